Source: an optimization exercise on an open RTL-to-GDS flow (aim: small area and a short achievable clock period). Production flows keep margins and buffers that such runs may drop.
Where RTL was checked, it was by simulation tests only, not by an equivalence proof against the original.
Runs are listed by start time; runs that overlapped did not see each other's results, and the first one shown may already differ from the original design.
Not every run is shown, and edits may drop behaviour that the tests do not exercise.
Function not checked in runs 2 to 5, 7 to 11, 17, 22, 23, 29, 31 and 33: the RTL went through the layout flow alone.

File: flow/design.v
`default_nettype none
package fp_pkg;
	parameter int FP_WIDTH = 27;
	parameter int EXP_WIDTH = 8;
	parameter int FRAC_WIDTH = 18;
	parameter int EXP_BIAS = 127;
	parameter int INT_WIDTH = 16;
	typedef logic [FP_WIDTH-1:0] fp_t;
	typedef logic [INT_WIDTH-1:0] int_t;
	parameter fp_t INV_SQRT_MAGIC = 27'd49920718;
	parameter fp_t THREE_HALVES = 27'd33423360;
	parameter int ADD_LATENCY = 2;
	parameter int INV_SQRT_LATENCY = 5;
endpackage
`default_nettype wire
`timescale 1ns/10ps
`default_nettype none
module fp_mul (
	input  fp_pkg::fp_t a,
	input  fp_pkg::fp_t b,
	output fp_pkg::fp_t prod
);
	localparam int PROD_WIDTH = 2 * fp_pkg::FRAC_WIDTH;
	localparam logic [fp_pkg::EXP_WIDTH:0] BIAS_W = (fp_pkg::EXP_WIDTH+1)'(fp_pkg::EXP_BIAS);
	localparam logic [fp_pkg::EXP_WIDTH:0] BIAS_M1 = (fp_pkg::EXP_WIDTH+1)'(fp_pkg::EXP_BIAS - 1);
	logic                  a_sign;
	logic                  b_sign;
	logic [fp_pkg::EXP_WIDTH-1:0]  a_exp;
	logic [fp_pkg::EXP_WIDTH-1:0]  b_exp;
	logic [fp_pkg::FRAC_WIDTH-1:0] a_sig;
	logic [fp_pkg::FRAC_WIDTH-1:0] b_sig;
	logic [PROD_WIDTH-1:0] sig_prod;
	logic [fp_pkg::EXP_WIDTH:0]    exp_sum;
	logic [fp_pkg::EXP_WIDTH:0]    exp_adj;
	logic [fp_pkg::FRAC_WIDTH-1:0] prod_frac;
	logic                  underflow;
	assign a_sign = a[fp_pkg::FP_WIDTH-1];
	assign b_sign = b[fp_pkg::FP_WIDTH-1];
	assign a_exp = a[fp_pkg::FP_WIDTH-2 -: fp_pkg::EXP_WIDTH];
	assign b_exp = b[fp_pkg::FP_WIDTH-2 -: fp_pkg::EXP_WIDTH];
	assign a_sig = {1'b1, a[fp_pkg::FRAC_WIDTH-1:1]};
	assign b_sig = {1'b1, b[fp_pkg::FRAC_WIDTH-1:1]};
	assign sig_prod = a_sig * b_sig;
	assign exp_sum = {1'b0, a_exp} + {1'b0, b_exp};
	assign exp_adj = sig_prod[PROD_WIDTH-1] ? (exp_sum - BIAS_M1) : (exp_sum - BIAS_W);
	assign prod_frac = sig_prod[PROD_WIDTH-1] ? sig_prod[PROD_WIDTH-2 -: fp_pkg::FRAC_WIDTH] :
		sig_prod[PROD_WIDTH-3 -: fp_pkg::FRAC_WIDTH];
	assign underflow = (exp_sum <= BIAS_W);
	assign prod = (underflow || (a_exp == '0) || (b_exp == '0)) ? '0 :
		{a_sign ^ b_sign, exp_adj[fp_pkg::EXP_WIDTH-1:0], prod_frac};
endmodule
`default_nettype wire
`timescale 1ns/10ps
`default_nettype none
module fp_add (
	input  logic clk,
	input  fp_pkg::fp_t  a,
	input  fp_pkg::fp_t  b,
	output fp_pkg::fp_t  sum
);
	localparam int ALIGN_WIDTH = 2 * fp_pkg::FRAC_WIDTH + 1;
	localparam int NORM_WIDTH = ALIGN_WIDTH + fp_pkg::FRAC_WIDTH - 1;
	localparam int FLUSH_LIMIT = ALIGN_WIDTH - 2;
	localparam int SHIFT_WIDTH = $clog2(ALIGN_WIDTH + 1);
	logic                   a_sign;
	logic                   b_sign;
	logic [fp_pkg::EXP_WIDTH-1:0]   a_exp;
	logic [fp_pkg::EXP_WIDTH-1:0]   b_exp;
	logic [fp_pkg::FRAC_WIDTH-1:0]  a_sig;
	logic [fp_pkg::FRAC_WIDTH-1:0]  b_sig;
	logic                   a_larger;
	logic [fp_pkg::EXP_WIDTH-1:0]   diff_a;
	logic [fp_pkg::EXP_WIDTH-1:0]   diff_b;
	logic [fp_pkg::EXP_WIDTH-1:0]   larger_exp;
	logic [ALIGN_WIDTH-1:0] a_aligned;
	logic [ALIGN_WIDTH-1:0] b_aligned;
	logic [ALIGN_WIDTH-1:0] raw_sum;
	logic [ALIGN_WIDTH-1:0] s1_sum;
	logic [fp_pkg::EXP_WIDTH-1:0]   s1_exp;
	logic                   s1_a_zero;
	logic                   s1_b_zero;
	fp_pkg::fp_t                    s1_a;
	fp_pkg::fp_t                    s1_b;
	logic                   s1_sign;
	logic [SHIFT_WIDTH-1:0] norm_shift;
	logic [NORM_WIDTH-1:0]  norm_word;
	logic [fp_pkg::FRAC_WIDTH-1:0]  sum_frac;
	logic [fp_pkg::EXP_WIDTH:0]     exp_up;
	logic [fp_pkg::EXP_WIDTH-1:0]   sum_exp;
	logic                   underflow;
	assign a_sign = a[fp_pkg::FP_WIDTH-1];
	assign b_sign = b[fp_pkg::FP_WIDTH-1];
	assign a_exp = a[fp_pkg::FP_WIDTH-2 -: fp_pkg::EXP_WIDTH];
	assign b_exp = b[fp_pkg::FP_WIDTH-2 -: fp_pkg::EXP_WIDTH];
	assign a_sig = {1'b1, a[fp_pkg::FRAC_WIDTH-1:1]};
	assign b_sig = {1'b1, b[fp_pkg::FRAC_WIDTH-1:1]};
	assign a_larger = (a_exp > b_exp) || ((a_exp == b_exp) && (a_sig > b_sig));
	assign diff_a = b_exp - a_exp;
	assign diff_b = a_exp - b_exp;
	assign larger_exp = (b_exp > a_exp) ? b_exp : a_exp;
	assign a_aligned = a_larger ? {1'b0, a_sig, {fp_pkg::FRAC_WIDTH{1'b0}}} :
		(diff_a > FLUSH_LIMIT) ? '0 : ({1'b0, a_sig, {fp_pkg::FRAC_WIDTH{1'b0}}} >> diff_a);
	assign b_aligned = !a_larger ? {1'b0, b_sig, {fp_pkg::FRAC_WIDTH{1'b0}}} :
		(diff_b > FLUSH_LIMIT) ? '0 : ({1'b0, b_sig, {fp_pkg::FRAC_WIDTH{1'b0}}} >> diff_b);
	assign raw_sum = ((a_sign ^ b_sign) && a_larger) ? (a_aligned - b_aligned) :
		((a_sign ^ b_sign) && !a_larger) ? (b_aligned - a_aligned) :
		(a_aligned + b_aligned);
	always_ff @(posedge clk) begin
		s1_sum <= raw_sum;
		s1_exp <= larger_exp;
		s1_a_zero <= (a_exp == '0);
		s1_b_zero <= (b_exp == '0);
		s1_a <= a;
		s1_b <= b;
		s1_sign <= a_larger ? a_sign : b_sign;
	end
	always_comb begin
		norm_shift = SHIFT_WIDTH'(ALIGN_WIDTH);
		for (int i = 0; i < ALIGN_WIDTH; i++) begin
			if (s1_sum[i]) begin
				norm_shift = SHIFT_WIDTH'(ALIGN_WIDTH - 1 - i);
			end
		end
	end
	assign norm_word = {s1_sum, {(fp_pkg::FRAC_WIDTH-1){1'b0}}} << (norm_shift + 1'b1);
	assign sum_frac = norm_word[NORM_WIDTH-1 -: fp_pkg::FRAC_WIDTH];
	assign exp_up = {1'b0, s1_exp} + 1'b1;
	assign sum_exp = exp_up[fp_pkg::EXP_WIDTH-1:0] - fp_pkg::EXP_WIDTH'(norm_shift);
	assign underflow = (exp_up <= (fp_pkg::EXP_WIDTH+1)'(norm_shift));
	always_ff @(posedge clk) begin
		if (s1_a_zero && s1_b_zero) begin
			sum <= '0;
		end else if (s1_a_zero) begin
			sum <= s1_b;
		end else if (s1_b_zero) begin
			sum <= s1_a;
		end else if (underflow || (s1_sum == '0)) begin
			sum <= '0;
		end else begin
			sum <= {s1_sign, sum_exp, sum_frac};
		end
	end
endmodule
`default_nettype wire
`timescale 1ns/10ps
`default_nettype none
module fp_inv_sqrt (
	input  logic clk,
	input  logic reset,
	input  logic conv_valid,
	input  fp_pkg::fp_t  conv_fp,
	output logic isq_valid,
	output fp_pkg::fp_t  isq_fp
);
	localparam int Y_DEPTH = fp_pkg::ADD_LATENCY + 3;
	logic                  x_sign;
	logic [fp_pkg::EXP_WIDTH-1:0]  x_exp;
	logic [fp_pkg::FRAC_WIDTH-1:0] x_frac;
	fp_pkg::fp_t                   y_guess;
	fp_pkg::fp_t                   half_x;
	fp_pkg::fp_t                   y_sq;
	fp_pkg::fp_t                   half_x_q;
	fp_pkg::fp_t                   y_sq_q;
	fp_pkg::fp_t                   xy2;
	fp_pkg::fp_t                   xy2_q;
	fp_pkg::fp_t                   neg_xy2;
	fp_pkg::fp_t                   newton_term;
	fp_pkg::fp_t                   newton_term_q;
	fp_pkg::fp_t                   y_pipe [Y_DEPTH];
	logic [fp_pkg::INV_SQRT_LATENCY-1:0] valid_pipe;
	assign x_sign = conv_fp[fp_pkg::FP_WIDTH-1];
	assign x_exp = conv_fp[fp_pkg::FP_WIDTH-2 -: fp_pkg::EXP_WIDTH];
	assign x_frac = conv_fp[fp_pkg::FRAC_WIDTH-1:0];
	assign y_guess = fp_pkg::INV_SQRT_MAGIC - (conv_fp >> 1);
	assign half_x = {x_sign, x_exp - 1'b1, x_frac};
	fp_mul u_mul_ysq (.a(y_guess), .b(y_guess), .prod(y_sq));
	always_ff @(posedge clk) begin
		half_x_q <= half_x;
		y_sq_q <= y_sq;
	end
	fp_mul u_mul_xy2 (.a(half_x_q), .b(y_sq_q), .prod(xy2));
	always_ff @(posedge clk) begin
		xy2_q <= xy2;
	end
	assign neg_xy2 = {~xy2_q[fp_pkg::FP_WIDTH-1], xy2_q[fp_pkg::FP_WIDTH-2:0]};
	fp_add u_add_newton (.clk(clk), .a(neg_xy2), .b(fp_pkg::THREE_HALVES), .sum(newton_term));
	always_ff @(posedge clk) begin
		newton_term_q <= newton_term;
	end
	always_ff @(posedge clk) begin
		y_pipe[0] <= y_guess;
		for (int i = 1; i < Y_DEPTH; i++) begin
			y_pipe[i] <= y_pipe[i-1];
		end
	end
	fp_mul u_mul_out (.a(y_pipe[Y_DEPTH-1]), .b(newton_term_q), .prod(isq_fp));
	always_ff @(posedge clk) begin
		if (reset) begin
			valid_pipe <= '0;
		end else begin
			valid_pipe <= {valid_pipe[fp_pkg::INV_SQRT_LATENCY-2:0], conv_valid};
		end
	end
	assign isq_valid = valid_pipe[fp_pkg::INV_SQRT_LATENCY-1];
endmodule
`default_nettype wire
`timescale 1ns/10ps
`default_nettype none
module int_to_fp (
	input  logic clk,
	input  logic reset,
	input  logic in_valid,
	input  fp_pkg::int_t in_value,
	output logic conv_valid,
	output fp_pkg::fp_t  conv_fp
);
	localparam int POS_WIDTH = $clog2(fp_pkg::INT_WIDTH);
	localparam int BUF_WIDTH = fp_pkg::INT_WIDTH + fp_pkg::FRAC_WIDTH;
	logic [POS_WIDTH-1:0] lead_pos;
	logic [BUF_WIDTH-1:0] frac_buf;
	logic [fp_pkg::EXP_WIDTH-1:0] conv_exp;
	always_comb begin
		lead_pos = '0;
		for (int i = 0; i < fp_pkg::INT_WIDTH; i++) begin
			if (in_value[i]) begin
				lead_pos = POS_WIDTH'(i);
			end
		end
	end
	assign frac_buf = {in_value, {fp_pkg::FRAC_WIDTH{1'b0}}} >> lead_pos;
	assign conv_exp = fp_pkg::EXP_WIDTH'(fp_pkg::EXP_BIAS) + fp_pkg::EXP_WIDTH'(lead_pos);
	always_ff @(posedge clk) begin
		if (reset) begin
			conv_valid <= 1'b0;
		end else begin
			conv_valid <= in_valid;
		end
	end
	always_ff @(posedge clk) begin
		if (in_valid) begin
			conv_fp <= (in_value == '0) ? '0 : {1'b0, conv_exp, frac_buf[fp_pkg::FRAC_WIDTH-1:0]};
		end
	end
endmodule
`default_nettype wire
`timescale 1ns/10ps
`default_nettype none
module fp_to_fixed #(
	parameter int OUT_FRAC_BITS = 14
) (
	input  logic clk,
	input  logic reset,
	input  logic isq_valid,
	input  fp_pkg::fp_t  isq_fp,
	output logic out_valid,
	output fp_pkg::fp_t  out_fp,
	output fp_pkg::int_t out_fixed
);
	localparam int BUF_WIDTH = fp_pkg::INT_WIDTH + fp_pkg::FRAC_WIDTH;
	localparam logic [fp_pkg::EXP_WIDTH:0] BIAS_W = (fp_pkg::EXP_WIDTH+1)'(fp_pkg::EXP_BIAS);
	localparam logic [fp_pkg::EXP_WIDTH:0] SAT_EXP = (fp_pkg::EXP_WIDTH+1)'(fp_pkg::EXP_BIAS + fp_pkg::INT_WIDTH - 2);
	localparam fp_pkg::int_t SAT_VALUE = {1'b0, {(fp_pkg::INT_WIDTH-1){1'b1}}};
	logic [fp_pkg::EXP_WIDTH:0]   scaled_exp;
	logic [fp_pkg::EXP_WIDTH:0]   shift_amt;
	logic [BUF_WIDTH-1:0] shift_buf;
	fp_pkg::int_t                 fixed_value;
	assign scaled_exp = {1'b0, isq_fp[fp_pkg::FP_WIDTH-2 -: fp_pkg::EXP_WIDTH]} +
		(fp_pkg::EXP_WIDTH+1)'(OUT_FRAC_BITS);
	assign shift_amt = scaled_exp - BIAS_W;
	assign shift_buf = {{(fp_pkg::INT_WIDTH-1){1'b0}}, 1'b1, isq_fp[fp_pkg::FRAC_WIDTH-1:0]} << shift_amt;
	always_comb begin
		if (scaled_exp < BIAS_W) begin
			fixed_value = '0;
		end else if (scaled_exp > SAT_EXP) begin
			fixed_value = SAT_VALUE;
		end else begin
			fixed_value = shift_buf[BUF_WIDTH-1 -: fp_pkg::INT_WIDTH];
		end
	end
	always_ff @(posedge clk) begin
		if (reset) begin
			out_valid <= 1'b0;
		end else begin
			out_valid <= isq_valid;
		end
	end
	always_ff @(posedge clk) begin
		out_fixed <= fixed_value;
		out_fp <= isq_fp;
	end
endmodule
`default_nettype wire
`timescale 1ns/10ps
`default_nettype none
module inv_sqrt_unit #(
	parameter int OUT_FRAC_BITS = 14
) (
	input  logic clk,
	input  logic reset,
	input  logic in_valid,
	input  fp_pkg::int_t in_value,
	output logic out_valid,
	output fp_pkg::fp_t  out_fp,
	output fp_pkg::int_t out_fixed
);
	logic conv_valid;
	fp_pkg::fp_t  conv_fp;
	logic isq_valid;
	fp_pkg::fp_t  isq_fp;
	int_to_fp u_int_to_fp (
		.clk        (clk),
		.reset      (reset),
		.in_valid   (in_valid),
		.in_value   (in_value),
		.conv_valid (conv_valid),
		.conv_fp    (conv_fp)
	);
	fp_inv_sqrt u_fp_inv_sqrt (
		.clk        (clk),
		.reset      (reset),
		.conv_valid (conv_valid),
		.conv_fp    (conv_fp),
		.isq_valid  (isq_valid),
		.isq_fp     (isq_fp)
	);
	fp_to_fixed #(
		.OUT_FRAC_BITS (OUT_FRAC_BITS)
	) u_fp_to_fixed (
		.clk       (clk),
		.reset     (reset),
		.isq_valid (isq_valid),
		.isq_fp    (isq_fp),
		.out_valid (out_valid),
		.out_fp    (out_fp),
		.out_fixed (out_fixed)
	);
endmodule
`default_nettype wire
File: flow/run.sh
#!/bin/bash
# synth_recipe.tcl (not shown) runs the flow's synth.tcl, then flattens the netlist and writes it again
# the make line also repeats each setting of config.mk as NAME=value (left out here)
make -C /OpenROAD-flow-scripts/flow DESIGN_CONFIG=/design/flow/config.mk WORK_HOME=/design/flow/orfs CLKGATE_MAP_FILE= SYNTH_SCRIPT=/design/flow/synth_recipe.tcl finish
File: flow/config.mk
export PLATFORM = sky130hd
export DESIGN_NAME = inv_sqrt_unit
export DESIGN_NICKNAME = inv_sqrt_unit
export VERILOG_FILES = /design/flow/design.v
export SDC_FILE = /design/flow/constraint.sdc
export NUM_CORES = 4
export LEC_CHECK = 0
export CAP_MARGIN = 20
export CORE_MARGIN = 2
export CORE_UTILIZATION = 40
export SLEW_MARGIN = 20
File: flow/constraint.sdc
create_clock -name core_clock -period 9.5 [get_ports {clk}]
set_input_delay 1.9000 -clock core_clock [delete_from_list [all_inputs] [get_ports {clk}]]
set_output_delay 1.9000 -clock core_clock [all_outputs]
set_load 0.01 [all_outputs]
==> results of run 1 <==
-- synthesized netlist by cell type, types with 64 or more instances --
cell type / number / area [sq um]
nand2_1: 665 / 2496
mux2i_1: 109 / 1091
nand3_1: 83 / 415.4
and2_1: 234 / 1464
fa_1: 702 / 14050
a21oi_1: 256 / 1281
clkbuf_1: 212 / 795.8
nor2_1: 339 / 1272
ha_1: 428 / 5355
dfxtp_1: 342 / 6847
xor2_1: 64 / 560.5
inv_1: 1085 / 4073
o21ai_0: 168 / 840.8
a21o_1: 87 / 653.1
xnor2_1: 95 / 832.1
-- per-stage QoR --
step / std cells / area (sq um) / hold slack, ns / util (%) / setup WS, ns
2_1_floorplan: 5744 / 49670 / 0.3096 / - / 0.5743
3_3_place_gp: 7292 / 52160 / 0.3099 / 42.24 / 0.3750
3_5_place_dp: 7292 / 52160 / 0.3121 / 42.24 / 0.2759
4_1_cts: 7369 / 53670 / 0.3115 / 43.46 / 0.2329
5_1_grt: 7373 / 53740 / 0.3202 / 43.53 / 0.01664
6_report: 7373 / 53740 / 0.3074 / 43.53 / 0.5170
-- placed cells by master (no fill, tap or decap), types with 83 or more instances in the layout --
cell type	n
o21ai_0	167
a21oi_1	256
inv_1	1085
nand3_1	83
buf_4	100
dfxtp_1	329
fa_1	702
xnor2_1	94
nor2_1	339
nand2_1	665
and2_1	234
mux2i_1	109
ha_1	428
a21o_1	87
-- area by class of cell --
class                      count  area [sq um]
fill                       12230         69730
multi-input combinational   4043         37200
sequential                   364          7523
inverter                    1090          4091
tap                         1637          2048
timing repair buffer         162          1371
clock buffer                  51          1177
clock inverter                26         330.3
-- logic make-up (layout without fill, tap and decap cells) --
| group | count (synthesis) | count (layout) |
|---|---|---|
| fa+ha+maj | 1130 | 1130 |
| flops | 364 | 364 |
| buf+inv | 1337 | 1329 |
| compound gates | 935 | 935 |
| mux | 169 | 169 |
| xor+xnor | 159 | 159 |
| simple gates | 1650 | 1650 |
-- repair_timing --
action | 4_1_cts | 5_1_grt
resized for setup | 0 | 17
endpoints found under the hold margin | 0 | 0
setup buffers | 0 | 4
endpoints found under the setup margin | 0 | 34
-- worst register-to-register path, delay by kind of cell, from the launching register on --
kind                       cells  cell delay [ns]
AOI/OAI and AO/OA              8             1.83
xor gates and xnor gates       1             0.29
adders and majority gates      7             3.23
buffers and inverters          7             0.96
DFF                            1             0.69
muxes                          1             0.26
and+or+nand+nor                5             1.69
-- metal layers --
layer / track usage (%) / share of wire [%] / wire length [microns] / up-vias
met2: 36.96 / 47 / 64240 / 1097
met4: 6.565 / 3.0 / 4067 / 2
met1: 29.48 / 45 / 60570 / 19460
met5: 0 / 0.0096 / 13 / -
met3: 2.246 / 4.8 / 6533 / 222
li1: - / - / - / 18460
-- worst paths after layout --
check	slack (ns)	from	to	depth (start not counted)
worst min register to register	0.31	u_fp_inv_sqrt.y_pipe[1][23]	u_fp_inv_sqrt.y_pipe[2][23]	0
worst max register to register	0.52	u_fp_inv_sqrt.newton_term_q[7]	u_fp_to_fixed.out_fixed[3]	29
worst min-delay path	0.31	u_fp_inv_sqrt.y_pipe[1][23]	u_fp_inv_sqrt.y_pipe[2][23]	0
worst max-delay path	0.52	u_fp_inv_sqrt.newton_term_q[7]	u_fp_to_fixed.out_fixed[3]	29
-- flip-flops by register name, indices dropped and copies added (netlist names) --
name                                  count
u_fp_inv_sqrt.half_x_q                   23
u_fp_inv_sqrt.newton_term_q              26
u_fp_inv_sqrt.u_add_newton.s1_a_zero      1
u_fp_inv_sqrt.u_add_newton.s1_exp         8
u_fp_inv_sqrt.u_add_newton.s1_sign        1
u_fp_inv_sqrt.u_add_newton.s1_sum        37
u_fp_inv_sqrt.u_add_newton.sum           26
u_fp_inv_sqrt.valid_pipe                  5
u_fp_inv_sqrt.xy2_q                      25
u_fp_inv_sqrt.y_pipe                    120
u_fp_inv_sqrt.y_sq_q                     25
u_fp_to_fixed.out_fixed                  16
u_fp_to_fixed.out_fp                     27
u_fp_to_fixed.out_valid                   1
u_int_to_fp.conv_fp                      22
u_int_to_fp.conv_valid                    1
==> flow_summary.json, run 1 <==
{
  "skew_ns": 0.05931,
  "area_growth_pct": 8.199,
  "synthSimpleGateAreaFrac_pct": 15.62,
  "antenna_cells": 0,
  "tightestPinTransition_ns": 1.053,
  "cp.required_ns": 10.04,
  "coreArea_sq_mm": 0.1235,
  "die_h_microns": 356.4,
  "cp_top_family": "adder cells",
  "cts_tree": "built",
  "synthArstFlopShare_pct": 0,
  "fin_setup_tns_ns": 0,
  "start_kind": "register",
  "fp.dieW_microns": 356.4,
  "rows": 129,
  "overflow": 0,
  "synth_comb_area_leader": "adder cells",
  "cts-root-buf": "clkbuf_16",
  "max_freq_mhz": 111.3,
  "drt_iter0_markers": 2849,
  "ant_nets": 0,
  "syn_area_sq_mm": 0.04967,
  "drt-wirelength-per-cell_microns": 18.37,
  "cp_max_fo": 13,
  "slowest_delay_ns": 0.69,
  "ctsHoldBuffers": 0,
  "arrival_ns": 9.52,
  "ys_ff_latch": 364,
  "synth-xor-area-share_pct": 2.804,
  "drv_cap": 0,
  "numCtsBuffers": 43,
  "grt_pass1_wl_microns": 222400,
  "netlist_instances": 5744,
  "post-route-drc-count": 0,
  "syn-mean-instance-area_sq_um": 8.648,
  "routed_via_density": 5.322,
  "clkSlewWorstSetupHoldPaths_ns": 0.06,
  "place_congestion": 0.9342,
  "hold_violations": 0,
  "synth_ff_type": "dfxtp_1",
  "rsz0062_at_grt": "false",
  "post_route_cells_drive_above_1_share_pct": 5.544,
  "path_buf_inv": 7,
  "synth-compound-area-share_pct": 12.63,
  "slowest_stage": "dfxtp_1",
  "ios": 63,
  "dp.final_hpwl_microns": 109800,
  "outcome": "complete, no violations",
  "antenna_found_initial": 2,
  "hold_class": "register to register",
  "initial_core_util_pct": 40.23,
  "synth_seq_area_share_pct": 15.11,
  "worstSetupEndpointType": "register",
  "vias": 39240,
  "muxShareOfSynthArea_pct": 4.554,
  "synth_edf_count": 22,
  "drt_wl_total_microns": 135400,
  "clock-sinks": 364,
  "cts_buffer_depth": 3,
  "finalCritPeriodShare_pct": 94.56,
  "grt_pass1_vias": 40570,
  "dieArea_sq_mm": 0.1270,
  "synth_warnings": 6,
  "layout.nets": 6853,
  "setup_violations": 0,
  "drv_slew": 0,
  "grt_max_degree": 41,
  "grt_usage_pct": 21.85,
  "first_pass_iters": 6,
  "finalCriticalPeriod_ns": 8.983,
  "slew_headroom_pct": 29.40,
  "crit_type": "register to register",
  "clk_latency_ns": 0.63,
  "cpMostUsedCell": "fa_1",
  "port_buffers": 62,
  "synth.distinct_cells": 97,
  "cts_max_level": 2,
  "synth_adder_area_share_pct": 39.07
}
Power of run 1 is left out: the tool's default activity adds up to more than one toggle a clock period on the data nets, which glitch-free logic cannot reach.
--- run 2: outline of the changes from run 1 ---
flow/design.v: 338 -> 2621 lines; modules unchanged: 0
  isq_square: new, 488 lines, not shown
  isq_xmul: new, 997 lines, shown in part
  isq_ymul: new, 961 lines, not shown
  csa_fa: new, 10 lines
  csa_ha: new, 9 lines
  inv_sqrt_unit: edited, 43 -> 123 lines
  pipe_reg: new, 16 lines
  removed: fp_mul, fp_add, fp_inv_sqrt, int_to_fp, fp_to_fixed
  code outside the modules changed too, not shown
==> module isq_xmul as of run 2, first 92 of 997 lines <==
module isq_xmul (
	input  logic [14:0] m,
	input  logic [16:0] s,
	output logic [33:15] q
);
	logic w0;
	assign w0 = m[0] & s[0];
	logic w1;
	assign w1 = m[0] & s[1];
	logic w2;
	assign w2 = m[0] & s[2];
	logic w3;
	assign w3 = m[0] & s[3];
	logic w4;
	assign w4 = m[0] & s[4];
	logic w5;
	assign w5 = m[0] & s[5];
	logic w6;
	assign w6 = m[0] & s[6];
	logic w7;
	assign w7 = m[0] & s[7];
	logic w8;
	assign w8 = m[0] & s[8];
	logic w9;
	assign w9 = m[0] & s[9];
	logic w10;
	assign w10 = m[0] & s[10];
	logic w11;
	assign w11 = m[0] & s[11];
	logic w12;
	assign w12 = m[0] & s[12];
	logic w13;
	assign w13 = m[0] & s[13];
	logic w14;
	assign w14 = m[0] & s[14];
	logic w15;
	assign w15 = m[0] & s[15];
	logic w16;
	assign w16 = m[0] & s[16];
	logic w17;
	assign w17 = m[1] & s[0];
	logic w18;
	assign w18 = m[1] & s[1];
	logic w19;
	assign w19 = m[1] & s[2];
	logic w20;
	assign w20 = m[1] & s[3];
	logic w21;
	assign w21 = m[1] & s[4];
	logic w22;
	assign w22 = m[1] & s[5];
	logic w23;
	assign w23 = m[1] & s[6];
	logic w24;
	assign w24 = m[1] & s[7];
	logic w25;
	assign w25 = m[1] & s[8];
	logic w26;
	assign w26 = m[1] & s[9];
	logic w27;
	assign w27 = m[1] & s[10];
	logic w28;
	assign w28 = m[1] & s[11];
	logic w29;
	assign w29 = m[1] & s[12];
	logic w30;
	assign w30 = m[1] & s[13];
	logic w31;
	assign w31 = m[1] & s[14];
	logic w32;
	assign w32 = m[1] & s[15];
	logic w33;
	assign w33 = m[1] & s[16];
	logic w34;
	assign w34 = m[2] & s[0];
	logic w35;
	assign w35 = m[2] & s[1];
	logic w36;
	assign w36 = m[2] & s[2];
	logic w37;
	assign w37 = m[2] & s[3];
	logic w38;
	assign w38 = m[2] & s[4];
	logic w39;
	assign w39 = m[2] & s[5];
	logic w40;
	assign w40 = m[2] & s[6];
	logic w41;
	assign w41 = m[2] & s[7];
	logic w42;
	assign w42 = m[2] & s[8];
	logic w43;
==> module csa_fa as of run 2 <==
module csa_fa (
	input  logic a,
	input  logic b,
	input  logic c,
	output logic s,
	output logic co
);
	assign s = a ^ b ^ c;
	assign co = (a & b) | (a & c) | (b & c);
endmodule
==> module csa_ha as of run 2 <==
module csa_ha (
	input  logic a,
	input  logic b,
	output logic s,
	output logic co
);
	assign s = a ^ b;
	assign co = a & b;
endmodule
==> module inv_sqrt_unit as of run 2 <==
module inv_sqrt_unit #(
	parameter logic [5:0] PIPE = 6'b111111
) (
	input  logic clk,
	input  logic reset,
	input  logic in_valid,
	input  fp_pkg::int_t in_value,
	output logic out_valid,
	output fp_pkg::fp_t  out_fp,
	output fp_pkg::int_t out_fixed
);
	localparam int LAT = $countones(PIPE) + 1;
	logic [15:0] x;
	pipe_reg #(.W(16), .EN(PIPE[0])) u_c0 (.clk(clk), .d(in_value), .q(x));
	logic [15:0] n8, n4, n2, n1;
	logic [3:0]  lz;
	logic [3:0]  p;
	logic        e0;
	logic [15:0] sub;
	logic [15:0] a_u;
	logic        a_b1;
	logic        a_t1;
	logic [3:0]  a_c;
	logic        a_z0;
	logic        a_zn;
	assign lz[3] = (x[15:8] == '0);
	assign n8 = lz[3] ? {x[7:0], 8'd0} : x;
	assign lz[2] = (n8[15:12] == '0);
	assign n4 = lz[2] ? {n8[11:0], 4'd0} : n8;
	assign lz[1] = (n4[15:14] == '0);
	assign n2 = lz[1] ? {n4[13:0], 2'd0} : n4;
	assign lz[0] = ~n2[15];
	assign n1 = lz[0] ? {n2[14:0], 1'b0} : n2;
	assign p = ~lz;
	assign e0 = ~p[0];
	assign sub = {e0, n1[14:0]};
	assign a_u = 16'd28339 - sub;
	assign a_b1 = (sub > 16'd28339);
	assign a_t1 = (a_u >= 16'd27146);
	assign a_c = 4'(({1'b0, p} + 5'd1) >> 1) + {3'd0, a_b1};
	assign a_z0 = (~a_b1 & ~e0 & ~a_t1) | (a_b1 & e0);
	assign a_zn = a_b1 & ~e0;
	logic [15:0] b_u;
	logic [14:0] b_m;
	logic [3:0]  b_c;
	logic        b_t1, b_z0, b_zn;
	pipe_reg #(.W(16+15+4+3), .EN(PIPE[1])) u_c1 (.clk(clk),
		.d({a_u, n1[14:0], a_c, a_t1, a_z0, a_zn}),
		.q({b_u, b_m, b_c, b_t1, b_z0, b_zn}));
	logic [35:17] b_p1;
	logic [16:0] b_ysq;
	isq_square u_square (.u(b_u), .p(b_p1));
	assign b_ysq = b_t1 ? b_p1[34:18] : b_p1[33:17];
	logic [15:0] c_u;
	logic [14:0] c_m;
	logic [16:0] c_ysq;
	logic [3:0]  c_c;
	logic        c_z0, c_zn;
	pipe_reg #(.W(16+15+17+4+2), .EN(PIPE[2])) u_c2 (.clk(clk),
		.d({b_u, b_m, b_ysq, b_c, b_z0, b_zn}),
		.q({c_u, c_m, c_ysq, c_c, c_z0, c_zn}));
	logic [33:15] c_q;
	logic        c_t2;
	logic [16:0] c_xs;
	logic        c_d2;
	isq_xmul u_xmul (.m(c_m), .s(c_ysq), .q(c_q));
	assign c_t2 = c_q[33];
	assign c_xs = c_t2 ? c_q[32:16] : c_q[31:15];
	assign c_d2 = (c_z0 & ~c_t2) | (c_zn & c_t2);
	logic [15:0] d_u;
	logic [16:0] d_xs;
	logic [3:0]  d_c;
	logic        d_d2;
	pipe_reg #(.W(16+17+4+1), .EN(PIPE[3])) u_c3 (.clk(clk),
		.d({c_u, c_xs, c_c, c_d2}),
		.q({d_u, d_xs, d_c, d_d2}));
	logic [17:0] d_h;
	logic [17:0] d_dfull;
	logic [15:0] d_d;
	assign d_h = d_d2 ? 18'(({2'b01, d_xs} + 19'd1) >> 1) : {1'b1, d_xs};
	assign d_dfull = 18'd131072 - d_h;
	assign d_d = {d_dfull[15:1], d_dfull[0] & d_dfull[17]};
	logic [15:0] e_u;
	logic [15:0] e_d;
	logic [3:0]  e_c;
	pipe_reg #(.W(16+16+4), .EN(PIPE[4])) u_c4 (.clk(clk),
		.d({d_u, d_d, d_c}),
		.q({e_u, e_d, e_c}));
	logic [36:17] e_w;
	isq_ymul u_ymul (.u(e_u), .d(e_d[14:0]), .w(e_w));
	logic [19:0] f_w;
	logic [3:0]  f_c;
	pipe_reg #(.W(20+4), .EN(PIPE[5])) u_c5 (.clk(clk),
		.d({e_w[36:17], e_c}),
		.q({f_w, f_c}));
	logic [17:0] f_frac;
	logic [3:0]  f_exp;
	logic [3:0]  f_sh;
	logic [18:0] f_fix;
	assign f_frac = f_w[19] ? f_w[18:1] : f_w[17:0];
	assign f_exp = 4'd15 - f_c + {3'd0, f_w[19]};
	assign f_sh = f_c - {3'd0, f_w[19]};
	assign f_fix = {1'b1, f_frac} >> (5'd4 + {1'b0, f_sh});
	logic [LAT-1:0] vpipe;
	always_ff @(posedge clk) begin
		if (reset) begin
			vpipe <= '0;
		end else begin
			vpipe <= {vpipe[LAT-2:0], in_valid};
		end
	end
	assign out_valid = vpipe[LAT-1];
	logic [3:0]  o_exp;
	logic [17:0] o_frac;
	logic [13:0] o_fix;
	always_ff @(posedge clk) begin
		o_exp <= f_exp;
		o_frac <= f_frac;
		o_fix <= f_fix[13:0];
	end
	assign out_fp = {5'b00111, o_exp, o_frac};
	assign out_fixed = {2'b00, o_fix};
endmodule
==> module pipe_reg as of run 2 <==
module pipe_reg #(
	parameter int W = 1,
	parameter bit EN = 1'b1
) (
	input  logic clk,
	input  logic [W-1:0] d,
	output logic [W-1:0] q
);
	if (EN) begin : g_reg
		always_ff @(posedge clk) begin
			q <= d;
		end
	end else begin : g_wire
		assign q = d;
	end
endmodule
--- a/flow/config.mk
+++ b/flow/config.mk
@@ -5,7 +5,11 @@
 export SDC_FILE = /design/flow/constraint.sdc
 export NUM_CORES = 4
 export LEC_CHECK = 0
+export ABC_CLOCK_PERIOD_IN_PS = 4000
 export CAP_MARGIN = 20
 export CORE_MARGIN = 2
 export CORE_UTILIZATION = 40
+export SETUP_SLACK_MARGIN = 5
 export SLEW_MARGIN = 20
+export SYNTH_HIERARCHICAL = 1
+export SYNTH_MINIMUM_KEEP_SIZE = 0
==> run 2 against run 1 <==
Net effect: global-route usage is essentially flat; critical path depth down 11; critical endpoint is now u_c3.q[16]; clock skew down 0.035 ns; setup slack better by 3.5 ns; area after synthesis shrank 40%; die area shrank 40%; cell count fell by 46%; clock-buffer cell count shrank 18; flip-flop and latch count decreased by 116; final area down 32%; utilization is 6.6 points higher.
==> flow_summary.json, run 2 <==
{
  "outcome": "complete, no violations",
  "rr_startpoint": "u_c2.q[30]",
  "arrival_ns": 5.95,
  "top_regs": "u_c2.q: 54 flops, u_c1.q: 38 flops, u_c3.q: 38 flops",
  "rsz0062_at_grt": "true",
  "grt_usage_pct": 21.81,
  "clk_latency_ns": 0.57,
  "numCtsBuffers": 27,
  "synth_warnings": 12,
  "clkSlewWorstSetupHoldPaths_ns": 0.08,
  "drv_slew": 0,
  "initial_core_util_pct": 40.46,
  "dieArea_sq_mm": 0.07611,
  "post_route_cells_drive_above_1_share_pct": 27.87,
  "cts_max_level": 1,
  "fin_setup_tns_ns": 0,
  "post-route-drc-count": 0,
  "netlist_instances": 2766,
  "worstHoldStart": "u_c3.q[27]",
  "fp.dieW_microns": 275.9,
  "worstSetupEndpointType": "register",
  "dp.final_hpwl_microns": 58420,
  "port_buffers": 55,
  "hold_violations": 0,
  "drv_cap": 0,
  "area_growth_pct": 23.90,
  "ant_nets": 0,
  "mostFrequentLayoutCell": "and2_1",
  "max_freq_mhz": 181.6,
  "slew_headroom_pct": 24.07,
  "hold_class": "register to register",
  "place_ws_ns": 3.141,
  "clock-sinks": 248,
  "rows": 99,
  "cts-root-buf": "clkbuf_16",
  "start_kind": "register",
  "place_congestion": 0.8748,
  "drt_iter0_markers": 1442,
  "cp_max_fo": 8,
  "cp-startpoint": "u_c2.q[30]",
  "slowest_stage": "fa_1",
  "skew_ns": 0.02387,
  "largest_register_ff_count": 54,
  "drt_wl_total_microns": 84400,
  "top_register": "u_c2.q",
  "layout_common_cells": "and2_1 (576), fa_1 (471), buf_4 (214), dfxtp_1 (167), ha_1 (138)",
  "grt_pass1_vias": 23600,
  "crit_type": "register to register",
  "grt_pass1_wl_microns": 130700,
  "ios": 63,
  "cpMostUsedCell": "fa_1",
  "overflow": 0,
  "finalCritPeriodShare_pct": 57.98,
  "drt-wirelength-per-cell_microns": 21.22,
  "fin_ws_ns": 3.992,
  "layout.nets": 3769,
  "grt_max_degree": 25,
  "cp.required_ns": 9.94,
  "slowest_delay_ns": 0.55,
  "cts_buffer_depth": 3,
  "path_cells": "buf_6 -> and2_4 -> fa_1 -> fa_1 -> fa_1 -> fa_2 -> fa_1 -> fa_1 -> ha_4 -> a21o_1 -> a21oi_2 -> nor2b_1 -> a211o_4 -> buf_6 -> a221oi_4 -> o21bai_1 -> xor2_1 -> mux2_4",
  "vias": 21770,
  "first_pass_iters": 7,
  "cts_tree": "built",
  "rrSetupSlack_ns": 3.99,
  "routed_via_density": 5.471,
  "syn_area_sq_mm": 0.02957,
  "finalCriticalPeriod_ns": 5.508,
  "syn-mean-instance-area_sq_um": 10.69,
  "tightestPinTransition_ns": 1.137,
  "setup_violations": 0,
  "die_h_microns": 275.9,
  "antenna_found_initial": 1,
  "coreArea_sq_mm": 0.07308
}
==> run 2: final timing paths <==
| kind | endpoint | depth (start not counted) |
|---|---|---|
| worst max register to register | u_c3.q[16] | 18 |
| worst min-delay path | u_c4.q[25] | 0 |
| worst min register to register | u_c4.q[25] | 0 |
| worst max-delay path | u_c3.q[16] | 18 |
==> run 2: worst max-delay path: cells and delay by family (launching register included) <==
family	cells	cell delay, ns
adder cells (fa/ha/maj)	7	3.01
AO/OA/AOI/OAI	5	1.04
flip-flops	1	0.39
buffers and inverters	2	0.30
multiplexers	1	0.27
AND/OR/NAND/NOR	2	0.23
XOR/XNOR	1	0.17
==> run 2: final cells by class <==
type,instances,area (sq um)
Antenna cell,1,2.502
Clock buffer,33,793.3
Clock inverter,17,193.9
Fill cell,6445,36450
Inverter,72,279.0
Multi-Input combinational cell,2323,26020
Sequential cell,248,5254
Tap cell,959,1200
Timing Repair Buffer,325,2890
==> run 2: layer usage <==
layer / track usage [%] / routed length, microns / vias up / share of wire [%]
li1: - / - / 9784 / -
met1: 28.99 / 36320 / 11220 / 43
met2: 37.65 / 41830 / 630 / 50
met3: 2.914 / 4045 / 136 / 4.8
met4: 5.178 / 2193 / 0 / 2.6
met5: 0 / 0 / - / 0
==> run 2: through the flow <==
stage	cells	utilization, %	instance area (sq um)	hold slack, ns
2_1_floorplan	2771	-	30380	0.3089
3_3_place_gp	3661	42.93	31380	0.3098
3_5_place_dp	3661	42.93	31380	0.3121
4_1_cts	3912	48.56	35490	0.2891
5_1_grt	3978	50.13	36630	0.2917
6_report	3978	50.13	36630	0.3047
==> run 2: repair_timing <==
action / 4_1_cts / 5_1_grt
cloned: 1 / 1
hold buffers: 0 / 0
setup endpoints to repair: 62 / 58
setup buffers: 200 / 64
pin swaps: 130 / 100
gates resized for setup: 375 / 139
Power of run 2 is left out for the same reason.
==> run 3: changes to the inputs <==
--- a/flow/config.mk
+++ b/flow/config.mk
@@ -11,5 +11,3 @@
 export CORE_UTILIZATION = 40
 export SETUP_SLACK_MARGIN = 5
 export SLEW_MARGIN = 20
-export SYNTH_HIERARCHICAL = 1
-export SYNTH_MINIMUM_KEEP_SIZE = 0
==> run 3 against run 2 <==
Net effect: routed wire length down 6.7%; setup slack worse by 0.80 ns; clock-buffer cell count is the same; synthesized cell count grew 22%; die area grew 3.8%; maximum frequency is 13% lower; global-route usage is 1.5 points lower; non-clock buffer count fell by 23; utilization is 1.6 points lower.
==> flow_summary.json, run 3 <==
{
  "outcome": "complete, no violations",
  "worstSetupEndpointType": "register",
  "place_congestion": 0.8631,
  "drt-wirelength-per-cell_microns": 17.00,
  "netlist_instances": 3374,
  "synthArstFlopShare_pct": 0,
  "final_cells": 4631,
  "cts_tree": "built",
  "ys_ff_latch": 246,
  "synth_edf_count": 0,
  "synth_warnings": 6,
  "rsz0062_at_grt": "true",
  "rows": 101,
  "start_kind": "register",
  "hold_violations": 0,
  "nFillCells": 7064,
  "hold_class": "register to register",
  "slew_headroom_pct": 32.32,
  "cp.required_ns": 9.98,
  "dieArea_sq_mm": 0.07903,
  "crit_type": "register to register",
  "first_pass_iters": 5,
  "cts-root-buf": "clkbuf_16",
  "overflow": 0,
  "grt_pass1_wl_microns": 127000,
  "mostFrequentLayoutCell": "inv_1",
  "fin_setup_tns_ns": 0,
  "grt_max_degree": 33,
  "synth_seq_area_share_pct": 16.03,
  "synthTopCellsByArea": "fa_1 (36%), dfxtp_1 (16%), inv_1 (9.2%)",
  "holdPathStages": 0,
  "syn-mean-instance-area_sq_um": 9.104,
  "synth_most_common_cell": "inv_1",
  "post_dp_cell_area_sq_mm": 0.03261,
  "arrival_ns": 6.79,
  "final_util_pct": 48.51,
  "largest_register_ff_count": 53,
  "finalCritPeriodShare_pct": 66.45,
  "placedCellCount": 4336,
  "cts_buffer_depth": 3,
  "synth_ff_type": "dfxtp_1",
  "dp.final_hpwl_microns": 55790,
  "finalCriticalPeriod_ns": 6.313,
  "drt_iter0_markers": 1281,
  "grt_pass1_vias": 23560,
  "post_route_cells_drive_above_1_share_pct": 19.39,
  "synth.distinct_cells": 102,
  "cp_max_fo": 6,
  "clkSlewWorstSetupHoldPaths_ns": 0.07,
  "area_growth_pct": 19.95,
  "antenna_found_initial": 3,
  "drt_wl_total_microns": 78720,
  "post-route-drc-count": 0,
  "hold_end": "u_c2.q[30]",
  "max_freq_mhz": 158.4,
  "drv_cap": 0,
  "coreArea_sq_mm": 0.07595,
  "grt_usage_pct": 20.27,
  "finalInstanceArea_sq_mm": 0.03685,
  "synth_top_cell_area_share_pct": 35.52,
  "numCtsBuffers": 28,
  "reg2reg_to": "u_c5.q[21]",
  "ctsHoldBuffers": 0,
  "initial_core_util_pct": 40.45,
  "top_regs": "u_c2.q: 53 flops, u_c3.q: 38 flops, u_c1.q: 37 flops",
  "routed_via_density": 4.912,
  "clock-sinks": 246,
  "clk_latency_ns": 0.59,
  "rrSetupSlack_ns": 3.19,
  "top_register": "u_c2.q",
  "ios": 63,
  "drv_slew": 0,
  "setup_violations": 0,
  "fp.dieW_microns": 281.1,
  "synthTopCellsByCount": "inv_1 (750), fa_1 (545), nand2_1 (365)",
  "worstHoldStart": "u_c1.q[14]",
  "ant_nets": 0,
  "die_h_microns": 281.1,
  "cts_max_level": 1,
  "rr_startpoint": "u_c4.q[11]",
  "tightestPinTransition_ns": 1.012,
  "layout.nets": 4353,
  "ff2ff_path_depth": 26,
  "yosys.area.top_type": "fa_1",
  "skew_ns": 0.01988,
  "syn_area_sq_mm": 0.03072,
  "layout_common_cells": "inv_1 (729), fa_1 (522), nand2_1 (345), and2_1 (289), buf_4 (202)",
  "port_buffers": 55,
  "vias": 22750
}
## run 3: cell types whose count changed in the layout (fill, tap and decap cells not counted), moves of 15 or more
cell | previous run | this run
fa_2 | 75 | 23
nand4_1 | 30 | 9
ha_1 | 138 | 179
mux2_2 | 45 | 30
mux2_4 | 19 | 0
inv_1 | 55 | 729
nor2_1 | 86 | 114
nand2_1 | 92 | 345
fa_1 | 471 | 522
and2_1 | 576 | 289
a21oi_1 | 86 | 63
ha_4 | 59 | 29
## run 3: final cells by class
type | instances | area [sq um] | share of cell area (%)
antenna | 1 | 2.502 | 0.006791
clock buffer | 33 | 770.7 | 2.092
clock inverter | 19 | 254.0 | 0.6893
inverter | 753 | 2845 | 7.722
multi-input combinational | 2247 | 23880 | 64.82
sequential | 246 | 5179 | 14.05
tap | 1030 | 1289 | 3.498
timing repair buffer | 302 | 2624 | 7.121
## run 3: worst max-delay path, stage by stage (launching register included)
cell	delay (ns)
dfxtp_4	0.39
buf_6	0.15
and2_4	0.16
fa_1	0.55
inv_2	0.05
fa_1	0.48
inv_1	0.06
fa_2	0.35
fa_1	0.49
inv_1	0.05
fa_1	0.49
inv_2	0.05
ha_4	0.21
o2111a_2	0.29
and2_4	0.17
and3_4	0.20
buf_4	0.14
o21ai_1	0.17
o211ai_1	0.22
xor2_1	0.34
nand3_2	0.16
buf_4	0.17
nor4_4	0.20
o2111a_2	0.29
nor2_4	0.06
mux2i_2	0.17
xnor2_1	0.12
## run 3: layer usage
metal / global-route usage [%] / wire [microns] / vias to the layer above
li1: - / - / 10690
met1: 26.48 / 33780 / 11360
met2: 35.80 / 38870 / 572
met3: 2.145 / 3797 / 122
met4: 5.060 / 2271 / 0
met5: 0 / 0 / -
## run 3: kinds of logic after synthesis
group / after synthesis / synth area share, %
adder cells (fa/ha/maj): 757 / 44.14
XOR/XNOR: 72 / 2.053
AND/OR/NAND/NOR: 982 / 16.14
AO/OA/AOI/OAI: 367 / 8.370
multiplexers: 58 / 2.065
flip-flops: 246 / 16.03
buffers and inverters: 890 / 11.17
other: 2 / 0.02445
## run 3: stage by stage
step | hold slack [ns] | setup WS [ns]
after detailed placement | 0.3118 | 2.610
after global placement | 0.3094 | 2.705
after global routing | 0.3259 | 2.953
after CTS | 0.3145 | 3.225
final | 0.3217 | 3.187
after floorplan | 0.3089 | 3.509
## run 3: repair_timing
item | in CTS | in global routing
setup buffers | 167 | 71
cloned | 4 | 0
pin swaps | 46 | 96
endpoints found under the setup margin | 62 | 59
resized for setup | 232 | 123
## run 3: how the worst max path moves through the flow
| stage | start | to | slack, ns | depth (start not counted) |
|---|---|---|---|---|
| after floorplan | u_c4.q[12] | u_c5.q[19] | 3.51 | 23 |
| after global placement | u_c4.q[27] | u_c5.q[19] | 2.70 | 21 |
| after detailed placement | u_c4.q[4] | u_c5.q[19] | 2.61 | 23 |
| after CTS | u_c4.q[11] | u_c5.q[19] | 3.22 | 25 |
| after global routing | u_c4.q[11] | u_c5.q[21] | 2.95 | 24 |
| final | u_c4.q[11] | u_c5.q[21] | 3.19 | 26 |
Power of run 3 is left out for the same reason.
==> run 4: changes to the inputs <==
--- a/flow/design.v
+++ b/flow/design.v
@@ -11,9 +11,11 @@
 `default_nettype wire
 `timescale 1ns/10ps
 `default_nettype none
-module isq_square (
+module isq_square_tree (
 	input  logic [15:0] u,
-	output logic [35:17] p
+	output logic [35:17] ra,
+	output logic [35:17] rb,
+	output logic ci
 );
 	logic w0;
 	assign w0 = u[0] & u[1];
@@ -256,253 +258,261 @@
 	logic w119;
 	assign w119 = u[14] & u[15];
 	logic s120, c120;
-	csa_ha u_ha121 (.a(u[10]), .b(u[5]), .s(s120), .co(c120));
+	assign s120 = ~u[8];
+	assign c120 = u[8];
 	logic s121, c121;
-	csa_ha u_ha122 (.a(u[11]), .b(w22), .s(s121), .co(c121));
+	csa_ha u_ha122 (.a(u[10]), .b(u[5]), .s(s121), .co(c121));
 	logic s122, c122;
-	csa_fa u_fa123 (.a(u[12]), .b(u[6]), .c(w10), .s(s122), .co(c122));
+	csa_ha u_ha123 (.a(u[11]), .b(w22), .s(s122), .co(c122));
 	logic s123, c123;
-	csa_ha u_ha124 (.a(w23), .b(w35), .s(s123), .co(c123));
+	csa_fa u_fa124 (.a(u[12]), .b(u[6]), .c(w10), .s(s123), .co(c123));
 	logic s124, c124;
-	csa_fa u_fa125 (.a(u[13]), .b(w11), .c(w24), .s(s124), .co(c124));
+	csa_ha u_ha125 (.a(w23), .b(w35), .s(s124), .co(c124));
 	logic s125, c125;
-	csa_ha u_ha126 (.a(w36), .b(w47), .s(s125), .co(c125));
+	csa_fa u_fa126 (.a(u[13]), .b(w11), .c(w24), .s(s125), .co(c125));
 	logic s126, c126;
-	csa_fa u_fa127 (.a(u[14]), .b(u[7]), .c(w12), .s(s126), .co(c126));
+	csa_ha u_ha127 (.a(w36), .b(w47), .s(s126), .co(c126));
 	logic s127, c127;
-	csa_fa u_fa128 (.a(w25), .b(w37), .c(w48), .s(s127), .co(c127));
+	csa_fa u_fa128 (.a(u[14]), .b(u[7]), .c(w12), .s(s127), .co(c127));
 	logic s128, c128;
-	csa_ha u_ha129 (.a(w58), .b(w67), .s(s128), .co(c128));
+	csa_fa u_fa129 (.a(w25), .b(w37), .c(w48), .s(s128), .co(c128));
 	logic s129, c129;
-	csa_fa u_fa130 (.a(u[15]), .b(w13), .c(w26), .s(s129), .co(c129));
+	csa_ha u_ha130 (.a(w58), .b(w67), .s(s129), .co(c129));
 	logic s130, c130;
-	csa_fa u_fa131 (.a(w38), .b(w49), .c(w59), .s(s130), .co(c130));
+	csa_fa u_fa131 (.a(u[15]), .b(w13), .c(w26), .s(s130), .co(c130));
 	logic s131, c131;
-	csa_ha u_ha132 (.a(w68), .b(w76), .s(s131), .co(c131));
+	csa_fa u_fa132 (.a(w38), .b(w49), .c(w59), .s(s131), .co(c131));
 	logic s132, c132;
-	csa_fa u_fa133 (.a(u[8]), .b(w14), .c(w27), .s(s132), .co(c132));
+	csa_ha u_ha133 (.a(w68), .b(w76), .s(s132), .co(c132));
 	logic s133, c133;
-	csa_fa u_fa134 (.a(w39), .b(w50), .c(w60), .s(s133), .co(c133));
+	csa_fa u_fa134 (.a(w14), .b(w27), .c(w39), .s(s133), .co(c133));
 	logic s134, c134;
-	csa_fa u_fa135 (.a(w69), .b(w77), .c(w84), .s(s134), .co(c134));
+	csa_fa u_fa135 (.a(w50), .b(w60), .c(w69), .s(s134), .co(c134));
 	logic s135, c135;
-	csa_fa u_fa136 (.a(u[0]), .b(w28), .c(w40), .s(s135), .co(c135));
+	csa_fa u_fa136 (.a(w77), .b(w84), .c(s120), .s(s135), .co(c135));
 	logic s136, c136;
-	csa_fa u_fa137 (.a(w51), .b(w61), .c(w70), .s(s136), .co(c136));
+	csa_fa u_fa137 (.a(u[0]), .b(w28), .c(w40), .s(s136), .co(c136));
 	logic s137, c137;
-	csa_ha u_ha138 (.a(w78), .b(w85), .s(s137), .co(c137));
+	csa_fa u_fa138 (.a(w51), .b(w61), .c(w70), .s(s137), .co(c137));
 	logic s138, c138;
-	csa_fa u_fa139 (.a(u[1]), .b(u[9]), .c(w41), .s(s138), .co(c138));
+	csa_fa u_fa139 (.a(w78), .b(w85), .c(c120), .s(s138), .co(c138));
 	logic s139, c139;
-	csa_fa u_fa140 (.a(w52), .b(w62), .c(w71), .s(s139), .co(c139));
+	csa_fa u_fa140 (.a(u[1]), .b(u[9]), .c(w41), .s(s139), .co(c139));
 	logic s140, c140;
-	csa_fa u_fa141 (.a(w79), .b(w86), .c(w92), .s(s140), .co(c140));
+	csa_fa u_fa141 (.a(w52), .b(w62), .c(w71), .s(s140), .co(c140));
 	logic s141, c141;
-	csa_fa u_fa142 (.a(u[2]), .b(w53), .c(w63), .s(s141), .co(c141));
+	csa_fa u_fa142 (.a(w79), .b(w86), .c(w92), .s(s141), .co(c141));
 	logic s142, c142;
-	csa_fa u_fa143 (.a(w72), .b(w80), .c(w87), .s(s142), .co(c142));
+	csa_fa u_fa143 (.a(u[2]), .b(w53), .c(w63), .s(s142), .co(c142));
 	logic s143, c143;
-	csa_fa u_fa144 (.a(u[10]), .b(u[3]), .c(w64), .s(s143), .co(c143));
+	csa_fa u_fa144 (.a(w72), .b(w80), .c(w87), .s(s143), .co(c143));
 	logic s144, c144;
-	csa_fa u_fa145 (.a(w73), .b(w81), .c(w88), .s(s144), .co(c144));
+	csa_fa u_fa145 (.a(u[10]), .b(u[3]), .c(w64), .s(s144), .co(c144));
 	logic s145, c145;
-	csa_fa u_fa146 (.a(u[4]), .b(w100), .c(w74), .s(s145), .co(c145));
+	csa_fa u_fa146 (.a(w73), .b(w81), .c(w88), .s(s145), .co(c145));
 	logic s146, c146;
-	csa_fa u_fa147 (.a(u[11]), .b(u[5]), .c(w101), .s(s146), .co(c146));
+	csa_fa u_fa147 (.a(u[4]), .b(w100), .c(w74), .s(s146), .co(c146));
 	logic s147, c147;
-	csa_ha u_ha148 (.a(u[3]), .b(u[6]), .s(s147), .co(c147));
+	csa_fa u_fa148 (.a(u[11]), .b(u[5]), .c(w101), .s(s147), .co(c147));
 	logic s148, c148;
-	csa_ha u_ha149 (.a(u[7]), .b(w18), .s(s148), .co(c148));
+	csa_ha u_ha149 (.a(u[3]), .b(u[6]), .s(s148), .co(c148));
 	logic s149, c149;
-	csa_fa u_fa150 (.a(u[4]), .b(u[8]), .c(w19), .s(s149), .co(c149));
+	csa_ha u_ha150 (.a(u[7]), .b(w18), .s(s149), .co(c149));
 	logic s150, c150;
-	csa_ha u_ha151 (.a(w31), .b(w42), .s(s150), .co(c150));
+	csa_fa u_fa151 (.a(u[4]), .b(u[8]), .c(w19), .s(s150), .co(c150));
 	logic s151, c151;
-	csa_fa u_fa152 (.a(u[9]), .b(w20), .c(w32), .s(s151), .co(c151));
+	csa_ha u_ha152 (.a(w31), .b(w42), .s(s151), .co(c151));
 	logic s152, c152;
-	csa_ha u_ha153 (.a(w43), .b(w7), .s(s152), .co(c152));
+	csa_fa u_fa153 (.a(u[9]), .b(w20), .c(w32), .s(s152), .co(c152));
 	logic s153, c153;
-	csa_fa u_fa154 (.a(w21), .b(w33), .c(w44), .s(s153), .co(c153));
+	csa_ha u_ha154 (.a(w43), .b(w7), .s(s153), .co(c153));
 	logic s154, c154;
-	csa_fa u_fa155 (.a(w54), .b(w8), .c(s120), .s(s154), .co(c154));
+	csa_fa u_fa155 (.a(w21), .b(w33), .c(w44), .s(s154), .co(c154));
 	logic s155, c155;
-	csa_fa u_fa156 (.a(w34), .b(w45), .c(w55), .s(s155), .co(c155));
+	csa_fa u_fa156 (.a(w54), .b(w8), .c(s121), .s(s155), .co(c155));
 	logic s156, c156;
-	csa_fa u_fa157 (.a(w9), .b(c120), .c(s121), .s(s156), .co(c156));
+	csa_fa u_fa157 (.a(w34), .b(w45), .c(w55), .s(s156), .co(c156));
 	logic s157, c157;
-	csa_fa u_fa158 (.a(w46), .b(w56), .c(w65), .s(s157), .co(c157));
+	csa_fa u_fa158 (.a(w9), .b(c121), .c(s122), .s(s157), .co(c157));
 	logic s158, c158;
-	csa_fa u_fa159 (.a(c121), .b(s123), .c(s122), .s(s158), .co(c158));
+	csa_fa u_fa159 (.a(w46), .b(w56), .c(w65), .s(s158), .co(c158));
 	logic s159, c159;
-	csa_fa u_fa160 (.a(w57), .b(w66), .c(c123), .s(s159), .co(c159));
+	csa_fa u_fa160 (.a(c122), .b(s124), .c(s123), .s(s159), .co(c159));
 	logic s160, c160;
-	csa_fa u_fa161 (.a(s125), .b(c122), .c(s124), .s(s160), .co(c160));
+	csa_fa u_fa161 (.a(w57), .b(w66), .c(c124), .s(s160), .co(c160));
 	logic s161, c161;
-	csa_fa u_fa162 (.a(w75), .b(c125), .c(s128), .s(s161), .co(c161));
+	csa_fa u_fa162 (.a(s126), .b(c123), .c(s125), .s(s161), .co(c161));
 	logic s162, c162;
-	csa_fa u_fa163 (.a(c124), .b(s126), .c(s127), .s(s162), .co(c162));
+	csa_fa u_fa163 (.a(w75), .b(c126), .c(s129), .s(s162), .co(c162));
 	logic s163, c163;
-	csa_fa u_fa164 (.a(c128), .b(s131), .c(c126), .s(s163), .co(c163));
+	csa_fa u_fa164 (.a(c125), .b(s127), .c(s128), .s(s163), .co(c163));
 	logic s164, c164;
-	csa_fa u_fa165 (.a(c127), .b(s129), .c(s130), .s(s164), .co(c164));
+	csa_fa u_fa165 (.a(c129), .b(s132), .c(c127), .s(s164), .co(c164));
 	logic s165, c165;
-	csa_fa u_fa166 (.a(c131), .b(c129), .c(c130), .s(s165), .co(c165));
+	csa_fa u_fa166 (.a(c128), .b(s130), .c(s131), .s(s165), .co(c165));
 	logic s166, c166;
-	csa_fa u_fa167 (.a(s132), .b(s133), .c(s134), .s(s166), .co(c166));
+	csa_fa u_fa167 (.a(c132), .b(c130), .c(c131), .s(s166), .co(c166));
 	logic s167, c167;
-	csa_fa u_fa168 (.a(s137), .b(c132), .c(c133), .s(s167), .co(c167));
+	csa_fa u_fa168 (.a(s133), .b(s134), .c(s135), .s(s167), .co(c167));
 	logic s168, c168;
-	csa_fa u_fa169 (.a(c134), .b(s135), .c(s136), .s(s168), .co(c168));
+	csa_fa u_fa169 (.a(c133), .b(c134), .c(s136), .s(s168), .co(c168));
 	logic s169, c169;
-	csa_fa u_fa170 (.a(c137), .b(c135), .c(c136), .s(s169), .co(c169));
+	csa_fa u_fa170 (.a(s137), .b(c135), .c(s138), .s(s169), .co(c169));
 	logic s170, c170;
-	csa_fa u_fa171 (.a(s138), .b(s139), .c(s140), .s(s170), .co(c170));
+	csa_fa u_fa171 (.a(c136), .b(c137), .c(s139), .s(s170), .co(c170));
 	logic s171, c171;
-	csa_fa u_fa172 (.a(w93), .b(c138), .c(c139), .s(s171), .co(c171));
+	csa_fa u_fa172 (.a(s140), .b(s141), .c(c138), .s(s171), .co(c171));
 	logic s172, c172;
-	csa_fa u_fa173 (.a(c140), .b(s141), .c(s142), .s(s172), .co(c172));
+	csa_fa u_fa173 (.a(w93), .b(c139), .c(c140), .s(s172), .co(c172));
 	logic s173, c173;
-	csa_fa u_fa174 (.a(w94), .b(w99), .c(c141), .s(s173), .co(c173));
+	csa_fa u_fa174 (.a(c141), .b(s142), .c(s143), .s(s173), .co(c173));
 	logic s174, c174;
-	csa_fa u_fa175 (.a(c142), .b(s143), .c(s144), .s(s174), .co(c174));
+	csa_fa u_fa175 (.a(w94), .b(w99), .c(c142), .s(s174), .co(c174));
 	logic s175, c175;
-	csa_fa u_fa176 (.a(w82), .b(w89), .c(w95), .s(s175), .co(c175));
+	csa_fa u_fa176 (.a(c143), .b(s144), .c(s145), .s(s175), .co(c175));
 	logic s176, c176;
-	csa_fa u_fa177 (.a(c143), .b(c144), .c(s145), .s(s176), .co(c176));
+	csa_fa u_fa177 (.a(w82), .b(w89), .c(w95), .s(s176), .co(c176));
 	logic s177, c177;
-	csa_fa u_fa178 (.a(w105), .b(w83), .c(w90), .s(s177), .co(c177));
+	csa_fa u_fa178 (.a(c144), .b(c145), .c(s146), .s(s177), .co(c177));
 	logic s178, c178;
-	csa_fa u_fa179 (.a(w96), .b(c145), .c(s146), .s(s178), .co(c178));
+	csa_fa u_fa179 (.a(w105), .b(w83), .c(w90), .s(s178), .co(c178));
 	logic s179, c179;
-	csa_fa u_fa180 (.a(u[6]), .b(w102), .c(w106), .s(s179), .co(c179));
+	csa_fa u_fa180 (.a(w96), .b(c146), .c(s147), .s(s179), .co(c179));
 	logic s180, c180;
-	csa_fa u_fa181 (.a(w91), .b(w97), .c(c146), .s(s180), .co(c180));
+	csa_fa u_fa181 (.a(u[6]), .b(w102), .c(w106), .s(s180), .co(c180));
 	logic s181, c181;
-	csa_fa u_fa182 (.a(u[12]), .b(u[7]), .c(w103), .s(s181), .co(c181));
+	csa_fa u_fa182 (.a(w91), .b(w97), .c(c147), .s(s181), .co(c181));
 	logic s182, c182;
-	csa_fa u_fa183 (.a(w107), .b(w110), .c(w98), .s(s182), .co(c182));
+	csa_fa u_fa183 (.a(u[12]), .b(u[7]), .c(w103), .s(s182), .co(c182));
 	logic s183, c183;
-	csa_fa u_fa184 (.a(u[8]), .b(w104), .c(w108), .s(s183), .co(c183));
+	csa_fa u_fa184 (.a(w107), .b(w110), .c(w98), .s(s183), .co(c183));
 	logic s184, c184;
-	csa_fa u_fa185 (.a(u[13]), .b(u[9]), .c(w109), .s(s184), .co(c184));
+	csa_fa u_fa185 (.a(u[8]), .b(w104), .c(w108), .s(s184), .co(c184));
 	logic s185, c185;
-	csa_ha u_ha186 (.a(u[2]), .b(u[4]), .s(s185), .co(c185));
+	csa_fa u_fa186 (.a(u[13]), .b(u[9]), .c(w109), .s(s185), .co(c185));
 	logic s186, c186;
-	csa_ha u_ha187 (.a(u[5]), .b(w16), .s(s186), .co(c186));
+	csa_ha u_ha187 (.a(u[2]), .b(u[4]), .s(s186), .co(c186));
 	logic s187, c187;
-	csa_fa u_fa188 (.a(w17), .b(w29), .c(w4), .s(s187), .co(c187));
+	csa_ha u_ha188 (.a(u[5]), .b(w16), .s(s187), .co(c187));
 	logic s188, c188;
-	csa_fa u_fa189 (.a(w30), .b(w5), .c(c147), .s(s188), .co(c188));
+	csa_fa u_fa189 (.a(w17), .b(w29), .c(w4), .s(s188), .co(c188));
 	logic s189, c189;
-	csa_fa u_fa190 (.a(w6), .b(c148), .c(s150), .s(s189), .co(c189));
+	csa_fa u_fa190 (.a(w30), .b(w5), .c(c148), .s(s189), .co(c189));
 	logic s190, c190;
-	csa_fa u_fa191 (.a(c150), .b(s152), .c(c149), .s(s190), .co(c190));
+	csa_fa u_fa191 (.a(w6), .b(c149), .c(s151), .s(s190), .co(c190));
 	logic s191, c191;
-	csa_fa u_fa192 (.a(c152), .b(c151), .c(s153), .s(s191), .co(c191));
+	csa_fa u_fa192 (.a(c151), .b(s153), .c(c150), .s(s191), .co(c191));
 	logic s192, c192;
-	csa_fa u_fa193 (.a(c153), .b(s155), .c(c154), .s(s192), .co(c192));
+	csa_fa u_fa193 (.a(c153), .b(c152), .c(s154), .s(s192), .co(c192));
 	logic s193, c193;
-	csa_fa u_fa194 (.a(c155), .b(s157), .c(c156), .s(s193), .co(c193));
+	csa_fa u_fa194 (.a(c154), .b(s156), .c(c155), .s(s193), .co(c193));
 	logic s194, c194;
-	csa_fa u_fa195 (.a(c157), .b(s159), .c(c158), .s(s194), .co(c194));
+	csa_fa u_fa195 (.a(c156), .b(s158), .c(c157), .s(s194), .co(c194));
 	logic s195, c195;
-	csa_fa u_fa196 (.a(c159), .b(s161), .c(c160), .s(s195), .co(c195));
+	csa_fa u_fa196 (.a(c158), .b(s160), .c(c159), .s(s195), .co(c195));
 	logic s196, c196;
-	csa_fa u_fa197 (.a(c161), .b(c162), .c(s163), .s(s196), .co(c196));
+	csa_fa u_fa197 (.a(c160), .b(s162), .c(c161), .s(s196), .co(c196));
 	logic s197, c197;
-	csa_fa u_fa198 (.a(c163), .b(c164), .c(s165), .s(s197), .co(c197));
+	csa_fa u_fa198 (.a(c162), .b(c163), .c(s164), .s(s197), .co(c197));
 	logic s198, c198;
-	csa_fa u_fa199 (.a(c165), .b(c166), .c(s167), .s(s198), .co(c198));
+	csa_fa u_fa199 (.a(c164), .b(c165), .c(s166), .s(s198), .co(c198));
 	logic s199, c199;
-	csa_fa u_fa200 (.a(c167), .b(c168), .c(s169), .s(s199), .co(c199));
+	csa_fa u_fa200 (.a(c166), .b(s168), .c(c167), .s(s199), .co(c199));
 	logic s200, c200;
-	csa_fa u_fa201 (.a(c169), .b(c170), .c(s171), .s(s200), .co(c200));
+	csa_fa u_fa201 (.a(c168), .b(s170), .c(c169), .s(s200), .co(c200));
 	logic s201, c201;
-	csa_fa u_fa202 (.a(c171), .b(c172), .c(s173), .s(s201), .co(c201));
+	csa_fa u_fa202 (.a(c170), .b(s172), .c(s173), .s(s201), .co(c201));
 	logic s202, c202;
-	csa_fa u_fa203 (.a(s175), .b(c173), .c(c174), .s(s202), .co(c202));
+	csa_fa u_fa203 (.a(c172), .b(c173), .c(s174), .s(s202), .co(c202));
 	logic s203, c203;
-	csa_fa u_fa204 (.a(c175), .b(s177), .c(c176), .s(s203), .co(c203));
+	csa_fa u_fa204 (.a(s176), .b(c174), .c(c175), .s(s203), .co(c203));
 	logic s204, c204;
-	csa_fa u_fa205 (.a(c177), .b(s179), .c(c178), .s(s204), .co(c204));
+	csa_fa u_fa205 (.a(c176), .b(s178), .c(c177), .s(s204), .co(c204));
 	logic s205, c205;
-	csa_fa u_fa206 (.a(c179), .b(s181), .c(s182), .s(s205), .co(c205));
+	csa_fa u_fa206 (.a(c178), .b(s180), .c(c179), .s(s205), .co(c205));
 	logic s206, c206;
-	csa_fa u_fa207 (.a(w111), .b(c181), .c(c182), .s(s206), .co(c206));
+	csa_fa u_fa207 (.a(c180), .b(s182), .c(s183), .s(s206), .co(c206));
 	logic s207, c207;
-	csa_fa u_fa208 (.a(w112), .b(w114), .c(c183), .s(s207), .co(c207));
+	csa_fa u_fa208 (.a(w111), .b(c182), .c(c183), .s(s207), .co(c207));
 	logic s208, c208;
-	csa_fa u_fa209 (.a(u[10]), .b(w113), .c(w115), .s(s208), .co(c208));
+	csa_fa u_fa209 (.a(w112), .b(w114), .c(c184), .s(s208), .co(c208));
 	logic s209, c209;
-	csa_fa u_fa210 (.a(u[11]), .b(u[14]), .c(w116), .s(s209), .co(c209));
+	csa_fa u_fa210 (.a(u[10]), .b(w113), .c(w115), .s(s209), .co(c209));
 	logic s210, c210;
-	csa_ha u_ha211 (.a(u[1]), .b(u[2]), .s(s210), .co(c210));
+	csa_fa u_fa211 (.a(u[11]), .b(u[14]), .c(w116), .s(s210), .co(c210));
 	logic s211, c211;
-	csa_ha u_ha212 (.a(u[3]), .b(w1), .s(s211), .co(c211));
+	csa_ha u_ha212 (.a(u[1]), .b(u[2]), .s(s211), .co(c211));
 	logic s212, c212;
-	csa_fa u_fa213 (.a(w15), .b(w2), .c(s185), .s(s212), .co(c212));
+	csa_ha u_ha213 (.a(u[3]), .b(w1), .s(s212), .co(c212));
 	logic s213, c213;
-	csa_fa u_fa214 (.a(w3), .b(c185), .c(s186), .s(s213), .co(c213));
+	csa_fa u_fa214 (.a(w15), .b(w2), .c(s186), .s(s213), .co(c213));
 	logic s214, c214;
-	csa_fa u_fa215 (.a(s147), .b(c186), .c(s187), .s(s214), .co(c214));
+	csa_fa u_fa215 (.a(w3), .b(c186), .c(s187), .s(s214), .co(c214));
 	logic s215, c215;
 	csa_fa u_fa216 (.a(s148), .b(c187), .c(s188), .s(s215), .co(c215));
 	logic s216, c216;
 	csa_fa u_fa217 (.a(s149), .b(c188), .c(s189), .s(s216), .co(c216));
 	logic s217, c217;
-	csa_fa u_fa218 (.a(s151), .b(c189), .c(s190), .s(s217), .co(c217));
+	csa_fa u_fa218 (.a(s150), .b(c189), .c(s190), .s(s217), .co(c217));
 	logic s218, c218;
-	csa_fa u_fa219 (.a(s154), .b(c190), .c(s191), .s(s218), .co(c218));
+	csa_fa u_fa219 (.a(s152), .b(c190), .c(s191), .s(s218), .co(c218));
 	logic s219, c219;
-	csa_fa u_fa220 (.a(s156), .b(c191), .c(s192), .s(s219), .co(c219));
+	csa_fa u_fa220 (.a(s155), .b(c191), .c(s192), .s(s219), .co(c219));
 	logic s220, c220;
-	csa_fa u_fa221 (.a(s158), .b(c192), .c(s193), .s(s220), .co(c220));
+	csa_fa u_fa221 (.a(s157), .b(c192), .c(s193), .s(s220), .co(c220));
 	logic s221, c221;
-	csa_fa u_fa222 (.a(s160), .b(c193), .c(s194), .s(s221), .co(c221));
+	csa_fa u_fa222 (.a(s159), .b(c193), .c(s194), .s(s221), .co(c221));
 	logic s222, c222;
-	csa_fa u_fa223 (.a(s162), .b(c194), .c(s195), .s(s222), .co(c222));
+	csa_fa u_fa223 (.a(s161), .b(c194), .c(s195), .s(s222), .co(c222));
 	logic s223, c223;
-	csa_fa u_fa224 (.a(s164), .b(c195), .c(s196), .s(s223), .co(c223));
+	csa_fa u_fa224 (.a(s163), .b(c195), .c(s196), .s(s223), .co(c223));
 	logic s224, c224;
-	csa_fa u_fa225 (.a(s166), .b(c196), .c(s197), .s(s224), .co(c224));
+	csa_fa u_fa225 (.a(s165), .b(c196), .c(s197), .s(s224), .co(c224));
 	logic s225, c225;
-	csa_fa u_fa226 (.a(s168), .b(c197), .c(s198), .s(s225), .co(c225));
+	csa_fa u_fa226 (.a(s167), .b(c197), .c(s198), .s(s225), .co(c225));
 	logic s226, c226;
-	csa_fa u_fa227 (.a(s170), .b(c198), .c(s199), .s(s226), .co(c226));
+	csa_fa u_fa227 (.a(s169), .b(c198), .c(s199), .s(s226), .co(c226));
 	logic s227, c227;
-	csa_fa u_fa228 (.a(s172), .b(c199), .c(s200), .s(s227), .co(c227));
+	csa_fa u_fa228 (.a(s171), .b(c199), .c(s200), .s(s227), .co(c227));
 	logic s228, c228;
-	csa_fa u_fa229 (.a(s174), .b(c200), .c(s201), .s(s228), .co(c228));
+	csa_fa u_fa229 (.a(c171), .b(s201), .c(c200), .s(s228), .co(c228));
 	logic s229, c229;
-	csa_fa u_fa230 (.a(s176), .b(c201), .c(s202), .s(s229), .co(c229));
+	csa_fa u_fa230 (.a(s175), .b(c201), .c(s202), .s(s229), .co(c229));
 	logic s230, c230;
-	csa_fa u_fa231 (.a(s178), .b(c202), .c(s203), .s(s230), .co(c230));
+	csa_fa u_fa231 (.a(s177), .b(c202), .c(s203), .s(s230), .co(c230));
 	logic s231, c231;
-	csa_fa u_fa232 (.a(s180), .b(c203), .c(s204), .s(s231), .co(c231));
+	csa_fa u_fa232 (.a(s179), .b(c203), .c(s204), .s(s231), .co(c231));
 	logic s232, c232;
-	csa_fa u_fa233 (.a(c180), .b(s205), .c(c204), .s(s232), .co(c232));
+	csa_fa u_fa233 (.a(s181), .b(c204), .c(s205), .s(s232), .co(c232));
 	logic s233, c233;
-	csa_fa u_fa234 (.a(s183), .b(c205), .c(s206), .s(s233), .co(c233));
+	csa_fa u_fa234 (.a(c181), .b(s206), .c(c205), .s(s233), .co(c233));
 	logic s234, c234;
 	csa_fa u_fa235 (.a(s184), .b(c206), .c(s207), .s(s234), .co(c234));
 	logic s235, c235;
-	csa_fa u_fa236 (.a(c184), .b(s208), .c(c207), .s(s235), .co(c235));
+	csa_fa u_fa236 (.a(s185), .b(c207), .c(s208), .s(s235), .co(c235));
 	logic s236, c236;
-	csa_fa u_fa237 (.a(w117), .b(c208), .c(s209), .s(s236), .co(c236));
+	csa_fa u_fa237 (.a(c185), .b(s209), .c(c208), .s(s236), .co(c236));
 	logic s237, c237;
-	csa_fa u_fa238 (.a(u[12]), .b(w118), .c(c209), .s(s237), .co(c237));
+	csa_fa u_fa238 (.a(w117), .b(c209), .c(s210), .s(s237), .co(c237));
 	logic s238, c238;
-	csa_fa u_fa239 (.a(u[13]), .b(u[15]), .c(w119), .s(s238), .co(c238));
-	logic [35:0] row_a, row_b, total;
-	assign row_a = {1'b0, u[15], c238, c237, c236, c235, c234, c233, c232, c231, c230, c229, c228, c227, c226, c225, c224, c223, c222, c221, c220, c219, c218, c217, c216, c215, c214, c213, c212, c211, c210, s210, u[0], 1'b0, 1'b0, 1'b0};
-	assign row_b = {1'b0, 1'b0, u[14], s238, s237, s236, s235, s234, s233, s232, s231, s230, s229, s228, s227, s226, s225, s224, s223, s222, s221, s220, s219, s218, s217, s216, s215, s214, s213, s212, s211, w0, u[1], 1'b0, 1'b0, 1'b0};
-	assign total = row_a + row_b + 36'd17180131329;
-	assign p = total[35:17];
+	csa_fa u_fa239 (.a(u[12]), .b(w118), .c(c210), .s(s238), .co(c238));
+	logic s239, c239;
+	csa_fa u_fa240 (.a(u[13]), .b(u[15]), .c(w119), .s(s239), .co(c239));
+	logic [16:0] lo_a, lo_b;
+	logic [17:0] lo_sum;
+	assign ra = {1'b0, 1'b1, c239, c238, c237, c236, c235, c234, c233, c232, c231, c230, c229, c228, c227, c226, c225, c224, c223};
+	assign rb = {1'b0, u[15], u[14], s239, s238, s237, s236, s235, s234, s233, s232, s231, s230, s229, s228, s227, s226, s225, s224};
+	assign lo_a = {c222, c221, c220, c219, c218, c217, c216, c215, c214, c213, c212, c211, s211, u[0], 1'b0, 1'b0, 1'b1};
+	assign lo_b = {s223, s222, s221, s220, s219, s218, s217, s216, s215, s214, s213, s212, w0, u[1], 1'b0, 1'b0, 1'b0};
+	assign lo_sum = {1'b0, lo_a} + {1'b0, lo_b};
+	assign ci = lo_sum[17];
 endmodule
-module isq_xmul (
+module isq_xmul_tree (
 	input  logic [14:0] m,
 	input  logic [16:0] s,
-	output logic [33:15] q
+	output logic [33:15] ra,
+	output logic [33:15] rb,
+	output logic ci
 );
 	logic w0;
 	assign w0 = m[0] & s[0];
@@ -1490,16 +1500,21 @@
 	csa_fa u_fa492 (.a(c434), .b(s462), .c(c461), .s(s491), .co(c491));
 	logic s492, c492;
 	csa_fa u_fa493 (.a(m[14]), .b(s[16]), .c(c462), .s(s492), .co(c492));
-	logic [33:0] row_a, row_b, total;
-	assign row_a = {1'b0, c492, c491, c490, c489, c488, c487, c486, c485, c484, c483, c482, c481, c480, c479, c478, c477, c476, c475, c474, c473, c472, c471, c470, c469, c468, c467, c466, c465, c464, c463, s463, w1, w0};
-	assign row_b = {1'b0, 1'b0, s492, s491, s490, s489, s488, s487, s486, s485, s484, s483, s482, s481, s480, s479, s478, s477, s476, s475, s474, s473, s472, s471, s470, s469, s468, s467, s466, s465, s464, w34, w17, 1'b0};
-	assign total = row_a + row_b + 34'd4294967296;
-	assign q = total[33:15];
+	logic [14:0] lo_a, lo_b;
+	logic [15:0] lo_sum;
+	assign ra = {1'b0, c492, c491, c490, c489, c488, c487, c486, c485, c484, c483, c482, c481, c480, c479, c478, c477, c476, c475};
+	assign rb = {1'b0, 1'b1, s492, s491, s490, s489, s488, s487, s486, s485, s484, s483, s482, s481, s480, s479, s478, s477, s476};
+	assign lo_a = {c474, c473, c472, c471, c470, c469, c468, c467, c466, c465, c464, c463, s463, w1, w0};
+	assign lo_b = {s475, s474, s473, s472, s471, s470, s469, s468, s467, s466, s465, s464, w34, w17, 1'b0};
+	assign lo_sum = {1'b0, lo_a} + {1'b0, lo_b};
+	assign ci = lo_sum[15];
 endmodule
-module isq_ymul (
+module isq_ymul_tree (
 	input  logic [15:0] u,
 	input  logic [14:0] d,
-	output logic [36:17] w
+	output logic [36:17] ra,
+	output logic [36:17] rb,
+	output logic ci
 );
 	logic w0;
 	assign w0 = d[0] & u[0];
@@ -1986,9 +2001,9 @@
 	logic s241, c241;
 	csa_ha u_ha242 (.a(d[13]), .b(w102), .s(s241), .co(c241));
 	logic s242, c242;
-	csa_fa u_fa243 (.a(w224), .b(w103), .c(w118), .s(s242), .co(c242));
+	csa_fa1 u_fa243 (.a(w224), .b(w103), .s(s242), .co(c242));
 	logic s243, c243;
-	csa_ha u_ha244 (.a(w13), .b(w133), .s(s243), .co(c243));
+	csa_fa u_fa244 (.a(w118), .b(w13), .c(w133), .s(s243), .co(c243));
 	logic s244, c244;
 	csa_fa u_fa245 (.a(w104), .b(w119), .c(w134), .s(s244), .co(c244));
 	logic s245, c245;
@@ -2002,9 +2017,9 @@
 	logic s249, c249;
 	csa_fa u_fa250 (.a(w136), .b(w151), .c(w166), .s(s249), .co(c249));
 	logic s250, c250;
-	csa_fa u_fa251 (.a(d[1]), .b(w107), .c(w122), .s(s250), .co(c250));
+	csa_fa1 u_fa251 (.a(d[1]), .b(w107), .s(s250), .co(c250));
 	logic s251, c251;
-	csa_ha u_ha252 (.a(w137), .b(w152), .s(s251), .co(c251));
+	csa_fa u_fa252 (.a(w122), .b(w137), .c(w152), .s(s251), .co(c251));
 	logic s252, c252;
 	csa_fa u_fa253 (.a(d[2]), .b(u[0]), .c(w108), .s(s252), .co(c252));
 	logic s253, c253;
@@ -2046,7 +2061,7 @@
 	logic s271, c271;
 	csa_fa u_fa272 (.a(w43), .b(w58), .c(w73), .s(s271), .co(c271));
 	logic s272, c272;
-	csa_fa u_fa273 (.a(w88), .b(c241), .c(s243), .s(s272), .co(c272));
+	csa_fa u_fa273 (.a(w88), .b(c241), .c(s242), .s(s272), .co(c272));
 	logic s273, c273;
 	csa_fa u_fa274 (.a(w179), .b(w194), .c(w209), .s(s273), .co(c273));
 	logic s274, c274;
@@ -2054,7 +2069,7 @@
 	logic s275, c275;
 	csa_fa u_fa276 (.a(w59), .b(w74), .c(w89), .s(s275), .co(c275));
 	logic s276, c276;
-	csa_fa u_fa277 (.a(c243), .b(c242), .c(s244), .s(s276), .co(c276));
+	csa_fa u_fa277 (.a(c242), .b(c243), .c(s244), .s(s276), .co(c276));
 	logic s277, c277;
 	csa_fa u_fa278 (.a(w180), .b(w195), .c(w210), .s(s277), .co(c277));
 	logic s278, c278;
@@ -2078,7 +2093,7 @@
 	logic s287, c287;
 	csa_fa u_fa288 (.a(w62), .b(w77), .c(w92), .s(s287), .co(c287));
 	logic s288, c288;
-	csa_fa u_fa289 (.a(s251), .b(c248), .c(c249), .s(s288), .co(c288));
+	csa_fa u_fa289 (.a(c248), .b(c249), .c(s250), .s(s288), .co(c288));
 	logic s289, c289;
 	csa_fa u_fa290 (.a(w153), .b(w168), .c(w183), .s(s289), .co(c289));
 	logic s290, c290;
@@ -2086,7 +2101,7 @@
 	logic s291, c291;
 	csa_fa u_fa292 (.a(w63), .b(w78), .c(w93), .s(s291), .co(c291));
 	logic s292, c292;
-	csa_fa u_fa293 (.a(c251), .b(s253), .c(c250), .s(s292), .co(c292));
+	csa_fa u_fa293 (.a(s253), .b(c250), .c(c251), .s(s292), .co(c292));
 	logic s293, c293;
 	csa_fa u_fa294 (.a(w124), .b(w139), .c(w154), .s(s293), .co(c293));
 	logic s294, c294;
@@ -2160,7 +2175,7 @@
 	logic s328, c328;
 	csa_fa u_fa329 (.a(c265), .b(c266), .c(c267), .s(s328), .co(c328));
 	logic s329, c329;
-	csa_fa u_fa330 (.a(c268), .b(s242), .c(s269), .s(s329), .co(c329));
+	csa_fa u_fa330 (.a(c268), .b(s243), .c(s269), .s(s329), .co(c329));
 	logic s330, c330;
 	csa_fa u_fa331 (.a(s270), .b(s271), .c(s272), .s(s330), .co(c330));
 	logic s331, c331;
@@ -2184,7 +2199,7 @@
 	logic s340, c340;
 	csa_fa u_fa341 (.a(c281), .b(c282), .c(c283), .s(s340), .co(c340));
 	logic s341, c341;
-	csa_fa u_fa342 (.a(s250), .b(s285), .c(s286), .s(s341), .co(c341));
+	csa_fa u_fa342 (.a(s251), .b(s285), .c(s286), .s(s341), .co(c341));
 	logic s342, c342;
 	csa_fa u_fa343 (.a(s287), .b(c284), .c(s288), .s(s342), .co(c342));
 	logic s343, c343;
@@ -2416,7 +2431,7 @@
 	logic s456, c456;
 	csa_fa u_fa457 (.a(s385), .b(c426), .c(s427), .s(s456), .co(c456));
 	logic s457, c457;
-	csa_fa u_fa458 (.a(s387), .b(c427), .c(s428), .s(s457), .co(c457));
+	csa_fa u_fa458 (.a(c427), .b(s387), .c(s428), .s(s457), .co(c457));
 	logic s458, c458;
 	csa_fa u_fa459 (.a(c428), .b(s389), .c(s429), .s(s458), .co(c458));
 	logic s459, c459;
@@ -2451,11 +2466,23 @@
 	csa_fa u_fa474 (.a(c416), .b(s444), .c(c443), .s(s473), .co(c473));
 	logic s474, c474;
 	csa_fa u_fa475 (.a(u[12]), .b(w224), .c(c444), .s(s474), .co(c474));
-	logic [36:0] row_a, row_b, total;
-	assign row_a = {1'b0, 1'b0, u[15], u[14], c474, c473, c472, c471, c470, c469, c468, c467, c466, c465, c464, c463, c462, c461, c460, c459, c458, c457, c456, c455, c454, c453, c452, c451, c450, c449, c448, c447, c446, c445, s445, d[1], d[0]};
-	assign row_b = {1'b0, 1'b0, 1'b0, 1'b0, u[13], s474, s473, s472, s471, s470, s469, s468, s467, s466, s465, s464, s463, s462, s461, s460, s459, s458, s457, s456, s455, s454, s453, s452, s451, s450, s449, s448, s447, s446, w16, w0, 1'b0};
-	assign total = row_a + row_b + 37'd30065049600;
-	assign w = total[36:17];
+	logic s475, c475;
+	assign s475 = ~u[13];
+	assign c475 = u[13];
+	logic s476, c476;
+	assign s476 = ~u[14];
+	assign c476 = u[14];
+	logic s477, c477;
+	assign s477 = ~u[15];
+	assign c477 = u[15];
+	logic [16:0] lo_a, lo_b;
+	logic [17:0] lo_sum;
+	assign ra = {1'b0, c477, c476, c475, c474, c473, c472, c471, c470, c469, c468, c467, c466, c465, c464, c463, c462, c461, c460, c459};
+	assign rb = {1'b0, 1'b0, s477, s476, s475, s474, s473, s472, s471, s470, s469, s468, s467, s466, s465, s464, s463, s462, s461, s460};
+	assign lo_a = {c458, c457, c456, c455, c454, c453, c452, c451, c450, c449, c448, c447, c446, c445, s445, d[1], d[0]};
+	assign lo_b = {s459, s458, s457, s456, s455, s454, s453, s452, s451, s450, s449, s448, s447, s446, w16, w0, 1'b0};
+	assign lo_sum = {1'b0, lo_a} + {1'b0, lo_b};
+	assign ci = lo_sum[17];
 endmodule
 module csa_fa (
 	input  logic a,
@@ -2467,6 +2494,15 @@
 	assign s = a ^ b ^ c;
 	assign co = (a & b) | (a & c) | (b & c);
 endmodule
+module csa_fa1 (
+	input  logic a,
+	input  logic b,
+	output logic s,
+	output logic co
+);
+	assign s = ~(a ^ b);
+	assign co = a | b;
+endmodule
 module csa_ha (
 	input  logic a,
 	input  logic b,
@@ -2480,7 +2516,7 @@
 `timescale 1ns/10ps
 `default_nettype none
 module inv_sqrt_unit #(
-	parameter logic [5:0] PIPE = 6'b111111
+	parameter logic [9:0] PIPE = 10'b1111111111
 ) (
 	input  logic clk,
 	input  logic reset,
@@ -2495,15 +2531,6 @@
 	pipe_reg #(.W(16), .EN(PIPE[0])) u_c0 (.clk(clk), .d(in_value), .q(x));
 	logic [15:0] n8, n4, n2, n1;
 	logic [3:0]  lz;
-	logic [3:0]  p;
-	logic        e0;
-	logic [15:0] sub;
-	logic [15:0] a_u;
-	logic        a_b1;
-	logic        a_t1;
-	logic [3:0]  a_c;
-	logic        a_z0;
-	logic        a_zn;
 	assign lz[3] = (x[15:8] == '0);
 	assign n8 = lz[3] ? {x[7:0], 8'd0} : x;
 	assign lz[2] = (n8[15:12] == '0);
@@ -2512,76 +2539,117 @@
 	assign n2 = lz[1] ? {n4[13:0], 2'd0} : n4;
 	assign lz[0] = ~n2[15];
 	assign n1 = lz[0] ? {n2[14:0], 1'b0} : n2;
-	assign p = ~lz;
-	assign e0 = ~p[0];
-	assign sub = {e0, n1[14:0]};
+	logic [14:0] a_m;
+	logic [3:0]  a_p;
+	pipe_reg #(.W(15+4), .EN(PIPE[1])) u_c1 (.clk(clk),
+		.d({n1[14:0], ~lz}), .q({a_m, a_p}));
+	logic        e0;
+	logic [15:0] sub;
+	logic [15:0] a_u;
+	logic        a_b1;
+	logic        a_t1;
+	logic [3:0]  a_c;
+	logic        a_z0;
+	logic        a_zn;
+	assign e0 = ~a_p[0];
+	assign sub = {e0, a_m};
 	assign a_u = 16'd28339 - sub;
 	assign a_b1 = (sub > 16'd28339);
-	assign a_t1 = (a_u >= 16'd27146);
-	assign a_c = 4'(({1'b0, p} + 5'd1) >> 1) + {3'd0, a_b1};
+	assign a_t1 = a_b1 | (sub <= 16'd1193);
+	assign a_c = 4'(({1'b0, a_p} + 5'd1) >> 1) + {3'd0, a_b1};
 	assign a_z0 = (~a_b1 & ~e0 & ~a_t1) | (a_b1 & e0);
 	assign a_zn = a_b1 & ~e0;
 	logic [15:0] b_u;
 	logic [14:0] b_m;
 	logic [3:0]  b_c;
 	logic        b_t1, b_z0, b_zn;
-	pipe_reg #(.W(16+15+4+3), .EN(PIPE[1])) u_c1 (.clk(clk),
-		.d({a_u, n1[14:0], a_c, a_t1, a_z0, a_zn}),
+	pipe_reg #(.W(16+15+4+3), .EN(PIPE[2])) u_c2 (.clk(clk),
+		.d({a_u, a_m, a_c, a_t1, a_z0, a_zn}),
 		.q({b_u, b_m, b_c, b_t1, b_z0, b_zn}));
-	logic [35:17] b_p1;
-	logic [16:0] b_ysq;
-	isq_square u_square (.u(b_u), .p(b_p1));
-	assign b_ysq = b_t1 ? b_p1[34:18] : b_p1[33:17];
-	logic [15:0] c_u;
-	logic [14:0] c_m;
-	logic [16:0] c_ysq;
-	logic [3:0]  c_c;
-	logic        c_z0, c_zn;
-	pipe_reg #(.W(16+15+17+4+2), .EN(PIPE[2])) u_c2 (.clk(clk),
-		.d({b_u, b_m, b_ysq, b_c, b_z0, b_zn}),
-		.q({c_u, c_m, c_ysq, c_c, c_z0, c_zn}));
-	logic [33:15] c_q;
-	logic        c_t2;
-	logic [16:0] c_xs;
-	logic        c_d2;
-	isq_xmul u_xmul (.m(c_m), .s(c_ysq), .q(c_q));
-	assign c_t2 = c_q[33];
-	assign c_xs = c_t2 ? c_q[32:16] : c_q[31:15];
-	assign c_d2 = (c_z0 & ~c_t2) | (c_zn & c_t2);
+	logic [35:17] b_ra, b_rb;
+	logic         b_ci;
+	isq_square_tree u_square (.u(b_u), .ra(b_ra), .rb(b_rb), .ci(b_ci));
+	logic [35:17] c_ra, c_rb;
+	logic         c_ci;
+	logic [15:0]  c_u;
+	logic [14:0]  c_m;
+	logic [3:0]   c_c;
+	logic         c_t1, c_z0, c_zn;
+	pipe_reg #(.W(19+19+1+16+15+4+3), .EN(PIPE[3])) u_c3 (.clk(clk),
+		.d({b_ra, b_rb, b_ci, b_u, b_m, b_c, b_t1, b_z0, b_zn}),
+		.q({c_ra, c_rb, c_ci, c_u, c_m, c_c, c_t1, c_z0, c_zn}));
+	logic [35:17] c_p1;
+	logic [16:0]  c_ysq;
+	assign c_p1 = c_ra + c_rb + {18'd0, c_ci};
+	assign c_ysq = c_t1 ? c_p1[34:18] : c_p1[33:17];
 	logic [15:0] d_u;
-	logic [16:0] d_xs;
+	logic [14:0] d_m;
+	logic [16:0] d_ysq;
 	logic [3:0]  d_c;
-	logic        d_d2;
-	pipe_reg #(.W(16+17+4+1), .EN(PIPE[3])) u_c3 (.clk(clk),
-		.d({c_u, c_xs, c_c, c_d2}),
-		.q({d_u, d_xs, d_c, d_d2}));
-	logic [17:0] d_h;
-	logic [17:0] d_dfull;
-	logic [15:0] d_d;
-	assign d_h = d_d2 ? 18'(({2'b01, d_xs} + 19'd1) >> 1) : {1'b1, d_xs};
-	assign d_dfull = 18'd131072 - d_h;
-	assign d_d = {d_dfull[15:1], d_dfull[0] & d_dfull[17]};
-	logic [15:0] e_u;
-	logic [15:0] e_d;
-	logic [3:0]  e_c;
-	pipe_reg #(.W(16+16+4), .EN(PIPE[4])) u_c4 (.clk(clk),
-		.d({d_u, d_d, d_c}),
-		.q({e_u, e_d, e_c}));
-	logic [36:17] e_w;
-	isq_ymul u_ymul (.u(e_u), .d(e_d[14:0]), .w(e_w));
-	logic [19:0] f_w;
+	logic        d_z0, d_zn;
+	pipe_reg #(.W(16+15+17+4+2), .EN(PIPE[4])) u_c4 (.clk(clk),
+		.d({c_u, c_m, c_ysq, c_c, c_z0, c_zn}),
+		.q({d_u, d_m, d_ysq, d_c, d_z0, d_zn}));
+	logic [33:15] d_ra, d_rb;
+	logic         d_ci;
+	isq_xmul_tree u_xmul (.m(d_m), .s(d_ysq), .ra(d_ra), .rb(d_rb), .ci(d_ci));
+	logic [33:15] e_ra, e_rb;
+	logic         e_ci;
+	logic [15:0]  e_u;
+	logic [3:0]   e_c;
+	logic         e_z0, e_zn;
+	pipe_reg #(.W(19+19+1+16+4+2), .EN(PIPE[5])) u_c5 (.clk(clk),
+		.d({d_ra, d_rb, d_ci, d_u, d_c, d_z0, d_zn}),
+		.q({e_ra, e_rb, e_ci, e_u, e_c, e_z0, e_zn}));
+	logic [33:15] e_q;
+	logic         e_t2;
+	logic [16:0]  e_xs;
+	logic         e_d2;
+	assign e_q = e_ra + e_rb + {18'd0, e_ci};
+	assign e_t2 = e_q[33];
+	assign e_xs = e_t2 ? e_q[32:16] : e_q[31:15];
+	assign e_d2 = (e_z0 & ~e_t2) | (e_zn & e_t2);
+	logic [15:0] f_u;
+	logic [16:0] f_xs;
 	logic [3:0]  f_c;
-	pipe_reg #(.W(20+4), .EN(PIPE[5])) u_c5 (.clk(clk),
-		.d({e_w[36:17], e_c}),
-		.q({f_w, f_c}));
-	logic [17:0] f_frac;
-	logic [3:0]  f_exp;
-	logic [3:0]  f_sh;
-	logic [18:0] f_fix;
-	assign f_frac = f_w[19] ? f_w[18:1] : f_w[17:0];
-	assign f_exp = 4'd15 - f_c + {3'd0, f_w[19]};
-	assign f_sh = f_c - {3'd0, f_w[19]};
-	assign f_fix = {1'b1, f_frac} >> (5'd4 + {1'b0, f_sh});
+	logic        f_d2;
+	pipe_reg #(.W(16+17+4+1), .EN(PIPE[6])) u_c6 (.clk(clk),
+		.d({e_u, e_xs, e_c, e_d2}),
+		.q({f_u, f_xs, f_c, f_d2}));
+	logic [17:0] f_h;
+	logic [17:0] f_dfull;
+	logic [14:0] f_d;
+	assign f_h = f_d2 ? 18'(({2'b01, f_xs} + 19'd1) >> 1) : {1'b1, f_xs};
+	assign f_dfull = 18'd131072 - f_h;
+	assign f_d = {f_dfull[14:1], f_dfull[0] & f_dfull[17]};
+	logic [15:0] g_u;
+	logic [14:0] g_d;
+	logic [3:0]  g_c;
+	pipe_reg #(.W(16+15+4), .EN(PIPE[7])) u_c7 (.clk(clk),
+		.d({f_u, f_d, f_c}),
+		.q({g_u, g_d, g_c}));
+	logic [36:17] g_ra, g_rb;
+	logic         g_ci;
+	isq_ymul_tree u_ymul (.u(g_u), .d(g_d), .ra(g_ra), .rb(g_rb), .ci(g_ci));
+	logic [36:17] h_ra, h_rb;
+	logic         h_ci;
+	logic [3:0]   h_c;
+	pipe_reg #(.W(20+20+1+4), .EN(PIPE[8])) u_c8 (.clk(clk),
+		.d({g_ra, g_rb, g_ci, g_c}),
+		.q({h_ra, h_rb, h_ci, h_c}));
+	logic [36:17] h_w;
+	assign h_w = h_ra + h_rb + {19'd0, h_ci};
+	logic [36:17] i_w;
+	logic [3:0]   i_c;
+	pipe_reg #(.W(20+4), .EN(PIPE[9])) u_c9 (.clk(clk),
+		.d({h_w, h_c}),
+		.q({i_w, i_c}));
+	logic [17:0] i_frac;
+	logic [3:0]  i_exp;
+	logic [19:0] i_fix;
+	assign i_frac = i_w[36] ? i_w[35:18] : i_w[34:17];
+	assign i_exp = 4'd15 - i_c + {3'd0, i_w[36]};
+	assign i_fix = i_w >> (5'd4 + {1'b0, i_c});
 	logic [LAT-1:0] vpipe;
 	always_ff @(posedge clk) begin
 		if (reset) begin
@@ -2595,9 +2663,9 @@
 	logic [17:0] o_frac;
 	logic [13:0] o_fix;
 	always_ff @(posedge clk) begin
-		o_exp <= f_exp;
-		o_frac <= f_frac;
-		o_fix <= f_fix[13:0];
+		o_exp <= i_exp;
+		o_frac <= i_frac;
+		o_fix <= i_fix[13:0];
 	end
 	assign out_fp = {5'b00111, o_exp, o_frac};
 	assign out_fixed = {2'b00, o_fix};
--- a/flow/config.mk
+++ b/flow/config.mk
@@ -5,9 +5,10 @@
 export SDC_FILE = /design/flow/constraint.sdc
 export NUM_CORES = 4
 export LEC_CHECK = 0
-export ABC_CLOCK_PERIOD_IN_PS = 4000
+export ABC_CLOCK_PERIOD_IN_PS = 3000
 export CAP_MARGIN = 20
 export CORE_MARGIN = 2
 export CORE_UTILIZATION = 40
-export SETUP_SLACK_MARGIN = 5
 export SLEW_MARGIN = 20
+export SYNTH_HIERARCHICAL = 1
+export SYNTH_MINIMUM_KEEP_SIZE = 0
==> run 4 against run 3 <==
Net effect: highest routed layer unchanged; critical path type unchanged; critical path depth down 14; critical endpoint is now u_c8.q[4]; clock-buffer cell count up 28; global-route usage down 2.9 points; largest cell class unchanged.
==> flow_summary.json, run 4 <==
{
  "outcome": "complete, no violations",
  "met3_usage_pct": 2.212,
  "largest_register_ff_count": 75,
  "arrival_ns": 5.26,
  "finalCritPeriodShare_pct": 50.62,
  "hold_class": "register to register",
  "cp_max_fo": 18,
  "drt_iter0_markers": 1006,
  "finalCriticalPeriod_ns": 4.809,
  "use_met1_pct": 22.38,
  "setup_violations": 0,
  "grt.busiest_layer": "met2",
  "slew_headroom_pct": 31.39,
  "crit_type": "register to register",
  "numCtsBuffers": 47,
  "start_kind": "register",
  "clock-sinks": 452,
  "multi_input_area_sq_mm": 0.02177,
  "netlist_instances": 2769,
  "layout_common_cells": "and2_1 (590), fa_1 (553), dfxtp_1 (452), ha_1 (146), a21oi_1 (94)",
  "area_growth_pct": 7.390,
  "clk_latency_ns": 0.59,
  "initial_core_util_pct": 40.24,
  "top_regs": "u_c3.q: 75 flops, u_c5.q: 61 flops, u_c4.q: 54 flops",
  "post_route_cells_drive_above_1_share_pct": 6.703,
  "overflow": 0,
  "cts-root-buf": "clkbuf_16",
  "ff2ff_path_depth": 12,
  "vias": 19100,
  "tightestPinTransition_ns": 1.026,
  "skew_ns": 0.03432,
  "ios": 63,
  "rsz0062_at_grt": "false",
  "grt_max_degree": 28,
  "max_freq_mhz": 208.0,
  "drt-wirelength-per-cell_microns": 18.47,
  "met2_usage_pct": 30.19,
  "cp.required_ns": 9.95,
  "finalInstanceArea_sq_mm": 0.03469,
  "syn_area_sq_mm": 0.03230,
  "post-route-drc-count": 0,
  "holdPathStages": 0,
  "ctsResizeCount": 0,
  "dieArea_sq_mm": 0.08305,
  "post_dp_cell_area_sq_mm": 0.03306,
  "worstSetupEndpointType": "register",
  "coreArea_sq_mm": 0.08029,
  "hold_violations": 0,
  "place_congestion": 0.8845,
  "layout.nets": 3397,
  "hold_ws_ns": 0.2947,
  "cts_max_level": 2,
  "fp.dieW_microns": 288.2,
  "cts_buffer_depth": 3,
  "seqCellArea_sq_mm": 0.009049,
  "top_register": "u_c3.q",
  "clkSlewWorstSetupHoldPaths_ns": 0.07,
  "drv_cap": 0,
  "grt_pass1_vias": 21460,
  "synth_warnings": 16,
  "syn-mean-instance-area_sq_um": 11.67,
  "rows": 104,
  "port_buffers": 55,
  "dp.final_hpwl_microns": 50710,
  "postCtsSetupRepairBufs": 0,
  "ctsHoldBuffers": 0,
  "routed_via_density": 5.055,
  "first_pass_iters": 5,
  "fin_setup_tns_ns": 0,
  "ant_nets": 0,
  "nFillCells": 7382,
  "grt_pass1_wl_microns": 114600,
  "drv_slew": 0,
  "grt_usage_pct": 17.41,
  "drt_wl_total_microns": 69780,
  "mostFrequentLayoutCell": "and2_1",
  "die_h_microns": 288.2,
  "cts_tree": "built",
  "antenna_found_initial": 2
}
-- run 4: layer usage --
layer | part of all wire [%] | vias up
met3 | 3.9 | 140
met5 | 0 | -
li1 | - | 8712
met1 | 43 | 9794
met4 | 3.3 | 0
met2 | 50 | 450
-- run 4: final timing paths --
check	startpoint	endpoint	slack (ns)
worst max-delay path	u_c7.q[11]	u_c8.q[4]	4.69
worst min-delay path	u_c6.q[31]	u_c7.q[28]	0.29
worst max register to register	u_c7.q[11]	u_c8.q[4]	4.69
worst min register to register	u_c6.q[31]	u_c7.q[28]	0.29
-- run 4: final cells by class --
type                            count  share of cell area (%)
Sequential cell                   452                   26.08
Clock inverter                     24                  0.8800
Inverter                           50                  0.5410
Clock buffer                       61                   3.805
Multi-Input combinational cell   2049                   62.74
Tap cell                         1060                   3.823
Antenna cell                        3                 0.02164
Timing Repair Buffer               79                   2.106
-- run 4: worst max-delay path, stage by stage, from the launching register on --
cell      delay (ns)
dfxtp_1         0.76
and2_1          0.25
fa_1            0.44
fa_1            0.53
fa_1            0.45
fa_1            0.40
fa_1            0.51
fa_1            0.43
ha_1            0.30
nand3_1         0.12
nor2_1          0.06
a211oi_1        0.31
o41ai_2         0.13
-- run 4: metrics by stage --
step / cells / setup slack (ns) / util (%)
2_1_floorplan: 2777 / 5.104 / -
5_1_grt: 3775 / 4.486 / 43.20
3_5_place_dp: 3690 / 4.633 / 41.18
3_3_place_gp: 3690 / 4.803 / 41.18
4_1_cts: 3775 / 4.636 / 43.20
6_report: 3778 / 4.691 / 43.21
Power of run 4 is left out for the same reason.
==> run 5: changes to the inputs <==
--- a/flow/config.mk
+++ b/flow/config.mk
@@ -9,6 +9,7 @@
 export CAP_MARGIN = 20
 export CORE_MARGIN = 2
 export CORE_UTILIZATION = 40
+export SETUP_SLACK_MARGIN = 5
 export SLEW_MARGIN = 20
 export SYNTH_HIERARCHICAL = 1
 export SYNTH_MINIMUM_KEEP_SIZE = 0
==> run 5 against run 4 <==
Net effect: utilization rose by 0.072 points; hold slack barely moved; flip-flop and latch count did not move; critical endpoint unchanged.
==> flow_summary.json, run 5 <==
{
  "fin_setup_tns_ns": 0,
  "tightestPinTransition_ns": 1.026,
  "cts-root-buf": "clkbuf_16",
  "first_pass_iters": 5,
  "drt-wirelength-per-cell_microns": 18.49,
  "cp_max_fo": 17,
  "nFillCells": 7384,
  "clkSlewWorstSetupHoldPaths_ns": 0.07,
  "setup_violations": 0,
  "clock-sinks": 452,
  "vias": 19130,
  "drv_slew": 0,
  "dieArea_sq_mm": 0.08305,
  "netlist_instances": 2769,
  "hold_class": "register to register",
  "grt_pass1_vias": 21460,
  "finalCritPeriodShare_pct": 45.90,
  "cp.required_ns": 9.96,
  "rows": 104,
  "worstSetupEndpointType": "register",
  "postCtsSetupRepairBufs": 0,
  "initial_core_util_pct": 40.24,
  "top_register": "u_c3.q",
  "area_growth_pct": 7.568,
  "post_route_cells_drive_above_1_share_pct": 7.698,
  "cts_tree": "built",
  "fp.dieW_microns": 288.2,
  "drt_wl_total_microns": 69870,
  "top_regs": "u_c3.q: 75 flops, u_c5.q: 61 flops, u_c4.q: 54 flops",
  "drt_iter0_markers": 1040,
  "crit_type": "register to register",
  "outcome": "complete, no violations",
  "post-route-drc-count": 0,
  "skew_ns": 0.03390,
  "max_freq_mhz": 229.4,
  "dp.final_hpwl_microns": 50710,
  "syn-mean-instance-area_sq_um": 11.67,
  "grt_pass1_wl_microns": 114700,
  "largest_register_ff_count": 75,
  "layout.nets": 3397,
  "syn_area_sq_mm": 0.03230,
  "place_congestion": 0.8845,
  "start_kind": "register",
  "finalCriticalPeriod_ns": 4.360,
  "routed_via_density": 5.064,
  "synth_warnings": 16,
  "ant_nets": 0,
  "overflow": 0,
  "layout_common_cells": "and2_1 (590), fa_1 (553), dfxtp_1 (426), ha_1 (146), a21oi_1 (94)",
  "grt_usage_pct": 17.41,
  "cts_buffer_depth": 3,
  "slew_headroom_pct": 31.40,
  "arrival_ns": 4.82,
  "ios": 63,
  "mostFrequentLayoutCell": "and2_1",
  "rsz0062_at_grt": "true",
  "die_h_microns": 288.2,
  "clk_latency_ns": 0.59,
  "antenna_found_initial": 2,
  "drv_cap": 0,
  "hold_violations": 0,
  "port_buffers": 55,
  "grt_max_degree": 28,
  "cts_max_level": 2,
  "ctsHoldBuffers": 0,
  "numCtsBuffers": 47,
  "coreArea_sq_mm": 0.08029
}
run 5: final timing paths:
kind / startpoint / end / slack, ns / cells past startpoint
max: u_c7.q[32] / u_c8.q[4] / 5.14 / 12
min: u_c6.q[31] / u_c7.q[28] / 0.29 / 0
max reg2reg: u_c7.q[32] / u_c8.q[4] / 5.14 / 12
min reg2reg: u_c6.q[31] / u_c7.q[28] / 0.29 / 0
run 5: area by class of cell:
type	count	area (sq um)	share of cell area [%]
Clock inverter	24	305.3	0.8786
Inverter	50	187.7	0.5401
Multi-Input combinational cell	2049	21770	62.65
Timing Repair Buffer	79	730.7	2.103
Sequential cell	452	9101	26.19
Antenna cell	3	7.507	0.02160
Clock buffer	61	1320	3.799
Tap cell	1060	1326	3.817
run 5: critical path, cell delays in order, from the launching register on:
cell and delay (ns):
dfxtp_4 0.42, and2_2 0.23, fa_1 0.41, fa_1 0.55, fa_1 0.45, fa_1 0.40
fa_1 0.51, fa_1 0.43, ha_1 0.30, nand3_1 0.12, nor2_1 0.07, a211oi_2 0.23
o41ai_2 0.10
run 5: per-layer routing:
layer  global-route usage (%)  share of wire (%)  vias up
met4                    6.192                3.2        0
met5                        0                  0        -
met1                    22.40                 43     9840
li1                         -                  -     8711
met3                    2.212                3.9      137
met2                    30.18                 49      445
run 5: through the flow:
stage                     util [%]  hold WS (ns)  cell area [sq um]  worst slack (ns)  instances
after floorplan                  -        0.3096              32330             5.104       2777
after global placement       41.18        0.3108              33060             4.803       3690
after detailed placement     41.18        0.3121              33060             4.633       3690
after CTS                    43.24        0.2943              34720             5.036       3775
after global routing         43.27        0.2998              34740             4.990       3775
final                        43.28        0.2946              34750             5.140       3778
run 5: what timing repair did:
| item | in CTS | in global routing |
|---|---|---|
| endpoints found under the setup margin | 1 | 2 |
| pin swaps | 0 | 0 |
| resized for setup | 18 | 17 |
Power of run 5 is left out for the same reason.
==> run 6: changes to the inputs <==
--- a/flow/design.v
+++ b/flow/design.v
@@ -2526,7 +2526,8 @@
 	output fp_pkg::fp_t  out_fp,
 	output fp_pkg::int_t out_fixed
 );
-	localparam int LAT = $countones(PIPE) + 1;
+	localparam int LAT = 1 + PIPE[0] + PIPE[1] + PIPE[2] + PIPE[3] + PIPE[4] +
+		PIPE[5] + PIPE[6] + PIPE[7] + PIPE[8] + PIPE[9];
 	logic [15:0] x;
 	pipe_reg #(.W(16), .EN(PIPE[0])) u_c0 (.clk(clk), .d(in_value), .q(x));
 	logic [15:0] n8, n4, n2, n1;
==> run 6 against run 5 <==
Net effect: still clean; global-route usage is the same; maximum frequency is the same; non-clock buffer count is the same; utilization is the same; register-to-register slack is essentially flat; hold slack is the same; first-iteration DRC count is the same; setup slack is the same; sequential share of layout area is the same; synthesized cell count is the same.
==> flow_summary.json, run 6 <==
{
  "outcome": "complete, no violations",
  "use_met1_pct": 22.40,
  "top_register": "u_c3.q",
  "mostFrequentLayoutCell": "and2_1",
  "netlist_instances": 2769,
  "syn-mean-instance-area_sq_um": 11.67,
  "dp.final_hpwl_microns": 50710,
  "drt_wl_total_microns": 69870,
  "tightestPinTransition_ns": 1.026,
  "routed_via_density": 5.064,
  "port_buffers": 55,
  "coreArea_sq_mm": 0.08029,
  "cts-root-buf": "clkbuf_16",
  "start_kind": "register",
  "fp.dieW_microns": 288.2,
  "antenna_found_initial": 2,
  "setup_violations": 0,
  "area_growth_pct": 7.568,
  "place_congestion": 0.8845,
  "slowest_stage": "fa_1",
  "rows": 104,
  "max_freq_mhz": 229.4,
  "grt_pass1_vias": 21460,
  "drt_iter0_markers": 1040,
  "initial_core_util_pct": 40.24,
  "numCtsBuffers": 47,
  "finalCritPeriodShare_pct": 45.90,
  "arrival_ns": 4.82,
  "first_pass_iters": 5,
  "rsz0062_at_grt": "true",
  "overflow": 0,
  "met3_usage_pct": 2.212,
  "largest_register_ff_count": 75,
  "rrSetupSlack_ns": 5.14,
  "grt_pass1_wl_microns": 114700,
  "grt_max_degree": 28,
  "cp_max_fo": 17,
  "post_dp_cell_area_sq_mm": 0.03306,
  "final_cells": 3778,
  "layout.nets": 3397,
  "drt-wirelength-per-cell_microns": 18.49,
  "drv_cap": 0,
  "die_h_microns": 288.2,
  "cp_top_family": "adder cells",
  "worstSetupEndpointType": "register",
  "skew_ns": 0.03390,
  "clock-sinks": 452,
  "dieArea_sq_mm": 0.08305,
  "finalInstanceArea_sq_mm": 0.03475,
  "fin_setup_tns_ns": 0,
  "path_cells": "and2_2 -> fa_1 -> fa_1 -> fa_1 -> fa_1 -> fa_1 -> fa_1 -> ha_1 -> nand3_1 -> nor2_1 -> a211oi_2 -> o41ai_2",
  "post-route-drc-count": 0,
  "path_buf_inv": 0,
  "synth_warnings": 16,
  "grt.busiest_layer": "met2",
  "crit_type": "register to register",
  "ios": 63,
  "finalCriticalPeriod_ns": 4.360,
  "placedCellCount": 3690,
  "met2_usage_pct": 30.18,
  "layout_common_cells": "and2_1 (590), fa_1 (553), dfxtp_1 (426), ha_1 (146), a21oi_1 (94)",
  "cts_buffer_depth": 3,
  "hold_class": "register to register",
  "cp.required_ns": 9.96,
  "clk_latency_ns": 0.59,
  "cpMostUsedCell": "fa_1",
  "cts_tree": "built",
  "syn_area_sq_mm": 0.03230,
  "drv_slew": 0,
  "nFillCells": 7384,
  "ant_nets": 0,
  "clkSlewWorstSetupHoldPaths_ns": 0.07,
  "slew_headroom_pct": 31.40,
  "grt_usage_pct": 17.41,
  "top_regs": "u_c3.q: 75 flops, u_c5.q: 61 flops, u_c4.q: 54 flops",
  "vias": 19130,
  "hold_violations": 0,
  "post_route_cells_drive_above_1_share_pct": 7.698,
  "cts_max_level": 2,
  "slowest_delay_ns": 0.55
}
[run 6: cell counts in the layout (fill, tap and decap cells not counted)]
No cell type changed its count.
[run 6: final cells by class]
type	instances	area [sq um]	share of cell area, %
inverter	50	187.7	0.5401
timing repair buffer	79	730.7	2.103
clock buffer	61	1320	3.799
clock inverter	24	305.3	0.8786
tap	1060	1326	3.817
multi-input combinational	2049	21770	62.65
sequential	452	9101	26.19
antenna	3	7.507	0.02160
[run 6: path summary, 6_finish.rpt]
path | start | cells past startpoint | end
max | u_c7.q[32] | 12 | u_c8.q[4]
min | u_c6.q[31] | 0 | u_c7.q[28]
max reg2reg | u_c7.q[32] | 12 | u_c8.q[4]
min reg2reg | u_c6.q[31] | 0 | u_c7.q[28]
[run 6: per-stage QoR]
stage               utilization, %  setup WS [ns]  hold WS (ns)
floorplan                        -          5.104        0.3096
global placement             41.18          4.803        0.3108
detailed placement           41.18          4.633        0.3121
CTS                          43.24          5.036        0.2943
global route                 43.27          4.990        0.2998
finish                       43.28          5.140        0.2946
[run 6: routing by layer]
metal / vias up / wire length (microns)
met3: 137 / 2727
met5: - / 0
met4: 0 / 2237
li1: 8711 / -
met2: 445 / 34570
met1: 9840 / 30330
[run 6: what timing repair did]
item | in CTS | in global routing
cloned | 0 | 0
pin swaps | 0 | 0
setup buffers | 0 | 0
endpoints found under the hold margin | 0 | 0
endpoints found under the setup margin | 1 | 2
hold buffers | 0 | 0
gates resized for setup | 18 | 17
Power of run 6 is left out for the same reason.
==> run 7: changes to the inputs <==
==> flow/design.v (replaced) <==
`default_nettype none
package fp_pkg;
	parameter int FP_WIDTH = 27;
	parameter int EXP_WIDTH = 8;
	parameter int FRAC_WIDTH = 18;
	parameter int EXP_BIAS = 127;
	parameter int INT_WIDTH = 16;
	typedef logic [FP_WIDTH-1:0] fp_t;
	typedef logic [INT_WIDTH-1:0] int_t;
endpackage
`default_nettype wire
`timescale 1ns/10ps
`default_nettype none
module isq_square_tree (
	input  logic [15:0] u,
	output logic [35:17] ra,
	output logic [35:17] rb,
	output logic ci
);
	logic w0;
	assign w0 = u[0] & u[1];
	logic w1;
	assign w1 = u[0] & u[2];
	logic w2;
	assign w2 = u[0] & u[3];
	logic w3;
	assign w3 = u[0] & u[4];
	logic w4;
	assign w4 = u[0] & u[5];
	logic w5;
	assign w5 = u[0] & u[6];
	logic w6;
	assign w6 = u[0] & u[7];
	logic w7;
	assign w7 = u[0] & u[8];
	logic w8;
	assign w8 = u[0] & u[9];
	logic w9;
	assign w9 = u[0] & u[10];
	logic w10;
	assign w10 = u[0] & u[11];
	logic w11;
	assign w11 = u[0] & u[12];
	logic w12;
	assign w12 = u[0] & u[13];
	logic w13;
	assign w13 = u[0] & u[14];
	logic w14;
	assign w14 = u[0] & u[15];
	logic w15;
	assign w15 = u[1] & u[2];
	logic w16;
	assign w16 = u[1] & u[3];
	logic w17;
	assign w17 = u[1] & u[4];
	logic w18;
	assign w18 = u[1] & u[5];
	logic w19;
	assign w19 = u[1] & u[6];
	logic w20;
	assign w20 = u[1] & u[7];
	logic w21;
	assign w21 = u[1] & u[8];
	logic w22;
	assign w22 = u[1] & u[9];
	logic w23;
	assign w23 = u[1] & u[10];
	logic w24;
	assign w24 = u[1] & u[11];
	logic w25;
	assign w25 = u[1] & u[12];
	logic w26;
	assign w26 = u[1] & u[13];
	logic w27;
	assign w27 = u[1] & u[14];
	logic w28;
	assign w28 = u[1] & u[15];
	logic w29;
	assign w29 = u[2] & u[3];
	logic w30;
	assign w30 = u[2] & u[4];
	logic w31;
	assign w31 = u[2] & u[5];
	logic w32;
	assign w32 = u[2] & u[6];
	logic w33;
	assign w33 = u[2] & u[7];
	logic w34;
	assign w34 = u[2] & u[8];
	logic w35;
	assign w35 = u[2] & u[9];
	logic w36;
	assign w36 = u[2] & u[10];
	logic w37;
	assign w37 = u[2] & u[11];
	logic w38;
	assign w38 = u[2] & u[12];
	logic w39;
	assign w39 = u[2] & u[13];
	logic w40;
	assign w40 = u[2] & u[14];
	logic w41;
	assign w41 = u[2] & u[15];
	logic w42;
	assign w42 = u[3] & u[4];
	logic w43;
	assign w43 = u[3] & u[5];
	logic w44;
	assign w44 = u[3] & u[6];
	logic w45;
	assign w45 = u[3] & u[7];
	logic w46;
	assign w46 = u[3] & u[8];
	logic w47;
	assign w47 = u[3] & u[9];
	logic w48;
	assign w48 = u[3] & u[10];
	logic w49;
	assign w49 = u[3] & u[11];
	logic w50;
	assign w50 = u[3] & u[12];
	logic w51;
	assign w51 = u[3] & u[13];
	logic w52;
	assign w52 = u[3] & u[14];
	logic w53;
	assign w53 = u[3] & u[15];
	logic w54;
	assign w54 = u[4] & u[5];
	logic w55;
	assign w55 = u[4] & u[6];
	logic w56;
	assign w56 = u[4] & u[7];
	logic w57;
	assign w57 = u[4] & u[8];
	logic w58;
	assign w58 = u[4] & u[9];
	logic w59;
	assign w59 = u[4] & u[10];
	logic w60;
	assign w60 = u[4] & u[11];
	logic w61;
	assign w61 = u[4] & u[12];
	logic w62;
	assign w62 = u[4] & u[13];
	logic w63;
	assign w63 = u[4] & u[14];
	logic w64;
	assign w64 = u[4] & u[15];
	logic w65;
	assign w65 = u[5] & u[6];
	logic w66;
	assign w66 = u[5] & u[7];
	logic w67;
	assign w67 = u[5] & u[8];
	logic w68;
	assign w68 = u[5] & u[9];
	logic w69;
	assign w69 = u[5] & u[10];
	logic w70;
	assign w70 = u[5] & u[11];
	logic w71;
	assign w71 = u[5] & u[12];
	logic w72;
	assign w72 = u[5] & u[13];
	logic w73;
	assign w73 = u[5] & u[14];
	logic w74;
	assign w74 = u[5] & u[15];
	logic w75;
	assign w75 = u[6] & u[7];
	logic w76;
	assign w76 = u[6] & u[8];
	logic w77;
	assign w77 = u[6] & u[9];
	logic w78;
	assign w78 = u[6] & u[10];
	logic w79;
	assign w79 = u[6] & u[11];
	logic w80;
	assign w80 = u[6] & u[12];
	logic w81;
	assign w81 = u[6] & u[13];
	logic w82;
	assign w82 = u[6] & u[14];
	logic w83;
	assign w83 = u[6] & u[15];
	logic w84;
	assign w84 = u[7] & u[8];
	logic w85;
	assign w85 = u[7] & u[9];
	logic w86;
	assign w86 = u[7] & u[10];
	logic w87;
	assign w87 = u[7] & u[11];
	logic w88;
	assign w88 = u[7] & u[12];
	logic w89;
	assign w89 = u[7] & u[13];
	logic w90;
	assign w90 = u[7] & u[14];
	logic w91;
	assign w91 = u[7] & u[15];
	logic w92;
	assign w92 = u[8] & u[9];
	logic w93;
	assign w93 = u[8] & u[10];
	logic w94;
	assign w94 = u[8] & u[11];
	logic w95;
	assign w95 = u[8] & u[12];
	logic w96;
	assign w96 = u[8] & u[13];
	logic w97;
	assign w97 = u[8] & u[14];
	logic w98;
	assign w98 = u[8] & u[15];
	logic w99;
	assign w99 = u[9] & u[10];
	logic w100;
	assign w100 = u[9] & u[11];
	logic w101;
	assign w101 = u[9] & u[12];
	logic w102;
	assign w102 = u[9] & u[13];
	logic w103;
	assign w103 = u[9] & u[14];
	logic w104;
	assign w104 = u[9] & u[15];
	logic w105;
	assign w105 = u[10] & u[11];
	logic w106;
	assign w106 = u[10] & u[12];
	logic w107;
	assign w107 = u[10] & u[13];
	logic w108;
	assign w108 = u[10] & u[14];
	logic w109;
	assign w109 = u[10] & u[15];
	logic w110;
	assign w110 = u[11] & u[12];
	logic w111;
	assign w111 = u[11] & u[13];
	logic w112;
	assign w112 = u[11] & u[14];
	logic w113;
	assign w113 = u[11] & u[15];
	logic w114;
	assign w114 = u[12] & u[13];
	logic w115;
	assign w115 = u[12] & u[14];
	logic w116;
	assign w116 = u[12] & u[15];
	logic w117;
	assign w117 = u[13] & u[14];
	logic w118;
	assign w118 = u[13] & u[15];
	logic w119;
	assign w119 = u[14] & u[15];
	logic s120, c120;
	assign s120 = ~u[8];
	assign c120 = u[8];
	logic s121, c121;
	csa_ha u_ha122 (.a(u[10]), .b(u[5]), .s(s121), .co(c121));
	logic s122, c122;
	csa_ha u_ha123 (.a(u[11]), .b(w22), .s(s122), .co(c122));
	logic s123, c123;
	csa_fa u_fa124 (.a(u[12]), .b(u[6]), .c(w10), .s(s123), .co(c123));
	logic s124, c124;
	csa_ha u_ha125 (.a(w23), .b(w35), .s(s124), .co(c124));
	logic s125, c125;
	csa_fa u_fa126 (.a(u[13]), .b(w11), .c(w24), .s(s125), .co(c125));
	logic s126, c126;
	csa_ha u_ha127 (.a(w36), .b(w47), .s(s126), .co(c126));
	logic s127, c127;
	csa_fa u_fa128 (.a(u[14]), .b(u[7]), .c(w12), .s(s127), .co(c127));
	logic s128, c128;
	csa_fa u_fa129 (.a(w25), .b(w37), .c(w48), .s(s128), .co(c128));
	logic s129, c129;
	csa_ha u_ha130 (.a(w58), .b(w67), .s(s129), .co(c129));
	logic s130, c130;
	csa_fa u_fa131 (.a(u[15]), .b(w13), .c(w26), .s(s130), .co(c130));
	logic s131, c131;
	csa_fa u_fa132 (.a(w38), .b(w49), .c(w59), .s(s131), .co(c131));
	logic s132, c132;
	csa_ha u_ha133 (.a(w68), .b(w76), .s(s132), .co(c132));
	logic s133, c133;
	csa_fa u_fa134 (.a(w14), .b(w27), .c(w39), .s(s133), .co(c133));
	logic s134, c134;
	csa_fa u_fa135 (.a(w50), .b(w60), .c(w69), .s(s134), .co(c134));
	logic s135, c135;
	csa_fa u_fa136 (.a(w77), .b(w84), .c(s120), .s(s135), .co(c135));
	logic s136, c136;
	csa_fa u_fa137 (.a(u[0]), .b(w28), .c(w40), .s(s136), .co(c136));
	logic s137, c137;
	csa_fa u_fa138 (.a(w51), .b(w61), .c(w70), .s(s137), .co(c137));
	logic s138, c138;
	csa_fa u_fa139 (.a(w78), .b(w85), .c(c120), .s(s138), .co(c138));
	logic s139, c139;
	csa_fa u_fa140 (.a(u[1]), .b(u[9]), .c(w41), .s(s139), .co(c139));
	logic s140, c140;
	csa_fa u_fa141 (.a(w52), .b(w62), .c(w71), .s(s140), .co(c140));
	logic s141, c141;
	csa_fa u_fa142 (.a(w79), .b(w86), .c(w92), .s(s141), .co(c141));
	logic s142, c142;
	csa_fa u_fa143 (.a(u[2]), .b(w53), .c(w63), .s(s142), .co(c142));
	logic s143, c143;
	csa_fa u_fa144 (.a(w72), .b(w80), .c(w87), .s(s143), .co(c143));
	logic s144, c144;
	csa_fa u_fa145 (.a(u[10]), .b(u[3]), .c(w64), .s(s144), .co(c144));
	logic s145, c145;
	csa_fa u_fa146 (.a(w73), .b(w81), .c(w88), .s(s145), .co(c145));
	logic s146, c146;
	csa_fa u_fa147 (.a(u[4]), .b(w100), .c(w74), .s(s146), .co(c146));
	logic s147, c147;
	csa_fa u_fa148 (.a(u[11]), .b(u[5]), .c(w101), .s(s147), .co(c147));
	logic s148, c148;
	csa_ha u_ha149 (.a(u[3]), .b(u[6]), .s(s148), .co(c148));
	logic s149, c149;
	csa_ha u_ha150 (.a(u[7]), .b(w18), .s(s149), .co(c149));
	logic s150, c150;
	csa_fa u_fa151 (.a(u[4]), .b(u[8]), .c(w19), .s(s150), .co(c150));
	logic s151, c151;
	csa_ha u_ha152 (.a(w31), .b(w42), .s(s151), .co(c151));
	logic s152, c152;
	csa_fa u_fa153 (.a(u[9]), .b(w20), .c(w32), .s(s152), .co(c152));
	logic s153, c153;
	csa_ha u_ha154 (.a(w43), .b(w7), .s(s153), .co(c153));
	logic s154, c154;
	csa_fa u_fa155 (.a(w21), .b(w33), .c(w44), .s(s154), .co(c154));
	logic s155, c155;
	csa_fa u_fa156 (.a(w54), .b(w8), .c(s121), .s(s155), .co(c155));
	logic s156, c156;
	csa_fa u_fa157 (.a(w34), .b(w45), .c(w55), .s(s156), .co(c156));
	logic s157, c157;
	csa_fa u_fa158 (.a(w9), .b(c121), .c(s122), .s(s157), .co(c157));
	logic s158, c158;
	csa_fa u_fa159 (.a(w46), .b(w56), .c(w65), .s(s158), .co(c158));
	logic s159, c159;
	csa_fa u_fa160 (.a(c122), .b(s124), .c(s123), .s(s159), .co(c159));
	logic s160, c160;
	csa_fa u_fa161 (.a(w57), .b(w66), .c(c124), .s(s160), .co(c160));
	logic s161, c161;
	csa_fa u_fa162 (.a(s126), .b(c123), .c(s125), .s(s161), .co(c161));
	logic s162, c162;
	csa_fa u_fa163 (.a(w75), .b(c126), .c(s129), .s(s162), .co(c162));
	logic s163, c163;
	csa_fa u_fa164 (.a(c125), .b(s127), .c(s128), .s(s163), .co(c163));
	logic s164, c164;
	csa_fa u_fa165 (.a(c129), .b(s132), .c(c127), .s(s164), .co(c164));
	logic s165, c165;
	csa_fa u_fa166 (.a(c128), .b(s130), .c(s131), .s(s165), .co(c165));
	logic s166, c166;
	csa_fa u_fa167 (.a(c132), .b(c130), .c(c131), .s(s166), .co(c166));
	logic s167, c167;
	csa_fa u_fa168 (.a(s133), .b(s134), .c(s135), .s(s167), .co(c167));
	logic s168, c168;
	csa_fa u_fa169 (.a(c133), .b(c134), .c(s136), .s(s168), .co(c168));
	logic s169, c169;
	csa_fa u_fa170 (.a(s137), .b(c135), .c(s138), .s(s169), .co(c169));
	logic s170, c170;
	csa_fa u_fa171 (.a(c136), .b(c137), .c(s139), .s(s170), .co(c170));
	logic s171, c171;
	csa_fa u_fa172 (.a(s140), .b(s141), .c(c138), .s(s171), .co(c171));
	logic s172, c172;
	csa_fa u_fa173 (.a(w93), .b(c139), .c(c140), .s(s172), .co(c172));
	logic s173, c173;
	csa_fa u_fa174 (.a(c141), .b(s142), .c(s143), .s(s173), .co(c173));
	logic s174, c174;
	csa_fa u_fa175 (.a(w94), .b(w99), .c(c142), .s(s174), .co(c174));
	logic s175, c175;
	csa_fa u_fa176 (.a(c143), .b(s144), .c(s145), .s(s175), .co(c175));
	logic s176, c176;
	csa_fa u_fa177 (.a(w82), .b(w89), .c(w95), .s(s176), .co(c176));
	logic s177, c177;
	csa_fa u_fa178 (.a(c144), .b(c145), .c(s146), .s(s177), .co(c177));
	logic s178, c178;
	csa_fa u_fa179 (.a(w105), .b(w83), .c(w90), .s(s178), .co(c178));
	logic s179, c179;
	csa_fa u_fa180 (.a(w96), .b(c146), .c(s147), .s(s179), .co(c179));
	logic s180, c180;
	csa_fa u_fa181 (.a(u[6]), .b(w102), .c(w106), .s(s180), .co(c180));
	logic s181, c181;
	csa_fa u_fa182 (.a(w91), .b(w97), .c(c147), .s(s181), .co(c181));
	logic s182, c182;
	csa_fa u_fa183 (.a(u[12]), .b(u[7]), .c(w103), .s(s182), .co(c182));
	logic s183, c183;
	csa_fa u_fa184 (.a(w107), .b(w110), .c(w98), .s(s183), .co(c183));
	logic s184, c184;
	csa_fa u_fa185 (.a(u[8]), .b(w104), .c(w108), .s(s184), .co(c184));
	logic s185, c185;
	csa_fa u_fa186 (.a(u[13]), .b(u[9]), .c(w109), .s(s185), .co(c185));
	logic s186, c186;
	csa_ha u_ha187 (.a(u[2]), .b(u[4]), .s(s186), .co(c186));
	logic s187, c187;
	csa_ha u_ha188 (.a(u[5]), .b(w16), .s(s187), .co(c187));
	logic s188, c188;
	csa_fa u_fa189 (.a(w17), .b(w29), .c(w4), .s(s188), .co(c188));
	logic s189, c189;
	csa_fa u_fa190 (.a(w30), .b(w5), .c(c148), .s(s189), .co(c189));
	logic s190, c190;
	csa_fa u_fa191 (.a(w6), .b(c149), .c(s151), .s(s190), .co(c190));
	logic s191, c191;
	csa_fa u_fa192 (.a(c151), .b(s153), .c(c150), .s(s191), .co(c191));
	logic s192, c192;
	csa_fa u_fa193 (.a(c153), .b(c152), .c(s154), .s(s192), .co(c192));
	logic s193, c193;
	csa_fa u_fa194 (.a(c154), .b(s156), .c(c155), .s(s193), .co(c193));
	logic s194, c194;
	csa_fa u_fa195 (.a(c156), .b(s158), .c(c157), .s(s194), .co(c194));
	logic s195, c195;
	csa_fa u_fa196 (.a(c158), .b(s160), .c(c159), .s(s195), .co(c195));
	logic s196, c196;
	csa_fa u_fa197 (.a(c160), .b(s162), .c(c161), .s(s196), .co(c196));
	logic s197, c197;
	csa_fa u_fa198 (.a(c162), .b(c163), .c(s164), .s(s197), .co(c197));
	logic s198, c198;
	csa_fa u_fa199 (.a(c164), .b(c165), .c(s166), .s(s198), .co(c198));
	logic s199, c199;
	csa_fa u_fa200 (.a(c166), .b(s168), .c(c167), .s(s199), .co(c199));
	logic s200, c200;
	csa_fa u_fa201 (.a(c168), .b(s170), .c(c169), .s(s200), .co(c200));
	logic s201, c201;
	csa_fa u_fa202 (.a(c170), .b(s172), .c(s173), .s(s201), .co(c201));
	logic s202, c202;
	csa_fa u_fa203 (.a(c172), .b(c173), .c(s174), .s(s202), .co(c202));
	logic s203, c203;
	csa_fa u_fa204 (.a(s176), .b(c174), .c(c175), .s(s203), .co(c203));
	logic s204, c204;
	csa_fa u_fa205 (.a(c176), .b(s178), .c(c177), .s(s204), .co(c204));
	logic s205, c205;
	csa_fa u_fa206 (.a(c178), .b(s180), .c(c179), .s(s205), .co(c205));
	logic s206, c206;
	csa_fa u_fa207 (.a(c180), .b(s182), .c(s183), .s(s206), .co(c206));
	logic s207, c207;
	csa_fa u_fa208 (.a(w111), .b(c182), .c(c183), .s(s207), .co(c207));
	logic s208, c208;
	csa_fa u_fa209 (.a(w112), .b(w114), .c(c184), .s(s208), .co(c208));
	logic s209, c209;
	csa_fa u_fa210 (.a(u[10]), .b(w113), .c(w115), .s(s209), .co(c209));
	logic s210, c210;
	csa_fa u_fa211 (.a(u[11]), .b(u[14]), .c(w116), .s(s210), .co(c210));
	logic s211, c211;
	csa_ha u_ha212 (.a(u[1]), .b(u[2]), .s(s211), .co(c211));
	logic s212, c212;
	csa_ha u_ha213 (.a(u[3]), .b(w1), .s(s212), .co(c212));
	logic s213, c213;
	csa_fa u_fa214 (.a(w15), .b(w2), .c(s186), .s(s213), .co(c213));
	logic s214, c214;
	csa_fa u_fa215 (.a(w3), .b(c186), .c(s187), .s(s214), .co(c214));
	logic s215, c215;
	csa_fa u_fa216 (.a(s148), .b(c187), .c(s188), .s(s215), .co(c215));
	logic s216, c216;
	csa_fa u_fa217 (.a(s149), .b(c188), .c(s189), .s(s216), .co(c216));
	logic s217, c217;
	csa_fa u_fa218 (.a(s150), .b(c189), .c(s190), .s(s217), .co(c217));
	logic s218, c218;
	csa_fa u_fa219 (.a(s152), .b(c190), .c(s191), .s(s218), .co(c218));
	logic s219, c219;
	csa_fa u_fa220 (.a(s155), .b(c191), .c(s192), .s(s219), .co(c219));
	logic s220, c220;
	csa_fa u_fa221 (.a(s157), .b(c192), .c(s193), .s(s220), .co(c220));
	logic s221, c221;
	csa_fa u_fa222 (.a(s159), .b(c193), .c(s194), .s(s221), .co(c221));
	logic s222, c222;
	csa_fa u_fa223 (.a(s161), .b(c194), .c(s195), .s(s222), .co(c222));
	logic s223, c223;
	csa_fa u_fa224 (.a(s163), .b(c195), .c(s196), .s(s223), .co(c223));
	logic s224, c224;
	csa_fa u_fa225 (.a(s165), .b(c196), .c(s197), .s(s224), .co(c224));
	logic s225, c225;
	csa_fa u_fa226 (.a(s167), .b(c197), .c(s198), .s(s225), .co(c225));
	logic s226, c226;
	csa_fa u_fa227 (.a(s169), .b(c198), .c(s199), .s(s226), .co(c226));
	logic s227, c227;
	csa_fa u_fa228 (.a(s171), .b(c199), .c(s200), .s(s227), .co(c227));
	logic s228, c228;
	csa_fa u_fa229 (.a(c171), .b(s201), .c(c200), .s(s228), .co(c228));
	logic s229, c229;
	csa_fa u_fa230 (.a(s175), .b(c201), .c(s202), .s(s229), .co(c229));
	logic s230, c230;
	csa_fa u_fa231 (.a(s177), .b(c202), .c(s203), .s(s230), .co(c230));
	logic s231, c231;
	csa_fa u_fa232 (.a(s179), .b(c203), .c(s204), .s(s231), .co(c231));
	logic s232, c232;
	csa_fa u_fa233 (.a(s181), .b(c204), .c(s205), .s(s232), .co(c232));
	logic s233, c233;
	csa_fa u_fa234 (.a(c181), .b(s206), .c(c205), .s(s233), .co(c233));
	logic s234, c234;
	csa_fa u_fa235 (.a(s184), .b(c206), .c(s207), .s(s234), .co(c234));
	logic s235, c235;
	csa_fa u_fa236 (.a(s185), .b(c207), .c(s208), .s(s235), .co(c235));
	logic s236, c236;
	csa_fa u_fa237 (.a(c185), .b(s209), .c(c208), .s(s236), .co(c236));
	logic s237, c237;
	csa_fa u_fa238 (.a(w117), .b(c209), .c(s210), .s(s237), .co(c237));
	logic s238, c238;
	csa_fa u_fa239 (.a(u[12]), .b(w118), .c(c210), .s(s238), .co(c238));
	logic s239, c239;
	csa_fa u_fa240 (.a(u[13]), .b(u[15]), .c(w119), .s(s239), .co(c239));
	logic [16:0] lo_a, lo_b;
	logic [17:0] lo_sum;
	assign ra = {1'b0, 1'b1, c239, c238, c237, c236, c235, c234, c233, c232, c231, c230, c229, c228, c227, c226, c225, c224, c223};
	assign rb = {1'b0, u[15], u[14], s239, s238, s237, s236, s235, s234, s233, s232, s231, s230, s229, s228, s227, s226, s225, s224};
	assign lo_a = {c222, c221, c220, c219, c218, c217, c216, c215, c214, c213, c212, c211, s211, u[0], 1'b0, 1'b0, 1'b1};
	assign lo_b = {s223, s222, s221, s220, s219, s218, s217, s216, s215, s214, s213, s212, w0, u[1], 1'b0, 1'b0, 1'b0};
	assign lo_sum = {1'b0, lo_a} + {1'b0, lo_b};
	assign ci = lo_sum[17];
endmodule
module isq_xmul_tree (
	input  logic [16:0] s,
	input  logic [7:0] one,
	input  logic [7:0] two,
	input  logic [6:0] neg,
	output logic [33:15] ra,
	output logic [33:15] rb,
	output logic ci
);
	logic w0;
	assign w0 = ((one[0] & s[0])) ^ neg[0];
	logic w1;
	assign w1 = ((one[0] & s[1]) | (two[0] & s[0])) ^ neg[0];
	logic w2;
	assign w2 = ((one[0] & s[2]) | (two[0] & s[1])) ^ neg[0];
	logic w3;
	assign w3 = ((one[0] & s[3]) | (two[0] & s[2])) ^ neg[0];
	logic w4;
	assign w4 = ((one[0] & s[4]) | (two[0] & s[3])) ^ neg[0];
	logic w5;
	assign w5 = ((one[0] & s[5]) | (two[0] & s[4])) ^ neg[0];
	logic w6;
	assign w6 = ((one[0] & s[6]) | (two[0] & s[5])) ^ neg[0];
	logic w7;
	assign w7 = ((one[0] & s[7]) | (two[0] & s[6])) ^ neg[0];
	logic w8;
	assign w8 = ((one[0] & s[8]) | (two[0] & s[7])) ^ neg[0];
	logic w9;
	assign w9 = ((one[0] & s[9]) | (two[0] & s[8])) ^ neg[0];
	logic w10;
	assign w10 = ((one[0] & s[10]) | (two[0] & s[9])) ^ neg[0];
	logic w11;
	assign w11 = ((one[0] & s[11]) | (two[0] & s[10])) ^ neg[0];
	logic w12;
	assign w12 = ((one[0] & s[12]) | (two[0] & s[11])) ^ neg[0];
	logic w13;
	assign w13 = ((one[0] & s[13]) | (two[0] & s[12])) ^ neg[0];
	logic w14;
	assign w14 = ((one[0] & s[14]) | (two[0] & s[13])) ^ neg[0];
	logic w15;
	assign w15 = ((one[0] & s[15]) | (two[0] & s[14])) ^ neg[0];
	logic w16;
	assign w16 = ((one[0] & s[16]) | (two[0] & s[15])) ^ neg[0];
	logic w17;
	assign w17 = (one[0] | (two[0] & s[16])) ^ neg[0];
	logic w18;
	assign w18 = (two[0]) ^ neg[0];
	logic w19;
	assign w19 = ~neg[0];
	logic w20;
	assign w20 = ((one[1] & s[0])) ^ neg[1];
	logic w21;
	assign w21 = ((one[1] & s[1]) | (two[1] & s[0])) ^ neg[1];
	logic w22;
	assign w22 = ((one[1] & s[2]) | (two[1] & s[1])) ^ neg[1];
	logic w23;
	assign w23 = ((one[1] & s[3]) | (two[1] & s[2])) ^ neg[1];
	logic w24;
	assign w24 = ((one[1] & s[4]) | (two[1] & s[3])) ^ neg[1];
	logic w25;
	assign w25 = ((one[1] & s[5]) | (two[1] & s[4])) ^ neg[1];
	logic w26;
	assign w26 = ((one[1] & s[6]) | (two[1] & s[5])) ^ neg[1];
	logic w27;
	assign w27 = ((one[1] & s[7]) | (two[1] & s[6])) ^ neg[1];
	logic w28;
	assign w28 = ((one[1] & s[8]) | (two[1] & s[7])) ^ neg[1];
	logic w29;
	assign w29 = ((one[1] & s[9]) | (two[1] & s[8])) ^ neg[1];
	logic w30;
	assign w30 = ((one[1] & s[10]) | (two[1] & s[9])) ^ neg[1];
	logic w31;
	assign w31 = ((one[1] & s[11]) | (two[1] & s[10])) ^ neg[1];
	logic w32;
	assign w32 = ((one[1] & s[12]) | (two[1] & s[11])) ^ neg[1];
	logic w33;
	assign w33 = ((one[1] & s[13]) | (two[1] & s[12])) ^ neg[1];
	logic w34;
	assign w34 = ((one[1] & s[14]) | (two[1] & s[13])) ^ neg[1];
	logic w35;
	assign w35 = ((one[1] & s[15]) | (two[1] & s[14])) ^ neg[1];
	logic w36;
	assign w36 = ((one[1] & s[16]) | (two[1] & s[15])) ^ neg[1];
	logic w37;
	assign w37 = (one[1] | (two[1] & s[16])) ^ neg[1];
	logic w38;
	assign w38 = (two[1]) ^ neg[1];
	logic w39;
	assign w39 = ~neg[1];
	logic w40;
	assign w40 = ((one[2] & s[0])) ^ neg[2];
	logic w41;
	assign w41 = ((one[2] & s[1]) | (two[2] & s[0])) ^ neg[2];
	logic w42;
	assign w42 = ((one[2] & s[2]) | (two[2] & s[1])) ^ neg[2];
	logic w43;
	assign w43 = ((one[2] & s[3]) | (two[2] & s[2])) ^ neg[2];
	logic w44;
	assign w44 = ((one[2] & s[4]) | (two[2] & s[3])) ^ neg[2];
	logic w45;
	assign w45 = ((one[2] & s[5]) | (two[2] & s[4])) ^ neg[2];
	logic w46;
	assign w46 = ((one[2] & s[6]) | (two[2] & s[5])) ^ neg[2];
	logic w47;
	assign w47 = ((one[2] & s[7]) | (two[2] & s[6])) ^ neg[2];
	logic w48;
	assign w48 = ((one[2] & s[8]) | (two[2] & s[7])) ^ neg[2];
	logic w49;
	assign w49 = ((one[2] & s[9]) | (two[2] & s[8])) ^ neg[2];
	logic w50;
	assign w50 = ((one[2] & s[10]) | (two[2] & s[9])) ^ neg[2];
	logic w51;
	assign w51 = ((one[2] & s[11]) | (two[2] & s[10])) ^ neg[2];
	logic w52;
	assign w52 = ((one[2] & s[12]) | (two[2] & s[11])) ^ neg[2];
	logic w53;
	assign w53 = ((one[2] & s[13]) | (two[2] & s[12])) ^ neg[2];
	logic w54;
	assign w54 = ((one[2] & s[14]) | (two[2] & s[13])) ^ neg[2];
	logic w55;
	assign w55 = ((one[2] & s[15]) | (two[2] & s[14])) ^ neg[2];
	logic w56;
	assign w56 = ((one[2] & s[16]) | (two[2] & s[15])) ^ neg[2];
	logic w57;
	assign w57 = (one[2] | (two[2] & s[16])) ^ neg[2];
	logic w58;
	assign w58 = (two[2]) ^ neg[2];
	logic w59;
	assign w59 = ~neg[2];
	logic w60;
	assign w60 = ((one[3] & s[0])) ^ neg[3];
	logic w61;
	assign w61 = ((one[3] & s[1]) | (two[3] & s[0])) ^ neg[3];
	logic w62;
	assign w62 = ((one[3] & s[2]) | (two[3] & s[1])) ^ neg[3];
	logic w63;
	assign w63 = ((one[3] & s[3]) | (two[3] & s[2])) ^ neg[3];
	logic w64;
	assign w64 = ((one[3] & s[4]) | (two[3] & s[3])) ^ neg[3];
	logic w65;
	assign w65 = ((one[3] & s[5]) | (two[3] & s[4])) ^ neg[3];
	logic w66;
	assign w66 = ((one[3] & s[6]) | (two[3] & s[5])) ^ neg[3];
	logic w67;
	assign w67 = ((one[3] & s[7]) | (two[3] & s[6])) ^ neg[3];
	logic w68;
	assign w68 = ((one[3] & s[8]) | (two[3] & s[7])) ^ neg[3];
	logic w69;
	assign w69 = ((one[3] & s[9]) | (two[3] & s[8])) ^ neg[3];
	logic w70;
	assign w70 = ((one[3] & s[10]) | (two[3] & s[9])) ^ neg[3];
	logic w71;
	assign w71 = ((one[3] & s[11]) | (two[3] & s[10])) ^ neg[3];
	logic w72;
	assign w72 = ((one[3] & s[12]) | (two[3] & s[11])) ^ neg[3];
	logic w73;
	assign w73 = ((one[3] & s[13]) | (two[3] & s[12])) ^ neg[3];
	logic w74;
	assign w74 = ((one[3] & s[14]) | (two[3] & s[13])) ^ neg[3];
	logic w75;
	assign w75 = ((one[3] & s[15]) | (two[3] & s[14])) ^ neg[3];
	logic w76;
	assign w76 = ((one[3] & s[16]) | (two[3] & s[15])) ^ neg[3];
	logic w77;
	assign w77 = (one[3] | (two[3] & s[16])) ^ neg[3];
	logic w78;
	assign w78 = (two[3]) ^ neg[3];
	logic w79;
	assign w79 = ~neg[3];
	logic w80;
	assign w80 = ((one[4] & s[0])) ^ neg[4];
	logic w81;
	assign w81 = ((one[4] & s[1]) | (two[4] & s[0])) ^ neg[4];
	logic w82;
	assign w82 = ((one[4] & s[2]) | (two[4] & s[1])) ^ neg[4];
	logic w83;
	assign w83 = ((one[4] & s[3]) | (two[4] & s[2])) ^ neg[4];
	logic w84;
	assign w84 = ((one[4] & s[4]) | (two[4] & s[3])) ^ neg[4];
	logic w85;
	assign w85 = ((one[4] & s[5]) | (two[4] & s[4])) ^ neg[4];
	logic w86;
	assign w86 = ((one[4] & s[6]) | (two[4] & s[5])) ^ neg[4];
	logic w87;
	assign w87 = ((one[4] & s[7]) | (two[4] & s[6])) ^ neg[4];
	logic w88;
	assign w88 = ((one[4] & s[8]) | (two[4] & s[7])) ^ neg[4];
	logic w89;
	assign w89 = ((one[4] & s[9]) | (two[4] & s[8])) ^ neg[4];
	logic w90;
	assign w90 = ((one[4] & s[10]) | (two[4] & s[9])) ^ neg[4];
	logic w91;
	assign w91 = ((one[4] & s[11]) | (two[4] & s[10])) ^ neg[4];
	logic w92;
	assign w92 = ((one[4] & s[12]) | (two[4] & s[11])) ^ neg[4];
	logic w93;
	assign w93 = ((one[4] & s[13]) | (two[4] & s[12])) ^ neg[4];
	logic w94;
	assign w94 = ((one[4] & s[14]) | (two[4] & s[13])) ^ neg[4];
	logic w95;
	assign w95 = ((one[4] & s[15]) | (two[4] & s[14])) ^ neg[4];
	logic w96;
	assign w96 = ((one[4] & s[16]) | (two[4] & s[15])) ^ neg[4];
	logic w97;
	assign w97 = (one[4] | (two[4] & s[16])) ^ neg[4];
	logic w98;
	assign w98 = (two[4]) ^ neg[4];
	logic w99;
	assign w99 = ~neg[4];
	logic w100;
	assign w100 = ((one[5] & s[0])) ^ neg[5];
	logic w101;
	assign w101 = ((one[5] & s[1]) | (two[5] & s[0])) ^ neg[5];
	logic w102;
	assign w102 = ((one[5] & s[2]) | (two[5] & s[1])) ^ neg[5];
	logic w103;
	assign w103 = ((one[5] & s[3]) | (two[5] & s[2])) ^ neg[5];
	logic w104;
	assign w104 = ((one[5] & s[4]) | (two[5] & s[3])) ^ neg[5];
	logic w105;
	assign w105 = ((one[5] & s[5]) | (two[5] & s[4])) ^ neg[5];
	logic w106;
	assign w106 = ((one[5] & s[6]) | (two[5] & s[5])) ^ neg[5];
	logic w107;
	assign w107 = ((one[5] & s[7]) | (two[5] & s[6])) ^ neg[5];
	logic w108;
	assign w108 = ((one[5] & s[8]) | (two[5] & s[7])) ^ neg[5];
	logic w109;
	assign w109 = ((one[5] & s[9]) | (two[5] & s[8])) ^ neg[5];
	logic w110;
	assign w110 = ((one[5] & s[10]) | (two[5] & s[9])) ^ neg[5];
	logic w111;
	assign w111 = ((one[5] & s[11]) | (two[5] & s[10])) ^ neg[5];
	logic w112;
	assign w112 = ((one[5] & s[12]) | (two[5] & s[11])) ^ neg[5];
	logic w113;
	assign w113 = ((one[5] & s[13]) | (two[5] & s[12])) ^ neg[5];
	logic w114;
	assign w114 = ((one[5] & s[14]) | (two[5] & s[13])) ^ neg[5];
	logic w115;
	assign w115 = ((one[5] & s[15]) | (two[5] & s[14])) ^ neg[5];
	logic w116;
	assign w116 = ((one[5] & s[16]) | (two[5] & s[15])) ^ neg[5];
	logic w117;
	assign w117 = (one[5] | (two[5] & s[16])) ^ neg[5];
	logic w118;
	assign w118 = (two[5]) ^ neg[5];
	logic w119;
	assign w119 = ~neg[5];
	logic w120;
	assign w120 = ((one[6] & s[0])) ^ neg[6];
	logic w121;
	assign w121 = ((one[6] & s[1]) | (two[6] & s[0])) ^ neg[6];
	logic w122;
	assign w122 = ((one[6] & s[2]) | (two[6] & s[1])) ^ neg[6];
	logic w123;
	assign w123 = ((one[6] & s[3]) | (two[6] & s[2])) ^ neg[6];
	logic w124;
	assign w124 = ((one[6] & s[4]) | (two[6] & s[3])) ^ neg[6];
	logic w125;
	assign w125 = ((one[6] & s[5]) | (two[6] & s[4])) ^ neg[6];
	logic w126;
	assign w126 = ((one[6] & s[6]) | (two[6] & s[5])) ^ neg[6];
	logic w127;
	assign w127 = ((one[6] & s[7]) | (two[6] & s[6])) ^ neg[6];
	logic w128;
	assign w128 = ((one[6] & s[8]) | (two[6] & s[7])) ^ neg[6];
	logic w129;
	assign w129 = ((one[6] & s[9]) | (two[6] & s[8])) ^ neg[6];
	logic w130;
	assign w130 = ((one[6] & s[10]) | (two[6] & s[9])) ^ neg[6];
	logic w131;
	assign w131 = ((one[6] & s[11]) | (two[6] & s[10])) ^ neg[6];
	logic w132;
	assign w132 = ((one[6] & s[12]) | (two[6] & s[11])) ^ neg[6];
	logic w133;
	assign w133 = ((one[6] & s[13]) | (two[6] & s[12])) ^ neg[6];
	logic w134;
	assign w134 = ((one[6] & s[14]) | (two[6] & s[13])) ^ neg[6];
	logic w135;
	assign w135 = ((one[6] & s[15]) | (two[6] & s[14])) ^ neg[6];
	logic w136;
	assign w136 = ((one[6] & s[16]) | (two[6] & s[15])) ^ neg[6];
	logic w137;
	assign w137 = (one[6] | (two[6] & s[16])) ^ neg[6];
	logic w138;
	assign w138 = (two[6]) ^ neg[6];
	logic w139;
	assign w139 = ~neg[6];
	logic w140;
	assign w140 = ~((one[7] & s[0]));
	logic w141;
	assign w141 = ~((one[7] & s[1]) | (two[7] & s[0]));
	logic w142;
	assign w142 = ~((one[7] & s[2]) | (two[7] & s[1]));
	logic w143;
	assign w143 = ~((one[7] & s[3]) | (two[7] & s[2]));
	logic w144;
	assign w144 = ~((one[7] & s[4]) | (two[7] & s[3]));
	logic w145;
	assign w145 = ~((one[7] & s[5]) | (two[7] & s[4]));
	logic w146;
	assign w146 = ~((one[7] & s[6]) | (two[7] & s[5]));
	logic w147;
	assign w147 = ~((one[7] & s[7]) | (two[7] & s[6]));
	logic w148;
	assign w148 = ~((one[7] & s[8]) | (two[7] & s[7]));
	logic w149;
	assign w149 = ~((one[7] & s[9]) | (two[7] & s[8]));
	logic w150;
	assign w150 = ~((one[7] & s[10]) | (two[7] & s[9]));
	logic w151;
	assign w151 = ~((one[7] & s[11]) | (two[7] & s[10]));
	logic w152;
	assign w152 = ~((one[7] & s[12]) | (two[7] & s[11]));
	logic w153;
	assign w153 = ~((one[7] & s[13]) | (two[7] & s[12]));
	logic w154;
	assign w154 = ~((one[7] & s[14]) | (two[7] & s[13]));
	logic w155;
	assign w155 = ~((one[7] & s[15]) | (two[7] & s[14]));
	logic w156;
	assign w156 = ~((one[7] & s[16]) | (two[7] & s[15]));
	logic w157;
	assign w157 = ~(one[7] | (two[7] & s[16]));
	logic w158;
	assign w158 = ~(two[7]);
	logic s159, c159;
	assign s159 = ~s[3];
	assign c159 = s[3];
	logic s160, c160;
	assign s160 = ~s[4];
	assign c160 = s[4];
	logic s161, c161;
	csa_ha u_ha162 (.a(neg[5]), .b(w10), .s(s161), .co(c161));
	logic s162, c162;
	csa_ha u_ha163 (.a(w101), .b(w11), .s(s162), .co(c162));
	logic s163, c163;
	csa_fa u_fa164 (.a(neg[6]), .b(w102), .c(w12), .s(s163), .co(c163));
	logic s164, c164;
	csa_ha u_ha165 (.a(w120), .b(w30), .s(s164), .co(c164));
	logic s165, c165;
	csa_fa u_fa166 (.a(w103), .b(w121), .c(w13), .s(s165), .co(c165));
	logic s166, c166;
	csa_ha u_ha167 (.a(w31), .b(w49), .s(s166), .co(c166));
	logic s167, c167;
	csa_fa u_fa168 (.a(1'b1), .b(w104), .c(w122), .s(s167), .co(c167));
	logic s168, c168;
	csa_fa u_fa169 (.a(w14), .b(w140), .c(w32), .s(s168), .co(c168));
	logic s169, c169;
	csa_ha u_ha170 (.a(w50), .b(w68), .s(s169), .co(c169));
	logic s170, c170;
	csa_fa u_fa171 (.a(w105), .b(w123), .c(w141), .s(s170), .co(c170));
	logic s171, c171;
	csa_fa u_fa172 (.a(w15), .b(w33), .c(w51), .s(s171), .co(c171));
	logic s172, c172;
	csa_ha u_ha173 (.a(w69), .b(w87), .s(s172), .co(c172));
	logic s173, c173;
	csa_fa u_fa174 (.a(s[0]), .b(w106), .c(w124), .s(s173), .co(c173));
	logic s174, c174;
	csa_fa u_fa175 (.a(w142), .b(w16), .c(w34), .s(s174), .co(c174));
	logic s175, c175;
	csa_fa u_fa176 (.a(w52), .b(w70), .c(w88), .s(s175), .co(c175));
	logic s176, c176;
	csa_fa u_fa177 (.a(s[1]), .b(w107), .c(w125), .s(s176), .co(c176));
	logic s177, c177;
	csa_fa u_fa178 (.a(w143), .b(w17), .c(w35), .s(s177), .co(c177));
	logic s178, c178;
	csa_fa u_fa179 (.a(w53), .b(w71), .c(w89), .s(s178), .co(c178));
	logic s179, c179;
	csa_fa u_fa180 (.a(s[2]), .b(w108), .c(w126), .s(s179), .co(c179));
	logic s180, c180;
	csa_fa u_fa181 (.a(w144), .b(w18), .c(w36), .s(s180), .co(c180));
	logic s181, c181;
	csa_fa u_fa182 (.a(w54), .b(w72), .c(w90), .s(s181), .co(c181));
	logic s182, c182;
	csa_fa u_fa183 (.a(w19), .b(w109), .c(w127), .s(s182), .co(c182));
	logic s183, c183;
	csa_fa u_fa184 (.a(w145), .b(w37), .c(w55), .s(s183), .co(c183));
	logic s184, c184;
	csa_fa u_fa185 (.a(w73), .b(w91), .c(s159), .s(s184), .co(c184));
	logic s185, c185;
	csa_fa u_fa186 (.a(w110), .b(w128), .c(w146), .s(s185), .co(c185));
	logic s186, c186;
	csa_fa u_fa187 (.a(w38), .b(w56), .c(w74), .s(s186), .co(c186));
	logic s187, c187;
	csa_fa u_fa188 (.a(w92), .b(c159), .c(s160), .s(s187), .co(c187));
	logic s188, c188;
	csa_fa u_fa189 (.a(s[5]), .b(w39), .c(w111), .s(s188), .co(c188));
	logic s189, c189;
	csa_fa u_fa190 (.a(w129), .b(w147), .c(w57), .s(s189), .co(c189));
	logic s190, c190;
	csa_fa u_fa191 (.a(w75), .b(w93), .c(c160), .s(s190), .co(c190));
	logic s191, c191;
	csa_fa u_fa192 (.a(1'b1), .b(s[6]), .c(w112), .s(s191), .co(c191));
	logic s192, c192;
	csa_fa u_fa193 (.a(w130), .b(w148), .c(w58), .s(s192), .co(c192));
	logic s193, c193;
	csa_ha u_ha194 (.a(w76), .b(w94), .s(s193), .co(c193));
	logic s194, c194;
	csa_fa u_fa195 (.a(s[7]), .b(w59), .c(w113), .s(s194), .co(c194));
	logic s195, c195;
	csa_fa u_fa196 (.a(w131), .b(w149), .c(w77), .s(s195), .co(c195));
	logic s196, c196;
	csa_fa u_fa197 (.a(1'b1), .b(s[8]), .c(w114), .s(s196), .co(c196));
	logic s197, c197;
	csa_ha u_ha198 (.a(w132), .b(w150), .s(s197), .co(c197));
	logic s198, c198;
	csa_fa u_fa199 (.a(s[9]), .b(w79), .c(w115), .s(s198), .co(c198));
	logic s199, c199;
	assign s199 = ~s[10];
	assign c199 = s[10];
	logic s200, c200;
	csa_ha u_ha201 (.a(neg[3]), .b(w24), .s(s200), .co(c200));
	logic s201, c201;
	csa_ha u_ha202 (.a(w25), .b(w43), .s(s201), .co(c201));
	logic s202, c202;
	csa_fa u_fa203 (.a(neg[4]), .b(w26), .c(w44), .s(s202), .co(c202));
	logic s203, c203;
	csa_ha u_ha204 (.a(w62), .b(w8), .s(s203), .co(c203));
	logic s204, c204;
	csa_fa u_fa205 (.a(w27), .b(w45), .c(w63), .s(s204), .co(c204));
	logic s205, c205;
	csa_ha u_ha206 (.a(w81), .b(w9), .s(s205), .co(c205));
	logic s206, c206;
	csa_fa u_fa207 (.a(w100), .b(w28), .c(w46), .s(s206), .co(c206));
	logic s207, c207;
	csa_fa u_fa208 (.a(w64), .b(w82), .c(s161), .s(s207), .co(c207));
	logic s208, c208;
	csa_fa u_fa209 (.a(w29), .b(w47), .c(w65), .s(s208), .co(c208));
	logic s209, c209;
	csa_fa u_fa210 (.a(w83), .b(c161), .c(s162), .s(s209), .co(c209));
	logic s210, c210;
	csa_fa u_fa211 (.a(w48), .b(w66), .c(w84), .s(s210), .co(c210));
	logic s211, c211;
	csa_fa u_fa212 (.a(c162), .b(s164), .c(s163), .s(s211), .co(c211));
	logic s212, c212;
	csa_fa u_fa213 (.a(w67), .b(w85), .c(c164), .s(s212), .co(c212));
	logic s213, c213;
	csa_fa u_fa214 (.a(s166), .b(c163), .c(s165), .s(s213), .co(c213));
	logic s214, c214;
	csa_fa u_fa215 (.a(w86), .b(c166), .c(s169), .s(s214), .co(c214));
	logic s215, c215;
	csa_fa u_fa216 (.a(c165), .b(s167), .c(s168), .s(s215), .co(c215));
	logic s216, c216;
	csa_fa u_fa217 (.a(c169), .b(s172), .c(c167), .s(s216), .co(c216));
	logic s217, c217;
	csa_fa u_fa218 (.a(c168), .b(s170), .c(s171), .s(s217), .co(c217));
	logic s218, c218;
	csa_fa u_fa219 (.a(c172), .b(c170), .c(c171), .s(s218), .co(c218));
	logic s219, c219;
	csa_fa u_fa220 (.a(s173), .b(s174), .c(s175), .s(s219), .co(c219));
	logic s220, c220;
	csa_fa u_fa221 (.a(c173), .b(c174), .c(c175), .s(s220), .co(c220));
	logic s221, c221;
	csa_fa u_fa222 (.a(s176), .b(s177), .c(s178), .s(s221), .co(c221));
	logic s222, c222;
	csa_fa u_fa223 (.a(c176), .b(c177), .c(c178), .s(s222), .co(c222));
	logic s223, c223;
	csa_fa u_fa224 (.a(s179), .b(s180), .c(s181), .s(s223), .co(c223));
	logic s224, c224;
	csa_fa u_fa225 (.a(c179), .b(c180), .c(c181), .s(s224), .co(c224));
	logic s225, c225;
	csa_fa u_fa226 (.a(s182), .b(s183), .c(s184), .s(s225), .co(c225));
	logic s226, c226;
	csa_fa u_fa227 (.a(c182), .b(c183), .c(s185), .s(s226), .co(c226));
	logic s227, c227;
	csa_fa u_fa228 (.a(s186), .b(c184), .c(s187), .s(s227), .co(c227));
	logic s228, c228;
	csa_fa u_fa229 (.a(c185), .b(c186), .c(s188), .s(s228), .co(c228));
	logic s229, c229;
	csa_fa u_fa230 (.a(s189), .b(c187), .c(s190), .s(s229), .co(c229));
	logic s230, c230;
	csa_fa u_fa231 (.a(s193), .b(c188), .c(c189), .s(s230), .co(c230));
	logic s231, c231;
	csa_fa u_fa232 (.a(s191), .b(s192), .c(c190), .s(s231), .co(c231));
	logic s232, c232;
	csa_fa u_fa233 (.a(w95), .b(c193), .c(c191), .s(s232), .co(c232));
	logic s233, c233;
	csa_fa u_fa234 (.a(c192), .b(s194), .c(s195), .s(s233), .co(c233));
	logic s234, c234;
	csa_fa u_fa235 (.a(w78), .b(w96), .c(s197), .s(s234), .co(c234));
	logic s235, c235;
	csa_fa u_fa236 (.a(c194), .b(c195), .c(s196), .s(s235), .co(c235));
	logic s236, c236;
	csa_fa u_fa237 (.a(w133), .b(w151), .c(w97), .s(s236), .co(c236));
	logic s237, c237;
	csa_fa u_fa238 (.a(c197), .b(c196), .c(s198), .s(s237), .co(c237));
	logic s238, c238;
	csa_fa u_fa239 (.a(w116), .b(w134), .c(w152), .s(s238), .co(c238));
	logic s239, c239;
	csa_fa u_fa240 (.a(w98), .b(s199), .c(c198), .s(s239), .co(c239));
	logic s240, c240;
	csa_fa u_fa241 (.a(s[11]), .b(w99), .c(w117), .s(s240), .co(c240));
	logic s241, c241;
	csa_fa u_fa242 (.a(w135), .b(w153), .c(c199), .s(s241), .co(c241));
	logic s242, c242;
	csa_fa u_fa243 (.a(1'b1), .b(s[12]), .c(w118), .s(s242), .co(c242));
	logic s243, c243;
	csa_ha u_ha244 (.a(w136), .b(w154), .s(s243), .co(c243));
	logic s244, c244;
	csa_fa u_fa245 (.a(s[13]), .b(w119), .c(w137), .s(s244), .co(c244));
	logic s245, c245;
	assign s245 = ~s[14];
	assign c245 = s[14];
	logic s246, c246;
	csa_ha u_ha247 (.a(neg[2]), .b(w22), .s(s246), .co(c246));
	logic s247, c247;
	csa_ha u_ha248 (.a(w23), .b(w41), .s(s247), .co(c247));
	logic s248, c248;
	csa_fa u_fa249 (.a(w42), .b(w6), .c(w60), .s(s248), .co(c248));
	logic s249, c249;
	csa_fa u_fa250 (.a(w61), .b(w7), .c(c200), .s(s249), .co(c249));
	logic s250, c250;
	csa_fa u_fa251 (.a(w80), .b(c201), .c(s203), .s(s250), .co(c250));
	logic s251, c251;
	csa_fa u_fa252 (.a(c203), .b(s205), .c(c202), .s(s251), .co(c251));
	logic s252, c252;
	csa_fa u_fa253 (.a(c205), .b(c204), .c(s206), .s(s252), .co(c252));
	logic s253, c253;
	csa_fa u_fa254 (.a(c206), .b(s208), .c(c207), .s(s253), .co(c253));
	logic s254, c254;
	csa_fa u_fa255 (.a(c208), .b(s210), .c(c209), .s(s254), .co(c254));
	logic s255, c255;
	csa_fa u_fa256 (.a(c210), .b(s212), .c(c211), .s(s255), .co(c255));
	logic s256, c256;
	csa_fa u_fa257 (.a(c212), .b(s214), .c(c213), .s(s256), .co(c256));
	logic s257, c257;
	csa_fa u_fa258 (.a(c214), .b(c215), .c(s216), .s(s257), .co(c257));
	logic s258, c258;
	csa_fa u_fa259 (.a(c216), .b(c217), .c(s218), .s(s258), .co(c258));
	logic s259, c259;
	csa_fa u_fa260 (.a(c218), .b(c219), .c(s220), .s(s259), .co(c259));
	logic s260, c260;
	csa_fa u_fa261 (.a(c220), .b(c221), .c(s222), .s(s260), .co(c260));
	logic s261, c261;
	csa_fa u_fa262 (.a(c222), .b(c223), .c(s224), .s(s261), .co(c261));
	logic s262, c262;
	csa_fa u_fa263 (.a(c224), .b(s226), .c(c225), .s(s262), .co(c262));
	logic s263, c263;
	csa_fa u_fa264 (.a(c226), .b(s228), .c(c227), .s(s263), .co(c263));
	logic s264, c264;
	csa_fa u_fa265 (.a(c228), .b(s230), .c(c229), .s(s264), .co(c264));
	logic s265, c265;
	csa_fa u_fa266 (.a(c230), .b(s232), .c(s233), .s(s265), .co(c265));
	logic s266, c266;
	csa_fa u_fa267 (.a(s234), .b(c232), .c(c233), .s(s266), .co(c266));
	logic s267, c267;
	csa_fa u_fa268 (.a(s236), .b(c234), .c(c235), .s(s267), .co(c267));
	logic s268, c268;
	csa_fa u_fa269 (.a(c236), .b(s238), .c(c237), .s(s268), .co(c268));
	logic s269, c269;
	csa_fa u_fa270 (.a(c238), .b(s240), .c(s241), .s(s269), .co(c269));
	logic s270, c270;
	csa_fa u_fa271 (.a(s243), .b(c240), .c(s242), .s(s270), .co(c270));
	logic s271, c271;
	csa_fa u_fa272 (.a(w155), .b(c243), .c(c242), .s(s271), .co(c271));
	logic s272, c272;
	csa_fa u_fa273 (.a(w138), .b(w156), .c(s245), .s(s272), .co(c272));
	logic s273, c273;
	csa_fa u_fa274 (.a(s[15]), .b(w139), .c(w157), .s(s273), .co(c273));
	logic s274, c274;
	assign s274 = ~s[16];
	assign c274 = s[16];
	logic s275, c275;
	csa_ha u_ha276 (.a(neg[1]), .b(w2), .s(s275), .co(c275));
	logic s276, c276;
	csa_ha u_ha277 (.a(w21), .b(w3), .s(s276), .co(c276));
	logic s277, c277;
	csa_fa u_fa278 (.a(w4), .b(w40), .c(s246), .s(s277), .co(c277));
	logic s278, c278;
	csa_fa u_fa279 (.a(w5), .b(c246), .c(s247), .s(s278), .co(c278));
	logic s279, c279;
	csa_fa u_fa280 (.a(c247), .b(s200), .c(s248), .s(s279), .co(c279));
	logic s280, c280;
	csa_fa u_fa281 (.a(s201), .b(c248), .c(s249), .s(s280), .co(c280));
	logic s281, c281;
	csa_fa u_fa282 (.a(s202), .b(c249), .c(s250), .s(s281), .co(c281));
	logic s282, c282;
	csa_fa u_fa283 (.a(s204), .b(c250), .c(s251), .s(s282), .co(c282));
	logic s283, c283;
	csa_fa u_fa284 (.a(s207), .b(c251), .c(s252), .s(s283), .co(c283));
	logic s284, c284;
	csa_fa u_fa285 (.a(s209), .b(c252), .c(s253), .s(s284), .co(c284));
	logic s285, c285;
	csa_fa u_fa286 (.a(s211), .b(c253), .c(s254), .s(s285), .co(c285));
	logic s286, c286;
	csa_fa u_fa287 (.a(s213), .b(c254), .c(s255), .s(s286), .co(c286));
	logic s287, c287;
	csa_fa u_fa288 (.a(s215), .b(c255), .c(s256), .s(s287), .co(c287));
	logic s288, c288;
	csa_fa u_fa289 (.a(s217), .b(c256), .c(s257), .s(s288), .co(c288));
	logic s289, c289;
	csa_fa u_fa290 (.a(s219), .b(c257), .c(s258), .s(s289), .co(c289));
	logic s290, c290;
	csa_fa u_fa291 (.a(s221), .b(c258), .c(s259), .s(s290), .co(c290));
	logic s291, c291;
	csa_fa u_fa292 (.a(s223), .b(c259), .c(s260), .s(s291), .co(c291));
	logic s292, c292;
	csa_fa u_fa293 (.a(s225), .b(c260), .c(s261), .s(s292), .co(c292));
	logic s293, c293;
	csa_fa u_fa294 (.a(s227), .b(c261), .c(s262), .s(s293), .co(c293));
	logic s294, c294;
	csa_fa u_fa295 (.a(s229), .b(c262), .c(s263), .s(s294), .co(c294));
	logic s295, c295;
	csa_fa u_fa296 (.a(s231), .b(c263), .c(s264), .s(s295), .co(c295));
	logic s296, c296;
	csa_fa u_fa297 (.a(c231), .b(s265), .c(c264), .s(s296), .co(c296));
	logic s297, c297;
	csa_fa u_fa298 (.a(s235), .b(c265), .c(s266), .s(s297), .co(c297));
	logic s298, c298;
	csa_fa u_fa299 (.a(s237), .b(c266), .c(s267), .s(s298), .co(c298));
	logic s299, c299;
	csa_fa u_fa300 (.a(s239), .b(c267), .c(s268), .s(s299), .co(c299));
	logic s300, c300;
	csa_fa u_fa301 (.a(c239), .b(s269), .c(c268), .s(s300), .co(c300));
	logic s301, c301;
	csa_fa u_fa302 (.a(c241), .b(s270), .c(c269), .s(s301), .co(c301));
	logic s302, c302;
	csa_fa u_fa303 (.a(s244), .b(c270), .c(s271), .s(s302), .co(c302));
	logic s303, c303;
	csa_fa u_fa304 (.a(c244), .b(s272), .c(c271), .s(s303), .co(c303));
	logic s304, c304;
	csa_fa u_fa305 (.a(c245), .b(s273), .c(c272), .s(s304), .co(c304));
	logic s305, c305;
	csa_fa u_fa306 (.a(w158), .b(s274), .c(c273), .s(s305), .co(c305));
	logic s306, c306;
	assign s306 = ~c274;
	assign c306 = c274;
	logic [14:0] lo_a, lo_b;
	logic [15:0] lo_sum;
	assign ra = {c305, c304, c303, c302, c301, c300, c299, c298, c297, c296, c295, c294, c293, c292, c291, c290, c289, c288, c287};
	assign rb = {s306, s305, s304, s303, s302, s301, s300, s299, s298, s297, s296, s295, s294, s293, s292, s291, s290, s289, s288};
	assign lo_a = {c286, c285, c284, c283, c282, c281, c280, c279, c278, c277, c276, c275, s275, w1, neg[0]};
	assign lo_b = {s287, s286, s285, s284, s283, s282, s281, s280, s279, s278, s277, s276, w20, 1'b0, w0};
	assign lo_sum = {1'b0, lo_a} + {1'b0, lo_b};
	assign ci = lo_sum[15];
endmodule
module isq_ymul_tree (
	input  logic [15:0] u,
	input  logic [7:0] one,
	input  logic [7:0] two,
	input  logic [7:0] neg,
	output logic [36:17] ra,
	output logic [36:17] rb,
	output logic ci
);
	logic w0;
	assign w0 = (one[0]) ^ neg[0];
	logic w1;
	assign w1 = ((one[0] & u[0]) | two[0]) ^ neg[0];
	logic w2;
	assign w2 = ((one[0] & u[1]) | (two[0] & u[0])) ^ neg[0];
	logic w3;
	assign w3 = ((one[0] & u[2]) | (two[0] & u[1])) ^ neg[0];
	logic w4;
	assign w4 = ((one[0] & u[3]) | (two[0] & u[2])) ^ neg[0];
	logic w5;
	assign w5 = ((one[0] & u[4]) | (two[0] & u[3])) ^ neg[0];
	logic w6;
	assign w6 = ((one[0] & u[5]) | (two[0] & u[4])) ^ neg[0];
	logic w7;
	assign w7 = ((one[0] & u[6]) | (two[0] & u[5])) ^ neg[0];
	logic w8;
	assign w8 = ((one[0] & u[7]) | (two[0] & u[6])) ^ neg[0];
	logic w9;
	assign w9 = ((one[0] & u[8]) | (two[0] & u[7])) ^ neg[0];
	logic w10;
	assign w10 = ((one[0] & u[9]) | (two[0] & u[8])) ^ neg[0];
	logic w11;
	assign w11 = ((one[0] & u[10]) | (two[0] & u[9])) ^ neg[0];
	logic w12;
	assign w12 = ((one[0] & u[11]) | (two[0] & u[10])) ^ neg[0];
	logic w13;
	assign w13 = ((one[0] & u[12]) | (two[0] & u[11])) ^ neg[0];
	logic w14;
	assign w14 = ((one[0] & u[13]) | (two[0] & u[12])) ^ neg[0];
	logic w15;
	assign w15 = ((one[0] & u[14]) | (two[0] & u[13])) ^ neg[0];
	logic w16;
	assign w16 = ((one[0] & u[15]) | (two[0] & u[14])) ^ neg[0];
	logic w17;
	assign w17 = (one[0] | (two[0] & u[15])) ^ neg[0];
	logic w18;
	assign w18 = (two[0]) ^ neg[0];
	logic w19;
	assign w19 = ~neg[0];
	logic w20;
	assign w20 = (one[1]) ^ neg[1];
	logic w21;
	assign w21 = ((one[1] & u[0]) | two[1]) ^ neg[1];
	logic w22;
	assign w22 = ((one[1] & u[1]) | (two[1] & u[0])) ^ neg[1];
	logic w23;
	assign w23 = ((one[1] & u[2]) | (two[1] & u[1])) ^ neg[1];
	logic w24;
	assign w24 = ((one[1] & u[3]) | (two[1] & u[2])) ^ neg[1];
	logic w25;
	assign w25 = ((one[1] & u[4]) | (two[1] & u[3])) ^ neg[1];
	logic w26;
	assign w26 = ((one[1] & u[5]) | (two[1] & u[4])) ^ neg[1];
	logic w27;
	assign w27 = ((one[1] & u[6]) | (two[1] & u[5])) ^ neg[1];
	logic w28;
	assign w28 = ((one[1] & u[7]) | (two[1] & u[6])) ^ neg[1];
	logic w29;
	assign w29 = ((one[1] & u[8]) | (two[1] & u[7])) ^ neg[1];
	logic w30;
	assign w30 = ((one[1] & u[9]) | (two[1] & u[8])) ^ neg[1];
	logic w31;
	assign w31 = ((one[1] & u[10]) | (two[1] & u[9])) ^ neg[1];
	logic w32;
	assign w32 = ((one[1] & u[11]) | (two[1] & u[10])) ^ neg[1];
	logic w33;
	assign w33 = ((one[1] & u[12]) | (two[1] & u[11])) ^ neg[1];
	logic w34;
	assign w34 = ((one[1] & u[13]) | (two[1] & u[12])) ^ neg[1];
	logic w35;
	assign w35 = ((one[1] & u[14]) | (two[1] & u[13])) ^ neg[1];
	logic w36;
	assign w36 = ((one[1] & u[15]) | (two[1] & u[14])) ^ neg[1];
	logic w37;
	assign w37 = (one[1] | (two[1] & u[15])) ^ neg[1];
	logic w38;
	assign w38 = (two[1]) ^ neg[1];
	logic w39;
	assign w39 = ~neg[1];
	logic w40;
	assign w40 = (one[2]) ^ neg[2];
	logic w41;
	assign w41 = ((one[2] & u[0]) | two[2]) ^ neg[2];
	logic w42;
	assign w42 = ((one[2] & u[1]) | (two[2] & u[0])) ^ neg[2];
	logic w43;
	assign w43 = ((one[2] & u[2]) | (two[2] & u[1])) ^ neg[2];
	logic w44;
	assign w44 = ((one[2] & u[3]) | (two[2] & u[2])) ^ neg[2];
	logic w45;
	assign w45 = ((one[2] & u[4]) | (two[2] & u[3])) ^ neg[2];
	logic w46;
	assign w46 = ((one[2] & u[5]) | (two[2] & u[4])) ^ neg[2];
	logic w47;
	assign w47 = ((one[2] & u[6]) | (two[2] & u[5])) ^ neg[2];
	logic w48;
	assign w48 = ((one[2] & u[7]) | (two[2] & u[6])) ^ neg[2];
	logic w49;
	assign w49 = ((one[2] & u[8]) | (two[2] & u[7])) ^ neg[2];
	logic w50;
	assign w50 = ((one[2] & u[9]) | (two[2] & u[8])) ^ neg[2];
	logic w51;
	assign w51 = ((one[2] & u[10]) | (two[2] & u[9])) ^ neg[2];
	logic w52;
	assign w52 = ((one[2] & u[11]) | (two[2] & u[10])) ^ neg[2];
	logic w53;
	assign w53 = ((one[2] & u[12]) | (two[2] & u[11])) ^ neg[2];
	logic w54;
	assign w54 = ((one[2] & u[13]) | (two[2] & u[12])) ^ neg[2];
	logic w55;
	assign w55 = ((one[2] & u[14]) | (two[2] & u[13])) ^ neg[2];
	logic w56;
	assign w56 = ((one[2] & u[15]) | (two[2] & u[14])) ^ neg[2];
	logic w57;
	assign w57 = (one[2] | (two[2] & u[15])) ^ neg[2];
	logic w58;
	assign w58 = (two[2]) ^ neg[2];
	logic w59;
	assign w59 = ~neg[2];
	logic w60;
	assign w60 = (one[3]) ^ neg[3];
	logic w61;
	assign w61 = ((one[3] & u[0]) | two[3]) ^ neg[3];
	logic w62;
	assign w62 = ((one[3] & u[1]) | (two[3] & u[0])) ^ neg[3];
	logic w63;
	assign w63 = ((one[3] & u[2]) | (two[3] & u[1])) ^ neg[3];
	logic w64;
	assign w64 = ((one[3] & u[3]) | (two[3] & u[2])) ^ neg[3];
	logic w65;
	assign w65 = ((one[3] & u[4]) | (two[3] & u[3])) ^ neg[3];
	logic w66;
	assign w66 = ((one[3] & u[5]) | (two[3] & u[4])) ^ neg[3];
	logic w67;
	assign w67 = ((one[3] & u[6]) | (two[3] & u[5])) ^ neg[3];
	logic w68;
	assign w68 = ((one[3] & u[7]) | (two[3] & u[6])) ^ neg[3];
	logic w69;
	assign w69 = ((one[3] & u[8]) | (two[3] & u[7])) ^ neg[3];
	logic w70;
	assign w70 = ((one[3] & u[9]) | (two[3] & u[8])) ^ neg[3];
	logic w71;
	assign w71 = ((one[3] & u[10]) | (two[3] & u[9])) ^ neg[3];
	logic w72;
	assign w72 = ((one[3] & u[11]) | (two[3] & u[10])) ^ neg[3];
	logic w73;
	assign w73 = ((one[3] & u[12]) | (two[3] & u[11])) ^ neg[3];
	logic w74;
	assign w74 = ((one[3] & u[13]) | (two[3] & u[12])) ^ neg[3];
	logic w75;
	assign w75 = ((one[3] & u[14]) | (two[3] & u[13])) ^ neg[3];
	logic w76;
	assign w76 = ((one[3] & u[15]) | (two[3] & u[14])) ^ neg[3];
	logic w77;
	assign w77 = (one[3] | (two[3] & u[15])) ^ neg[3];
	logic w78;
	assign w78 = (two[3]) ^ neg[3];
	logic w79;
	assign w79 = ~neg[3];
	logic w80;
	assign w80 = (one[4]) ^ neg[4];
	logic w81;
	assign w81 = ((one[4] & u[0]) | two[4]) ^ neg[4];
	logic w82;
	assign w82 = ((one[4] & u[1]) | (two[4] & u[0])) ^ neg[4];
	logic w83;
	assign w83 = ((one[4] & u[2]) | (two[4] & u[1])) ^ neg[4];
	logic w84;
	assign w84 = ((one[4] & u[3]) | (two[4] & u[2])) ^ neg[4];
	logic w85;
	assign w85 = ((one[4] & u[4]) | (two[4] & u[3])) ^ neg[4];
	logic w86;
	assign w86 = ((one[4] & u[5]) | (two[4] & u[4])) ^ neg[4];
	logic w87;
	assign w87 = ((one[4] & u[6]) | (two[4] & u[5])) ^ neg[4];
	logic w88;
	assign w88 = ((one[4] & u[7]) | (two[4] & u[6])) ^ neg[4];
	logic w89;
	assign w89 = ((one[4] & u[8]) | (two[4] & u[7])) ^ neg[4];
	logic w90;
	assign w90 = ((one[4] & u[9]) | (two[4] & u[8])) ^ neg[4];
	logic w91;
	assign w91 = ((one[4] & u[10]) | (two[4] & u[9])) ^ neg[4];
	logic w92;
	assign w92 = ((one[4] & u[11]) | (two[4] & u[10])) ^ neg[4];
	logic w93;
	assign w93 = ((one[4] & u[12]) | (two[4] & u[11])) ^ neg[4];
	logic w94;
	assign w94 = ((one[4] & u[13]) | (two[4] & u[12])) ^ neg[4];
	logic w95;
	assign w95 = ((one[4] & u[14]) | (two[4] & u[13])) ^ neg[4];
	logic w96;
	assign w96 = ((one[4] & u[15]) | (two[4] & u[14])) ^ neg[4];
	logic w97;
	assign w97 = (one[4] | (two[4] & u[15])) ^ neg[4];
	logic w98;
	assign w98 = (two[4]) ^ neg[4];
	logic w99;
	assign w99 = ~neg[4];
	logic w100;
	assign w100 = (one[5]) ^ neg[5];
	logic w101;
	assign w101 = ((one[5] & u[0]) | two[5]) ^ neg[5];
	logic w102;
	assign w102 = ((one[5] & u[1]) | (two[5] & u[0])) ^ neg[5];
	logic w103;
	assign w103 = ((one[5] & u[2]) | (two[5] & u[1])) ^ neg[5];
	logic w104;
	assign w104 = ((one[5] & u[3]) | (two[5] & u[2])) ^ neg[5];
	logic w105;
	assign w105 = ((one[5] & u[4]) | (two[5] & u[3])) ^ neg[5];
	logic w106;
	assign w106 = ((one[5] & u[5]) | (two[5] & u[4])) ^ neg[5];
	logic w107;
	assign w107 = ((one[5] & u[6]) | (two[5] & u[5])) ^ neg[5];
	logic w108;
	assign w108 = ((one[5] & u[7]) | (two[5] & u[6])) ^ neg[5];
	logic w109;
	assign w109 = ((one[5] & u[8]) | (two[5] & u[7])) ^ neg[5];
	logic w110;
	assign w110 = ((one[5] & u[9]) | (two[5] & u[8])) ^ neg[5];
	logic w111;
	assign w111 = ((one[5] & u[10]) | (two[5] & u[9])) ^ neg[5];
	logic w112;
	assign w112 = ((one[5] & u[11]) | (two[5] & u[10])) ^ neg[5];
	logic w113;
	assign w113 = ((one[5] & u[12]) | (two[5] & u[11])) ^ neg[5];
	logic w114;
	assign w114 = ((one[5] & u[13]) | (two[5] & u[12])) ^ neg[5];
	logic w115;
	assign w115 = ((one[5] & u[14]) | (two[5] & u[13])) ^ neg[5];
	logic w116;
	assign w116 = ((one[5] & u[15]) | (two[5] & u[14])) ^ neg[5];
	logic w117;
	assign w117 = (one[5] | (two[5] & u[15])) ^ neg[5];
	logic w118;
	assign w118 = (two[5]) ^ neg[5];
	logic w119;
	assign w119 = ~neg[5];
	logic w120;
	assign w120 = (one[6]) ^ neg[6];
	logic w121;
	assign w121 = ((one[6] & u[0]) | two[6]) ^ neg[6];
	logic w122;
	assign w122 = ((one[6] & u[1]) | (two[6] & u[0])) ^ neg[6];
	logic w123;
	assign w123 = ((one[6] & u[2]) | (two[6] & u[1])) ^ neg[6];
	logic w124;
	assign w124 = ((one[6] & u[3]) | (two[6] & u[2])) ^ neg[6];
	logic w125;
	assign w125 = ((one[6] & u[4]) | (two[6] & u[3])) ^ neg[6];
	logic w126;
	assign w126 = ((one[6] & u[5]) | (two[6] & u[4])) ^ neg[6];
	logic w127;
	assign w127 = ((one[6] & u[6]) | (two[6] & u[5])) ^ neg[6];
	logic w128;
	assign w128 = ((one[6] & u[7]) | (two[6] & u[6])) ^ neg[6];
	logic w129;
	assign w129 = ((one[6] & u[8]) | (two[6] & u[7])) ^ neg[6];
	logic w130;
	assign w130 = ((one[6] & u[9]) | (two[6] & u[8])) ^ neg[6];
	logic w131;
	assign w131 = ((one[6] & u[10]) | (two[6] & u[9])) ^ neg[6];
	logic w132;
	assign w132 = ((one[6] & u[11]) | (two[6] & u[10])) ^ neg[6];
	logic w133;
	assign w133 = ((one[6] & u[12]) | (two[6] & u[11])) ^ neg[6];
	logic w134;
	assign w134 = ((one[6] & u[13]) | (two[6] & u[12])) ^ neg[6];
	logic w135;
	assign w135 = ((one[6] & u[14]) | (two[6] & u[13])) ^ neg[6];
	logic w136;
	assign w136 = ((one[6] & u[15]) | (two[6] & u[14])) ^ neg[6];
	logic w137;
	assign w137 = (one[6] | (two[6] & u[15])) ^ neg[6];
	logic w138;
	assign w138 = (two[6]) ^ neg[6];
	logic w139;
	assign w139 = ~neg[6];
	logic w140;
	assign w140 = (one[7]) ^ neg[7];
	logic w141;
	assign w141 = ((one[7] & u[0]) | two[7]) ^ neg[7];
	logic w142;
	assign w142 = ((one[7] & u[1]) | (two[7] & u[0])) ^ neg[7];
	logic w143;
	assign w143 = ((one[7] & u[2]) | (two[7] & u[1])) ^ neg[7];
	logic w144;
	assign w144 = ((one[7] & u[3]) | (two[7] & u[2])) ^ neg[7];
	logic w145;
	assign w145 = ((one[7] & u[4]) | (two[7] & u[3])) ^ neg[7];
	logic w146;
	assign w146 = ((one[7] & u[5]) | (two[7] & u[4])) ^ neg[7];
	logic w147;
	assign w147 = ((one[7] & u[6]) | (two[7] & u[5])) ^ neg[7];
	logic w148;
	assign w148 = ((one[7] & u[7]) | (two[7] & u[6])) ^ neg[7];
	logic w149;
	assign w149 = ((one[7] & u[8]) | (two[7] & u[7])) ^ neg[7];
	logic w150;
	assign w150 = ((one[7] & u[9]) | (two[7] & u[8])) ^ neg[7];
	logic w151;
	assign w151 = ((one[7] & u[10]) | (two[7] & u[9])) ^ neg[7];
	logic w152;
	assign w152 = ((one[7] & u[11]) | (two[7] & u[10])) ^ neg[7];
	logic w153;
	assign w153 = ((one[7] & u[12]) | (two[7] & u[11])) ^ neg[7];
	logic w154;
	assign w154 = ((one[7] & u[13]) | (two[7] & u[12])) ^ neg[7];
	logic w155;
	assign w155 = ((one[7] & u[14]) | (two[7] & u[13])) ^ neg[7];
	logic w156;
	assign w156 = ((one[7] & u[15]) | (two[7] & u[14])) ^ neg[7];
	logic w157;
	assign w157 = (one[7] | (two[7] & u[15])) ^ neg[7];
	logic w158;
	assign w158 = (two[7]) ^ neg[7];
	logic w159;
	assign w159 = ~neg[7];
	logic s160, c160;
	assign s160 = ~u[0];
	assign c160 = u[0];
	logic s161, c161;
	assign s161 = ~u[1];
	assign c161 = u[1];
	logic s162, c162;
	csa_ha u_ha163 (.a(neg[5]), .b(w10), .s(s162), .co(c162));
	logic s163, c163;
	csa_ha u_ha164 (.a(w101), .b(w11), .s(s163), .co(c163));
	logic s164, c164;
	csa_fa u_fa165 (.a(neg[6]), .b(w102), .c(w12), .s(s164), .co(c164));
	logic s165, c165;
	csa_ha u_ha166 (.a(w120), .b(w30), .s(s165), .co(c165));
	logic s166, c166;
	csa_fa u_fa167 (.a(w103), .b(w121), .c(w13), .s(s166), .co(c166));
	logic s167, c167;
	csa_ha u_ha168 (.a(w31), .b(w49), .s(s167), .co(c167));
	logic s168, c168;
	csa_fa u_fa169 (.a(neg[7]), .b(w104), .c(w122), .s(s168), .co(c168));
	logic s169, c169;
	csa_fa u_fa170 (.a(w14), .b(w140), .c(w32), .s(s169), .co(c169));
	logic s170, c170;
	csa_ha u_ha171 (.a(w50), .b(w68), .s(s170), .co(c170));
	logic s171, c171;
	csa_fa u_fa172 (.a(w105), .b(w123), .c(w141), .s(s171), .co(c171));
	logic s172, c172;
	csa_fa u_fa173 (.a(w15), .b(w33), .c(w51), .s(s172), .co(c172));
	logic s173, c173;
	csa_ha u_ha174 (.a(w69), .b(w87), .s(s173), .co(c173));
	logic s174, c174;
	csa_fa u_fa175 (.a(w106), .b(w124), .c(w142), .s(s174), .co(c174));
	logic s175, c175;
	csa_fa u_fa176 (.a(w16), .b(w34), .c(w52), .s(s175), .co(c175));
	logic s176, c176;
	csa_ha u_ha177 (.a(w70), .b(w88), .s(s176), .co(c176));
	logic s177, c177;
	csa_fa u_fa178 (.a(w107), .b(w125), .c(w143), .s(s177), .co(c177));
	logic s178, c178;
	csa_fa u_fa179 (.a(w17), .b(w35), .c(w53), .s(s178), .co(c178));
	logic s179, c179;
	csa_ha u_ha180 (.a(w71), .b(w89), .s(s179), .co(c179));
	logic s180, c180;
	csa_fa u_fa181 (.a(1'b1), .b(w108), .c(w126), .s(s180), .co(c180));
	logic s181, c181;
	csa_fa u_fa182 (.a(w144), .b(w18), .c(w36), .s(s181), .co(c181));
	logic s182, c182;
	csa_fa u_fa183 (.a(w54), .b(w72), .c(w90), .s(s182), .co(c182));
	logic s183, c183;
	csa_fa u_fa184 (.a(w19), .b(w109), .c(w127), .s(s183), .co(c183));
	logic s184, c184;
	csa_fa u_fa185 (.a(w145), .b(w37), .c(w55), .s(s184), .co(c184));
	logic s185, c185;
	csa_fa u_fa186 (.a(w73), .b(w91), .c(s160), .s(s185), .co(c185));
	logic s186, c186;
	csa_fa u_fa187 (.a(w110), .b(w128), .c(w146), .s(s186), .co(c186));
	logic s187, c187;
	csa_fa u_fa188 (.a(w38), .b(w56), .c(w74), .s(s187), .co(c187));
	logic s188, c188;
	csa_fa u_fa189 (.a(w92), .b(c160), .c(s161), .s(s188), .co(c188));
	logic s189, c189;
	csa_fa u_fa190 (.a(u[2]), .b(w39), .c(w111), .s(s189), .co(c189));
	logic s190, c190;
	csa_fa u_fa191 (.a(w129), .b(w147), .c(w57), .s(s190), .co(c190));
	logic s191, c191;
	csa_fa u_fa192 (.a(w75), .b(w93), .c(c161), .s(s191), .co(c191));
	logic s192, c192;
	csa_fa u_fa193 (.a(1'b1), .b(u[3]), .c(w112), .s(s192), .co(c192));
	logic s193, c193;
	csa_fa u_fa194 (.a(w130), .b(w148), .c(w58), .s(s193), .co(c193));
	logic s194, c194;
	csa_ha u_ha195 (.a(w76), .b(w94), .s(s194), .co(c194));
	logic s195, c195;
	csa_fa u_fa196 (.a(u[4]), .b(w59), .c(w113), .s(s195), .co(c195));
	logic s196, c196;
	csa_fa u_fa197 (.a(w131), .b(w149), .c(w77), .s(s196), .co(c196));
	logic s197, c197;
	csa_fa u_fa198 (.a(1'b1), .b(u[5]), .c(w114), .s(s197), .co(c197));
	logic s198, c198;
	csa_ha u_ha199 (.a(w132), .b(w150), .s(s198), .co(c198));
	logic s199, c199;
	csa_fa u_fa200 (.a(u[6]), .b(w79), .c(w115), .s(s199), .co(c199));
	logic s200, c200;
	assign s200 = ~u[7];
	assign c200 = u[7];
	logic s201, c201;
	csa_ha u_ha202 (.a(neg[3]), .b(w24), .s(s201), .co(c201));
	logic s202, c202;
	csa_ha u_ha203 (.a(w25), .b(w43), .s(s202), .co(c202));
	logic s203, c203;
	csa_fa u_fa204 (.a(neg[4]), .b(w26), .c(w44), .s(s203), .co(c203));
	logic s204, c204;
	csa_ha u_ha205 (.a(w62), .b(w8), .s(s204), .co(c204));
	logic s205, c205;
	csa_fa u_fa206 (.a(w27), .b(w45), .c(w63), .s(s205), .co(c205));
	logic s206, c206;
	csa_ha u_ha207 (.a(w81), .b(w9), .s(s206), .co(c206));
	logic s207, c207;
	csa_fa u_fa208 (.a(w100), .b(w28), .c(w46), .s(s207), .co(c207));
	logic s208, c208;
	csa_fa u_fa209 (.a(w64), .b(w82), .c(s162), .s(s208), .co(c208));
	logic s209, c209;
	csa_fa u_fa210 (.a(w29), .b(w47), .c(w65), .s(s209), .co(c209));
	logic s210, c210;
	csa_fa u_fa211 (.a(w83), .b(c162), .c(s163), .s(s210), .co(c210));
	logic s211, c211;
	csa_fa u_fa212 (.a(w48), .b(w66), .c(w84), .s(s211), .co(c211));
	logic s212, c212;
	csa_fa u_fa213 (.a(c163), .b(s165), .c(s164), .s(s212), .co(c212));
	logic s213, c213;
	csa_fa u_fa214 (.a(w67), .b(w85), .c(c165), .s(s213), .co(c213));
	logic s214, c214;
	csa_fa u_fa215 (.a(s167), .b(c164), .c(s166), .s(s214), .co(c214));
	logic s215, c215;
	csa_fa u_fa216 (.a(w86), .b(c167), .c(s170), .s(s215), .co(c215));
	logic s216, c216;
	csa_fa u_fa217 (.a(c166), .b(s168), .c(s169), .s(s216), .co(c216));
	logic s217, c217;
	csa_fa u_fa218 (.a(c170), .b(s173), .c(c168), .s(s217), .co(c217));
	logic s218, c218;
	csa_fa u_fa219 (.a(c169), .b(s171), .c(s172), .s(s218), .co(c218));
	logic s219, c219;
	csa_fa u_fa220 (.a(c173), .b(s176), .c(c171), .s(s219), .co(c219));
	logic s220, c220;
	csa_fa u_fa221 (.a(c172), .b(s174), .c(s175), .s(s220), .co(c220));
	logic s221, c221;
	csa_fa u_fa222 (.a(c176), .b(s179), .c(c174), .s(s221), .co(c221));
	logic s222, c222;
	csa_fa u_fa223 (.a(c175), .b(s177), .c(s178), .s(s222), .co(c222));
	logic s223, c223;
	csa_fa u_fa224 (.a(c179), .b(c177), .c(c178), .s(s223), .co(c223));
	logic s224, c224;
	csa_fa u_fa225 (.a(s180), .b(s181), .c(s182), .s(s224), .co(c224));
	logic s225, c225;
	csa_fa u_fa226 (.a(c180), .b(c181), .c(c182), .s(s225), .co(c225));
	logic s226, c226;
	csa_fa u_fa227 (.a(s183), .b(s184), .c(s185), .s(s226), .co(c226));
	logic s227, c227;
	csa_fa u_fa228 (.a(c183), .b(c184), .c(s186), .s(s227), .co(c227));
	logic s228, c228;
	csa_fa u_fa229 (.a(s187), .b(c185), .c(s188), .s(s228), .co(c228));
	logic s229, c229;
	csa_fa u_fa230 (.a(c186), .b(c187), .c(s189), .s(s229), .co(c229));
	logic s230, c230;
	csa_fa u_fa231 (.a(s190), .b(c188), .c(s191), .s(s230), .co(c230));
	logic s231, c231;
	csa_fa u_fa232 (.a(s194), .b(c189), .c(c190), .s(s231), .co(c231));
	logic s232, c232;
	csa_fa u_fa233 (.a(s192), .b(s193), .c(c191), .s(s232), .co(c232));
	logic s233, c233;
	csa_fa u_fa234 (.a(w95), .b(c194), .c(c192), .s(s233), .co(c233));
	logic s234, c234;
	csa_fa u_fa235 (.a(c193), .b(s195), .c(s196), .s(s234), .co(c234));
	logic s235, c235;
	csa_fa u_fa236 (.a(w78), .b(w96), .c(s198), .s(s235), .co(c235));
	logic s236, c236;
	csa_fa u_fa237 (.a(c195), .b(c196), .c(s197), .s(s236), .co(c236));
	logic s237, c237;
	csa_fa u_fa238 (.a(w133), .b(w151), .c(w97), .s(s237), .co(c237));
	logic s238, c238;
	csa_fa u_fa239 (.a(c198), .b(c197), .c(s199), .s(s238), .co(c238));
	logic s239, c239;
	csa_fa u_fa240 (.a(w116), .b(w134), .c(w152), .s(s239), .co(c239));
	logic s240, c240;
	csa_fa u_fa241 (.a(w98), .b(s200), .c(c199), .s(s240), .co(c240));
	logic s241, c241;
	csa_fa u_fa242 (.a(u[8]), .b(w99), .c(w117), .s(s241), .co(c241));
	logic s242, c242;
	csa_fa u_fa243 (.a(w135), .b(w153), .c(c200), .s(s242), .co(c242));
	logic s243, c243;
	csa_fa u_fa244 (.a(1'b1), .b(u[9]), .c(w118), .s(s243), .co(c243));
	logic s244, c244;
	csa_ha u_ha245 (.a(w136), .b(w154), .s(s244), .co(c244));
	logic s245, c245;
	csa_fa u_fa246 (.a(u[10]), .b(w119), .c(w137), .s(s245), .co(c245));
	logic s246, c246;
	assign s246 = ~u[11];
	assign c246 = u[11];
	logic s247, c247;
	csa_ha u_ha248 (.a(neg[2]), .b(w22), .s(s247), .co(c247));
	logic s248, c248;
	csa_ha u_ha249 (.a(w23), .b(w41), .s(s248), .co(c248));
	logic s249, c249;
	csa_fa u_fa250 (.a(w42), .b(w6), .c(w60), .s(s249), .co(c249));
	logic s250, c250;
	csa_fa u_fa251 (.a(w61), .b(w7), .c(c201), .s(s250), .co(c250));
	logic s251, c251;
	csa_fa u_fa252 (.a(w80), .b(c202), .c(s204), .s(s251), .co(c251));
	logic s252, c252;
	csa_fa u_fa253 (.a(c204), .b(s206), .c(c203), .s(s252), .co(c252));
	logic s253, c253;
	csa_fa u_fa254 (.a(c206), .b(c205), .c(s207), .s(s253), .co(c253));
	logic s254, c254;
	csa_fa u_fa255 (.a(c207), .b(s209), .c(c208), .s(s254), .co(c254));
	logic s255, c255;
	csa_fa u_fa256 (.a(c209), .b(s211), .c(c210), .s(s255), .co(c255));
	logic s256, c256;
	csa_fa u_fa257 (.a(c211), .b(s213), .c(c212), .s(s256), .co(c256));
	logic s257, c257;
	csa_fa u_fa258 (.a(c213), .b(s215), .c(c214), .s(s257), .co(c257));
	logic s258, c258;
	csa_fa u_fa259 (.a(c215), .b(c216), .c(s217), .s(s258), .co(c258));
	logic s259, c259;
	csa_fa u_fa260 (.a(c217), .b(c218), .c(s219), .s(s259), .co(c259));
	logic s260, c260;
	csa_fa u_fa261 (.a(c219), .b(c220), .c(s221), .s(s260), .co(c260));
	logic s261, c261;
	csa_fa u_fa262 (.a(c221), .b(c222), .c(s223), .s(s261), .co(c261));
	logic s262, c262;
	csa_fa u_fa263 (.a(c223), .b(c224), .c(s225), .s(s262), .co(c262));
	logic s263, c263;
	csa_fa u_fa264 (.a(c225), .b(s227), .c(c226), .s(s263), .co(c263));
	logic s264, c264;
	csa_fa u_fa265 (.a(c227), .b(s229), .c(c228), .s(s264), .co(c264));
	logic s265, c265;
	csa_fa u_fa266 (.a(c229), .b(s231), .c(c230), .s(s265), .co(c265));
	logic s266, c266;
	csa_fa u_fa267 (.a(c231), .b(s233), .c(s234), .s(s266), .co(c266));
	logic s267, c267;
	csa_fa u_fa268 (.a(s235), .b(c233), .c(c234), .s(s267), .co(c267));
	logic s268, c268;
	csa_fa u_fa269 (.a(s237), .b(c235), .c(c236), .s(s268), .co(c268));
	logic s269, c269;
	csa_fa u_fa270 (.a(c237), .b(s239), .c(c238), .s(s269), .co(c269));
	logic s270, c270;
	csa_fa u_fa271 (.a(c239), .b(s241), .c(s242), .s(s270), .co(c270));
	logic s271, c271;
	csa_fa u_fa272 (.a(s244), .b(c241), .c(s243), .s(s271), .co(c271));
	logic s272, c272;
	csa_fa u_fa273 (.a(w155), .b(c244), .c(c243), .s(s272), .co(c272));
	logic s273, c273;
	csa_fa u_fa274 (.a(w138), .b(w156), .c(s246), .s(s273), .co(c273));
	logic s274, c274;
	csa_fa u_fa275 (.a(u[12]), .b(w139), .c(w157), .s(s274), .co(c274));
	logic s275, c275;
	assign s275 = ~u[13];
	assign c275 = u[13];
	logic s276, c276;
	csa_ha u_ha277 (.a(neg[1]), .b(w2), .s(s276), .co(c276));
	logic s277, c277;
	csa_ha u_ha278 (.a(w21), .b(w3), .s(s277), .co(c277));
	logic s278, c278;
	csa_fa u_fa279 (.a(w4), .b(w40), .c(s247), .s(s278), .co(c278));
	logic s279, c279;
	csa_fa u_fa280 (.a(w5), .b(c247), .c(s248), .s(s279), .co(c279));
	logic s280, c280;
	csa_fa u_fa281 (.a(c248), .b(s201), .c(s249), .s(s280), .co(c280));
	logic s281, c281;
	csa_fa u_fa282 (.a(s202), .b(c249), .c(s250), .s(s281), .co(c281));
	logic s282, c282;
	csa_fa u_fa283 (.a(s203), .b(c250), .c(s251), .s(s282), .co(c282));
	logic s283, c283;
	csa_fa u_fa284 (.a(s205), .b(c251), .c(s252), .s(s283), .co(c283));
	logic s284, c284;
	csa_fa u_fa285 (.a(s208), .b(c252), .c(s253), .s(s284), .co(c284));
	logic s285, c285;
	csa_fa u_fa286 (.a(s210), .b(c253), .c(s254), .s(s285), .co(c285));
	logic s286, c286;
	csa_fa u_fa287 (.a(s212), .b(c254), .c(s255), .s(s286), .co(c286));
	logic s287, c287;
	csa_fa u_fa288 (.a(s214), .b(c255), .c(s256), .s(s287), .co(c287));
	logic s288, c288;
	csa_fa u_fa289 (.a(s216), .b(c256), .c(s257), .s(s288), .co(c288));
	logic s289, c289;
	csa_fa u_fa290 (.a(s218), .b(c257), .c(s258), .s(s289), .co(c289));
	logic s290, c290;
	csa_fa u_fa291 (.a(s220), .b(c258), .c(s259), .s(s290), .co(c290));
	logic s291, c291;
	csa_fa u_fa292 (.a(s222), .b(c259), .c(s260), .s(s291), .co(c291));
	logic s292, c292;
	csa_fa u_fa293 (.a(s224), .b(c260), .c(s261), .s(s292), .co(c292));
	logic s293, c293;
	csa_fa u_fa294 (.a(s226), .b(c261), .c(s262), .s(s293), .co(c293));
	logic s294, c294;
	csa_fa u_fa295 (.a(s228), .b(c262), .c(s263), .s(s294), .co(c294));
	logic s295, c295;
	csa_fa u_fa296 (.a(s230), .b(c263), .c(s264), .s(s295), .co(c295));
	logic s296, c296;
	csa_fa u_fa297 (.a(s232), .b(c264), .c(s265), .s(s296), .co(c296));
	logic s297, c297;
	csa_fa u_fa298 (.a(c232), .b(s266), .c(c265), .s(s297), .co(c297));
	logic s298, c298;
	csa_fa u_fa299 (.a(s236), .b(c266), .c(s267), .s(s298), .co(c298));
	logic s299, c299;
	csa_fa u_fa300 (.a(s238), .b(c267), .c(s268), .s(s299), .co(c299));
	logic s300, c300;
	csa_fa u_fa301 (.a(s240), .b(c268), .c(s269), .s(s300), .co(c300));
	logic s301, c301;
	csa_fa u_fa302 (.a(c240), .b(s270), .c(c269), .s(s301), .co(c301));
	logic s302, c302;
	csa_fa u_fa303 (.a(c242), .b(s271), .c(c270), .s(s302), .co(c302));
	logic s303, c303;
	csa_fa u_fa304 (.a(s245), .b(c271), .c(s272), .s(s303), .co(c303));
	logic s304, c304;
	csa_fa u_fa305 (.a(c245), .b(s273), .c(c272), .s(s304), .co(c304));
	logic s305, c305;
	csa_fa u_fa306 (.a(c246), .b(s274), .c(c273), .s(s305), .co(c305));
	logic s306, c306;
	csa_fa u_fa307 (.a(w158), .b(s275), .c(c274), .s(s306), .co(c306));
	logic s307, c307;
	csa_fa u_fa308 (.a(u[14]), .b(w159), .c(c275), .s(s307), .co(c307));
	logic s308, c308;
	assign s308 = ~u[15];
	assign c308 = u[15];
	logic [16:0] lo_a, lo_b;
	logic [17:0] lo_sum;
	assign ra = {1'b0, c308, c307, c306, c305, c304, c303, c302, c301, c300, c299, c298, c297, c296, c295, c294, c293, c292, c291, c290};
	assign rb = {1'b0, 1'b0, s308, s307, s306, s305, s304, s303, s302, s301, s300, s299, s298, s297, s296, s295, s294, s293, s292, s291};
	assign lo_a = {c289, c288, c287, c286, c285, c284, c283, c282, c281, c280, c279, c278, c277, c276, s276, w1, neg[0]};
	assign lo_b = {s290, s289, s288, s287, s286, s285, s284, s283, s282, s281, s280, s279, s278, s277, w20, 1'b0, w0};
	assign lo_sum = {1'b0, lo_a} + {1'b0, lo_b};
	assign ci = lo_sum[17];
endmodule
module csa_fa (
	input  logic a,
	input  logic b,
	input  logic c,
	output logic s,
	output logic co
);
	assign s = a ^ b ^ c;
	assign co = (a & b) | (a & c) | (b & c);
endmodule
module csa_fa1 (
	input  logic a,
	input  logic b,
	output logic s,
	output logic co
);
	assign s = ~(a ^ b);
	assign co = a | b;
endmodule
module csa_ha (
	input  logic a,
	input  logic b,
	output logic s,
	output logic co
);
	assign s = a ^ b;
	assign co = a & b;
endmodule
`default_nettype wire
`timescale 1ns/10ps
`default_nettype none
module inv_sqrt_unit #(
	parameter logic [9:0] PIPE = 10'b1111111111
) (
	input  logic clk,
	input  logic reset,
	input  logic in_valid,
	input  fp_pkg::int_t in_value,
	output logic out_valid,
	output fp_pkg::fp_t  out_fp,
	output fp_pkg::int_t out_fixed
);
	localparam int LAT = 1 + PIPE[0] + PIPE[1] + PIPE[2] + PIPE[3] + PIPE[4] +
		PIPE[5] + PIPE[6] + PIPE[7] + PIPE[8] + PIPE[9];
	logic [15:0] x;
	pipe_reg #(.W(16), .EN(PIPE[0])) u_c0 (.clk(clk), .d(in_value), .q(x));
	logic [15:0] n8, n4, n2, n1;
	logic [3:0]  lz;
	assign lz[3] = (x[15:8] == '0);
	assign n8 = lz[3] ? {x[7:0], 8'd0} : x;
	assign lz[2] = (n8[15:12] == '0);
	assign n4 = lz[2] ? {n8[11:0], 4'd0} : n8;
	assign lz[1] = (n4[15:14] == '0);
	assign n2 = lz[1] ? {n4[13:0], 2'd0} : n4;
	assign lz[0] = ~n2[15];
	assign n1 = lz[0] ? {n2[14:0], 1'b0} : n2;
	logic [14:0] a_m;
	logic [3:0]  a_p;
	pipe_reg #(.W(15+4), .EN(PIPE[1])) u_c1 (.clk(clk),
		.d({n1[14:0], ~lz}), .q({a_m, a_p}));
	logic        e0;
	logic [15:0] sub;
	logic [15:0] a_u;
	logic        a_b1;
	logic        a_t1;
	logic [3:0]  a_c;
	logic        a_z0;
	logic        a_zn;
	assign e0 = ~a_p[0];
	assign sub = {e0, a_m};
	assign a_u = 16'd28339 - sub;
	assign a_b1 = (sub > 16'd28339);
	assign a_t1 = a_b1 | (sub <= 16'd1193);
	assign a_c = 4'(({1'b0, a_p} + 5'd1) >> 1) + {3'd0, a_b1};
	assign a_z0 = (~a_b1 & ~e0 & ~a_t1) | (a_b1 & e0);
	assign a_zn = a_b1 & ~e0;
	logic [15:0] b_u;
	logic [14:0] b_m;
	logic [3:0]  b_c;
	logic        b_t1, b_z0, b_zn;
	pipe_reg #(.W(16+15+4+3), .EN(PIPE[2])) u_c2 (.clk(clk),
		.d({a_u, a_m, a_c, a_t1, a_z0, a_zn}),
		.q({b_u, b_m, b_c, b_t1, b_z0, b_zn}));
	logic [35:17] b_ra, b_rb;
	logic         b_ci;
	isq_square_tree u_square (.u(b_u), .ra(b_ra), .rb(b_rb), .ci(b_ci));
	logic [35:17] c_ra, c_rb;
	logic         c_ci;
	logic [15:0]  c_u;
	logic [14:0]  c_m;
	logic [3:0]   c_c;
	logic         c_t1, c_z0, c_zn;
	pipe_reg #(.W(19+19+1+16+15+4+3), .EN(PIPE[3])) u_c3 (.clk(clk),
		.d({b_ra, b_rb, b_ci, b_u, b_m, b_c, b_t1, b_z0, b_zn}),
		.q({c_ra, c_rb, c_ci, c_u, c_m, c_c, c_t1, c_z0, c_zn}));
	logic [35:17] c_p1;
	logic [16:0]  c_ysq;
	assign c_p1 = c_ra + c_rb + {18'd0, c_ci};
	assign c_ysq = c_t1 ? c_p1[34:18] : c_p1[33:17];
	logic [16:-1] c_mb;
	logic [7:0]   c_mone, c_mtwo;
	logic [6:0]   c_mneg;
	assign c_mb = {2'b01, c_m, 1'b0};
	always_comb begin
		for (int k = 0; k < 8; k++) begin
			c_mone[k] = c_mb[2*k] ^ c_mb[2*k-1];
			c_mtwo[k] = (c_mb[2*k+1] & ~c_mb[2*k] & ~c_mb[2*k-1]) |
				(~c_mb[2*k+1] & c_mb[2*k] & c_mb[2*k-1]);
		end
		for (int k = 0; k < 7; k++) begin
			c_mneg[k] = c_mb[2*k+1];
		end
	end
	logic [15:0] d_u;
	logic [7:0]  d_mone, d_mtwo;
	logic [6:0]  d_mneg;
	logic [16:0] d_ysq;
	logic [3:0]  d_c;
	logic        d_z0, d_zn;
	pipe_reg #(.W(16+23+17+4+2), .EN(PIPE[4])) u_c4 (.clk(clk),
		.d({c_u, c_mone, c_mtwo, c_mneg, c_ysq, c_c, c_z0, c_zn}),
		.q({d_u, d_mone, d_mtwo, d_mneg, d_ysq, d_c, d_z0, d_zn}));
	logic [33:15] d_ra, d_rb;
	logic         d_ci;
	isq_xmul_tree u_xmul (.s(d_ysq), .one(d_mone), .two(d_mtwo), .neg(d_mneg),
		.ra(d_ra), .rb(d_rb), .ci(d_ci));
	logic [33:15] e_ra, e_rb;
	logic         e_ci;
	logic [15:0]  e_u;
	logic [3:0]   e_c;
	logic         e_z0, e_zn;
	pipe_reg #(.W(19+19+1+16+4+2), .EN(PIPE[5])) u_c5 (.clk(clk),
		.d({d_ra, d_rb, d_ci, d_u, d_c, d_z0, d_zn}),
		.q({e_ra, e_rb, e_ci, e_u, e_c, e_z0, e_zn}));
	logic [33:15] e_q;
	logic         e_t2;
	logic [16:0]  e_xs;
	logic         e_d2;
	assign e_q = e_ra + e_rb + {18'd0, e_ci};
	assign e_t2 = e_q[33];
	assign e_xs = e_t2 ? e_q[32:16] : e_q[31:15];
	assign e_d2 = (e_z0 & ~e_t2) | (e_zn & e_t2);
	logic [15:0] f_u;
	logic [16:0] f_xs;
	logic [3:0]  f_c;
	logic        f_d2;
	pipe_reg #(.W(16+17+4+1), .EN(PIPE[6])) u_c6 (.clk(clk),
		.d({e_u, e_xs, e_c, e_d2}),
		.q({f_u, f_xs, f_c, f_d2}));
	logic [17:0] f_h;
	logic [17:0] f_dfull;
	logic [14:0] f_d;
	assign f_h = f_d2 ? 18'(({2'b01, f_xs} + 19'd1) >> 1) : {1'b1, f_xs};
	assign f_dfull = 18'd131072 - f_h;
	assign f_d = {f_dfull[14:1], f_dfull[0] & f_dfull[17]};
	logic [15:-1] f_db;
	logic [7:0]   f_done, f_dtwo, f_dneg;
	assign f_db = {f_d[14], f_d, 1'b0};
	always_comb begin
		for (int k = 0; k < 8; k++) begin
			f_done[k] = f_db[2*k] ^ f_db[2*k-1];
			f_dtwo[k] = (f_db[2*k+1] & ~f_db[2*k] & ~f_db[2*k-1]) |
				(~f_db[2*k+1] & f_db[2*k] & f_db[2*k-1]);
			f_dneg[k] = f_db[2*k+1];
		end
	end
	logic [15:0] g_u;
	logic [7:0]  g_done, g_dtwo, g_dneg;
	logic [3:0]  g_c;
	pipe_reg #(.W(16+24+4), .EN(PIPE[7])) u_c7 (.clk(clk),
		.d({f_u, f_done, f_dtwo, f_dneg, f_c}),
		.q({g_u, g_done, g_dtwo, g_dneg, g_c}));
	logic [36:17] g_ra, g_rb;
	logic         g_ci;
	isq_ymul_tree u_ymul (.u(g_u), .one(g_done), .two(g_dtwo), .neg(g_dneg),
		.ra(g_ra), .rb(g_rb), .ci(g_ci));
	logic [36:17] h_ra, h_rb;
	logic         h_ci;
	logic [3:0]   h_c;
	pipe_reg #(.W(20+20+1+4), .EN(PIPE[8])) u_c8 (.clk(clk),
		.d({g_ra, g_rb, g_ci, g_c}),
		.q({h_ra, h_rb, h_ci, h_c}));
	logic [36:17] h_w;
	assign h_w = h_ra + h_rb + {19'd0, h_ci};
	logic [36:17] i_w;
	logic [3:0]   i_c;
	pipe_reg #(.W(20+4), .EN(PIPE[9])) u_c9 (.clk(clk),
		.d({h_w, h_c}),
		.q({i_w, i_c}));
	logic [17:0] i_frac;
	logic [3:0]  i_exp;
	logic [19:0] i_fix;
	assign i_frac = i_w[36] ? i_w[35:18] : i_w[34:17];
	assign i_exp = 4'd15 - i_c + {3'd0, i_w[36]};
	assign i_fix = i_w >> (5'd4 + {1'b0, i_c});
	logic [LAT-1:0] vpipe;
	always_ff @(posedge clk) begin
		if (reset) begin
			vpipe <= '0;
		end else begin
			vpipe <= {vpipe[LAT-2:0], in_valid};
		end
	end
	assign out_valid = vpipe[LAT-1];
	logic [3:0]  o_exp;
	logic [17:0] o_frac;
	logic [13:0] o_fix;
	always_ff @(posedge clk) begin
		o_exp <= i_exp;
		o_frac <= i_frac;
		o_fix <= i_fix[13:0];
	end
	assign out_fp = {5'b00111, o_exp, o_frac};
	assign out_fixed = {2'b00, o_fix};
endmodule
module pipe_reg #(
	parameter int W = 1,
	parameter bit EN = 1'b1
) (
	input  logic clk,
	input  logic [W-1:0] d,
	output logic [W-1:0] q
);
	if (EN) begin : g_reg
		always_ff @(posedge clk) begin
			q <= d;
		end
	end else begin : g_wire
		assign q = d;
	end
endmodule
`default_nettype wire
==> run 7 against run 6 <==
Net effect: clock skew is 0.022 ns lower; setup slack better by 0.067 ns; critical path depth shrank 2; highest routed layer unchanged.
==> flow_summary.json, run 7 <==
{
  "outcome": "complete, no violations",
  "top_register": "u_c3.q",
  "arrival_ns": 4.78,
  "syn_area_sq_mm": 0.03153,
  "die_h_microns": 284.8,
  "postCtsSetupRepairBufs": 0,
  "grt_max_degree": 36,
  "ant_nets": 0,
  "nFillCells": 7185,
  "skew_ns": 0.01194,
  "post_route_cells_drive_above_1_share_pct": 8.986,
  "cts-root-buf": "clkbuf_16",
  "drt_wl_total_microns": 68750,
  "crit_type": "register to register",
  "met2_usage_pct": 29.05,
  "tightestPinTransition_ns": 1.058,
  "finalInstanceArea_sq_mm": 0.03321,
  "drt_iter0_markers": 1625,
  "slew_headroom_pct": 29.37,
  "fin_setup_tns_ns": 0,
  "top_regs": "u_c3.q: 75 flops, u_c4.q: 62 flops, u_c5.q: 61 flops",
  "initial_core_util_pct": 40.57,
  "post_dp_cell_area_sq_mm": 0.03151,
  "clkSlewWorstSetupHoldPaths_ns": 0.07,
  "post-route-drc-count": 0,
  "dp.final_hpwl_microns": 49390,
  "cp.required_ns": 9.99,
  "grt_pass1_vias": 21240,
  "use_met1_pct": 22.29,
  "grt.busiest_layer": "met2",
  "place_congestion": 0.8647,
  "place_ws_ns": 5.115,
  "layout_common_cells": "dfxtp_1 (452), fa_1 (360), xnor2_1 (317), a22oi_1 (223), ha_1 (153)",
  "cts_buffer_depth": 3,
  "port_buffers": 55,
  "drv_cap": 0,
  "rsz0062_at_grt": "false",
  "finalCritPeriodShare_pct": 45.19,
  "finalCriticalPeriod_ns": 4.293,
  "ios": 63,
  "clock-sinks": 469,
  "fp.dieW_microns": 284.8,
  "layout.nets": 3186,
  "syn-mean-instance-area_sq_um": 11.15,
  "coreArea_sq_mm": 0.07772,
  "cts_max_level": 2,
  "hold_class": "register to register",
  "fin_ws_ns": 5.207,
  "antenna_found_initial": 1,
  "largest_register_ff_count": 75,
  "overflow": 0,
  "dieArea_sq_mm": 0.08109,
  "hold_violations": 0,
  "setup_violations": 0,
  "grt_usage_pct": 17.12,
  "cts_tree": "built",
  "vias": 19630,
  "netlist_instances": 2828,
  "numCtsBuffers": 48,
  "start_kind": "register",
  "first_pass_iters": 6,
  "grt_pass1_wl_microns": 113100,
  "hold_ws_ns": 0.3124,
  "area_growth_pct": 5.321,
  "clk_latency_ns": 0.59,
  "rows": 102,
  "drt-wirelength-per-cell_microns": 18.42,
  "antenna_cells": 0,
  "drv_slew": 0,
  "ctsHoldBuffers": 0,
  "mostFrequentLayoutCell": "dfxtp_1",
  "synth_warnings": 16,
  "routed_via_density": 5.259,
  "max_freq_mhz": 232.9,
  "cp_max_fo": 18,
  "worstSetupEndpointType": "register",
  "met3_usage_pct": 2.440
}
## run 7: cell types whose count changed in the layout (fill, tap and decap cells not counted), sizes merged, moves of 9 or more
cell / previous run / this run
a21o: 25 / 15
a21oi: 97 / 114
a22oi: 9 / 247
and2: 598 / 127
buf: 24 / 33
dfxtp: 452 / 469
fa: 553 / 360
inv: 52 / 72
mux2: 36 / 46
mux2i: 52 / 40
nand2: 80 / 96
nand3: 14 / 24
xnor2: 44 / 318
xor2: 38 / 57
## run 7: final cells by class
class	instances	area, sq um	share of cell area (%)
tap	1040	1301	3.919
multi-input combinational	1978	19760	59.51
clock inverter	26	317.8	0.9570
timing repair buffer	88	798.3	2.404
clock buffer	63	1358	4.088
inverter	69	259.0	0.7800
sequential	469	9410	28.34
## run 7: per-stage QoR
stage | instances | utilization [%]
2_1_floorplan | 2842 | -
3_3_place_gp | 3644 | 40.54
3_5_place_dp | 3644 | 40.54
4_1_cts | 3733 | 42.70
5_1_grt | 3733 | 42.73
6_report | 3733 | 42.73
## run 7: path summary, 6_finish.rpt
check / to / slack (ns) / from / cells after the start
hold / removal: u_c7.q[39] / 0.31 / u_c6.q[33] / 0
hold reg to reg: u_c7.q[39] / 0.31 / u_c6.q[33] / 0
setup / recovery: u_c8.q[4] / 5.21 / u_c7.q[12] / 10
setup reg to reg: u_c8.q[4] / 5.21 / u_c7.q[12] / 10
## run 7: repair_timing
item,4_1_cts,5_1_grt
setup endpoints to repair,0,1
hold endpoints to repair,0,0
gates resized for setup,0,16
## run 7: worst max-delay path: stages, from the launching register on
cell and delay [ns]:
dfxtp_1 0.75, a22oi_1 0.24, xnor2_1 0.20, fa_1 0.55, fa_1 0.41, fa_1 0.55, fa_1 0.43, ha_1 0.32
and4_2 0.25, a221o_1 0.31, a41o_1 0.20
## run 7: layer usage
metal	routed length (microns)	vias up
met5	0	-
met4	1997	0
li1	-	9099
met1	30110	9823
met2	33340	575
met3	3299	136
Power of run 7 is left out for the same reason.
==> run 8: changes to the inputs <==
--- a/flow/config.mk
+++ b/flow/config.mk
@@ -5,7 +5,7 @@
 export SDC_FILE = /design/flow/constraint.sdc
 export NUM_CORES = 4
 export LEC_CHECK = 0
-export ABC_CLOCK_PERIOD_IN_PS = 3000
+export ABC_CLOCK_PERIOD_IN_PS = 2000
 export CAP_MARGIN = 20
 export CORE_MARGIN = 2
 export CORE_UTILIZATION = 40
==> run 8 against run 7 <==
Net effect: via count stayed put; area after synthesis stayed put; clock-buffer cell count is the same; still clean; register-to-register slack hardly changed; utilization is the same.
==> flow_summary.json, run 8 <==
{
  "outcome": "complete, no violations",
  "clkSlewWorstSetupHoldPaths_ns": 0.07,
  "dp.final_hpwl_microns": 49390,
  "die_h_microns": 284.8,
  "hold_ws_ns": 0.3124,
  "coreArea_sq_mm": 0.07772,
  "grt.busiest_layer": "met2",
  "finalCriticalPeriod_ns": 4.293,
  "numCtsBuffers": 48,
  "cts_tree": "built",
  "post-route-drc-count": 0,
  "drt_iter0_markers": 1625,
  "top_regs": "u_c3.q: 75 flops, u_c4.q: 62 flops, u_c5.q: 61 flops",
  "ant_nets": 0,
  "final_cells": 3733,
  "slowest_delay_ns": 0.75,
  "post_route_cells_drive_above_1_share_pct": 8.986,
  "antenna_found_initial": 1,
  "met3_usage_pct": 2.440,
  "hold_violations": 0,
  "cp_max_fo": 18,
  "cts_buffer_depth": 3,
  "grt_pass1_wl_microns": 113100,
  "area_growth_pct": 5.321,
  "cpMostUsedCell": "fa_1",
  "cts-root-buf": "clkbuf_16",
  "drv_slew": 0,
  "fin_setup_tns_ns": 0,
  "dieArea_sq_mm": 0.08109,
  "placedCellCount": 3644,
  "syn_area_sq_mm": 0.03153,
  "fp.dieW_microns": 284.8,
  "netlist_instances": 2828,
  "setup_violations": 0,
  "place_congestion": 0.8647,
  "drv_cap": 0,
  "start_kind": "register",
  "grt_usage_pct": 17.12,
  "first_pass_iters": 6,
  "clk_latency_ns": 0.59,
  "arrival_ns": 4.78,
  "clock-sinks": 469,
  "layout_common_cells": "dfxtp_1 (452), fa_1 (360), xnor2_1 (317), a22oi_1 (223), ha_1 (153)",
  "rsz0062_at_grt": "false",
  "path_cells": "a22oi_1 -> xnor2_1 -> fa_1 -> fa_1 -> fa_1 -> fa_1 -> ha_1 -> and4_2 -> a221o_1 -> a41o_1",
  "initial_core_util_pct": 40.57,
  "largest_register_ff_count": 75,
  "mostFrequentLayoutCell": "dfxtp_1",
  "drt_wl_total_microns": 68750,
  "port_buffers": 55,
  "grt_max_degree": 36,
  "skew_ns": 0.01194,
  "grt_pass1_vias": 21240,
  "top_register": "u_c3.q",
  "vias": 19630,
  "slew_headroom_pct": 29.37,
  "met2_usage_pct": 29.05,
  "routed_via_density": 5.259,
  "max_freq_mhz": 232.9,
  "cts_max_level": 2,
  "drt-wirelength-per-cell_microns": 18.42,
  "tightestPinTransition_ns": 1.058,
  "finalCritPeriodShare_pct": 45.19,
  "cp.required_ns": 9.99,
  "synth_warnings": 16,
  "hold_class": "register to register",
  "final_util_pct": 42.73,
  "crit_type": "register to register",
  "syn-mean-instance-area_sq_um": 11.15,
  "overflow": 0,
  "worstSetupEndpointType": "register",
  "nFillCells": 7185,
  "antenna_cells": 0,
  "ios": 63,
  "slowest_stage": "dfxtp_1",
  "rows": 102,
  "use_met1_pct": 22.29,
  "layout.nets": 3186
}
[run 8: cell counts in the layout (fill, tap and decap cells not counted)]
Identical to the previous run, type by type.
[run 8: cell type report]
| type | count | area, sq um | area share (%) |
|---|---|---|---|
| clock buffer | 63 | 1358 | 4.088 |
| clock inverter | 26 | 317.8 | 0.9570 |
| inverter | 69 | 259.0 | 0.7800 |
| multi-input combinational | 1978 | 19760 | 59.51 |
| sequential | 469 | 9410 | 28.34 |
| tap | 1040 | 1301 | 3.919 |
| timing repair buffer | 88 | 798.3 | 2.404 |
[run 8: per-layer routing]
layer	routed length (microns)	vias to the layer above	part of all wire, %
li1	-	9099	-
met1	30110	9823	44
met2	33340	575	48
met3	3299	136	4.8
met4	1997	0	2.9
met5	0	-	0
[run 8: final timing paths]
check | from | endpoint | slack [ns] | depth (start not counted)
setup reg to reg | u_c7.q[12] | u_c8.q[4] | 5.21 | 10
setup / recovery | u_c7.q[12] | u_c8.q[4] | 5.21 | 10
hold reg to reg | u_c6.q[33] | u_c7.q[39] | 0.31 | 0
hold / removal | u_c6.q[33] | u_c7.q[39] | 0.31 | 0
[run 8: stage by stage]
step / area [sq um] / setup slack, ns
5_1_grt: 33210 / 5.000
3_3_place_gp: 31510 / 5.121
2_1_floorplan: 31580 / 5.527
6_report: 33210 / 5.207
4_1_cts: 33190 / 5.106
3_5_place_dp: 31510 / 5.115
[run 8: worst max-delay path: cells and delay by family, from the launching register on]
kind | cells | cell delay [ns]
AOI/OAI and AO/OA | 3 | 0.75
xor gates and xnor gates | 1 | 0.20
adders and majority gates | 5 | 2.26
DFF | 1 | 0.75
and+or+nand+nor | 1 | 0.25
[run 8: what timing repair did]
item / 4_1_cts / 5_1_grt
gates resized for setup: 0 / 16
setup endpoints to repair: 0 / 1
setup buffers: 0 / 0
hold buffers: 0 / 0
Power of run 8 is left out for the same reason.
==> run 9: changes to the inputs <==
--- a/flow/design.v
+++ b/flow/design.v
@@ -1819,7 +1819,7 @@
 `timescale 1ns/10ps
 `default_nettype none
 module inv_sqrt_unit #(
-	parameter logic [9:0] PIPE = 10'b1111111111
+	parameter logic [9:0] PIPE = 10'b1111111101
 ) (
 	input  logic clk,
 	input  logic reset,
==> run 9 against run 8 <==
Net effect: routed wire length decreased by 0.50%; clock-buffer cell count decreased by 4; first-iteration DRC count is 9.4% lower; final area rose by 0.13%; area after synthesis is 1.4% lower; register-to-register slack lost 0.06 ns; hold slack improved by 0.00055 ns; utilization increased by 0.34 points.
==> flow_summary.json, run 9 <==
{
  "ant_nets": 0,
  "rrSetupSlack_ns": 5.15,
  "initial_core_util_pct": 40.27,
  "slew_headroom_pct": 27.36,
  "clock-sinks": 449,
  "grt_pass1_wl_microns": 110800,
  "largest_register_ff_count": 75,
  "area_growth_pct": 6.929,
  "ff2ff_path_depth": 10,
  "dp.final_hpwl_microns": 46650,
  "syn_area_sq_mm": 0.03110,
  "post-route-drc-count": 0,
  "routed_via_density": 5.275,
  "cpMostUsedCell": "fa_1",
  "crit_cells": 10,
  "cts-root-buf": "clkbuf_16",
  "syn-mean-instance-area_sq_um": 11.08,
  "hold_class": "register to register",
  "nFillCells": 7171,
  "path_cells": "a22oi_1 -> xnor2_1 -> fa_1 -> fa_1 -> fa_1 -> fa_1 -> ha_1 -> and4_2 -> a221o_1 -> a41o_1",
  "ios": 63,
  "finalCriticalPeriod_ns": 4.349,
  "finalCritPeriodShare_pct": 45.78,
  "max_freq_mhz": 230.0,
  "worstSetupEndpointType": "register",
  "cp-startpoint": "u_c7.q[20]",
  "grt_usage_pct": 17.29,
  "mostFrequentLayoutCell": "dfxtp_1",
  "clk_latency_ns": 0.60,
  "hold_ws_ns": 0.3129,
  "overflow": 0,
  "slowest_stage": "dfxtp_1",
  "fp.dieW_microns": 282.8,
  "cp_top_family": "adder cells",
  "cp_max_fo": 17,
  "drt-wirelength-per-cell_microns": 18.30,
  "cts_tree": "built",
  "reg2reg_to": "u_c8.q[4]",
  "arrival_ns": 4.83,
  "path_buf_inv": 0,
  "fin_ws_ns": 5.151,
  "outcome": "complete, no violations",
  "first_pass_iters": 6,
  "rows": 102,
  "layout.nets": 3192,
  "place_congestion": 0.8672,
  "post_route_cells_drive_above_1_share_pct": 11.16,
  "cp.required_ns": 9.98,
  "drv_cap": 0,
  "grt_max_degree": 40,
  "coreArea_sq_mm": 0.07721,
  "hold_violations": 0,
  "slowest_delay_ns": 0.82,
  "layout_common_cells": "dfxtp_1 (430), fa_1 (360), xnor2_1 (313), a22oi_1 (223), ha_1 (151)",
  "cts_buffer_depth": 3,
  "worstHoldStart": "u_c2.q[7]",
  "port_buffers": 55,
  "numCtsBuffers": 47,
  "place_ws_ns": 3.862,
  "setup_violations": 0,
  "tightestPinTransition_ns": 1.088,
  "setup.worst_path.end": "u_c8.q[4]",
  "skew_ns": 0.02199,
  "clkSlewWorstSetupHoldPaths_ns": 0.07,
  "grt_pass1_vias": 20890,
  "rr_startpoint": "u_c7.q[20]",
  "drt_iter0_markers": 1472,
  "fin_setup_tns_ns": 0,
  "vias": 19720,
  "netlist_instances": 2806,
  "cts_max_level": 2,
  "dieArea_sq_mm": 0.07999,
  "die_h_microns": 282.8,
  "antenna_found_initial": 1,
  "top_regs": "u_c3.q: 75 flops, u_c4.q: 62 flops, u_c5.q: 61 flops",
  "drv_slew": 0,
  "synth_warnings": 15,
  "crit_type": "register to register",
  "start_kind": "register",
  "drt_wl_total_microns": 68410,
  "rsz0062_at_grt": "false",
  "top_register": "u_c3.q"
}
run 9: cell count changes in the layout (fill, tap and decap cells not counted), sizes merged, moves of 5 or more:
cell | before | now
dfxtp | 469 | 449
a32oi | 7 | 2
buf | 33 | 74
nand2 | 96 | 89
run 9: per-stage QoR:
stage	utilization, %	cells	instance area (sq um)
3_5_place_dp	40.22	3619	31050
3_3_place_gp	40.22	3619	31050
6_report	43.06	3739	33250
2_1_floorplan	-	2820	31150
4_1_cts	42.69	3724	32960
5_1_grt	43.06	3737	33250
run 9: worst min-delay path by stage:
stage            endpoint  slack (ns)  cells past startpoint
6_report        u_c3.q[7]        0.31                      0
5_1_grt        u_c5.q[21]        0.33                      0
4_1_cts         u_c3.q[7]        0.31                      0
3_5_place_dp    u_c4.q[3]        0.31                      0
3_3_place_gp   u_c4.q[59]        0.31                      0
2_1_floorplan   u_c3.q[0]        0.31                      0
run 9: final cells by class:
type | count | area, sq um | share of cell area, %
Sequential cell | 449 | 9012 | 27.10
Tap cell | 1040 | 1301 | 3.913
Clock inverter | 27 | 424.2 | 1.276
Timing Repair Buffer | 129 | 1126 | 3.387
Antenna cell | 2 | 5.005 | 0.01505
Multi-Input combinational cell | 1960 | 19800 | 59.55
Inverter | 73 | 290.3 | 0.8730
Clock buffer | 59 | 1291 | 3.883
run 9: timing repair:
item | in CTS | in global routing
setup endpoints to repair | 13 | 4
pin swaps | 11 | 14
setup buffers | 19 | 13
hold buffers | 0 | 0
resized for setup | 14 | 51
run 9: metal layers:
| layer | GRT usage [%] | vias to the layer above | wire length, microns |
|---|---|---|---|
| li1 | - | 9050 | - |
| met1 | 22.35 | 9959 | 29510 |
| met2 | 29.33 | 597 | 33480 |
| met3 | 2.857 | 117 | 3778 |
| met4 | 5.861 | 0 | 1638 |
| met5 | 0 | - | 0 |
Power of run 9 is left out for the same reason.
==> run 10: changes to the inputs <==
==> flow/flow/run.sh (new file) <==
#!/bin/bash
set -euo pipefail
export SETUP_SLACK_MARGIN=6.0
bash standard.sh > standard.log 2>&1
==> flow/standard.sh (new file) <==
#!/bin/bash
# synth_recipe.tcl (not shown) runs the flow's synth.tcl, then flattens the netlist and writes it again
# the make line also repeats each setting of config.mk as NAME=value (left out here)
make -C /OpenROAD-flow-scripts/flow DESIGN_CONFIG=/design/flow/config.mk WORK_HOME=/design/flow/orfs CLKGATE_MAP_FILE= SYNTH_SCRIPT=/design/flow/synth_recipe.tcl "${@:-finish}"
--- a/flow/config.mk
+++ b/flow/config.mk
@@ -5,11 +5,9 @@
 export SDC_FILE = /design/flow/constraint.sdc
 export NUM_CORES = 4
 export LEC_CHECK = 0
-export ABC_CLOCK_PERIOD_IN_PS = 2000
 export CAP_MARGIN = 20
 export CORE_MARGIN = 2
 export CORE_UTILIZATION = 40
-export SETUP_SLACK_MARGIN = 5
 export SLEW_MARGIN = 20
 export SYNTH_HIERARCHICAL = 1
 export SYNTH_MINIMUM_KEEP_SIZE = 0
removed: flow/run.sh
==> run 10 against run 9 <==
Net effect: still clean on timing, DRC and antenna; first-iteration DRC count shrank 2.4%; sequential share of layout area shrank 0.87 points; via count grew 4.1%; setup slack gained 0.10 ns; register-to-register slack gained 0.10 ns; maximum frequency grew 2.4%; hold slack lost 0.0096 ns; flip-flop and latch count is the same; global-route usage grew 0.68 points; non-clock buffer count grew 120; area after synthesis is the same.
==> flow_summary.json, run 10 <==
{
  "outcome": "complete, no violations",
  "worstSetupEndpointType": "register",
  "dieArea_sq_mm": 0.07999,
  "skew_ns": 0.02534,
  "max_freq_mhz": 235.6,
  "ios": 63,
  "ant_nets": 0,
  "top_register": "u_c3.q",
  "drv_slew": 0,
  "drt_iter0_markers": 1436,
  "fin_setup_tns_ns": 0,
  "place_ws_ns": 4.488,
  "cts_buffer_depth": 3,
  "place_congestion": 0.8639,
  "start_kind": "register",
  "nFillCells": 6992,
  "hold_violations": 0,
  "syn_area_sq_mm": 0.03110,
  "drt-wirelength-per-cell_microns": 18.49,
  "cp.required_ns": 9.97,
  "crit_type": "register to register",
  "worstHoldStart": "u_c6.q[34]",
  "vias": 20540,
  "clkSlewWorstSetupHoldPaths_ns": 0.07,
  "grt_pass1_wl_microns": 114800,
  "layout.nets": 3313,
  "holdPathStages": 0,
  "slew_headroom_pct": 33.24,
  "die_h_microns": 282.8,
  "final_util_pct": 45.22,
  "cts_tree": "built",
  "top_regs": "u_c3.q: 75 flops, u_c4.q: 62 flops, u_c5.q: 61 flops",
  "synth_warnings": 15,
  "first_pass_iters": 6,
  "dp.final_hpwl_microns": 46540,
  "grt_pass1_vias": 21670,
  "multi_input_area_sq_mm": 0.02030,
  "seqCellArea_sq_mm": 0.009160,
  "area_growth_pct": 12.29,
  "ff2ff_path_depth": 25,
  "finalCritPeriodShare_pct": 44.69,
  "rsz0062_at_grt": "true",
  "clock-sinks": 449,
  "grt_max_degree": 40,
  "post_dp_cell_area_sq_mm": 0.03122,
  "cts_max_level": 2,
  "cts-root-buf": "clkbuf_16",
  "rr_startpoint": "u_c0.q[13]",
  "coreArea_sq_mm": 0.07721,
  "routed_via_density": 5.327,
  "tightestPinTransition_ns": 1.001,
  "fin_ws_ns": 5.255,
  "finalCriticalPeriod_ns": 4.245,
  "netlist_instances": 2806,
  "hold_class": "register to register",
  "setup_violations": 0,
  "rrSetupSlack_ns": 5.25,
  "fp.dieW_microns": 282.8,
  "antenna_cells": 0,
  "antenna_found_initial": 4,
  "arrival_ns": 4.72,
  "rows": 102,
  "post-route-drc-count": 0,
  "numCtsBuffers": 46,
  "port_buffers": 55,
  "drt_wl_total_microns": 71300,
  "clk_latency_ns": 0.59,
  "initial_core_util_pct": 40.27,
  "post_route_cells_drive_above_1_share_pct": 18.54,
  "syn-mean-instance-area_sq_um": 11.08,
  "largest_register_ff_count": 75,
  "finalInstanceArea_sq_mm": 0.03492,
  "mostFrequentLayoutCell": "dfxtp_1",
  "hold_end": "u_c7.q[40]",
  "grt_usage_pct": 17.97,
  "cp_max_fo": 8,
  "reg2reg_to": "u_c2.q[6]",
  "layout_common_cells": "dfxtp_1 (398), fa_1 (346), xnor2_1 (305), a22oi_1 (206), buf_4 (150)",
  "drv_cap": 0,
  "overflow": 0
}
## run 10: timing repair
action | CTS | global route
pin swaps | 50 | 49
gates resized for setup | 186 | 69
setup buffers | 126 | 21
endpoints found under the setup margin | 41 | 43
cloned | 2 | 0
hold buffers | 0 | 0
## run 10: how the worst max path moves through the flow
stage	startpoint	to	slack [ns]	cells after the start
after floorplan	u_c0.q[14]	u_c2.q[5]	5.52	23
after global placement	u_c0.q[14]	u_c2.q[6]	4.61	24
after detailed placement	u_c0.q[13]	u_c2.q[5]	4.49	22
after CTS	u_c0.q[15]	u_c2.q[6]	5.18	23
after global routing	u_c0.q[13]	u_c2.q[6]	5.08	25
final	u_c0.q[13]	u_c2.q[6]	5.25	25
## run 10: final cells by class
class                      count  area share [%]
clock inverter                26          0.8886
inverter                      73          0.8421
tap                         1040           3.727
sequential                   449           26.23
clock buffer                  57           3.615
multi-input combinational   1962           58.14
timing repair buffer         249           6.554
## run 10: worst max-delay path: stages (launching register included)
cell and delay [ns]:
dfxtp_4 0.34, or4_4 0.58, nor3_4 0.33, buf_4 0.24, a21oi_1 0.11, o21a_4 0.15
and2b_4 0.18, nor2_4 0.14, buf_12 0.15, nor2b_4 0.05, a211oi_4 0.21, a211oi_4 0.07
inv_4 0.09, ha_4 0.14, nor2_4 0.05, o21ai_4 0.15, a21oi_2 0.08, or2_4 0.25
nand3_4 0.08, nand2_4 0.07, ha_4 0.17, a21boi_2 0.15, o21ai_1 0.15, nand2_1 0.08
nand2_1 0.07, o21ai_1 0.06
## run 10: per-stage QoR
step / cells / hold slack [ns]
detailed placement: 3624 / 0.3121
finish: 3856 / 0.3034
CTS: 3835 / 0.3034
floorplan: 2820 / 0.3096
global route: 3856 / 0.3192
global placement: 3624 / 0.3105
## run 10: layer usage
metal  vias up  GRT usage, %  wire length [microns]  part of all wire [%]
li1       9313             -                      -                     -
met1     10310         23.14                  30180                    42
met2       744         30.05                  34360                    48
met3       169         3.409                   4413                   6.2
met4         0         6.526                   2343                   3.3
met5         -             0                      0                     0
Power of run 10 is left out for the same reason.
==> run 11: changes to the inputs <==
==> flow/flow/run.sh (replaced) <==
#!/bin/bash
set -euo pipefail
export SETUP_SLACK_MARGIN=5.5
bash standard.sh > standard.log 2>&1
==> run 11 against run 10 <==
Net effect: clock skew down 0.0073 ns; register-to-register slack improved by 0.06 ns; hold slack gained 0.014 ns; setup slack gained 0.062 ns; utilization fell by 1.3 points; flip-flop and latch count is the same; routed wire length fell by 3.2%; synthesized cell count stayed put; cell count shrank 1.5%; area after synthesis unchanged; via count is 3.2% lower; non-clock buffer count fell by 57; largest cell class unchanged.
==> flow_summary.json, run 11 <==
{
  "layout_common_cells": "dfxtp_1 (405), fa_1 (357), xnor2_1 (313), a22oi_1 (222), ha_1 (149)",
  "ctsHoldBuffers": 0,
  "post_dp_cell_area_sq_mm": 0.03114,
  "antenna_cells": 0,
  "grt_max_degree": 40,
  "finalCriticalPeriod_ns": 4.183,
  "seqCellArea_sq_mm": 0.009111,
  "multi_input_area_sq_mm": 0.01992,
  "fp.dieW_microns": 282.8,
  "largest_register_ff_count": 75,
  "rsz0062_at_grt": "true",
  "final_util_pct": 43.87,
  "hold_class": "register to register",
  "syn-mean-instance-area_sq_um": 11.08,
  "port_buffers": 55,
  "hold_violations": 0,
  "cts_max_level": 2,
  "skew_ns": 0.01809,
  "wl_met3_microns": 3297,
  "ff2ff_path_depth": 22,
  "netlist_instances": 2806,
  "grt_pass1_wl_microns": 110000,
  "top_register": "u_c3.q",
  "drt_iter0_markers": 1283,
  "top_layer": "met4",
  "dieArea_sq_mm": 0.07999,
  "outcome": "complete, no violations",
  "ios": 63,
  "rows": 102,
  "clock-sinks": 449,
  "area_growth_pct": 8.940,
  "rr_startpoint": "u_c0.q[13]",
  "cp_max_fo": 5,
  "clk_latency_ns": 0.59,
  "first_pass_iters": 6,
  "setup_violations": 0,
  "die_h_microns": 282.8,
  "antenna_found_initial": 1,
  "dp.final_hpwl_microns": 47280,
  "crit_type": "register to register",
  "cts_buffer_depth": 3,
  "grt_pass1_vias": 20930,
  "arrival_ns": 4.65,
  "cp.required_ns": 9.97,
  "start_kind": "register",
  "coreArea_sq_mm": 0.07721,
  "top_regs": "u_c3.q: 75 flops, u_c4.q: 62 flops, u_c5.q: 61 flops",
  "tightestPinTransition_ns": 1.043,
  "overflow": 0,
  "layout.nets": 3255,
  "wl_met2_microns": 34120,
  "drv_slew": 0,
  "worstSetupEndpointType": "register",
  "cts_tree": "built",
  "reg2reg_to": "u_c2.q[5]",
  "routed_via_density": 5.233,
  "fin_setup_tns_ns": 0,
  "finalInstanceArea_sq_mm": 0.03388,
  "post_route_cells_drive_above_1_share_pct": 14.78,
  "drv_cap": 0,
  "cts-root-buf": "clkbuf_16",
  "mostFrequentLayoutCell": "dfxtp_1",
  "holdPathStages": 0,
  "ant_nets": 0,
  "met1_length_microns": 30000,
  "placedCellCount": 3623,
  "vias": 19890,
  "initial_core_util_pct": 40.27,
  "syn_area_sq_mm": 0.03110,
  "clkSlewWorstSetupHoldPaths_ns": 0.07,
  "drt_wl_total_microns": 69010,
  "worstHoldStart": "u_c6.q[33]",
  "max_freq_mhz": 239.1,
  "rrSetupSlack_ns": 5.32,
  "numCtsBuffers": 47,
  "hold_end": "u_c7.q[39]",
  "synth_warnings": 15,
  "slew_headroom_pct": 30.46,
  "nFillCells": 7135,
  "final_cells": 3800,
  "place_congestion": 0.8442,
  "finalCritPeriodShare_pct": 44.03,
  "drt-wirelength-per-cell_microns": 18.16,
  "grt_usage_pct": 17.18,
  "post-route-drc-count": 0
}
[run 11: changes by cell type in the layout (fill, tap and decap cells not counted), sizes merged]
cell      before  now
buf          194  137
bufinv         3    4
clkinv        17   16
clkinvlp       3    6
xnor2        316  314
[run 11: per-stage QoR]
stage,setup WS (ns),hold slack [ns]
6_report,5.317,0.3175
5_1_grt,5.094,0.3184
4_1_cts,5.338,0.3135
3_5_place_dp,4.360,0.3121
3_3_place_gp,4.491,0.3101
2_1_floorplan,5.508,0.3096
[run 11: area by class of cell]
| type | count | area share, % |
|---|---|---|
| clock inverters | 29 | 0.9160 |
| clock buffers | 57 | 3.760 |
| well taps | 1040 | 3.841 |
| flip-flops and latches | 449 | 26.90 |
| repair buffers | 192 | 4.909 |
| multi-input cells | 1960 | 58.81 |
| inverters | 73 | 0.8717 |
[run 11: worst max-delay path, stage by stage (launching register included)]
cell      delay (ns)
dfxtp_4         0.34
or4_4           0.58
o41ai_4         0.21
buf_4           0.20
nor2_4          0.05
a221oi_4        0.25
and2b_4         0.24
nor2_4          0.23
nor2b_2         0.09
a211oi_4        0.26
a211oi_4        0.08
inv_4           0.09
ha_4            0.15
nor2_4          0.04
o21ai_4         0.16
a21oi_2         0.08
or2_4           0.26
nand3_4         0.08
nand2_4         0.07
ha_4            0.17
ha_4            0.15
xor2_1          0.14
xnor2_1         0.13
[run 11: timing repair]
action	in CTS	in global routing
gates cloned	0	1
setup buffers	36	54
gates resized for setup	87	60
setup endpoints to repair	20	18
pin swaps	20	26
[run 11: worst max-delay path by stage]
| stage | startpoint | to | slack, ns | cells past startpoint |
|---|---|---|---|---|
| after floorplan | u_c0.q[14] | u_c2.q[5] | 5.51 | 23 |
| after global placement | u_c0.q[14] | u_c2.q[6] | 4.49 | 24 |
| after detailed placement | u_c0.q[13] | u_c2.q[5] | 4.36 | 22 |
| after CTS | u_c0.q[15] | u_c2.q[5] | 5.34 | 20 |
| after global routing | u_c0.q[13] | u_c2.q[6] | 5.09 | 24 |
| final | u_c0.q[13] | u_c2.q[5] | 5.32 | 22 |
[run 11: per-layer routing]
metal / up-vias / global-route usage, %
li1: 9186 / -
met1: 10040 / 21.97
met2: 541 / 29.52
met3: 121 / 2.816
met4: 0 / 5.671
met5: - / 0
Power of run 11 is left out for the same reason.
==> run 12: changes to the inputs <==
--- a/flow/design.v
+++ b/flow/design.v
@@ -13,8 +13,8 @@
 `default_nettype none
 module isq_square_tree (
 	input  logic [15:0] u,
-	output logic [35:17] ra,
-	output logic [35:17] rb,
+	output logic [35:13] ra,
+	output logic [35:13] rb,
 	output logic ci
 );
 	logic w0;
@@ -498,22 +498,22 @@
 	csa_fa u_fa239 (.a(u[12]), .b(w118), .c(c210), .s(s238), .co(c238));
 	logic s239, c239;
 	csa_fa u_fa240 (.a(u[13]), .b(u[15]), .c(w119), .s(s239), .co(c239));
-	logic [16:0] lo_a, lo_b;
-	logic [17:0] lo_sum;
-	assign ra = {1'b0, 1'b1, c239, c238, c237, c236, c235, c234, c233, c232, c231, c230, c229, c228, c227, c226, c225, c224, c223};
-	assign rb = {1'b0, u[15], u[14], s239, s238, s237, s236, s235, s234, s233, s232, s231, s230, s229, s228, s227, s226, s225, s224};
-	assign lo_a = {c222, c221, c220, c219, c218, c217, c216, c215, c214, c213, c212, c211, s211, u[0], 1'b0, 1'b0, 1'b1};
-	assign lo_b = {s223, s222, s221, s220, s219, s218, s217, s216, s215, s214, s213, s212, w0, u[1], 1'b0, 1'b0, 1'b0};
+	logic [12:0] lo_a, lo_b;
+	logic [13:0] lo_sum;
+	assign ra = {1'b0, 1'b1, c239, c238, c237, c236, c235, c234, c233, c232, c231, c230, c229, c228, c227, c226, c225, c224, c223, c222, c221, c220, c219};
+	assign rb = {1'b0, u[15], u[14], s239, s238, s237, s236, s235, s234, s233, s232, s231, s230, s229, s228, s227, s226, s225, s224, s223, s222, s221, s220};
+	assign lo_a = {c218, c217, c216, c215, c214, c213, c212, c211, s211, u[0], 1'b0, 1'b0, 1'b1};
+	assign lo_b = {s219, s218, s217, s216, s215, s214, s213, s212, w0, u[1], 1'b0, 1'b0, 1'b0};
 	assign lo_sum = {1'b0, lo_a} + {1'b0, lo_b};
-	assign ci = lo_sum[17];
+	assign ci = lo_sum[13];
 endmodule
 module isq_xmul_tree (
 	input  logic [16:0] s,
 	input  logic [7:0] one,
 	input  logic [7:0] two,
 	input  logic [6:0] neg,
-	output logic [33:15] ra,
-	output logic [33:15] rb,
+	output logic [33:11] ra,
+	output logic [33:11] rb,
 	output logic ci
 );
 	logic w0;
@@ -1136,22 +1136,22 @@
 	logic s306, c306;
 	assign s306 = ~c274;
 	assign c306 = c274;
-	logic [14:0] lo_a, lo_b;
-	logic [15:0] lo_sum;
-	assign ra = {c305, c304, c303, c302, c301, c300, c299, c298, c297, c296, c295, c294, c293, c292, c291, c290, c289, c288, c287};
-	assign rb = {s306, s305, s304, s303, s302, s301, s300, s299, s298, s297, s296, s295, s294, s293, s292, s291, s290, s289, s288};
-	assign lo_a = {c286, c285, c284, c283, c282, c281, c280, c279, c278, c277, c276, c275, s275, w1, neg[0]};
-	assign lo_b = {s287, s286, s285, s284, s283, s282, s281, s280, s279, s278, s277, s276, w20, 1'b0, w0};
+	logic [10:0] lo_a, lo_b;
+	logic [11:0] lo_sum;
+	assign ra = {c305, c304, c303, c302, c301, c300, c299, c298, c297, c296, c295, c294, c293, c292, c291, c290, c289, c288, c287, c286, c285, c284, c283};
+	assign rb = {s306, s305, s304, s303, s302, s301, s300, s299, s298, s297, s296, s295, s294, s293, s292, s291, s290, s289, s288, s287, s286, s285, s284};
+	assign lo_a = {c282, c281, c280, c279, c278, c277, c276, c275, s275, w1, neg[0]};
+	assign lo_b = {s283, s282, s281, s280, s279, s278, s277, s276, w20, 1'b0, w0};
 	assign lo_sum = {1'b0, lo_a} + {1'b0, lo_b};
-	assign ci = lo_sum[15];
+	assign ci = lo_sum[11];
 endmodule
 module isq_ymul_tree (
 	input  logic [15:0] u,
 	input  logic [7:0] one,
 	input  logic [7:0] two,
 	input  logic [7:0] neg,
-	output logic [36:17] ra,
-	output logic [36:17] rb,
+	output logic [36:12] ra,
+	output logic [36:12] rb,
 	output logic ci
 );
 	logic w0;
@@ -1778,14 +1778,14 @@
 	logic s308, c308;
 	assign s308 = ~u[15];
 	assign c308 = u[15];
-	logic [16:0] lo_a, lo_b;
-	logic [17:0] lo_sum;
-	assign ra = {1'b0, c308, c307, c306, c305, c304, c303, c302, c301, c300, c299, c298, c297, c296, c295, c294, c293, c292, c291, c290};
-	assign rb = {1'b0, 1'b0, s308, s307, s306, s305, s304, s303, s302, s301, s300, s299, s298, s297, s296, s295, s294, s293, s292, s291};
-	assign lo_a = {c289, c288, c287, c286, c285, c284, c283, c282, c281, c280, c279, c278, c277, c276, s276, w1, neg[0]};
-	assign lo_b = {s290, s289, s288, s287, s286, s285, s284, s283, s282, s281, s280, s279, s278, s277, w20, 1'b0, w0};
+	logic [11:0] lo_a, lo_b;
+	logic [12:0] lo_sum;
+	assign ra = {1'b0, c308, c307, c306, c305, c304, c303, c302, c301, c300, c299, c298, c297, c296, c295, c294, c293, c292, c291, c290, c289, c288, c287, c286, c285};
+	assign rb = {1'b0, 1'b0, s308, s307, s306, s305, s304, s303, s302, s301, s300, s299, s298, s297, s296, s295, s294, s293, s292, s291, s290, s289, s288, s287, s286};
+	assign lo_a = {c284, c283, c282, c281, c280, c279, c278, c277, c276, s276, w1, neg[0]};
+	assign lo_b = {s285, s284, s283, s282, s281, s280, s279, s278, s277, w20, 1'b0, w0};
 	assign lo_sum = {1'b0, lo_a} + {1'b0, lo_b};
-	assign ci = lo_sum[17];
+	assign ci = lo_sum[12];
 endmodule
 module csa_fa (
 	input  logic a,
@@ -1819,7 +1819,7 @@
 `timescale 1ns/10ps
 `default_nettype none
 module inv_sqrt_unit #(
-	parameter logic [9:0] PIPE = 10'b1111111101
+	parameter logic [9:0] PIPE = 10'b1111111111
 ) (
 	input  logic clk,
 	input  logic reset,
@@ -1870,21 +1870,21 @@
 	pipe_reg #(.W(16+15+4+3), .EN(PIPE[2])) u_c2 (.clk(clk),
 		.d({a_u, a_m, a_c, a_t1, a_z0, a_zn}),
 		.q({b_u, b_m, b_c, b_t1, b_z0, b_zn}));
-	logic [35:17] b_ra, b_rb;
+	logic [35:13] b_ra, b_rb;
 	logic         b_ci;
 	isq_square_tree u_square (.u(b_u), .ra(b_ra), .rb(b_rb), .ci(b_ci));
-	logic [35:17] c_ra, c_rb;
+	logic [35:13] c_ra, c_rb;
 	logic         c_ci;
 	logic [15:0]  c_u;
 	logic [14:0]  c_m;
 	logic [3:0]   c_c;
 	logic         c_t1, c_z0, c_zn;
-	pipe_reg #(.W(19+19+1+16+15+4+3), .EN(PIPE[3])) u_c3 (.clk(clk),
+	pipe_reg #(.W(23+23+1+16+15+4+3), .EN(PIPE[3])) u_c3 (.clk(clk),
 		.d({b_ra, b_rb, b_ci, b_u, b_m, b_c, b_t1, b_z0, b_zn}),
 		.q({c_ra, c_rb, c_ci, c_u, c_m, c_c, c_t1, c_z0, c_zn}));
-	logic [35:17] c_p1;
+	logic [35:12] c_p1;
 	logic [16:0]  c_ysq;
-	assign c_p1 = c_ra + c_rb + {18'd0, c_ci};
+	assign c_p1 = {c_ra, 1'b1} + {c_rb, c_ci};
 	assign c_ysq = c_t1 ? c_p1[34:18] : c_p1[33:17];
 	logic [16:-1] c_mb;
 	logic [7:0]   c_mone, c_mtwo;
@@ -1909,23 +1909,23 @@
 	pipe_reg #(.W(16+23+17+4+2), .EN(PIPE[4])) u_c4 (.clk(clk),
 		.d({c_u, c_mone, c_mtwo, c_mneg, c_ysq, c_c, c_z0, c_zn}),
 		.q({d_u, d_mone, d_mtwo, d_mneg, d_ysq, d_c, d_z0, d_zn}));
-	logic [33:15] d_ra, d_rb;
+	logic [33:11] d_ra, d_rb;
 	logic         d_ci;
 	isq_xmul_tree u_xmul (.s(d_ysq), .one(d_mone), .two(d_mtwo), .neg(d_mneg),
 		.ra(d_ra), .rb(d_rb), .ci(d_ci));
-	logic [33:15] e_ra, e_rb;
+	logic [33:11] e_ra, e_rb;
 	logic         e_ci;
 	logic [15:0]  e_u;
 	logic [3:0]   e_c;
 	logic         e_z0, e_zn;
-	pipe_reg #(.W(19+19+1+16+4+2), .EN(PIPE[5])) u_c5 (.clk(clk),
+	pipe_reg #(.W(23+23+1+16+4+2), .EN(PIPE[5])) u_c5 (.clk(clk),
 		.d({d_ra, d_rb, d_ci, d_u, d_c, d_z0, d_zn}),
 		.q({e_ra, e_rb, e_ci, e_u, e_c, e_z0, e_zn}));
-	logic [33:15] e_q;
+	logic [33:10] e_q;
 	logic         e_t2;
 	logic [16:0]  e_xs;
 	logic         e_d2;
-	assign e_q = e_ra + e_rb + {18'd0, e_ci};
+	assign e_q = {e_ra, 1'b1} + {e_rb, e_ci};
 	assign e_t2 = e_q[33];
 	assign e_xs = e_t2 ? e_q[32:16] : e_q[31:15];
 	assign e_d2 = (e_z0 & ~e_t2) | (e_zn & e_t2);
@@ -1959,18 +1959,20 @@
 	pipe_reg #(.W(16+24+4), .EN(PIPE[7])) u_c7 (.clk(clk),
 		.d({f_u, f_done, f_dtwo, f_dneg, f_c}),
 		.q({g_u, g_done, g_dtwo, g_dneg, g_c}));
-	logic [36:17] g_ra, g_rb;
+	logic [36:12] g_ra, g_rb;
 	logic         g_ci;
 	isq_ymul_tree u_ymul (.u(g_u), .one(g_done), .two(g_dtwo), .neg(g_dneg),
 		.ra(g_ra), .rb(g_rb), .ci(g_ci));
-	logic [36:17] h_ra, h_rb;
+	logic [36:12] h_ra, h_rb;
 	logic         h_ci;
 	logic [3:0]   h_c;
-	pipe_reg #(.W(20+20+1+4), .EN(PIPE[8])) u_c8 (.clk(clk),
+	pipe_reg #(.W(25+25+1+4), .EN(PIPE[8])) u_c8 (.clk(clk),
 		.d({g_ra, g_rb, g_ci, g_c}),
 		.q({h_ra, h_rb, h_ci, h_c}));
+	logic [36:11] h_wf;
 	logic [36:17] h_w;
-	assign h_w = h_ra + h_rb + {19'd0, h_ci};
+	assign h_wf = {h_ra, 1'b1} + {h_rb, h_ci};
+	assign h_w = h_wf[36:17];
 	logic [36:17] i_w;
 	logic [3:0]   i_c;
 	pipe_reg #(.W(20+4), .EN(PIPE[9])) u_c9 (.clk(clk),
==> run 12 against run 11 <==
Net effect: die area increased by 4.9%; routed wire length increased by 3.4%; non-clock buffer count decreased by 115; clock-buffer cell count increased by 11; maximum frequency increased by 16%; highest routed layer unchanged; flip-flop and latch count increased by 46; via count increased by 5.1%; hold slack got worse by 0.0060 ns; setup slack improved by 0.58 ns; synthesized cell count increased by 6.7%; cell count increased by 2.0%; final area increased by 0.95%.
==> flow_summary.json, run 12 <==
{
  "arrival_ns": 4.10,
  "clk_latency_ns": 0.62,
  "ant_nets": 0,
  "vias": 20900,
  "max_freq_mhz": 277.5,
  "area_growth_pct": 4.712,
  "drt-wirelength-per-cell_microns": 18.40,
  "slew_headroom_pct": 27.81,
  "grt_pass1_wl_microns": 115000,
  "drt_iter0_markers": 1306,
  "holdPathStages": 0,
  "setup_violations": 0,
  "grt_pass1_vias": 21880,
  "rows": 104,
  "outcome": "complete, no violations",
  "multi_input_area_sq_mm": 0.02015,
  "layout_common_cells": "dfxtp_1 (491), fa_1 (354), xnor2_1 (299), a22oi_1 (223), ha_1 (156)",
  "worstSetupEndpointType": "register",
  "finalCriticalPeriod_ns": 3.603,
  "cp.required_ns": 9.99,
  "ctsHoldBuffers": 0,
  "post_route_cells_drive_above_1_share_pct": 7.138,
  "cts-root-buf": "clkbuf_16",
  "layout.nets": 3304,
  "clock-sinks": 495,
  "antenna_found_initial": 5,
  "finalCritPeriodShare_pct": 37.93,
  "grt_usage_pct": 16.98,
  "routed_via_density": 5.391,
  "seqCellArea_sq_mm": 0.009915,
  "placedCellCount": 3781,
  "fin_setup_tns_ns": 0,
  "syn_area_sq_mm": 0.03266,
  "final_util_pct": 42.39,
  "cts_buffer_depth": 3,
  "postCtsSetupRepairBufs": 0,
  "syn-mean-instance-area_sq_um": 10.90,
  "post_dp_cell_area_sq_mm": 0.03236,
  "dp.final_hpwl_microns": 50530,
  "grt_max_degree": 36,
  "drv_slew": 0,
  "initial_core_util_pct": 40.48,
  "ctsResizeCount": 0,
  "finalInstanceArea_sq_mm": 0.03420,
  "ff2ff_path_depth": 10,
  "crit_type": "register to register",
  "hold_class": "register to register",
  "numCtsBuffers": 52,
  "port_buffers": 55,
  "hold_violations": 0,
  "mostFrequentLayoutCell": "dfxtp_1",
  "antenna_cells": 0,
  "skew_ns": 0.01987,
  "tightestPinTransition_ns": 1.081,
  "dieArea_sq_mm": 0.08395,
  "cts_tree": "built",
  "drv_cap": 0,
  "final_cells": 3876,
  "nFillCells": 7582,
  "netlist_instances": 2995,
  "cts_max_level": 2,
  "place_congestion": 0.8647,
  "post-route-drc-count": 0,
  "drt_wl_total_microns": 71330,
  "clkSlewWorstSetupHoldPaths_ns": 0.06,
  "die_h_microns": 289.7,
  "overflow": 0,
  "rsz0062_at_grt": "false",
  "start_kind": "register",
  "top_regs": "u_c3.q: 83 flops, u_c5.q: 69 flops, u_c4.q: 62 flops",
  "cp_max_fo": 17,
  "synth_warnings": 16,
  "coreArea_sq_mm": 0.08068,
  "fp.dieW_microns": 289.7,
  "first_pass_iters": 6,
  "ios": 63,
  "largest_register_ff_count": 83,
  "top_register": "u_c3.q"
}
==> run 12: changes by cell type in the layout (fill, tap and decap cells not counted), moves of 14 or more <==
cell / previous run / this run
dfxtp_4: 27 / 0
nor2_1: 60 / 102
buf_4: 120 / 22
a21oi_1: 108 / 123
xnor2_1: 313 / 299
dfxtp_1: 405 / 491
==> run 12: worst paths after layout <==
path | startpoint | to | slack (ns)
worst max-delay path | u_c7.q[33] | u_c8.q[4] | 5.90
worst min-delay path | u_c6.q[31] | u_c7.q[37] | 0.31
worst max register to register | u_c7.q[33] | u_c8.q[4] | 5.90
worst min register to register | u_c6.q[31] | u_c7.q[37] | 0.31
==> run 12: critical path, stage by stage (launching register included) <==
cell	delay, ns
dfxtp_1	0.86
a22oi_1	0.22
xnor2_1	0.19
fa_1	0.44
fa_1	0.51
fa_1	0.42
ha_1	0.31
a21o_1	0.16
a21o_1	0.18
a21oi_1	0.13
o21ai_1	0.07
==> run 12: metrics by stage <==
step / worst slack, ns / hold WS (ns)
after global routing: 5.699 / 0.3130
after global placement: 5.833 / 0.3102
after CTS: 5.840 / 0.3127
after detailed placement: 5.860 / 0.3121
after floorplan: 6.295 / 0.3096
final: 5.897 / 0.3115
==> run 12: cell type report <==
type                       count  share of cell area, %
sequential                   495                  28.99
clock buffer                  68                  4.186
timing repair buffer          77                  2.093
inverter                      69                 0.7574
clock inverter                27                  1.182
multi-input combinational   2080                  58.91
tap                         1060                  3.878
==> run 12: metal layers <==
metal	part of all wire, %	track usage (%)
met5	0	0
met4	3.2	6.321
met3	6.1	2.881
met2	48	28.70
met1	43	21.77
Power of run 12 is left out for the same reason.
==> run 13: changes to the inputs <==
==> flow/flow/run.sh (replaced) <==
#!/bin/bash
set -euo pipefail
export SETUP_SLACK_MARGIN=5.9
bash standard.sh > standard.log 2>&1
==> run 13 against run 12 <==
Net effect: still clean; non-clock buffer count did not move; critical path depth down 4; clock-buffer cell count unchanged; setup slack better by 0.12 ns; global-route usage unchanged; utilization about the same; maximum frequency grew 3.5%; final area is essentially flat; critical path type unchanged.
==> flow_summary.json, run 13 <==
{
  "layout_common_cells": "dfxtp_1 (467), fa_1 (354), xnor2_1 (299), a22oi_1 (223), ha_1 (156)",
  "drt_iter0_markers": 1289,
  "slowest_stage": "dfxtp_1",
  "drv_slew": 0,
  "cts_buffer_depth": 3,
  "holdPathStages": 0,
  "top_regs": "u_c3.q: 83 flops, u_c5.q: 69 flops, u_c4.q: 62 flops",
  "mostFrequentLayoutCell": "dfxtp_1",
  "cp.required_ns": 9.99,
  "routed_via_density": 5.398,
  "drt_wl_total_microns": 71220,
  "nFillCells": 7578,
  "place_congestion": 0.8647,
  "final_cells": 3876,
  "ios": 63,
  "cts_tree": "built",
  "coreArea_sq_mm": 0.08068,
  "grt_pass1_wl_microns": 115000,
  "area_growth_pct": 4.816,
  "syn_area_sq_mm": 0.03266,
  "arrival_ns": 3.97,
  "top_register": "u_c3.q",
  "netlist_instances": 2995,
  "drv_cap": 0,
  "synth_warnings": 16,
  "syn-mean-instance-area_sq_um": 10.90,
  "outcome": "complete, no violations",
  "wl_met2_microns": 34480,
  "path_cells": "a22oi_1 -> xnor2_1 -> fa_1 -> fa_1 -> fa_1 -> fa_1",
  "hold_class": "register to register",
  "cts-root-buf": "clkbuf_16",
  "numCtsBuffers": 52,
  "grt_max_degree": 36,
  "clk_latency_ns": 0.61,
  "setup_violations": 0,
  "largest_register_ff_count": 83,
  "start_kind": "register",
  "fin_ws_ns": 6.018,
  "dp.final_hpwl_microns": 50530,
  "finalInstanceArea_sq_mm": 0.03423,
  "finalCritPeriodShare_pct": 36.66,
  "port_buffers": 55,
  "rr_startpoint": "u_c4.q[32]",
  "overflow": 0,
  "ant_nets": 0,
  "clkSlewWorstSetupHoldPaths_ns": 0.06,
  "antenna_cells": 0,
  "slew_headroom_pct": 29.98,
  "cp_max_fo": 18,
  "drt-wirelength-per-cell_microns": 18.37,
  "grt_pass1_vias": 21880,
  "dieArea_sq_mm": 0.08395,
  "worstSetupEndpointType": "register",
  "slowest_delay_ns": 1.00,
  "skew_ns": 0.01751,
  "ff2ff_path_depth": 6,
  "vias": 20920,
  "post_route_cells_drive_above_1_share_pct": 8.026,
  "post_dp_cell_area_sq_mm": 0.03236,
  "first_pass_iters": 7,
  "worstHoldStart": "u_c3.q[30]",
  "rows": 104,
  "postCtsSetupRepairBufs": 0,
  "clock-sinks": 495,
  "post-route-drc-count": 0,
  "cts_max_level": 2,
  "initial_core_util_pct": 40.48,
  "crit_type": "register to register",
  "fp.dieW_microns": 289.7,
  "grt_usage_pct": 16.98,
  "hold_end": "u_c4.q[54]",
  "finalCriticalPeriod_ns": 3.482,
  "cpMostUsedCell": "fa_1",
  "tightestPinTransition_ns": 1.049,
  "wl_met3_microns": 4386,
  "reg2reg_to": "u_c5.q[30]",
  "rrSetupSlack_ns": 6.02,
  "antenna_found_initial": 5,
  "die_h_microns": 289.7,
  "hold_violations": 0,
  "rsz0062_at_grt": "true",
  "fin_setup_tns_ns": 0,
  "top_layer": "met4",
  "placedCellCount": 3781,
  "met1_length_microns": 30160,
  "max_freq_mhz": 287.2,
  "place_ws_ns": 5.860,
  "layout.nets": 3304
}
## run 13: final cells by class
class	instances	area (sq um)	share of cell area [%]
Timing Repair Buffer	77	715.7	2.091
Sequential cell	495	9945	29.05
Clock inverter	27	404.1	1.181
Tap cell	1060	1326	3.875
Clock buffer	68	1431	4.182
Multi-Input combinational cell	2080	20150	58.86
Inverter	69	259.0	0.7566
## run 13: worst max-delay path: cells and delay by family (launching register included)
family          cells  cell delay [ns]
compound gates      1             0.20
xor+xnor            1             0.22
fa+ha+maj           4             1.94
flops               1             1.00
## run 13: worst max-delay path by stage
stage | start | cells past startpoint | slack [ns] | endpoint
floorplan | u_c7.q[32] | 12 | 6.30 | u_c8.q[4]
global placement | u_c7.q[5] | 9 | 5.83 | u_c8.q[4]
detailed placement | u_c7.q[5] | 9 | 5.86 | u_c8.q[4]
CTS | u_c7.q[33] | 10 | 5.93 | u_c8.q[4]
global route | u_c7.q[21] | 9 | 5.87 | u_c8.q[4]
finish | u_c4.q[32] | 6 | 6.02 | u_c5.q[30]
## run 13: what timing repair did
action                     4_1_cts  5_1_grt
setup endpoints to repair        1       10
hold buffers                     0        0
gates resized for setup          2       24
## run 13: per-layer routing
| layer | up-vias | GRT usage (%) |
|---|---|---|
| met2 | 702 | 28.70 |
| met4 | 0 | 6.321 |
| met3 | 140 | 2.881 |
| li1 | 9633 | - |
| met1 | 10450 | 21.77 |
| met5 | - | 0 |
## run 13: metrics by stage
| step | hold slack, ns | utilization [%] |
|---|---|---|
| after floorplan | 0.3096 | - |
| after global placement | 0.3102 | 40.11 |
| after detailed placement | 0.3121 | 40.11 |
| after CTS | 0.3127 | 42.39 |
| after global routing | 0.3174 | 42.43 |
| final | 0.3165 | 42.43 |
Power of run 13 is left out for the same reason.
==> run 14: changes to the inputs <==
==> flow/flow/run.sh (replaced) <==
#!/bin/bash
set -euo pipefail
export SETUP_SLACK_MARGIN=6.3
bash standard.sh > standard.log 2>&1
==> run 14 against run 13 <==
Net effect: area after synthesis stayed put; clock-buffer cell count grew 1; highest routed layer unchanged; critical path depth grew 3; final area grew 1.0%; still clean on timing, DRC and antenna; non-clock buffer count grew 31; routed wire length rose by 0.40%; maximum frequency grew 9.2%; global-route usage up 0.066 points; via count is 0.73% lower; hold slack better by 0.0021 ns; flip-flop and latch count did not move.
==> flow_summary.json, run 14 <==
{
  "ios": 63,
  "overflow": 0,
  "rows": 104,
  "post_dp_cell_area_sq_mm": 0.03240,
  "crit_type": "register to register",
  "arrival_ns": 3.69,
  "antenna_cells": 0,
  "rr_startpoint": "u_c2.q[28]",
  "fin_setup_tns_ns": 0,
  "clock-sinks": 495,
  "top_register": "u_c3.q",
  "place_congestion": 0.8473,
  "max_freq_mhz": 313.6,
  "hold_class": "register to register",
  "grt.busiest_layer": "met2",
  "place_ws_ns": 5.839,
  "nFillCells": 7587,
  "drv_slew": 0,
  "dp.final_hpwl_microns": 50140,
  "grt_pass1_vias": 21980,
  "fp.dieW_microns": 289.7,
  "grt_pass1_wl_microns": 115700,
  "initial_core_util_pct": 40.48,
  "largest_register_ff_count": 83,
  "routed_via_density": 5.313,
  "ff2ff_path_depth": 9,
  "area_growth_pct": 5.900,
  "cts-root-buf": "clkbuf_16",
  "port_buffers": 55,
  "numCtsBuffers": 54,
  "hold_end": "u_c7.q[34]",
  "syn_area_sq_mm": 0.03266,
  "netlist_instances": 2995,
  "fin_ws_ns": 6.311,
  "ant_nets": 0,
  "outcome": "complete, no violations",
  "layout.nets": 3337,
  "post-route-drc-count": 0,
  "grt_max_degree": 39,
  "met3_usage_pct": 2.575,
  "drt_iter0_markers": 1365,
  "slew_headroom_pct": 35.44,
  "layout_common_cells": "dfxtp_1 (420), fa_1 (354), xnor2_1 (298), a22oi_1 (223), ha_1 (154)",
  "first_pass_iters": 8,
  "worstSetupEndpointType": "register",
  "finalCritPeriodShare_pct": 33.56,
  "rrSetupSlack_ns": 6.31,
  "clk_latency_ns": 0.62,
  "clkSlewWorstSetupHoldPaths_ns": 0.07,
  "finalInstanceArea_sq_mm": 0.03458,
  "syn-mean-instance-area_sq_um": 10.90,
  "drv_cap": 0,
  "met2_usage_pct": 29.56,
  "post_route_cells_drive_above_1_share_pct": 11.06,
  "antenna_found_initial": 2,
  "cts_buffer_depth": 3,
  "worstHoldStart": "u_c6.q[28]",
  "use_met1_pct": 21.73,
  "setup_violations": 0,
  "synth_warnings": 16,
  "cp_max_fo": 15,
  "finalCriticalPeriod_ns": 3.189,
  "drt_wl_total_microns": 71500,
  "skew_ns": 0.02609,
  "cts_max_level": 2,
  "start_kind": "register",
  "tightestPinTransition_ns": 0.9670,
  "hold_violations": 0,
  "dieArea_sq_mm": 0.08395,
  "cp.required_ns": 10.00,
  "drt-wirelength-per-cell_microns": 18.29,
  "die_h_microns": 289.7,
  "reg2reg_to": "u_c3.q[38]",
  "mostFrequentLayoutCell": "dfxtp_1",
  "rsz0062_at_grt": "true",
  "cts_tree": "built",
  "vias": 20770,
  "holdPathStages": 0,
  "top_regs": "u_c3.q: 83 flops, u_c5.q: 69 flops, u_c4.q: 62 flops",
  "grt_usage_pct": 17.05,
  "coreArea_sq_mm": 0.08068
}
==> run 14: per-stage QoR <==
| stage | utilization (%) | std cells | hold slack [ns] |
|---|---|---|---|
| floorplan | - | 3009 | 0.3096 |
| global placement | 40.16 | 3787 | 0.3103 |
| detailed placement | 40.16 | 3787 | 0.3121 |
| CTS | 42.38 | 3884 | 0.3212 |
| global route | 42.87 | 3909 | 0.3255 |
| finish | 42.87 | 3909 | 0.3186 |
==> run 14: worst max-delay path by stage <==
stage,startpoint,to,slack (ns),cells after the start
floorplan,u_c7.q[31],u_c8.q[4],6.32,12
global placement,u_c7.q[5],u_c8.q[4],5.82,9
detailed placement,u_c7.q[5],u_c8.q[4],5.84,9
CTS,u_c7.q[5],u_c8.q[4],6.23,9
global route,u_c7.q[15],u_c8.q[4],6.23,9
finish,u_c2.q[28],u_c3.q[38],6.31,9
==> run 14: cell type report <==
class | count | area, sq um | share of cell area [%]
clock buffers | 69 | 1478 | 4.273
well taps | 1060 | 1326 | 3.835
multi-input cells | 2080 | 20180 | 58.36
flip-flops and latches | 495 | 10120 | 29.26
clock inverters | 28 | 239.0 | 0.6910
repair buffers | 108 | 980.9 | 2.836
inverters | 69 | 259.0 | 0.7489
==> run 14: what timing repair did <==
item | in CTS | in global routing
setup endpoints to repair | 98 | 20
endpoints found under the hold margin | 0 | 0
hold buffers | 0 | 0
gates resized for setup | 113 | 71
pin swaps | 0 | 8
setup buffers | 0 | 25
==> run 14: layer usage <==
| layer | wire [microns] | part of all wire [%] | vias to the layer above |
|---|---|---|---|
| met5 | 0 | 0 | - |
| met4 | 1917 | 2.7 | 0 |
| met3 | 3683 | 5.2 | 122 |
| met2 | 35090 | 49 | 620 |
| met1 | 30820 | 43 | 10330 |
| li1 | - | - | 9697 |
==> run 14: worst max-delay path, stage by stage (launching register included) <==
cell and delay, ns:
dfxtp_2 0.33, buf_12 0.14, and2_4 0.16, fa_1 0.56
fa_1 0.46, fa_1 0.54, ha_1 0.33, nand2_2 0.06
a211o_1 0.24, o221ai_2 0.24
Power of run 14 is left out for the same reason.
==> run 15: changes to the inputs <==
==> flow/flow/run.sh (replaced) <==
#!/bin/bash
set -euo pipefail
export SETUP_SLACK_MARGIN=6.8
bash standard.sh > standard.log 2>&1
==> run 15 against run 14 <==
Net effect: still clean; maximum frequency is 6.7% higher; sequential share of layout area down 3.6 points; non-clock buffer count increased by 304; synthesized cell count unchanged; via count increased by 8.7%; global-route usage rose by 2.3 points; critical endpoint is now u_c8.q[4]; largest cell class unchanged.
==> flow_summary.json, run 15 <==
{
  "place_congestion": 0.8616,
  "drt_wl_total_microns": 82710,
  "place_ws_ns": 5.884,
  "grt_usage_pct": 19.35,
  "grt_pass1_vias": 23880,
  "drt-wirelength-per-cell_microns": 19.61,
  "grt_pass1_wl_microns": 129300,
  "first_pass_iters": 8,
  "slew_headroom_pct": 34.14,
  "clkSlewWorstSetupHoldPaths_ns": 0.07,
  "start_kind": "register",
  "hold_violations": 0,
  "rsz0062_at_grt": "true",
  "dp.final_hpwl_microns": 51680,
  "cts_tree": "built",
  "area_growth_pct": 22.67,
  "netlist_instances": 2995,
  "syn_area_sq_mm": 0.03266,
  "numCtsBuffers": 53,
  "top_register": "u_c3.q",
  "ant_nets": 0,
  "coreArea_sq_mm": 0.08068,
  "outcome": "complete, no violations",
  "drv_cap": 0,
  "finalCriticalPeriod_ns": 2.988,
  "overflow": 0,
  "rows": 104,
  "layout_common_cells": "dfxtp_1 (381), xnor2_1 (250), buf_4 (236), fa_1 (208), fa_2 (146)",
  "port_buffers": 55,
  "arrival_ns": 3.47,
  "layout.nets": 3640,
  "drt_iter0_markers": 1419,
  "dieArea_sq_mm": 0.08395,
  "cts_max_level": 2,
  "seqCellArea_sq_mm": 0.01027,
  "worstSetupEndpointType": "register",
  "hold_class": "register to register",
  "fin_ws_ns": 6.512,
  "vias": 22590,
  "syn-mean-instance-area_sq_um": 10.90,
  "clock-sinks": 495,
  "cp_max_fo": 7,
  "crit_type": "register to register",
  "final_cells": 4217,
  "routed_via_density": 5.356,
  "die_h_microns": 289.7,
  "cts-root-buf": "clkbuf_16",
  "post-route-drc-count": 0,
  "tightestPinTransition_ns": 0.9866,
  "mostFrequentLayoutCell": "dfxtp_1",
  "top_regs": "u_c3.q: 83 flops, u_c5.q: 69 flops, u_c4.q: 62 flops",
  "max_freq_mhz": 334.7,
  "multi_input_area_sq_mm": 0.02232,
  "clk_latency_ns": 0.63,
  "largest_register_ff_count": 83,
  "setup_violations": 0,
  "synth_warnings": 16,
  "post_route_cells_drive_above_1_share_pct": 35.09,
  "grt_max_degree": 36,
  "placedCellCount": 3775,
  "ios": 63,
  "initial_core_util_pct": 40.48,
  "nFillCells": 7007,
  "antenna_found_initial": 1,
  "finalCritPeriodShare_pct": 31.45,
  "fp.dieW_microns": 289.7,
  "skew_ns": 0.03721,
  "cp.required_ns": 9.98,
  "drv_slew": 0,
  "fin_setup_tns_ns": 0,
  "cts_buffer_depth": 3
}
run 15: layout make-up:
class	instances	area share [%]
repair buffers	412	10.16
clock buffers	67	3.567
flip-flops and latches	495	25.65
diodes	2	0.01249
inverters	69	0.6465
multi-input cells	2080	55.71
clock inverters	32	0.9432
well taps	1060	3.311
run 15: per-stage QoR:
stage / instance area, sq um / hold slack [ns] / utilization, %
after floorplan: 33840 / 0.3095 / -
after global placement: 32930 / 0.3100 / 40.82
after detailed placement: 32930 / 0.3120 / 40.82
after CTS: 38260 / 0.3072 / 47.42
after global routing: 40060 / 0.3226 / 49.65
final: 40060 / 0.3037 / 49.66
run 15: final timing paths:
path / to / depth (start not counted) / from / slack (ns)
min: u_c3.q[1] / 0 / u_c2.q[1] / 0.30
min reg2reg: u_c3.q[1] / 0 / u_c2.q[1] / 0.30
max reg2reg: u_c8.q[4] / 9 / u_c7.q[33] / 6.51
max: u_c8.q[4] / 9 / u_c7.q[33] / 6.51
run 15: timing repair:
item	in CTS	in global routing
endpoints found under the hold margin	0	0
pin swaps	163	149
cloned	4	0
setup buffers	240	97
endpoints found under the setup margin	186	162
gates resized for setup	536	204
hold buffers	0	0
run 15: critical path, stage by stage, from the launching register on:
cell and delay (ns):
dfxtp_4 0.39, a22oi_2 0.23, xnor2_2 0.11, fa_1 0.58
fa_1 0.44, fa_1 0.54, ha_4 0.21, a21o_1 0.15
a21oi_1 0.14, o21ai_1 0.08
run 15: layer usage:
layer  global-route usage (%)  wire, microns
met1                    24.22          34350
met2                    33.81          41510
met3                    2.920           4057
met4                    6.987           2775
met5                        0             13
Power of run 15 is left out for the same reason.
==> run 16: changes to the inputs <==
--- a/flow/design.v
+++ b/flow/design.v
@@ -1864,28 +1864,30 @@
 	assign a_z0 = (~a_b1 & ~e0 & ~a_t1) | (a_b1 & e0);
 	assign a_zn = a_b1 & ~e0;
 	logic [15:0] b_u;
-	logic [14:0] b_m;
 	logic [3:0]  b_c;
 	logic        b_t1, b_z0, b_zn;
-	pipe_reg #(.W(16+15+4+3), .EN(PIPE[2])) u_c2 (.clk(clk),
-		.d({a_u, a_m, a_c, a_t1, a_z0, a_zn}),
-		.q({b_u, b_m, b_c, b_t1, b_z0, b_zn}));
+	pipe_reg #(.W(16+4+3), .EN(PIPE[2])) u_c2 (.clk(clk),
+		.d({a_u, a_c, a_t1, a_z0, a_zn}),
+		.q({b_u, b_c, b_t1, b_z0, b_zn}));
 	logic [35:13] b_ra, b_rb;
 	logic         b_ci;
 	isq_square_tree u_square (.u(b_u), .ra(b_ra), .rb(b_rb), .ci(b_ci));
 	logic [35:13] c_ra, c_rb;
 	logic         c_ci;
 	logic [15:0]  c_u;
-	logic [14:0]  c_m;
 	logic [3:0]   c_c;
 	logic         c_t1, c_z0, c_zn;
-	pipe_reg #(.W(23+23+1+16+15+4+3), .EN(PIPE[3])) u_c3 (.clk(clk),
-		.d({b_ra, b_rb, b_ci, b_u, b_m, b_c, b_t1, b_z0, b_zn}),
-		.q({c_ra, c_rb, c_ci, c_u, c_m, c_c, c_t1, c_z0, c_zn}));
+	pipe_reg #(.W(23+23+1+16+4+3), .EN(PIPE[3])) u_c3 (.clk(clk),
+		.d({b_ra, b_rb, b_ci, b_u, b_c, b_t1, b_z0, b_zn}),
+		.q({c_ra, c_rb, c_ci, c_u, c_c, c_t1, c_z0, c_zn}));
 	logic [35:12] c_p1;
 	logic [16:0]  c_ysq;
 	assign c_p1 = {c_ra, 1'b1} + {c_rb, c_ci};
 	assign c_ysq = c_t1 ? c_p1[34:18] : c_p1[33:17];
+	logic [15:0]  c_sub;
+	logic [14:0]  c_m;
+	assign c_sub = 16'd28339 - c_u;
+	assign c_m = c_sub[14:0];
 	logic [16:-1] c_mb;
 	logic [7:0]   c_mone, c_mtwo;
 	logic [6:0]   c_mneg;
==> flow/flow/run.sh (replaced) <==
#!/bin/bash
set -euo pipefail
export SETUP_SLACK_MARGIN=6.3
bash standard.sh > standard.log 2>&1
==> run 16 against run 15 <==
Net effect: final area is 16% lower; cell count is 9.0% lower; routed wire length shrank 16%; global-route usage down 2.3 points; non-clock buffer count down 329; critical path depth is 1 higher; utilization decreased by 6.9 points; first-iteration DRC count fell by 14%; largest cell class unchanged; area after synthesis fell by 1.8%; still clean.
==> flow_summary.json, run 16 <==
{
  "outcome": "complete, no violations",
  "cts_tree": "built",
  "arrival_ns": 3.66,
  "seqCellArea_sq_mm": 0.009477,
  "port_buffers": 55,
  "wl_met3_microns": 3574,
  "antenna_found_initial": 1,
  "clkSlewWorstSetupHoldPaths_ns": 0.06,
  "drt_wl_total_microns": 69560,
  "coreArea_sq_mm": 0.07913,
  "top_layer": "met4",
  "ant_nets": 0,
  "top_register": "u_c5.q",
  "finalInstanceArea_sq_mm": 0.03382,
  "finalCritPeriodShare_pct": 33.35,
  "drv_slew": 0,
  "placedCellCount": 3736,
  "syn_area_sq_mm": 0.03206,
  "post_dp_cell_area_sq_mm": 0.03174,
  "rr_startpoint": "u_c4.q[33]",
  "antenna_cells": 0,
  "worstHoldStart": "u_c6.q[22]",
  "finalCriticalPeriod_ns": 3.168,
  "cts_max_level": 2,
  "mostFrequentLayoutCell": "dfxtp_1",
  "met1_length_microns": 30120,
  "drt-wirelength-per-cell_microns": 18.12,
  "grt_max_degree": 38,
  "top_regs": "u_c5.q: 69 flops, u_c3.q: 68 flops, u_c4.q: 62 flops",
  "cts_buffer_depth": 3,
  "cp.required_ns": 9.99,
  "initial_core_util_pct": 40.51,
  "tightestPinTransition_ns": 1.216,
  "multi_input_area_sq_mm": 0.02024,
  "dp.final_hpwl_microns": 50250,
  "numCtsBuffers": 50,
  "fp.dieW_microns": 287.1,
  "rows": 103,
  "ios": 63,
  "synth_warnings": 17,
  "slew_headroom_pct": 18.63,
  "hold_class": "register to register",
  "first_pass_iters": 6,
  "ctsHoldBuffers": 0,
  "grt_usage_pct": 17.07,
  "drt_iter0_markers": 1215,
  "nFillCells": 7449,
  "die_h_microns": 287.1,
  "cp-startpoint": "u_c4.q[33]",
  "max_freq_mhz": 315.6,
  "post_route_cells_drive_above_1_share_pct": 10.29,
  "rsz0062_at_grt": "true",
  "cts-root-buf": "clkbuf_16",
  "overflow": 0,
  "place_congestion": 0.8910,
  "layout_common_cells": "dfxtp_1 (389), fa_1 (354), xnor2_1 (305), a22oi_1 (223), ha_1 (159)",
  "cp_max_fo": 18,
  "setup_violations": 0,
  "layout.nets": 3280,
  "grt_pass1_vias": 21570,
  "skew_ns": 0.04839,
  "final_cells": 3839,
  "syn-mean-instance-area_sq_um": 10.83,
  "dieArea_sq_mm": 0.08242,
  "crit_type": "register to register",
  "netlist_instances": 2960,
  "start_kind": "register",
  "routed_via_density": 5.318,
  "post-route-drc-count": 0,
  "area_growth_pct": 5.488,
  "largest_register_ff_count": 69,
  "vias": 20420,
  "hold_violations": 0,
  "drv_cap": 0,
  "fin_setup_tns_ns": 0,
  "clk_latency_ns": 0.62,
  "clock-sinks": 465,
  "worstSetupEndpointType": "register",
  "grt_pass1_wl_microns": 114300,
  "wl_met2_microns": 34230
}
[run 16: per-stage QoR]
step           utilization [%]  hold WS (ns)  setup WS (ns)
2_1_floorplan                -        0.3096          6.324
3_3_place_gp             40.12        0.3113          6.001
3_5_place_dp             40.12        0.3121          5.989
4_1_cts                  42.46        0.2836          6.250
5_1_grt                  42.74        0.2921          6.199
6_report                 42.74        0.2842          6.332
[run 16: worst max-delay path, cell delays in order (launching register included)]
cell,delay [ns]
dfxtp_2,0.66
a22oi_1,0.17
xnor2_1,0.17
ha_1,0.32
fa_1,0.50
fa_1,0.42
ha_1,0.30
a21o_1,0.18
a21o_1,0.16
a21oi_1,0.12
o21ai_1,0.07
[run 16: final cells by class]
class	count	area share (%)
clock inverter	23	0.9213
tap	1050	3.885
multi-input combinational	2077	59.86
sequential	465	28.02
timing repair buffer	83	2.168
clock buffer	70	4.344
inverter	71	0.7955
[run 16: final timing paths]
check / to / slack [ns] / depth (start not counted)
min reg2reg: u_c7.q[28] / 0.28 / 0
min: u_c7.q[28] / 0.28 / 0
max reg2reg: u_c5.q[22] / 6.33 / 10
max: u_c5.q[22] / 6.33 / 10
[run 16: repair_timing]
item / CTS / global route
gates cloned: 1 / 1
setup endpoints to repair: 115 / 45
setup buffers: 0 / 8
gates resized for setup: 109 / 47
[run 16: metal layers]
metal  track usage, %  vias to the layer above
li1                 -                     9462
met1            21.69                    10200
met2            29.47                      618
met3            2.881                      137
met4            5.456                        0
met5                0                        -
Power of run 16 is left out for the same reason.
==> run 17: changes to the inputs <==
--- a/flow/design.v
+++ b/flow/design.v
@@ -1819,7 +1819,7 @@
 `timescale 1ns/10ps
 `default_nettype none
 module inv_sqrt_unit #(
-	parameter logic [9:0] PIPE = 10'b1111111111
+	parameter logic [9:0] PIPE = 10'b1111111101
 ) (
 	input  logic clk,
 	input  logic reset,
==> run 17 against run 16 <==
Net effect: still clean on timing, DRC and antenna; final area grew 2.6%; flip-flop and latch count shrank 20; maximum frequency shrank 17%; hold slack gained 0.022 ns; area after synthesis grew 0.72%; non-clock buffer count grew 74; critical path depth grew 10; first-iteration DRC count grew 19%; synthesized cell count grew 2.7%; largest cell class unchanged; highest routed layer is now met5.
==> flow_summary.json, run 17 <==
{
  "rr_startpoint": "u_c0.q[11]",
  "mostFrequentLayoutCell": "dfxtp_1",
  "dp.final_hpwl_microns": 50280,
  "skew_ns": 0.03647,
  "drv_cap": 0,
  "hold_violations": 0,
  "overflow": 0,
  "hold_ws_ns": 0.3062,
  "finalCritPeriodShare_pct": 40.36,
  "die_h_microns": 288.1,
  "slew_headroom_pct": 33.09,
  "cp.required_ns": 10.00,
  "synth_warnings": 16,
  "netlist_instances": 3039,
  "area_growth_pct": 7.436,
  "start_kind": "register",
  "layout_common_cells": "dfxtp_1 (361), fa_1 (354), xnor2_1 (305), a22oi_1 (222), ha_1 (155)",
  "post_route_cells_drive_above_1_share_pct": 14.02,
  "grt_max_degree": 41,
  "hold_end": "u_c5.q[12]",
  "fin_ws_ns": 5.666,
  "cts_buffer_depth": 3,
  "rrSetupSlack_ns": 5.67,
  "layout.nets": 3398,
  "port_buffers": 55,
  "worstHoldStart": "u_c4.q[52]",
  "first_pass_iters": 5,
  "vias": 21310,
  "clk_latency_ns": 0.62,
  "post-route-drc-count": 0,
  "drt_wl_total_microns": 72560,
  "antenna_found_initial": 1,
  "crit_type": "register to register",
  "grt_usage_pct": 17.46,
  "clkSlewWorstSetupHoldPaths_ns": 0.06,
  "finalCriticalPeriod_ns": 3.834,
  "syn_area_sq_mm": 0.03229,
  "outcome": "complete, no violations",
  "top_regs": "u_c5.q: 69 flops, u_c3.q: 68 flops, u_c4.q: 62 flops",
  "cts_max_level": 2,
  "drv_slew": 0,
  "nFillCells": 7579,
  "fin_setup_tns_ns": 0,
  "cts_tree": "built",
  "holdPathStages": 0,
  "final_util_pct": 43.28,
  "tightestPinTransition_ns": 1.002,
  "setup_violations": 0,
  "fp.dieW_microns": 288.1,
  "ant_nets": 0,
  "grt_pass1_wl_microns": 117700,
  "multi_input_area_sq_mm": 0.02085,
  "max_freq_mhz": 260.8,
  "syn-mean-instance-area_sq_um": 10.62,
  "worstSetupEndpointType": "register",
  "arrival_ns": 4.33,
  "coreArea_sq_mm": 0.08016,
  "cts-root-buf": "clkbuf_16",
  "seqCellArea_sq_mm": 0.009121,
  "reg2reg_to": "u_c2.q[5]",
  "largest_register_ff_count": 69,
  "ios": 63,
  "ff2ff_path_depth": 20,
  "cp_max_fo": 6,
  "grt_pass1_vias": 22280,
  "clock-sinks": 445,
  "top_register": "u_c5.q",
  "drt_iter0_markers": 1443,
  "drt-wirelength-per-cell_microns": 18.30,
  "antenna_cells": 0,
  "dieArea_sq_mm": 0.08301,
  "rsz0062_at_grt": "true",
  "rows": 104,
  "place_ws_ns": 4.691,
  "numCtsBuffers": 49,
  "initial_core_util_pct": 40.28,
  "hold_class": "register to register",
  "place_congestion": 0.8484,
  "routed_via_density": 5.376
}
==> run 17: changes by cell type in the layout (fill, tap and decap cells not counted), sizes merged, moves of 5 or more <==
cell | previous run | this run
nor2 | 89 | 100
dfxtp | 465 | 445
a211o | 3 | 8
nor2b | 27 | 20
a211oi | 22 | 27
clkbuf | 70 | 63
clkinvlp | 1 | 6
a31oi | 9 | 18
o31ai | 6 | 11
o21a | 19 | 10
nand3 | 28 | 36
nand4 | 10 | 19
or2 | 9 | 15
buf | 28 | 102
==> run 17: worst max-delay path: stages, from the launching register on <==
cell      delay [ns]
dfxtp_4         0.36
nor4_4          0.34
a21oi_4         0.12
a21o_1          0.20
a221oi_4        0.32
and2_4          0.28
buf_12          0.13
nand2_4         0.04
and3_4          0.19
a211oi_4        0.20
inv_2           0.09
ha_4            0.18
nor2_4          0.14
o21ai_4         0.08
a21oi_2         0.19
o211ai_1        0.12
nand2_1         0.18
ha_4            0.18
ha_4            0.12
xor2_1          0.15
xnor2_1         0.09
==> run 17: stage by stage <==
stage | std cells | instance area, sq um
floorplan | 3053 | 32410
global placement | 3794 | 31830
detailed placement | 3794 | 31830
CTS | 3919 | 34110
global route | 3964 | 34690
finish | 3964 | 34690
==> run 17: worst max-delay path by stage <==
stage | startpoint | to | slack, ns
after global placement | u_c0.q[12] | u_c2.q[6] | 4.80
after floorplan | u_c0.q[4] | u_c2.q[5] | 5.73
after CTS | u_c0.q[8] | u_c2.q[5] | 5.73
after global routing | u_c0.q[11] | u_c2.q[6] | 5.47
after detailed placement | u_c0.q[12] | u_c2.q[5] | 4.69
final | u_c0.q[11] | u_c2.q[5] | 5.67
==> run 17: layer usage <==
| metal | up-vias | track usage [%] | routed length (microns) |
|---|---|---|---|
| met1 | 10670 | 21.57 | 30390 |
| met5 | - | 0 | 12 |
| met2 | 630 | 30.41 | 36010 |
| met4 | 2 | 6.580 | 2183 |
| met3 | 142 | 2.987 | 3961 |
| li1 | 9862 | - | - |
==> run 17: final cells by class <==
| class | instances | area share (%) |
|---|---|---|
| Multi-Input combinational cell | 2141 | 60.09 |
| Clock inverter | 26 | 1.151 |
| Sequential cell | 445 | 26.29 |
| Timing Repair Buffer | 157 | 3.953 |
| Inverter | 72 | 0.8260 |
| Clock buffer | 63 | 3.859 |
| Tap cell | 1060 | 3.823 |
==> run 17: timing repair <==
action	CTS	global route
resized for setup	164	70
setup buffers	36	45
setup endpoints to repair	123	37
hold buffers	0	0
pin swaps	31	9
Power of run 17 is left out for the same reason.
==> run 18: changes to the inputs <==
--- a/flow/design.v
+++ b/flow/design.v
@@ -1819,7 +1819,7 @@
 `timescale 1ns/10ps
 `default_nettype none
 module inv_sqrt_unit #(
-	parameter logic [9:0] PIPE = 10'b1111111101
+	parameter logic [9:0] PIPE = 10'b1111111111
 ) (
 	input  logic clk,
 	input  logic reset,
@@ -1938,12 +1938,10 @@
 	pipe_reg #(.W(16+17+4+1), .EN(PIPE[6])) u_c6 (.clk(clk),
 		.d({e_u, e_xs, e_c, e_d2}),
 		.q({f_u, f_xs, f_c, f_d2}));
-	logic [17:0] f_h;
-	logic [17:0] f_dfull;
+	logic [15:0] f_negx;
 	logic [14:0] f_d;
-	assign f_h = f_d2 ? 18'(({2'b01, f_xs} + 19'd1) >> 1) : {1'b1, f_xs};
-	assign f_dfull = 18'd131072 - f_h;
-	assign f_d = {f_dfull[14:1], f_dfull[0] & f_dfull[17]};
+	assign f_negx = 16'd0 - f_xs[15:0];
+	assign f_d = f_d2 ? {f_negx[15:2], 1'b0} : {f_negx[14:1], f_xs[0]};
 	logic [15:-1] f_db;
 	logic [7:0]   f_done, f_dtwo, f_dneg;
 	assign f_db = {f_d[14], f_d, 1'b0};
==> run 18 against run 17 <==
Net effect: still clean on timing, DRC and antenna; first-iteration DRC count down 1.2%; flip-flop and latch count up 19; setup slack better by 0.67 ns; cell count down 3.8%; utilization down 0.62 points; final area down 2.8%; die area down 1.1%; largest cell class unchanged.
==> flow_summary.json, run 18 <==
{
  "port_buffers": 55,
  "dp.final_hpwl_microns": 48140,
  "vias": 20190,
  "cts-root-buf": "clkbuf_16",
  "hold_violations": 0,
  "drv_cap": 0,
  "cp.required_ns": 9.95,
  "grt_pass1_wl_microns": 112700,
  "ctsHoldBuffers": 0,
  "largest_register_ff_count": 69,
  "syn_area_sq_mm": 0.03192,
  "drt_wl_total_microns": 67890,
  "mostFrequentLayoutCell": "dfxtp_1",
  "ios": 63,
  "crit_type": "register to register",
  "grt_pass1_vias": 21800,
  "first_pass_iters": 6,
  "antenna_found_initial": 1,
  "cts_tree": "built",
  "coreArea_sq_mm": 0.07900,
  "top_regs": "u_c5.q: 69 flops, u_c3.q: 68 flops, u_c4.q: 62 flops",
  "post_route_cells_drive_above_1_share_pct": 10.49,
  "tightestPinTransition_ns": 0.9780,
  "max_freq_mhz": 316.2,
  "arrival_ns": 3.61,
  "initial_core_util_pct": 40.40,
  "cts_buffer_depth": 3,
  "die_h_microns": 286.5,
  "rsz0062_at_grt": "true",
  "fp.dieW_microns": 286.5,
  "place_congestion": 0.8507,
  "finalCritPeriodShare_pct": 33.30,
  "top_register": "u_c5.q",
  "finalCriticalPeriod_ns": 3.163,
  "dieArea_sq_mm": 0.08207,
  "area_growth_pct": 5.594,
  "hold_class": "register to register",
  "grt_usage_pct": 16.71,
  "numCtsBuffers": 51,
  "worstSetupEndpointType": "register",
  "drv_slew": 0,
  "grt_max_degree": 36,
  "syn-mean-instance-area_sq_um": 10.83,
  "fin_setup_tns_ns": 0,
  "nFillCells": 7374,
  "routed_via_density": 5.293,
  "post-route-drc-count": 0,
  "clkSlewWorstSetupHoldPaths_ns": 0.06,
  "clk_latency_ns": 0.62,
  "skew_ns": 0.04625,
  "slew_headroom_pct": 34.71,
  "setup_violations": 0,
  "drt_iter0_markers": 1425,
  "cts_max_level": 2,
  "antenna_cells": 0,
  "overflow": 0,
  "start_kind": "register",
  "outcome": "complete, no violations",
  "netlist_instances": 2946,
  "cp_max_fo": 17,
  "rows": 103,
  "synth_warnings": 17,
  "clock-sinks": 464,
  "layout_common_cells": "dfxtp_1 (389), fa_1 (354), xnor2_1 (300), a22oi_1 (228), ha_1 (158)",
  "ant_nets": 0,
  "drt-wirelength-per-cell_microns": 17.80,
  "layout.nets": 3255
}
run 18: what timing repair did:
action / 4_1_cts / 5_1_grt
pin swaps: 0 / 1
endpoints found under the setup margin: 107 / 41
gates resized for setup: 105 / 55
setup buffers: 0 / 7
hold endpoints to repair: 0 / 0
run 18: worst max-delay path, stage by stage (launching register included):
cell and delay (ns):
dfxtp_2 0.59, a21oi_1 0.14, xnor2_1 0.15, ha_1 0.34, fa_1 0.53, fa_1 0.42
ha_1 0.30, a21o_1 0.17, a21o_1 0.17, a21oi_1 0.14, o21ai_1 0.08
run 18: layout make-up:
cell class              count  area [sq um]  share of cell area (%)
flip-flops and latches    464          9480                   28.13
repair buffers             83         730.7                   2.168
multi-input cells        2053         20000                   59.36
clock buffers              63          1411                   4.188
well taps                1050          1314                   3.898
clock inverters            31         494.2                   1.466
inverters                  71         266.5                  0.7908
run 18: layer usage:
| metal | vias up | wire length [microns] | track usage (%) |
|---|---|---|---|
| met5 | - | 0 | 0 |
| li1 | 9427 | - | - |
| met4 | 0 | 1762 | 5.471 |
| met3 | 133 | 3320 | 2.234 |
| met1 | 10060 | 29590 | 21.64 |
| met2 | 570 | 33220 | 28.77 |
run 18: metrics by stage:
stage | instance area [sq um] | instances | setup WS [ns] | util [%] | hold WS [ns]
2_1_floorplan | 31970 | 2960 | 6.369 | - | 0.3096
3_3_place_gp | 31550 | 3714 | 5.861 | 39.94 | 0.3103
4_1_cts | 33510 | 3808 | 6.062 | 42.42 | 0.2937
3_5_place_dp | 31550 | 3714 | 5.926 | 39.94 | 0.3121
6_report | 33700 | 3815 | 6.337 | 42.66 | 0.3021
5_1_grt | 33700 | 3815 | 6.173 | 42.66 | 0.3102
run 18: path summary, 6_finish.rpt:
kind / startpoint / endpoint / slack, ns / cells after the start
setup / recovery: u_c7.q[28] / u_c8.q[4] / 6.34 / 10
hold / removal: u_c6.q[31] / u_c7.q[37] / 0.30 / 0
setup reg to reg: u_c7.q[28] / u_c8.q[4] / 6.34 / 10
hold reg to reg: u_c6.q[31] / u_c7.q[37] / 0.30 / 0
Power of run 18 is left out for the same reason.
==> run 19: changes to the inputs <==
--- a/flow/config.mk
+++ b/flow/config.mk
@@ -8,6 +8,7 @@
 export CAP_MARGIN = 20
 export CORE_MARGIN = 2
 export CORE_UTILIZATION = 40
+export CTS_BUF_LIST = sky130_fd_sc_hd__clkbuf_4 sky130_fd_sc_hd__clkbuf_8
 export SLEW_MARGIN = 20
 export SYNTH_HIERARCHICAL = 1
 export SYNTH_MINIMUM_KEEP_SIZE = 0
==> run 19 against run 18 <==
Net effect: critical path type unchanged; critical endpoint unchanged; largest cell class unchanged; hold slack improved by 0.014 ns; via count rose by 0.94%; clock-buffer cell count rose by 57.
==> flow_summary.json, run 19 <==
{
  "hold_violations": 0,
  "top_regs": "u_c5.q: 69 flops, u_c3.q: 68 flops, u_c4.q: 62 flops",
  "arrival_ns": 3.68,
  "drv_slew": 0,
  "rrSetupSlack_ns": 6.33,
  "placedCellCount": 3714,
  "cts_tree": "built",
  "cts_buffer_depth": 3,
  "hold_class": "register to register",
  "finalCriticalPeriod_ns": 3.171,
  "setup_violations": 0,
  "syn_area_sq_mm": 0.03192,
  "outcome": "complete, no violations",
  "vias": 20380,
  "reg2reg_to": "u_c8.q[4]",
  "crit_type": "register to register",
  "finalCritPeriodShare_pct": 33.38,
  "overflow": 0,
  "tightestPinTransition_ns": 0.9779,
  "cp.required_ns": 10.01,
  "numCtsBuffers": 81,
  "port_buffers": 55,
  "drt_wl_total_microns": 67930,
  "rsz0062_at_grt": "true",
  "grt_usage_pct": 16.82,
  "first_pass_iters": 6,
  "start_kind": "register",
  "place_congestion": 0.8507,
  "setup.worst_path.end": "u_c8.q[4]",
  "synth_warnings": 17,
  "dieArea_sq_mm": 0.08207,
  "routed_via_density": 5.273,
  "coreArea_sq_mm": 0.07900,
  "fp.dieW_microns": 286.5,
  "fin_setup_tns_ns": 0,
  "holdPathStages": 0,
  "worstSetupEndpointType": "register",
  "initial_core_util_pct": 40.40,
  "ctsHoldBuffers": 0,
  "die_h_microns": 286.5,
  "dp.final_hpwl_microns": 48140,
  "grt_pass1_wl_microns": 113000,
  "skew_ns": 0.05740,
  "grt_pass1_vias": 21970,
  "area_growth_pct": 5.453,
  "drv_cap": 0,
  "ios": 63,
  "largest_register_ff_count": 69,
  "cp-startpoint": "u_c7.q[28]",
  "slowest_stage": "dfxtp_2",
  "grt_max_degree": 36,
  "cts_max_level": 3,
  "post_route_cells_drive_above_1_share_pct": 12.26,
  "nFillCells": 7434,
  "layout.nets": 3282,
  "slowest_delay_ns": 0.59,
  "drt_iter0_markers": 1362,
  "final_cells": 3866,
  "slew_headroom_pct": 34.72,
  "cp_max_fo": 17,
  "clkSlewWorstSetupHoldPaths_ns": 0.07,
  "netlist_instances": 2946,
  "top_register": "u_c5.q",
  "worstHoldStart": "u_c4.q[2]",
  "ff2ff_path_depth": 10,
  "path_cells": "a21oi_1 -> xnor2_1 -> ha_1 -> fa_1 -> fa_1 -> ha_1 -> a21o_1 -> a21o_1 -> a21oi_1 -> o21ai_1",
  "max_freq_mhz": 315.4,
  "antenna_found_initial": 2,
  "clock-sinks": 464,
  "mostFrequentLayoutCell": "dfxtp_1",
  "layout_common_cells": "dfxtp_1 (388), fa_1 (354), xnor2_1 (300), a22oi_1 (228), ha_1 (158)",
  "rr_startpoint": "u_c7.q[28]",
  "cts-root-buf": "clkbuf_8",
  "rows": 103,
  "hold_ws_ns": 0.3166,
  "drt-wirelength-per-cell_microns": 17.57,
  "post-route-drc-count": 0,
  "syn-mean-instance-area_sq_um": 10.83,
  "clk_latency_ns": 0.67,
  "ant_nets": 0
}
-- run 19: repair_timing --
action,CTS,global route
endpoints found under the setup margin,106,40
gates cloned,0,0
gates resized for setup,108,61
endpoints found under the hold margin,0,0
setup buffers,0,4
pin swaps,0,1
-- run 19: how the worst min path moves through the flow --
| stage | to | slack, ns |
|---|---|---|
| 4_1_cts | u_c4.q[3] | 0.32 |
| 5_1_grt | u_c4.q[3] | 0.33 |
| 3_3_place_gp | u_c9.q[3] | 0.31 |
| 2_1_floorplan | u_c3.q[0] | 0.31 |
| 3_5_place_dp | u_c5.q[12] | 0.31 |
| 6_report | u_c5.q[2] | 0.32 |
-- run 19: through the flow --
stage	utilization, %	cell area [sq um]	worst slack [ns]
after floorplan	-	31970	6.369
after global placement	39.94	31550	5.861
after detailed placement	39.94	31550	5.926
after CTS	42.38	33480	6.128
after global routing	42.60	33660	6.172
final	42.60	33660	6.329
-- run 19: routing by layer --
layer	part of all wire (%)	GRT usage, %
met3	4.9	2.703
met5	0	0
met4	2.6	5.955
met1	44	21.58
met2	49	28.65
-- run 19: area by class of cell --
type / count / area [sq um] / area share (%)
antenna: 1 / 2.502 / 0.007435
clock buffer: 120 / 1539 / 4.573
clock inverter: 27 / 332.8 / 0.9889
inverter: 71 / 266.5 / 0.7919
multi-input combinational: 2053 / 20000 / 59.44
sequential: 464 / 9494 / 28.21
tap: 1050 / 1314 / 3.903
timing repair buffer: 80 / 703.2 / 2.089
-- run 19: critical path: cells and delay by family, from the launching register on --
| family | cells | cell delay (ns) |
|---|---|---|
| adder cells (fa/ha/maj) | 4 | 1.59 |
| AO/OA/AOI/OAI | 5 | 0.70 |
| XOR/XNOR | 1 | 0.15 |
| flip-flops | 1 | 0.59 |
Power of run 19 is left out for the same reason.
==> run 20: changes to the inputs <==
==> flow/flow/run.sh (replaced) <==
#!/bin/bash
set -euo pipefail
export SETUP_SLACK_MARGIN=6.5
bash standard.sh > standard.log 2>&1
--- a/flow/config.mk
+++ b/flow/config.mk
@@ -8,7 +8,6 @@
 export CAP_MARGIN = 20
 export CORE_MARGIN = 2
 export CORE_UTILIZATION = 40
-export CTS_BUF_LIST = sky130_fd_sc_hd__clkbuf_4 sky130_fd_sc_hd__clkbuf_8
 export SLEW_MARGIN = 20
 export SYNTH_HIERARCHICAL = 1
 export SYNTH_MINIMUM_KEEP_SIZE = 0
==> run 20 against run 19 <==
Net effect: still clean on timing, DRC and antenna; register-to-register slack better by 0.12 ns; synthesized cell count stayed put; setup slack better by 0.12 ns; utilization is 1.9 points higher; critical endpoint unchanged; largest cell class unchanged.
==> flow_summary.json, run 20 <==
{
  "die_h_microns": 286.5,
  "grt_pass1_wl_microns": 113700,
  "grt_usage_pct": 16.92,
  "finalCriticalPeriod_ns": 3.046,
  "layout_common_cells": "dfxtp_1 (367), fa_1 (333), xnor2_1 (292), a22oi_1 (197), ha_1 (154)",
  "rsz0062_at_grt": "true",
  "worstHoldStart": "u_c6.q[30]",
  "max_freq_mhz": 328.3,
  "drv_slew": 0,
  "rr_startpoint": "u_c7.q[6]",
  "hold_end": "u_c7.q[36]",
  "clk_latency_ns": 0.62,
  "port_buffers": 55,
  "holdPathStages": 0,
  "layout.nets": 3382,
  "clkSlewWorstSetupHoldPaths_ns": 0.06,
  "mostFrequentLayoutCell": "dfxtp_1",
  "grt_pass1_vias": 21720,
  "hold_violations": 0,
  "dieArea_sq_mm": 0.08207,
  "fin_setup_tns_ns": 0,
  "area_growth_pct": 10.21,
  "ios": 63,
  "dp.final_hpwl_microns": 48380,
  "cts_max_level": 2,
  "arrival_ns": 3.49,
  "finalCritPeriodShare_pct": 32.06,
  "grt_max_degree": 36,
  "worstSetupEndpointType": "register",
  "reg2reg_to": "u_c8.q[4]",
  "tightestPinTransition_ns": 0.9821,
  "drt_wl_total_microns": 70600,
  "first_pass_iters": 6,
  "cts_buffer_depth": 3,
  "drv_cap": 0,
  "coreArea_sq_mm": 0.07900,
  "top_regs": "u_c5.q: 69 flops, u_c3.q: 68 flops, u_c4.q: 62 flops",
  "skew_ns": 0.05481,
  "nFillCells": 7194,
  "cts-root-buf": "clkbuf_16",
  "hold_class": "register to register",
  "synth_warnings": 17,
  "cts_tree": "built",
  "antenna_cells": 0,
  "numCtsBuffers": 51,
  "rows": 103,
  "setup_violations": 0,
  "slew_headroom_pct": 34.44,
  "netlist_instances": 2946,
  "syn_area_sq_mm": 0.03192,
  "syn-mean-instance-area_sq_um": 10.83,
  "outcome": "complete, no violations",
  "clock-sinks": 464,
  "drt_iter0_markers": 1455,
  "crit_type": "register to register",
  "vias": 20820,
  "largest_register_ff_count": 69,
  "ant_nets": 0,
  "cp_max_fo": 21,
  "place_congestion": 0.8533,
  "antenna_found_initial": 1,
  "overflow": 0,
  "routed_via_density": 5.280,
  "fp.dieW_microns": 286.5,
  "top_register": "u_c5.q",
  "cp.required_ns": 9.94,
  "ff2ff_path_depth": 9,
  "post_route_cells_drive_above_1_share_pct": 19.04,
  "drt-wirelength-per-cell_microns": 17.90,
  "start_kind": "register",
  "initial_core_util_pct": 40.40,
  "ctsHoldBuffers": 0,
  "hold_ws_ns": 0.2876,
  "post-route-drc-count": 0,
  "rrSetupSlack_ns": 6.45
}
[run 20: what timing repair did]
item | in CTS | in global routing
setup buffers | 20 | 117
gates resized for setup | 314 | 86
setup endpoints to repair | 139 | 48
pin swaps | 2 | 46
[run 20: how the worst max path moves through the flow]
stage	endpoint	from	slack [ns]
2_1_floorplan	u_c8.q[4]	u_c7.q[33]	6.46
3_3_place_gp	u_c8.q[4]	u_c7.q[5]	5.84
3_5_place_dp	u_c8.q[4]	u_c7.q[5]	5.83
4_1_cts	u_c8.q[4]	u_c7.q[8]	6.41
5_1_grt	u_c8.q[4]	u_c7.q[7]	6.32
6_report	u_c8.q[4]	u_c7.q[6]	6.45
[run 20: per-layer routing]
metal | vias to the layer above | part of all wire (%) | global-route usage [%] | wire (microns)
li1 | 9690 | - | - | -
met4 | 0 | 2.6 | 5.301 | 1813
met1 | 10420 | 44 | 22.15 | 31080
met5 | - | 0 | 0 | 0
met2 | 582 | 49 | 28.73 | 34260
met3 | 133 | 4.9 | 2.552 | 3448
[run 20: cell type report]
type | instances | area, sq um | area share, %
clock buffer | 59 | 1376 | 3.913
clock inverter | 37 | 568.0 | 1.615
inverter | 71 | 266.5 | 0.7577
multi-input combinational | 2053 | 20350 | 57.85
sequential | 464 | 9588 | 27.26
tap | 1050 | 1314 | 3.735
timing repair buffer | 210 | 1715 | 4.877
[run 20: metrics by stage]
step	util [%]	cell area, sq um	cells	setup WS, ns
6_report	44.53	35180	3944	6.454
5_1_grt	44.53	35180	3944	6.315
4_1_cts	42.92	33910	3827	6.405
3_5_place_dp	40.02	31620	3711	5.829
3_3_place_gp	40.02	31620	3711	5.840
2_1_floorplan	-	32140	2960	6.462
[run 20: worst max-delay path, stage by stage (launching register included)]
cell,delay [ns]
dfxtp_1,0.32
buf_6,0.28
xnor2_1,0.21
fa_1,0.48
fa_1,0.52
fa_1,0.42
ha_1,0.31
a21o_1,0.17
a21oi_1,0.12
o21ai_1,0.07
Power of run 20 is left out for the same reason.
==> run 21: changes to the inputs <==
==> flow/flow/run.sh (replaced) <==
#!/bin/bash
set -euo pipefail
export SETUP_SLACK_MARGIN=6.3
bash standard.sh > standard.log 2>&1
--- a/flow/config.mk
+++ b/flow/config.mk
@@ -7,7 +7,7 @@
 export LEC_CHECK = 0
 export CAP_MARGIN = 20
 export CORE_MARGIN = 2
-export CORE_UTILIZATION = 40
+export CORE_UTILIZATION = 55
 export SLEW_MARGIN = 20
 export SYNTH_HIERARCHICAL = 1
 export SYNTH_MINIMUM_KEEP_SIZE = 0
==> run 21 against run 20 <==
Net effect: setup slack worse by 0.19 ns; die area is 27% lower; critical path depth is 1 higher; still clean.
==> flow_summary.json, run 21 <==
{
  "crit_type": "register to register",
  "wl_met2_microns": 32750,
  "fin_setup_tns_ns": 0,
  "cp_max_fo": 17,
  "clkSlewWorstSetupHoldPaths_ns": 0.06,
  "cts_max_level": 2,
  "cpMostUsedCell": "fa_1",
  "wl_met3_microns": 3667,
  "overflow": 0,
  "top_register": "u_c5.q",
  "numCtsBuffers": 51,
  "synth_warnings": 17,
  "finalCritPeriodShare_pct": 34.04,
  "layout.nets": 3247,
  "largest_register_ff_count": 69,
  "cp-startpoint": "u_c7.q[30]",
  "tightestPinTransition_ns": 0.9515,
  "rrSetupSlack_ns": 6.27,
  "met1_length_microns": 29300,
  "cts-root-buf": "clkbuf_16",
  "vias": 20250,
  "place_congestion": 0.8508,
  "grt_pass1_vias": 21310,
  "clk_latency_ns": 0.61,
  "syn_area_sq_mm": 0.03192,
  "slew_headroom_pct": 36.48,
  "rsz0062_at_grt": "true",
  "area_growth_pct": 3.795,
  "dieArea_sq_mm": 0.05997,
  "path_cells": "a22oi_1 -> xnor2_1 -> fa_1 -> fa_1 -> fa_1 -> ha_1 -> a21o_1 -> a21o_1 -> a21oi_1 -> o21ai_1",
  "mostFrequentLayoutCell": "dfxtp_1",
  "coreArea_sq_mm": 0.05759,
  "worstHoldStart": "u_c4.q[55]",
  "cp.required_ns": 9.99,
  "rr_startpoint": "u_c7.q[30]",
  "max_freq_mhz": 309.3,
  "drt_iter0_markers": 1184,
  "skew_ns": 0.02511,
  "clock-sinks": 464,
  "nFillCells": 4890,
  "netlist_instances": 2946,
  "drv_cap": 0,
  "antenna_found_initial": 0,
  "antenna_cells": 0,
  "die_h_microns": 244.9,
  "cts_buffer_depth": 3,
  "ant_nets": 0,
  "start_kind": "register",
  "drv_slew": 0,
  "grt_usage_pct": 22.86,
  "dp.final_hpwl_microns": 48130,
  "cts_tree": "built",
  "worstSetupEndpointType": "register",
  "outcome": "complete, no violations",
  "drt_wl_total_microns": 67350,
  "hold_class": "register to register",
  "fp.dieW_microns": 244.9,
  "finalCriticalPeriod_ns": 3.234,
  "grt_max_degree": 36,
  "first_pass_iters": 6,
  "ios": 63,
  "drt-wirelength-per-cell_microns": 19.13,
  "post-route-drc-count": 0,
  "routed_via_density": 5.752,
  "syn-mean-instance-area_sq_um": 10.83,
  "ctsHoldBuffers": 0,
  "initial_core_util_pct": 55.42,
  "top_regs": "u_c5.q: 69 flops, u_c3.q: 68 flops, u_c4.q: 62 flops",
  "setup_violations": 0,
  "grt_pass1_wl_microns": 110800,
  "slowest_stage": "dfxtp_2",
  "arrival_ns": 3.72,
  "layout_common_cells": "dfxtp_1 (386), fa_1 (354), xnor2_1 (300), a22oi_1 (227), ha_1 (158)",
  "post_route_cells_drive_above_1_share_pct": 10.20,
  "top_layer": "met4",
  "hold_violations": 0,
  "rows": 88,
  "slowest_delay_ns": 0.59,
  "port_buffers": 55
}
run 21: final timing paths:
check          endpoint  cells after the start
max           u_c8.q[4]                     10
min          u_c5.q[15]                      0
max reg2reg   u_c8.q[4]                     10
min reg2reg  u_c5.q[15]                      0
run 21: routing by layer:
| metal | global-route usage [%] | vias up |
|---|---|---|
| met3 | 3.641 | 124 |
| met4 | 6.940 | 0 |
| met1 | 30.22 | 10140 |
| met5 | 0 | - |
| li1 | - | 9414 |
| met2 | 38.67 | 569 |
run 21: repair_timing:
item,CTS,global route
pin swaps,0,1
endpoints found under the setup margin,101,43
setup buffers,0,1
gates resized for setup,106,53
run 21: layout make-up:
| type | count | area, sq um | share of cell area [%] |
|---|---|---|---|
| inverter | 71 | 266.5 | 0.8045 |
| timing repair buffer | 75 | 661.9 | 1.998 |
| sequential | 464 | 9477 | 28.61 |
| clock inverter | 25 | 306.5 | 0.9254 |
| tap | 765 | 957.2 | 2.889 |
| clock buffer | 67 | 1448 | 4.370 |
| multi-input combinational | 2053 | 20010 | 60.41 |
run 21: through the flow:
step / cells / hold WS [ns] / setup slack, ns / utilization (%) / instance area (sq um)
after global placement: 3427 / 0.3106 / 5.834 / 54.15 / 31180
final: 3520 / 0.3184 / 6.266 / 57.53 / 33130
after floorplan: 2960 / 0.3096 / 6.369 / - / 31970
after CTS: 3519 / 0.3230 / 6.106 / 57.28 / 32980
after detailed placement: 3427 / 0.3121 / 5.795 / 54.15 / 31180
after global routing: 3520 / 0.3229 / 6.190 / 57.53 / 33130
run 21: worst max-delay path, delay by kind of cell, from the launching register on:
kind,cells,cell delay (ns)
AOI/OAI and AO/OA,5,0.71
xor gates and xnor gates,1,0.17
adders and majority gates,4,1.65
DFF,1,0.59
Power of run 21 is left out for the same reason.
==> run 22: changes to the inputs <==
--- a/flow/design.v
+++ b/flow/design.v
@@ -13,8 +13,8 @@
 `default_nettype none
 module isq_square_tree (
 	input  logic [15:0] u,
-	output logic [35:13] ra,
-	output logic [35:13] rb,
+	output logic [35:17] ra,
+	output logic [35:17] rb,
 	output logic ci
 );
 	logic w0;
@@ -498,22 +498,22 @@
 	csa_fa u_fa239 (.a(u[12]), .b(w118), .c(c210), .s(s238), .co(c238));
 	logic s239, c239;
 	csa_fa u_fa240 (.a(u[13]), .b(u[15]), .c(w119), .s(s239), .co(c239));
-	logic [12:0] lo_a, lo_b;
-	logic [13:0] lo_sum;
-	assign ra = {1'b0, 1'b1, c239, c238, c237, c236, c235, c234, c233, c232, c231, c230, c229, c228, c227, c226, c225, c224, c223, c222, c221, c220, c219};
-	assign rb = {1'b0, u[15], u[14], s239, s238, s237, s236, s235, s234, s233, s232, s231, s230, s229, s228, s227, s226, s225, s224, s223, s222, s221, s220};
-	assign lo_a = {c218, c217, c216, c215, c214, c213, c212, c211, s211, u[0], 1'b0, 1'b0, 1'b1};
-	assign lo_b = {s219, s218, s217, s216, s215, s214, s213, s212, w0, u[1], 1'b0, 1'b0, 1'b0};
+	logic [16:0] lo_a, lo_b;
+	logic [17:0] lo_sum;
+	assign ra = {1'b0, 1'b1, c239, c238, c237, c236, c235, c234, c233, c232, c231, c230, c229, c228, c227, c226, c225, c224, c223};
+	assign rb = {1'b0, u[15], u[14], s239, s238, s237, s236, s235, s234, s233, s232, s231, s230, s229, s228, s227, s226, s225, s224};
+	assign lo_a = {c222, c221, c220, c219, c218, c217, c216, c215, c214, c213, c212, c211, s211, u[0], 1'b0, 1'b0, 1'b1};
+	assign lo_b = {s223, s222, s221, s220, s219, s218, s217, s216, s215, s214, s213, s212, w0, u[1], 1'b0, 1'b0, 1'b0};
 	assign lo_sum = {1'b0, lo_a} + {1'b0, lo_b};
-	assign ci = lo_sum[13];
+	assign ci = lo_sum[17];
 endmodule
 module isq_xmul_tree (
 	input  logic [16:0] s,
 	input  logic [7:0] one,
 	input  logic [7:0] two,
 	input  logic [6:0] neg,
-	output logic [33:11] ra,
-	output logic [33:11] rb,
+	output logic [33:15] ra,
+	output logic [33:15] rb,
 	output logic ci
 );
 	logic w0;
@@ -1136,22 +1136,22 @@
 	logic s306, c306;
 	assign s306 = ~c274;
 	assign c306 = c274;
-	logic [10:0] lo_a, lo_b;
-	logic [11:0] lo_sum;
-	assign ra = {c305, c304, c303, c302, c301, c300, c299, c298, c297, c296, c295, c294, c293, c292, c291, c290, c289, c288, c287, c286, c285, c284, c283};
-	assign rb = {s306, s305, s304, s303, s302, s301, s300, s299, s298, s297, s296, s295, s294, s293, s292, s291, s290, s289, s288, s287, s286, s285, s284};
-	assign lo_a = {c282, c281, c280, c279, c278, c277, c276, c275, s275, w1, neg[0]};
-	assign lo_b = {s283, s282, s281, s280, s279, s278, s277, s276, w20, 1'b0, w0};
+	logic [14:0] lo_a, lo_b;
+	logic [15:0] lo_sum;
+	assign ra = {c305, c304, c303, c302, c301, c300, c299, c298, c297, c296, c295, c294, c293, c292, c291, c290, c289, c288, c287};
+	assign rb = {s306, s305, s304, s303, s302, s301, s300, s299, s298, s297, s296, s295, s294, s293, s292, s291, s290, s289, s288};
+	assign lo_a = {c286, c285, c284, c283, c282, c281, c280, c279, c278, c277, c276, c275, s275, w1, neg[0]};
+	assign lo_b = {s287, s286, s285, s284, s283, s282, s281, s280, s279, s278, s277, s276, w20, 1'b0, w0};
 	assign lo_sum = {1'b0, lo_a} + {1'b0, lo_b};
-	assign ci = lo_sum[11];
+	assign ci = lo_sum[15];
 endmodule
 module isq_ymul_tree (
 	input  logic [15:0] u,
 	input  logic [7:0] one,
 	input  logic [7:0] two,
 	input  logic [7:0] neg,
-	output logic [36:12] ra,
-	output logic [36:12] rb,
+	output logic [36:17] ra,
+	output logic [36:17] rb,
 	output logic ci
 );
 	logic w0;
@@ -1778,14 +1778,14 @@
 	logic s308, c308;
 	assign s308 = ~u[15];
 	assign c308 = u[15];
-	logic [11:0] lo_a, lo_b;
-	logic [12:0] lo_sum;
-	assign ra = {1'b0, c308, c307, c306, c305, c304, c303, c302, c301, c300, c299, c298, c297, c296, c295, c294, c293, c292, c291, c290, c289, c288, c287, c286, c285};
-	assign rb = {1'b0, 1'b0, s308, s307, s306, s305, s304, s303, s302, s301, s300, s299, s298, s297, s296, s295, s294, s293, s292, s291, s290, s289, s288, s287, s286};
-	assign lo_a = {c284, c283, c282, c281, c280, c279, c278, c277, c276, s276, w1, neg[0]};
-	assign lo_b = {s285, s284, s283, s282, s281, s280, s279, s278, s277, w20, 1'b0, w0};
+	logic [16:0] lo_a, lo_b;
+	logic [17:0] lo_sum;
+	assign ra = {1'b0, c308, c307, c306, c305, c304, c303, c302, c301, c300, c299, c298, c297, c296, c295, c294, c293, c292, c291, c290};
+	assign rb = {1'b0, 1'b0, s308, s307, s306, s305, s304, s303, s302, s301, s300, s299, s298, s297, s296, s295, s294, s293, s292, s291};
+	assign lo_a = {c289, c288, c287, c286, c285, c284, c283, c282, c281, c280, c279, c278, c277, c276, s276, w1, neg[0]};
+	assign lo_b = {s290, s289, s288, s287, s286, s285, s284, s283, s282, s281, s280, s279, s278, s277, w20, 1'b0, w0};
 	assign lo_sum = {1'b0, lo_a} + {1'b0, lo_b};
-	assign ci = lo_sum[12];
+	assign ci = lo_sum[17];
 endmodule
 module csa_fa (
 	input  logic a,
@@ -1869,18 +1869,18 @@
 	pipe_reg #(.W(16+4+3), .EN(PIPE[2])) u_c2 (.clk(clk),
 		.d({a_u, a_c, a_t1, a_z0, a_zn}),
 		.q({b_u, b_c, b_t1, b_z0, b_zn}));
-	logic [35:13] b_ra, b_rb;
+	logic [35:17] b_ra, b_rb;
 	logic         b_ci;
 	isq_square_tree u_square (.u(b_u), .ra(b_ra), .rb(b_rb), .ci(b_ci));
-	logic [35:13] c_ra, c_rb;
+	logic [35:17] c_ra, c_rb;
 	logic         c_ci;
 	logic [15:0]  c_u;
 	logic [3:0]   c_c;
 	logic         c_t1, c_z0, c_zn;
-	pipe_reg #(.W(23+23+1+16+4+3), .EN(PIPE[3])) u_c3 (.clk(clk),
+	pipe_reg #(.W(19+19+1+16+4+3), .EN(PIPE[3])) u_c3 (.clk(clk),
 		.d({b_ra, b_rb, b_ci, b_u, b_c, b_t1, b_z0, b_zn}),
 		.q({c_ra, c_rb, c_ci, c_u, c_c, c_t1, c_z0, c_zn}));
-	logic [35:12] c_p1;
+	logic [35:16] c_p1;
 	logic [16:0]  c_ysq;
 	assign c_p1 = {c_ra, 1'b1} + {c_rb, c_ci};
 	assign c_ysq = c_t1 ? c_p1[34:18] : c_p1[33:17];
@@ -1911,19 +1911,19 @@
 	pipe_reg #(.W(16+23+17+4+2), .EN(PIPE[4])) u_c4 (.clk(clk),
 		.d({c_u, c_mone, c_mtwo, c_mneg, c_ysq, c_c, c_z0, c_zn}),
 		.q({d_u, d_mone, d_mtwo, d_mneg, d_ysq, d_c, d_z0, d_zn}));
-	logic [33:11] d_ra, d_rb;
+	logic [33:15] d_ra, d_rb;
 	logic         d_ci;
 	isq_xmul_tree u_xmul (.s(d_ysq), .one(d_mone), .two(d_mtwo), .neg(d_mneg),
 		.ra(d_ra), .rb(d_rb), .ci(d_ci));
-	logic [33:11] e_ra, e_rb;
+	logic [33:15] e_ra, e_rb;
 	logic         e_ci;
 	logic [15:0]  e_u;
 	logic [3:0]   e_c;
 	logic         e_z0, e_zn;
-	pipe_reg #(.W(23+23+1+16+4+2), .EN(PIPE[5])) u_c5 (.clk(clk),
+	pipe_reg #(.W(19+19+1+16+4+2), .EN(PIPE[5])) u_c5 (.clk(clk),
 		.d({d_ra, d_rb, d_ci, d_u, d_c, d_z0, d_zn}),
 		.q({e_ra, e_rb, e_ci, e_u, e_c, e_z0, e_zn}));
-	logic [33:10] e_q;
+	logic [33:14] e_q;
 	logic         e_t2;
 	logic [16:0]  e_xs;
 	logic         e_d2;
@@ -1959,17 +1959,17 @@
 	pipe_reg #(.W(16+24+4), .EN(PIPE[7])) u_c7 (.clk(clk),
 		.d({f_u, f_done, f_dtwo, f_dneg, f_c}),
 		.q({g_u, g_done, g_dtwo, g_dneg, g_c}));
-	logic [36:12] g_ra, g_rb;
+	logic [36:17] g_ra, g_rb;
 	logic         g_ci;
 	isq_ymul_tree u_ymul (.u(g_u), .one(g_done), .two(g_dtwo), .neg(g_dneg),
 		.ra(g_ra), .rb(g_rb), .ci(g_ci));
-	logic [36:12] h_ra, h_rb;
+	logic [36:17] h_ra, h_rb;
 	logic         h_ci;
 	logic [3:0]   h_c;
-	pipe_reg #(.W(25+25+1+4), .EN(PIPE[8])) u_c8 (.clk(clk),
+	pipe_reg #(.W(20+20+1+4), .EN(PIPE[8])) u_c8 (.clk(clk),
 		.d({g_ra, g_rb, g_ci, g_c}),
 		.q({h_ra, h_rb, h_ci, h_c}));
-	logic [36:11] h_wf;
+	logic [36:16] h_wf;
 	logic [36:17] h_w;
 	assign h_wf = {h_ra, 1'b1} + {h_rb, h_ci};
 	assign h_w = h_wf[36:17];
--- a/flow/config.mk
+++ b/flow/config.mk
@@ -7,7 +7,7 @@
 export LEC_CHECK = 0
 export CAP_MARGIN = 20
 export CORE_MARGIN = 2
-export CORE_UTILIZATION = 55
+export CORE_UTILIZATION = 40
 export SLEW_MARGIN = 20
 export SYNTH_HIERARCHICAL = 1
 export SYNTH_MINIMUM_KEEP_SIZE = 0
==> run 22 against run 21 <==
Net effect: still clean on timing, DRC and antenna; cell count up 11%; synthesized cell count down 2.0%; routed wire length rose by 7.5%; global-route usage decreased by 5.0 points; final area grew 5.2%; clock-buffer cell count fell by 13.
==> flow_summary.json, run 22 <==
{
  "port_buffers": 55,
  "dp.final_hpwl_microns": 49730,
  "slew_headroom_pct": 30.92,
  "fin_setup_tns_ns": 0,
  "clock-sinks": 438,
  "numCtsBuffers": 47,
  "drt_wl_total_microns": 72380,
  "hold_class": "register to register",
  "hold_end": "u_c5.q[13]",
  "ios": 63,
  "finalCritPeriodShare_pct": 38.88,
  "ff2ff_path_depth": 11,
  "post-route-drc-count": 0,
  "multi_input_area_sq_mm": 0.02060,
  "outcome": "complete, no violations",
  "crit_type": "register to register",
  "initial_core_util_pct": 40.45,
  "cts_max_level": 2,
  "coreArea_sq_mm": 0.07747,
  "clk_latency_ns": 0.60,
  "skew_ns": 0.02593,
  "arrival_ns": 4.18,
  "grt_usage_pct": 17.85,
  "syn-mean-instance-area_sq_um": 10.86,
  "holdPathStages": 0,
  "grt_max_degree": 44,
  "rsz0062_at_grt": "true",
  "synth_warnings": 16,
  "ctsHoldBuffers": 0,
  "syn_area_sq_mm": 0.03133,
  "tightestPinTransition_ns": 1.027,
  "place_congestion": 0.8502,
  "setup_violations": 0,
  "layout_common_cells": "dfxtp_1 (370), fa_1 (339), xnor2_1 (297), a22oi_1 (198), ha_1 (152)",
  "rrSetupSlack_ns": 5.81,
  "cts_buffer_depth": 3,
  "nFillCells": 7211,
  "first_pass_iters": 5,
  "fp.dieW_microns": 283.9,
  "post_route_cells_drive_above_1_share_pct": 17.12,
  "layout.nets": 3346,
  "finalCriticalPeriod_ns": 3.694,
  "drv_slew": 0,
  "vias": 20440,
  "area_growth_pct": 11.22,
  "cp.required_ns": 9.99,
  "start_kind": "register",
  "drv_cap": 0,
  "mostFrequentLayoutCell": "dfxtp_1",
  "cts_tree": "built",
  "routed_via_density": 5.254,
  "worstHoldStart": "u_c4.q[53]",
  "die_h_microns": 283.9,
  "drt_iter0_markers": 1383,
  "top_regs": "u_c4.q: 62 flops, u_c5.q: 61 flops, u_c3.q: 60 flops",
  "reg2reg_to": "u_c8.q[4]",
  "overflow": 0,
  "grt_pass1_wl_microns": 116800,
  "largest_register_ff_count": 62,
  "antenna_found_initial": 0,
  "rows": 102,
  "antenna_cells": 0,
  "cp_max_fo": 8,
  "netlist_instances": 2886,
  "grt_pass1_vias": 21700,
  "drt-wirelength-per-cell_microns": 18.61,
  "rr_startpoint": "u_c7.q[25]",
  "cp-startpoint": "u_c7.q[25]",
  "seqCellArea_sq_mm": 0.008999,
  "clkSlewWorstSetupHoldPaths_ns": 0.06,
  "top_register": "u_c4.q",
  "cts-root-buf": "clkbuf_16",
  "worstSetupEndpointType": "register",
  "max_freq_mhz": 270.7,
  "dieArea_sq_mm": 0.08059,
  "hold_violations": 0,
  "ant_nets": 0
}
## run 22: repair_timing
item | CTS | global route
pin swaps | 12 | 37
setup buffers | 76 | 36
setup endpoints to repair | 82 | 31
gates resized for setup | 209 | 81
cloned | 1 | 1
## run 22: through the flow
stage	setup WS, ns	cells	util (%)	hold slack, ns	instance area [sq um]
after floorplan	5.744	2900	-	0.3096	31580
after global placement	5.197	3689	40.45	0.3102	31340
after detailed placement	5.243	3689	40.47	0.3121	31350
after CTS	5.804	3853	44.06	0.2984	34130
after global routing	5.713	3890	44.99	0.3170	34850
final	5.806	3890	44.99	0.3137	34850
## run 22: layout make-up
type / count / share of cell area (%)
clock buffers: 54 / 3.655
clock inverters: 33 / 1.350
inverters: 70 / 0.7540
multi-input cells: 2054 / 59.11
flip-flops and latches: 438 / 25.82
well taps: 1040 / 3.734
repair buffers: 201 / 5.576
## run 22: layer usage
| metal | up-vias | global-route usage, % | wire length, microns |
|---|---|---|---|
| met5 | - | 0 | 0 |
| met4 | 0 | 5.807 | 2013 |
| met3 | 117 | 2.934 | 4044 |
| met2 | 619 | 30.29 | 35210 |
| met1 | 10200 | 23.13 | 31110 |
| li1 | 9502 | - | - |
## run 22: worst max-delay path by stage
| stage | end | slack, ns | cells after the start |
|---|---|---|---|
| after global routing | u_c8.q[4] | 5.71 | 10 |
| after CTS | u_c8.q[4] | 5.80 | 11 |
| after floorplan | u_c8.q[4] | 5.74 | 12 |
| after detailed placement | u_c8.q[4] | 5.24 | 11 |
| after global placement | u_c8.q[4] | 5.20 | 11 |
| final | u_c8.q[4] | 5.81 | 11 |
## run 22: worst max-delay path: stages, from the launching register on
cell and delay [ns]:
dfxtp_4 0.39, a22oi_2 0.25, xnor2_2 0.12, fa_2 0.40, fa_2 0.55, fa_1 0.44, fa_1 0.54, ha_4 0.21
a21oi_1 0.13, nand2_1 0.07, a221o_1 0.29, a41o_1 0.20
Power of run 22 is left out for the same reason.
==> run 23: changes to the inputs <==
--- a/flow/design.v
+++ b/flow/design.v
@@ -13,8 +13,8 @@
 `default_nettype none
 module isq_square_tree (
 	input  logic [15:0] u,
-	output logic [35:17] ra,
-	output logic [35:17] rb,
+	output logic [35:10] ra,
+	output logic [35:10] rb,
 	output logic ci
 );
 	logic w0;
@@ -498,22 +498,22 @@
 	csa_fa u_fa239 (.a(u[12]), .b(w118), .c(c210), .s(s238), .co(c238));
 	logic s239, c239;
 	csa_fa u_fa240 (.a(u[13]), .b(u[15]), .c(w119), .s(s239), .co(c239));
-	logic [16:0] lo_a, lo_b;
-	logic [17:0] lo_sum;
-	assign ra = {1'b0, 1'b1, c239, c238, c237, c236, c235, c234, c233, c232, c231, c230, c229, c228, c227, c226, c225, c224, c223};
-	assign rb = {1'b0, u[15], u[14], s239, s238, s237, s236, s235, s234, s233, s232, s231, s230, s229, s228, s227, s226, s225, s224};
-	assign lo_a = {c222, c221, c220, c219, c218, c217, c216, c215, c214, c213, c212, c211, s211, u[0], 1'b0, 1'b0, 1'b1};
-	assign lo_b = {s223, s222, s221, s220, s219, s218, s217, s216, s215, s214, s213, s212, w0, u[1], 1'b0, 1'b0, 1'b0};
+	logic [9:0] lo_a, lo_b;
+	logic [10:0] lo_sum;
+	assign ra = {1'b0, 1'b1, c239, c238, c237, c236, c235, c234, c233, c232, c231, c230, c229, c228, c227, c226, c225, c224, c223, c222, c221, c220, c219, c218, c217, c216};
+	assign rb = {1'b0, u[15], u[14], s239, s238, s237, s236, s235, s234, s233, s232, s231, s230, s229, s228, s227, s226, s225, s224, s223, s222, s221, s220, s219, s218, s217};
+	assign lo_a = {c215, c214, c213, c212, c211, s211, u[0], 1'b0, 1'b0, 1'b1};
+	assign lo_b = {s216, s215, s214, s213, s212, w0, u[1], 1'b0, 1'b0, 1'b0};
 	assign lo_sum = {1'b0, lo_a} + {1'b0, lo_b};
-	assign ci = lo_sum[17];
+	assign ci = lo_sum[10];
 endmodule
 module isq_xmul_tree (
 	input  logic [16:0] s,
 	input  logic [7:0] one,
 	input  logic [7:0] two,
 	input  logic [6:0] neg,
-	output logic [33:15] ra,
-	output logic [33:15] rb,
+	output logic [33:8] ra,
+	output logic [33:8] rb,
 	output logic ci
 );
 	logic w0;
@@ -1136,22 +1136,22 @@
 	logic s306, c306;
 	assign s306 = ~c274;
 	assign c306 = c274;
-	logic [14:0] lo_a, lo_b;
-	logic [15:0] lo_sum;
-	assign ra = {c305, c304, c303, c302, c301, c300, c299, c298, c297, c296, c295, c294, c293, c292, c291, c290, c289, c288, c287};
-	assign rb = {s306, s305, s304, s303, s302, s301, s300, s299, s298, s297, s296, s295, s294, s293, s292, s291, s290, s289, s288};
-	assign lo_a = {c286, c285, c284, c283, c282, c281, c280, c279, c278, c277, c276, c275, s275, w1, neg[0]};
-	assign lo_b = {s287, s286, s285, s284, s283, s282, s281, s280, s279, s278, s277, s276, w20, 1'b0, w0};
+	logic [7:0] lo_a, lo_b;
+	logic [8:0] lo_sum;
+	assign ra = {c305, c304, c303, c302, c301, c300, c299, c298, c297, c296, c295, c294, c293, c292, c291, c290, c289, c288, c287, c286, c285, c284, c283, c282, c281, c280};
+	assign rb = {s306, s305, s304, s303, s302, s301, s300, s299, s298, s297, s296, s295, s294, s293, s292, s291, s290, s289, s288, s287, s286, s285, s284, s283, s282, s281};
+	assign lo_a = {c279, c278, c277, c276, c275, s275, w1, neg[0]};
+	assign lo_b = {s280, s279, s278, s277, s276, w20, 1'b0, w0};
 	assign lo_sum = {1'b0, lo_a} + {1'b0, lo_b};
-	assign ci = lo_sum[15];
+	assign ci = lo_sum[8];
 endmodule
 module isq_ymul_tree (
 	input  logic [15:0] u,
 	input  logic [7:0] one,
 	input  logic [7:0] two,
 	input  logic [7:0] neg,
-	output logic [36:17] ra,
-	output logic [36:17] rb,
+	output logic [36:9] ra,
+	output logic [36:9] rb,
 	output logic ci
 );
 	logic w0;
@@ -1778,14 +1778,14 @@
 	logic s308, c308;
 	assign s308 = ~u[15];
 	assign c308 = u[15];
-	logic [16:0] lo_a, lo_b;
-	logic [17:0] lo_sum;
-	assign ra = {1'b0, c308, c307, c306, c305, c304, c303, c302, c301, c300, c299, c298, c297, c296, c295, c294, c293, c292, c291, c290};
-	assign rb = {1'b0, 1'b0, s308, s307, s306, s305, s304, s303, s302, s301, s300, s299, s298, s297, s296, s295, s294, s293, s292, s291};
-	assign lo_a = {c289, c288, c287, c286, c285, c284, c283, c282, c281, c280, c279, c278, c277, c276, s276, w1, neg[0]};
-	assign lo_b = {s290, s289, s288, s287, s286, s285, s284, s283, s282, s281, s280, s279, s278, s277, w20, 1'b0, w0};
+	logic [8:0] lo_a, lo_b;
+	logic [9:0] lo_sum;
+	assign ra = {1'b0, c308, c307, c306, c305, c304, c303, c302, c301, c300, c299, c298, c297, c296, c295, c294, c293, c292, c291, c290, c289, c288, c287, c286, c285, c284, c283, c282};
+	assign rb = {1'b0, 1'b0, s308, s307, s306, s305, s304, s303, s302, s301, s300, s299, s298, s297, s296, s295, s294, s293, s292, s291, s290, s289, s288, s287, s286, s285, s284, s283};
+	assign lo_a = {c281, c280, c279, c278, c277, c276, s276, w1, neg[0]};
+	assign lo_b = {s282, s281, s280, s279, s278, s277, w20, 1'b0, w0};
 	assign lo_sum = {1'b0, lo_a} + {1'b0, lo_b};
-	assign ci = lo_sum[17];
+	assign ci = lo_sum[9];
 endmodule
 module csa_fa (
 	input  logic a,
@@ -1869,18 +1869,18 @@
 	pipe_reg #(.W(16+4+3), .EN(PIPE[2])) u_c2 (.clk(clk),
 		.d({a_u, a_c, a_t1, a_z0, a_zn}),
 		.q({b_u, b_c, b_t1, b_z0, b_zn}));
-	logic [35:17] b_ra, b_rb;
+	logic [35:10] b_ra, b_rb;
 	logic         b_ci;
 	isq_square_tree u_square (.u(b_u), .ra(b_ra), .rb(b_rb), .ci(b_ci));
-	logic [35:17] c_ra, c_rb;
+	logic [35:10] c_ra, c_rb;
 	logic         c_ci;
 	logic [15:0]  c_u;
 	logic [3:0]   c_c;
 	logic         c_t1, c_z0, c_zn;
-	pipe_reg #(.W(19+19+1+16+4+3), .EN(PIPE[3])) u_c3 (.clk(clk),
+	pipe_reg #(.W(26+26+1+16+4+3), .EN(PIPE[3])) u_c3 (.clk(clk),
 		.d({b_ra, b_rb, b_ci, b_u, b_c, b_t1, b_z0, b_zn}),
 		.q({c_ra, c_rb, c_ci, c_u, c_c, c_t1, c_z0, c_zn}));
-	logic [35:16] c_p1;
+	logic [35:9] c_p1;
 	logic [16:0]  c_ysq;
 	assign c_p1 = {c_ra, 1'b1} + {c_rb, c_ci};
 	assign c_ysq = c_t1 ? c_p1[34:18] : c_p1[33:17];
@@ -1911,19 +1911,19 @@
 	pipe_reg #(.W(16+23+17+4+2), .EN(PIPE[4])) u_c4 (.clk(clk),
 		.d({c_u, c_mone, c_mtwo, c_mneg, c_ysq, c_c, c_z0, c_zn}),
 		.q({d_u, d_mone, d_mtwo, d_mneg, d_ysq, d_c, d_z0, d_zn}));
-	logic [33:15] d_ra, d_rb;
+	logic [33:8] d_ra, d_rb;
 	logic         d_ci;
 	isq_xmul_tree u_xmul (.s(d_ysq), .one(d_mone), .two(d_mtwo), .neg(d_mneg),
 		.ra(d_ra), .rb(d_rb), .ci(d_ci));
-	logic [33:15] e_ra, e_rb;
+	logic [33:8] e_ra, e_rb;
 	logic         e_ci;
 	logic [15:0]  e_u;
 	logic [3:0]   e_c;
 	logic         e_z0, e_zn;
-	pipe_reg #(.W(19+19+1+16+4+2), .EN(PIPE[5])) u_c5 (.clk(clk),
+	pipe_reg #(.W(26+26+1+16+4+2), .EN(PIPE[5])) u_c5 (.clk(clk),
 		.d({d_ra, d_rb, d_ci, d_u, d_c, d_z0, d_zn}),
 		.q({e_ra, e_rb, e_ci, e_u, e_c, e_z0, e_zn}));
-	logic [33:14] e_q;
+	logic [33:7] e_q;
 	logic         e_t2;
 	logic [16:0]  e_xs;
 	logic         e_d2;
@@ -1959,17 +1959,17 @@
 	pipe_reg #(.W(16+24+4), .EN(PIPE[7])) u_c7 (.clk(clk),
 		.d({f_u, f_done, f_dtwo, f_dneg, f_c}),
 		.q({g_u, g_done, g_dtwo, g_dneg, g_c}));
-	logic [36:17] g_ra, g_rb;
+	logic [36:9] g_ra, g_rb;
 	logic         g_ci;
 	isq_ymul_tree u_ymul (.u(g_u), .one(g_done), .two(g_dtwo), .neg(g_dneg),
 		.ra(g_ra), .rb(g_rb), .ci(g_ci));
-	logic [36:17] h_ra, h_rb;
+	logic [36:9] h_ra, h_rb;
 	logic         h_ci;
 	logic [3:0]   h_c;
-	pipe_reg #(.W(20+20+1+4), .EN(PIPE[8])) u_c8 (.clk(clk),
+	pipe_reg #(.W(28+28+1+4), .EN(PIPE[8])) u_c8 (.clk(clk),
 		.d({g_ra, g_rb, g_ci, g_c}),
 		.q({h_ra, h_rb, h_ci, h_c}));
-	logic [36:16] h_wf;
+	logic [36:8] h_wf;
 	logic [36:17] h_w;
 	assign h_wf = {h_ra, 1'b1} + {h_rb, h_ci};
 	assign h_w = h_wf[36:17];
==> run 23 against run 22 <==
Net effect: setup slack better by 0.57 ns; cell count decreased by 0.90%; final area decreased by 2.2%; largest cell class unchanged; highest routed layer unchanged.
==> flow_summary.json, run 23 <==
{
  "outcome": "complete, no violations",
  "initial_core_util_pct": 40.38,
  "cts-root-buf": "clkbuf_16",
  "clock-sinks": 482,
  "post_route_cells_drive_above_1_share_pct": 10.55,
  "area_growth_pct": 4.766,
  "finalCriticalPeriod_ns": 3.128,
  "clk_latency_ns": 0.62,
  "cts_tree": "built",
  "overflow": 0,
  "grt_pass1_wl_microns": 113400,
  "met2_usage_pct": 28.36,
  "antenna_found_initial": 1,
  "ant_nets": 0,
  "top_regs": "u_c5.q: 75 flops, u_c3.q: 74 flops, u_c4.q: 62 flops",
  "first_pass_iters": 6,
  "netlist_instances": 2995,
  "start_kind": "register",
  "vias": 20520,
  "grt.busiest_layer": "met2",
  "layout.nets": 3283,
  "syn-mean-instance-area_sq_um": 10.86,
  "drt-wirelength-per-cell_microns": 17.98,
  "synth_warnings": 17,
  "slew_headroom_pct": 35.97,
  "numCtsBuffers": 53,
  "hold_class": "register to register",
  "cts_buffer_depth": 3,
  "hold_violations": 0,
  "largest_register_ff_count": 75,
  "ios": 63,
  "cp.required_ns": 9.99,
  "cts_max_level": 2,
  "grt_pass1_vias": 21420,
  "drt_iter0_markers": 1332,
  "fp.dieW_microns": 289.2,
  "use_met1_pct": 22.15,
  "routed_via_density": 5.324,
  "rsz0062_at_grt": "true",
  "grt_usage_pct": 16.69,
  "slowest_delay_ns": 0.61,
  "drv_cap": 0,
  "top_register": "u_c5.q",
  "antenna_cells": 0,
  "skew_ns": 0.02966,
  "finalCritPeriodShare_pct": 32.93,
  "crit_type": "register to register",
  "coreArea_sq_mm": 0.08055,
  "dp.final_hpwl_microns": 49540,
  "rows": 104,
  "layout_common_cells": "dfxtp_1 (405), fa_1 (354), xnor2_1 (306), a22oi_1 (243), ha_1 (159)",
  "cp_max_fo": 18,
  "clkSlewWorstSetupHoldPaths_ns": 0.06,
  "met3_usage_pct": 2.362,
  "port_buffers": 55,
  "dieArea_sq_mm": 0.08361,
  "worstSetupEndpointType": "register",
  "die_h_microns": 289.2,
  "drt_wl_total_microns": 69300,
  "mostFrequentLayoutCell": "dfxtp_1",
  "fin_setup_tns_ns": 0,
  "post-route-drc-count": 0,
  "setup_violations": 0,
  "arrival_ns": 3.62,
  "syn_area_sq_mm": 0.03253,
  "drv_slew": 0,
  "grt_max_degree": 38,
  "nFillCells": 7523,
  "max_freq_mhz": 319.7,
  "place_congestion": 0.8640,
  "path_cells": "a22oi_1 -> xnor2_1 -> ha_1 -> fa_1 -> fa_1 -> ha_1 -> a21oi_1 -> o21ai_0 -> or3_1",
  "slowest_stage": "dfxtp_2",
  "tightestPinTransition_ns": 0.9591
}
## run 23: layout make-up
class                   count  area, sq um  share of cell area, %
clock buffers              60         1383                  4.057
clock inverters            39        528.0                  1.549
inverters                  76        285.3                 0.8372
multi-input cells        2064        20140                  59.10
flip-flops and latches    482         9766                  28.66
well taps                1060         1326                  3.892
repair buffers             74        650.6                  1.909
## run 23: metrics by stage
| step | util (%) | hold slack [ns] | worst slack [ns] | instances | area [sq um] |
|---|---|---|---|---|---|
| 4_1_cts | 42.25 | 0.3087 | 6.323 | 3855 | 34040 |
| 3_5_place_dp | 39.83 | 0.3121 | 6.041 | 3756 | 32080 |
| 3_3_place_gp | 39.83 | 0.3097 | 6.005 | 3756 | 32080 |
| 5_1_grt | 42.31 | 0.3220 | 6.249 | 3855 | 34080 |
| 6_report | 42.31 | 0.3156 | 6.372 | 3855 | 34080 |
| 2_1_floorplan | - | 0.3096 | 6.385 | 3009 | 32580 |
## run 23: layer usage
layer  part of all wire (%)  vias up
li1                       -     9519
met4                    2.1        0
met5                      0        -
met2                     49      615
met1                     44    10280
met3                    5.1      114
## run 23: worst paths after layout
path | start | endpoint | slack (ns) | depth (start not counted)
min reg2reg | u_c6.q[30] | u_c7.q[36] | 0.32 | 0
min | u_c6.q[30] | u_c7.q[36] | 0.32 | 0
max reg2reg | u_c4.q[39] | u_c5.q[22] | 6.37 | 9
max | u_c4.q[39] | u_c5.q[22] | 6.37 | 9
## run 23: critical path, delay by kind of cell, from the launching register on
family / cells / cell delay [ns]
simple gates: 1 / 0.36
flops: 1 / 0.61
compound gates: 3 / 0.41
xor+xnor: 1 / 0.17
fa+ha+maj: 4 / 1.45
## run 23: timing repair
action	4_1_cts	5_1_grt
hold buffers	0	0
pin swaps	0	1
setup buffers	0	0
resized for setup	108	18
endpoints found under the setup margin	96	27
Power of run 23 is left out for the same reason.
==> run 24: changes to the inputs <==
==> flow/design.v: back to that of run 18 <==
--- a/flow/config.mk
+++ b/flow/config.mk
@@ -8,6 +8,8 @@
 export CAP_MARGIN = 20
 export CORE_MARGIN = 2
 export CORE_UTILIZATION = 40
+export CTS_CLUSTER_DIAMETER = 80
+export CTS_CLUSTER_SIZE = 35
 export SLEW_MARGIN = 20
 export SYNTH_HIERARCHICAL = 1
 export SYNTH_MINIMUM_KEEP_SIZE = 0
==> run 24 against run 23 <==
Net effect: still clean on timing, DRC and antenna; synthesized cell count down 1.6%; clock-buffer cell count down 32; cell count down 2.0%; die area down 1.9%; critical path type unchanged; critical endpoint is now u_c8.q[4]; highest routed layer unchanged.
==> flow_summary.json, run 24 <==
{
  "overflow": 0,
  "rsz0062_at_grt": "true",
  "cts_tree": "built",
  "syn-mean-instance-area_sq_um": 10.83,
  "reg2reg_to": "u_c8.q[4]",
  "dp.final_hpwl_microns": 48140,
  "dieArea_sq_mm": 0.08207,
  "initial_core_util_pct": 40.40,
  "finalCritPeriodShare_pct": 33.39,
  "ant_nets": 0,
  "rr_startpoint": "u_c7.q[37]",
  "antenna_cells": 0,
  "coreArea_sq_mm": 0.07900,
  "finalCriticalPeriod_ns": 3.172,
  "rrSetupSlack_ns": 6.33,
  "path_cells": "a22oi_1 -> xnor2_1 -> ha_1 -> fa_1 -> fa_1 -> fa_1 -> ha_1 -> a21oi_1 -> o21ai_1",
  "setup.worst_path.end": "u_c8.q[4]",
  "routed_via_density": 5.284,
  "crit_type": "register to register",
  "cp-startpoint": "u_c7.q[37]",
  "cpMostUsedCell": "fa_1",
  "top_regs": "u_c5.q: 69 flops, u_c3.q: 68 flops, u_c4.q: 62 flops",
  "netlist_instances": 2946,
  "grt_usage_pct": 16.42,
  "slew_headroom_pct": 35.14,
  "start_kind": "register",
  "cts-root-buf": "clkbuf_16",
  "worstHoldStart": "u_c6.q[30]",
  "grt_max_degree": 36,
  "cts_buffer_depth": 3,
  "ff2ff_path_depth": 9,
  "outcome": "complete, no violations",
  "skew_ns": 0.06233,
  "hold_violations": 0,
  "top_register": "u_c5.q",
  "drt-wirelength-per-cell_microns": 17.72,
  "ios": 63,
  "place_congestion": 0.8507,
  "post_route_cells_drive_above_1_share_pct": 9.604,
  "cts_max_level": 1,
  "area_growth_pct": 3.705,
  "post-route-drc-count": 0,
  "antenna_found_initial": 1,
  "max_freq_mhz": 315.3,
  "drv_slew": 0,
  "fin_ws_ns": 6.328,
  "largest_register_ff_count": 69,
  "numCtsBuffers": 28,
  "synth_warnings": 17,
  "place_ws_ns": 5.926,
  "arrival_ns": 3.64,
  "port_buffers": 55,
  "clock-sinks": 464,
  "hold_class": "register to register",
  "vias": 19960,
  "fp.dieW_microns": 286.5,
  "setup_violations": 0,
  "layout_common_cells": "dfxtp_1 (386), fa_1 (354), xnor2_1 (300), a22oi_1 (228), ha_1 (157)",
  "grt_pass1_wl_microns": 111300,
  "grt_pass1_vias": 21420,
  "drt_wl_total_microns": 66930,
  "first_pass_iters": 6,
  "rows": 103,
  "slowest_delay_ns": 0.51,
  "cp_max_fo": 17,
  "slowest_stage": "fa_1",
  "die_h_microns": 286.5,
  "mostFrequentLayoutCell": "dfxtp_1",
  "drt_iter0_markers": 1457,
  "cp.required_ns": 9.97,
  "syn_area_sq_mm": 0.03192,
  "fin_setup_tns_ns": 0,
  "layout.nets": 3238,
  "worstSetupEndpointType": "register",
  "clkSlewWorstSetupHoldPaths_ns": 0.12,
  "clk_latency_ns": 0.65,
  "drv_cap": 0,
  "tightestPinTransition_ns": 0.9716
}
run 24: final cells by class:
class | instances | area (sq um)
clock buffers | 28 | 700.7
clock inverters | 23 | 509.2
fillers | 7444 | 45900
inverters | 71 | 266.5
multi-input cells | 2053 | 20020
flip-flops and latches | 464 | 9507
well taps | 1050 | 1314
repair buffers | 89 | 778.2
run 24: how the worst min path moves through the flow:
stage                     depth (start not counted)  slack [ns]          to
final                                             0        0.32  u_c7.q[36]
after global placement                            0        0.31   u_c9.q[3]
after global routing                              0        0.32   u_c5.q[9]
after floorplan                                   0        0.31   u_c3.q[0]
after detailed placement                          0        0.31  u_c5.q[12]
after CTS                                         0        0.31  u_c7.q[36]
run 24: metrics by stage:
step / cell area (sq um) / util [%] / cells / hold slack [ns]
final: 33100 / 41.90 / 3778 / 0.3180
after global routing: 33100 / 41.90 / 3778 / 0.3191
after CTS: 32840 / 41.57 / 3767 / 0.3141
after detailed placement: 31550 / 39.94 / 3714 / 0.3121
after global placement: 31550 / 39.94 / 3714 / 0.3103
after floorplan: 31970 / - / 2960 / 0.3096
run 24: worst max-delay path: cells and delay by family (launching register included):
family	cells	cell delay, ns
AOI/OAI and AO/OA	3	0.33
DFF	1	0.50
adders and majority gates	5	1.93
xor gates and xnor gates	1	0.25
run 24: what timing repair did:
action                     4_1_cts  5_1_grt
gates resized for setup        110       73
setup buffers                    2       11
gates cloned                     0        0
setup endpoints to repair      106       46
pin swaps                        1        2
hold buffers                     0        0
run 24: routing by layer:
layer	vias to the layer above	GRT usage (%)	wire length [microns]
met4	0	4.686	1559
met1	9944	21.67	29410
met2	554	28.39	32930
met3	116	1.828	3034
met5	-	0	0
li1	9350	-	-
Power of run 24 is left out for the same reason.
==> run 25: changes to the inputs <==
--- a/flow/config.mk
+++ b/flow/config.mk
@@ -8,8 +8,8 @@
 export CAP_MARGIN = 20
 export CORE_MARGIN = 2
 export CORE_UTILIZATION = 40
-export CTS_CLUSTER_DIAMETER = 80
-export CTS_CLUSTER_SIZE = 35
+export CTS_CLUSTER_DIAMETER = 100
+export CTS_CLUSTER_SIZE = 30
 export SLEW_MARGIN = 20
 export SYNTH_HIERARCHICAL = 1
 export SYNTH_MINIMUM_KEEP_SIZE = 0
==> run 25 against run 24 <==
Net effect: still clean on timing, DRC and antenna; flip-flop and latch count is the same; hold slack is essentially flat; maximum frequency shrank 0.15%; largest cell class unchanged.
==> flow_summary.json, run 25 <==
{
  "post_route_cells_drive_above_1_share_pct": 8.900,
  "slew_headroom_pct": 33.52,
  "rsz0062_at_grt": "true",
  "grt_usage_pct": 16.43,
  "setup_violations": 0,
  "crit_type": "register to register",
  "drt-wirelength-per-cell_microns": 17.86,
  "cp_top_family": "adder cells",
  "top_register": "u_c5.q",
  "clk_latency_ns": 0.61,
  "finalCritPeriodShare_pct": 33.44,
  "die_h_microns": 286.5,
  "seqCellArea_sq_mm": 0.009509,
  "syn_area_sq_mm": 0.03192,
  "place_congestion": 0.8507,
  "cp.required_ns": 9.94,
  "finalInstanceArea_sq_mm": 0.03269,
  "overflow": 0,
  "area_growth_pct": 2.419,
  "path_cells": "buf_4 -> a22oi_1 -> xnor2_1 -> fa_1 -> fa_1 -> fa_1 -> ha_1 -> a21o_1 -> a21oi_1 -> o21ai_1",
  "drt_iter0_markers": 1427,
  "synth_warnings": 17,
  "ant_nets": 0,
  "cp-startpoint": "u_c7.q[34]",
  "cpMostUsedCell": "fa_1",
  "fp.dieW_microns": 286.5,
  "skew_ns": 0.05764,
  "mostFrequentLayoutCell": "dfxtp_1",
  "multi_input_area_sq_mm": 0.02002,
  "top_regs": "u_c5.q: 69 flops, u_c3.q: 68 flops, u_c4.q: 62 flops",
  "vias": 19940,
  "clock-sinks": 464,
  "numCtsBuffers": 24,
  "drt_wl_total_microns": 67130,
  "dp.final_hpwl_microns": 48140,
  "clkSlewWorstSetupHoldPaths_ns": 0.10,
  "path_buf_inv": 1,
  "rows": 103,
  "cp_max_fo": 17,
  "slowest_delay_ns": 0.53,
  "hold_class": "register to register",
  "slowest_stage": "fa_1",
  "antenna_cells": 0,
  "syn-mean-instance-area_sq_um": 10.83,
  "fin_setup_tns_ns": 0,
  "hold_ws_ns": 0.3183,
  "dieArea_sq_mm": 0.08207,
  "worstSetupEndpointType": "register",
  "layout.nets": 3230,
  "cts_buffer_depth": 3,
  "largest_register_ff_count": 69,
  "first_pass_iters": 6,
  "drv_slew": 0,
  "netlist_instances": 2946,
  "start_kind": "register",
  "post_dp_cell_area_sq_mm": 0.03155,
  "port_buffers": 55,
  "layout_common_cells": "dfxtp_1 (386), fa_1 (354), xnor2_1 (300), a22oi_1 (228), ha_1 (157)",
  "place_ws_ns": 5.926,
  "post-route-drc-count": 0,
  "ctsHoldBuffers": 0,
  "initial_core_util_pct": 40.40,
  "cts_tree": "built",
  "grt_max_degree": 36,
  "grt_pass1_vias": 21360,
  "finalCriticalPeriod_ns": 3.177,
  "fin_ws_ns": 6.323,
  "cts-root-buf": "clkbuf_16",
  "routed_via_density": 5.306,
  "arrival_ns": 3.62,
  "grt_pass1_wl_microns": 111300,
  "ios": 63,
  "max_freq_mhz": 314.8,
  "coreArea_sq_mm": 0.07900,
  "antenna_found_initial": 1,
  "cts_max_level": 1,
  "nFillCells": 7490,
  "worstHoldStart": "u_c5.q[7]",
  "tightestPinTransition_ns": 0.9958,
  "rr_startpoint": "u_c7.q[34]",
  "hold_violations": 0,
  "drv_cap": 0,
  "outcome": "complete, no violations"
}
-- run 25: per-layer routing --
metal  GRT usage [%]  wire (microns)  vias to the layer above
met5               0               0                        -
met4           4.660            1569                        0
met3           1.582            2813                      105
met2           28.46           33000                      531
met1           21.80           29740                     9962
li1                -               -                     9342
-- run 25: area by class of cell --
cell class	instances	share of cell area (%)
clock inverter	11	0.7234
clock buffer	24	1.837
timing repair buffer	85	2.258
sequential	464	29.09
tap	1050	4.019
inverter	71	0.8153
multi-input combinational	2053	61.26
-- run 25: worst paths after layout --
check,endpoint,depth (start not counted),slack [ns]
worst max register to register,u_c8.q[4],10,6.32
worst min register to register,u_c6.q[23],0,0.32
worst min-delay path,u_c6.q[23],0,0.32
worst max-delay path,u_c8.q[4],10,6.32
-- run 25: repair_timing --
| item | CTS | global route |
|---|---|---|
| cloned | 0 | 1 |
| setup buffers | 0 | 8 |
| pin swaps | 0 | 3 |
| gates resized for setup | 106 | 67 |
| setup endpoints to repair | 104 | 44 |
-- run 25: through the flow --
stage / util [%] / std cells
4_1_cts: 41.07 / 3749
6_report: 41.38 / 3758
5_1_grt: 41.38 / 3758
3_3_place_gp: 39.94 / 3714
3_5_place_dp: 39.94 / 3714
2_1_floorplan: - / 2960
Power of run 25 is left out for the same reason.
==> run 26: changes to the inputs <==
--- a/flow/config.mk
+++ b/flow/config.mk
@@ -5,11 +5,11 @@
 export SDC_FILE = /design/flow/constraint.sdc
 export NUM_CORES = 4
 export LEC_CHECK = 0
-export CAP_MARGIN = 20
+export CAP_MARGIN = 0
 export CORE_MARGIN = 2
 export CORE_UTILIZATION = 40
 export CTS_CLUSTER_DIAMETER = 100
 export CTS_CLUSTER_SIZE = 30
-export SLEW_MARGIN = 20
+export SLEW_MARGIN = 0
 export SYNTH_HIERARCHICAL = 1
 export SYNTH_MINIMUM_KEEP_SIZE = 0
==> run 26 against run 25 <==
Net effect: cell count about the same; critical path depth decreased by 1; first-iteration DRC count increased by 4.6%; setup slack improved by 0.0022 ns; maximum frequency about the same; critical endpoint unchanged; largest cell class unchanged.
==> flow_summary.json, run 26 <==
{
  "mostFrequentLayoutCell": "dfxtp_1",
  "cts_tree": "built",
  "post-route-drc-count": 0,
  "skew_ns": 0.05040,
  "coreArea_sq_mm": 0.07900,
  "cts_buffer_depth": 3,
  "grt_usage_pct": 16.43,
  "cts_max_level": 1,
  "drt_iter0_markers": 1492,
  "setup_violations": 0,
  "largest_register_ff_count": 69,
  "worstSetupEndpointType": "register",
  "rsz0062_at_grt": "true",
  "dieArea_sq_mm": 0.08207,
  "top_regs": "u_c5.q: 69 flops, u_c3.q: 68 flops, u_c4.q: 62 flops",
  "layout_common_cells": "dfxtp_1 (386), fa_1 (354), xnor2_1 (300), a22oi_1 (228), ha_1 (157)",
  "cp_top_family": "adder cells",
  "ant_nets": 0,
  "tightestPinTransition_ns": 0.9911,
  "drv_slew": 0,
  "nFillCells": 7476,
  "syn_area_sq_mm": 0.03192,
  "path_cells": "a22oi_1 -> xnor2_1 -> ha_1 -> fa_1 -> fa_1 -> fa_1 -> ha_1 -> a21oi_1 -> o21ai_1",
  "cp_max_fo": 16,
  "port_buffers": 55,
  "drv_cap": 0,
  "syn-mean-instance-area_sq_um": 10.83,
  "ctsHoldBuffers": 0,
  "ff2ff_path_depth": 9,
  "fin_setup_tns_ns": 0,
  "first_pass_iters": 6,
  "placedCellCount": 3714,
  "overflow": 0,
  "grt_max_degree": 36,
  "fp.dieW_microns": 286.5,
  "area_growth_pct": 2.466,
  "arrival_ns": 3.62,
  "layout.nets": 3231,
  "finalCriticalPeriod_ns": 3.174,
  "synth_warnings": 17,
  "vias": 20110,
  "hold_class": "register to register",
  "drt-wirelength-per-cell_microns": 17.88,
  "clkSlewWorstSetupHoldPaths_ns": 0.11,
  "slew_headroom_pct": 33.84,
  "grt_pass1_vias": 21330,
  "slowest_stage": "fa_1",
  "outcome": "complete, no violations",
  "top_register": "u_c5.q",
  "place_congestion": 0.8507,
  "path_buf_inv": 0,
  "grt_pass1_wl_microns": 111300,
  "final_cells": 3759,
  "dp.final_hpwl_microns": 48100,
  "antenna_found_initial": 1,
  "clock-sinks": 464,
  "die_h_microns": 286.5,
  "cts-root-buf": "clkbuf_16",
  "crit_cells": 9,
  "cp.required_ns": 9.94,
  "routed_via_density": 5.350,
  "antenna_cells": 0,
  "holdPathStages": 0,
  "clk_latency_ns": 0.61,
  "crit_type": "register to register",
  "drt_wl_total_microns": 67230,
  "slowest_delay_ns": 0.51,
  "start_kind": "register",
  "netlist_instances": 2946,
  "ios": 63,
  "finalCritPeriodShare_pct": 33.42,
  "max_freq_mhz": 315.0,
  "initial_core_util_pct": 40.40,
  "rows": 103,
  "hold_violations": 0,
  "numCtsBuffers": 24,
  "cpMostUsedCell": "fa_1",
  "post_route_cells_drive_above_1_share_pct": 8.933
}
## run 26: cell types whose count changed in the layout (fill, tap and decap cells not counted), sizes merged
cell,change
clkinv,-1
inv,+1
buf,+1
## run 26: final timing paths
path	end	start	slack, ns
worst max-delay path	u_c8.q[4]	u_c7.q[36]	6.33
worst min-delay path	u_c5.q[3]	u_c4.q[3]	0.33
worst max register to register	u_c8.q[4]	u_c7.q[36]	6.33
worst min register to register	u_c5.q[3]	u_c4.q[3]	0.33
## run 26: cell type report
cell class	count	area, sq um	area share, %
clock buffer	24	600.6	1.836
sequential	464	9509	29.08
timing repair buffer	86	760.7	2.326
multi-input combinational	2053	20020	61.23
inverter	71	266.5	0.8149
tap	1050	1314	4.017
clock inverter	11	229.0	0.7002
## run 26: layer usage
metal / wire, microns / GRT usage, % / vias to the layer above / share of wire (%)
met2: 32950 / 28.47 / 578 / 49
met3: 3007 / 1.685 / 102 / 4.5
li1: - / - / 9340 / -
met4: 1592 / 4.634 / 0 / 2.4
met5: 0 / 0 / - / 0
met1: 29680 / 21.76 / 10090 / 44
## run 26: worst reg2reg max path: stages, from the launching register on
cell and delay (ns):
dfxtp_4 0.49, a22oi_1 0.15, xnor2_1 0.26, ha_1 0.29, fa_1 0.39, fa_1 0.51, fa_1 0.42, ha_1 0.31
a21oi_1 0.13, o21ai_1 0.08
## run 26: repair_timing
item | in CTS | in global routing
setup buffers | 0 | 9
pin swaps | 0 | 3
gates resized for setup | 108 | 70
setup endpoints to repair | 106 | 36
cloned | 0 | 1
## run 26: per-stage QoR
| stage | utilization (%) | area (sq um) | setup WS, ns | hold WS, ns |
|---|---|---|---|---|
| 3_5_place_dp | 39.94 | 31550 | 5.911 | 0.3121 |
| 5_1_grt | 41.40 | 32700 | 6.178 | 0.3192 |
| 4_1_cts | 41.06 | 32440 | 6.164 | 0.3008 |
| 6_report | 41.40 | 32700 | 6.326 | 0.3255 |
| 3_3_place_gp | 39.94 | 31550 | 5.861 | 0.3103 |
| 2_1_floorplan | - | 31970 | 6.369 | 0.3096 |
Power of run 26 is left out for the same reason.
==> run 27: changes to the inputs <==
--- a/flow/config.mk
+++ b/flow/config.mk
@@ -5,11 +5,12 @@
 export SDC_FILE = /design/flow/constraint.sdc
 export NUM_CORES = 4
 export LEC_CHECK = 0
-export CAP_MARGIN = 0
+export CAP_MARGIN = 20
 export CORE_MARGIN = 2
 export CORE_UTILIZATION = 40
 export CTS_CLUSTER_DIAMETER = 100
 export CTS_CLUSTER_SIZE = 30
-export SLEW_MARGIN = 0
+export SLEW_MARGIN = 20
 export SYNTH_HIERARCHICAL = 1
 export SYNTH_MINIMUM_KEEP_SIZE = 0
+export TNS_END_PERCENT = 10
==> run 27 against run 26 <==
Net effect: clock-buffer cell count unchanged; setup slack worse by 0.19 ns; die area unchanged; sequential share of layout area down 0.25 points; via count down 0.86%; utilization down 0.14 points; critical path depth down 8.
==> flow_summary.json, run 27 <==
{
  "outcome": "complete, no violations",
  "overflow": 0,
  "mostFrequentLayoutCell": "dfxtp_1",
  "ant_nets": 0,
  "syn-mean-instance-area_sq_um": 10.83,
  "antenna_cells": 0,
  "reg2reg_to": "u_c8.q[4]",
  "rsz0062_at_grt": "true",
  "die_h_microns": 286.5,
  "post_route_cells_drive_above_1_share_pct": 8.503,
  "grt_pass1_wl_microns": 111100,
  "final_cells": 3755,
  "rrSetupSlack_ns": 6.22,
  "port_buffers": 55,
  "grt_usage_pct": 16.41,
  "skew_ns": 0.05914,
  "top_register": "u_c5.q",
  "coreArea_sq_mm": 0.07900,
  "clock-sinks": 464,
  "numCtsBuffers": 24,
  "layout.nets": 3227,
  "initial_core_util_pct": 40.40,
  "start_kind": "register",
  "path_cells": "clkdlybuf4s50_1",
  "cp_max_fo": 1,
  "dp.final_hpwl_microns": 48140,
  "syn_area_sq_mm": 0.03192,
  "finalCriticalPeriod_ns": 3.369,
  "ctsHoldBuffers": 0,
  "crit_cells": 1,
  "cp.required_ns": 7.60,
  "first_pass_iters": 7,
  "dieArea_sq_mm": 0.08207,
  "vias": 19940,
  "slowest_delay_ns": 0.55,
  "routed_via_density": 5.309,
  "worstSetupEndpointType": "output pin",
  "cts-root-buf": "clkbuf_16",
  "setup.worst_path.end": "out_fixed[2]",
  "rows": 103,
  "crit_type": "register to output pin",
  "cts_tree": "built",
  "rr_startpoint": "u_c7.q[21]",
  "grt_pass1_vias": 21350,
  "finalCritPeriodShare_pct": 35.46,
  "tightestPinTransition_ns": 0.9919,
  "cp-startpoint": "o_fix[2]",
  "drt-wirelength-per-cell_microns": 17.89,
  "post-route-drc-count": 0,
  "largest_register_ff_count": 69,
  "antenna_found_initial": 1,
  "max_freq_mhz": 296.9,
  "layout_common_cells": "dfxtp_1 (393), fa_1 (354), xnor2_1 (300), a22oi_1 (228), ha_1 (157)",
  "clkSlewWorstSetupHoldPaths_ns": 0.11,
  "ios": 63,
  "drv_cap": 0,
  "ff2ff_path_depth": 10,
  "netlist_instances": 2946,
  "synth_warnings": 17,
  "hold_violations": 0,
  "drt_iter0_markers": 1449,
  "placedCellCount": 3714,
  "top_regs": "u_c5.q: 69 flops, u_c3.q: 68 flops, u_c4.q: 62 flops",
  "place_congestion": 0.8507,
  "hold_class": "register to register",
  "grt_max_degree": 36,
  "cts_max_level": 1,
  "setup_violations": 0,
  "drv_slew": 0,
  "fp.dieW_microns": 286.5,
  "area_growth_pct": 2.129,
  "cp_top_family": "buffers and inverters",
  "slowest_stage": "clkdlybuf4s50_1",
  "drt_wl_total_microns": 67160,
  "path_buf_inv": 1,
  "slew_headroom_pct": 33.78,
  "fin_setup_tns_ns": 0,
  "clk_latency_ns": 0.62,
  "cts_buffer_depth": 3,
  "arrival_ns": 1.47
}
-- run 27: layout make-up --
cell class	instances	area, sq um
clock inverter	11	236.5
clock buffer	24	600.6
sequential	464	9398
tap	1050	1314
fill	7498	46400
inverter	71	266.5
multi-input combinational	2053	20020
timing repair buffer	82	763.2
-- run 27: worst reg2reg max path, stage by stage, from the launching register on --
cell and delay (ns):
dfxtp_2 0.58, a22oi_1 0.18, xnor2_1 0.17, fa_1 0.42, fa_1 0.51, fa_1 0.42
ha_1 0.30, a21o_1 0.17, a21o_1 0.17, a21oi_1 0.14, o21ai_1 0.08
-- run 27: timing repair --
item | 4_1_cts | 5_1_grt
pin swaps | 0 | 3
setup endpoints to repair | 104 | 93
resized for setup | 62 | 28
cloned | 0 | 1
setup buffers | 0 | 5
-- run 27: how the worst min path moves through the flow --
stage | start | to | slack [ns] | cells past startpoint
6_report | u_c5.q[7] | u_c6.q[23] | 0.32 | 0
5_1_grt | u_c5.q[7] | u_c6.q[23] | 0.31 | 0
4_1_cts | u_c5.q[7] | u_c6.q[23] | 0.30 | 0
3_5_place_dp | u_c4.q[52] | u_c5.q[12] | 0.31 | 0
3_3_place_gp | u_c8.q[3] | u_c9.q[3] | 0.31 | 0
2_1_floorplan | u_c2.q[0] | u_c3.q[0] | 0.31 | 0
-- run 27: through the flow --
step / hold slack [ns] / utilization [%] / instance area, sq um / setup slack [ns]
finish: 0.3169 / 41.26 / 32600 / 6.131
global route: 0.3084 / 41.26 / 32600 / 6.035
CTS: 0.3004 / 41.10 / 32470 / 6.061
detailed placement: 0.3121 / 39.94 / 31550 / 5.926
global placement: 0.3103 / 39.94 / 31550 / 5.861
floorplan: 0.3096 / - / 31970 / 6.369
-- run 27: layer usage --
metal	share of wire, %	track usage, %	wire length (microns)	vias up
met5	0	0	0	-
li1	-	-	-	9333
met3	4.4	1.582	2953	102
met4	2.3	4.660	1512	0
met1	44	21.75	29490	9964
met2	49	28.45	33210	538
Power of run 27 is left out for the same reason.
==> run 28: changes to the inputs <==
==> flow/flow/run.sh (replaced) <==
#!/bin/bash
set -euo pipefail
export SETUP_SLACK_MARGIN=6.5
bash standard.sh > standard.log 2>&1
--- a/flow/config.mk
+++ b/flow/config.mk
@@ -13,4 +13,3 @@
 export SLEW_MARGIN = 20
 export SYNTH_HIERARCHICAL = 1
 export SYNTH_MINIMUM_KEEP_SIZE = 0
-export TNS_END_PERCENT = 10
==> run 28 against run 27 <==
Net effect: clock-buffer cell count up 1; highest routed layer unchanged; first-iteration DRC count down 1.0%; via count up 3.5%; cell count up 3.6%; setup slack better by 0.28 ns; global-route usage up 0.51 points; largest cell class unchanged; hold slack better by 0.0033 ns; utilization up 2.2 points.
==> flow_summary.json, run 28 <==
{
  "post-route-drc-count": 0,
  "dieArea_sq_mm": 0.08207,
  "skew_ns": 0.04819,
  "netlist_instances": 2946,
  "finalCritPeriodShare_pct": 32.51,
  "crit_type": "register to register",
  "clock-sinks": 464,
  "clk_latency_ns": 0.62,
  "initial_core_util_pct": 40.40,
  "cp_max_fo": 17,
  "numCtsBuffers": 25,
  "area_growth_pct": 7.680,
  "rrSetupSlack_ns": 6.41,
  "drt_iter0_markers": 1434,
  "cts_buffer_depth": 3,
  "die_h_microns": 286.5,
  "post_route_cells_drive_above_1_share_pct": 18.41,
  "start_kind": "register",
  "top_regs": "u_c5.q: 69 flops, u_c3.q: 68 flops, u_c4.q: 62 flops",
  "rsz0062_at_grt": "true",
  "place_ws_ns": 5.829,
  "finalCriticalPeriod_ns": 3.089,
  "layout.nets": 3361,
  "antenna_found_initial": 2,
  "drv_cap": 0,
  "cp.required_ns": 9.96,
  "hold_ws_ns": 0.3202,
  "drt-wirelength-per-cell_microns": 18.19,
  "grt_usage_pct": 16.92,
  "clkSlewWorstSetupHoldPaths_ns": 0.10,
  "grt_pass1_vias": 21480,
  "largest_register_ff_count": 69,
  "mostFrequentLayoutCell": "dfxtp_1",
  "overflow": 0,
  "top_register": "u_c5.q",
  "syn-mean-instance-area_sq_um": 10.83,
  "dp.final_hpwl_microns": 48380,
  "syn_area_sq_mm": 0.03192,
  "post_dp_cell_area_sq_mm": 0.03162,
  "antenna_cells": 0,
  "drt_wl_total_microns": 70760,
  "grt_max_degree": 36,
  "cts_tree": "built",
  "cts-root-buf": "clkbuf_16",
  "max_freq_mhz": 323.8,
  "routed_via_density": 5.306,
  "tightestPinTransition_ns": 0.9960,
  "grt_pass1_wl_microns": 114000,
  "synth_warnings": 17,
  "coreArea_sq_mm": 0.07900,
  "layout_common_cells": "dfxtp_1 (363), fa_1 (325), xnor2_1 (288), a22oi_1 (191), ha_1 (153)",
  "outcome": "complete, no violations",
  "vias": 20640,
  "place_congestion": 0.8533,
  "arrival_ns": 3.54,
  "finalInstanceArea_sq_mm": 0.03437,
  "fin_ws_ns": 6.412,
  "ant_nets": 0,
  "drv_slew": 0,
  "setup_violations": 0,
  "ios": 63,
  "cts_max_level": 1,
  "fin_setup_tns_ns": 0,
  "hold_class": "register to register",
  "worstSetupEndpointType": "register",
  "fp.dieW_microns": 286.5,
  "slew_headroom_pct": 33.51,
  "rows": 103,
  "first_pass_iters": 5,
  "port_buffers": 55,
  "hold_violations": 0
}
[run 28: path summary, 6_finish.rpt]
| path | from | to | cells past startpoint |
|---|---|---|---|
| hold reg to reg | u_c6.q[29] | u_c7.q[35] | 0 |
| setup reg to reg | u_c7.q[20] | u_c8.q[4] | 9 |
| hold / removal | u_c6.q[29] | u_c7.q[35] | 0 |
| setup / recovery | u_c7.q[20] | u_c8.q[4] | 9 |
[run 28: repair_timing]
action                                  CTS  global route
cloned                                    0             1
endpoints found under the setup margin  139            81
pin swaps                                15            55
setup buffers                            51            90
hold buffers                              0             0
gates resized for setup                 345            99
[run 28: worst max-delay path, stage by stage (launching register included)]
cell,delay [ns]
dfxtp_4,0.43
a22oi_1,0.22
xnor2_1,0.16
ha_1,0.27
fa_1,0.38
fa_1,0.51
fa_1,0.42
ha_1,0.31
a21oi_1,0.15
o21ai_1,0.08
[run 28: area by class of cell]
cell class / instances / area [sq um]
clock buffers: 25 / 625.6
clock inverters: 13 / 262.8
fillers: 7281 / 44630
inverters: 71 / 266.5
multi-input cells: 2053 / 20440
flip-flops and latches: 464 / 9595
well taps: 1050 / 1314
repair buffers: 215 / 1864
[run 28: metrics by stage]
stage	std cells	util, %
after floorplan	2960	-
after global placement	3711	40.02
after detailed placement	3711	40.02
after CTS	3800	42.00
after global routing	3891	43.50
final	3891	43.50
[run 28: layer usage]
metal  global-route usage [%]  wire length (microns)
met5                        0                      0
met4                    4.031                   1482
met3                    2.194                   3487
met2                    29.03                  34620
met1                    22.62                  31170
Power of run 28 is left out for the same reason.
==> run 29: changes to the inputs <==
--- a/flow/design.v
+++ b/flow/design.v
@@ -1819,7 +1819,7 @@
 `timescale 1ns/10ps
 `default_nettype none
 module inv_sqrt_unit #(
-	parameter logic [9:0] PIPE = 10'b1111111111
+	parameter logic [9:0] PIPE = 10'b1111111110
 ) (
 	input  logic clk,
 	input  logic reset,
==> flow/flow/run.sh (replaced) <==
#!/bin/bash
set -euo pipefail
export SETUP_SLACK_MARGIN=6.3
bash standard.sh > standard.log 2>&1
==> run 29 against run 28 <==
Net effect: clock-buffer cell count is the same; maximum frequency down 11%; flip-flop and latch count down 17; first-iteration DRC count grew 2.3%; area after synthesis down 0.75%; utilization fell by 1.4 points; global-route usage down 0.26 points; synthesized cell count is essentially flat; sequential share of layout area is 0.25 points lower.
==> flow_summary.json, run 29 <==
{
  "ctsHoldBuffers": 0,
  "path_buf_inv": 1,
  "largest_register_ff_count": 69,
  "worstHoldStart": "u_c6.q[2]",
  "area_growth_pct": 4.693,
  "netlist_instances": 2947,
  "cp-startpoint": "in_value[14]",
  "antenna_found_initial": 0,
  "cp.required_ns": 10.00,
  "syn_area_sq_mm": 0.03168,
  "finalCritPeriodShare_pct": 36.33,
  "nFillCells": 7436,
  "layout.nets": 3307,
  "routed_via_density": 5.372,
  "grt_usage_pct": 16.66,
  "first_pass_iters": 5,
  "top_regs": "u_c5.q: 69 flops, u_c3.q: 68 flops, u_c4.q: 62 flops",
  "layout_common_cells": "dfxtp_1 (366), fa_1 (354), xnor2_1 (302), a22oi_1 (227), ha_1 (158)",
  "ant_nets": 0,
  "synth_warnings": 16,
  "post_dp_cell_area_sq_mm": 0.03117,
  "cts_buffer_depth": 3,
  "grt_pass1_vias": 21390,
  "die_h_microns": 285.4,
  "port_buffers": 55,
  "cp_max_fo": 6,
  "post-route-drc-count": 0,
  "drt_wl_total_microns": 68940,
  "clk_latency_ns": 0.59,
  "outcome": "complete, no violations",
  "clock-sinks": 447,
  "cts-root-buf": "clkbuf_16",
  "setup_violations": 0,
  "crit_type": "input port to register",
  "cpMostUsedCell": "a21oi_4",
  "rrSetupSlack_ns": 6.37,
  "fin_setup_tns_ns": 0,
  "post_route_cells_drive_above_1_share_pct": 12.57,
  "mostFrequentLayoutCell": "dfxtp_1",
  "initial_core_util_pct": 40.23,
  "slowest_delay_ns": 0.56,
  "antenna_cells": 0,
  "cts_tree": "built",
  "drt-wirelength-per-cell_microns": 17.98,
  "ios": 63,
  "arrival_ns": 3.95,
  "overflow": 0,
  "drv_cap": 0,
  "path_cells": "buf_8 -> or4_4 -> a21oi_4 -> a21oi_2 -> o21bai_2 -> a21oi_4 -> nand2b_4 -> mux2i_1 -> o21ai_2 -> mux2_4",
  "grt_pass1_wl_microns": 112000,
  "slowest_stage": "or4_4",
  "numCtsBuffers": 23,
  "cp_top_family": "simple AND/OR/NAND/NOR gates",
  "clkSlewWorstSetupHoldPaths_ns": 0.11,
  "top_register": "u_c5.q",
  "place_congestion": 0.8502,
  "syn-mean-instance-area_sq_um": 10.75,
  "rsz0062_at_grt": "true",
  "max_freq_mhz": 289.7,
  "worstSetupEndpointType": "register",
  "slew_headroom_pct": 36.40,
  "drt_iter0_markers": 1467,
  "cts_max_level": 1,
  "drv_slew": 0,
  "fp.dieW_microns": 285.4,
  "seqCellArea_sq_mm": 0.009178,
  "coreArea_sq_mm": 0.07874,
  "dp.final_hpwl_microns": 47360,
  "dieArea_sq_mm": 0.08146,
  "rr_startpoint": "u_c7.q[26]",
  "grt_max_degree": 34,
  "vias": 20600,
  "multi_input_area_sq_mm": 0.02013,
  "skew_ns": 0.03838,
  "hold_violations": 0,
  "hold_class": "register to register",
  "rows": 103,
  "finalCriticalPeriod_ns": 3.451,
  "finalInstanceArea_sq_mm": 0.03316,
  "start_kind": "input port",
  "tightestPinTransition_ns": 0.9526,
  "hold_ws_ns": 0.3282
}
-- run 29: metal layers --
layer	track usage [%]	part of all wire, %
met1	21.90	44
met2	28.95	50
met3	2.089	4.4
met4	4.437	1.9
met5	0	0
-- run 29: path summary, 6_finish.rpt --
check | end | cells after the start
worst min register to register | u_c7.q[1] | 0
worst max-delay path | u_c1.q[9] | 10
worst min-delay path | u_c7.q[1] | 0
worst max register to register | u_c8.q[13] | 6
-- run 29: worst reg2reg max path, cell delays in order (launching register included) --
cell     delay [ns]
dfxtp_2        0.66
a22oi_1        0.19
xnor2_1        0.26
fa_1           0.48
fa_1           0.50
fa_1           0.54
fa_1           0.40
-- run 29: final cells by class --
type	instances	share of cell area [%]
Clock buffer	25	1.788
Sequential cell	447	27.67
Inverter	78	0.8829
Multi-Input combinational cell	2058	60.71
Tap cell	1050	3.962
Clock inverter	8	0.5471
Timing Repair Buffer	168	4.433
-- run 29: per-stage QoR --
step / setup WS (ns) / utilization [%] / std cells
after floorplan: 5.369 / - / 2961
after global placement: 4.603 / 39.59 / 3703
after detailed placement: 4.551 / 39.59 / 3703
after CTS: 6.082 / 41.09 / 3764
after global routing: 6.044 / 42.12 / 3834
final: 6.049 / 42.12 / 3834
-- run 29: repair_timing --
| item | 4_1_cts | 5_1_grt |
|---|---|---|
| resized for setup | 213 | 70 |
| setup buffers | 27 | 70 |
| gates cloned | 1 | 0 |
| setup endpoints to repair | 129 | 55 |
| pin swaps | 17 | 13 |
Power of run 29 is left out for the same reason.
==> run 30: changes to the inputs <==
--- a/flow/design.v
+++ b/flow/design.v
@@ -1819,7 +1819,7 @@
 `timescale 1ns/10ps
 `default_nettype none
 module inv_sqrt_unit #(
-	parameter logic [9:0] PIPE = 10'b1111111110
+	parameter logic [9:0] PIPE = 10'b1111111111
 ) (
 	input  logic clk,
 	input  logic reset,
==> flow/flow/run.sh (replaced) <==
#!/bin/bash
set -euo pipefail
export SETUP_SLACK_MARGIN=6.2
bash standard.sh > standard.log 2>&1
==> run 30 against run 29 <==
Net effect: utilization shrank 0.97 points; routed wire length fell by 3.0%; area after synthesis is 0.75% higher; via count decreased by 3.0%; critical path type is now register to register; flip-flop and latch count grew 17; first-iteration DRC count decreased by 2.7%; cell count decreased by 2.2%; highest routed layer unchanged; final area fell by 2.0%; global-route usage is 0.24 points lower.
==> flow_summary.json, run 30 <==
{
  "slew_headroom_pct": 33.52,
  "cp_max_fo": 18,
  "grt_pass1_wl_microns": 111300,
  "die_h_microns": 286.5,
  "area_growth_pct": 1.858,
  "drt_iter0_markers": 1427,
  "post_route_cells_drive_above_1_share_pct": 8.151,
  "routed_via_density": 5.330,
  "worstSetupEndpointType": "register",
  "drt-wirelength-per-cell_microns": 17.84,
  "largest_register_ff_count": 69,
  "drv_slew": 0,
  "finalInstanceArea_sq_mm": 0.03251,
  "fp.dieW_microns": 286.5,
  "mostFrequentLayoutCell": "dfxtp_1",
  "hold_class": "register to register",
  "netlist_instances": 2946,
  "dp.final_hpwl_microns": 48140,
  "syn-mean-instance-area_sq_um": 10.83,
  "crit_type": "register to register",
  "grt_pass1_vias": 21360,
  "syn_area_sq_mm": 0.03192,
  "rows": 103,
  "outcome": "complete, no violations",
  "first_pass_iters": 6,
  "rsz0062_at_grt": "true",
  "finalCritPeriodShare_pct": 33.70,
  "ant_nets": 0,
  "vias": 19980,
  "cts-root-buf": "clkbuf_16",
  "top_regs": "u_c5.q: 69 flops, u_c3.q: 68 flops, u_c4.q: 62 flops",
  "synth_warnings": 17,
  "clk_latency_ns": 0.61,
  "cts_tree": "built",
  "port_buffers": 55,
  "skew_ns": 0.05867,
  "drv_cap": 0,
  "postCtsSetupRepairBufs": 0,
  "layout_common_cells": "dfxtp_1 (395), fa_1 (354), xnor2_1 (300), a22oi_1 (228), ha_1 (158)",
  "finalCriticalPeriod_ns": 3.202,
  "nFillCells": 7501,
  "antenna_found_initial": 1,
  "overflow": 0,
  "top_register": "u_c5.q",
  "max_freq_mhz": 312.3,
  "cp.required_ns": 9.94,
  "numCtsBuffers": 24,
  "grt_max_degree": 36,
  "place_congestion": 0.8507,
  "drt_wl_total_microns": 66900,
  "arrival_ns": 3.64,
  "clock-sinks": 464,
  "hold_violations": 0,
  "tightestPinTransition_ns": 0.9958,
  "antenna_cells": 0,
  "post_dp_cell_area_sq_mm": 0.03155,
  "start_kind": "register",
  "cts_buffer_depth": 3,
  "layout.nets": 3221,
  "coreArea_sq_mm": 0.07900,
  "cts_max_level": 1,
  "setup_violations": 0,
  "post-route-drc-count": 0,
  "fin_setup_tns_ns": 0,
  "dieArea_sq_mm": 0.08207,
  "initial_core_util_pct": 40.40,
  "clkSlewWorstSetupHoldPaths_ns": 0.10,
  "grt_usage_pct": 16.43,
  "ios": 63
}
run 30: worst paths after layout:
check                                start          to  slack [ns]  cells after the start
worst max-delay path            u_c7.q[23]   u_c8.q[4]        6.30                     10
worst min-delay path             u_c5.q[7]  u_c6.q[23]        0.32                      0
worst max register to register  u_c7.q[23]   u_c8.q[4]        6.30                     10
worst min register to register   u_c5.q[7]  u_c6.q[23]        0.32                      0
run 30: cell type report:
cell class                 instances  area, sq um  area share [%]
inverter                          71        266.5          0.8198
multi-input combinational       2053        20000           61.52
tap                             1050         1314           4.041
clock buffer                      24        600.6           1.847
sequential                       464         9428           29.00
timing repair buffer              76        665.6           2.048
clock inverter                    11        236.5          0.7274
run 30: per-stage QoR:
stage	cells	worst slack (ns)	hold slack, ns	util, %
final	3749	6.298	0.3161	41.15
after global routing	3749	6.129	0.3084	41.15
after CTS	3749	6.088	0.3004	41.07
after detailed placement	3714	5.926	0.3121	39.94
after global placement	3714	5.861	0.3103	39.94
after floorplan	2960	6.369	0.3096	-
run 30: critical path: stages (launching register included):
cell and delay, ns:
dfxtp_2 0.65, a22oi_1 0.18, xnor2_1 0.16, ha_1 0.33
fa_1 0.41, fa_1 0.47, ha_1 0.30, a21o_1 0.17
a21o_1 0.17, a21oi_1 0.14, o21ai_1 0.08
run 30: timing repair:
action	in CTS	in global routing
endpoints found under the hold margin	0	0
hold buffers	0	0
pin swaps	0	1
setup endpoints to repair	91	20
resized for setup	104	27
run 30: per-layer routing:
layer	GRT usage, %	wire length (microns)	up-vias
li1	-	-	9319
met1	21.80	29500	9985
met2	28.46	32790	562
met3	1.582	2972	117
met4	4.660	1635	0
met5	0	0	-
Power of run 30 is left out for the same reason.
==> run 31: changes to the inputs <==
--- a/flow/design.v
+++ b/flow/design.v
@@ -1819,7 +1819,7 @@
 `timescale 1ns/10ps
 `default_nettype none
 module inv_sqrt_unit #(
-	parameter logic [9:0] PIPE = 10'b1111111111
+	parameter logic [9:0] PIPE = 10'b0111111111
 ) (
 	input  logic clk,
 	input  logic reset,
==> flow/flow/run.sh (replaced) <==
#!/bin/bash
set -euo pipefail
export SETUP_SLACK_MARGIN=6.3
bash standard.sh > standard.log 2>&1
==> run 31 against run 30 <==
Net effect: still clean on timing, DRC and antenna; clock-buffer cell count did not move; die area fell by 1.0%; hold slack improved by 0.015 ns; cell count rose by 0.77%; final area rose by 0.80%; setup slack improved by 0.028 ns; sequential share of layout area fell by 1.4 points; synthesized cell count barely moved; utilization rose by 0.53 points.
==> flow_summary.json, run 31 <==
{
  "outcome": "complete, no violations",
  "worstSetupEndpointType": "register",
  "fin_ws_ns": 6.326,
  "crit_type": "register to register",
  "post_dp_cell_area_sq_mm": 0.03104,
  "slew_headroom_pct": 38.22,
  "cts_buffer_depth": 3,
  "cts_max_level": 1,
  "max_freq_mhz": 315.1,
  "place_ws_ns": 5.684,
  "finalCritPeriodShare_pct": 33.41,
  "holdPathStages": 0,
  "layout_common_cells": "fa_1 (354), dfxtp_1 (350), xnor2_1 (296), a22oi_1 (228), ha_1 (147)",
  "clock-sinks": 439,
  "arrival_ns": 3.64,
  "finalCriticalPeriod_ns": 3.174,
  "largest_register_ff_count": 69,
  "mostFrequentLayoutCell": "fa_1",
  "setup_violations": 0,
  "top_register": "u_c5.q",
  "final_util_pct": 41.68,
  "seqCellArea_sq_mm": 0.009042,
  "ios": 63,
  "start_kind": "register",
  "drt_iter0_markers": 1499,
  "ctsHoldBuffers": 0,
  "tightestPinTransition_ns": 0.9191,
  "drt-wirelength-per-cell_microns": 17.91,
  "synth_warnings": 16,
  "dieArea_sq_mm": 0.08121,
  "ff2ff_path_depth": 16,
  "netlist_instances": 2947,
  "finalInstanceArea_sq_mm": 0.03277,
  "ant_nets": 0,
  "rr_startpoint": "u_c8.q[30]",
  "hold_class": "register to register",
  "area_growth_pct": 3.776,
  "grt_max_degree": 34,
  "die_h_microns": 285.0,
  "nFillCells": 7455,
  "antenna_cells": 0,
  "layout.nets": 3247,
  "cp.required_ns": 9.97,
  "grt_pass1_vias": 21120,
  "syn_area_sq_mm": 0.03158,
  "drv_slew": 0,
  "skew_ns": 0.03665,
  "place_congestion": 0.8607,
  "hold_violations": 0,
  "drv_cap": 0,
  "numCtsBuffers": 23,
  "clkSlewWorstSetupHoldPaths_ns": 0.11,
  "post-route-drc-count": 0,
  "post_route_cells_drive_above_1_share_pct": 11.69,
  "vias": 20240,
  "drt_wl_total_microns": 67680,
  "grt_usage_pct": 16.41,
  "fin_setup_tns_ns": 0,
  "port_buffers": 55,
  "overflow": 0,
  "worstHoldStart": "u_c6.q[26]",
  "multi_input_area_sq_mm": 0.02031,
  "initial_core_util_pct": 40.17,
  "coreArea_sq_mm": 0.07861,
  "rows": 103,
  "cp_max_fo": 4,
  "cts-root-buf": "clkbuf_16",
  "cts_tree": "built",
  "antenna_found_initial": 0,
  "cp-startpoint": "u_c8.q[30]",
  "syn-mean-instance-area_sq_um": 10.71,
  "rsz0062_at_grt": "true",
  "routed_via_density": 5.357,
  "fp.dieW_microns": 285.0,
  "dp.final_hpwl_microns": 47120,
  "clk_latency_ns": 0.59,
  "top_regs": "u_c5.q: 69 flops, u_c3.q: 68 flops, u_c4.q: 62 flops",
  "grt_pass1_wl_microns": 110800,
  "first_pass_iters": 5
}
[run 31: critical path, cell delays in order, from the launching register on]
cell      delay, ns
dfxtp_2        0.34
ha_4           0.25
a21o_1         0.13
a21oi_2        0.07
o21ai_2        0.22
a21o_1         0.21
a21oi_2        0.08
o21a_1         0.22
buf_6          0.12
o211ai_1       0.32
a21oi_2        0.13
xnor2_2        0.18
mux2_4         0.31
nor2_4         0.12
a21oi_4        0.05
mux2i_1        0.20
a21oi_1        0.10
[run 31: final cells by class]
class	instances	share of cell area, %
clock buffer	24	1.768
clock inverter	13	0.6644
inverter	78	0.8935
multi-input combinational	2057	61.99
sequential	439	27.59
tap	1050	4.009
timing repair buffer	117	3.085
[run 31: what timing repair did]
action | CTS | global route
setup buffers | 5 | 35
cloned | 1 | 0
gates resized for setup | 143 | 126
setup endpoints to repair | 156 | 69
pin swaps | 5 | 31
[run 31: final timing paths]
kind                            slack (ns)          to
worst min-delay path                  0.33  u_c7.q[32]
worst max-delay path                  6.33    o_fix[0]
worst max register to register        6.33    o_fix[0]
worst min register to register        0.33  u_c7.q[32]
[run 31: through the flow]
step	std cells	hold slack (ns)
global placement	3700	0.3096
detailed placement	3700	0.3121
CTS	3743	0.3089
finish	3778	0.3312
floorplan	2961	0.3096
global route	3778	0.3249
[run 31: metal layers]
metal	GRT usage [%]	vias to the layer above	part of all wire, %	wire length (microns)
met2	28.66	561	50	33640
li1	-	9345	-	-
met3	1.920	104	4.5	3030
met4	4.175	0	2.3	1590
met5	0	-	0	0
met1	21.59	10230	43	29420
Power of run 31 is left out for the same reason.
==> run 32: changes to the inputs <==
--- a/flow/design.v
+++ b/flow/design.v
@@ -1819,7 +1819,7 @@
 `timescale 1ns/10ps
 `default_nettype none
 module inv_sqrt_unit #(
-	parameter logic [9:0] PIPE = 10'b0111111111
+	parameter logic [9:0] PIPE = 10'b1111111111
 ) (
 	input  logic clk,
 	input  logic reset,
--- a/flow/config.mk
+++ b/flow/config.mk
@@ -8,7 +8,7 @@
 export CAP_MARGIN = 20
 export CORE_MARGIN = 2
 export CORE_UTILIZATION = 40
-export CTS_CLUSTER_DIAMETER = 100
+export CTS_CLUSTER_DIAMETER = 130
 export CTS_CLUSTER_SIZE = 30
 export SLEW_MARGIN = 20
 export SYNTH_HIERARCHICAL = 1
==> run 32 against run 31 <==
Net effect: clock skew decreased by 0.0028 ns; first-iteration DRC count fell by 7.1%; flip-flop and latch count is 25 higher; maximum frequency grew 0.50%; non-clock buffer count fell by 32; final area down 1.0%; sequential share of layout area increased by 1.7 points; critical path type unchanged; critical endpoint is now u_c8.q[4]; largest cell class unchanged; highest routed layer unchanged.
==> flow_summary.json, run 32 <==
{
  "cpMostUsedCell": "fa_1",
  "mostFrequentLayoutCell": "dfxtp_1",
  "skew_ns": 0.03385,
  "port_buffers": 55,
  "netlist_instances": 2946,
  "cts_tree": "built",
  "post_dp_cell_area_sq_mm": 0.03155,
  "start_kind": "register",
  "cts-root-buf": "clkbuf_16",
  "drt_wl_total_microns": 67020,
  "fin_setup_tns_ns": 0,
  "drt_iter0_markers": 1392,
  "crit_cells": 10,
  "coreArea_sq_mm": 0.07900,
  "antenna_found_initial": 1,
  "post-route-drc-count": 0,
  "antenna_cells": 0,
  "slowest_stage": "fa_1",
  "multi_input_area_sq_mm": 0.02002,
  "post_route_cells_drive_above_1_share_pct": 8.488,
  "seqCellArea_sq_mm": 0.009502,
  "drv_slew": 0,
  "holdPathStages": 0,
  "cp.required_ns": 9.94,
  "syn-mean-instance-area_sq_um": 10.83,
  "top_register": "u_c5.q",
  "grt_usage_pct": 16.39,
  "nFillCells": 7514,
  "die_h_microns": 286.5,
  "layout.nets": 3226,
  "dp.final_hpwl_microns": 48140,
  "grt_max_degree": 36,
  "initial_core_util_pct": 40.40,
  "ctsHoldBuffers": 0,
  "rrSetupSlack_ns": 6.34,
  "path_buf_inv": 0,
  "slowest_delay_ns": 0.51,
  "cts_buffer_depth": 3,
  "outcome": "complete, no violations",
  "rsz0062_at_grt": "true",
  "hold_ws_ns": 0.3066,
  "cp_max_fo": 17,
  "finalInstanceArea_sq_mm": 0.03243,
  "rows": 103,
  "grt_pass1_vias": 21340,
  "hold_class": "register to register",
  "finalCriticalPeriod_ns": 3.158,
  "max_freq_mhz": 316.6,
  "clk_latency_ns": 0.59,
  "ant_nets": 0,
  "cp_top_family": "adder cells",
  "drt-wirelength-per-cell_microns": 17.88,
  "worstSetupEndpointType": "register",
  "arrival_ns": 3.60,
  "ios": 63,
  "overflow": 0,
  "setup_violations": 0,
  "vias": 19950,
  "grt_pass1_wl_microns": 111000,
  "clock-sinks": 464,
  "tightestPinTransition_ns": 0.9785,
  "numCtsBuffers": 20,
  "first_pass_iters": 6,
  "syn_area_sq_mm": 0.03192,
  "fp.dieW_microns": 286.5,
  "drv_cap": 0,
  "largest_register_ff_count": 69,
  "layout_common_cells": "dfxtp_1 (388), fa_1 (354), xnor2_1 (300), a22oi_1 (228), ha_1 (157)",
  "clkSlewWorstSetupHoldPaths_ns": 0.12,
  "top_regs": "u_c5.q: 69 flops, u_c3.q: 68 flops, u_c4.q: 62 flops",
  "ff2ff_path_depth": 10,
  "finalCritPeriodShare_pct": 33.24,
  "path_cells": "a22oi_1 -> xnor2_1 -> fa_1 -> fa_1 -> fa_1 -> ha_1 -> a21o_1 -> a21o_1 -> a21oi_1 -> o21ai_1",
  "slew_headroom_pct": 34.68,
  "place_congestion": 0.8507,
  "routed_via_density": 5.322,
  "cts_max_level": 1,
  "synth_warnings": 17,
  "crit_type": "register to register",
  "hold_violations": 0,
  "area_growth_pct": 1.599,
  "dieArea_sq_mm": 0.08207
}
==> run 32: through the flow <==
| stage | util, % | setup WS [ns] | cells |
|---|---|---|---|
| final | 41.05 | 6.342 | 3748 |
| after floorplan | - | 6.369 | 2960 |
| after global placement | 39.94 | 5.861 | 3714 |
| after detailed placement | 39.94 | 5.926 | 3714 |
| after CTS | 40.75 | 6.102 | 3739 |
| after global routing | 41.05 | 6.178 | 3748 |
==> run 32: final timing paths <==
| path | startpoint | to |
|---|---|---|
| setup / recovery | u_c7.q[33] | u_c8.q[4] |
| hold / removal | u_c6.q[35] | u_c7.q[41] |
| setup reg to reg | u_c7.q[33] | u_c8.q[4] |
| hold reg to reg | u_c6.q[35] | u_c7.q[41] |
==> run 32: worst register-to-register path, stage by stage (launching register included) <==
cell,delay (ns)
dfxtp_4,0.50
a22oi_1,0.15
xnor2_1,0.16
fa_1,0.42
fa_1,0.51
fa_1,0.42
ha_1,0.30
a21o_1,0.17
a21o_1,0.17
a21oi_1,0.14
o21ai_1,0.08
==> run 32: what timing repair did <==
item / in CTS / in global routing
setup buffers: 0 / 8
pin swaps: 1 / 2
endpoints found under the setup margin: 107 / 38
cloned: 0 / 1
resized for setup: 106 / 63
==> run 32: final cells by class <==
cell class                      count  share of cell area [%]
Inverter                           71                  0.8219
Tap cell                         1050                   4.052
Clock buffer                       20                   1.543
Clock inverter                      5                  0.2547
Timing Repair Buffer               85                   2.277
Sequential cell                   464                   29.30
Multi-Input combinational cell   2053                   61.75
==> run 32: per-layer routing <==
metal	global-route usage [%]	part of all wire [%]	up-vias
met4	4.503	2.2	0
li1	-	-	9319
met3	1.574	4.2	104
met5	0	0	-
met2	28.43	49	521
met1	21.78	44	10000
Power of run 32 is left out for the same reason.
==> run 33: changes to the inputs <==
--- a/flow/design.v
+++ b/flow/design.v
@@ -1819,7 +1819,7 @@
 `timescale 1ns/10ps
 `default_nettype none
 module inv_sqrt_unit #(
-	parameter logic [9:0] PIPE = 10'b1111111111
+	parameter logic [9:0] PIPE = 10'b0111111111
 ) (
 	input  logic clk,
 	input  logic reset,
==> run 33 against run 32 <==
Net effect: synthesized cell count hardly changed; cell count grew 0.53%; die area is 1.0% lower; critical endpoint is now o_fix[0]; routed wire length increased by 0.91%; maximum frequency hardly changed; clock skew increased by 0.0091 ns; register-to-register slack barely moved; still clean on timing, DRC and antenna; first-iteration DRC count rose by 14%; critical path type unchanged; largest cell class unchanged; setup slack is essentially flat.
==> flow_summary.json, run 33 <==
{
  "fin_ws_ns": 6.341,
  "setup_violations": 0,
  "drv_slew": 0,
  "rrSetupSlack_ns": 6.34,
  "first_pass_iters": 6,
  "use_met1_pct": 21.49,
  "finalCritPeriodShare_pct": 33.25,
  "hold_class": "register to register",
  "final_cells": 3768,
  "max_freq_mhz": 316.6,
  "slew_headroom_pct": 39.68,
  "ctsHoldBuffers": 0,
  "area_growth_pct": 3.459,
  "worstHoldStart": "u_c5.q[8]",
  "routed_via_density": 5.354,
  "dp.final_hpwl_microns": 47120,
  "nFillCells": 7443,
  "rows": 103,
  "fin_setup_tns_ns": 0,
  "path_cells": "ha_4 -> a21o_1 -> a21oi_2 -> o21ai_2 -> a21o_1 -> a21oi_2 -> o21a_1 -> buf_6 -> o211ai_1 -> a21oi_2 -> xnor2_2 -> mux2_4 -> nor2_4 -> a21oi_2 -> mux2i_1 -> a21oi_1",
  "final_util_pct": 41.56,
  "skew_ns": 0.04296,
  "dieArea_sq_mm": 0.08121,
  "clk_latency_ns": 0.58,
  "overflow": 0,
  "drt_iter0_markers": 1588,
  "grt_pass1_wl_microns": 110500,
  "clock-sinks": 439,
  "hold_violations": 0,
  "antenna_found_initial": 0,
  "coreArea_sq_mm": 0.07861,
  "rsz0062_at_grt": "true",
  "cp_top_family": "compound AO/OA/AOI/OAI gates",
  "outcome": "complete, no violations",
  "clkSlewWorstSetupHoldPaths_ns": 0.12,
  "placedCellCount": 3700,
  "grt_pass1_vias": 21080,
  "layout.nets": 3245,
  "layout_common_cells": "fa_1 (354), dfxtp_1 (353), xnor2_1 (297), a22oi_1 (228), ha_1 (148)",
  "seqCellArea_sq_mm": 0.009039,
  "mostFrequentLayoutCell": "fa_1",
  "path_buf_inv": 1,
  "fp.dieW_microns": 285.0,
  "syn-mean-instance-area_sq_um": 10.71,
  "top_register": "u_c5.q",
  "post_route_cells_drive_above_1_share_pct": 11.37,
  "cpMostUsedCell": "a21oi_2",
  "synth_warnings": 16,
  "cts_buffer_depth": 3,
  "drv_cap": 0,
  "crit_type": "register to register",
  "top_regs": "u_c5.q: 69 flops, u_c3.q: 68 flops, u_c4.q: 62 flops",
  "finalCriticalPeriod_ns": 3.159,
  "largest_register_ff_count": 69,
  "antenna_cells": 0,
  "numCtsBuffers": 21,
  "post-route-drc-count": 0,
  "slowest_stage": "dfxtp_2",
  "netlist_instances": 2947,
  "cp.required_ns": 9.94,
  "rr_startpoint": "u_c8.q[30]",
  "met3_usage_pct": 1.920,
  "grt_usage_pct": 16.35,
  "start_kind": "register",
  "drt_wl_total_microns": 67630,
  "hold_end": "u_c6.q[24]",
  "vias": 20170,
  "slowest_delay_ns": 0.35,
  "grt_max_degree": 34,
  "arrival_ns": 3.60,
  "reg2reg_to": "o_fix[0]",
  "die_h_microns": 285.0,
  "ios": 63,
  "ant_nets": 0,
  "place_congestion": 0.8607,
  "place_ws_ns": 5.684,
  "cts_tree": "built",
  "port_buffers": 55,
  "grt.busiest_layer": "met2",
  "multi_input_area_sq_mm": 0.02034,
  "worstSetupEndpointType": "register",
  "syn_area_sq_mm": 0.03158,
  "cp_max_fo": 4,
  "ff2ff_path_depth": 16,
  "drt-wirelength-per-cell_microns": 17.95,
  "cts_max_level": 1,
  "holdPathStages": 0,
  "tightestPinTransition_ns": 0.8974,
  "initial_core_util_pct": 40.17,
  "met2_usage_pct": 28.67,
  "cts-root-buf": "clkbuf_16"
}
-- run 33: worst max-delay path by stage --
stage / start / to / slack, ns / depth (start not counted)
after floorplan: u_c8.q[36] / o_frac[10] / 6.36 / 14
after global placement: u_c8.q[30] / o_fix[1] / 5.74 / 16
after detailed placement: u_c8.q[30] / o_fix[1] / 5.68 / 16
after CTS: u_c8.q[41] / o_fix[0] / 6.28 / 14
after global routing: u_c8.q[30] / o_fix[0] / 6.14 / 16
final: u_c8.q[30] / o_fix[0] / 6.34 / 16
-- run 33: layer usage --
metal | up-vias | share of wire (%)
met1 | 10190 | 44
met5 | - | 0
met4 | 0 | 2.1
li1 | 9331 | -
met3 | 85 | 4.7
met2 | 567 | 50
-- run 33: per-stage QoR --
| stage | hold WS (ns) | cell area, sq um |
|---|---|---|
| floorplan | 0.3096 | 31630 |
| global placement | 0.3096 | 31040 |
| detailed placement | 0.3121 | 31040 |
| CTS | 0.3265 | 31890 |
| global route | 0.3376 | 32670 |
| finish | 0.3251 | 32670 |
-- run 33: cell type report --
class                   count  area share [%]
clock buffers              21           1.609
inverters                  78          0.8962
flip-flops and latches    439           27.67
multi-input cells        2057           62.26
well taps                1050           4.021
clock inverters             6          0.3945
repair buffers            117           3.156
-- run 33: timing repair --
item | CTS | global route
gates cloned | 1 | 0
setup buffers | 5 | 35
pin swaps | 6 | 33
gates resized for setup | 141 | 131
endpoints found under the setup margin | 157 | 69
Power of run 33 is left out for the same reason.
==> run 34: changes to the inputs <==
--- a/flow/design.v
+++ b/flow/design.v
@@ -1819,7 +1819,7 @@
 `timescale 1ns/10ps
 `default_nettype none
 module inv_sqrt_unit #(
-	parameter logic [9:0] PIPE = 10'b0111111111
+	parameter logic [9:0] PIPE = 10'b1111111111
 ) (
 	input  logic clk,
 	input  logic reset,
--- a/flow/config.mk
+++ b/flow/config.mk
@@ -10,6 +10,7 @@
 export CORE_UTILIZATION = 40
 export CTS_CLUSTER_DIAMETER = 130
 export CTS_CLUSTER_SIZE = 30
+export GPL_ROUTABILITY_DRIVEN = 0
 export SLEW_MARGIN = 20
 export SYNTH_HIERARCHICAL = 1
 export SYNTH_MINIMUM_KEEP_SIZE = 0
==> run 34 against run 33 <==
Net effect: still clean on timing, DRC and antenna; clock-buffer cell count did not move; utilization down 0.072 points; critical path depth fell by 10; first-iteration DRC count rose by 1.6%; final area up 0.32%; via count fell by 0.13%; synthesized cell count about the same; area after synthesis increased by 1.1%; setup slack gained 0.031 ns; flip-flop and latch count up 25; routed wire length decreased by 1.3%; critical endpoint is now u_c8.q[16]; largest cell class unchanged; highest routed layer unchanged.
==> flow_summary.json, run 34 <==
{
  "rsz0062_at_grt": "true",
  "vias": 20150,
  "top_register": "u_c5.q",
  "netlist_instances": 2946,
  "outcome": "complete, no violations",
  "grt_pass1_wl_microns": 107600,
  "overflow": 0,
  "coreArea_sq_mm": 0.07900,
  "largest_register_ff_count": 69,
  "antenna_cells": 0,
  "dp.final_hpwl_microns": 47400,
  "slew_headroom_pct": 37.32,
  "first_pass_iters": 6,
  "drv_cap": 0,
  "mostFrequentLayoutCell": "dfxtp_1",
  "met3_usage_pct": 1.979,
  "crit_type": "register to register",
  "drt_wl_total_microns": 66750,
  "grt_usage_pct": 15.88,
  "met2_usage_pct": 27.33,
  "dieArea_sq_mm": 0.08207,
  "port_buffers": 55,
  "skew_ns": 0.04453,
  "worstSetupEndpointType": "register",
  "final_cells": 3781,
  "layout.nets": 3259,
  "clock-sinks": 464,
  "routed_via_density": 5.328,
  "use_met1_pct": 21.04,
  "ios": 63,
  "max_freq_mhz": 319.7,
  "synth_warnings": 17,
  "finalCritPeriodShare_pct": 32.93,
  "area_growth_pct": 2.685,
  "grt_pass1_vias": 20700,
  "tightestPinTransition_ns": 0.9389,
  "numCtsBuffers": 20,
  "layout_common_cells": "dfxtp_1 (382), fa_1 (354), xnor2_1 (300), a22oi_1 (225), ha_1 (157)",
  "grt.busiest_layer": "met2",
  "nFillCells": 7452,
  "setup_violations": 0,
  "top_regs": "u_c5.q: 69 flops, u_c3.q: 68 flops, u_c4.q: 62 flops",
  "post_route_cells_drive_above_1_share_pct": 9.923,
  "fin_setup_tns_ns": 0,
  "cp_max_fo": 17,
  "drt_iter0_markers": 1614,
  "cts_max_level": 1,
  "die_h_microns": 286.5,
  "clkSlewWorstSetupHoldPaths_ns": 0.11,
  "arrival_ns": 3.57,
  "fp.dieW_microns": 286.5,
  "hold_class": "register to register",
  "clk_latency_ns": 0.60,
  "multi_input_area_sq_mm": 0.02006,
  "placedCellCount": 3711,
  "cts-root-buf": "clkbuf_16",
  "grt_max_degree": 36,
  "syn-mean-instance-area_sq_um": 10.83,
  "cts_tree": "built",
  "drv_slew": 0,
  "initial_core_util_pct": 40.40,
  "drt-wirelength-per-cell_microns": 17.65,
  "finalCriticalPeriod_ns": 3.128,
  "post-route-drc-count": 0,
  "cts_buffer_depth": 3,
  "syn_area_sq_mm": 0.03192,
  "start_kind": "register",
  "antenna_found_initial": 1,
  "hold_violations": 0,
  "rows": 103,
  "cp.required_ns": 9.94,
  "seqCellArea_sq_mm": 0.009534,
  "ant_nets": 0
}
-- run 34: layer usage --
layer,wire (microns),up-vias,share of wire (%)
met3,3488,95,5.2
li1,-,9396,-
met4,1562,0,2.3
met1,29100,10040,44
met2,32600,615,49
met5,0,-,0
-- run 34: critical path, stage by stage (launching register included) --
cell and delay [ns]:
dfxtp_2 0.64, a22oi_1 0.19, xnor2_1 0.19, fa_1 0.57, fa_1 0.45, fa_1 0.53, fa_1 0.42
-- run 34: area by class of cell --
type / count / share of cell area [%]
clock buffer: 21 / 1.569
clock inverter: 4 / 0.2520
inverter: 71 / 0.8132
multi-input combinational: 2054 / 61.20
sequential: 464 / 29.09
tap: 1050 / 4.009
timing repair buffer: 117 / 3.070
-- run 34: metrics by stage --
step | area, sq um | util, % | hold slack [ns] | setup WS (ns)
floorplan | 31970 | - | 0.3096 | 6.369
global placement | 31530 | 39.91 | 0.3098 | 5.823
detailed placement | 31530 | 39.91 | 0.3121 | 5.798
CTS | 32190 | 40.75 | 0.3323 | 6.179
global route | 32770 | 41.48 | 0.3339 | 6.281
finish | 32770 | 41.48 | 0.3309 | 6.372
-- run 34: what timing repair did --
| item | 4_1_cts | 5_1_grt |
|---|---|---|
| endpoints found under the setup margin | 107 | 30 |
| cloned | 0 | 2 |
| endpoints found under the hold margin | 0 | 0 |
| setup buffers | 1 | 42 |
| pin swaps | 1 | 3 |
| resized for setup | 110 | 83 |
| hold buffers | 0 | 0 |
-- run 34: worst paths after layout --
path | from | end | slack (ns) | depth (start not counted)
setup reg to reg | u_c7.q[38] | u_c8.q[16] | 6.37 | 6
hold reg to reg | u_c6.q[34] | u_c7.q[40] | 0.33 | 0
hold / removal | u_c6.q[34] | u_c7.q[40] | 0.33 | 0
setup / recovery | u_c7.q[38] | u_c8.q[16] | 6.37 | 6
Power of run 34 is left out for the same reason.
==> run 35: changes to the inputs <==
--- a/flow/config.mk
+++ b/flow/config.mk
@@ -10,7 +10,7 @@
 export CORE_UTILIZATION = 40
 export CTS_CLUSTER_DIAMETER = 130
 export CTS_CLUSTER_SIZE = 30
-export GPL_ROUTABILITY_DRIVEN = 0
+export PLACE_DENSITY = 0.72
 export SLEW_MARGIN = 20
 export SYNTH_HIERARCHICAL = 1
 export SYNTH_MINIMUM_KEEP_SIZE = 0
==> run 35 against run 34 <==
Net effect: area after synthesis did not move; final area fell by 1.0%; setup slack lost 0.035 ns; hold slack got worse by 0.0096 ns; register-to-register slack lost 0.03 ns; global-route usage down 0.74 points; via count decreased by 0.17%; die area did not move; clock skew is 0.0030 ns lower; utilization decreased by 0.42 points.
==> flow_summary.json, run 35 <==
{
  "vias": 20110,
  "grt_usage_pct": 15.14,
  "post-route-drc-count": 0,
  "rows": 103,
  "cp.required_ns": 9.94,
  "synth_warnings": 17,
  "routed_via_density": 5.353,
  "arrival_ns": 3.60,
  "hold_class": "register to register",
  "dp.final_hpwl_microns": 44640,
  "worstSetupEndpointType": "register",
  "rr_startpoint": "u_c7.q[35]",
  "initial_core_util_pct": 40.40,
  "place_congestion": 0.8666,
  "outcome": "complete, no violations",
  "port_buffers": 55,
  "post_route_cells_drive_above_1_share_pct": 9.014,
  "start_kind": "register",
  "dieArea_sq_mm": 0.08207,
  "layout_common_cells": "dfxtp_1 (381), fa_1 (354), xnor2_1 (300), a22oi_1 (226), ha_1 (158)",
  "overflow": 0,
  "netlist_instances": 2946,
  "die_h_microns": 286.5,
  "grt_pass1_vias": 20320,
  "top_regs": "u_c5.q: 69 flops, u_c3.q: 68 flops, u_c4.q: 62 flops",
  "drt_wl_total_microns": 63120,
  "final_util_pct": 41.07,
  "clock-sinks": 464,
  "drt_iter0_markers": 1474,
  "ios": 63,
  "finalCriticalPeriod_ns": 3.162,
  "first_pass_iters": 6,
  "multi_input_area_sq_mm": 0.02001,
  "layout.nets": 3237,
  "antenna_found_initial": 0,
  "slew_headroom_pct": 36.11,
  "nFillCells": 7436,
  "clkSlewWorstSetupHoldPaths_ns": 0.12,
  "top_register": "u_c5.q",
  "cts_buffer_depth": 3,
  "clk_latency_ns": 0.58,
  "cts_max_level": 1,
  "fp.dieW_microns": 286.5,
  "ctsHoldBuffers": 0,
  "drt-wirelength-per-cell_microns": 16.80,
  "drv_cap": 0,
  "skew_ns": 0.04153,
  "setup_violations": 0,
  "cts-root-buf": "clkbuf_16",
  "grt_max_degree": 36,
  "largest_register_ff_count": 69,
  "antenna_cells": 0,
  "mostFrequentLayoutCell": "dfxtp_1",
  "crit_type": "register to register",
  "finalCritPeriodShare_pct": 33.29,
  "grt_pass1_wl_microns": 103500,
  "ant_nets": 0,
  "cp_max_fo": 17,
  "worstHoldStart": "u_c4.q[48]",
  "area_growth_pct": 1.654,
  "numCtsBuffers": 19,
  "cp-startpoint": "u_c7.q[35]",
  "fin_setup_tns_ns": 0,
  "drv_slew": 0,
  "cts_tree": "built",
  "tightestPinTransition_ns": 0.9571,
  "hold_ws_ns": 0.3213,
  "max_freq_mhz": 316.2,
  "syn_area_sq_mm": 0.03192,
  "hold_violations": 0,
  "seqCellArea_sq_mm": 0.009523,
  "syn-mean-instance-area_sq_um": 10.83,
  "rsz0062_at_grt": "true",
  "coreArea_sq_mm": 0.07900
}
-- run 35: metrics by stage --
step / cells / area (sq um) / setup slack [ns]
floorplan: 2960 / 31970 / 6.369
global placement: 3708 / 31510 / 5.863
detailed placement: 3708 / 31510 / 5.780
CTS: 3730 / 32070 / 6.170
global route: 3757 / 32440 / 6.195
finish: 3757 / 32440 / 6.338
-- run 35: repair_timing --
item,CTS,global route
setup buffers,0,27
endpoints found under the setup margin,94,22
pin swaps,0,1
gates cloned,0,0
resized for setup,112,68
-- run 35: worst max-delay path: stages, from the launching register on --
cell	delay [ns]
dfxtp_4	0.51
a22oi_1	0.14
xnor2_1	0.23
fa_1	0.47
fa_1	0.52
fa_1	0.43
ha_1	0.31
a21o_1	0.16
a21oi_1	0.16
o21ai_1	0.10
-- run 35: worst paths after layout --
path	endpoint	slack (ns)	cells past startpoint
setup / recovery	u_c8.q[4]	6.34	9
setup reg to reg	u_c8.q[4]	6.34	9
hold / removal	u_c5.q[8]	0.32	0
hold reg to reg	u_c5.q[8]	0.32	0
-- run 35: final cells by class --
class	count	share of cell area, %
Clock buffer	19	1.465
Clock inverter	3	0.08870
Inverter	71	0.8214
Multi-Input combinational cell	2053	61.67
Sequential cell	464	29.35
Tap cell	1050	4.049
Timing Repair Buffer	97	2.549
-- run 35: per-layer routing --
layer  part of all wire [%]  GRT usage [%]  vias up
li1                       -              -     9366
met1                     44          20.73    10040
met2                     48          25.51      636
met3                    6.4          1.955       70
met4                    1.8          3.390        0
met5                      0              0        -
Power of run 35 is left out for the same reason.

## re-timing with driven ports
The flow's constraints put no driver on any port. The routed layouts listed below were extracted and timed again, unchanged, in two steps.
Step 1, drivers: a clkbuf_16 drives clk and a buf_2 each remaining input, both assumed.
Step 2 adds t to the input delays and takes it off the output delays; t is the mean of the earliest and latest rising clock arrival at the registers after step 1. Input paths then give back, and output paths get back, about the clock's delay inside the block.
Slacks: ideal / step 1 / step 2; pairs: ideal / step 1.
| run | t (ns) | slack for setup (ns) | clock arrival spread, ns | worst slew at a driven data input, ns |
|---|---|---|---|---|
| run 1 | 0.670 | 0.517 / 0.517 / 0.517 | 0.059 / 0.060 | 0.03 |
| run 2 | 0.615 | 3.992 / 3.992 / 3.992 | 0.024 / 0.024 | 0.04 |
| run 3 | 0.639 | 3.187 / 3.187 / 3.187 | 0.019 / 0.020 | 0.04 |
| run 4 | 0.635 | 4.691 / 4.691 / 4.691 | 0.035 / 0.035 | 0.03 |
| run 5 | 0.635 | 5.140 / 5.140 / 5.140 | 0.034 / 0.035 | 0.03 |
| run 6 | 0.635 | 5.140 / 5.140 / 5.140 | 0.034 / 0.035 | 0.03 |
| run 7 | 0.648 | 5.207 / 5.207 / 5.207 | 0.014 / 0.014 | 0.03 |
| run 8 | 0.648 | 5.207 / 5.207 / 5.207 | 0.014 / 0.014 | 0.03 |
| run 9 | 0.651 | 5.151 / 5.151 / 5.151 | 0.022 / 0.023 | 0.03 |
| run 10 | 0.641 | 5.255 / 5.255 / 5.255 | 0.027 / 0.028 | 0.03 |
| run 11 | 0.644 | 5.317 / 5.317 / 5.317 | 0.021 / 0.020 | 0.03 |
| run 12 | 0.669 | 5.897 / 5.897 / 5.897 | 0.021 / 0.022 | 0.03 |
| run 13 | 0.668 | 6.018 / 6.018 / 6.018 | 0.019 / 0.020 | 0.03 |
| run 14 | 0.665 | 6.311 / 6.311 / 6.311 | 0.028 / 0.028 | 0.03 |
| run 15 | 0.674 | 6.512 / 6.482 / 6.512 | 0.046 / 0.046 | 0.03 |
| run 16 | 0.657 | 6.332 / 6.332 / 6.332 | 0.052 / 0.052 | 0.04 |
| run 17 | 0.659 | 5.666 / 5.666 / 5.666 | 0.046 / 0.046 | 0.05 |
| run 18 | 0.652 | 6.337 / 6.329 / 6.337 | 0.052 / 0.052 | 0.03 |
| run 19 | 0.708 | 6.329 / 6.315 / 6.329 | 0.057 / 0.057 | 0.03 |
| run 20 | 0.655 | 6.454 / 6.454 / 6.454 | 0.060 / 0.060 | 0.04 |
| run 21 | 0.659 | 6.266 / 6.266 / 6.266 | 0.030 / 0.030 | 0.04 |
| run 22 | 0.642 | 5.806 / 5.806 / 5.806 | 0.032 / 0.032 | 0.04 |
| run 23 | 0.671 | 6.372 / 6.322 / 6.372 | 0.032 / 0.031 | 0.04 |
| run 24 | 0.680 | 6.328 / 6.308 / 6.328 | 0.067 / 0.067 | 0.03 |
| run 25 | 0.646 | 6.323 / 6.323 / 6.323 | 0.064 / 0.064 | 0.03 |
| run 26 | 0.653 | 6.326 / 6.312 / 6.326 | 0.051 / 0.051 | 0.03 |
| run 27 | 0.647 | 6.131 / 6.074 / 6.222 | 0.066 / 0.066 | 0.03 |
| run 28 | 0.659 | 6.412 / 6.412 / 6.412 | 0.050 / 0.050 | 0.03 |
| run 29 | 0.642 | 6.049 / 6.074 / 5.432 | 0.044 / 0.044 | 0.05 |
| run 30 | 0.646 | 6.298 / 6.298 / 6.298 | 0.066 / 0.066 | 0.03 |
| run 31 | 0.636 | 6.326 / 6.321 / 6.326 | 0.040 / 0.040 | 0.03 |
| run 32 | 0.633 | 6.342 / 6.342 / 6.342 | 0.042 / 0.042 | 0.03 |
| run 33 | 0.619 | 6.341 / 6.336 / 6.341 | 0.055 / 0.055 | 0.03 |
| run 34 | 0.630 | 6.372 / 6.364 / 6.372 | 0.053 / 0.054 | 0.03 |
| run 35 | 0.623 | 6.338 / 6.338 / 6.338 | 0.044 / 0.045 | 0.03 |
After both steps setup and hold are still met in every run listed. The setup slack of run 29, which loses most, moves by +0.025 ns with the drivers and by -0.617 ns with both steps.
